Context: an optimization exercise on an open-source flow, tuned for small area, a short achievable clock period and few clock cycles per item. The choices shown serve that exercise and are no tape-out recipe.
At most, simulation tests tie the RTL to the original design; equivalence was not proved.
Runs are listed by start time; runs that overlapped did not see each other's results, and the first one shown may already differ from the original design.
Not every run is shown, and edits may drop behaviour that the tests do not exercise.
Function not checked in runs 4 to 9 and 15 to 22: the RTL went through the layout flow alone.
Power and IR drop assume default switching activity.

==> flow/design.v <==
package hls_kernel_pkg;
  localparam int DEF_WIDTH   = 32;
  localparam int DEF_DEPTH   = 8;
  localparam int DEF_MUL_LAT = 2;
  typedef enum logic [2:0] {
    S_IDLE,
    S_READ,
    S_MUL,
    S_ACC,
    S_DONE
  } state_t;
endpackage
module hls_pipe_mul
#(
  parameter int WIDTH   = hls_kernel_pkg::DEF_WIDTH,
  parameter int MUL_LAT = hls_kernel_pkg::DEF_MUL_LAT
) (
  input  logic             clk,
  input  logic [WIDTH-1:0] i_a,
  input  logic [WIDTH-1:0] i_b,
  output logic [WIDTH-1:0] o_p
);
  logic [MUL_LAT-1:0][WIDTH-1:0] r_p;
  always_ff @(posedge clk) begin
    r_p[0] <= i_a * i_b;
    for (int k = 1; k < MUL_LAT; k++) r_p[k] <= r_p[k-1];
  end
  assign o_p = r_p[MUL_LAT-1];
endmodule
module hls_dot_kernel
#(
  parameter int WIDTH   = hls_kernel_pkg::DEF_WIDTH,
  parameter int DEPTH   = hls_kernel_pkg::DEF_DEPTH,
  parameter int MUL_LAT = hls_kernel_pkg::DEF_MUL_LAT
) (
  input  logic                     clk,
  input  logic                     reset,
  input  logic                     start,
  input  logic [$clog2(DEPTH):0]   len,
  input  logic                     wr_en,
  input  logic                     wr_sel,
  input  logic [$clog2(DEPTH)-1:0] wr_addr,
  input  logic [WIDTH-1:0]         wr_data,
  output logic                     busy,
  output logic                     finished,
  output logic [WIDTH-1:0]         return_val
);
  localparam int IW = $clog2(DEPTH);
  localparam int LW = IW + 1;
  localparam int CW = (MUL_LAT > 1) ? $clog2(MUL_LAT) : 1;
  localparam logic [CW-1:0] MC_LAST = CW'(MUL_LAT - 1);
  hls_kernel_pkg::state_t           r_state, w_next;
  logic [LW-1:0]    r_n;
  logic [IW-1:0]    r_idx;
  logic [CW-1:0]    r_mcnt;
  logic [WIDTH-1:0] r_acc, r_ret, r_xa, r_ya;
  logic             r_fin;
  logic [WIDTH-1:0] r_mem_x [DEPTH];
  logic [WIDTH-1:0] r_mem_y [DEPTH];
  logic             r_sh_vld, r_sh_sel;
  logic [IW-1:0]    r_sh_addr;
  logic [WIDTH-1:0] r_sh_old;
  logic             w_open, w_last;
  logic [LW-1:0]    w_len_c;
  logic [WIDTH-1:0] w_rx, w_ry, w_prod;
  assign w_open  = (r_state == hls_kernel_pkg::S_IDLE) || (r_state == hls_kernel_pkg::S_DONE);
  assign w_len_c = (len > LW'(DEPTH)) ? LW'(DEPTH) : len;
  assign w_last  = ({1'b0, r_idx} == (r_n - LW'(1)));
  assign w_rx = (r_sh_vld && !r_sh_sel && r_sh_addr == r_idx) ? r_sh_old : r_mem_x[r_idx];
  assign w_ry = (r_sh_vld &&  r_sh_sel && r_sh_addr == r_idx) ? r_sh_old : r_mem_y[r_idx];
  always_ff @(posedge clk) begin
    if (reset) r_state <= hls_kernel_pkg::S_IDLE;
    else       r_state <= w_next;
  end
  always_comb begin
    w_next = r_state;
    case (r_state)
      hls_kernel_pkg::S_IDLE, hls_kernel_pkg::S_DONE: if (start) w_next = (w_len_c != '0) ? hls_kernel_pkg::S_READ : hls_kernel_pkg::S_DONE;
      hls_kernel_pkg::S_READ:         w_next = hls_kernel_pkg::S_MUL;
      hls_kernel_pkg::S_MUL:          if (r_mcnt == MC_LAST) w_next = hls_kernel_pkg::S_ACC;
      hls_kernel_pkg::S_ACC:          w_next = w_last ? hls_kernel_pkg::S_DONE : hls_kernel_pkg::S_READ;
      default:        w_next = hls_kernel_pkg::S_IDLE;
    endcase
  end
  always_ff @(posedge clk) begin
    if (reset) begin
      r_n      <= '0;
      r_idx    <= '0;
      r_mcnt   <= '0;
      r_acc    <= '0;
      r_ret    <= '0;
      r_fin    <= 1'b0;
      r_sh_vld <= 1'b0;
    end else begin
      case (r_state)
        hls_kernel_pkg::S_IDLE, hls_kernel_pkg::S_DONE: if (start) begin
          r_n       <= w_len_c;
          r_idx     <= '0;
          r_acc     <= '0;
          r_fin     <= (w_len_c == '0);
          if (w_len_c == '0) r_ret <= '0;
          r_sh_vld  <= wr_en;
          r_sh_sel  <= wr_sel;
          r_sh_addr <= wr_addr;
          r_sh_old  <= wr_sel ? r_mem_y[wr_addr] : r_mem_x[wr_addr];
        end
        hls_kernel_pkg::S_READ: begin
          r_xa   <= w_rx;
          r_ya   <= w_ry;
          r_mcnt <= '0;
        end
        hls_kernel_pkg::S_MUL: r_mcnt <= r_mcnt + CW'(1);
        hls_kernel_pkg::S_ACC: begin
          r_acc <= r_acc + w_prod;
          if (w_last) begin
            r_ret <= r_acc + w_prod;
            r_fin <= 1'b1;
          end else begin
            r_idx <= r_idx + IW'(1);
          end
        end
        default: ;
      endcase
    end
  end
  always_ff @(posedge clk) begin
    if (!reset && wr_en && w_open) begin
      if (wr_sel) r_mem_y[wr_addr] <= wr_data;
      else            r_mem_x[wr_addr] <= wr_data;
    end
  end
  hls_pipe_mul #(.WIDTH(WIDTH), .MUL_LAT(MUL_LAT)) u_mul (
    .clk (clk),
    .i_a (r_xa),
    .i_b (r_ya),
    .o_p (w_prod)
  );
  assign busy       = (r_state == hls_kernel_pkg::S_READ) || (r_state == hls_kernel_pkg::S_MUL) || (r_state == hls_kernel_pkg::S_ACC);
  assign finished   = r_fin;
  assign return_val = r_ret;
endmodule
==> flow/run.sh <==
#!/bin/bash
# synth_recipe.tcl (not shown) runs the flow's synth.tcl, then flattens the netlist and writes it again
# the make line also repeats each setting of config.mk as NAME=value (left out here)
make -C /OpenROAD-flow-scripts/flow DESIGN_CONFIG=/design/flow/config.mk WORK_HOME=/design/flow/orfs CLKGATE_MAP_FILE= SYNTH_SCRIPT=/design/flow/synth_recipe.tcl finish
==> flow/config.mk <==
export PLATFORM = sky130hd
export DESIGN_NAME = hls_dot_kernel
export DESIGN_NICKNAME = hls_dot_kernel
export VERILOG_FILES = /design/flow/design.v
export SDC_FILE = /design/flow/constraint.sdc
export NUM_CORES = 4
export LEC_CHECK = 0
export CAP_MARGIN = 20
export CORE_MARGIN = 2
export CORE_UTILIZATION = 40
export SLEW_MARGIN = 20
==> flow/constraint.sdc <==
create_clock -name core_clock -period 8.0 [get_ports {clk}]
set_input_delay 1.6000 -clock core_clock [delete_from_list [all_inputs] [get_ports {clk}]]
set_output_delay 1.6000 -clock core_clock [all_outputs]
set_load 0.01 [all_outputs]
==> results of run 1 <==
==> state kept, by name, summed over array words and instances (netlist names), 3 cells and up, named ones only <==
name	cells
r_mem_x	256
r_mem_y	256
u_mul.r_p	64
r_acc	32
r_ret	32
r_sh_old	32
r_xa	32
r_ya	32
r_n	4
r_idx	3
r_sh_addr	3
r_state	3
==> worst max-delay path, stage by stage (launching register included) <==
cell and delay (ps):
edfxtp_1 970, and2_1 260, fa_1 420, fa_1 500, fa_1 520, inv_1 50
fa_1 480, inv_1 50, fa_1 480, fa_1 510, fa_1 490, inv_1 50
fa_1 480, inv_1 50, ha_1 350, a21o_1 200, a21o_1 170, a221o_1 340
a31oi_1 280, o21ai_1 190, a21oi_1 340, o21ai_1 130, xor2_1 150
==> cell type report <==
type	instances	area, um2
fillers	10700	65000
multi-input cells	2512	24500
flip-flops and latches	756	21300
clock buffers	95	2150
well taps	1600	2000
repair buffers	170	1520
inverters	394	1480
clock inverters	57	515
diodes	3	7.51
==> metrics by stage <==
stage	area, um2	util, %
final	53400	45.1
after detailed placement	50700	42.8
after global placement	50700	42.8
after CTS	53400	45.1
after floorplan	47900	-
after global routing	53400	45.1
==> layout by cell type, fill, tap and decap left out, types with 42 or more instances in the layout <==
cell type | synthesis | layout
a21oi_1 | 167 | 167
a221oi_1 | 45 | 45
a22o_1 | 43 | 43
a22oi_1 | 71 | 71
and2_1 | 338 | 336
buf_4 | 0 | 91
clkbuf_16 | 0 | 83
clkdlybuf4s50_1 | 0 | 72
dfxtp_1 | 144 | 141
edfxtp_1 | 612 | 612
fa_1 | 409 | 409
ha_1 | 156 | 156
inv_1 | 394 | 394
mux2i_1 | 106 | 106
mux4_2 | 137 | 137
nand2_1 | 345 | 345
nand3_1 | 42 | 42
nor2_1 | 172 | 155
o21ai_0 | 88 | 88
xnor2_1 | 91 | 91
==> cells by family after synthesis <==
| logic type | after synthesis | synth area share, % |
|---|---|---|
| fa+ha+maj | 565 | 21.2 |
| flops | 756 | 44.4 |
| simple gates | 973 | 9.98 |
| buf+inv | 627 | 4.93 |
| compound gates | 584 | 8.05 |
| xor+xnor | 122 | 2.23 |
| mux | 268 | 9.25 |
==> routing by layer <==
| layer | up-vias | share of wire, % | wire length (um) | track usage [%] |
|---|---|---|---|---|
| met5 | - | 0.049 | 66 | 0 |
| met1 | 15800 | 41 | 54300 | 28.4 |
| met2 | 1090 | 49 | 65800 | 37.4 |
| li1 | 13600 | - | - | - |
| met4 | 10 | 3.2 | 4260 | 7.21 |
| met3 | 248 | 6.8 | 9020 | 3.89 |
==> path summary, 6_finish.rpt <==
| check | start | end | slack (ps) | cells after the start |
|---|---|---|---|---|
| min | u_mul.r_p[7] | u_mul.r_p[39] | 320 | 0 |
| max reg2reg | r_ya[5] | u_mul.r_p[30] | 430 | 22 |
| max | r_ya[5] | u_mul.r_p[30] | 430 | 22 |
| min reg2reg | u_mul.r_p[7] | u_mul.r_p[39] | 320 | 0 |
==> results.cfg, run 1 <==
[detailed_routing]
firstDrtPassIters = 5
wire_per_inst_um = 23.9
wl_mm = 134
vias = 30800
drtIter0Drc = 2831
viasPerCell = 5.51
final_antenna_net_count = 0
drc = 0

[synth]
syn_area_um2 = 47900
synth.distinct_cells = 69
syn_avg_cell_area_um2 = 12.3
synth-seq-cells = 756
synth-edff-count = 612
synth_top_area_share_pct = 38.4
synth_common_cells = edfxtp_1, fa_1, inv_1, nand2_1, and2_1
postSynth.asyncResetShare_pct = 0
synthTopCellsByArea = edfxtp_1, fa_1, mux4_2
synth_most_common_cell = edfxtp_1
yosysSeqAreaShare_pct = 44.4
yosysTopAreaCell = edfxtp_1
syn_nets = 4504
ys.flop_type = edfxtp_1
netlist_instances = 3895
yosys_warnings = 2

[hold_path]
hp-class = flop to flop

[timing]
whs_ps = 317
clock-skew-final_ps = 40.8
min_period_ps = 7570
fin_ws_ps = 435
drv_slew = 0
fin_setup_tns_ps = 0
min_period_over_period_pct = 94.6
worstMarginPinSlew_ps = 1180
max_freq_ghz = 0.132
finalHoldViolations = 0
slew-limit-headroom_pct = 20.7
rsz0062_at_grt = false
setup_violations = 0

[placed_design]
place_congestion = 0.873
io_buffers = 77
dp.final_hpwl_mm = 90.9
dp_slack_ps = 465
placed_cells = 5431

[grt]
grt_overflow_total = 0
grtUsageTotal_pct = 22.0
grt_antenna_before_repair = 10
grt_pass1_vias = 31700
grt_max_degree = 81
grt_pass1_wl_mm = 201

[clocking]
clkSinkCount = 756
h-tree-depth = 3
cts_hold_buf = 0
cts.clk_slew.worst_paths_ps = 60
postCtsResizedCells = 0
clk_latency_ps = 680
cts_buffers = 82
clk_path_buf_depth = 3
cts_tree = built
postCtsSetupBuffers = 0
root_buffer = clkbuf_16

[cells_and_area]
areaGrowthSynthToFinish_pct = 11.5
drive_gt1_share_pct = 10.8
instances_no_fill = 5587
final_nets = 4525

[run]
maxCapViolCount = 0

[floorplan]
rows = 126
coreArea_um2 = 118000
num_io_pins = 78
die_area_um2 = 123000
start_util_pct = 40.5
die_y_um = 350
fp.dieW_um = 350

[status]
status = timing/DRC/antenna clean

[worst_setup_path]
crit_fanout = 27
critPathKind = flop to flop
critPathArrivalTime_ps = 8100
endpoint_kind = flop
start_kind = flop
required_ps = 8530
Testbench counts, summed over its fixed seeds: cycles 14,641, items 384.
Power of run 1 is not shown: default switching activity piles up to over one toggle a cycle in this logic, so the estimate is an artifact.
==> inputs of run 2 (changes only) <==
==> flow/design.v (replaced) <==
package hls_kernel_pkg;
  localparam int DEF_WIDTH = 32;
  localparam int DEF_DEPTH = 8;
endpackage
module hls_pipe_mul (
  input  logic        clk,
  input  logic [31:0] i_a,
  input  logic [31:0] i_b,
  input  logic [31:0] i_acc,
  output logic [31:0] o_p
);
  logic [118:0] r_s;
  logic w1, w2, w3, w4, w5, w6, w7, w8, w9, w10, w11, w12, w13, w14, w15, w16, w17, w18, w19, w20, w21, w22, w23, w24, w25, w26, w27, w28, w29, w30, w31, w32, w33, w34, w35, w36, w37, w38, w39, w40, w41, w42, w43, w44, w45, w46, w47, w48, w49, w50, w51, w52, w53, w54, w55, w56, w57, w58, w59, w60, w61, w62, w63, w64, w65, w66, w67, w68, w69, w70, w71, w72, w73, w74, w75, w76, w77, w78, w79, w80, w81, w82, w83, w84, w85, w86, w87, w88, w89, w90, w91, w92, w93, w94, w95, w96, w97, w98, w99, w100, w101, w102, w103, w104, w105, w106, w107, w108, w109, w110, w111, w112, w113, w114, w115, w116, w117, w118, w119, w120, w121, w122, w123, w124, w125, w126, w127, w128, w129, w130, w131, w132, w133, w134, w135, w136, w137, w138, w139, w140, w141, w142, w143, w144, w145, w146, w147, w148, w149, w150, w151, w152, w153, w154, w155, w156, w157, w158, w159, w160, w161, w162, w163, w164, w165, w166, w167, w168, w169, w170, w171, w172, w173, w174, w175, w176, w177, w178, w179, w180, w181, w182, w183, w184, w185, w186, w187, w188, w189, w190, w191, w192, w193, w194, w195, w196, w197, w198, w199, w200, w201, w202, w203, w204, w205, w206, w207, w208, w209, w210, w211, w212, w213, w214, w215, w216, w217, w218, w219, w220, w221, w222, w223, w224, w225, w226, w227, w228, w229, w230, w231, w232, w233, w234, w235, w236, w237, w238, w239, w240, w241, w242, w243, w244, w245, w246, w247, w248, w249, w250, w251, w252, w253, w254, w255, w256, w257, w258, w259, w260, w261, w262, w263, w264, w265, w266, w267, w268, w269, w270, w271, w272, w273, w274, w275, w276, w277, w278, w279, w280, w281, w282, w283, w284, w285, w286, w287, w288, w289, w290, w291, w292, w293, w294, w295, w296, w297, w298, w299, w300, w301, w302, w303, w304, w305, w306, w307, w308, w309, w310, w311, w312, w313, w314, w315, w316, w317, w318, w319, w320, w321, w322, w323, w324, w325, w326, w327, w328, w329, w330, w331, w332, w333, w334, w335, w336, w337, w338, w339, w340, w341, w342, w343, w344, w345, w346, w347, w348, w349, w350, w351, w352, w353, w354, w355, w356, w357, w358, w359, w360, w361, w362, w363, w364, w365, w366, w367, w368, w369, w370, w371, w372, w373, w374, w375, w376, w377, w378, w379, w380, w381, w382, w383, w384, w385, w386, w387, w388, w389, w390, w391, w392, w393, w394, w395, w396, w397, w398, w399, w400, w401, w402, w403, w404, w405, w406, w407, w408, w409, w410, w411, w412, w413, w414, w415, w416, w417, w418, w419, w420, w421, w422, w423, w424, w425, w426, w427, w428, w429, w430, w431, w432, w433, w434, w435, w436, w437, w438, w439, w440, w441, w442, w443, w444, w445, w446, w447, w448, w449, w450, w451, w452, w453, w454, w455, w456, w457, w458, w459, w460, w461, w462, w463, w464, w465, w466, w467, w468, w469, w470, w471, w472, w473, w474, w475, w476, w477, w478, w479, w480, w481, w482, w483, w484, w485, w486, w487, w488, w489, w490, w491, w492, w493, w494, w495, w496, w497, w498, w499, w500, w501, w502, w503, w504, w505, w506, w507, w508, w509, w510, w511, w512, w513, w514, w515, w516, w517, w518, w519, w520, w521, w522, w523, w524, w525, w526, w527, w528, w529, w530, w531, w532, w533, w534, w535, w536, w537, w538, w539, w540, w541, w542, w543, w544, w545, w546, w547, w548, w549, w550, w551, w552, w553, w554, w555, w556, w557, w558, w559, w560, w561, w562, w563, w564, w565, w566, w567, w568, w569, w570, w571, w572, w573, w574, w575, w576, w577, w578, w579, w580, w581, w582, w583, w584, w585, w586, w587, w588, w589, w590, w591, w592, w593, w594, w595, w596, w597, w598, w599, w600, w601, w602, w603, w604, w605, w606, w607, w608, w609, w610, w611, w612, w613, w614, w615, w616, w617, w618, w619, w620, w621, w622, w623, w624, w625, w626, w627, w628, w629, w630, w631, w632, w633, w634, w635, w636, w637, w638, w639, w640, w641, w642, w643, w644, w645, w646, w647, w648, w649, w650, w651, w652, w653, w654, w655, w656, w657, w658, w659, w660, w661, w662, w663, w664, w665, w666, w667, w668, w669, w670, w671, w672, w673, w674, w675, w676, w677, w678, w679, w680, w681, w682, w683, w684, w685, w686, w687, w688, w689, w690, w691, w692, w693, w694, w695, w696, w697, w698, w699, w700, w701, w702, w703, w704, w705, w706, w707, w708, w709, w710, w711, w712, w713, w714, w715, w716, w717, w718, w719, w720, w721, w722, w723, w724, w725, w726, w727, w728, w729, w730, w731, w732, w733, w734, w735, w736, w737, w738, w739, w740, w741, w742, w743, w744, w745, w746, w747, w748, w749, w750, w751, w752, w753, w754, w755, w756, w757, w758, w759, w760, w761, w762, w763, w764, w765, w766, w767, w768, w769, w770, w771, w772, w773, w774, w775, w776, w777, w778, w779, w780, w781, w782, w783, w784, w785, w786, w787, w788, w789, w790, w791, w792, w793, w794, w795, w796, w797, w798, w799, w800, w801, w802, w803, w804, w805, w806, w807, w808, w809, w810, w811, w812, w813, w814, w815, w816, w817, w818, w819, w820, w821, w822, w823, w824, w825, w826, w827, w828, w829, w830, w831, w832, w833, w834, w835, w836, w837, w838, w839, w840, w841, w842, w843, w844, w845, w846, w847, w848;
  assign w1 = i_b[1];
  assign w2 = i_b[0] ^ 1'b0;
  assign w3 = (i_b[1] & ~i_b[0] & ~1'b0) | (~i_b[1] & i_b[0] & 1'b0);
  assign w4 = ((w2 & i_a[0]) | (w3 & 1'b0)) ^ w1;
  assign w5 = ((w2 & i_a[1]) | (w3 & i_a[0])) ^ w1;
  assign w6 = ((w2 & i_a[2]) | (w3 & i_a[1])) ^ w1;
  assign w7 = ((w2 & i_a[3]) | (w3 & i_a[2])) ^ w1;
  assign w8 = ((w2 & i_a[4]) | (w3 & i_a[3])) ^ w1;
  assign w9 = ((w2 & i_a[5]) | (w3 & i_a[4])) ^ w1;
  assign w10 = ((w2 & i_a[6]) | (w3 & i_a[5])) ^ w1;
  assign w11 = ((w2 & i_a[7]) | (w3 & i_a[6])) ^ w1;
  assign w12 = ((w2 & i_a[8]) | (w3 & i_a[7])) ^ w1;
  assign w13 = ((w2 & i_a[9]) | (w3 & i_a[8])) ^ w1;
  assign w14 = ((w2 & i_a[10]) | (w3 & i_a[9])) ^ w1;
  assign w15 = ((w2 & i_a[11]) | (w3 & i_a[10])) ^ w1;
  assign w16 = ((w2 & i_a[12]) | (w3 & i_a[11])) ^ w1;
  assign w17 = ((w2 & i_a[13]) | (w3 & i_a[12])) ^ w1;
  assign w18 = ((w2 & i_a[14]) | (w3 & i_a[13])) ^ w1;
  assign w19 = ((w2 & i_a[15]) | (w3 & i_a[14])) ^ w1;
  assign w20 = ((w2 & i_a[16]) | (w3 & i_a[15])) ^ w1;
  assign w21 = ((w2 & i_a[17]) | (w3 & i_a[16])) ^ w1;
  assign w22 = ((w2 & i_a[18]) | (w3 & i_a[17])) ^ w1;
  assign w23 = ((w2 & i_a[19]) | (w3 & i_a[18])) ^ w1;
  assign w24 = ((w2 & i_a[20]) | (w3 & i_a[19])) ^ w1;
  assign w25 = ((w2 & i_a[21]) | (w3 & i_a[20])) ^ w1;
  assign w26 = ((w2 & i_a[22]) | (w3 & i_a[21])) ^ w1;
  assign w27 = ((w2 & i_a[23]) | (w3 & i_a[22])) ^ w1;
  assign w28 = ((w2 & i_a[24]) | (w3 & i_a[23])) ^ w1;
  assign w29 = ((w2 & i_a[25]) | (w3 & i_a[24])) ^ w1;
  assign w30 = ((w2 & i_a[26]) | (w3 & i_a[25])) ^ w1;
  assign w31 = ((w2 & i_a[27]) | (w3 & i_a[26])) ^ w1;
  assign w32 = ((w2 & i_a[28]) | (w3 & i_a[27])) ^ w1;
  assign w33 = ((w2 & i_a[29]) | (w3 & i_a[28])) ^ w1;
  assign w34 = ((w2 & i_a[30]) | (w3 & i_a[29])) ^ w1;
  assign w35 = ((w2 & i_a[31]) | (w3 & i_a[30])) ^ w1;
  assign w36 = i_b[3];
  assign w37 = i_b[2] ^ i_b[1];
  assign w38 = (i_b[3] & ~i_b[2] & ~i_b[1]) | (~i_b[3] & i_b[2] & i_b[1]);
  assign w39 = ((w37 & i_a[0]) | (w38 & 1'b0)) ^ w36;
  assign w40 = ((w37 & i_a[1]) | (w38 & i_a[0])) ^ w36;
  assign w41 = ((w37 & i_a[2]) | (w38 & i_a[1])) ^ w36;
  assign w42 = ((w37 & i_a[3]) | (w38 & i_a[2])) ^ w36;
  assign w43 = ((w37 & i_a[4]) | (w38 & i_a[3])) ^ w36;
  assign w44 = ((w37 & i_a[5]) | (w38 & i_a[4])) ^ w36;
  assign w45 = ((w37 & i_a[6]) | (w38 & i_a[5])) ^ w36;
  assign w46 = ((w37 & i_a[7]) | (w38 & i_a[6])) ^ w36;
  assign w47 = ((w37 & i_a[8]) | (w38 & i_a[7])) ^ w36;
  assign w48 = ((w37 & i_a[9]) | (w38 & i_a[8])) ^ w36;
  assign w49 = ((w37 & i_a[10]) | (w38 & i_a[9])) ^ w36;
  assign w50 = ((w37 & i_a[11]) | (w38 & i_a[10])) ^ w36;
  assign w51 = ((w37 & i_a[12]) | (w38 & i_a[11])) ^ w36;
  assign w52 = ((w37 & i_a[13]) | (w38 & i_a[12])) ^ w36;
  assign w53 = ((w37 & i_a[14]) | (w38 & i_a[13])) ^ w36;
  assign w54 = ((w37 & i_a[15]) | (w38 & i_a[14])) ^ w36;
  assign w55 = ((w37 & i_a[16]) | (w38 & i_a[15])) ^ w36;
  assign w56 = ((w37 & i_a[17]) | (w38 & i_a[16])) ^ w36;
  assign w57 = ((w37 & i_a[18]) | (w38 & i_a[17])) ^ w36;
  assign w58 = ((w37 & i_a[19]) | (w38 & i_a[18])) ^ w36;
  assign w59 = ((w37 & i_a[20]) | (w38 & i_a[19])) ^ w36;
  assign w60 = ((w37 & i_a[21]) | (w38 & i_a[20])) ^ w36;
  assign w61 = ((w37 & i_a[22]) | (w38 & i_a[21])) ^ w36;
  assign w62 = ((w37 & i_a[23]) | (w38 & i_a[22])) ^ w36;
  assign w63 = ((w37 & i_a[24]) | (w38 & i_a[23])) ^ w36;
  assign w64 = ((w37 & i_a[25]) | (w38 & i_a[24])) ^ w36;
  assign w65 = ((w37 & i_a[26]) | (w38 & i_a[25])) ^ w36;
  assign w66 = ((w37 & i_a[27]) | (w38 & i_a[26])) ^ w36;
  assign w67 = ((w37 & i_a[28]) | (w38 & i_a[27])) ^ w36;
  assign w68 = ((w37 & i_a[29]) | (w38 & i_a[28])) ^ w36;
  assign w69 = i_b[5];
  assign w70 = i_b[4] ^ i_b[3];
  assign w71 = (i_b[5] & ~i_b[4] & ~i_b[3]) | (~i_b[5] & i_b[4] & i_b[3]);
  assign w72 = ((w70 & i_a[0]) | (w71 & 1'b0)) ^ w69;
  assign w73 = ((w70 & i_a[1]) | (w71 & i_a[0])) ^ w69;
  assign w74 = ((w70 & i_a[2]) | (w71 & i_a[1])) ^ w69;
  assign w75 = ((w70 & i_a[3]) | (w71 & i_a[2])) ^ w69;
  assign w76 = ((w70 & i_a[4]) | (w71 & i_a[3])) ^ w69;
  assign w77 = ((w70 & i_a[5]) | (w71 & i_a[4])) ^ w69;
  assign w78 = ((w70 & i_a[6]) | (w71 & i_a[5])) ^ w69;
  assign w79 = ((w70 & i_a[7]) | (w71 & i_a[6])) ^ w69;
  assign w80 = ((w70 & i_a[8]) | (w71 & i_a[7])) ^ w69;
  assign w81 = ((w70 & i_a[9]) | (w71 & i_a[8])) ^ w69;
  assign w82 = ((w70 & i_a[10]) | (w71 & i_a[9])) ^ w69;
  assign w83 = ((w70 & i_a[11]) | (w71 & i_a[10])) ^ w69;
  assign w84 = ((w70 & i_a[12]) | (w71 & i_a[11])) ^ w69;
  assign w85 = ((w70 & i_a[13]) | (w71 & i_a[12])) ^ w69;
  assign w86 = ((w70 & i_a[14]) | (w71 & i_a[13])) ^ w69;
  assign w87 = ((w70 & i_a[15]) | (w71 & i_a[14])) ^ w69;
  assign w88 = ((w70 & i_a[16]) | (w71 & i_a[15])) ^ w69;
  assign w89 = ((w70 & i_a[17]) | (w71 & i_a[16])) ^ w69;
  assign w90 = ((w70 & i_a[18]) | (w71 & i_a[17])) ^ w69;
  assign w91 = ((w70 & i_a[19]) | (w71 & i_a[18])) ^ w69;
  assign w92 = ((w70 & i_a[20]) | (w71 & i_a[19])) ^ w69;
  assign w93 = ((w70 & i_a[21]) | (w71 & i_a[20])) ^ w69;
  assign w94 = ((w70 & i_a[22]) | (w71 & i_a[21])) ^ w69;
  assign w95 = ((w70 & i_a[23]) | (w71 & i_a[22])) ^ w69;
  assign w96 = ((w70 & i_a[24]) | (w71 & i_a[23])) ^ w69;
  assign w97 = ((w70 & i_a[25]) | (w71 & i_a[24])) ^ w69;
  assign w98 = ((w70 & i_a[26]) | (w71 & i_a[25])) ^ w69;
  assign w99 = ((w70 & i_a[27]) | (w71 & i_a[26])) ^ w69;
  assign w100 = i_b[7];
  assign w101 = i_b[6] ^ i_b[5];
  assign w102 = (i_b[7] & ~i_b[6] & ~i_b[5]) | (~i_b[7] & i_b[6] & i_b[5]);
  assign w103 = ((w101 & i_a[0]) | (w102 & 1'b0)) ^ w100;
  assign w104 = ((w101 & i_a[1]) | (w102 & i_a[0])) ^ w100;
  assign w105 = ((w101 & i_a[2]) | (w102 & i_a[1])) ^ w100;
  assign w106 = ((w101 & i_a[3]) | (w102 & i_a[2])) ^ w100;
  assign w107 = ((w101 & i_a[4]) | (w102 & i_a[3])) ^ w100;
  assign w108 = ((w101 & i_a[5]) | (w102 & i_a[4])) ^ w100;
  assign w109 = ((w101 & i_a[6]) | (w102 & i_a[5])) ^ w100;
  assign w110 = ((w101 & i_a[7]) | (w102 & i_a[6])) ^ w100;
  assign w111 = ((w101 & i_a[8]) | (w102 & i_a[7])) ^ w100;
  assign w112 = ((w101 & i_a[9]) | (w102 & i_a[8])) ^ w100;
  assign w113 = ((w101 & i_a[10]) | (w102 & i_a[9])) ^ w100;
  assign w114 = ((w101 & i_a[11]) | (w102 & i_a[10])) ^ w100;
  assign w115 = ((w101 & i_a[12]) | (w102 & i_a[11])) ^ w100;
  assign w116 = ((w101 & i_a[13]) | (w102 & i_a[12])) ^ w100;
  assign w117 = ((w101 & i_a[14]) | (w102 & i_a[13])) ^ w100;
  assign w118 = ((w101 & i_a[15]) | (w102 & i_a[14])) ^ w100;
  assign w119 = ((w101 & i_a[16]) | (w102 & i_a[15])) ^ w100;
  assign w120 = ((w101 & i_a[17]) | (w102 & i_a[16])) ^ w100;
  assign w121 = ((w101 & i_a[18]) | (w102 & i_a[17])) ^ w100;
  assign w122 = ((w101 & i_a[19]) | (w102 & i_a[18])) ^ w100;
  assign w123 = ((w101 & i_a[20]) | (w102 & i_a[19])) ^ w100;
  assign w124 = ((w101 & i_a[21]) | (w102 & i_a[20])) ^ w100;
  assign w125 = ((w101 & i_a[22]) | (w102 & i_a[21])) ^ w100;
  assign w126 = ((w101 & i_a[23]) | (w102 & i_a[22])) ^ w100;
  assign w127 = ((w101 & i_a[24]) | (w102 & i_a[23])) ^ w100;
  assign w128 = ((w101 & i_a[25]) | (w102 & i_a[24])) ^ w100;
  assign w129 = i_b[9];
  assign w130 = i_b[8] ^ i_b[7];
  assign w131 = (i_b[9] & ~i_b[8] & ~i_b[7]) | (~i_b[9] & i_b[8] & i_b[7]);
  assign w132 = ((w130 & i_a[0]) | (w131 & 1'b0)) ^ w129;
  assign w133 = ((w130 & i_a[1]) | (w131 & i_a[0])) ^ w129;
  assign w134 = ((w130 & i_a[2]) | (w131 & i_a[1])) ^ w129;
  assign w135 = ((w130 & i_a[3]) | (w131 & i_a[2])) ^ w129;
  assign w136 = ((w130 & i_a[4]) | (w131 & i_a[3])) ^ w129;
  assign w137 = ((w130 & i_a[5]) | (w131 & i_a[4])) ^ w129;
  assign w138 = ((w130 & i_a[6]) | (w131 & i_a[5])) ^ w129;
  assign w139 = ((w130 & i_a[7]) | (w131 & i_a[6])) ^ w129;
  assign w140 = ((w130 & i_a[8]) | (w131 & i_a[7])) ^ w129;
  assign w141 = ((w130 & i_a[9]) | (w131 & i_a[8])) ^ w129;
  assign w142 = ((w130 & i_a[10]) | (w131 & i_a[9])) ^ w129;
  assign w143 = ((w130 & i_a[11]) | (w131 & i_a[10])) ^ w129;
  assign w144 = ((w130 & i_a[12]) | (w131 & i_a[11])) ^ w129;
  assign w145 = ((w130 & i_a[13]) | (w131 & i_a[12])) ^ w129;
  assign w146 = ((w130 & i_a[14]) | (w131 & i_a[13])) ^ w129;
  assign w147 = ((w130 & i_a[15]) | (w131 & i_a[14])) ^ w129;
  assign w148 = ((w130 & i_a[16]) | (w131 & i_a[15])) ^ w129;
  assign w149 = ((w130 & i_a[17]) | (w131 & i_a[16])) ^ w129;
  assign w150 = ((w130 & i_a[18]) | (w131 & i_a[17])) ^ w129;
  assign w151 = ((w130 & i_a[19]) | (w131 & i_a[18])) ^ w129;
  assign w152 = ((w130 & i_a[20]) | (w131 & i_a[19])) ^ w129;
  assign w153 = ((w130 & i_a[21]) | (w131 & i_a[20])) ^ w129;
  assign w154 = ((w130 & i_a[22]) | (w131 & i_a[21])) ^ w129;
  assign w155 = ((w130 & i_a[23]) | (w131 & i_a[22])) ^ w129;
  assign w156 = i_b[11];
  assign w157 = i_b[10] ^ i_b[9];
  assign w158 = (i_b[11] & ~i_b[10] & ~i_b[9]) | (~i_b[11] & i_b[10] & i_b[9]);
  assign w159 = ((w157 & i_a[0]) | (w158 & 1'b0)) ^ w156;
  assign w160 = ((w157 & i_a[1]) | (w158 & i_a[0])) ^ w156;
  assign w161 = ((w157 & i_a[2]) | (w158 & i_a[1])) ^ w156;
  assign w162 = ((w157 & i_a[3]) | (w158 & i_a[2])) ^ w156;
  assign w163 = ((w157 & i_a[4]) | (w158 & i_a[3])) ^ w156;
  assign w164 = ((w157 & i_a[5]) | (w158 & i_a[4])) ^ w156;
  assign w165 = ((w157 & i_a[6]) | (w158 & i_a[5])) ^ w156;
  assign w166 = ((w157 & i_a[7]) | (w158 & i_a[6])) ^ w156;
  assign w167 = ((w157 & i_a[8]) | (w158 & i_a[7])) ^ w156;
  assign w168 = ((w157 & i_a[9]) | (w158 & i_a[8])) ^ w156;
  assign w169 = ((w157 & i_a[10]) | (w158 & i_a[9])) ^ w156;
  assign w170 = ((w157 & i_a[11]) | (w158 & i_a[10])) ^ w156;
  assign w171 = ((w157 & i_a[12]) | (w158 & i_a[11])) ^ w156;
  assign w172 = ((w157 & i_a[13]) | (w158 & i_a[12])) ^ w156;
  assign w173 = ((w157 & i_a[14]) | (w158 & i_a[13])) ^ w156;
  assign w174 = ((w157 & i_a[15]) | (w158 & i_a[14])) ^ w156;
  assign w175 = ((w157 & i_a[16]) | (w158 & i_a[15])) ^ w156;
  assign w176 = ((w157 & i_a[17]) | (w158 & i_a[16])) ^ w156;
  assign w177 = ((w157 & i_a[18]) | (w158 & i_a[17])) ^ w156;
  assign w178 = ((w157 & i_a[19]) | (w158 & i_a[18])) ^ w156;
  assign w179 = ((w157 & i_a[20]) | (w158 & i_a[19])) ^ w156;
  assign w180 = ((w157 & i_a[21]) | (w158 & i_a[20])) ^ w156;
  assign w181 = i_b[13];
  assign w182 = i_b[12] ^ i_b[11];
  assign w183 = (i_b[13] & ~i_b[12] & ~i_b[11]) | (~i_b[13] & i_b[12] & i_b[11]);
  assign w184 = ((w182 & i_a[0]) | (w183 & 1'b0)) ^ w181;
  assign w185 = ((w182 & i_a[1]) | (w183 & i_a[0])) ^ w181;
  assign w186 = ((w182 & i_a[2]) | (w183 & i_a[1])) ^ w181;
  assign w187 = ((w182 & i_a[3]) | (w183 & i_a[2])) ^ w181;
  assign w188 = ((w182 & i_a[4]) | (w183 & i_a[3])) ^ w181;
  assign w189 = ((w182 & i_a[5]) | (w183 & i_a[4])) ^ w181;
  assign w190 = ((w182 & i_a[6]) | (w183 & i_a[5])) ^ w181;
  assign w191 = ((w182 & i_a[7]) | (w183 & i_a[6])) ^ w181;
  assign w192 = ((w182 & i_a[8]) | (w183 & i_a[7])) ^ w181;
  assign w193 = ((w182 & i_a[9]) | (w183 & i_a[8])) ^ w181;
  assign w194 = ((w182 & i_a[10]) | (w183 & i_a[9])) ^ w181;
  assign w195 = ((w182 & i_a[11]) | (w183 & i_a[10])) ^ w181;
  assign w196 = ((w182 & i_a[12]) | (w183 & i_a[11])) ^ w181;
  assign w197 = ((w182 & i_a[13]) | (w183 & i_a[12])) ^ w181;
  assign w198 = ((w182 & i_a[14]) | (w183 & i_a[13])) ^ w181;
  assign w199 = ((w182 & i_a[15]) | (w183 & i_a[14])) ^ w181;
  assign w200 = ((w182 & i_a[16]) | (w183 & i_a[15])) ^ w181;
  assign w201 = ((w182 & i_a[17]) | (w183 & i_a[16])) ^ w181;
  assign w202 = ((w182 & i_a[18]) | (w183 & i_a[17])) ^ w181;
  assign w203 = ((w182 & i_a[19]) | (w183 & i_a[18])) ^ w181;
  assign w204 = i_b[15];
  assign w205 = i_b[14] ^ i_b[13];
  assign w206 = (i_b[15] & ~i_b[14] & ~i_b[13]) | (~i_b[15] & i_b[14] & i_b[13]);
  assign w207 = ((w205 & i_a[0]) | (w206 & 1'b0)) ^ w204;
  assign w208 = ((w205 & i_a[1]) | (w206 & i_a[0])) ^ w204;
  assign w209 = ((w205 & i_a[2]) | (w206 & i_a[1])) ^ w204;
  assign w210 = ((w205 & i_a[3]) | (w206 & i_a[2])) ^ w204;
  assign w211 = ((w205 & i_a[4]) | (w206 & i_a[3])) ^ w204;
  assign w212 = ((w205 & i_a[5]) | (w206 & i_a[4])) ^ w204;
  assign w213 = ((w205 & i_a[6]) | (w206 & i_a[5])) ^ w204;
  assign w214 = ((w205 & i_a[7]) | (w206 & i_a[6])) ^ w204;
  assign w215 = ((w205 & i_a[8]) | (w206 & i_a[7])) ^ w204;
  assign w216 = ((w205 & i_a[9]) | (w206 & i_a[8])) ^ w204;
  assign w217 = ((w205 & i_a[10]) | (w206 & i_a[9])) ^ w204;
  assign w218 = ((w205 & i_a[11]) | (w206 & i_a[10])) ^ w204;
  assign w219 = ((w205 & i_a[12]) | (w206 & i_a[11])) ^ w204;
  assign w220 = ((w205 & i_a[13]) | (w206 & i_a[12])) ^ w204;
  assign w221 = ((w205 & i_a[14]) | (w206 & i_a[13])) ^ w204;
  assign w222 = ((w205 & i_a[15]) | (w206 & i_a[14])) ^ w204;
  assign w223 = ((w205 & i_a[16]) | (w206 & i_a[15])) ^ w204;
  assign w224 = ((w205 & i_a[17]) | (w206 & i_a[16])) ^ w204;
  assign w225 = i_b[17];
  assign w226 = i_b[16] ^ i_b[15];
  assign w227 = (i_b[17] & ~i_b[16] & ~i_b[15]) | (~i_b[17] & i_b[16] & i_b[15]);
  assign w228 = ((w226 & i_a[0]) | (w227 & 1'b0)) ^ w225;
  assign w229 = ((w226 & i_a[1]) | (w227 & i_a[0])) ^ w225;
  assign w230 = ((w226 & i_a[2]) | (w227 & i_a[1])) ^ w225;
  assign w231 = ((w226 & i_a[3]) | (w227 & i_a[2])) ^ w225;
  assign w232 = ((w226 & i_a[4]) | (w227 & i_a[3])) ^ w225;
  assign w233 = ((w226 & i_a[5]) | (w227 & i_a[4])) ^ w225;
  assign w234 = ((w226 & i_a[6]) | (w227 & i_a[5])) ^ w225;
  assign w235 = ((w226 & i_a[7]) | (w227 & i_a[6])) ^ w225;
  assign w236 = ((w226 & i_a[8]) | (w227 & i_a[7])) ^ w225;
  assign w237 = ((w226 & i_a[9]) | (w227 & i_a[8])) ^ w225;
  assign w238 = ((w226 & i_a[10]) | (w227 & i_a[9])) ^ w225;
  assign w239 = ((w226 & i_a[11]) | (w227 & i_a[10])) ^ w225;
  assign w240 = ((w226 & i_a[12]) | (w227 & i_a[11])) ^ w225;
  assign w241 = ((w226 & i_a[13]) | (w227 & i_a[12])) ^ w225;
  assign w242 = ((w226 & i_a[14]) | (w227 & i_a[13])) ^ w225;
  assign w243 = ((w226 & i_a[15]) | (w227 & i_a[14])) ^ w225;
  assign w244 = i_b[19];
  assign w245 = i_b[18] ^ i_b[17];
  assign w246 = (i_b[19] & ~i_b[18] & ~i_b[17]) | (~i_b[19] & i_b[18] & i_b[17]);
  assign w247 = ((w245 & i_a[0]) | (w246 & 1'b0)) ^ w244;
  assign w248 = ((w245 & i_a[1]) | (w246 & i_a[0])) ^ w244;
  assign w249 = ((w245 & i_a[2]) | (w246 & i_a[1])) ^ w244;
  assign w250 = ((w245 & i_a[3]) | (w246 & i_a[2])) ^ w244;
  assign w251 = ((w245 & i_a[4]) | (w246 & i_a[3])) ^ w244;
  assign w252 = ((w245 & i_a[5]) | (w246 & i_a[4])) ^ w244;
  assign w253 = ((w245 & i_a[6]) | (w246 & i_a[5])) ^ w244;
  assign w254 = ((w245 & i_a[7]) | (w246 & i_a[6])) ^ w244;
  assign w255 = ((w245 & i_a[8]) | (w246 & i_a[7])) ^ w244;
  assign w256 = ((w245 & i_a[9]) | (w246 & i_a[8])) ^ w244;
  assign w257 = ((w245 & i_a[10]) | (w246 & i_a[9])) ^ w244;
  assign w258 = ((w245 & i_a[11]) | (w246 & i_a[10])) ^ w244;
  assign w259 = ((w245 & i_a[12]) | (w246 & i_a[11])) ^ w244;
  assign w260 = ((w245 & i_a[13]) | (w246 & i_a[12])) ^ w244;
  assign w261 = i_b[21];
  assign w262 = i_b[20] ^ i_b[19];
  assign w263 = (i_b[21] & ~i_b[20] & ~i_b[19]) | (~i_b[21] & i_b[20] & i_b[19]);
  assign w264 = ((w262 & i_a[0]) | (w263 & 1'b0)) ^ w261;
  assign w265 = ((w262 & i_a[1]) | (w263 & i_a[0])) ^ w261;
  assign w266 = ((w262 & i_a[2]) | (w263 & i_a[1])) ^ w261;
  assign w267 = ((w262 & i_a[3]) | (w263 & i_a[2])) ^ w261;
  assign w268 = ((w262 & i_a[4]) | (w263 & i_a[3])) ^ w261;
  assign w269 = ((w262 & i_a[5]) | (w263 & i_a[4])) ^ w261;
  assign w270 = ((w262 & i_a[6]) | (w263 & i_a[5])) ^ w261;
  assign w271 = ((w262 & i_a[7]) | (w263 & i_a[6])) ^ w261;
  assign w272 = ((w262 & i_a[8]) | (w263 & i_a[7])) ^ w261;
  assign w273 = ((w262 & i_a[9]) | (w263 & i_a[8])) ^ w261;
  assign w274 = ((w262 & i_a[10]) | (w263 & i_a[9])) ^ w261;
  assign w275 = ((w262 & i_a[11]) | (w263 & i_a[10])) ^ w261;
  assign w276 = i_b[23];
  assign w277 = i_b[22] ^ i_b[21];
  assign w278 = (i_b[23] & ~i_b[22] & ~i_b[21]) | (~i_b[23] & i_b[22] & i_b[21]);
  assign w279 = ((w277 & i_a[0]) | (w278 & 1'b0)) ^ w276;
  assign w280 = ((w277 & i_a[1]) | (w278 & i_a[0])) ^ w276;
  assign w281 = ((w277 & i_a[2]) | (w278 & i_a[1])) ^ w276;
  assign w282 = ((w277 & i_a[3]) | (w278 & i_a[2])) ^ w276;
  assign w283 = ((w277 & i_a[4]) | (w278 & i_a[3])) ^ w276;
  assign w284 = ((w277 & i_a[5]) | (w278 & i_a[4])) ^ w276;
  assign w285 = ((w277 & i_a[6]) | (w278 & i_a[5])) ^ w276;
  assign w286 = ((w277 & i_a[7]) | (w278 & i_a[6])) ^ w276;
  assign w287 = ((w277 & i_a[8]) | (w278 & i_a[7])) ^ w276;
  assign w288 = ((w277 & i_a[9]) | (w278 & i_a[8])) ^ w276;
  assign w289 = i_b[25];
  assign w290 = i_b[24] ^ i_b[23];
  assign w291 = (i_b[25] & ~i_b[24] & ~i_b[23]) | (~i_b[25] & i_b[24] & i_b[23]);
  assign w292 = ((w290 & i_a[0]) | (w291 & 1'b0)) ^ w289;
  assign w293 = ((w290 & i_a[1]) | (w291 & i_a[0])) ^ w289;
  assign w294 = ((w290 & i_a[2]) | (w291 & i_a[1])) ^ w289;
  assign w295 = ((w290 & i_a[3]) | (w291 & i_a[2])) ^ w289;
  assign w296 = ((w290 & i_a[4]) | (w291 & i_a[3])) ^ w289;
  assign w297 = ((w290 & i_a[5]) | (w291 & i_a[4])) ^ w289;
  assign w298 = ((w290 & i_a[6]) | (w291 & i_a[5])) ^ w289;
  assign w299 = ((w290 & i_a[7]) | (w291 & i_a[6])) ^ w289;
  assign w300 = i_b[27];
  assign w301 = i_b[26] ^ i_b[25];
  assign w302 = (i_b[27] & ~i_b[26] & ~i_b[25]) | (~i_b[27] & i_b[26] & i_b[25]);
  assign w303 = ((w301 & i_a[0]) | (w302 & 1'b0)) ^ w300;
  assign w304 = ((w301 & i_a[1]) | (w302 & i_a[0])) ^ w300;
  assign w305 = ((w301 & i_a[2]) | (w302 & i_a[1])) ^ w300;
  assign w306 = ((w301 & i_a[3]) | (w302 & i_a[2])) ^ w300;
  assign w307 = ((w301 & i_a[4]) | (w302 & i_a[3])) ^ w300;
  assign w308 = ((w301 & i_a[5]) | (w302 & i_a[4])) ^ w300;
  assign w309 = i_b[29];
  assign w310 = i_b[28] ^ i_b[27];
  assign w311 = (i_b[29] & ~i_b[28] & ~i_b[27]) | (~i_b[29] & i_b[28] & i_b[27]);
  assign w312 = ((w310 & i_a[0]) | (w311 & 1'b0)) ^ w309;
  assign w313 = ((w310 & i_a[1]) | (w311 & i_a[0])) ^ w309;
  assign w314 = ((w310 & i_a[2]) | (w311 & i_a[1])) ^ w309;
  assign w315 = ((w310 & i_a[3]) | (w311 & i_a[2])) ^ w309;
  assign w316 = i_b[31];
  assign w317 = i_b[30] ^ i_b[29];
  assign w318 = (i_b[31] & ~i_b[30] & ~i_b[29]) | (~i_b[31] & i_b[30] & i_b[29]);
  assign w319 = ((w317 & i_a[0]) | (w318 & 1'b0)) ^ w316;
  assign w320 = ((w317 & i_a[1]) | (w318 & i_a[0])) ^ w316;
  assign w321 = w28 ^ w61;
  assign w322 = w28 & w61;
  assign w323 = w29 ^ w62;
  assign w324 = w29 & w62;
  assign w325 = w30 ^ w63 ^ w94;
  assign w326 = (w30 & w63) | (w30 & w94) | (w63 & w94);
  assign w327 = w123 ^ w150;
  assign w328 = w123 & w150;
  assign w329 = w31 ^ w64 ^ w95;
  assign w330 = (w31 & w64) | (w31 & w95) | (w64 & w95);
  assign w331 = w124 ^ w151;
  assign w332 = w124 & w151;
  assign w333 = w32 ^ w65 ^ w96;
  assign w334 = (w32 & w65) | (w32 & w96) | (w65 & w96);
  assign w335 = w125 ^ w152 ^ w177;
  assign w336 = (w125 & w152) | (w125 & w177) | (w152 & w177);
  assign w337 = w200 ^ w221;
  assign w338 = w200 & w221;
  assign w339 = w33 ^ w66 ^ w97;
  assign w340 = (w33 & w66) | (w33 & w97) | (w66 & w97);
  assign w341 = w126 ^ w153 ^ w178;
  assign w342 = (w126 & w153) | (w126 & w178) | (w153 & w178);
  assign w343 = w201 ^ w222;
  assign w344 = w201 & w222;
  assign w345 = w34 ^ w67 ^ w98;
  assign w346 = (w34 & w67) | (w34 & w98) | (w67 & w98);
  assign w347 = w127 ^ w154 ^ w179;
  assign w348 = (w127 & w154) | (w127 & w179) | (w154 & w179);
  assign w349 = w202 ^ w223 ^ w242;
  assign w350 = (w202 & w223) | (w202 & w242) | (w223 & w242);
  assign w351 = w259 ^ w274;
  assign w352 = w259 & w274;
  assign w353 = w35 ^ w68 ^ w99;
  assign w354 = w128 ^ w155 ^ w180;
  assign w355 = w203 ^ w224 ^ w243;
  assign w356 = w260 ^ w275;
  assign w357 = w20 ^ w53;
  assign w358 = w20 & w53;
  assign w359 = w21 ^ w54;
  assign w360 = w21 & w54;
  assign w361 = w22 ^ w55 ^ w86;
  assign w362 = (w22 & w55) | (w22 & w86) | (w55 & w86);
  assign w363 = w115 ^ w142;
  assign w364 = w115 & w142;
  assign w365 = w23 ^ w56 ^ w87;
  assign w366 = (w23 & w56) | (w23 & w87) | (w56 & w87);
  assign w367 = w116 ^ w143;
  assign w368 = w116 & w143;
  assign w369 = w24 ^ w57 ^ w88;
  assign w370 = (w24 & w57) | (w24 & w88) | (w57 & w88);
  assign w371 = w117 ^ w144 ^ w169;
  assign w372 = (w117 & w144) | (w117 & w169) | (w144 & w169);
  assign w373 = w192 ^ w213;
  assign w374 = w192 & w213;
  assign w375 = w25 ^ w58 ^ w89;
  assign w376 = (w25 & w58) | (w25 & w89) | (w58 & w89);
  assign w377 = w118 ^ w145 ^ w170;
  assign w378 = (w118 & w145) | (w118 & w170) | (w145 & w170);
  assign w379 = w193 ^ w214;
  assign w380 = w193 & w214;
  assign w381 = w26 ^ w59 ^ w90;
  assign w382 = (w26 & w59) | (w26 & w90) | (w59 & w90);
  assign w383 = w119 ^ w146 ^ w171;
  assign w384 = (w119 & w146) | (w119 & w171) | (w146 & w171);
  assign w385 = w194 ^ w215 ^ w234;
  assign w386 = (w194 & w215) | (w194 & w234) | (w215 & w234);
  assign w387 = w251 ^ w266;
  assign w388 = w251 & w266;
  assign w389 = w27 ^ w60 ^ w91;
  assign w390 = (w27 & w60) | (w27 & w91) | (w60 & w91);
  assign w391 = w120 ^ w147 ^ w172;
  assign w392 = (w120 & w147) | (w120 & w172) | (w147 & w172);
  assign w393 = w195 ^ w216 ^ w235;
  assign w394 = (w195 & w216) | (w195 & w235) | (w216 & w235);
  assign w395 = w252 ^ w267;
  assign w396 = w252 & w267;
  assign w397 = w92 ^ w121 ^ w148;
  assign w398 = (w92 & w121) | (w92 & w148) | (w121 & w148);
  assign w399 = w173 ^ w196 ^ w217;
  assign w400 = (w173 & w196) | (w173 & w217) | (w196 & w217);
  assign w401 = w236 ^ w253 ^ w268;
  assign w402 = (w236 & w253) | (w236 & w268) | (w253 & w268);
  assign w403 = w281 ^ w292 ^ w289;
  assign w404 = (w281 & w292) | (w281 & w289) | (w292 & w289);
  assign w405 = w93 ^ w122 ^ w149;
  assign w406 = (w93 & w122) | (w93 & w149) | (w122 & w149);
  assign w407 = w174 ^ w197 ^ w218;
  assign w408 = (w174 & w197) | (w174 & w218) | (w197 & w218);
  assign w409 = w237 ^ w254 ^ w269;
  assign w410 = (w237 & w254) | (w237 & w269) | (w254 & w269);
  assign w411 = w282 ^ w293 ^ w322;
  assign w412 = (w282 & w293) | (w282 & w322) | (w293 & w322);
  assign w413 = w175 ^ w198 ^ w219;
  assign w414 = (w175 & w198) | (w175 & w219) | (w198 & w219);
  assign w415 = w238 ^ w255 ^ w270;
  assign w416 = (w238 & w255) | (w238 & w270) | (w255 & w270);
  assign w417 = w283 ^ w294 ^ w303;
  assign w418 = (w283 & w294) | (w283 & w303) | (w294 & w303);
  assign w419 = w300 ^ w324 ^ w325;
  assign w420 = (w300 & w324) | (w300 & w325) | (w324 & w325);
  assign w421 = w176 ^ w199 ^ w220;
  assign w422 = (w176 & w199) | (w176 & w220) | (w199 & w220);
  assign w423 = w239 ^ w256 ^ w271;
  assign w424 = (w239 & w256) | (w239 & w271) | (w256 & w271);
  assign w425 = w284 ^ w295 ^ w304;
  assign w426 = (w284 & w295) | (w284 & w304) | (w295 & w304);
  assign w427 = w326 ^ w328 ^ w329;
  assign w428 = (w326 & w328) | (w326 & w329) | (w328 & w329);
  assign w429 = w240 ^ w257 ^ w272;
  assign w430 = (w240 & w257) | (w240 & w272) | (w257 & w272);
  assign w431 = w285 ^ w296 ^ w305;
  assign w432 = (w285 & w296) | (w285 & w305) | (w296 & w305);
  assign w433 = w312 ^ w309 ^ w330;
  assign w434 = (w312 & w309) | (w312 & w330) | (w309 & w330);
  assign w435 = w332 ^ w333 ^ w335;
  assign w436 = (w332 & w333) | (w332 & w335) | (w333 & w335);
  assign w437 = w241 ^ w258 ^ w273;
  assign w438 = (w241 & w258) | (w241 & w273) | (w258 & w273);
  assign w439 = w286 ^ w297 ^ w306;
  assign w440 = (w286 & w297) | (w286 & w306) | (w297 & w306);
  assign w441 = w313 ^ w334 ^ w336;
  assign w442 = (w313 & w334) | (w313 & w336) | (w334 & w336);
  assign w443 = w338 ^ w339 ^ w341;
  assign w444 = (w338 & w339) | (w338 & w341) | (w339 & w341);
  assign w445 = w287 ^ w298 ^ w307;
  assign w446 = (w287 & w298) | (w287 & w307) | (w298 & w307);
  assign w447 = w314 ^ w319 ^ w316;
  assign w448 = (w314 & w319) | (w314 & w316) | (w319 & w316);
  assign w449 = w340 ^ w342 ^ w344;
  assign w450 = (w340 & w342) | (w340 & w344) | (w342 & w344);
  assign w451 = w345 ^ w347 ^ w349;
  assign w452 = (w345 & w347) | (w345 & w349) | (w347 & w349);
  assign w453 = w288 ^ w299 ^ w308;
  assign w454 = w315 ^ w320 ^ w346;
  assign w455 = w348 ^ w350 ^ w352;
  assign w456 = w353 ^ w354 ^ w355;
  assign w457 = w14 ^ w47;
  assign w458 = w14 & w47;
  assign w459 = w15 ^ w48;
  assign w460 = w15 & w48;
  assign w461 = w16 ^ w49 ^ w80;
  assign w462 = (w16 & w49) | (w16 & w80) | (w49 & w80);
  assign w463 = w109 ^ w136;
  assign w464 = w109 & w136;
  assign w465 = w17 ^ w50 ^ w81;
  assign w466 = (w17 & w50) | (w17 & w81) | (w50 & w81);
  assign w467 = w110 ^ w137;
  assign w468 = w110 & w137;
  assign w469 = w18 ^ w51 ^ w82;
  assign w470 = (w18 & w51) | (w18 & w82) | (w51 & w82);
  assign w471 = w111 ^ w138 ^ w163;
  assign w472 = (w111 & w138) | (w111 & w163) | (w138 & w163);
  assign w473 = w186 ^ w207;
  assign w474 = w186 & w207;
  assign w475 = w19 ^ w52 ^ w83;
  assign w476 = (w19 & w52) | (w19 & w83) | (w52 & w83);
  assign w477 = w112 ^ w139 ^ w164;
  assign w478 = (w112 & w139) | (w112 & w164) | (w139 & w164);
  assign w479 = w187 ^ w208;
  assign w480 = w187 & w208;
  assign w481 = w84 ^ w113 ^ w140;
  assign w482 = (w84 & w113) | (w84 & w140) | (w113 & w140);
  assign w483 = w165 ^ w188 ^ w209;
  assign w484 = (w165 & w188) | (w165 & w209) | (w188 & w209);
  assign w485 = w228 ^ w225 ^ w357;
  assign w486 = (w228 & w225) | (w228 & w357) | (w225 & w357);
  assign w487 = w85 ^ w114 ^ w141;
  assign w488 = (w85 & w114) | (w85 & w141) | (w114 & w141);
  assign w489 = w166 ^ w189 ^ w210;
  assign w490 = (w166 & w189) | (w166 & w210) | (w189 & w210);
  assign w491 = w229 ^ w358 ^ w359;
  assign w492 = (w229 & w358) | (w229 & w359) | (w358 & w359);
  assign w493 = w167 ^ w190 ^ w211;
  assign w494 = (w167 & w190) | (w167 & w211) | (w190 & w211);
  assign w495 = w230 ^ w247 ^ w244;
  assign w496 = (w230 & w247) | (w230 & w244) | (w247 & w244);
  assign w497 = w360 ^ w361 ^ w363;
  assign w498 = (w360 & w361) | (w360 & w363) | (w361 & w363);
  assign w499 = w168 ^ w191 ^ w212;
  assign w500 = (w168 & w191) | (w168 & w212) | (w191 & w212);
  assign w501 = w231 ^ w248 ^ w362;
  assign w502 = (w231 & w248) | (w231 & w362) | (w248 & w362);
  assign w503 = w364 ^ w365 ^ w367;
  assign w504 = (w364 & w365) | (w364 & w367) | (w365 & w367);
  assign w505 = w232 ^ w249 ^ w264;
  assign w506 = (w232 & w249) | (w232 & w264) | (w249 & w264);
  assign w507 = w261 ^ w366 ^ w368;
  assign w508 = (w261 & w366) | (w261 & w368) | (w366 & w368);
  assign w509 = w369 ^ w371 ^ w373;
  assign w510 = (w369 & w371) | (w369 & w373) | (w371 & w373);
  assign w511 = w233 ^ w250 ^ w265;
  assign w512 = (w233 & w250) | (w233 & w265) | (w250 & w265);
  assign w513 = w370 ^ w372 ^ w374;
  assign w514 = (w370 & w372) | (w370 & w374) | (w372 & w374);
  assign w515 = w375 ^ w377 ^ w379;
  assign w516 = (w375 & w377) | (w375 & w379) | (w377 & w379);
  assign w517 = w279 ^ w276 ^ w376;
  assign w518 = (w279 & w276) | (w279 & w376) | (w276 & w376);
  assign w519 = w378 ^ w380 ^ w381;
  assign w520 = (w378 & w380) | (w378 & w381) | (w380 & w381);
  assign w521 = w383 ^ w385 ^ w387;
  assign w522 = (w383 & w385) | (w383 & w387) | (w385 & w387);
  assign w523 = w280 ^ w382 ^ w384;
  assign w524 = (w280 & w382) | (w280 & w384) | (w382 & w384);
  assign w525 = w386 ^ w388 ^ w389;
  assign w526 = (w386 & w388) | (w386 & w389) | (w388 & w389);
  assign w527 = w391 ^ w393 ^ w395;
  assign w528 = (w391 & w393) | (w391 & w395) | (w393 & w395);
  assign w529 = w321 ^ w390 ^ w392;
  assign w530 = (w321 & w390) | (w321 & w392) | (w390 & w392);
  assign w531 = w394 ^ w396 ^ w397;
  assign w532 = (w394 & w396) | (w394 & w397) | (w396 & w397);
  assign w533 = w399 ^ w401 ^ w403;
  assign w534 = (w399 & w401) | (w399 & w403) | (w401 & w403);
  assign w535 = w323 ^ w398 ^ w400;
  assign w536 = (w323 & w398) | (w323 & w400) | (w398 & w400);
  assign w537 = w402 ^ w404 ^ w405;
  assign w538 = (w402 & w404) | (w402 & w405) | (w404 & w405);
  assign w539 = w407 ^ w409 ^ w411;
  assign w540 = (w407 & w409) | (w407 & w411) | (w409 & w411);
  assign w541 = w327 ^ w406 ^ w408;
  assign w542 = (w327 & w406) | (w327 & w408) | (w406 & w408);
  assign w543 = w410 ^ w412 ^ w413;
  assign w544 = (w410 & w412) | (w410 & w413) | (w412 & w413);
  assign w545 = w415 ^ w417 ^ w419;
  assign w546 = (w415 & w417) | (w415 & w419) | (w417 & w419);
  assign w547 = w331 ^ w414 ^ w416;
  assign w548 = (w331 & w414) | (w331 & w416) | (w414 & w416);
  assign w549 = w418 ^ w420 ^ w421;
  assign w550 = (w418 & w420) | (w418 & w421) | (w420 & w421);
  assign w551 = w423 ^ w425 ^ w427;
  assign w552 = (w423 & w425) | (w423 & w427) | (w425 & w427);
  assign w553 = w337 ^ w422 ^ w424;
  assign w554 = (w337 & w422) | (w337 & w424) | (w422 & w424);
  assign w555 = w426 ^ w428 ^ w429;
  assign w556 = (w426 & w428) | (w426 & w429) | (w428 & w429);
  assign w557 = w431 ^ w433 ^ w435;
  assign w558 = (w431 & w433) | (w431 & w435) | (w433 & w435);
  assign w559 = w343 ^ w430 ^ w432;
  assign w560 = (w343 & w430) | (w343 & w432) | (w430 & w432);
  assign w561 = w434 ^ w436 ^ w437;
  assign w562 = (w434 & w436) | (w434 & w437) | (w436 & w437);
  assign w563 = w439 ^ w441 ^ w443;
  assign w564 = (w439 & w441) | (w439 & w443) | (w441 & w443);
  assign w565 = w351 ^ w438 ^ w440;
  assign w566 = (w351 & w438) | (w351 & w440) | (w438 & w440);
  assign w567 = w442 ^ w444 ^ w445;
  assign w568 = (w442 & w444) | (w442 & w445) | (w444 & w445);
  assign w569 = w447 ^ w449 ^ w451;
  assign w570 = (w447 & w449) | (w447 & w451) | (w449 & w451);
  assign w571 = w356 ^ w446 ^ w448;
  assign w572 = w450 ^ w452 ^ w453;
  assign w573 = w454 ^ w455 ^ w456;
  assign w574 = w10 ^ w43;
  assign w575 = w10 & w43;
  assign w576 = w11 ^ w44;
  assign w577 = w11 & w44;
  assign w578 = w12 ^ w45 ^ w76;
  assign w579 = (w12 & w45) | (w12 & w76) | (w45 & w76);
  assign w580 = w105 ^ w132;
  assign w581 = w105 & w132;
  assign w582 = w13 ^ w46 ^ w77;
  assign w583 = (w13 & w46) | (w13 & w77) | (w46 & w77);
  assign w584 = w106 ^ w133;
  assign w585 = w106 & w133;
  assign w586 = w78 ^ w107 ^ w134;
  assign w587 = (w78 & w107) | (w78 & w134) | (w107 & w134);
  assign w588 = w159 ^ w156 ^ w457;
  assign w589 = (w159 & w156) | (w159 & w457) | (w156 & w457);
  assign w590 = w79 ^ w108 ^ w135;
  assign w591 = (w79 & w108) | (w79 & w135) | (w108 & w135);
  assign w592 = w160 ^ w458 ^ w459;
  assign w593 = (w160 & w458) | (w160 & w459) | (w458 & w459);
  assign w594 = w161 ^ w184 ^ w181;
  assign w595 = (w161 & w184) | (w161 & w181) | (w184 & w181);
  assign w596 = w460 ^ w461 ^ w463;
  assign w597 = (w460 & w461) | (w460 & w463) | (w461 & w463);
  assign w598 = w162 ^ w185 ^ w462;
  assign w599 = (w162 & w185) | (w162 & w462) | (w185 & w462);
  assign w600 = w464 ^ w465 ^ w467;
  assign w601 = (w464 & w465) | (w464 & w467) | (w465 & w467);
  assign w602 = w204 ^ w466 ^ w468;
  assign w603 = (w204 & w466) | (w204 & w468) | (w466 & w468);
  assign w604 = w469 ^ w471 ^ w473;
  assign w605 = (w469 & w471) | (w469 & w473) | (w471 & w473);
  assign w606 = w470 ^ w472 ^ w474;
  assign w607 = (w470 & w472) | (w470 & w474) | (w472 & w474);
  assign w608 = w475 ^ w477 ^ w479;
  assign w609 = (w475 & w477) | (w475 & w479) | (w477 & w479);
  assign w610 = w476 ^ w478 ^ w480;
  assign w611 = (w476 & w478) | (w476 & w480) | (w478 & w480);
  assign w612 = w481 ^ w483 ^ w485;
  assign w613 = (w481 & w483) | (w481 & w485) | (w483 & w485);
  assign w614 = w482 ^ w484 ^ w486;
  assign w615 = (w482 & w484) | (w482 & w486) | (w484 & w486);
  assign w616 = w487 ^ w489 ^ w491;
  assign w617 = (w487 & w489) | (w487 & w491) | (w489 & w491);
  assign w618 = w488 ^ w490 ^ w492;
  assign w619 = (w488 & w490) | (w488 & w492) | (w490 & w492);
  assign w620 = w493 ^ w495 ^ w497;
  assign w621 = (w493 & w495) | (w493 & w497) | (w495 & w497);
  assign w622 = w494 ^ w496 ^ w498;
  assign w623 = (w494 & w496) | (w494 & w498) | (w496 & w498);
  assign w624 = w499 ^ w501 ^ w503;
  assign w625 = (w499 & w501) | (w499 & w503) | (w501 & w503);
  assign w626 = w500 ^ w502 ^ w504;
  assign w627 = (w500 & w502) | (w500 & w504) | (w502 & w504);
  assign w628 = w505 ^ w507 ^ w509;
  assign w629 = (w505 & w507) | (w505 & w509) | (w507 & w509);
  assign w630 = w506 ^ w508 ^ w510;
  assign w631 = (w506 & w508) | (w506 & w510) | (w508 & w510);
  assign w632 = w511 ^ w513 ^ w515;
  assign w633 = (w511 & w513) | (w511 & w515) | (w513 & w515);
  assign w634 = w512 ^ w514 ^ w516;
  assign w635 = (w512 & w514) | (w512 & w516) | (w514 & w516);
  assign w636 = w517 ^ w519 ^ w521;
  assign w637 = (w517 & w519) | (w517 & w521) | (w519 & w521);
  assign w638 = w518 ^ w520 ^ w522;
  assign w639 = (w518 & w520) | (w518 & w522) | (w520 & w522);
  assign w640 = w523 ^ w525 ^ w527;
  assign w641 = (w523 & w525) | (w523 & w527) | (w525 & w527);
  assign w642 = w524 ^ w526 ^ w528;
  assign w643 = (w524 & w526) | (w524 & w528) | (w526 & w528);
  assign w644 = w529 ^ w531 ^ w533;
  assign w645 = (w529 & w531) | (w529 & w533) | (w531 & w533);
  assign w646 = w530 ^ w532 ^ w534;
  assign w647 = (w530 & w532) | (w530 & w534) | (w532 & w534);
  assign w648 = w535 ^ w537 ^ w539;
  assign w649 = (w535 & w537) | (w535 & w539) | (w537 & w539);
  assign w650 = w536 ^ w538 ^ w540;
  assign w651 = (w536 & w538) | (w536 & w540) | (w538 & w540);
  assign w652 = w541 ^ w543 ^ w545;
  assign w653 = (w541 & w543) | (w541 & w545) | (w543 & w545);
  assign w654 = w542 ^ w544 ^ w546;
  assign w655 = (w542 & w544) | (w542 & w546) | (w544 & w546);
  assign w656 = w547 ^ w549 ^ w551;
  assign w657 = (w547 & w549) | (w547 & w551) | (w549 & w551);
  assign w658 = w548 ^ w550 ^ w552;
  assign w659 = (w548 & w550) | (w548 & w552) | (w550 & w552);
  assign w660 = w553 ^ w555 ^ w557;
  assign w661 = (w553 & w555) | (w553 & w557) | (w555 & w557);
  assign w662 = w554 ^ w556 ^ w558;
  assign w663 = (w554 & w556) | (w554 & w558) | (w556 & w558);
  assign w664 = w559 ^ w561 ^ w563;
  assign w665 = (w559 & w561) | (w559 & w563) | (w561 & w563);
  assign w666 = w560 ^ w562 ^ w564;
  assign w667 = (w560 & w562) | (w560 & w564) | (w562 & w564);
  assign w668 = w565 ^ w567 ^ w569;
  assign w669 = (w565 & w567) | (w565 & w569) | (w567 & w569);
  assign w670 = w566 ^ w568 ^ w570;
  assign w671 = w571 ^ w572 ^ w573;
  always_ff @(posedge clk) begin
      r_s[0] <= w4;
      r_s[1] <= w1;
      r_s[2] <= w5;
      r_s[3] <= w6;
      r_s[4] <= w39;
      r_s[5] <= w36;
      r_s[6] <= w7;
      r_s[7] <= w40;
      r_s[8] <= w8;
      r_s[9] <= w41;
      r_s[10] <= w72;
      r_s[11] <= w69;
      r_s[12] <= w9;
      r_s[13] <= w42;
      r_s[14] <= w73;
      r_s[15] <= w74;
      r_s[16] <= w103;
      r_s[17] <= w100;
      r_s[18] <= w574;
      r_s[19] <= w75;
      r_s[20] <= w104;
      r_s[21] <= w575;
      r_s[22] <= w576;
      r_s[23] <= w129;
      r_s[24] <= w577;
      r_s[25] <= w578;
      r_s[26] <= w580;
      r_s[27] <= w579;
      r_s[28] <= w581;
      r_s[29] <= w582;
      r_s[30] <= w584;
      r_s[31] <= w583;
      r_s[32] <= w585;
      r_s[33] <= w586;
      r_s[34] <= w588;
      r_s[35] <= w587;
      r_s[36] <= w589;
      r_s[37] <= w590;
      r_s[38] <= w592;
      r_s[39] <= w591;
      r_s[40] <= w593;
      r_s[41] <= w594;
      r_s[42] <= w596;
      r_s[43] <= w595;
      r_s[44] <= w597;
      r_s[45] <= w598;
      r_s[46] <= w600;
      r_s[47] <= w599;
      r_s[48] <= w601;
      r_s[49] <= w602;
      r_s[50] <= w604;
      r_s[51] <= w603;
      r_s[52] <= w605;
      r_s[53] <= w606;
      r_s[54] <= w608;
      r_s[55] <= w607;
      r_s[56] <= w609;
      r_s[57] <= w610;
      r_s[58] <= w612;
      r_s[59] <= w611;
      r_s[60] <= w613;
      r_s[61] <= w614;
      r_s[62] <= w616;
      r_s[63] <= w615;
      r_s[64] <= w617;
      r_s[65] <= w618;
      r_s[66] <= w620;
      r_s[67] <= w619;
      r_s[68] <= w621;
      r_s[69] <= w622;
      r_s[70] <= w624;
      r_s[71] <= w623;
      r_s[72] <= w625;
      r_s[73] <= w626;
      r_s[74] <= w628;
      r_s[75] <= w627;
      r_s[76] <= w629;
      r_s[77] <= w630;
      r_s[78] <= w632;
      r_s[79] <= w631;
      r_s[80] <= w633;
      r_s[81] <= w634;
      r_s[82] <= w636;
      r_s[83] <= w635;
      r_s[84] <= w637;
      r_s[85] <= w638;
      r_s[86] <= w640;
      r_s[87] <= w639;
      r_s[88] <= w641;
      r_s[89] <= w642;
      r_s[90] <= w644;
      r_s[91] <= w643;
      r_s[92] <= w645;
      r_s[93] <= w646;
      r_s[94] <= w648;
      r_s[95] <= w647;
      r_s[96] <= w649;
      r_s[97] <= w650;
      r_s[98] <= w652;
      r_s[99] <= w651;
      r_s[100] <= w653;
      r_s[101] <= w654;
      r_s[102] <= w656;
      r_s[103] <= w655;
      r_s[104] <= w657;
      r_s[105] <= w658;
      r_s[106] <= w660;
      r_s[107] <= w659;
      r_s[108] <= w661;
      r_s[109] <= w662;
      r_s[110] <= w664;
      r_s[111] <= w663;
      r_s[112] <= w665;
      r_s[113] <= w666;
      r_s[114] <= w668;
      r_s[115] <= w667;
      r_s[116] <= w669;
      r_s[117] <= w670;
      r_s[118] <= w671;
  end
  assign w672 = r_s[8] ^ r_s[9];
  assign w673 = r_s[8] & r_s[9];
  assign w674 = r_s[12] ^ r_s[13];
  assign w675 = r_s[12] & r_s[13];
  assign w676 = r_s[15] ^ r_s[16] ^ r_s[17];
  assign w677 = (r_s[15] & r_s[16]) | (r_s[15] & r_s[17]) | (r_s[16] & r_s[17]);
  assign w678 = r_s[19] ^ r_s[20] ^ r_s[21];
  assign w679 = (r_s[19] & r_s[20]) | (r_s[19] & r_s[21]) | (r_s[20] & r_s[21]);
  assign w680 = r_s[23] ^ r_s[24] ^ r_s[25];
  assign w681 = (r_s[23] & r_s[24]) | (r_s[23] & r_s[25]) | (r_s[24] & r_s[25]);
  assign w682 = r_s[27] ^ r_s[28] ^ r_s[29];
  assign w683 = (r_s[27] & r_s[28]) | (r_s[27] & r_s[29]) | (r_s[28] & r_s[29]);
  assign w684 = r_s[31] ^ r_s[32] ^ r_s[33];
  assign w685 = (r_s[31] & r_s[32]) | (r_s[31] & r_s[33]) | (r_s[32] & r_s[33]);
  assign w686 = r_s[35] ^ r_s[36] ^ r_s[37];
  assign w687 = (r_s[35] & r_s[36]) | (r_s[35] & r_s[37]) | (r_s[36] & r_s[37]);
  assign w688 = r_s[39] ^ r_s[40] ^ r_s[41];
  assign w689 = (r_s[39] & r_s[40]) | (r_s[39] & r_s[41]) | (r_s[40] & r_s[41]);
  assign w690 = r_s[43] ^ r_s[44] ^ r_s[45];
  assign w691 = (r_s[43] & r_s[44]) | (r_s[43] & r_s[45]) | (r_s[44] & r_s[45]);
  assign w692 = r_s[47] ^ r_s[48] ^ r_s[49];
  assign w693 = (r_s[47] & r_s[48]) | (r_s[47] & r_s[49]) | (r_s[48] & r_s[49]);
  assign w694 = r_s[51] ^ r_s[52] ^ r_s[53];
  assign w695 = (r_s[51] & r_s[52]) | (r_s[51] & r_s[53]) | (r_s[52] & r_s[53]);
  assign w696 = r_s[55] ^ r_s[56] ^ r_s[57];
  assign w697 = (r_s[55] & r_s[56]) | (r_s[55] & r_s[57]) | (r_s[56] & r_s[57]);
  assign w698 = r_s[59] ^ r_s[60] ^ r_s[61];
  assign w699 = (r_s[59] & r_s[60]) | (r_s[59] & r_s[61]) | (r_s[60] & r_s[61]);
  assign w700 = r_s[63] ^ r_s[64] ^ r_s[65];
  assign w701 = (r_s[63] & r_s[64]) | (r_s[63] & r_s[65]) | (r_s[64] & r_s[65]);
  assign w702 = r_s[67] ^ r_s[68] ^ r_s[69];
  assign w703 = (r_s[67] & r_s[68]) | (r_s[67] & r_s[69]) | (r_s[68] & r_s[69]);
  assign w704 = r_s[71] ^ r_s[72] ^ r_s[73];
  assign w705 = (r_s[71] & r_s[72]) | (r_s[71] & r_s[73]) | (r_s[72] & r_s[73]);
  assign w706 = r_s[75] ^ r_s[76] ^ r_s[77];
  assign w707 = (r_s[75] & r_s[76]) | (r_s[75] & r_s[77]) | (r_s[76] & r_s[77]);
  assign w708 = r_s[79] ^ r_s[80] ^ r_s[81];
  assign w709 = (r_s[79] & r_s[80]) | (r_s[79] & r_s[81]) | (r_s[80] & r_s[81]);
  assign w710 = r_s[83] ^ r_s[84] ^ r_s[85];
  assign w711 = (r_s[83] & r_s[84]) | (r_s[83] & r_s[85]) | (r_s[84] & r_s[85]);
  assign w712 = r_s[87] ^ r_s[88] ^ r_s[89];
  assign w713 = (r_s[87] & r_s[88]) | (r_s[87] & r_s[89]) | (r_s[88] & r_s[89]);
  assign w714 = r_s[91] ^ r_s[92] ^ r_s[93];
  assign w715 = (r_s[91] & r_s[92]) | (r_s[91] & r_s[93]) | (r_s[92] & r_s[93]);
  assign w716 = r_s[95] ^ r_s[96] ^ r_s[97];
  assign w717 = (r_s[95] & r_s[96]) | (r_s[95] & r_s[97]) | (r_s[96] & r_s[97]);
  assign w718 = r_s[99] ^ r_s[100] ^ r_s[101];
  assign w719 = (r_s[99] & r_s[100]) | (r_s[99] & r_s[101]) | (r_s[100] & r_s[101]);
  assign w720 = r_s[103] ^ r_s[104] ^ r_s[105];
  assign w721 = (r_s[103] & r_s[104]) | (r_s[103] & r_s[105]) | (r_s[104] & r_s[105]);
  assign w722 = r_s[107] ^ r_s[108] ^ r_s[109];
  assign w723 = (r_s[107] & r_s[108]) | (r_s[107] & r_s[109]) | (r_s[108] & r_s[109]);
  assign w724 = r_s[111] ^ r_s[112] ^ r_s[113];
  assign w725 = (r_s[111] & r_s[112]) | (r_s[111] & r_s[113]) | (r_s[112] & r_s[113]);
  assign w726 = r_s[115] ^ r_s[116] ^ r_s[117];
  assign w727 = r_s[3] ^ r_s[4];
  assign w728 = r_s[3] & r_s[4];
  assign w729 = r_s[6] ^ r_s[7];
  assign w730 = r_s[6] & r_s[7];
  assign w731 = r_s[10] ^ r_s[11] ^ i_acc[4];
  assign w732 = (r_s[10] & r_s[11]) | (r_s[10] & i_acc[4]) | (r_s[11] & i_acc[4]);
  assign w733 = r_s[14] ^ i_acc[5] ^ w673;
  assign w734 = (r_s[14] & i_acc[5]) | (r_s[14] & w673) | (i_acc[5] & w673);
  assign w735 = r_s[18] ^ i_acc[6] ^ w675;
  assign w736 = (r_s[18] & i_acc[6]) | (r_s[18] & w675) | (i_acc[6] & w675);
  assign w737 = r_s[22] ^ i_acc[7] ^ w677;
  assign w738 = (r_s[22] & i_acc[7]) | (r_s[22] & w677) | (i_acc[7] & w677);
  assign w739 = r_s[26] ^ i_acc[8] ^ w679;
  assign w740 = (r_s[26] & i_acc[8]) | (r_s[26] & w679) | (i_acc[8] & w679);
  assign w741 = r_s[30] ^ i_acc[9] ^ w681;
  assign w742 = (r_s[30] & i_acc[9]) | (r_s[30] & w681) | (i_acc[9] & w681);
  assign w743 = r_s[34] ^ i_acc[10] ^ w683;
  assign w744 = (r_s[34] & i_acc[10]) | (r_s[34] & w683) | (i_acc[10] & w683);
  assign w745 = r_s[38] ^ i_acc[11] ^ w685;
  assign w746 = (r_s[38] & i_acc[11]) | (r_s[38] & w685) | (i_acc[11] & w685);
  assign w747 = r_s[42] ^ i_acc[12] ^ w687;
  assign w748 = (r_s[42] & i_acc[12]) | (r_s[42] & w687) | (i_acc[12] & w687);
  assign w749 = r_s[46] ^ i_acc[13] ^ w689;
  assign w750 = (r_s[46] & i_acc[13]) | (r_s[46] & w689) | (i_acc[13] & w689);
  assign w751 = r_s[50] ^ i_acc[14] ^ w691;
  assign w752 = (r_s[50] & i_acc[14]) | (r_s[50] & w691) | (i_acc[14] & w691);
  assign w753 = r_s[54] ^ i_acc[15] ^ w693;
  assign w754 = (r_s[54] & i_acc[15]) | (r_s[54] & w693) | (i_acc[15] & w693);
  assign w755 = r_s[58] ^ i_acc[16] ^ w695;
  assign w756 = (r_s[58] & i_acc[16]) | (r_s[58] & w695) | (i_acc[16] & w695);
  assign w757 = r_s[62] ^ i_acc[17] ^ w697;
  assign w758 = (r_s[62] & i_acc[17]) | (r_s[62] & w697) | (i_acc[17] & w697);
  assign w759 = r_s[66] ^ i_acc[18] ^ w699;
  assign w760 = (r_s[66] & i_acc[18]) | (r_s[66] & w699) | (i_acc[18] & w699);
  assign w761 = r_s[70] ^ i_acc[19] ^ w701;
  assign w762 = (r_s[70] & i_acc[19]) | (r_s[70] & w701) | (i_acc[19] & w701);
  assign w763 = r_s[74] ^ i_acc[20] ^ w703;
  assign w764 = (r_s[74] & i_acc[20]) | (r_s[74] & w703) | (i_acc[20] & w703);
  assign w765 = r_s[78] ^ i_acc[21] ^ w705;
  assign w766 = (r_s[78] & i_acc[21]) | (r_s[78] & w705) | (i_acc[21] & w705);
  assign w767 = r_s[82] ^ i_acc[22] ^ w707;
  assign w768 = (r_s[82] & i_acc[22]) | (r_s[82] & w707) | (i_acc[22] & w707);
  assign w769 = r_s[86] ^ i_acc[23] ^ w709;
  assign w770 = (r_s[86] & i_acc[23]) | (r_s[86] & w709) | (i_acc[23] & w709);
  assign w771 = r_s[90] ^ i_acc[24] ^ w711;
  assign w772 = (r_s[90] & i_acc[24]) | (r_s[90] & w711) | (i_acc[24] & w711);
  assign w773 = r_s[94] ^ i_acc[25] ^ w713;
  assign w774 = (r_s[94] & i_acc[25]) | (r_s[94] & w713) | (i_acc[25] & w713);
  assign w775 = r_s[98] ^ i_acc[26] ^ w715;
  assign w776 = (r_s[98] & i_acc[26]) | (r_s[98] & w715) | (i_acc[26] & w715);
  assign w777 = r_s[102] ^ i_acc[27] ^ w717;
  assign w778 = (r_s[102] & i_acc[27]) | (r_s[102] & w717) | (i_acc[27] & w717);
  assign w779 = r_s[106] ^ i_acc[28] ^ w719;
  assign w780 = (r_s[106] & i_acc[28]) | (r_s[106] & w719) | (i_acc[28] & w719);
  assign w781 = r_s[110] ^ i_acc[29] ^ w721;
  assign w782 = (r_s[110] & i_acc[29]) | (r_s[110] & w721) | (i_acc[29] & w721);
  assign w783 = r_s[114] ^ i_acc[30] ^ w723;
  assign w784 = (r_s[114] & i_acc[30]) | (r_s[114] & w723) | (i_acc[30] & w723);
  assign w785 = r_s[118] ^ i_acc[31] ^ w725;
  assign w786 = r_s[0] ^ r_s[1];
  assign w787 = r_s[0] & r_s[1];
  assign w788 = r_s[2] ^ i_acc[1];
  assign w789 = r_s[2] & i_acc[1];
  assign w790 = r_s[5] ^ i_acc[2] ^ w727;
  assign w791 = (r_s[5] & i_acc[2]) | (r_s[5] & w727) | (i_acc[2] & w727);
  assign w792 = i_acc[3] ^ w728 ^ w729;
  assign w793 = (i_acc[3] & w728) | (i_acc[3] & w729) | (w728 & w729);
  assign w794 = w672 ^ w730 ^ w731;
  assign w795 = (w672 & w730) | (w672 & w731) | (w730 & w731);
  assign w796 = w674 ^ w732 ^ w733;
  assign w797 = (w674 & w732) | (w674 & w733) | (w732 & w733);
  assign w798 = w676 ^ w734 ^ w735;
  assign w799 = (w676 & w734) | (w676 & w735) | (w734 & w735);
  assign w800 = w678 ^ w736 ^ w737;
  assign w801 = (w678 & w736) | (w678 & w737) | (w736 & w737);
  assign w802 = w680 ^ w738 ^ w739;
  assign w803 = (w680 & w738) | (w680 & w739) | (w738 & w739);
  assign w804 = w682 ^ w740 ^ w741;
  assign w805 = (w682 & w740) | (w682 & w741) | (w740 & w741);
  assign w806 = w684 ^ w742 ^ w743;
  assign w807 = (w684 & w742) | (w684 & w743) | (w742 & w743);
  assign w808 = w686 ^ w744 ^ w745;
  assign w809 = (w686 & w744) | (w686 & w745) | (w744 & w745);
  assign w810 = w688 ^ w746 ^ w747;
  assign w811 = (w688 & w746) | (w688 & w747) | (w746 & w747);
  assign w812 = w690 ^ w748 ^ w749;
  assign w813 = (w690 & w748) | (w690 & w749) | (w748 & w749);
  assign w814 = w692 ^ w750 ^ w751;
  assign w815 = (w692 & w750) | (w692 & w751) | (w750 & w751);
  assign w816 = w694 ^ w752 ^ w753;
  assign w817 = (w694 & w752) | (w694 & w753) | (w752 & w753);
  assign w818 = w696 ^ w754 ^ w755;
  assign w819 = (w696 & w754) | (w696 & w755) | (w754 & w755);
  assign w820 = w698 ^ w756 ^ w757;
  assign w821 = (w698 & w756) | (w698 & w757) | (w756 & w757);
  assign w822 = w700 ^ w758 ^ w759;
  assign w823 = (w700 & w758) | (w700 & w759) | (w758 & w759);
  assign w824 = w702 ^ w760 ^ w761;
  assign w825 = (w702 & w760) | (w702 & w761) | (w760 & w761);
  assign w826 = w704 ^ w762 ^ w763;
  assign w827 = (w704 & w762) | (w704 & w763) | (w762 & w763);
  assign w828 = w706 ^ w764 ^ w765;
  assign w829 = (w706 & w764) | (w706 & w765) | (w764 & w765);
  assign w830 = w708 ^ w766 ^ w767;
  assign w831 = (w708 & w766) | (w708 & w767) | (w766 & w767);
  assign w832 = w710 ^ w768 ^ w769;
  assign w833 = (w710 & w768) | (w710 & w769) | (w768 & w769);
  assign w834 = w712 ^ w770 ^ w771;
  assign w835 = (w712 & w770) | (w712 & w771) | (w770 & w771);
  assign w836 = w714 ^ w772 ^ w773;
  assign w837 = (w714 & w772) | (w714 & w773) | (w772 & w773);
  assign w838 = w716 ^ w774 ^ w775;
  assign w839 = (w716 & w774) | (w716 & w775) | (w774 & w775);
  assign w840 = w718 ^ w776 ^ w777;
  assign w841 = (w718 & w776) | (w718 & w777) | (w776 & w777);
  assign w842 = w720 ^ w778 ^ w779;
  assign w843 = (w720 & w778) | (w720 & w779) | (w778 & w779);
  assign w844 = w722 ^ w780 ^ w781;
  assign w845 = (w722 & w780) | (w722 & w781) | (w780 & w781);
  assign w846 = w724 ^ w782 ^ w783;
  assign w847 = (w724 & w782) | (w724 & w783) | (w782 & w783);
  assign w848 = w726 ^ w784 ^ w785;
  logic [31:0] w_r0, w_r1;
  assign w_r0 = {w847, w845, w843, w841, w839, w837, w835, w833, w831, w829, w827, w825, w823, w821, w819, w817, w815, w813, w811, w809, w807, w805, w803, w801, w799, w797, w795, w793, w791, w789, w787, i_acc[0]};
  assign w_r1 = {w848, w846, w844, w842, w840, w838, w836, w834, w832, w830, w828, w826, w824, w822, w820, w818, w816, w814, w812, w810, w808, w806, w804, w802, w800, w798, w796, w794, w792, w790, w788, w786};
  assign o_p = w_r0 + w_r1;
endmodule
module hls_dot_kernel (
  input  logic        clk,
  input  logic        reset,
  input  logic        start,
  input  logic [3:0]  len,
  input  logic        wr_en,
  input  logic        wr_sel,
  input  logic [2:0]  wr_addr,
  input  logic [31:0] wr_data,
  output logic        busy,
  output logic        finished,
  output logic [31:0] return_val
);
  logic [31:0] r_mem_x [8];
  logic [31:0] r_mem_y [8];
  logic        r_busy, r_fin;
  logic [31:0] r_ret;
  logic [7:0]  r_fl;
  logic        r_dirty;
  logic        r_pd_vld, r_pd_sel;
  logic [2:0]  r_pd_addr;
  logic [31:0] r_pd_data;
  logic        r_fb_run, r_fb_mark;
  logic [2:0]  r_fb_cnt, r_fb_last;
  logic [31:0] r_a, r_b, r_acc;
  logic        r_clr1, r_clr2;     
  logic        r_lat, r_zero;      
  logic        w_idle, w_acc_st, w_acc_wr, w_fast, w_zero;
  logic [3:0]  w_len_c;
  logic [7:0]  w_mask;
  logic        w_pd_issue, w_we, w_wsel, w_mark;
  logic [2:0]  w_waddr;
  logic [31:0] w_wdata, w_p;
  assign w_idle   = !r_busy;
  assign w_acc_st = start && !reset && w_idle;
  assign w_acc_wr = wr_en && !reset && w_idle;
  assign w_len_c  = (len > 4'd8) ? 4'd8 : len;
  assign w_mask   = 8'((9'd1 << w_len_c) - 9'd1);
  assign w_zero   = (w_len_c == 4'd0);
  assign w_fast   = w_zero || (!r_dirty && (r_fl == w_mask));
  assign w_pd_issue = r_pd_vld && (reset || !r_fb_run);
  assign w_we    = w_pd_issue || (w_acc_wr && !w_acc_st);
  assign w_wsel  = w_pd_issue ? r_pd_sel  : wr_sel;
  assign w_waddr = w_pd_issue ? r_pd_addr : wr_addr;
  assign w_wdata = w_pd_issue ? r_pd_data : wr_data;
  assign w_mark = (w_acc_st && w_fast) || r_fb_mark;
  always_ff @(posedge clk) begin
    if (w_we) begin
      if (w_wsel) r_mem_y[w_waddr] <= w_wdata;
      else        r_mem_x[w_waddr] <= w_wdata;
    end
  end
  always_ff @(posedge clk) begin
    if (r_fb_run) begin
      r_a <= r_mem_x[r_fb_cnt];
      r_b <= r_mem_y[r_fb_cnt];
    end else begin
      r_a <= r_mem_x[w_waddr];
      r_b <= (w_we && w_wsel) ? w_wdata : 32'd0;
    end
    r_clr1 <= w_mark || (r_fb_run && r_fb_cnt == 3'd0);
    r_clr2 <= r_clr1;
  end
  hls_pipe_mul u_mul (
    .clk  (clk),
    .i_a  (r_a),
    .i_b  (r_b),
    .i_acc(r_clr2 ? 32'd0 : r_acc),
    .o_p  (w_p)
  );
  always_ff @(posedge clk) r_acc <= w_p;
  always_ff @(posedge clk) begin
    if (reset) begin
      r_busy    <= 1'b0;
      r_fin     <= 1'b0;
      r_lat     <= 1'b0;
      r_fb_run  <= 1'b0;
      r_fb_mark <= 1'b0;
      r_dirty   <= 1'b1;
      r_fl      <= 8'd0;
    end else begin
      r_lat     <= w_mark;
      r_zero    <= w_acc_st && w_zero;
      r_fb_mark <= r_fb_run && (r_fb_cnt == r_fb_last);
      if (w_acc_st) begin
        r_busy <= 1'b1;
        r_fin  <= 1'b0;
      end else if (r_lat) begin
        r_busy <= 1'b0;
        r_fin  <= 1'b1;
      end
      if (w_acc_st && !w_fast) begin
        r_fb_run  <= 1'b1;
        r_fb_last <= 3'(w_len_c - 4'd1);
        r_fb_cnt  <= 3'd0;
      end else if (r_fb_run) begin
        if (r_fb_cnt == r_fb_last) r_fb_run <= 1'b0;
        r_fb_cnt <= r_fb_cnt + 3'd1;
      end
      if (w_mark) begin
        r_dirty <= 1'b0;
        r_fl    <= (w_we && w_wsel) ? 8'(1 << w_waddr) : 8'd0;
      end else if (w_we) begin
        if (r_fl[w_waddr]) r_dirty <= 1'b1;
        if (w_wsel) r_fl[w_waddr] <= 1'b1;
      end
    end
  end
  always_ff @(posedge clk) begin
    if (r_lat) r_ret <= r_zero ? 32'd0 : w_p;
  end
  always_ff @(posedge clk) begin
    if (w_acc_st && w_acc_wr) begin
      r_pd_vld  <= 1'b1;
      r_pd_sel  <= wr_sel;
      r_pd_addr <= wr_addr;
      r_pd_data <= wr_data;
    end else if (w_pd_issue) begin
      r_pd_vld  <= 1'b0;
    end
  end
  assign busy       = r_busy;
  assign finished   = r_fin;
  assign return_val = r_ret;
endmodule
==> run 2 against run 1 <==
Net effect: register-to-register slack better by 2800 ps; die area about the same; clock skew shrank 5.8 ps; critical path depth down 13; sequential share of layout area increased by 2.3 points; worst setup slack better by 2300 ps; routed wire length grew 1.9%; synthesized cell count up 11%; count of clock-buffer cells in the layout increased by 19; hold slack better by 43 ps.
==> results.cfg, run 2 <==
[synth]
synth_top_area_share_pct = 36.8
syn_nets = 4664
synth-edff-count = 587
syn_avg_cell_area_um2 = 11.1
postSynth.asyncResetShare_pct = 0
synth.distinct_cells = 80
ys.flop_type = edfxtp_1
netlist_instances = 4325
syn_area_um2 = 47900
synth_common_cells = edfxtp_1, nor2_1, a21oi_1, clkbuf_1, inv_1
yosys_warnings = 2
yosysTopAreaCell = edfxtp_1
yosysSeqAreaShare_pct = 46.7
synthTopCellsByArea = edfxtp_1, dfxtp_1, fa_1
synth-seq-cells = 822
synth_most_common_cell = edfxtp_1

[placed_design]
io_buffers = 77
place_congestion = 0.881
dp_slack_ps = 1860
placed_cells = 5694
dp.final_hpwl_mm = 88.2
placed_area_um2 = 50100

[cells_and_area]
largestRegisters = r_mem_x: 256 flops, r_mem_y: 256 flops, u_mul.r_s: 119 flops
layout_commonest_cell = edfxtp_1
drive_gt1_share_pct = 12.1
num_antenna_cells = 0
most-common-layout-cells = edfxtp_1, nor2_1, a21oi_1, inv_1, nand2_1
areaGrowthSynthToFinish_pct = 11.1
final_nets = 4527
fin_area_um2 = 53200
instances_no_fill = 5865
fillCellCount = 10800

[run]
maxCapViolCount = 0

[clocking]
clkSinkCount = 822
cts_hold_buf = 0
cts_tree = built
clk_latency_ps = 690
cts_buffers = 90
h-tree-depth = 3
cts.clk_slew.worst_paths_ps = 60
postCtsSetupBuffers = 0
root_buffer = clkbuf_16
postCtsResizedCells = 0
clk_path_buf_depth = 3

[worst_setup_path]
crit_fanout = 36
start_kind = input pin
endpoint_kind = flop
critPathKind = input pin to flop
critPathArrivalTime_ps = 5600
required_ps = 8370

[floorplan]
fp.dieW_um = 350
coreArea_um2 = 118000
start_util_pct = 40.4
num_io_pins = 78
rows = 126
die_y_um = 350
die_area_um2 = 122000

[timing]
drv_slew = 0
fin_setup_tns_ps = 0
rsz0062_at_grt = false
max_freq_ghz = 0.191
worstMarginPinSlew_ps = 1100
setup_violations = 0
finalHoldViolations = 0
fin_ws_ps = 2780
min_period_ps = 5220
min_period_over_period_pct = 65.3
clock-skew-final_ps = 35.0
slew-limit-headroom_pct = 26.8

[detailed_routing]
firstDrtPassIters = 5
final_antenna_net_count = 0
drtIter0Drc = 3708
drc = 0
viasPerCell = 5.82
wl_mm = 136
wire_per_inst_um = 23.2
vias = 34100

[grt]
grt_pass1_wl_mm = 206
grt_max_degree = 103
grt_antenna_before_repair = 3
grt_pass1_vias = 32600
grtUsageTotal_pct = 22.0
grt_overflow_total = 0

[pwr]
power_frac_clock_pct = 21.1
p_comb_share_pct = 50.7
p_per_area_nw_per_um2 = 379
swShare_pct = 40.4
p_sw_mw = 8.15
p_int_mw = 12.0
power_frac_seq_pct = 28.1
irDropWorstVdd_v = 0.000436
power.leakage_nw = 19.0

[hold_path]
hp-class = flop to flop

[status]
status = timing/DRC/antenna clean
## run 2: cells by family (layout without fill, tap and decap cells)
kind of cell | Yosys count | count (layout) | share of synthesized area, %
flip-flops | 822 | 822 | 46.7
adder cells (fa/ha/maj) | 346 | 346 | 12.2
AO/OA/AOI/OAI | 1127 | 1127 | 15.4
buffers and inverters | 677 | 617 | 5.42
XOR/XNOR | 148 | 148 | 2.71
multiplexers | 249 | 249 | 8.78
AND/OR/NAND/NOR | 956 | 956 | 8.86
## run 2: power groups by stage
| stage | logic (mW) | clock network, mW | registers [mW] |
|---|---|---|---|
| CTS | 10.3 | 4.35 | 5.67 |
| global placement | 10.1 | 0 | 5.75 |
| global route | 11.5 | 4.52 | 5.72 |
| detailed placement | 10.2 | 0 | 5.76 |
| finish | 10.2 | 4.25 | 5.67 |
| floorplan | 7.67 | 0 | 5.54 |
## run 2: cell type report
class                      instances  area, um2  area share, %
sequential                       822      22400           42.1
inverter                         275       1030           1.94
clock inverter                    55        663           1.25
clock buffer                     114       2420           4.55
tap                             1600       2000           3.76
multi-input combinational       2826      23100           43.5
timing repair buffer             173       1580           2.96
## run 2: worst max-delay path: stages
cell and delay [ps]:
clkdlybuf4s50_1 600, nand2b_1 380, nand2_4 510, mux2i_2 790
inv_2 410, nor2_1 280, nand2_1 180, nor2_4 570
buf_16 240
## run 2: path summary, 6_finish.rpt
check / end / startpoint / cells after the start / slack, ps
max: r_mem_x[1][23] / reset / 9 / 2780
min: r_clr2 / r_clr1 / 0 / 360
max reg2reg: r_ret[19] / r_clr2 / 14 / 3210
min reg2reg: r_clr2 / r_clr1 / 0 / 360
## run 2: per-stage QoR
step | utilization (%) | total power [mW] | hold slack (ps)
after detailed placement | 42.3 | 16.0 | 356
after global routing | 44.9 | 21.7 | 372
after global placement | 42.2 | 15.8 | 364
after CTS | 44.9 | 20.3 | 366
after floorplan | - | 13.2 | 310
final | 44.9 | 20.2 | 360
## run 2: routing by layer
metal | routed length (um) | GRT usage, % | up-vias
li1 | - | - | 15500
met2 | 63800 | 35.7 | 1529
met1 | 57900 | 30.6 | 16900
met5 | 0 | 0 | -
met3 | 10500 | 3.17 | 232
met4 | 3860 | 6.59 | 0
Testbench counts for the RTL of run 2, summed over its fixed seeds: cycles 4,726, items 384.
==> inputs of run 3 (changes only) <==
--- a/flow/design.v
+++ b/flow/design.v
@@ -1008,3 +1008,2 @@
   logic [2:0]  r_pd_addr;
-  logic [31:0] r_pd_data;
   logic        r_fb_run, r_fb_mark;
@@ -1018,3 +1017,3 @@
   logic        w_pd_issue, w_we, w_wsel, w_mark;
-  logic [2:0]  w_waddr;
+  logic [2:0]  w_waddr, w_raddr;
   logic [31:0] w_wdata, w_p;
@@ -1031,3 +1030,3 @@
   assign w_waddr = w_pd_issue ? r_pd_addr : wr_addr;
-  assign w_wdata = w_pd_issue ? r_pd_data : wr_data;
+  assign w_wdata = w_pd_issue ? r_ret : wr_data;
   assign w_mark = (w_acc_st && w_fast) || r_fb_mark;
@@ -1039,10 +1038,7 @@
   end
+  assign w_raddr = r_fb_run ? r_fb_cnt : w_waddr;
   always_ff @(posedge clk) begin
-    if (r_fb_run) begin
-      r_a <= r_mem_x[r_fb_cnt];
-      r_b <= r_mem_y[r_fb_cnt];
-    end else begin
-      r_a <= r_mem_x[w_waddr];
-      r_b <= (w_we && w_wsel) ? w_wdata : 32'd0;
-    end
+    r_a <= r_mem_x[w_raddr];
+    if (r_fb_run) r_b <= r_mem_y[r_fb_cnt];
+    else          r_b <= (w_we && w_wsel) ? w_wdata : 32'd0;
     r_clr1 <= w_mark || (r_fb_run && r_fb_cnt == 3'd0);
@@ -1096,3 +1092,4 @@
   always_ff @(posedge clk) begin
-    if (r_lat) r_ret <= r_zero ? 32'd0 : w_p;
+    if (r_lat)                       r_ret <= r_zero ? 32'd0 : w_p;
+    else if (w_acc_st && w_acc_wr)   r_ret <= wr_data;
   end
@@ -1103,3 +1100,2 @@
       r_pd_addr <= wr_addr;
-      r_pd_data <= wr_data;
     end else if (w_pd_issue) begin
==> run 3 against run 2 <==
Net effect: still clean on timing, DRC and antenna; global-route usage is 0.94 points higher; worst setup slack worse by 430 ps; critical path depth is 2 lower; core utilization is 0.21 points lower; critical endpoint is now r_mem_y[2][22]; largest cell class unchanged.
==> results.cfg, run 3 <==
[clocking]
clk_path_buf_depth = 3
clk_latency_ps = 670
cts.clk_slew.worst_paths_ps = 70
postCtsResizedCells = 0
postCtsSetupBuffers = 0
cts_buffers = 83
cts_tree = built
root_buffer = clkbuf_16
cts_hold_buf = 0
clkSinkCount = 790
h-tree-depth = 3

[synth]
postSynth.asyncResetShare_pct = 0
synth_common_cells = edfxtp_1, nor2_1, nand2_1, inv_1, a21oi_1
netlist_instances = 4111
synth.distinct_cells = 78
synth-edff-count = 555
yosysSeqAreaShare_pct = 46.8
yosys_warnings = 2
yosysTopAreaCell = edfxtp_1
syn_avg_cell_area_um2 = 11.1
syn_nets = 4449
synth_most_common_cell = edfxtp_1
synthTopCellsByArea = edfxtp_1, dfxtp_1, fa_1
synth-seq-cells = 790
ys.flop_type = edfxtp_1
synth_top_area_share_pct = 36.5
syn_area_um2 = 45600

[floorplan]
coreArea_um2 = 113000
die_area_um2 = 117000
num_io_pins = 78
fp.dieW_um = 342
start_util_pct = 40.4
rows = 123
die_y_um = 342

[grt]
grt_pass1_wl_mm = 198
grt_overflow_total = 0
grt_antenna_before_repair = 8
grt_max_degree = 84
grtUsageTotal_pct = 23.0
grt_pass1_vias = 29500

[detailed_routing]
wire_per_inst_um = 24.5
firstDrtPassIters = 7
wl_mm = 136
drc = 0
viasPerCell = 5.78
final_antenna_net_count = 0
vias = 32100
drtIter0Drc = 3983

[cells_and_area]
final_nets = 4313
most-common-layout-cells = edfxtp_1, nor2_1, nand2_1, inv_1, a21oi_1
areaGrowthSynthToFinish_pct = 10.6
largestRegisters = r_mem_x: 256 flops, r_mem_y: 256 flops, u_mul.r_s: 119 flops
fin_area_um2 = 50400
layout_commonest_cell = edfxtp_1
fin_util_pct = 44.7
instances_no_fill = 5547
drive_gt1_share_pct = 11.5

[worst_setup_path]
endpoint_kind = flop
required_ps = 8290
critPathSlowestCell = nor2_4
crit_path_cell_trace = clkdlybuf4s50_1, nand2b_4, nand2_2, mux2i_1, nor2_1, nand2_1, nor2_4
start_kind = input pin
critPathKind = input pin to flop
critPathArrivalTime_ps = 5940
max_stage_delay_ps = 930
critPathBufInv = 1
critPathTopFamily = simple AND/OR/NAND/NOR gates
crit_fanout = 38

[timing]
clock-skew-final_ps = 35.9
setup_violations = 0
worstMarginPinSlew_ps = 1110
rsz0062_at_grt = false
slew-limit-headroom_pct = 26.0
min_period_ps = 5660
min_period_over_period_pct = 70.7
fin_setup_tns_ps = 0
max_freq_ghz = 0.177
finalHoldViolations = 0
drv_slew = 0

[placed_design]
placed_cells = 5387
io_buffers = 77
dp.final_hpwl_mm = 91.3
place_congestion = 0.920
placed_area_um2 = 47600

[status]
status = timing/DRC/antenna clean

[run]
maxCapViolCount = 0

[hold_path]
hp-class = flop to flop
run 3: final cells by class:
| type | count | area [um2] |
|---|---|---|
| Antenna cell | 3 | 7.51 |
| Clock buffer | 111 | 2360 |
| Clock inverter | 43 | 460 |
| Fill cell | 10300 | 62400 |
| Inverter | 314 | 1180 |
| Multi-Input combinational cell | 2628 | 21700 |
| Sequential cell | 790 | 21400 |
| Tap cell | 1500 | 1880 |
| Timing Repair Buffer | 158 | 1430 |
run 3: path summary, 6_finish.rpt:
check	to	slack, ps	startpoint	depth (start not counted)
max	r_mem_y[2][22]	2340	reset	7
min	r_clr2	410	r_clr1	0
max reg2reg	r_ret[29]	2880	r_clr2	14
min reg2reg	r_clr2	410	r_clr1	0
run 3: per-stage QoR:
stage / hold WS [ps] / setup WS, ps
2_1_floorplan: 310 / 3430
3_3_place_gp: 381 / 1840
3_5_place_dp: 386 / 1690
4_1_cts: 404 / 2390
5_1_grt: 408 / 2070
6_report: 412 / 2340
run 3: kinds of logic (layout without fill, tap and decap cells):
family | Yosys count | after routing | share of synthesized area (%)
buf+inv | 693 | 626 | 5.90
fa+ha+maj | 353 | 353 | 12.9
simple gates | 863 | 863 | 8.09
xor+xnor | 149 | 149 | 2.89
compound gates | 1027 | 1027 | 14.4
other cells | 0 | 3 | 0
mux | 236 | 236 | 8.91
flops | 790 | 790 | 46.8
run 3: metal layers:
layer  part of all wire [%]  global-route usage [%]  vias up
li1                       -                       -    14500
met2                     46                    35.4     1415
met1                     42                    32.4    15900
met3                    7.6                    3.09      298
met4                    4.8                    10.2        0
met5                      0                       0        -
Testbench counts for the RTL of run 3, summed over its fixed seeds: cycles 4,726, items 384.
Power of run 3 is not shown: the default activity estimate is doubtful for this run.
==> inputs of run 4 (changes only) <==
--- a/flow/design.v
+++ b/flow/design.v
@@ -1027,6 +1027,6 @@
   assign w_pd_issue = r_pd_vld && (reset || !r_fb_run);
-  assign w_we    = w_pd_issue || (w_acc_wr && !w_acc_st);
-  assign w_wsel  = w_pd_issue ? r_pd_sel  : wr_sel;
-  assign w_waddr = w_pd_issue ? r_pd_addr : wr_addr;
-  assign w_wdata = w_pd_issue ? r_ret : wr_data;
+  assign w_we    = r_pd_vld ? (reset || !r_fb_run) : (w_acc_wr && !w_acc_st);
+  assign w_wsel  = r_pd_vld ? r_pd_sel  : wr_sel;
+  assign w_waddr = r_pd_vld ? r_pd_addr : wr_addr;
+  assign w_wdata = r_pd_vld ? r_ret : wr_data;
   assign w_mark = (w_acc_st && w_fast) || r_fb_mark;
--- a/flow/config.mk
+++ b/flow/config.mk
@@ -7,2 +7,3 @@
 export LEC_CHECK = 0
+export ABC_CLOCK_PERIOD_IN_PS = 3000
 export CAP_MARGIN = 20
@@ -10,2 +11,3 @@
 export CORE_UTILIZATION = 40
+export SETUP_SLACK_MARGIN = 5
 export SLEW_MARGIN = 20
==> run 4 against run 3 <==
Net effect: still clean; worst setup slack better by 1700 ps; critical path depth up 5; flip-flop and latch count unchanged; register-to-register slack better by 1200 ps; routed wire length up 17%; first-iteration DRC count up 15%; area after synthesis up 0.86%; count of clock-buffer cells in the layout up 17; maximum frequency up 43%; critical path type is now flop to flop; critical endpoint is now r_ret[25].
==> results.cfg, run 4 <==
[synth]
postSynth.asyncResetShare_pct = 0
synth-simple-area-share_pct = 8.70
syn_nets = 4516
syn_area_um2 = 46000
synth_top_area_share_pct = 36.2
yosysSeqAreaShare_pct = 46.4
yosysTopAreaCell = edfxtp_1
synth-seq-cells = 790
synth.distinct_cells = 79
synthMuxAreaShare_pct = 8.97
yosys_warnings = 2
synthXorXnorAreaFrac_pct = 2.88
synth_comb_area_leader = compound AO/OA/AOI/OAI gates
ys.flop_type = edfxtp_1
synth_most_common_cell = edfxtp_1
synth_common_cells = edfxtp_1, nor2_1, nand2_1, inv_1, a21oi_1
synth-compound-area-share_pct = 14.4
synth-adder-area-share_pct = 12.7
synth-edff-count = 555
syn_avg_cell_area_um2 = 11.0
synthTopCellsByArea = edfxtp_1, dfxtp_1, fa_1
netlist_instances = 4178

[cells_and_area]
fin_util_pct = 50.8
seq_area_um2 = 21500
final_nets = 4693
multiInputGateArea_um2 = 24600
areaGrowthSynthToFinish_pct = 26.0
fillCellCount = 9777
drive_gt1_share_pct = 29.3
largestRegisters = r_mem_x: 256 flops, r_mem_y: 256 flops, u_mul.r_s: 119 flops
most-common-layout-cells = edfxtp_1, nand2_1, nor2_1, a21oi_1, inv_1
layout_commonest_cell = edfxtp_1

[worst_setup_path]
crit_path_cell_trace = buf_8, nor2b_1, fa_1, fa_1, ha_4, nand4_1, or2_4, o311ai_4, buf_6, a211oi_4, o211a_1, a221o_1
endpoint_kind = flop
critPathKind = flop to flop
critPathSlowestCell = fa_1
ff2ff_path_depth = 12
max_stage_delay_ps = 560
ff2ff_setup_slack_ps = 4040
crit_path_start = r_clr2
critPathArrivalTime_ps = 4350
crit_path_end = r_ret[25]
worst_path_most_repeated_cell = fa_1
crit_fanout = 6
r2r_end = r_ret[25]
start_kind = flop
r2r_start = r_clr2
required_ps = 8390

[hold_path]
hp-class = flop to flop
worstHoldStart = r_clr1

[grt]
grt_max_degree = 69
grtUsageTotal_pct = 26.4
grt_pass1_vias = 33600
grt_pass1_wl_mm = 229
grt_overflow_total = 0
grt_antenna_before_repair = 8

[clocking]
root_buffer = clkbuf_16
clkSinkCount = 790
clk_path_buf_depth = 3
clk_latency_ps = 670
cts.clk_slew.worst_paths_ps = 70
cts_tree = built
cts_buffers = 85
h-tree-depth = 3

[placed_design]
dp.final_hpwl_mm = 89.7
place_congestion = 0.902
io_buffers = 77
dp_slack_ps = 2660

[timing]
max_freq_ghz = 0.253
clock-skew-final_ps = 29.1
worstMarginPinSlew_ps = 1020
fin_ws_ps = 4040
rsz0062_at_grt = true
min_period_ps = 3960
whs_ps = 513
finalHoldViolations = 0
drv_slew = 0
slew-limit-headroom_pct = 31.6
min_period_over_period_pct = 49.5
fin_setup_tns_ps = 0
setup_violations = 0

[detailed_routing]
vias = 35200
viasPerCell = 5.92
drc = 0
drtIter0Drc = 4582
final_antenna_net_count = 0
wl_mm = 159
firstDrtPassIters = 6
wire_per_inst_um = 26.8

[status]
status = timing/DRC/antenna clean

[floorplan]
start_util_pct = 40.3
coreArea_um2 = 114000
die_y_um = 343
rows = 124
num_io_pins = 78
fp.dieW_um = 343
die_area_um2 = 118000

[run]
maxCapViolCount = 0
run 4: final cells by class:
type                       count  area share [%]
multi-input combinational   2703            42.4
tap                         1512            3.26
antenna                        6          0.0259
timing repair buffer         468            10.2
inverter                     307            2.13
clock inverter                29           0.690
sequential                   790            37.1
clock buffer                 128            4.25
run 4: timing repair:
| action | CTS | global route |
|---|---|---|
| endpoints found under the hold margin | 0 | 0 |
| setup buffers | 216 | 56 |
| hold buffers | 0 | 0 |
| pin swaps | 151 | 98 |
| cloned | 46 | 5 |
| endpoints found under the setup margin | 796 | 414 |
| gates resized for setup | 645 | 204 |
run 4: metrics by stage:
step                cells  instance area (um2)
finish               5943                58000
detailed placement   5457                48400
CTS                  5876                56600
global placement     5457                48400
global route         5940                58000
floorplan            4178                47500
run 4: worst max-delay path, delay by kind of cell, from the launching register on:
family | cells | cell delay (ps)
buffers and inverters | 2 | 340
AND/OR/NAND/NOR | 3 | 580
AO/OA/AOI/OAI | 4 | 940
adder cells (fa/ha/maj) | 3 | 1340
flip-flops | 1 | 470
run 4: worst min path at each step:
stage	to	slack, ps	cells past startpoint
floorplan	r_clr2	310	0
global placement	u_mul.r_s[1]	500	0
detailed placement	u_mul.r_s[1]	500	0
CTS	r_fin	520	2
global route	r_clr2	510	0
finish	r_clr2	510	0
run 4: routing by layer:
metal | GRT usage, % | wire length [um]
met4 | 11.4 | 8000
met5 | 0 | 43
met3 | 5.17 | 16000
met2 | 41.7 | 73600
met1 | 35.5 | 61500
run 4: logic make-up (layout without fill, tap and decap cells):
group / count (synthesis) / in the layout
AO/OA/AOI/OAI: 1038 / 1038
AND/OR/NAND/NOR: 921 / 931
flip-flops: 790 / 790
buffers and inverters: 696 / 932
adder cells (fa/ha/maj): 347 / 347
multiplexers: 236 / 237
XOR/XNOR: 150 / 150
other: 0 / 6
Power of run 4 is not shown: the default activity estimate is doubtful for this run.
==> inputs of run 5 (changes only) <==
--- a/flow/config.mk
+++ b/flow/config.mk
@@ -7,6 +7,6 @@
 export LEC_CHECK = 0
-export ABC_CLOCK_PERIOD_IN_PS = 3000
+export ABC_CLOCK_PERIOD_IN_PS = 2500
 export CAP_MARGIN = 20
 export CORE_MARGIN = 2
-export CORE_UTILIZATION = 40
+export CORE_UTILIZATION = 55
 export SETUP_SLACK_MARGIN = 5
==> run 5 against run 4 <==
Net effect: still clean; sequential share of layout area is essentially flat; critical path depth is 1 higher; area after synthesis unchanged; worst setup slack gained 11 ps; non-clock buffer count up 35; core utilization increased by 19 points; routed wire length rose by 5.2%; synthesized cell count is the same; hold slack lost 12 ps; register-to-register slack is essentially flat; maximum frequency rose by 0.27%; design area is essentially flat; critical path type unchanged; highest routed layer unchanged.
==> results.cfg, run 5 <==
[cells_and_area]
areaGrowthSynthToFinish_pct = 26.0
layout_commonest_cell = edfxtp_1
instances_no_fill = 5541
fillCellCount = 5823
most-common-layout-cells = edfxtp_1, nand2_1, nor2_1, a21oi_1, inv_1
final_nets = 4726
largestRegisters = r_mem_x: 256 flops, r_mem_y: 256 flops, u_mul.r_s: 119 flops
drive_gt1_share_pct = 30.1

[timing]
min_period_ps = 3950
max_freq_ghz = 0.253
min_period_over_period_pct = 49.4
whs_ps = 501
slew-limit-headroom_pct = 34.3
drv_slew = 0
fin_setup_tns_ps = 0
setup_violations = 0
finalHoldViolations = 0
rsz0062_at_grt = true
fin_ws_ps = 4050
clock-skew-final_ps = 58.6
worstMarginPinSlew_ps = 986

[floorplan]
rows = 106
start_util_pct = 55.2
die_y_um = 293
fp.dieW_um = 293
num_io_pins = 78
coreArea_um2 = 83300
die_area_um2 = 86000

[worst_setup_path]
crit_path_cell_trace = inv_1, fa_2, inv_1, fa_1, fa_2, ha_4, a21oi_1, nor2b_1, o21ai_1, o311ai_4, a211oi_4, nor2_2, a221o_1
required_ps = 8410
endpoint_kind = flop
critPathBufInv = 2
crit_fanout = 7
critPathArrivalTime_ps = 4360
critPathKind = flop to flop
critPathSlowestCell = fa_2
critPathTopFamily = adder cells
max_stage_delay_ps = 590
start_kind = flop

[grt]
grt_overflow_total = 0
grt_antenna_before_repair = 8
grt_pass1_wl_mm = 240
grtUsageTotal_pct = 38.5
grt_max_degree = 72
grt_pass1_vias = 35100

[clocking]
root_buffer = clkbuf_16
h-tree-depth = 3
cts_hold_buf = 0
cts.clk_slew.worst_paths_ps = 60
clkSinkCount = 790
cts_tree = built
cts_buffers = 84
clk_latency_ps = 680
clk_path_buf_depth = 3

[detailed_routing]
wl_mm = 167
vias = 35800
drtIter0Drc = 4073
drc = 0
viasPerCell = 6.46
final_antenna_net_count = 0
firstDrtPassIters = 8
wire_per_inst_um = 30.2

[synth]
synthTopCellsByArea = edfxtp_1, dfxtp_1, fa_1
postSynth.asyncResetShare_pct = 0
yosys_warnings = 2
ys.flop_type = edfxtp_1
syn_avg_cell_area_um2 = 11.0
netlist_instances = 4178
syn_nets = 4516
synth_common_cells = edfxtp_1, nor2_1, nand2_1, inv_1, a21oi_1
synth-edff-count = 555
yosysSeqAreaShare_pct = 46.4
syn_area_um2 = 46000
synth.distinct_cells = 79
synth_most_common_cell = edfxtp_1
synth_top_area_share_pct = 36.2
synth-seq-cells = 790
yosysTopAreaCell = edfxtp_1

[status]
status = timing/DRC/antenna clean

[placed_design]
dp.final_hpwl_mm = 94.8
dp_slack_ps = 2810
place_congestion = 0.925
placed_cells = 5023
io_buffers = 77

[run]
maxCapViolCount = 0

[hold_path]
hp-class = flop to flop
==> run 5: changes by cell type in the layout (fill, tap and decap cells not counted), sizes merged <==
cell / change
dlygate4sd2: -3
buf: +30
bufbuf: +5
clkinvlp: +2
diode: -4
bufinv: +5
mux2i: -1
clkinv: +16
clkdlybuf4s15: +4
clkbuf: -24
==> run 5: final cells by class <==
type / instances / area, um2 / area share [%]
Antenna cell: 2 / 5.00 / 0.00863
Clock buffer: 105 / 2270 / 3.92
Clock inverter: 52 / 673 / 1.16
Inverter: 307 / 1230 / 2.12
Multi-Input combinational cell: 2702 / 24400 / 42.1
Sequential cell: 790 / 21500 / 37.1
Tap cell: 1080 / 1350 / 2.33
Timing Repair Buffer: 503 / 6550 / 11.3
==> run 5: logic make-up (layout without fill, tap and decap cells) <==
kind of cell / after synthesis / count (layout) / synth area share [%]
XOR/XNOR: 150 / 150 / 2.88
AND/OR/NAND/NOR: 921 / 931 / 8.70
adder cells (fa/ha/maj): 347 / 347 / 12.7
flip-flops: 790 / 790 / 46.4
other: 0 / 2 / 0
buffers and inverters: 696 / 967 / 5.94
AO/OA/AOI/OAI: 1038 / 1038 / 14.4
multiplexers: 236 / 236 / 8.97
==> run 5: worst paths after layout <==
path	end	start	slack, ps	depth (start not counted)
min	r_fin	r_fin	500	2
min reg2reg	r_fin	r_fin	500	2
max	r_ret[25]	u_mul.r_s[27]	4050	13
max reg2reg	r_ret[25]	u_mul.r_s[27]	4050	13
==> run 5: per-stage QoR <==
step / instance area [um2] / utilization, %
after floorplan: 47500 / -
after global placement: 47900 / 57.5
after detailed placement: 47900 / 57.5
after CTS: 56800 / 68.2
after global routing: 58000 / 69.6
final: 58000 / 69.6
==> run 5: timing repair <==
item / CTS / global route
cloned: 56 / 7
setup buffers: 245 / 51
pin swaps: 202 / 112
gates resized for setup: 697 / 160
setup endpoints to repair: 806 / 335
==> run 5: worst register-to-register path, delay by kind of cell (launching register included) <==
kind / cells / cell delay, ps
AOI/OAI and AO/OA: 5 / 1460
buffers and inverters: 2 / 130
DFF: 1 / 300
adders and majority gates: 4 / 1640
and+or+nand+nor: 2 / 180
==> run 5: routing by layer <==
layer	wire length [um]	vias to the layer above	GRT usage, %
met2	77600	2137	61.5
li1	-	15400	-
met5	67	-	0
met4	13700	10	24.9
met1	60000	17700	48.0
met3	16100	605	7.90
Power of run 5 is not shown: the default activity estimate is doubtful for this run.
==> inputs of run 6 (changes only) <==
==> flow/design.v (replaced) <==
package hls_kernel_pkg;
  localparam int DEF_WIDTH = 32;
  localparam int DEF_DEPTH = 8;
endpackage
module hls_pipe_mul (
  input  logic        clk,
  input  logic [31:0] i_a,
  input  logic [15:0] i_neg,    
  input  logic [15:0] i_one,
  input  logic [15:0] i_two,
  input  logic [31:0] i_acc,
  output logic [31:0] o_p
);
  logic [91:0] r_s;
  logic w1, w2, w3, w4, w5, w6, w7, w8, w9, w10, w11, w12, w13, w14, w15, w16, w17, w18, w19, w20, w21, w22, w23, w24, w25, w26, w27, w28, w29, w30, w31, w32, w33, w34, w35, w36, w37, w38, w39, w40, w41, w42, w43, w44, w45, w46, w47, w48, w49, w50, w51, w52, w53, w54, w55, w56, w57, w58, w59, w60, w61, w62, w63, w64, w65, w66, w67, w68, w69, w70, w71, w72, w73, w74, w75, w76, w77, w78, w79, w80, w81, w82, w83, w84, w85, w86, w87, w88, w89, w90, w91, w92, w93, w94, w95, w96, w97, w98, w99, w100, w101, w102, w103, w104, w105, w106, w107, w108, w109, w110, w111, w112, w113, w114, w115, w116, w117, w118, w119, w120, w121, w122, w123, w124, w125, w126, w127, w128, w129, w130, w131, w132, w133, w134, w135, w136, w137, w138, w139, w140, w141, w142, w143, w144, w145, w146, w147, w148, w149, w150, w151, w152, w153, w154, w155, w156, w157, w158, w159, w160, w161, w162, w163, w164, w165, w166, w167, w168, w169, w170, w171, w172, w173, w174, w175, w176, w177, w178, w179, w180, w181, w182, w183, w184, w185, w186, w187, w188, w189, w190, w191, w192, w193, w194, w195, w196, w197, w198, w199, w200, w201, w202, w203, w204, w205, w206, w207, w208, w209, w210, w211, w212, w213, w214, w215, w216, w217, w218, w219, w220, w221, w222, w223, w224, w225, w226, w227, w228, w229, w230, w231, w232, w233, w234, w235, w236, w237, w238, w239, w240, w241, w242, w243, w244, w245, w246, w247, w248, w249, w250, w251, w252, w253, w254, w255, w256, w257, w258, w259, w260, w261, w262, w263, w264, w265, w266, w267, w268, w269, w270, w271, w272, w273, w274, w275, w276, w277, w278, w279, w280, w281, w282, w283, w284, w285, w286, w287, w288, w289, w290, w291, w292, w293, w294, w295, w296, w297, w298, w299, w300, w301, w302, w303, w304, w305, w306, w307, w308, w309, w310, w311, w312, w313, w314, w315, w316, w317, w318, w319, w320, w321, w322, w323, w324, w325, w326, w327, w328, w329, w330, w331, w332, w333, w334, w335, w336, w337, w338, w339, w340, w341, w342, w343, w344, w345, w346, w347, w348, w349, w350, w351, w352, w353, w354, w355, w356, w357, w358, w359, w360, w361, w362, w363, w364, w365, w366, w367, w368, w369, w370, w371, w372, w373, w374, w375, w376, w377, w378, w379, w380, w381, w382, w383, w384, w385, w386, w387, w388, w389, w390, w391, w392, w393, w394, w395, w396, w397, w398, w399, w400, w401, w402, w403, w404, w405, w406, w407, w408, w409, w410, w411, w412, w413, w414, w415, w416, w417, w418, w419, w420, w421, w422, w423, w424, w425, w426, w427, w428, w429, w430, w431, w432, w433, w434, w435, w436, w437, w438, w439, w440, w441, w442, w443, w444, w445, w446, w447, w448, w449, w450, w451, w452, w453, w454, w455, w456, w457, w458, w459, w460, w461, w462, w463, w464, w465, w466, w467, w468, w469, w470, w471, w472, w473, w474, w475, w476, w477, w478, w479, w480, w481, w482, w483, w484, w485, w486, w487, w488, w489, w490, w491, w492, w493, w494, w495, w496, w497, w498, w499, w500, w501, w502, w503, w504, w505, w506, w507, w508, w509, w510, w511, w512, w513, w514, w515, w516, w517, w518, w519, w520, w521, w522, w523, w524, w525, w526, w527, w528, w529, w530, w531, w532, w533, w534, w535, w536, w537, w538, w539, w540, w541, w542, w543, w544, w545, w546, w547, w548, w549, w550, w551, w552, w553, w554, w555, w556, w557, w558, w559, w560, w561, w562, w563, w564, w565, w566, w567, w568, w569, w570, w571, w572, w573, w574, w575, w576, w577, w578, w579, w580, w581, w582, w583, w584, w585, w586, w587, w588, w589, w590, w591, w592, w593, w594, w595, w596, w597, w598, w599, w600, w601, w602, w603, w604, w605, w606, w607, w608, w609, w610, w611, w612, w613, w614, w615, w616, w617, w618, w619, w620, w621, w622, w623, w624, w625, w626, w627, w628, w629, w630, w631, w632, w633, w634, w635, w636, w637, w638, w639, w640, w641, w642, w643, w644, w645, w646, w647, w648, w649, w650, w651, w652, w653, w654, w655, w656, w657, w658, w659, w660, w661, w662, w663, w664, w665, w666, w667, w668, w669, w670, w671, w672, w673, w674, w675, w676, w677, w678, w679, w680, w681, w682, w683, w684, w685, w686, w687, w688, w689, w690, w691, w692, w693, w694, w695, w696, w697, w698, w699, w700, w701, w702, w703, w704, w705, w706, w707, w708, w709, w710, w711, w712, w713, w714, w715, w716, w717, w718, w719, w720, w721, w722, w723, w724, w725, w726, w727, w728, w729, w730, w731, w732, w733, w734, w735, w736, w737, w738, w739, w740, w741, w742, w743, w744, w745, w746, w747, w748, w749, w750, w751, w752, w753, w754, w755, w756, w757, w758, w759, w760, w761, w762, w763, w764, w765, w766, w767, w768, w769, w770, w771, w772, w773, w774, w775, w776, w777, w778, w779, w780, w781, w782, w783, w784, w785, w786, w787, w788, w789, w790, w791, w792, w793, w794, w795, w796, w797, w798, w799, w800;
  assign w1 = ((i_one[0] & i_a[0]) | (i_two[0] & 1'b0)) ^ i_neg[0];
  assign w2 = ((i_one[0] & i_a[1]) | (i_two[0] & i_a[0])) ^ i_neg[0];
  assign w3 = ((i_one[0] & i_a[2]) | (i_two[0] & i_a[1])) ^ i_neg[0];
  assign w4 = ((i_one[0] & i_a[3]) | (i_two[0] & i_a[2])) ^ i_neg[0];
  assign w5 = ((i_one[0] & i_a[4]) | (i_two[0] & i_a[3])) ^ i_neg[0];
  assign w6 = ((i_one[0] & i_a[5]) | (i_two[0] & i_a[4])) ^ i_neg[0];
  assign w7 = ((i_one[0] & i_a[6]) | (i_two[0] & i_a[5])) ^ i_neg[0];
  assign w8 = ((i_one[0] & i_a[7]) | (i_two[0] & i_a[6])) ^ i_neg[0];
  assign w9 = ((i_one[0] & i_a[8]) | (i_two[0] & i_a[7])) ^ i_neg[0];
  assign w10 = ((i_one[0] & i_a[9]) | (i_two[0] & i_a[8])) ^ i_neg[0];
  assign w11 = ((i_one[0] & i_a[10]) | (i_two[0] & i_a[9])) ^ i_neg[0];
  assign w12 = ((i_one[0] & i_a[11]) | (i_two[0] & i_a[10])) ^ i_neg[0];
  assign w13 = ((i_one[0] & i_a[12]) | (i_two[0] & i_a[11])) ^ i_neg[0];
  assign w14 = ((i_one[0] & i_a[13]) | (i_two[0] & i_a[12])) ^ i_neg[0];
  assign w15 = ((i_one[0] & i_a[14]) | (i_two[0] & i_a[13])) ^ i_neg[0];
  assign w16 = ((i_one[0] & i_a[15]) | (i_two[0] & i_a[14])) ^ i_neg[0];
  assign w17 = ((i_one[0] & i_a[16]) | (i_two[0] & i_a[15])) ^ i_neg[0];
  assign w18 = ((i_one[0] & i_a[17]) | (i_two[0] & i_a[16])) ^ i_neg[0];
  assign w19 = ((i_one[0] & i_a[18]) | (i_two[0] & i_a[17])) ^ i_neg[0];
  assign w20 = ((i_one[0] & i_a[19]) | (i_two[0] & i_a[18])) ^ i_neg[0];
  assign w21 = ((i_one[0] & i_a[20]) | (i_two[0] & i_a[19])) ^ i_neg[0];
  assign w22 = ((i_one[0] & i_a[21]) | (i_two[0] & i_a[20])) ^ i_neg[0];
  assign w23 = ((i_one[0] & i_a[22]) | (i_two[0] & i_a[21])) ^ i_neg[0];
  assign w24 = ((i_one[0] & i_a[23]) | (i_two[0] & i_a[22])) ^ i_neg[0];
  assign w25 = ((i_one[0] & i_a[24]) | (i_two[0] & i_a[23])) ^ i_neg[0];
  assign w26 = ((i_one[0] & i_a[25]) | (i_two[0] & i_a[24])) ^ i_neg[0];
  assign w27 = ((i_one[0] & i_a[26]) | (i_two[0] & i_a[25])) ^ i_neg[0];
  assign w28 = ((i_one[0] & i_a[27]) | (i_two[0] & i_a[26])) ^ i_neg[0];
  assign w29 = ((i_one[0] & i_a[28]) | (i_two[0] & i_a[27])) ^ i_neg[0];
  assign w30 = ((i_one[0] & i_a[29]) | (i_two[0] & i_a[28])) ^ i_neg[0];
  assign w31 = ((i_one[0] & i_a[30]) | (i_two[0] & i_a[29])) ^ i_neg[0];
  assign w32 = ((i_one[0] & i_a[31]) | (i_two[0] & i_a[30])) ^ i_neg[0];
  assign w33 = ((i_one[1] & i_a[0]) | (i_two[1] & 1'b0)) ^ i_neg[1];
  assign w34 = ((i_one[1] & i_a[1]) | (i_two[1] & i_a[0])) ^ i_neg[1];
  assign w35 = ((i_one[1] & i_a[2]) | (i_two[1] & i_a[1])) ^ i_neg[1];
  assign w36 = ((i_one[1] & i_a[3]) | (i_two[1] & i_a[2])) ^ i_neg[1];
  assign w37 = ((i_one[1] & i_a[4]) | (i_two[1] & i_a[3])) ^ i_neg[1];
  assign w38 = ((i_one[1] & i_a[5]) | (i_two[1] & i_a[4])) ^ i_neg[1];
  assign w39 = ((i_one[1] & i_a[6]) | (i_two[1] & i_a[5])) ^ i_neg[1];
  assign w40 = ((i_one[1] & i_a[7]) | (i_two[1] & i_a[6])) ^ i_neg[1];
  assign w41 = ((i_one[1] & i_a[8]) | (i_two[1] & i_a[7])) ^ i_neg[1];
  assign w42 = ((i_one[1] & i_a[9]) | (i_two[1] & i_a[8])) ^ i_neg[1];
  assign w43 = ((i_one[1] & i_a[10]) | (i_two[1] & i_a[9])) ^ i_neg[1];
  assign w44 = ((i_one[1] & i_a[11]) | (i_two[1] & i_a[10])) ^ i_neg[1];
  assign w45 = ((i_one[1] & i_a[12]) | (i_two[1] & i_a[11])) ^ i_neg[1];
  assign w46 = ((i_one[1] & i_a[13]) | (i_two[1] & i_a[12])) ^ i_neg[1];
  assign w47 = ((i_one[1] & i_a[14]) | (i_two[1] & i_a[13])) ^ i_neg[1];
  assign w48 = ((i_one[1] & i_a[15]) | (i_two[1] & i_a[14])) ^ i_neg[1];
  assign w49 = ((i_one[1] & i_a[16]) | (i_two[1] & i_a[15])) ^ i_neg[1];
  assign w50 = ((i_one[1] & i_a[17]) | (i_two[1] & i_a[16])) ^ i_neg[1];
  assign w51 = ((i_one[1] & i_a[18]) | (i_two[1] & i_a[17])) ^ i_neg[1];
  assign w52 = ((i_one[1] & i_a[19]) | (i_two[1] & i_a[18])) ^ i_neg[1];
  assign w53 = ((i_one[1] & i_a[20]) | (i_two[1] & i_a[19])) ^ i_neg[1];
  assign w54 = ((i_one[1] & i_a[21]) | (i_two[1] & i_a[20])) ^ i_neg[1];
  assign w55 = ((i_one[1] & i_a[22]) | (i_two[1] & i_a[21])) ^ i_neg[1];
  assign w56 = ((i_one[1] & i_a[23]) | (i_two[1] & i_a[22])) ^ i_neg[1];
  assign w57 = ((i_one[1] & i_a[24]) | (i_two[1] & i_a[23])) ^ i_neg[1];
  assign w58 = ((i_one[1] & i_a[25]) | (i_two[1] & i_a[24])) ^ i_neg[1];
  assign w59 = ((i_one[1] & i_a[26]) | (i_two[1] & i_a[25])) ^ i_neg[1];
  assign w60 = ((i_one[1] & i_a[27]) | (i_two[1] & i_a[26])) ^ i_neg[1];
  assign w61 = ((i_one[1] & i_a[28]) | (i_two[1] & i_a[27])) ^ i_neg[1];
  assign w62 = ((i_one[1] & i_a[29]) | (i_two[1] & i_a[28])) ^ i_neg[1];
  assign w63 = ((i_one[2] & i_a[0]) | (i_two[2] & 1'b0)) ^ i_neg[2];
  assign w64 = ((i_one[2] & i_a[1]) | (i_two[2] & i_a[0])) ^ i_neg[2];
  assign w65 = ((i_one[2] & i_a[2]) | (i_two[2] & i_a[1])) ^ i_neg[2];
  assign w66 = ((i_one[2] & i_a[3]) | (i_two[2] & i_a[2])) ^ i_neg[2];
  assign w67 = ((i_one[2] & i_a[4]) | (i_two[2] & i_a[3])) ^ i_neg[2];
  assign w68 = ((i_one[2] & i_a[5]) | (i_two[2] & i_a[4])) ^ i_neg[2];
  assign w69 = ((i_one[2] & i_a[6]) | (i_two[2] & i_a[5])) ^ i_neg[2];
  assign w70 = ((i_one[2] & i_a[7]) | (i_two[2] & i_a[6])) ^ i_neg[2];
  assign w71 = ((i_one[2] & i_a[8]) | (i_two[2] & i_a[7])) ^ i_neg[2];
  assign w72 = ((i_one[2] & i_a[9]) | (i_two[2] & i_a[8])) ^ i_neg[2];
  assign w73 = ((i_one[2] & i_a[10]) | (i_two[2] & i_a[9])) ^ i_neg[2];
  assign w74 = ((i_one[2] & i_a[11]) | (i_two[2] & i_a[10])) ^ i_neg[2];
  assign w75 = ((i_one[2] & i_a[12]) | (i_two[2] & i_a[11])) ^ i_neg[2];
  assign w76 = ((i_one[2] & i_a[13]) | (i_two[2] & i_a[12])) ^ i_neg[2];
  assign w77 = ((i_one[2] & i_a[14]) | (i_two[2] & i_a[13])) ^ i_neg[2];
  assign w78 = ((i_one[2] & i_a[15]) | (i_two[2] & i_a[14])) ^ i_neg[2];
  assign w79 = ((i_one[2] & i_a[16]) | (i_two[2] & i_a[15])) ^ i_neg[2];
  assign w80 = ((i_one[2] & i_a[17]) | (i_two[2] & i_a[16])) ^ i_neg[2];
  assign w81 = ((i_one[2] & i_a[18]) | (i_two[2] & i_a[17])) ^ i_neg[2];
  assign w82 = ((i_one[2] & i_a[19]) | (i_two[2] & i_a[18])) ^ i_neg[2];
  assign w83 = ((i_one[2] & i_a[20]) | (i_two[2] & i_a[19])) ^ i_neg[2];
  assign w84 = ((i_one[2] & i_a[21]) | (i_two[2] & i_a[20])) ^ i_neg[2];
  assign w85 = ((i_one[2] & i_a[22]) | (i_two[2] & i_a[21])) ^ i_neg[2];
  assign w86 = ((i_one[2] & i_a[23]) | (i_two[2] & i_a[22])) ^ i_neg[2];
  assign w87 = ((i_one[2] & i_a[24]) | (i_two[2] & i_a[23])) ^ i_neg[2];
  assign w88 = ((i_one[2] & i_a[25]) | (i_two[2] & i_a[24])) ^ i_neg[2];
  assign w89 = ((i_one[2] & i_a[26]) | (i_two[2] & i_a[25])) ^ i_neg[2];
  assign w90 = ((i_one[2] & i_a[27]) | (i_two[2] & i_a[26])) ^ i_neg[2];
  assign w91 = ((i_one[3] & i_a[0]) | (i_two[3] & 1'b0)) ^ i_neg[3];
  assign w92 = ((i_one[3] & i_a[1]) | (i_two[3] & i_a[0])) ^ i_neg[3];
  assign w93 = ((i_one[3] & i_a[2]) | (i_two[3] & i_a[1])) ^ i_neg[3];
  assign w94 = ((i_one[3] & i_a[3]) | (i_two[3] & i_a[2])) ^ i_neg[3];
  assign w95 = ((i_one[3] & i_a[4]) | (i_two[3] & i_a[3])) ^ i_neg[3];
  assign w96 = ((i_one[3] & i_a[5]) | (i_two[3] & i_a[4])) ^ i_neg[3];
  assign w97 = ((i_one[3] & i_a[6]) | (i_two[3] & i_a[5])) ^ i_neg[3];
  assign w98 = ((i_one[3] & i_a[7]) | (i_two[3] & i_a[6])) ^ i_neg[3];
  assign w99 = ((i_one[3] & i_a[8]) | (i_two[3] & i_a[7])) ^ i_neg[3];
  assign w100 = ((i_one[3] & i_a[9]) | (i_two[3] & i_a[8])) ^ i_neg[3];
  assign w101 = ((i_one[3] & i_a[10]) | (i_two[3] & i_a[9])) ^ i_neg[3];
  assign w102 = ((i_one[3] & i_a[11]) | (i_two[3] & i_a[10])) ^ i_neg[3];
  assign w103 = ((i_one[3] & i_a[12]) | (i_two[3] & i_a[11])) ^ i_neg[3];
  assign w104 = ((i_one[3] & i_a[13]) | (i_two[3] & i_a[12])) ^ i_neg[3];
  assign w105 = ((i_one[3] & i_a[14]) | (i_two[3] & i_a[13])) ^ i_neg[3];
  assign w106 = ((i_one[3] & i_a[15]) | (i_two[3] & i_a[14])) ^ i_neg[3];
  assign w107 = ((i_one[3] & i_a[16]) | (i_two[3] & i_a[15])) ^ i_neg[3];
  assign w108 = ((i_one[3] & i_a[17]) | (i_two[3] & i_a[16])) ^ i_neg[3];
  assign w109 = ((i_one[3] & i_a[18]) | (i_two[3] & i_a[17])) ^ i_neg[3];
  assign w110 = ((i_one[3] & i_a[19]) | (i_two[3] & i_a[18])) ^ i_neg[3];
  assign w111 = ((i_one[3] & i_a[20]) | (i_two[3] & i_a[19])) ^ i_neg[3];
  assign w112 = ((i_one[3] & i_a[21]) | (i_two[3] & i_a[20])) ^ i_neg[3];
  assign w113 = ((i_one[3] & i_a[22]) | (i_two[3] & i_a[21])) ^ i_neg[3];
  assign w114 = ((i_one[3] & i_a[23]) | (i_two[3] & i_a[22])) ^ i_neg[3];
  assign w115 = ((i_one[3] & i_a[24]) | (i_two[3] & i_a[23])) ^ i_neg[3];
  assign w116 = ((i_one[3] & i_a[25]) | (i_two[3] & i_a[24])) ^ i_neg[3];
  assign w117 = ((i_one[4] & i_a[0]) | (i_two[4] & 1'b0)) ^ i_neg[4];
  assign w118 = ((i_one[4] & i_a[1]) | (i_two[4] & i_a[0])) ^ i_neg[4];
  assign w119 = ((i_one[4] & i_a[2]) | (i_two[4] & i_a[1])) ^ i_neg[4];
  assign w120 = ((i_one[4] & i_a[3]) | (i_two[4] & i_a[2])) ^ i_neg[4];
  assign w121 = ((i_one[4] & i_a[4]) | (i_two[4] & i_a[3])) ^ i_neg[4];
  assign w122 = ((i_one[4] & i_a[5]) | (i_two[4] & i_a[4])) ^ i_neg[4];
  assign w123 = ((i_one[4] & i_a[6]) | (i_two[4] & i_a[5])) ^ i_neg[4];
  assign w124 = ((i_one[4] & i_a[7]) | (i_two[4] & i_a[6])) ^ i_neg[4];
  assign w125 = ((i_one[4] & i_a[8]) | (i_two[4] & i_a[7])) ^ i_neg[4];
  assign w126 = ((i_one[4] & i_a[9]) | (i_two[4] & i_a[8])) ^ i_neg[4];
  assign w127 = ((i_one[4] & i_a[10]) | (i_two[4] & i_a[9])) ^ i_neg[4];
  assign w128 = ((i_one[4] & i_a[11]) | (i_two[4] & i_a[10])) ^ i_neg[4];
  assign w129 = ((i_one[4] & i_a[12]) | (i_two[4] & i_a[11])) ^ i_neg[4];
  assign w130 = ((i_one[4] & i_a[13]) | (i_two[4] & i_a[12])) ^ i_neg[4];
  assign w131 = ((i_one[4] & i_a[14]) | (i_two[4] & i_a[13])) ^ i_neg[4];
  assign w132 = ((i_one[4] & i_a[15]) | (i_two[4] & i_a[14])) ^ i_neg[4];
  assign w133 = ((i_one[4] & i_a[16]) | (i_two[4] & i_a[15])) ^ i_neg[4];
  assign w134 = ((i_one[4] & i_a[17]) | (i_two[4] & i_a[16])) ^ i_neg[4];
  assign w135 = ((i_one[4] & i_a[18]) | (i_two[4] & i_a[17])) ^ i_neg[4];
  assign w136 = ((i_one[4] & i_a[19]) | (i_two[4] & i_a[18])) ^ i_neg[4];
  assign w137 = ((i_one[4] & i_a[20]) | (i_two[4] & i_a[19])) ^ i_neg[4];
  assign w138 = ((i_one[4] & i_a[21]) | (i_two[4] & i_a[20])) ^ i_neg[4];
  assign w139 = ((i_one[4] & i_a[22]) | (i_two[4] & i_a[21])) ^ i_neg[4];
  assign w140 = ((i_one[4] & i_a[23]) | (i_two[4] & i_a[22])) ^ i_neg[4];
  assign w141 = ((i_one[5] & i_a[0]) | (i_two[5] & 1'b0)) ^ i_neg[5];
  assign w142 = ((i_one[5] & i_a[1]) | (i_two[5] & i_a[0])) ^ i_neg[5];
  assign w143 = ((i_one[5] & i_a[2]) | (i_two[5] & i_a[1])) ^ i_neg[5];
  assign w144 = ((i_one[5] & i_a[3]) | (i_two[5] & i_a[2])) ^ i_neg[5];
  assign w145 = ((i_one[5] & i_a[4]) | (i_two[5] & i_a[3])) ^ i_neg[5];
  assign w146 = ((i_one[5] & i_a[5]) | (i_two[5] & i_a[4])) ^ i_neg[5];
  assign w147 = ((i_one[5] & i_a[6]) | (i_two[5] & i_a[5])) ^ i_neg[5];
  assign w148 = ((i_one[5] & i_a[7]) | (i_two[5] & i_a[6])) ^ i_neg[5];
  assign w149 = ((i_one[5] & i_a[8]) | (i_two[5] & i_a[7])) ^ i_neg[5];
  assign w150 = ((i_one[5] & i_a[9]) | (i_two[5] & i_a[8])) ^ i_neg[5];
  assign w151 = ((i_one[5] & i_a[10]) | (i_two[5] & i_a[9])) ^ i_neg[5];
  assign w152 = ((i_one[5] & i_a[11]) | (i_two[5] & i_a[10])) ^ i_neg[5];
  assign w153 = ((i_one[5] & i_a[12]) | (i_two[5] & i_a[11])) ^ i_neg[5];
  assign w154 = ((i_one[5] & i_a[13]) | (i_two[5] & i_a[12])) ^ i_neg[5];
  assign w155 = ((i_one[5] & i_a[14]) | (i_two[5] & i_a[13])) ^ i_neg[5];
  assign w156 = ((i_one[5] & i_a[15]) | (i_two[5] & i_a[14])) ^ i_neg[5];
  assign w157 = ((i_one[5] & i_a[16]) | (i_two[5] & i_a[15])) ^ i_neg[5];
  assign w158 = ((i_one[5] & i_a[17]) | (i_two[5] & i_a[16])) ^ i_neg[5];
  assign w159 = ((i_one[5] & i_a[18]) | (i_two[5] & i_a[17])) ^ i_neg[5];
  assign w160 = ((i_one[5] & i_a[19]) | (i_two[5] & i_a[18])) ^ i_neg[5];
  assign w161 = ((i_one[5] & i_a[20]) | (i_two[5] & i_a[19])) ^ i_neg[5];
  assign w162 = ((i_one[5] & i_a[21]) | (i_two[5] & i_a[20])) ^ i_neg[5];
  assign w163 = ((i_one[6] & i_a[0]) | (i_two[6] & 1'b0)) ^ i_neg[6];
  assign w164 = ((i_one[6] & i_a[1]) | (i_two[6] & i_a[0])) ^ i_neg[6];
  assign w165 = ((i_one[6] & i_a[2]) | (i_two[6] & i_a[1])) ^ i_neg[6];
  assign w166 = ((i_one[6] & i_a[3]) | (i_two[6] & i_a[2])) ^ i_neg[6];
  assign w167 = ((i_one[6] & i_a[4]) | (i_two[6] & i_a[3])) ^ i_neg[6];
  assign w168 = ((i_one[6] & i_a[5]) | (i_two[6] & i_a[4])) ^ i_neg[6];
  assign w169 = ((i_one[6] & i_a[6]) | (i_two[6] & i_a[5])) ^ i_neg[6];
  assign w170 = ((i_one[6] & i_a[7]) | (i_two[6] & i_a[6])) ^ i_neg[6];
  assign w171 = ((i_one[6] & i_a[8]) | (i_two[6] & i_a[7])) ^ i_neg[6];
  assign w172 = ((i_one[6] & i_a[9]) | (i_two[6] & i_a[8])) ^ i_neg[6];
  assign w173 = ((i_one[6] & i_a[10]) | (i_two[6] & i_a[9])) ^ i_neg[6];
  assign w174 = ((i_one[6] & i_a[11]) | (i_two[6] & i_a[10])) ^ i_neg[6];
  assign w175 = ((i_one[6] & i_a[12]) | (i_two[6] & i_a[11])) ^ i_neg[6];
  assign w176 = ((i_one[6] & i_a[13]) | (i_two[6] & i_a[12])) ^ i_neg[6];
  assign w177 = ((i_one[6] & i_a[14]) | (i_two[6] & i_a[13])) ^ i_neg[6];
  assign w178 = ((i_one[6] & i_a[15]) | (i_two[6] & i_a[14])) ^ i_neg[6];
  assign w179 = ((i_one[6] & i_a[16]) | (i_two[6] & i_a[15])) ^ i_neg[6];
  assign w180 = ((i_one[6] & i_a[17]) | (i_two[6] & i_a[16])) ^ i_neg[6];
  assign w181 = ((i_one[6] & i_a[18]) | (i_two[6] & i_a[17])) ^ i_neg[6];
  assign w182 = ((i_one[6] & i_a[19]) | (i_two[6] & i_a[18])) ^ i_neg[6];
  assign w183 = ((i_one[7] & i_a[0]) | (i_two[7] & 1'b0)) ^ i_neg[7];
  assign w184 = ((i_one[7] & i_a[1]) | (i_two[7] & i_a[0])) ^ i_neg[7];
  assign w185 = ((i_one[7] & i_a[2]) | (i_two[7] & i_a[1])) ^ i_neg[7];
  assign w186 = ((i_one[7] & i_a[3]) | (i_two[7] & i_a[2])) ^ i_neg[7];
  assign w187 = ((i_one[7] & i_a[4]) | (i_two[7] & i_a[3])) ^ i_neg[7];
  assign w188 = ((i_one[7] & i_a[5]) | (i_two[7] & i_a[4])) ^ i_neg[7];
  assign w189 = ((i_one[7] & i_a[6]) | (i_two[7] & i_a[5])) ^ i_neg[7];
  assign w190 = ((i_one[7] & i_a[7]) | (i_two[7] & i_a[6])) ^ i_neg[7];
  assign w191 = ((i_one[7] & i_a[8]) | (i_two[7] & i_a[7])) ^ i_neg[7];
  assign w192 = ((i_one[7] & i_a[9]) | (i_two[7] & i_a[8])) ^ i_neg[7];
  assign w193 = ((i_one[7] & i_a[10]) | (i_two[7] & i_a[9])) ^ i_neg[7];
  assign w194 = ((i_one[7] & i_a[11]) | (i_two[7] & i_a[10])) ^ i_neg[7];
  assign w195 = ((i_one[7] & i_a[12]) | (i_two[7] & i_a[11])) ^ i_neg[7];
  assign w196 = ((i_one[7] & i_a[13]) | (i_two[7] & i_a[12])) ^ i_neg[7];
  assign w197 = ((i_one[7] & i_a[14]) | (i_two[7] & i_a[13])) ^ i_neg[7];
  assign w198 = ((i_one[7] & i_a[15]) | (i_two[7] & i_a[14])) ^ i_neg[7];
  assign w199 = ((i_one[7] & i_a[16]) | (i_two[7] & i_a[15])) ^ i_neg[7];
  assign w200 = ((i_one[7] & i_a[17]) | (i_two[7] & i_a[16])) ^ i_neg[7];
  assign w201 = ((i_one[8] & i_a[0]) | (i_two[8] & 1'b0)) ^ i_neg[8];
  assign w202 = ((i_one[8] & i_a[1]) | (i_two[8] & i_a[0])) ^ i_neg[8];
  assign w203 = ((i_one[8] & i_a[2]) | (i_two[8] & i_a[1])) ^ i_neg[8];
  assign w204 = ((i_one[8] & i_a[3]) | (i_two[8] & i_a[2])) ^ i_neg[8];
  assign w205 = ((i_one[8] & i_a[4]) | (i_two[8] & i_a[3])) ^ i_neg[8];
  assign w206 = ((i_one[8] & i_a[5]) | (i_two[8] & i_a[4])) ^ i_neg[8];
  assign w207 = ((i_one[8] & i_a[6]) | (i_two[8] & i_a[5])) ^ i_neg[8];
  assign w208 = ((i_one[8] & i_a[7]) | (i_two[8] & i_a[6])) ^ i_neg[8];
  assign w209 = ((i_one[8] & i_a[8]) | (i_two[8] & i_a[7])) ^ i_neg[8];
  assign w210 = ((i_one[8] & i_a[9]) | (i_two[8] & i_a[8])) ^ i_neg[8];
  assign w211 = ((i_one[8] & i_a[10]) | (i_two[8] & i_a[9])) ^ i_neg[8];
  assign w212 = ((i_one[8] & i_a[11]) | (i_two[8] & i_a[10])) ^ i_neg[8];
  assign w213 = ((i_one[8] & i_a[12]) | (i_two[8] & i_a[11])) ^ i_neg[8];
  assign w214 = ((i_one[8] & i_a[13]) | (i_two[8] & i_a[12])) ^ i_neg[8];
  assign w215 = ((i_one[8] & i_a[14]) | (i_two[8] & i_a[13])) ^ i_neg[8];
  assign w216 = ((i_one[8] & i_a[15]) | (i_two[8] & i_a[14])) ^ i_neg[8];
  assign w217 = ((i_one[9] & i_a[0]) | (i_two[9] & 1'b0)) ^ i_neg[9];
  assign w218 = ((i_one[9] & i_a[1]) | (i_two[9] & i_a[0])) ^ i_neg[9];
  assign w219 = ((i_one[9] & i_a[2]) | (i_two[9] & i_a[1])) ^ i_neg[9];
  assign w220 = ((i_one[9] & i_a[3]) | (i_two[9] & i_a[2])) ^ i_neg[9];
  assign w221 = ((i_one[9] & i_a[4]) | (i_two[9] & i_a[3])) ^ i_neg[9];
  assign w222 = ((i_one[9] & i_a[5]) | (i_two[9] & i_a[4])) ^ i_neg[9];
  assign w223 = ((i_one[9] & i_a[6]) | (i_two[9] & i_a[5])) ^ i_neg[9];
  assign w224 = ((i_one[9] & i_a[7]) | (i_two[9] & i_a[6])) ^ i_neg[9];
  assign w225 = ((i_one[9] & i_a[8]) | (i_two[9] & i_a[7])) ^ i_neg[9];
  assign w226 = ((i_one[9] & i_a[9]) | (i_two[9] & i_a[8])) ^ i_neg[9];
  assign w227 = ((i_one[9] & i_a[10]) | (i_two[9] & i_a[9])) ^ i_neg[9];
  assign w228 = ((i_one[9] & i_a[11]) | (i_two[9] & i_a[10])) ^ i_neg[9];
  assign w229 = ((i_one[9] & i_a[12]) | (i_two[9] & i_a[11])) ^ i_neg[9];
  assign w230 = ((i_one[9] & i_a[13]) | (i_two[9] & i_a[12])) ^ i_neg[9];
  assign w231 = ((i_one[10] & i_a[0]) | (i_two[10] & 1'b0)) ^ i_neg[10];
  assign w232 = ((i_one[10] & i_a[1]) | (i_two[10] & i_a[0])) ^ i_neg[10];
  assign w233 = ((i_one[10] & i_a[2]) | (i_two[10] & i_a[1])) ^ i_neg[10];
  assign w234 = ((i_one[10] & i_a[3]) | (i_two[10] & i_a[2])) ^ i_neg[10];
  assign w235 = ((i_one[10] & i_a[4]) | (i_two[10] & i_a[3])) ^ i_neg[10];
  assign w236 = ((i_one[10] & i_a[5]) | (i_two[10] & i_a[4])) ^ i_neg[10];
  assign w237 = ((i_one[10] & i_a[6]) | (i_two[10] & i_a[5])) ^ i_neg[10];
  assign w238 = ((i_one[10] & i_a[7]) | (i_two[10] & i_a[6])) ^ i_neg[10];
  assign w239 = ((i_one[10] & i_a[8]) | (i_two[10] & i_a[7])) ^ i_neg[10];
  assign w240 = ((i_one[10] & i_a[9]) | (i_two[10] & i_a[8])) ^ i_neg[10];
  assign w241 = ((i_one[10] & i_a[10]) | (i_two[10] & i_a[9])) ^ i_neg[10];
  assign w242 = ((i_one[10] & i_a[11]) | (i_two[10] & i_a[10])) ^ i_neg[10];
  assign w243 = ((i_one[11] & i_a[0]) | (i_two[11] & 1'b0)) ^ i_neg[11];
  assign w244 = ((i_one[11] & i_a[1]) | (i_two[11] & i_a[0])) ^ i_neg[11];
  assign w245 = ((i_one[11] & i_a[2]) | (i_two[11] & i_a[1])) ^ i_neg[11];
  assign w246 = ((i_one[11] & i_a[3]) | (i_two[11] & i_a[2])) ^ i_neg[11];
  assign w247 = ((i_one[11] & i_a[4]) | (i_two[11] & i_a[3])) ^ i_neg[11];
  assign w248 = ((i_one[11] & i_a[5]) | (i_two[11] & i_a[4])) ^ i_neg[11];
  assign w249 = ((i_one[11] & i_a[6]) | (i_two[11] & i_a[5])) ^ i_neg[11];
  assign w250 = ((i_one[11] & i_a[7]) | (i_two[11] & i_a[6])) ^ i_neg[11];
  assign w251 = ((i_one[11] & i_a[8]) | (i_two[11] & i_a[7])) ^ i_neg[11];
  assign w252 = ((i_one[11] & i_a[9]) | (i_two[11] & i_a[8])) ^ i_neg[11];
  assign w253 = ((i_one[12] & i_a[0]) | (i_two[12] & 1'b0)) ^ i_neg[12];
  assign w254 = ((i_one[12] & i_a[1]) | (i_two[12] & i_a[0])) ^ i_neg[12];
  assign w255 = ((i_one[12] & i_a[2]) | (i_two[12] & i_a[1])) ^ i_neg[12];
  assign w256 = ((i_one[12] & i_a[3]) | (i_two[12] & i_a[2])) ^ i_neg[12];
  assign w257 = ((i_one[12] & i_a[4]) | (i_two[12] & i_a[3])) ^ i_neg[12];
  assign w258 = ((i_one[12] & i_a[5]) | (i_two[12] & i_a[4])) ^ i_neg[12];
  assign w259 = ((i_one[12] & i_a[6]) | (i_two[12] & i_a[5])) ^ i_neg[12];
  assign w260 = ((i_one[12] & i_a[7]) | (i_two[12] & i_a[6])) ^ i_neg[12];
  assign w261 = ((i_one[13] & i_a[0]) | (i_two[13] & 1'b0)) ^ i_neg[13];
  assign w262 = ((i_one[13] & i_a[1]) | (i_two[13] & i_a[0])) ^ i_neg[13];
  assign w263 = ((i_one[13] & i_a[2]) | (i_two[13] & i_a[1])) ^ i_neg[13];
  assign w264 = ((i_one[13] & i_a[3]) | (i_two[13] & i_a[2])) ^ i_neg[13];
  assign w265 = ((i_one[13] & i_a[4]) | (i_two[13] & i_a[3])) ^ i_neg[13];
  assign w266 = ((i_one[13] & i_a[5]) | (i_two[13] & i_a[4])) ^ i_neg[13];
  assign w267 = ((i_one[14] & i_a[0]) | (i_two[14] & 1'b0)) ^ i_neg[14];
  assign w268 = ((i_one[14] & i_a[1]) | (i_two[14] & i_a[0])) ^ i_neg[14];
  assign w269 = ((i_one[14] & i_a[2]) | (i_two[14] & i_a[1])) ^ i_neg[14];
  assign w270 = ((i_one[14] & i_a[3]) | (i_two[14] & i_a[2])) ^ i_neg[14];
  assign w271 = ((i_one[15] & i_a[0]) | (i_two[15] & 1'b0)) ^ i_neg[15];
  assign w272 = ((i_one[15] & i_a[1]) | (i_two[15] & i_a[0])) ^ i_neg[15];
  assign w273 = w25 ^ w55;
  assign w274 = w25 & w55;
  assign w275 = w26 ^ w56;
  assign w276 = w26 & w56;
  assign w277 = w27 ^ w57 ^ w85;
  assign w278 = (w27 & w57) | (w27 & w85) | (w57 & w85);
  assign w279 = w111 ^ w135;
  assign w280 = w111 & w135;
  assign w281 = w28 ^ w58 ^ w86;
  assign w282 = (w28 & w58) | (w28 & w86) | (w58 & w86);
  assign w283 = w112 ^ w136;
  assign w284 = w112 & w136;
  assign w285 = w29 ^ w59 ^ w87;
  assign w286 = (w29 & w59) | (w29 & w87) | (w59 & w87);
  assign w287 = w113 ^ w137 ^ w159;
  assign w288 = (w113 & w137) | (w113 & w159) | (w137 & w159);
  assign w289 = w179 ^ w197;
  assign w290 = w179 & w197;
  assign w291 = w30 ^ w60 ^ w88;
  assign w292 = (w30 & w60) | (w30 & w88) | (w60 & w88);
  assign w293 = w114 ^ w138 ^ w160;
  assign w294 = (w114 & w138) | (w114 & w160) | (w138 & w160);
  assign w295 = w180 ^ w198;
  assign w296 = w180 & w198;
  assign w297 = w31 ^ w61 ^ w89;
  assign w298 = (w31 & w61) | (w31 & w89) | (w61 & w89);
  assign w299 = w115 ^ w139 ^ w161;
  assign w300 = (w115 & w139) | (w115 & w161) | (w139 & w161);
  assign w301 = w181 ^ w199 ^ w215;
  assign w302 = (w181 & w199) | (w181 & w215) | (w199 & w215);
  assign w303 = w229 ^ w241;
  assign w304 = w229 & w241;
  assign w305 = w32 ^ w62 ^ w90;
  assign w306 = w116 ^ w140 ^ w162;
  assign w307 = w182 ^ w200 ^ w216;
  assign w308 = w230 ^ w242;
  assign w309 = w17 ^ w47;
  assign w310 = w17 & w47;
  assign w311 = w18 ^ w48;
  assign w312 = w18 & w48;
  assign w313 = w19 ^ w49 ^ w77;
  assign w314 = (w19 & w49) | (w19 & w77) | (w49 & w77);
  assign w315 = w103 ^ w127;
  assign w316 = w103 & w127;
  assign w317 = w20 ^ w50 ^ w78;
  assign w318 = (w20 & w50) | (w20 & w78) | (w50 & w78);
  assign w319 = w104 ^ w128;
  assign w320 = w104 & w128;
  assign w321 = w21 ^ w51 ^ w79;
  assign w322 = (w21 & w51) | (w21 & w79) | (w51 & w79);
  assign w323 = w105 ^ w129 ^ w151;
  assign w324 = (w105 & w129) | (w105 & w151) | (w129 & w151);
  assign w325 = w171 ^ w189;
  assign w326 = w171 & w189;
  assign w327 = w22 ^ w52 ^ w80;
  assign w328 = (w22 & w52) | (w22 & w80) | (w52 & w80);
  assign w329 = w106 ^ w130 ^ w152;
  assign w330 = (w106 & w130) | (w106 & w152) | (w130 & w152);
  assign w331 = w172 ^ w190;
  assign w332 = w172 & w190;
  assign w333 = w23 ^ w53 ^ w81;
  assign w334 = (w23 & w53) | (w23 & w81) | (w53 & w81);
  assign w335 = w107 ^ w131 ^ w153;
  assign w336 = (w107 & w131) | (w107 & w153) | (w131 & w153);
  assign w337 = w173 ^ w191 ^ w207;
  assign w338 = (w173 & w191) | (w173 & w207) | (w191 & w207);
  assign w339 = w221 ^ w233;
  assign w340 = w221 & w233;
  assign w341 = w24 ^ w54 ^ w82;
  assign w342 = (w24 & w54) | (w24 & w82) | (w54 & w82);
  assign w343 = w108 ^ w132 ^ w154;
  assign w344 = (w108 & w132) | (w108 & w154) | (w132 & w154);
  assign w345 = w174 ^ w192 ^ w208;
  assign w346 = (w174 & w192) | (w174 & w208) | (w192 & w208);
  assign w347 = w222 ^ w234;
  assign w348 = w222 & w234;
  assign w349 = w83 ^ w109 ^ w133;
  assign w350 = (w83 & w109) | (w83 & w133) | (w109 & w133);
  assign w351 = w155 ^ w175 ^ w193;
  assign w352 = (w155 & w175) | (w155 & w193) | (w175 & w193);
  assign w353 = w209 ^ w223 ^ w235;
  assign w354 = (w209 & w223) | (w209 & w235) | (w223 & w235);
  assign w355 = w245 ^ w253 ^ i_neg[12];
  assign w356 = (w245 & w253) | (w245 & i_neg[12]) | (w253 & i_neg[12]);
  assign w357 = w84 ^ w110 ^ w134;
  assign w358 = (w84 & w110) | (w84 & w134) | (w110 & w134);
  assign w359 = w156 ^ w176 ^ w194;
  assign w360 = (w156 & w176) | (w156 & w194) | (w176 & w194);
  assign w361 = w210 ^ w224 ^ w236;
  assign w362 = (w210 & w224) | (w210 & w236) | (w224 & w236);
  assign w363 = w246 ^ w254 ^ w274;
  assign w364 = (w246 & w254) | (w246 & w274) | (w254 & w274);
  assign w365 = w157 ^ w177 ^ w195;
  assign w366 = (w157 & w177) | (w157 & w195) | (w177 & w195);
  assign w367 = w211 ^ w225 ^ w237;
  assign w368 = (w211 & w225) | (w211 & w237) | (w225 & w237);
  assign w369 = w247 ^ w255 ^ w261;
  assign w370 = (w247 & w255) | (w247 & w261) | (w255 & w261);
  assign w371 = i_neg[13] ^ w276 ^ w277;
  assign w372 = (i_neg[13] & w276) | (i_neg[13] & w277) | (w276 & w277);
  assign w373 = w158 ^ w178 ^ w196;
  assign w374 = (w158 & w178) | (w158 & w196) | (w178 & w196);
  assign w375 = w212 ^ w226 ^ w238;
  assign w376 = (w212 & w226) | (w212 & w238) | (w226 & w238);
  assign w377 = w248 ^ w256 ^ w262;
  assign w378 = (w248 & w256) | (w248 & w262) | (w256 & w262);
  assign w379 = w278 ^ w280 ^ w281;
  assign w380 = (w278 & w280) | (w278 & w281) | (w280 & w281);
  assign w381 = w213 ^ w227 ^ w239;
  assign w382 = (w213 & w227) | (w213 & w239) | (w227 & w239);
  assign w383 = w249 ^ w257 ^ w263;
  assign w384 = (w249 & w257) | (w249 & w263) | (w257 & w263);
  assign w385 = w267 ^ i_neg[14] ^ w282;
  assign w386 = (w267 & i_neg[14]) | (w267 & w282) | (i_neg[14] & w282);
  assign w387 = w284 ^ w285 ^ w287;
  assign w388 = (w284 & w285) | (w284 & w287) | (w285 & w287);
  assign w389 = w214 ^ w228 ^ w240;
  assign w390 = (w214 & w228) | (w214 & w240) | (w228 & w240);
  assign w391 = w250 ^ w258 ^ w264;
  assign w392 = (w250 & w258) | (w250 & w264) | (w258 & w264);
  assign w393 = w268 ^ w286 ^ w288;
  assign w394 = (w268 & w286) | (w268 & w288) | (w286 & w288);
  assign w395 = w290 ^ w291 ^ w293;
  assign w396 = (w290 & w291) | (w290 & w293) | (w291 & w293);
  assign w397 = w251 ^ w259 ^ w265;
  assign w398 = (w251 & w259) | (w251 & w265) | (w259 & w265);
  assign w399 = w269 ^ w271 ^ i_neg[15];
  assign w400 = (w269 & w271) | (w269 & i_neg[15]) | (w271 & i_neg[15]);
  assign w401 = w292 ^ w294 ^ w296;
  assign w402 = (w292 & w294) | (w292 & w296) | (w294 & w296);
  assign w403 = w297 ^ w299 ^ w301;
  assign w404 = (w297 & w299) | (w297 & w301) | (w299 & w301);
  assign w405 = w252 ^ w260 ^ w266;
  assign w406 = w270 ^ w272 ^ w298;
  assign w407 = w300 ^ w302 ^ w304;
  assign w408 = w305 ^ w306 ^ w307;
  assign w409 = w11 ^ w41;
  assign w410 = w11 & w41;
  assign w411 = w12 ^ w42;
  assign w412 = w12 & w42;
  assign w413 = w13 ^ w43 ^ w71;
  assign w414 = (w13 & w43) | (w13 & w71) | (w43 & w71);
  assign w415 = w97 ^ w121;
  assign w416 = w97 & w121;
  assign w417 = w14 ^ w44 ^ w72;
  assign w418 = (w14 & w44) | (w14 & w72) | (w44 & w72);
  assign w419 = w98 ^ w122;
  assign w420 = w98 & w122;
  assign w421 = w15 ^ w45 ^ w73;
  assign w422 = (w15 & w45) | (w15 & w73) | (w45 & w73);
  assign w423 = w99 ^ w123 ^ w145;
  assign w424 = (w99 & w123) | (w99 & w145) | (w123 & w145);
  assign w425 = w165 ^ w183;
  assign w426 = w165 & w183;
  assign w427 = w16 ^ w46 ^ w74;
  assign w428 = (w16 & w46) | (w16 & w74) | (w46 & w74);
  assign w429 = w100 ^ w124 ^ w146;
  assign w430 = (w100 & w124) | (w100 & w146) | (w124 & w146);
  assign w431 = w166 ^ w184;
  assign w432 = w166 & w184;
  assign w433 = w75 ^ w101 ^ w125;
  assign w434 = (w75 & w101) | (w75 & w125) | (w101 & w125);
  assign w435 = w147 ^ w167 ^ w185;
  assign w436 = (w147 & w167) | (w147 & w185) | (w167 & w185);
  assign w437 = w201 ^ i_neg[8] ^ w309;
  assign w438 = (w201 & i_neg[8]) | (w201 & w309) | (i_neg[8] & w309);
  assign w439 = w76 ^ w102 ^ w126;
  assign w440 = (w76 & w102) | (w76 & w126) | (w102 & w126);
  assign w441 = w148 ^ w168 ^ w186;
  assign w442 = (w148 & w168) | (w148 & w186) | (w168 & w186);
  assign w443 = w202 ^ w310 ^ w311;
  assign w444 = (w202 & w310) | (w202 & w311) | (w310 & w311);
  assign w445 = w149 ^ w169 ^ w187;
  assign w446 = (w149 & w169) | (w149 & w187) | (w169 & w187);
  assign w447 = w203 ^ w217 ^ i_neg[9];
  assign w448 = (w203 & w217) | (w203 & i_neg[9]) | (w217 & i_neg[9]);
  assign w449 = w312 ^ w313 ^ w315;
  assign w450 = (w312 & w313) | (w312 & w315) | (w313 & w315);
  assign w451 = w150 ^ w170 ^ w188;
  assign w452 = (w150 & w170) | (w150 & w188) | (w170 & w188);
  assign w453 = w204 ^ w218 ^ w314;
  assign w454 = (w204 & w218) | (w204 & w314) | (w218 & w314);
  assign w455 = w316 ^ w317 ^ w319;
  assign w456 = (w316 & w317) | (w316 & w319) | (w317 & w319);
  assign w457 = w205 ^ w219 ^ w231;
  assign w458 = (w205 & w219) | (w205 & w231) | (w219 & w231);
  assign w459 = i_neg[10] ^ w318 ^ w320;
  assign w460 = (i_neg[10] & w318) | (i_neg[10] & w320) | (w318 & w320);
  assign w461 = w321 ^ w323 ^ w325;
  assign w462 = (w321 & w323) | (w321 & w325) | (w323 & w325);
  assign w463 = w206 ^ w220 ^ w232;
  assign w464 = (w206 & w220) | (w206 & w232) | (w220 & w232);
  assign w465 = w322 ^ w324 ^ w326;
  assign w466 = (w322 & w324) | (w322 & w326) | (w324 & w326);
  assign w467 = w327 ^ w329 ^ w331;
  assign w468 = (w327 & w329) | (w327 & w331) | (w329 & w331);
  assign w469 = w243 ^ i_neg[11] ^ w328;
  assign w470 = (w243 & i_neg[11]) | (w243 & w328) | (i_neg[11] & w328);
  assign w471 = w330 ^ w332 ^ w333;
  assign w472 = (w330 & w332) | (w330 & w333) | (w332 & w333);
  assign w473 = w335 ^ w337 ^ w339;
  assign w474 = (w335 & w337) | (w335 & w339) | (w337 & w339);
  assign w475 = w244 ^ w334 ^ w336;
  assign w476 = (w244 & w334) | (w244 & w336) | (w334 & w336);
  assign w477 = w338 ^ w340 ^ w341;
  assign w478 = (w338 & w340) | (w338 & w341) | (w340 & w341);
  assign w479 = w343 ^ w345 ^ w347;
  assign w480 = (w343 & w345) | (w343 & w347) | (w345 & w347);
  assign w481 = w273 ^ w342 ^ w344;
  assign w482 = (w273 & w342) | (w273 & w344) | (w342 & w344);
  assign w483 = w346 ^ w348 ^ w349;
  assign w484 = (w346 & w348) | (w346 & w349) | (w348 & w349);
  assign w485 = w351 ^ w353 ^ w355;
  assign w486 = (w351 & w353) | (w351 & w355) | (w353 & w355);
  assign w487 = w275 ^ w350 ^ w352;
  assign w488 = (w275 & w350) | (w275 & w352) | (w350 & w352);
  assign w489 = w354 ^ w356 ^ w357;
  assign w490 = (w354 & w356) | (w354 & w357) | (w356 & w357);
  assign w491 = w359 ^ w361 ^ w363;
  assign w492 = (w359 & w361) | (w359 & w363) | (w361 & w363);
  assign w493 = w279 ^ w358 ^ w360;
  assign w494 = (w279 & w358) | (w279 & w360) | (w358 & w360);
  assign w495 = w362 ^ w364 ^ w365;
  assign w496 = (w362 & w364) | (w362 & w365) | (w364 & w365);
  assign w497 = w367 ^ w369 ^ w371;
  assign w498 = (w367 & w369) | (w367 & w371) | (w369 & w371);
  assign w499 = w283 ^ w366 ^ w368;
  assign w500 = (w283 & w366) | (w283 & w368) | (w366 & w368);
  assign w501 = w370 ^ w372 ^ w373;
  assign w502 = (w370 & w372) | (w370 & w373) | (w372 & w373);
  assign w503 = w375 ^ w377 ^ w379;
  assign w504 = (w375 & w377) | (w375 & w379) | (w377 & w379);
  assign w505 = w289 ^ w374 ^ w376;
  assign w506 = (w289 & w374) | (w289 & w376) | (w374 & w376);
  assign w507 = w378 ^ w380 ^ w381;
  assign w508 = (w378 & w380) | (w378 & w381) | (w380 & w381);
  assign w509 = w383 ^ w385 ^ w387;
  assign w510 = (w383 & w385) | (w383 & w387) | (w385 & w387);
  assign w511 = w295 ^ w382 ^ w384;
  assign w512 = (w295 & w382) | (w295 & w384) | (w382 & w384);
  assign w513 = w386 ^ w388 ^ w389;
  assign w514 = (w386 & w388) | (w386 & w389) | (w388 & w389);
  assign w515 = w391 ^ w393 ^ w395;
  assign w516 = (w391 & w393) | (w391 & w395) | (w393 & w395);
  assign w517 = w303 ^ w390 ^ w392;
  assign w518 = (w303 & w390) | (w303 & w392) | (w390 & w392);
  assign w519 = w394 ^ w396 ^ w397;
  assign w520 = (w394 & w396) | (w394 & w397) | (w396 & w397);
  assign w521 = w399 ^ w401 ^ w403;
  assign w522 = (w399 & w401) | (w399 & w403) | (w401 & w403);
  assign w523 = w308 ^ w398 ^ w400;
  assign w524 = w402 ^ w404 ^ w405;
  assign w525 = w406 ^ w407 ^ w408;
  assign w526 = w7 ^ w37;
  assign w527 = w7 & w37;
  assign w528 = w8 ^ w38;
  assign w529 = w8 & w38;
  assign w530 = w9 ^ w39 ^ w67;
  assign w531 = (w9 & w39) | (w9 & w67) | (w39 & w67);
  assign w532 = w93 ^ w117;
  assign w533 = w93 & w117;
  assign w534 = w10 ^ w40 ^ w68;
  assign w535 = (w10 & w40) | (w10 & w68) | (w40 & w68);
  assign w536 = w94 ^ w118;
  assign w537 = w94 & w118;
  assign w538 = w69 ^ w95 ^ w119;
  assign w539 = (w69 & w95) | (w69 & w119) | (w95 & w119);
  assign w540 = w141 ^ i_neg[5] ^ w409;
  assign w541 = (w141 & i_neg[5]) | (w141 & w409) | (i_neg[5] & w409);
  assign w542 = w70 ^ w96 ^ w120;
  assign w543 = (w70 & w96) | (w70 & w120) | (w96 & w120);
  assign w544 = w142 ^ w410 ^ w411;
  assign w545 = (w142 & w410) | (w142 & w411) | (w410 & w411);
  assign w546 = w143 ^ w163 ^ i_neg[6];
  assign w547 = (w143 & w163) | (w143 & i_neg[6]) | (w163 & i_neg[6]);
  assign w548 = w412 ^ w413 ^ w415;
  assign w549 = (w412 & w413) | (w412 & w415) | (w413 & w415);
  assign w550 = w144 ^ w164 ^ w414;
  assign w551 = (w144 & w164) | (w144 & w414) | (w164 & w414);
  assign w552 = w416 ^ w417 ^ w419;
  assign w553 = (w416 & w417) | (w416 & w419) | (w417 & w419);
  assign w554 = i_neg[7] ^ w418 ^ w420;
  assign w555 = (i_neg[7] & w418) | (i_neg[7] & w420) | (w418 & w420);
  assign w556 = w421 ^ w423 ^ w425;
  assign w557 = (w421 & w423) | (w421 & w425) | (w423 & w425);
  assign w558 = w422 ^ w424 ^ w426;
  assign w559 = (w422 & w424) | (w422 & w426) | (w424 & w426);
  assign w560 = w427 ^ w429 ^ w431;
  assign w561 = (w427 & w429) | (w427 & w431) | (w429 & w431);
  assign w562 = w428 ^ w430 ^ w432;
  assign w563 = (w428 & w430) | (w428 & w432) | (w430 & w432);
  assign w564 = w433 ^ w435 ^ w437;
  assign w565 = (w433 & w435) | (w433 & w437) | (w435 & w437);
  assign w566 = w434 ^ w436 ^ w438;
  assign w567 = (w434 & w436) | (w434 & w438) | (w436 & w438);
  assign w568 = w439 ^ w441 ^ w443;
  assign w569 = (w439 & w441) | (w439 & w443) | (w441 & w443);
  assign w570 = w440 ^ w442 ^ w444;
  assign w571 = (w440 & w442) | (w440 & w444) | (w442 & w444);
  assign w572 = w445 ^ w447 ^ w449;
  assign w573 = (w445 & w447) | (w445 & w449) | (w447 & w449);
  assign w574 = w446 ^ w448 ^ w450;
  assign w575 = (w446 & w448) | (w446 & w450) | (w448 & w450);
  assign w576 = w451 ^ w453 ^ w455;
  assign w577 = (w451 & w453) | (w451 & w455) | (w453 & w455);
  assign w578 = w452 ^ w454 ^ w456;
  assign w579 = (w452 & w454) | (w452 & w456) | (w454 & w456);
  assign w580 = w457 ^ w459 ^ w461;
  assign w581 = (w457 & w459) | (w457 & w461) | (w459 & w461);
  assign w582 = w458 ^ w460 ^ w462;
  assign w583 = (w458 & w460) | (w458 & w462) | (w460 & w462);
  assign w584 = w463 ^ w465 ^ w467;
  assign w585 = (w463 & w465) | (w463 & w467) | (w465 & w467);
  assign w586 = w464 ^ w466 ^ w468;
  assign w587 = (w464 & w466) | (w464 & w468) | (w466 & w468);
  assign w588 = w469 ^ w471 ^ w473;
  assign w589 = (w469 & w471) | (w469 & w473) | (w471 & w473);
  assign w590 = w470 ^ w472 ^ w474;
  assign w591 = (w470 & w472) | (w470 & w474) | (w472 & w474);
  assign w592 = w475 ^ w477 ^ w479;
  assign w593 = (w475 & w477) | (w475 & w479) | (w477 & w479);
  assign w594 = w476 ^ w478 ^ w480;
  assign w595 = (w476 & w478) | (w476 & w480) | (w478 & w480);
  assign w596 = w481 ^ w483 ^ w485;
  assign w597 = (w481 & w483) | (w481 & w485) | (w483 & w485);
  assign w598 = w482 ^ w484 ^ w486;
  assign w599 = (w482 & w484) | (w482 & w486) | (w484 & w486);
  assign w600 = w487 ^ w489 ^ w491;
  assign w601 = (w487 & w489) | (w487 & w491) | (w489 & w491);
  assign w602 = w488 ^ w490 ^ w492;
  assign w603 = (w488 & w490) | (w488 & w492) | (w490 & w492);
  assign w604 = w493 ^ w495 ^ w497;
  assign w605 = (w493 & w495) | (w493 & w497) | (w495 & w497);
  assign w606 = w494 ^ w496 ^ w498;
  assign w607 = (w494 & w496) | (w494 & w498) | (w496 & w498);
  assign w608 = w499 ^ w501 ^ w503;
  assign w609 = (w499 & w501) | (w499 & w503) | (w501 & w503);
  assign w610 = w500 ^ w502 ^ w504;
  assign w611 = (w500 & w502) | (w500 & w504) | (w502 & w504);
  assign w612 = w505 ^ w507 ^ w509;
  assign w613 = (w505 & w507) | (w505 & w509) | (w507 & w509);
  assign w614 = w506 ^ w508 ^ w510;
  assign w615 = (w506 & w508) | (w506 & w510) | (w508 & w510);
  assign w616 = w511 ^ w513 ^ w515;
  assign w617 = (w511 & w513) | (w511 & w515) | (w513 & w515);
  assign w618 = w512 ^ w514 ^ w516;
  assign w619 = (w512 & w514) | (w512 & w516) | (w514 & w516);
  assign w620 = w517 ^ w519 ^ w521;
  assign w621 = (w517 & w519) | (w517 & w521) | (w519 & w521);
  assign w622 = w518 ^ w520 ^ w522;
  assign w623 = w523 ^ w524 ^ w525;
  assign w624 = w5 ^ w35;
  assign w625 = w5 & w35;
  assign w626 = w6 ^ w36;
  assign w627 = w6 & w36;
  assign w628 = w65 ^ w91 ^ i_neg[3];
  assign w629 = (w65 & w91) | (w65 & i_neg[3]) | (w91 & i_neg[3]);
  assign w630 = w66 ^ w92 ^ w527;
  assign w631 = (w66 & w92) | (w66 & w527) | (w92 & w527);
  assign w632 = i_neg[4] ^ w529 ^ w530;
  assign w633 = (i_neg[4] & w529) | (i_neg[4] & w530) | (w529 & w530);
  assign w634 = w531 ^ w533 ^ w534;
  assign w635 = (w531 & w533) | (w531 & w534) | (w533 & w534);
  assign w636 = w535 ^ w537 ^ w538;
  assign w637 = (w535 & w537) | (w535 & w538) | (w537 & w538);
  assign w638 = w539 ^ w541 ^ w542;
  assign w639 = (w539 & w541) | (w539 & w542) | (w541 & w542);
  assign w640 = w543 ^ w545 ^ w546;
  assign w641 = (w543 & w545) | (w543 & w546) | (w545 & w546);
  assign w642 = w547 ^ w549 ^ w550;
  assign w643 = (w547 & w549) | (w547 & w550) | (w549 & w550);
  assign w644 = w551 ^ w553 ^ w554;
  assign w645 = (w551 & w553) | (w551 & w554) | (w553 & w554);
  assign w646 = w555 ^ w557 ^ w558;
  assign w647 = (w555 & w557) | (w555 & w558) | (w557 & w558);
  assign w648 = w559 ^ w561 ^ w562;
  assign w649 = (w559 & w561) | (w559 & w562) | (w561 & w562);
  assign w650 = w563 ^ w565 ^ w566;
  assign w651 = (w563 & w565) | (w563 & w566) | (w565 & w566);
  assign w652 = w567 ^ w569 ^ w570;
  assign w653 = (w567 & w569) | (w567 & w570) | (w569 & w570);
  assign w654 = w571 ^ w573 ^ w574;
  assign w655 = (w571 & w573) | (w571 & w574) | (w573 & w574);
  assign w656 = w575 ^ w577 ^ w578;
  assign w657 = (w575 & w577) | (w575 & w578) | (w577 & w578);
  assign w658 = w579 ^ w581 ^ w582;
  assign w659 = (w579 & w581) | (w579 & w582) | (w581 & w582);
  assign w660 = w583 ^ w585 ^ w586;
  assign w661 = (w583 & w585) | (w583 & w586) | (w585 & w586);
  assign w662 = w587 ^ w589 ^ w590;
  assign w663 = (w587 & w589) | (w587 & w590) | (w589 & w590);
  assign w664 = w591 ^ w593 ^ w594;
  assign w665 = (w591 & w593) | (w591 & w594) | (w593 & w594);
  assign w666 = w595 ^ w597 ^ w598;
  assign w667 = (w595 & w597) | (w595 & w598) | (w597 & w598);
  assign w668 = w599 ^ w601 ^ w602;
  assign w669 = (w599 & w601) | (w599 & w602) | (w601 & w602);
  assign w670 = w603 ^ w605 ^ w606;
  assign w671 = (w603 & w605) | (w603 & w606) | (w605 & w606);
  assign w672 = w607 ^ w609 ^ w610;
  assign w673 = (w607 & w609) | (w607 & w610) | (w609 & w610);
  assign w674 = w611 ^ w613 ^ w614;
  assign w675 = (w611 & w613) | (w611 & w614) | (w613 & w614);
  assign w676 = w615 ^ w617 ^ w618;
  assign w677 = (w615 & w617) | (w615 & w618) | (w617 & w618);
  assign w678 = w619 ^ w621 ^ w622;
  always_ff @(posedge clk) begin
      r_s[0] <= w1;
      r_s[1] <= i_neg[0];
      r_s[2] <= w2;
      r_s[3] <= w3;
      r_s[4] <= w33;
      r_s[5] <= i_neg[1];
      r_s[6] <= w4;
      r_s[7] <= w34;
      r_s[8] <= w63;
      r_s[9] <= i_neg[2];
      r_s[10] <= w624;
      r_s[11] <= w64;
      r_s[12] <= w625;
      r_s[13] <= w626;
      r_s[14] <= w526;
      r_s[15] <= w627;
      r_s[16] <= w628;
      r_s[17] <= w528;
      r_s[18] <= w629;
      r_s[19] <= w630;
      r_s[20] <= w532;
      r_s[21] <= w631;
      r_s[22] <= w632;
      r_s[23] <= w536;
      r_s[24] <= w633;
      r_s[25] <= w634;
      r_s[26] <= w540;
      r_s[27] <= w635;
      r_s[28] <= w636;
      r_s[29] <= w544;
      r_s[30] <= w637;
      r_s[31] <= w638;
      r_s[32] <= w548;
      r_s[33] <= w639;
      r_s[34] <= w640;
      r_s[35] <= w552;
      r_s[36] <= w641;
      r_s[37] <= w642;
      r_s[38] <= w556;
      r_s[39] <= w643;
      r_s[40] <= w644;
      r_s[41] <= w560;
      r_s[42] <= w645;
      r_s[43] <= w646;
      r_s[44] <= w564;
      r_s[45] <= w647;
      r_s[46] <= w648;
      r_s[47] <= w568;
      r_s[48] <= w649;
      r_s[49] <= w650;
      r_s[50] <= w572;
      r_s[51] <= w651;
      r_s[52] <= w652;
      r_s[53] <= w576;
      r_s[54] <= w653;
      r_s[55] <= w654;
      r_s[56] <= w580;
      r_s[57] <= w655;
      r_s[58] <= w656;
      r_s[59] <= w584;
      r_s[60] <= w657;
      r_s[61] <= w658;
      r_s[62] <= w588;
      r_s[63] <= w659;
      r_s[64] <= w660;
      r_s[65] <= w592;
      r_s[66] <= w661;
      r_s[67] <= w662;
      r_s[68] <= w596;
      r_s[69] <= w663;
      r_s[70] <= w664;
      r_s[71] <= w600;
      r_s[72] <= w665;
      r_s[73] <= w666;
      r_s[74] <= w604;
      r_s[75] <= w667;
      r_s[76] <= w668;
      r_s[77] <= w608;
      r_s[78] <= w669;
      r_s[79] <= w670;
      r_s[80] <= w612;
      r_s[81] <= w671;
      r_s[82] <= w672;
      r_s[83] <= w616;
      r_s[84] <= w673;
      r_s[85] <= w674;
      r_s[86] <= w620;
      r_s[87] <= w675;
      r_s[88] <= w676;
      r_s[89] <= w623;
      r_s[90] <= w677;
      r_s[91] <= w678;
  end
  assign w679 = r_s[3] ^ r_s[4];
  assign w680 = r_s[3] & r_s[4];
  assign w681 = r_s[6] ^ r_s[7];
  assign w682 = r_s[6] & r_s[7];
  assign w683 = r_s[8] ^ r_s[9] ^ r_s[10];
  assign w684 = (r_s[8] & r_s[9]) | (r_s[8] & r_s[10]) | (r_s[9] & r_s[10]);
  assign w685 = r_s[11] ^ r_s[12] ^ r_s[13];
  assign w686 = (r_s[11] & r_s[12]) | (r_s[11] & r_s[13]) | (r_s[12] & r_s[13]);
  assign w687 = r_s[14] ^ r_s[15] ^ r_s[16];
  assign w688 = (r_s[14] & r_s[15]) | (r_s[14] & r_s[16]) | (r_s[15] & r_s[16]);
  assign w689 = r_s[17] ^ r_s[18] ^ r_s[19];
  assign w690 = (r_s[17] & r_s[18]) | (r_s[17] & r_s[19]) | (r_s[18] & r_s[19]);
  assign w691 = r_s[20] ^ r_s[21] ^ r_s[22];
  assign w692 = (r_s[20] & r_s[21]) | (r_s[20] & r_s[22]) | (r_s[21] & r_s[22]);
  assign w693 = r_s[23] ^ r_s[24] ^ r_s[25];
  assign w694 = (r_s[23] & r_s[24]) | (r_s[23] & r_s[25]) | (r_s[24] & r_s[25]);
  assign w695 = r_s[26] ^ r_s[27] ^ r_s[28];
  assign w696 = (r_s[26] & r_s[27]) | (r_s[26] & r_s[28]) | (r_s[27] & r_s[28]);
  assign w697 = r_s[29] ^ r_s[30] ^ r_s[31];
  assign w698 = (r_s[29] & r_s[30]) | (r_s[29] & r_s[31]) | (r_s[30] & r_s[31]);
  assign w699 = r_s[32] ^ r_s[33] ^ r_s[34];
  assign w700 = (r_s[32] & r_s[33]) | (r_s[32] & r_s[34]) | (r_s[33] & r_s[34]);
  assign w701 = r_s[35] ^ r_s[36] ^ r_s[37];
  assign w702 = (r_s[35] & r_s[36]) | (r_s[35] & r_s[37]) | (r_s[36] & r_s[37]);
  assign w703 = r_s[38] ^ r_s[39] ^ r_s[40];
  assign w704 = (r_s[38] & r_s[39]) | (r_s[38] & r_s[40]) | (r_s[39] & r_s[40]);
  assign w705 = r_s[41] ^ r_s[42] ^ r_s[43];
  assign w706 = (r_s[41] & r_s[42]) | (r_s[41] & r_s[43]) | (r_s[42] & r_s[43]);
  assign w707 = r_s[44] ^ r_s[45] ^ r_s[46];
  assign w708 = (r_s[44] & r_s[45]) | (r_s[44] & r_s[46]) | (r_s[45] & r_s[46]);
  assign w709 = r_s[47] ^ r_s[48] ^ r_s[49];
  assign w710 = (r_s[47] & r_s[48]) | (r_s[47] & r_s[49]) | (r_s[48] & r_s[49]);
  assign w711 = r_s[50] ^ r_s[51] ^ r_s[52];
  assign w712 = (r_s[50] & r_s[51]) | (r_s[50] & r_s[52]) | (r_s[51] & r_s[52]);
  assign w713 = r_s[53] ^ r_s[54] ^ r_s[55];
  assign w714 = (r_s[53] & r_s[54]) | (r_s[53] & r_s[55]) | (r_s[54] & r_s[55]);
  assign w715 = r_s[56] ^ r_s[57] ^ r_s[58];
  assign w716 = (r_s[56] & r_s[57]) | (r_s[56] & r_s[58]) | (r_s[57] & r_s[58]);
  assign w717 = r_s[59] ^ r_s[60] ^ r_s[61];
  assign w718 = (r_s[59] & r_s[60]) | (r_s[59] & r_s[61]) | (r_s[60] & r_s[61]);
  assign w719 = r_s[62] ^ r_s[63] ^ r_s[64];
  assign w720 = (r_s[62] & r_s[63]) | (r_s[62] & r_s[64]) | (r_s[63] & r_s[64]);
  assign w721 = r_s[65] ^ r_s[66] ^ r_s[67];
  assign w722 = (r_s[65] & r_s[66]) | (r_s[65] & r_s[67]) | (r_s[66] & r_s[67]);
  assign w723 = r_s[68] ^ r_s[69] ^ r_s[70];
  assign w724 = (r_s[68] & r_s[69]) | (r_s[68] & r_s[70]) | (r_s[69] & r_s[70]);
  assign w725 = r_s[71] ^ r_s[72] ^ r_s[73];
  assign w726 = (r_s[71] & r_s[72]) | (r_s[71] & r_s[73]) | (r_s[72] & r_s[73]);
  assign w727 = r_s[74] ^ r_s[75] ^ r_s[76];
  assign w728 = (r_s[74] & r_s[75]) | (r_s[74] & r_s[76]) | (r_s[75] & r_s[76]);
  assign w729 = r_s[77] ^ r_s[78] ^ r_s[79];
  assign w730 = (r_s[77] & r_s[78]) | (r_s[77] & r_s[79]) | (r_s[78] & r_s[79]);
  assign w731 = r_s[80] ^ r_s[81] ^ r_s[82];
  assign w732 = (r_s[80] & r_s[81]) | (r_s[80] & r_s[82]) | (r_s[81] & r_s[82]);
  assign w733 = r_s[83] ^ r_s[84] ^ r_s[85];
  assign w734 = (r_s[83] & r_s[84]) | (r_s[83] & r_s[85]) | (r_s[84] & r_s[85]);
  assign w735 = r_s[86] ^ r_s[87] ^ r_s[88];
  assign w736 = (r_s[86] & r_s[87]) | (r_s[86] & r_s[88]) | (r_s[87] & r_s[88]);
  assign w737 = r_s[89] ^ r_s[90] ^ r_s[91];
  assign w738 = r_s[0] ^ r_s[1];
  assign w739 = r_s[0] & r_s[1];
  assign w740 = r_s[2] ^ i_acc[1];
  assign w741 = r_s[2] & i_acc[1];
  assign w742 = r_s[5] ^ i_acc[2] ^ w679;
  assign w743 = (r_s[5] & i_acc[2]) | (r_s[5] & w679) | (i_acc[2] & w679);
  assign w744 = i_acc[3] ^ w680 ^ w681;
  assign w745 = (i_acc[3] & w680) | (i_acc[3] & w681) | (w680 & w681);
  assign w746 = i_acc[4] ^ w682 ^ w683;
  assign w747 = (i_acc[4] & w682) | (i_acc[4] & w683) | (w682 & w683);
  assign w748 = i_acc[5] ^ w684 ^ w685;
  assign w749 = (i_acc[5] & w684) | (i_acc[5] & w685) | (w684 & w685);
  assign w750 = i_acc[6] ^ w686 ^ w687;
  assign w751 = (i_acc[6] & w686) | (i_acc[6] & w687) | (w686 & w687);
  assign w752 = i_acc[7] ^ w688 ^ w689;
  assign w753 = (i_acc[7] & w688) | (i_acc[7] & w689) | (w688 & w689);
  assign w754 = i_acc[8] ^ w690 ^ w691;
  assign w755 = (i_acc[8] & w690) | (i_acc[8] & w691) | (w690 & w691);
  assign w756 = i_acc[9] ^ w692 ^ w693;
  assign w757 = (i_acc[9] & w692) | (i_acc[9] & w693) | (w692 & w693);
  assign w758 = i_acc[10] ^ w694 ^ w695;
  assign w759 = (i_acc[10] & w694) | (i_acc[10] & w695) | (w694 & w695);
  assign w760 = i_acc[11] ^ w696 ^ w697;
  assign w761 = (i_acc[11] & w696) | (i_acc[11] & w697) | (w696 & w697);
  assign w762 = i_acc[12] ^ w698 ^ w699;
  assign w763 = (i_acc[12] & w698) | (i_acc[12] & w699) | (w698 & w699);
  assign w764 = i_acc[13] ^ w700 ^ w701;
  assign w765 = (i_acc[13] & w700) | (i_acc[13] & w701) | (w700 & w701);
  assign w766 = i_acc[14] ^ w702 ^ w703;
  assign w767 = (i_acc[14] & w702) | (i_acc[14] & w703) | (w702 & w703);
  assign w768 = i_acc[15] ^ w704 ^ w705;
  assign w769 = (i_acc[15] & w704) | (i_acc[15] & w705) | (w704 & w705);
  assign w770 = i_acc[16] ^ w706 ^ w707;
  assign w771 = (i_acc[16] & w706) | (i_acc[16] & w707) | (w706 & w707);
  assign w772 = i_acc[17] ^ w708 ^ w709;
  assign w773 = (i_acc[17] & w708) | (i_acc[17] & w709) | (w708 & w709);
  assign w774 = i_acc[18] ^ w710 ^ w711;
  assign w775 = (i_acc[18] & w710) | (i_acc[18] & w711) | (w710 & w711);
  assign w776 = i_acc[19] ^ w712 ^ w713;
  assign w777 = (i_acc[19] & w712) | (i_acc[19] & w713) | (w712 & w713);
  assign w778 = i_acc[20] ^ w714 ^ w715;
  assign w779 = (i_acc[20] & w714) | (i_acc[20] & w715) | (w714 & w715);
  assign w780 = i_acc[21] ^ w716 ^ w717;
  assign w781 = (i_acc[21] & w716) | (i_acc[21] & w717) | (w716 & w717);
  assign w782 = i_acc[22] ^ w718 ^ w719;
  assign w783 = (i_acc[22] & w718) | (i_acc[22] & w719) | (w718 & w719);
  assign w784 = i_acc[23] ^ w720 ^ w721;
  assign w785 = (i_acc[23] & w720) | (i_acc[23] & w721) | (w720 & w721);
  assign w786 = i_acc[24] ^ w722 ^ w723;
  assign w787 = (i_acc[24] & w722) | (i_acc[24] & w723) | (w722 & w723);
  assign w788 = i_acc[25] ^ w724 ^ w725;
  assign w789 = (i_acc[25] & w724) | (i_acc[25] & w725) | (w724 & w725);
  assign w790 = i_acc[26] ^ w726 ^ w727;
  assign w791 = (i_acc[26] & w726) | (i_acc[26] & w727) | (w726 & w727);
  assign w792 = i_acc[27] ^ w728 ^ w729;
  assign w793 = (i_acc[27] & w728) | (i_acc[27] & w729) | (w728 & w729);
  assign w794 = i_acc[28] ^ w730 ^ w731;
  assign w795 = (i_acc[28] & w730) | (i_acc[28] & w731) | (w730 & w731);
  assign w796 = i_acc[29] ^ w732 ^ w733;
  assign w797 = (i_acc[29] & w732) | (i_acc[29] & w733) | (w732 & w733);
  assign w798 = i_acc[30] ^ w734 ^ w735;
  assign w799 = (i_acc[30] & w734) | (i_acc[30] & w735) | (w734 & w735);
  assign w800 = i_acc[31] ^ w736 ^ w737;
  logic [31:0] w_r0, w_r1;
  assign w_r0 = {w799, w797, w795, w793, w791, w789, w787, w785, w783, w781, w779, w777, w775, w773, w771, w769, w767, w765, w763, w761, w759, w757, w755, w753, w751, w749, w747, w745, w743, w741, w739, i_acc[0]};
  assign w_r1 = {w800, w798, w796, w794, w792, w790, w788, w786, w784, w782, w780, w778, w776, w774, w772, w770, w768, w766, w764, w762, w760, w758, w756, w754, w752, w750, w748, w746, w744, w742, w740, w738};
  assign o_p = w_r0 + w_r1;
endmodule
module hls_dot_kernel (
  input  logic        clk,
  input  logic        reset,
  input  logic        start,
  input  logic [3:0]  len,
  input  logic        wr_en,
  input  logic        wr_sel,
  input  logic [2:0]  wr_addr,
  input  logic [31:0] wr_data,
  output logic        busy,
  output logic        finished,
  output logic [31:0] return_val
);
  logic [31:0] r_mem_x [8];
  logic [31:0] r_mem_y [8];
  logic        r_busy, r_fin;
  logic [31:0] r_ret;
  logic [7:0]  r_fl;
  logic        r_dirty;
  logic        r_pd_vld, r_pd_sel;
  logic [2:0]  r_pd_addr;
  logic        r_fb_run, r_fb_mark;
  logic [2:0]  r_fb_cnt, r_fb_last;
  logic [31:0] r_a, r_acc, w_b;
  logic [32:0] w_bx;
  logic [15:0] r_neg, r_one, r_two;
  logic        r_clr1, r_clr2;     
  logic        r_lat, r_zero;      
  logic        w_idle, w_acc_st, w_acc_wr, w_fast, w_zero;
  logic [3:0]  w_len_c;
  logic [7:0]  w_mask;
  logic        w_pd_issue, w_we, w_wsel, w_mark;
  logic [2:0]  w_waddr, w_raddr;
  logic [31:0] w_wdata, w_p;
  assign w_idle   = !r_busy;
  assign w_acc_st = start && !reset && w_idle;
  assign w_acc_wr = wr_en && !reset && w_idle;
  assign w_len_c  = (len > 4'd8) ? 4'd8 : len;
  assign w_mask   = 8'((9'd1 << w_len_c) - 9'd1);
  assign w_zero   = (w_len_c == 4'd0);
  assign w_fast   = w_zero || (!r_dirty && (r_fl == w_mask));
  assign w_pd_issue = r_pd_vld && (reset || !r_fb_run);
  assign w_we    = r_pd_vld ? (reset || !r_fb_run) : (w_acc_wr && !w_acc_st);
  assign w_wsel  = r_pd_vld ? r_pd_sel  : wr_sel;
  assign w_waddr = r_pd_vld ? r_pd_addr : wr_addr;
  assign w_wdata = r_pd_vld ? r_ret : wr_data;
  assign w_mark = (w_acc_st && w_fast) || r_fb_mark;
  always_ff @(posedge clk) begin
    if (w_we) begin
      if (w_wsel) r_mem_y[w_waddr] <= w_wdata;
      else        r_mem_x[w_waddr] <= w_wdata;
    end
  end
  assign w_raddr = r_fb_run ? r_fb_cnt : w_waddr;
  assign w_b = r_fb_run ? r_mem_y[r_fb_cnt] : ((w_we && w_wsel) ? w_wdata : 32'd0);
  assign w_bx = {w_b, 1'b0};
  always_ff @(posedge clk) begin
    r_a <= r_mem_x[w_raddr];
    for (int r = 0; r < 16; r++) begin
      r_neg[r] <= w_bx[2*r+2];
      r_one[r] <= w_bx[2*r+1] ^ w_bx[2*r];
      r_two[r] <= (w_bx[2*r+2] && !w_bx[2*r+1] && !w_bx[2*r]) ||
                  (!w_bx[2*r+2] && w_bx[2*r+1] && w_bx[2*r]);
    end
    r_clr1 <= w_mark || (r_fb_run && r_fb_cnt == 3'd0);
    r_clr2 <= r_clr1;
  end
  hls_pipe_mul u_mul (
    .clk  (clk),
    .i_a  (r_a),
    .i_neg(r_neg),
    .i_one(r_one),
    .i_two(r_two),
    .i_acc(r_clr2 ? 32'd0 : r_acc),
    .o_p  (w_p)
  );
  always_ff @(posedge clk) r_acc <= w_p;
  always_ff @(posedge clk) begin
    if (reset) begin
      r_busy    <= 1'b0;
      r_fin     <= 1'b0;
      r_lat     <= 1'b0;
      r_fb_run  <= 1'b0;
      r_fb_mark <= 1'b0;
      r_dirty   <= 1'b1;
      r_fl      <= 8'd0;
    end else begin
      r_lat     <= w_mark;
      r_zero    <= w_acc_st && w_zero;
      r_fb_mark <= r_fb_run && (r_fb_cnt == r_fb_last);
      if (w_acc_st) begin
        r_busy <= 1'b1;
        r_fin  <= 1'b0;
      end else if (r_lat) begin
        r_busy <= 1'b0;
        r_fin  <= 1'b1;
      end
      if (w_acc_st && !w_fast) begin
        r_fb_run  <= 1'b1;
        r_fb_last <= 3'(w_len_c - 4'd1);
        r_fb_cnt  <= 3'd0;
      end else if (r_fb_run) begin
        if (r_fb_cnt == r_fb_last) r_fb_run <= 1'b0;
        r_fb_cnt <= r_fb_cnt + 3'd1;
      end
      if (w_mark) begin
        r_dirty <= 1'b0;
        r_fl    <= (w_we && w_wsel) ? 8'(1 << w_waddr) : 8'd0;
      end else if (w_we) begin
        if (r_fl[w_waddr]) r_dirty <= 1'b1;
        if (w_wsel) r_fl[w_waddr] <= 1'b1;
      end
    end
  end
  always_ff @(posedge clk) begin
    if (r_lat)                       r_ret <= r_zero ? 32'd0 : w_p;
    else if (w_acc_st && w_acc_wr)   r_ret <= wr_data;
  end
  always_ff @(posedge clk) begin
    if (w_acc_st && w_acc_wr) begin
      r_pd_vld  <= 1'b1;
      r_pd_sel  <= wr_sel;
      r_pd_addr <= wr_addr;
    end else if (w_pd_issue) begin
      r_pd_vld  <= 1'b0;
    end
  end
  assign busy       = r_busy;
  assign finished   = r_fin;
  assign return_val = r_ret;
endmodule
--- a/flow/config.mk
+++ b/flow/config.mk
@@ -7,7 +7,6 @@
 export LEC_CHECK = 0
-export ABC_CLOCK_PERIOD_IN_PS = 2500
 export CAP_MARGIN = 20
 export CORE_MARGIN = 2
-export CORE_UTILIZATION = 55
-export SETUP_SLACK_MARGIN = 5
+export CORE_UTILIZATION = 40
+export SETUP_SLACK_MARGIN = 4.6
 export SLEW_MARGIN = 20
==> run 6 against run 5 <==
Net effect: final cell count shrank 19%; still clean on timing, DRC and antenna; register-to-register slack gained 110 ps; core utilization shrank 20 points; clock skew shrank 23 ps; global-route usage shrank 15 points.
==> results.cfg, run 6 <==
[timing]
finalHoldViolations = 0
rsz0062_at_grt = true
drv_slew = 0
setup_violations = 0
min_period_ps = 3840
slew-limit-headroom_pct = 25.5
fin_setup_tns_ps = 0
worstMarginPinSlew_ps = 1120
max_freq_ghz = 0.260
clock-skew-final_ps = 35.2
min_period_over_period_pct = 48.0
whs_ps = 370

[worst_setup_path]
critPathSlowestCell = o211ai_1
endpoint_kind = flop
r2r_start = u_mul.r_s[38]
critPathArrivalTime_ps = 4250
critPathBufInv = 2
cp.depth = 12
critPathKind = flop to flop
start_kind = flop
max_stage_delay_ps = 570
ff2ff_setup_slack_ps = 4160
r2r_end = r_ret[29]
required_ps = 8410
crit_path_start = u_mul.r_s[38]
crit_path_cell_trace = fa_1, inv_1, fa_1, inv_2, ha_4, a21o_1, a21oi_2, o32ai_2, or3_4, o211ai_1, nor3_1, or3_1
crit_path_end = r_ret[29]
ff2ff_path_depth = 12
worst_path_most_repeated_cell = fa_1
crit_fanout = 4
critPathTopFamily = adder cells

[detailed_routing]
drtIter0Drc = 3197
firstDrtPassIters = 8
vias = 26000
drc = 0
wire_per_inst_um = 27.4
viasPerCell = 5.80
final_antenna_net_count = 0
wl_mm = 123

[clocking]
cts_tree = built
cts_hold_buf = 0
cts_buffers = 83
clk_path_buf_depth = 3
root_buffer = clkbuf_16
clkSinkCount = 779
clk_latency_ps = 670
h-tree-depth = 3
cts.clk_slew.worst_paths_ps = 60

[synth]
synth-seq-cells = 779
yosys_warnings = 2
synth_most_common_cell = edfxtp_1
yosysSeqAreaShare_pct = 52.4
synthTopCellsByArea = edfxtp_1, dfxtp_1, fa_1
yosysTopAreaCell = edfxtp_1
postSynth.asyncResetShare_pct = 0
syn_nets = 3259
synth-edff-count = 555
netlist_instances = 2922
syn_avg_cell_area_um2 = 13.8
ys.flop_type = edfxtp_1
synth.distinct_cells = 77
synth_top_area_share_pct = 41.3
syn_area_um2 = 40400
synth_common_cells = edfxtp_1, a22oi_1, inv_1, dfxtp_1, xnor2_1

[floorplan]
num_io_pins = 78
start_util_pct = 40.3
fp.dieW_um = 322
die_area_um2 = 104000
coreArea_um2 = 100000
die_y_um = 322
rows = 116

[grt]
grt_pass1_vias = 27200
grtUsageTotal_pct = 23.5
grt_antenna_before_repair = 7
grt_overflow_total = 0
grtUsageMet3_pct = 4.86
top_usage_layer = met2
grt_pass1_wl_mm = 178
grt_use_met2_pct = 37.2
met1_usage_pct = 30.8
grt_max_degree = 65

[cells_and_area]
fillCellCount = 8329
largestRegisters = r_mem_x: 256 flops, r_mem_y: 256 flops, u_mul.r_s: 92 flops
drive_gt1_share_pct = 27.6
fin_util_pct = 49.4
final_nets = 3459
layout_commonest_cell = edfxtp_1
areaGrowthSynthToFinish_pct = 22.4
most-common-layout-cells = edfxtp_1, a22oi_1, inv_1, xnor2_1, fa_1
fin_area_um2 = 49400

[placed_design]
dp.final_hpwl_mm = 75.0
io_buffers = 77
placed_area_um2 = 43100
place_congestion = 0.862

[status]
status = timing/DRC/antenna clean

[hold_path]
hp-class = flop to flop

[run]
maxCapViolCount = 0
run 6: changes by cell type after synthesis, sizes merged, moves of 123 or more:
cell / delta
xnor2: +123
o21ai: -201
nor2: -297
nand2: -235
a22oi: +230
a21oi: -251
run 6: cell families after synthesis:
| group | after synthesis | synth area share [%] |
|---|---|---|
| compound gates | 481 | 8.67 |
| xor+xnor | 358 | 7.76 |
| fa+ha+maj | 293 | 13.1 |
| buf+inv | 463 | 4.36 |
| flops | 779 | 52.4 |
| mux | 230 | 9.96 |
| simple gates | 318 | 3.76 |
run 6: worst min path at each step:
stage                       from     end  slack, ps  cells past startpoint
after detailed placement  r_clr1  r_clr2        370                      0
after global placement    r_clr1  r_clr2        380                      0
final                     r_clr1  r_clr2        370                      0
after global routing      r_clr1  r_clr2        380                      0
after CTS                 r_clr1  r_clr2        380                      0
after floorplan           r_clr1  r_clr2        310                      0
run 6: worst reg2reg max path, cell delays in order (launching register included):
cell	delay [ps]
dfxtp_2	320
fa_1	530
inv_1	50
fa_1	500
inv_2	50
ha_4	240
a21o_1	200
a21oi_2	160
o32ai_2	120
or3_4	340
o211ai_1	570
nor3_1	120
or3_1	390
run 6: layout make-up:
type	count	area (um2)	share of cell area (%)
timing repair buffer	309	3660	7.40
antenna	2	5.00	0.0101
multi-input combinational	1687	19000	38.4
clock buffer	109	2320	4.69
tap	1298	1620	3.29
clock inverter	45	582	1.18
sequential	779	21300	43.0
inverter	262	988	2.00
run 6: metal layers:
| metal | wire [um] | part of all wire (%) |
|---|---|---|
| met1 | 49100 | 40 |
| met2 | 57300 | 47 |
| met3 | 10800 | 8.8 |
| met4 | 5820 | 4.7 |
| met5 | 7 | 0.0057 |
run 6: what timing repair did:
item | CTS | global route
setup buffers | 123 | 26
pin swaps | 93 | 47
gates resized for setup | 282 | 79
cloned | 20 | 4
endpoints found under the setup margin | 704 | 187
run 6: metrics by stage:
| step | setup slack (ps) | std cells |
|---|---|---|
| 2_1_floorplan | 4180 | 2922 |
| 6_report | 4160 | 4491 |
| 5_1_grt | 4140 | 4491 |
| 3_5_place_dp | 2980 | 4162 |
| 3_3_place_gp | 3050 | 4154 |
| 4_1_cts | 4270 | 4459 |
Power of run 6 is not shown: the default activity estimate is doubtful for this run.
==> inputs of run 7 (changes only) <==
--- a/flow/design.v
+++ b/flow/design.v
@@ -933,17 +933,16 @@
   logic        r_dirty;
-  logic        r_pd_vld, r_pd_sel;
-  logic [2:0]  r_pd_addr;
   logic        r_fb_run, r_fb_mark;
   logic [2:0]  r_fb_cnt, r_fb_last;
-  logic [31:0] r_a, r_acc, w_b;
-  logic [32:0] w_bx;
-  logic [15:0] r_neg, r_one, r_two;
-  logic        r_clr1, r_clr2;     
-  logic        r_lat, r_zero;      
-  logic        w_idle, w_acc_st, w_acc_wr, w_fast, w_zero;
+  logic        r_sh_vld;
+  logic [2:0]  r_sh_addr;
+  logic [31:0] r_a, r_acc;
+  logic [15:0] r_neg, r_one, r_two;    
+  logic        r_clr1, r_clr2;         
+  logic        r_lat;                  
+  logic        w_idle, w_acc_st, w_acc_wr, w_fast, w_fb_st, w_mark, w_mul_y;
   logic [3:0]  w_len_c;
   logic [7:0]  w_mask;
-  logic        w_pd_issue, w_we, w_wsel, w_mark;
-  logic [2:0]  w_waddr, w_raddr;
-  logic [31:0] w_wdata, w_p;
+  logic [2:0]  w_raddr;
+  logic [31:0] w_b, w_p;
+  logic [32:0] w_bx;
   assign w_idle   = !r_busy;
@@ -953,18 +952,15 @@
   assign w_mask   = 8'((9'd1 << w_len_c) - 9'd1);
-  assign w_zero   = (w_len_c == 4'd0);
-  assign w_fast   = w_zero || (!r_dirty && (r_fl == w_mask));
-  assign w_pd_issue = r_pd_vld && (reset || !r_fb_run);
-  assign w_we    = r_pd_vld ? (reset || !r_fb_run) : (w_acc_wr && !w_acc_st);
-  assign w_wsel  = r_pd_vld ? r_pd_sel  : wr_sel;
-  assign w_waddr = r_pd_vld ? r_pd_addr : wr_addr;
-  assign w_wdata = r_pd_vld ? r_ret : wr_data;
+  assign w_fast   = (w_len_c != 4'd0) && !r_dirty && (r_fl == w_mask);
+  assign w_fb_st  = w_acc_st && !w_fast;
   assign w_mark = (w_acc_st && w_fast) || r_fb_mark;
   always_ff @(posedge clk) begin
-    if (w_we) begin
-      if (w_wsel) r_mem_y[w_waddr] <= w_wdata;
-      else        r_mem_x[w_waddr] <= w_wdata;
+    if (w_acc_wr) begin
+      if (wr_sel) r_mem_y[wr_addr] <= wr_data;
+      else        r_mem_x[wr_addr] <= wr_data;
     end
   end
-  assign w_raddr = r_fb_run ? r_fb_cnt : w_waddr;
-  assign w_b = r_fb_run ? r_mem_y[r_fb_cnt] : ((w_we && w_wsel) ? w_wdata : 32'd0);
+  assign w_raddr = r_fb_run ? r_fb_cnt : wr_addr;
+  assign w_mul_y = r_fb_run ? !(r_sh_vld && r_sh_addr == r_fb_cnt)
+                            : (w_fb_st ? (w_acc_wr && {1'b0, wr_addr} < w_len_c) : 1'b0);
+  assign w_b  = w_mul_y ? r_mem_y[w_raddr] : ((w_acc_wr && wr_sel && !w_fb_st) ? wr_data : 32'd0);
   assign w_bx = {w_b, 1'b0};
@@ -978,3 +974,3 @@
     end
-    r_clr1 <= w_mark || (r_fb_run && r_fb_cnt == 3'd0);
+    r_clr1 <= w_mark || w_fb_st;
     r_clr2 <= r_clr1;
@@ -992,2 +988,5 @@
   always_ff @(posedge clk) begin
+    if (r_lat) r_ret <= w_p;
+  end
+  always_ff @(posedge clk) begin
     if (reset) begin
@@ -1002,4 +1001,2 @@
       r_lat     <= w_mark;
-      r_zero    <= w_acc_st && w_zero;
-      r_fb_mark <= r_fb_run && (r_fb_cnt == r_fb_last);
       if (w_acc_st) begin
@@ -1011,9 +1008,15 @@
       end
-      if (w_acc_st && !w_fast) begin
-        r_fb_run  <= 1'b1;
+      if (w_fb_st) begin
+        r_fb_run  <= (w_len_c != 4'd0);
+        r_fb_mark <= (w_len_c == 4'd0);
         r_fb_last <= 3'(w_len_c - 4'd1);
         r_fb_cnt  <= 3'd0;
-      end else if (r_fb_run) begin
-        if (r_fb_cnt == r_fb_last) r_fb_run <= 1'b0;
-        r_fb_cnt <= r_fb_cnt + 3'd1;
+        r_sh_vld  <= w_acc_wr;
+        r_sh_addr <= wr_addr;
+      end else begin
+        r_fb_mark <= r_fb_run && (r_fb_cnt == r_fb_last);
+        if (r_fb_run) begin
+          if (r_fb_cnt == r_fb_last) r_fb_run <= 1'b0;
+          r_fb_cnt <= r_fb_cnt + 3'd1;
+        end
       end
@@ -1021,21 +1024,8 @@
         r_dirty <= 1'b0;
-        r_fl    <= (w_we && w_wsel) ? 8'(1 << w_waddr) : 8'd0;
-      end else if (w_we) begin
-        if (r_fl[w_waddr]) r_dirty <= 1'b1;
-        if (w_wsel) r_fl[w_waddr] <= 1'b1;
+        r_fl    <= (w_acc_wr && wr_sel) ? 8'(1 << wr_addr) : 8'd0;
+      end else if (w_acc_wr) begin
+        if (r_fl[wr_addr]) r_dirty <= 1'b1;
+        if (wr_sel) r_fl[wr_addr] <= 1'b1;
       end
     end
-  end
-  always_ff @(posedge clk) begin
-    if (r_lat)                       r_ret <= r_zero ? 32'd0 : w_p;
-    else if (w_acc_st && w_acc_wr)   r_ret <= wr_data;
-  end
-  always_ff @(posedge clk) begin
-    if (w_acc_st && w_acc_wr) begin
-      r_pd_vld  <= 1'b1;
-      r_pd_sel  <= wr_sel;
-      r_pd_addr <= wr_addr;
-    end else if (w_pd_issue) begin
-      r_pd_vld  <= 1'b0;
-    end
   end
--- a/flow/config.mk
+++ b/flow/config.mk
@@ -10,3 +10,2 @@
 export CORE_UTILIZATION = 40
-export SETUP_SLACK_MARGIN = 4.6
 export SLEW_MARGIN = 20
==> run 7 against run 6 <==
Net effect: still clean; final cell count down 9.6%; hold slack got worse by 31 ps; register-to-register slack got worse by 420 ps; critical path depth is 2 higher; design area down 10%; non-clock buffer count down 173; count of clock-buffer cells in the layout fell by 3.
==> results.cfg, run 7 <==
[cells_and_area]
seq_area_um2 = 21000
multiInputGateArea_um2 = 17100
fillCellCount = 8617
final_nets = 3041
drive_gt1_share_pct = 15.0
areaGrowthSynthToFinish_pct = 12.4
layout_commonest_cell = edfxtp_1
largestRegisters = r_mem_x: 256 flops, r_mem_y: 256 flops, u_mul.r_s: 92 flops
most-common-layout-cells = edfxtp_1, a22oi_1, fa_1, dfxtp_1, xnor2_1

[clocking]
postCtsSetupBuffers = 0
cts_buffers = 82
clkSinkCount = 774
clk_latency_ps = 650
cts.clk_slew.worst_paths_ps = 60
cts_hold_buf = 0
postCtsResizedCells = 0
root_buffer = clkbuf_16
clk_path_buf_depth = 3
h-tree-depth = 3
cts_tree = built

[floorplan]
start_util_pct = 40.2
rows = 115
die_y_um = 318
fp.dieW_um = 318
num_io_pins = 78
coreArea_um2 = 98100
die_area_um2 = 101000

[timing]
clock-skew-final_ps = 23.1
fin_setup_tns_ps = 0
setup_violations = 0
max_freq_ghz = 0.191
min_period_ps = 5250
min_period_over_period_pct = 65.6
finalHoldViolations = 0
whs_ps = 339
rsz0062_at_grt = false
drv_slew = 0
slew-limit-headroom_pct = 18.9
worstMarginPinSlew_ps = 1210
fin_ws_ps = 2750

[grt]
grt_antenna_before_repair = 5
grt_max_degree = 129
grt_pass1_vias = 24100
grtUsageTotal_pct = 19.5
grt_pass1_wl_mm = 151
grt_overflow_total = 0

[pwr]
swShare_pct = 36.4
power_frac_clock_pct = 23.8
p_sw_mw = 5.66
power.leakage_nw = 15.6
p_per_area_nw_per_um2 = 350
power_frac_seq_pct = 33.8
p_int_mw = 9.88
p_comb_share_pct = 42.4
irDropWorstVdd_v = 0.000235

[worst_setup_path]
critPathBufInv = 2
r2r_end = u_mul.r_s[88]
endpoint_kind = flop
crit_fanout = 16
max_stage_delay_ps = 750
critPathKind = input pin to flop
required_ps = 8570
ff2ff_path_depth = 10
ff2ff_setup_slack_ps = 3740
start_kind = input pin
r2r_start = r_two[5]
crit_path_cell_trace = clkdlybuf4s50_1, nand2b_1, ha_1, nand2_1, ha_1, xnor2_1, xnor2_1, o22ai_1, and3_2, a21boi_4, buf_4, o22ai_2, nand2b_1, mux2i_1
critPathSlowestCell = clkdlybuf4s50_1
crit_path_end = r_two[14]
crit_path_start = len[3]
critPathTopFamily = buffers and inverters
critPathArrivalTime_ps = 5820
cp.depth = 14

[detailed_routing]
drtIter0Drc = 1959
drc = 0
firstDrtPassIters = 7
wire_per_inst_um = 24.1
viasPerCell = 5.51
final_antenna_net_count = 0
wl_mm = 98.0
vias = 22400

[placed_design]
place_congestion = 0.898
dp_slack_ps = 2150
io_buffers = 77
dp.final_hpwl_mm = 62.5

[hold_path]
hp-class = flop to flop
hold-path-cell-count = 0
worstHoldStart = r_clr1

[synth]
synth.distinct_cells = 71
synth-seq-cells = 774
yosysSeqAreaShare_pct = 53.3
postSynth.asyncResetShare_pct = 0
syn_area_um2 = 39500
syn_avg_cell_area_um2 = 14.8
yosys_warnings = 2
syn_nets = 3006
ys.flop_type = edfxtp_1
synthTopCellsByArea = edfxtp_1, dfxtp_1, fa_1
synth_common_cells = edfxtp_1, a22oi_1, dfxtp_1, fa_1, xnor2_1
synth_most_common_cell = edfxtp_1
netlist_instances = 2667
yosysTopAreaCell = edfxtp_1
synth-edff-count = 554
synth_top_area_share_pct = 42.2

[run]
maxCapViolCount = 0

[status]
status = timing/DRC/antenna clean
[run 7: layout make-up]
type | instances | area share [%]
Tap cell | 1287 | 3.63
Inverter | 183 | 1.55
Multi-Input combinational cell | 1525 | 38.6
Clock buffer | 106 | 5.04
Clock inverter | 47 | 0.942
Sequential cell | 774 | 47.5
Timing Repair Buffer | 136 | 2.79
Antenna cell | 3 | 0.0169
[run 7: power groups by stage]
stage | registers [mW] | logic [mW] | clock network, mW
final | 5.25 | 6.59 | 3.70
after global routing | 5.28 | 7.48 | 3.96
after CTS | 5.25 | 6.64 | 3.80
after detailed placement | 5.33 | 6.61 | 0
after global placement | 5.32 | 6.48 | 0
after floorplan | 5.19 | 4.89 | 0
[run 7: cells by family after synthesis]
kind of cell	share of synthesized area, %
xor+xnor	7.99
simple gates	3.03
compound gates	8.53
fa+ha+maj	13.5
mux	9.92
flops	53.3
buf+inv	3.72
[run 7: how the worst min path moves through the flow]
stage / to / slack [ps]
2_1_floorplan: r_clr2 / 310
3_3_place_gp: r_clr2 / 320
3_5_place_dp: r_clr2 / 320
4_1_cts: r_clr2 / 350
5_1_grt: r_clr2 / 350
6_report: r_clr2 / 340
[run 7: metal layers]
metal / vias up / routed length (um) / track usage (%)
met1: 11600 / 41900 / 26.3
met4: 6 / 3060 / 6.86
li1: 9774 / - / -
met5: - / 38 / 0
met2: 824 / 46900 / 32.0
met3: 193 / 6070 / 3.16
[run 7: metrics by stage]
step | std cells | instance area [um2] | util [%] | power [mW]
floorplan | 2667 | 39500 | - | 10.1
global placement | 3905 | 41700 | 42.5 | 11.8
detailed placement | 3905 | 41700 | 42.5 | 11.9
CTS | 4058 | 44300 | 45.2 | 15.7
global route | 4060 | 44400 | 45.2 | 16.7
finish | 4061 | 44400 | 45.2 | 15.5
==> inputs of run 8 (changes only) <==
--- a/flow/config.mk
+++ b/flow/config.mk
@@ -10,2 +10,3 @@
 export CORE_UTILIZATION = 40
+export SETUP_SLACK_MARGIN = 4.6
 export SLEW_MARGIN = 20
==> run 8 against run 7 <==
Net effect: via count increased by 4.2%; sequential power hardly changed; final cell count is 2.9% higher; core utilization is 3.2 points higher; non-clock buffer count grew 116; total power increased by 12%; critical path depth is 1 lower; critical endpoint is now r_ret[27].
==> results.cfg, run 8 <==
[synth]
synth_comb_area_leader = adder cells
synth-adder-area-share_pct = 13.5
postSynth.asyncResetShare_pct = 0
syn_nets = 3006
synth_top_area_share_pct = 42.2
synth-simple-area-share_pct = 3.03
syn_area_um2 = 39500
netlist_instances = 2667
synthMuxAreaShare_pct = 9.92
ys.flop_type = edfxtp_1
yosysSeqAreaShare_pct = 53.3
synth-edff-count = 554
synth-compound-area-share_pct = 8.53
yosys_warnings = 2
yosysTopAreaCell = edfxtp_1
synth.distinct_cells = 71
synth_most_common_cell = edfxtp_1
synth_common_cells = edfxtp_1, a22oi_1, dfxtp_1, fa_1, xnor2_1
synthXorXnorAreaFrac_pct = 7.99
synthTopCellsByArea = edfxtp_1, dfxtp_1, fa_1
syn_avg_cell_area_um2 = 14.8
synth-seq-cells = 774

[clocking]
cts_tree = built
clk_latency_ps = 670
h-tree-depth = 3
root_buffer = clkbuf_16
clkSinkCount = 774
cts.clk_slew.worst_paths_ps = 60
clk_path_buf_depth = 3
cts_buffers = 82
cts_hold_buf = 0

[cells_and_area]
layout_commonest_cell = edfxtp_1
most-common-layout-cells = edfxtp_1, a22oi_1, xnor2_1, fa_1, dfxtp_1
fin_area_um2 = 47500
largestRegisters = r_mem_x: 256 flops, r_mem_y: 256 flops, u_mul.r_s: 92 flops
areaGrowthSynthToFinish_pct = 20.4
drive_gt1_share_pct = 25.4
final_nets = 3159

[timing]
fin_setup_tns_ps = 0
finalHoldViolations = 0
clock-skew-final_ps = 32.1
min_period_ps = 3610
whs_ps = 336
slew-limit-headroom_pct = 35.9
fin_ws_ps = 4390
drv_slew = 0
setup_violations = 0
min_period_over_period_pct = 45.1
worstMarginPinSlew_ps = 958
rsz0062_at_grt = true
max_freq_ghz = 0.277

[worst_setup_path]
cp.depth = 13
required_ps = 8400
crit_path_start = u_mul.r_s[8]
critPathTopFamily = adder cells
start_kind = flop
critPathArrivalTime_ps = 4010
r2r_start = u_mul.r_s[8]
crit_path_end = r_ret[27]
ff2ff_path_depth = 13
critPathSlowestCell = or4_4
crit_fanout = 5
critPathBufInv = 3
endpoint_kind = flop
r2r_end = r_ret[27]
crit_path_cell_trace = fa_1, inv_1, fa_1, inv_2, ha_4, o21a_1, o31ai_4, o211a_1, or4_4, buf_6, a31oi_4, nor2_2, xnor2_2
critPathKind = flop to flop
ff2ff_setup_slack_ps = 4390
max_stage_delay_ps = 540
worst_path_most_repeated_cell = fa_1

[grt]
grtUsageTotal_pct = 20.9
grt_pass1_vias = 24600
grt_max_degree = 115
grt_use_met2_pct = 35.1
grt_pass1_wl_mm = 159
top_usage_layer = met2
grt_overflow_total = 0
met1_usage_pct = 27.4
grt_antenna_before_repair = 5
grtUsageMet3_pct = 3.85

[floorplan]
fp.dieW_um = 318
coreArea_um2 = 98100
rows = 115
num_io_pins = 78
start_util_pct = 40.2
die_area_um2 = 101000
die_y_um = 318

[detailed_routing]
vias = 23300
wire_per_inst_um = 25.6
final_antenna_net_count = 0
drc = 0
drtIter0Drc = 2178
wl_mm = 107
firstDrtPassIters = 6
viasPerCell = 5.59

[placed_design]
io_buffers = 77
dp_slack_ps = 2360
place_congestion = 0.891
dp.final_hpwl_mm = 62.2
placed_area_um2 = 41900

[hold_path]
hp-class = flop to flop
hold-path-cell-count = 0

[status]
status = timing/DRC/antenna clean

[pwr]
p_per_area_nw_per_um2 = 365
irDropWorstVdd_v = 0.000259
power.total_mw = 17.4
power.leakage_nw = 16.8

[run]
maxCapViolCount = 0
[run 8: power breakdown]
part	internal (mW)	leakage, nW	switching (mW)	total, mW
clock	2.28	1.38	1.63	3.91
combinational	3.67	8.59	4.51	8.18
sequential	5.00	6.84	0.264	5.27
total	11.0	16.8	6.40	17.4
[run 8: how the worst min path moves through the flow]
| stage | end | startpoint | slack (ps) |
|---|---|---|---|
| floorplan | r_clr2 | r_clr1 | 310 |
| global placement | r_clr2 | r_clr1 | 330 |
| finish | r_clr2 | r_clr1 | 340 |
| global route | r_clr2 | r_clr1 | 340 |
| detailed placement | r_clr2 | r_clr1 | 330 |
| CTS | r_clr2 | r_clr1 | 340 |
[run 8: cell families after synthesis]
group	after synthesis
simple gates	234
fa+ha+maj	295
flops	774
compound gates	410
mux	226
xor+xnor	360
buf+inv	368
[run 8: repair_timing]
item | in CTS | in global routing
setup endpoints to repair | 675 | 417
gates resized for setup | 280 | 100
pin swaps | 69 | 72
endpoints found under the hold margin | 0 | 0
setup buffers | 67 | 32
gates cloned | 14 | 3
[run 8: stage by stage]
step	utilization, %	cells
after floorplan	-	2667
after CTS	47.6	4141
after global placement	42.7	3907
final	48.4	4177
after global routing	48.4	4176
after detailed placement	42.7	3907
[run 8: final cells by class]
type                       instances  area, um2
timing repair buffer             252       3070
antenna                            1       2.50
inverter                         183        687
tap                             1287       1610
clock inverter                    47        544
clock buffer                     106       2260
multi-input combinational       1527      18200
fill                            8316      50600
sequential                       774      21200
[run 8: layer usage]
layer | part of all wire, % | vias up | routed length (um)
met3 | 6.7 | 236 | 7160
met4 | 3.5 | 8 | 3740
met2 | 49 | 934 | 52000
li1 | - | 10000 | -
met1 | 41 | 12100 | 44100
met5 | 0.047 | - | 50
==> inputs of run 9 (changes only) <==
--- a/flow/config.mk
+++ b/flow/config.mk
@@ -10,3 +10,3 @@
 export CORE_UTILIZATION = 40
-export SETUP_SLACK_MARGIN = 4.6
+export SETUP_SLACK_MARGIN = 5
 export SLEW_MARGIN = 20
==> run 9 against run 8 <==
Net effect: highest routed layer unchanged; hold slack better by 4.1 ps; critical path depth is 3 higher; worst setup slack lost 20 ps.
==> results.cfg, run 9 <==
[status]
status = timing/DRC/antenna clean

[grt]
grt_pass1_wl_mm = 161
grt_pass1_vias = 25000
grtUsageTotal_pct = 21.2
grt_overflow_total = 0
grt_antenna_before_repair = 2
grt_max_degree = 129

[clocking]
clk_path_buf_depth = 3
cts_hold_buf = 0
cts_buffers = 85
clk_latency_ps = 670
h-tree-depth = 3
root_buffer = clkbuf_16
clkSinkCount = 774
cts.clk_slew.worst_paths_ps = 60
cts_tree = built

[detailed_routing]
final_antenna_net_count = 0
firstDrtPassIters = 6
drc = 0
wire_per_inst_um = 25.7
drtIter0Drc = 2224
viasPerCell = 5.57
wl_mm = 109
vias = 23600

[worst_setup_path]
critPathSlowestCell = a311o_2
worst_path_most_repeated_cell = buf_12
crit_path_cell_trace = buf_6, nor2b_4, inv_4, ha_4, nand2_4, ha_4, xnor2_2, xnor2_1, o22ai_1, and3_4, buf_12, a311o_2, buf_12, buf_12, o2bb2ai_4, mux2i_1
ff2ff_path_depth = 12
critPathArrivalTime_ps = 4200
crit_fanout = 5
critPathKind = input pin to flop
r2r_end = r_ret[29]
ff2ff_setup_slack_ps = 4390
required_ps = 8580
endpoint_kind = flop
start_kind = input pin
max_stage_delay_ps = 430
r2r_start = u_mul.r_s[8]

[synth]
synth_top_area_share_pct = 42.2
syn_avg_cell_area_um2 = 14.8
synth.distinct_cells = 71
syn_area_um2 = 39500
synthTopCellsByArea = edfxtp_1, dfxtp_1, fa_1
postSynth.asyncResetShare_pct = 0
yosysTopAreaCell = edfxtp_1
ys.flop_type = edfxtp_1
yosysSeqAreaShare_pct = 53.3
netlist_instances = 2667
syn_nets = 3006
synth-edff-count = 554
synth-seq-cells = 774
synth_most_common_cell = edfxtp_1
synth_common_cells = edfxtp_1, a22oi_1, dfxtp_1, fa_1, xnor2_1
yosys_warnings = 2

[pwr]
power.leakage_nw = 17.1
power_frac_clock_pct = 22.1
irDropWorstVdd_v = 0.000269
swShare_pct = 36.7
p_int_mw = 11.4
p_per_area_nw_per_um2 = 371
power.total_mw = 18.0
power_frac_seq_pct = 29.3
p_sw_mw = 6.62
p_comb_share_pct = 48.6

[floorplan]
coreArea_um2 = 98100
fp.dieW_um = 318
start_util_pct = 40.2
rows = 115
num_io_pins = 78
die_y_um = 318
die_area_um2 = 101000

[timing]
fin_setup_tns_ps = 0
min_period_ps = 3630
whs_ps = 340
slew-limit-headroom_pct = 39.8
max_freq_ghz = 0.276
worstMarginPinSlew_ps = 903
rsz0062_at_grt = true
drv_slew = 0
setup_violations = 0
min_period_over_period_pct = 45.3
clock-skew-final_ps = 28.2
finalHoldViolations = 0

[placed_design]
io_buffers = 77
place_congestion = 0.848
dp.final_hpwl_mm = 62.2

[hold_path]
worstHoldStart = r_clr1
hp-class = flop to flop
hold-path-cell-count = 0
min_to = r_clr2

[cells_and_area]
drive_gt1_share_pct = 30.2
largestRegisters = r_mem_x: 256 flops, r_mem_y: 256 flops, u_mul.r_s: 92 flops
layout_commonest_cell = edfxtp_1
most-common-layout-cells = edfxtp_1, a22oi_1, xnor2_1, fa_1, dfxtp_1
final_nets = 3208
areaGrowthSynthToFinish_pct = 23.3
fin_util_pct = 49.6

[run]
maxCapViolCount = 0
## run 9: timing repair
action,in CTS,in global routing
endpoints found under the setup margin,735,574
gates resized for setup,456,92
setup buffers,105,38
pin swaps,122,74
cloned,17,5
## run 9: cell type report
class,instances,area (um2)
Antenna cell,1,2.50
Clock buffer,117,2380
Clock inverter,42,510
Fill cell,8251,49500
Inverter,183,691
Multi-Input combinational cell,1527,18600
Sequential cell,774,21200
Tap cell,1287,1610
Timing Repair Buffer,298,3700
## run 9: how the worst max path moves through the flow
stage,startpoint,endpoint
after floorplan,len[3],r_two[10]
after global placement,len[3],r_two[15]
after detailed placement,len[3],r_two[14]
after CTS,u_mul.r_s[8],r_ret[29]
after global routing,len[0],r_two[1]
final,len[0],r_two[4]
## run 9: cell families after synthesis
logic type / count (synthesis) / synth area share [%]
buf+inv: 368 / 3.72
simple gates: 234 / 3.03
flops: 774 / 53.3
fa+ha+maj: 295 / 13.5
compound gates: 410 / 8.53
xor+xnor: 360 / 7.99
mux: 226 / 9.92
## run 9: metal layers
layer  vias to the layer above  track usage, %  routed length (um)
li1                      10100               -                   -
met1                     12300            27.9               45000
met2                       962            35.6               52400
met3                       224            3.34                7060
met4                         2            7.78                3980
met5                         -               0                  11
## run 9: power by group through the flow
stage	sequential, mW	clock (mW)	combinational (mW)
floorplan	5.20	0	5.35
detailed placement	5.36	0	7.03
CTS	5.28	4.06	8.28
finish	5.29	3.98	8.77
global route	5.32	4.21	9.62
global placement	5.35	0	6.88
## run 9: through the flow
step	instances	instance area (um2)	setup slack, ps
floorplan	2667	40600	4040
global placement	3904	42200	2590
detailed placement	3904	42200	2480
CTS	4185	47800	4350
global route	4228	48600	4280
finish	4229	48600	4370
## run 9: worst max-delay path, delay by kind of cell
family / cells / cell delay, ps
AOI/OAI and AO/OA: 3 / 660
xor gates and xnor gates: 2 / 330
adders and majority gates: 2 / 360
buffers and inverters: 5 / 620
muxes: 1 / 220
and+or+nand+nor: 3 / 390
==> inputs of run 10 (changes only) <==
--- a/flow/design.v
+++ b/flow/design.v
@@ -952,3 +952,3 @@
   assign w_mask   = 8'((9'd1 << w_len_c) - 9'd1);
-  assign w_fast   = (w_len_c != 4'd0) && !r_dirty && (r_fl == w_mask);
+  assign w_fast   = (w_len_c != 4'd0) && !r_dirty && (r_fl == w_mask) && !wr_en;
   assign w_fb_st  = w_acc_st && !w_fast;
@@ -963,4 +963,4 @@
   assign w_mul_y = r_fb_run ? !(r_sh_vld && r_sh_addr == r_fb_cnt)
-                            : (w_fb_st ? (w_acc_wr && {1'b0, wr_addr} < w_len_c) : 1'b0);
-  assign w_b  = w_mul_y ? r_mem_y[w_raddr] : ((w_acc_wr && wr_sel && !w_fb_st) ? wr_data : 32'd0);
+                            : (w_acc_st && w_acc_wr && {1'b0, wr_addr} < w_len_c);
+  assign w_b  = w_mul_y ? r_mem_y[w_raddr] : ((w_acc_wr && wr_sel && !w_acc_st) ? wr_data : 32'd0);
   assign w_bx = {w_b, 1'b0};
@@ -974,3 +974,3 @@
     end
-    r_clr1 <= w_mark || w_fb_st;
+    r_clr1 <= w_acc_st || r_fb_mark;
     r_clr2 <= r_clr1;
@@ -1008,5 +1008,5 @@
       end
-      if (w_fb_st) begin
-        r_fb_run  <= (w_len_c != 4'd0);
-        r_fb_mark <= (w_len_c == 4'd0);
+      if (w_acc_st) begin
+        r_fb_run  <= !w_fast && (w_len_c != 4'd0);
+        r_fb_mark <= !w_fast && (w_len_c == 4'd0);
         r_fb_last <= 3'(w_len_c - 4'd1);
@@ -1022,5 +1022,5 @@
       end
-      if (w_mark) begin
+      if (w_acc_st) begin
         r_dirty <= 1'b0;
-        r_fl    <= (w_acc_wr && wr_sel) ? 8'(1 << wr_addr) : 8'd0;
+        r_fl    <= 8'd0;
       end else if (w_acc_wr) begin
--- a/flow/config.mk
+++ b/flow/config.mk
@@ -7,2 +7,3 @@
 export LEC_CHECK = 0
+export ABC_CLOCK_PERIOD_IN_PS = 3500
 export CAP_MARGIN = 20
@@ -10,3 +11,3 @@
 export CORE_UTILIZATION = 40
-export SETUP_SLACK_MARGIN = 5
+export SETUP_SLACK_MARGIN = 4.6
 export SLEW_MARGIN = 20
==> run 10 against run 9 <==
Net effect: area after synthesis shrank 0.16%; critical path depth shrank 2; clock power shrank 5%; design area shrank 3.7%; clock skew grew 28 ps; final cell count grew 0.14%; synthesized cell count grew 3.2%; total power grew 10%; global-route usage shrank 0.58 points; critical endpoint is now r_ret[31]; largest cell class unchanged.
==> results.cfg, run 10 <==
[grt]
grt_antenna_before_repair = 1
grt_overflow_total = 0
grt_max_degree = 56
grtUsageTotal_pct = 20.6
grt_pass1_vias = 24500
grt_pass1_wl_mm = 157

[timing]
setup_violations = 0
drv_slew = 0
clock-skew-final_ps = 56.4
slew-limit-headroom_pct = 29.2
whs_ps = 338
min_period_ps = 3540
min_period_over_period_pct = 44.2
fin_ws_ps = 4460
fin_setup_tns_ps = 0
rsz0062_at_grt = true
max_freq_ghz = 0.283
worstMarginPinSlew_ps = 1050
finalHoldViolations = 0

[pwr]
irDropWorstVdd_v = 0.000356
p_per_area_nw_per_um2 = 424
power.total_mw = 19.8
p_comb_share_pct = 53.8
power_frac_seq_pct = 27.1
p_int_mw = 12.0
swShare_pct = 39.5
power.leakage_nw = 16.6
p_sw_mw = 7.83
power_frac_clock_pct = 19.1

[synth]
synth-edff-count = 554
syn_avg_cell_area_um2 = 14.3
syn_area_um2 = 39400
synth_top_area_share_pct = 42.2
synth-seq-cells = 774
synth_most_common_cell = edfxtp_1
yosys_warnings = 2
postSynth.asyncResetShare_pct = 0
syn_nets = 3083
ys.flop_type = edfxtp_1
netlist_instances = 2753
synth_common_cells = edfxtp_1, a22oi_1, inv_1, dfxtp_1, fa_1
synthTopCellsByArea = edfxtp_1, dfxtp_1, fa_1
synth.distinct_cells = 69
yosysTopAreaCell = edfxtp_1
yosysSeqAreaShare_pct = 53.4

[clocking]
cts_buffers = 84
cts.clk_slew.worst_paths_ps = 60
root_buffer = clkbuf_16
h-tree-depth = 3
clk_latency_ps = 670
cts_tree = built
clkSinkCount = 774
clk_path_buf_depth = 3

[placed_design]
place_congestion = 0.883
io_buffers = 77
dp.final_hpwl_mm = 60.9
placed_cells = 3975
placed_area_um2 = 41600
dp_slack_ps = 3020

[worst_setup_path]
crit_fanout = 4
endpoint_kind = flop
critPathArrivalTime_ps = 3950
start_kind = flop
critPathKind = flop to flop
required_ps = 8420

[detailed_routing]
wl_mm = 106
drc = 0
wl_met2_mm = 51.8
highest_layer = met4
firstDrtPassIters = 6
met3_wirelength_mm = 7.10
viasPerCell = 5.51
drtIter0Drc = 2332
route.layer.met1.wl_mm = 43.5
final_antenna_net_count = 0
vias = 23400
wire_per_inst_um = 25.0

[floorplan]
num_io_pins = 78
die_y_um = 318
coreArea_um2 = 98000
start_util_pct = 40.2
rows = 115
fp.dieW_um = 318
die_area_um2 = 101000

[status]
status = timing/DRC/antenna clean

[cells_and_area]
fillCellCount = 8310
fin_util_pct = 47.8
largestRegisters = r_mem_x: 256 flops, r_mem_y: 256 flops, u_mul.r_s: 92 flops
areaGrowthSynthToFinish_pct = 19.0
instances_no_fill = 4235
drive_gt1_share_pct = 24.7
most-common-layout-cells = edfxtp_1, a22oi_1, inv_1, fa_1, xnor2_1
fin_area_um2 = 46900
layout_commonest_cell = edfxtp_1
seq_area_um2 = 21200
multiInputGateArea_um2 = 17700
final_nets = 3206

[hold_path]
hp-class = flop to flop

[run]
maxCapViolCount = 0
## run 10: changes by cell type in the layout (fill, tap and decap cells not counted), sizes merged, moves of 16 or more
| cell | before | now |
|---|---|---|
| o21ai | 21 | 62 |
| clkdlybuf4s50 | 35 | 69 |
| mux2i | 57 | 39 |
| dlygate4sd2 | 33 | 2 |
| buf | 212 | 141 |
| inv | 184 | 230 |
| nand2 | 47 | 69 |
| a21oi | 30 | 46 |
## run 10: logic make-up after synthesis
family,share of synthesized area (%)
buf+inv,4.50
flops,53.4
simple gates,3.53
fa+ha+maj,13.2
xor+xnor,7.94
mux,9.58
compound gates,7.82
## run 10: area by class of cell
class / instances / share of cell area, %
tap: 1287 / 3.44
clock inverter: 40 / 0.862
timing repair buffer: 234 / 5.90
multi-input combinational: 1556 / 37.8
antenna: 1 / 0.00534
inverter: 226 / 1.82
clock buffer: 117 / 4.99
sequential: 774 / 45.2
## run 10: power by group through the flow
stage / clock, mW / sequential [mW] / combinational, mW
finish: 3.79 / 5.38 / 10.7
global route: 4.03 / 5.41 / 11.7
CTS: 3.87 / 5.37 / 9.78
detailed placement: 0 / 5.46 / 8.30
global placement: 0 / 5.46 / 8.09
floorplan: 0 / 5.28 / 6.11
## run 10: critical path, stage by stage, from the launching register on
cell,delay (ps)
dfxtp_2,320
inv_2,30
fa_2,560
inv_2,40
fa_1,490
ha_4,310
nand2_4,60
or3_4,400
o21ai_4,110
nor2_4,90
a2111oi_4,290
buf_4,190
buf_6,100
nor2_4,40
o311ai_4,280
## run 10: what timing repair did
item | CTS | global route
resized for setup | 277 | 108
hold buffers | 0 | 0
setup buffers | 61 | 23
pin swaps | 58 | 57
setup endpoints to repair | 550 | 491
gates cloned | 15 | 3
## run 10: path summary, 6_finish.rpt
check | from | endpoint | slack (ps) | cells past startpoint
setup / recovery | u_mul.r_s[25] | r_ret[31] | 4460 | 14
hold / removal | r_clr1 | r_clr2 | 340 | 0
setup reg to reg | u_mul.r_s[25] | r_ret[31] | 4460 | 14
hold reg to reg | r_clr1 | r_clr2 | 340 | 0
## run 10: metal layers
layer	up-vias	GRT usage, %
met1	12000	27.5
met2	949	34.6
met4	0	7.23
met3	222	3.07
met5	-	0
li1	10200	-
Testbench counts for the RTL of run 10, summed over its fixed seeds: cycles 4,726, items 384.
==> inputs of run 11 (changes only) <==
--- a/flow/config.mk
+++ b/flow/config.mk
@@ -7,3 +7,2 @@
 export LEC_CHECK = 0
-export ABC_CLOCK_PERIOD_IN_PS = 3500
 export CAP_MARGIN = 20
==> run 11 against run 10 <==
Net effect: count of clock-buffer cells in the layout unchanged; sequential power hardly changed; largest power group unchanged; largest cell class unchanged; critical path depth unchanged; critical path type unchanged.
==> results.cfg, run 11 <==
[status]
status = timing/DRC/antenna clean

[cells_and_area]
most-common-layout-cells = edfxtp_1, a22oi_1, inv_1, fa_1, xnor2_1
instances_no_fill = 4235
largestRegisters = r_mem_x: 256 flops, r_mem_y: 256 flops, u_mul.r_s: 92 flops
layout_commonest_cell = edfxtp_1
areaGrowthSynthToFinish_pct = 19.0
drive_gt1_share_pct = 24.7
fillCellCount = 8310
final_nets = 3206

[synth]
synth.distinct_cells = 69
synth-seq-cells = 774
syn_avg_cell_area_um2 = 14.3
syn_area_um2 = 39400
synthTopCellsByArea = edfxtp_1, dfxtp_1, fa_1
synth_common_cells = edfxtp_1, a22oi_1, inv_1, dfxtp_1, fa_1
synth_top_area_share_pct = 42.2
yosysTopAreaCell = edfxtp_1
yosys_warnings = 2
netlist_instances = 2753
syn_nets = 3083
yosysSeqAreaShare_pct = 53.4
synth_most_common_cell = edfxtp_1
ys.flop_type = edfxtp_1
postSynth.asyncResetShare_pct = 0
synth-edff-count = 554

[clocking]
clk_latency_ps = 670
h-tree-depth = 3
root_buffer = clkbuf_16
clk_path_buf_depth = 3
cts_buffers = 84
cts.clk_slew.worst_paths_ps = 60
clkSinkCount = 774
cts_tree = built

[timing]
whs_ps = 338
min_period_over_period_pct = 44.2
min_period_ps = 3540
max_freq_ghz = 0.283
fin_setup_tns_ps = 0
worstMarginPinSlew_ps = 1050
rsz0062_at_grt = true
finalHoldViolations = 0
clock-skew-final_ps = 56.4
drv_slew = 0
fin_ws_ps = 4460
setup_violations = 0
slew-limit-headroom_pct = 29.2

[worst_setup_path]
crit_path_cell_trace = inv_2, fa_2, inv_2, fa_1, ha_4, nand2_4, or3_4, o21ai_4, nor2_4, a2111oi_4, buf_4, buf_6, nor2_4, o311ai_4
crit_fanout = 4
critPathArrivalTime_ps = 3950
start_kind = flop
max_stage_delay_ps = 560
endpoint_kind = flop
critPathKind = flop to flop
critPathSlowestCell = fa_2
critPathTopFamily = adder cells
critPathBufInv = 4
required_ps = 8420

[placed_design]
placed_cells = 3975
io_buffers = 77
dp_slack_ps = 3020
place_congestion = 0.883
dp.final_hpwl_mm = 60.9

[grt]
grt_pass1_vias = 24500
grtUsageTotal_pct = 20.6
grt_antenna_before_repair = 1
grt_max_degree = 56
grt_pass1_wl_mm = 157
grt_overflow_total = 0

[detailed_routing]
firstDrtPassIters = 6
wl_met2_mm = 51.8
viasPerCell = 5.51
drc = 0
route.layer.met1.wl_mm = 43.5
wire_per_inst_um = 25.0
highest_layer = met4
vias = 23400
wl_mm = 106
drtIter0Drc = 2332
met3_wirelength_mm = 7.10
final_antenna_net_count = 0

[hold_path]
hp-class = flop to flop

[floorplan]
rows = 115
die_y_um = 318
coreArea_um2 = 98000
start_util_pct = 40.2
fp.dieW_um = 318
num_io_pins = 78
die_area_um2 = 101000

[pwr]
power_frac_seq_pct = 27.1
p_sw_mw = 7.83
p_comb_share_pct = 53.8
irDropWorstVdd_v = 0.000356
power_frac_clock_pct = 19.1
swShare_pct = 39.5
p_int_mw = 12.0
power.leakage_nw = 16.6
p_per_area_nw_per_um2 = 424

[run]
maxCapViolCount = 0
==> run 11: worst reg2reg max path, cell delays in order (launching register included) <==
cell       delay, ps
dfxtp_2          320
inv_2             40
fa_2             560
inv_2             40
fa_1             490
ha_4             320
nand2_4           60
or3_4            400
o21ai_4          110
nor2_4            90
a2111oi_4        290
buf_4            190
buf_6            110
nor2_4            40
o311ai_4         280
==> run 11: routing by layer <==
layer | GRT usage, % | vias to the layer above
met5 | 0 | -
met4 | 7.23 | 0
met3 | 3.07 | 222
met2 | 34.6 | 949
met1 | 27.5 | 12000
li1 | - | 10200
==> run 11: cell families after synthesis <==
kind of cell | share of synthesized area [%]
mux | 9.58
compound gates | 7.82
fa+ha+maj | 13.2
flops | 53.4
buf+inv | 4.50
simple gates | 3.53
xor+xnor | 7.94
==> run 11: repair_timing <==
item | CTS | global route
pin swaps | 58 | 57
gates cloned | 15 | 3
resized for setup | 277 | 108
hold buffers | 0 | 0
setup buffers | 61 | 23
hold endpoints to repair | 0 | 0
endpoints found under the setup margin | 550 | 491
==> run 11: power groups by stage <==
stage	combinational [mW]	sequential, mW	clock, mW
after global placement	8.09	5.46	0
final	10.7	5.38	3.79
after floorplan	6.11	5.28	0
after CTS	9.78	5.37	3.87
after detailed placement	8.30	5.46	0
after global routing	11.7	5.41	4.03
==> run 11: worst paths after layout <==
path / slack (ps) / endpoint / from / depth (start not counted)
max: 4460 / r_ret[31] / u_mul.r_s[25] / 14
max reg2reg: 4460 / r_ret[31] / u_mul.r_s[25] / 14
min: 340 / r_clr2 / r_clr1 / 0
min reg2reg: 340 / r_clr2 / r_clr1 / 0
==> run 11: layout make-up <==
cell class | count | area (um2) | share of cell area (%)
clock buffers | 117 | 2340 | 4.99
multi-input cells | 1556 | 17700 | 37.8
inverters | 226 | 852 | 1.82
diodes | 1 | 2.50 | 0.00534
flip-flops and latches | 774 | 21200 | 45.2
repair buffers | 234 | 2770 | 5.90
clock inverters | 40 | 404 | 0.862
well taps | 1287 | 1610 | 3.44
==> run 11: per-stage QoR <==
stage               utilization [%]  power [mW]  instance area, um2
floorplan                         -        11.4               39700
global placement               42.4        13.5               41600
detailed placement             42.4        13.8               41600
CTS                            47.3        19.0               46300
global route                   47.8        21.1               46900
finish                         47.8        19.8               46900
==> inputs of run 12 (changes only) <==
==> flow/flow/run.sh (new file) <==
#!/bin/bash
# The standard layout (standard.sh, synthesis unchanged), except that
# buffer_ports buffers the ports with buf_4 cells instead of the delay buffer
# it picks by itself. make's whole output goes to flow_make.log; ORFS keeps
# each step's log under orfs/logs/.
set -euo pipefail
bash standard.sh "BUFFER_PORTS_ARGS=-buffer_cell sky130_fd_sc_hd__buf_4" finish > flow_make.log 2>&1
==> flow/standard.sh (new file) <==
#!/bin/bash
# synth_recipe.tcl (not shown) runs the flow's synth.tcl, then flattens the netlist and writes it again
# the make line also repeats each setting of config.mk as NAME=value (left out here)
make -C /OpenROAD-flow-scripts/flow DESIGN_CONFIG=/design/flow/config.mk WORK_HOME=/design/flow/orfs CLKGATE_MAP_FILE= SYNTH_SCRIPT=/design/flow/synth_recipe.tcl "${@:-finish}"
removed: flow/run.sh
==> run 12 against run 11 <==
Net effect: still clean on timing, DRC and antenna; register-to-register slack got worse by 20 ps; count of clock-buffer cells in the layout is 1 higher; final cell count down 0.73%; critical path depth up 1; first-iteration DRC count down 12%; global-route usage shrank 0.82 points; clock power is 3% higher; die area unchanged; flip-flop and latch count unchanged; core utilization decreased by 1.0 points; maximum frequency down 0.59%; routed wire length decreased by 4.4%; highest routed layer unchanged.
==> results.cfg, run 12 <==
[synth]
yosys_warnings = 2
netlist_instances = 2753
synth-seq-cells = 774
ys.flop_type = edfxtp_1
synth_most_common_cell = edfxtp_1
synth.distinct_cells = 69
syn_area_um2 = 39400
yosysTopAreaCell = edfxtp_1
syn_nets = 3083
synth-edff-count = 554
synth_common_cells = edfxtp_1, a22oi_1, inv_1, dfxtp_1, fa_1
synth_top_area_share_pct = 42.2
yosysSeqAreaShare_pct = 53.4
postSynth.asyncResetShare_pct = 0
synthTopCellsByArea = edfxtp_1, dfxtp_1, fa_1
syn_avg_cell_area_um2 = 14.3

[detailed_routing]
wl_mm = 101
vias = 23200
wire_per_inst_um = 24.1
drtIter0Drc = 2061
viasPerCell = 5.51
final_antenna_net_count = 0
firstDrtPassIters = 5
drc = 0

[floorplan]
rows = 115
coreArea_um2 = 98000
fp.dieW_um = 318
num_io_pins = 78
start_util_pct = 40.2
die_y_um = 318
die_area_um2 = 101000

[worst_setup_path]
critPathSlowestCell = fa_2
crit_fanout = 4
ff2ff_path_depth = 15
required_ps = 8370
r2r_end = r_ret[28]
r2r_start = u_mul.r_s[23]
start_kind = flop
endpoint_kind = flop
critPathArrivalTime_ps = 3930
critPathKind = flop to flop
crit_path_cell_trace = inv_1, fa_2, inv_2, fa_1, ha_4, buf_4, buf_6, a21oi_4, o211ai_1, a21boi_1, o31ai_2, buf_4, a21oi_4, a211oi_2, xor2_1
max_stage_delay_ps = 550
ff2ff_setup_slack_ps = 4440

[timing]
whs_ps = 323
slew-limit-headroom_pct = 41.4
drv_slew = 0
finalHoldViolations = 0
clock-skew-final_ps = 53.4
rsz0062_at_grt = true
min_period_over_period_pct = 44.5
fin_setup_tns_ps = 0
max_freq_ghz = 0.281
min_period_ps = 3560
setup_violations = 0
worstMarginPinSlew_ps = 879

[hold_path]
hold-path-cell-count = 0
hp-class = flop to flop
min_to = r_clr2
worstHoldStart = r_clr1

[cells_and_area]
most-common-layout-cells = edfxtp_1, a22oi_1, inv_1, fa_1, xnor2_1
layout_commonest_cell = edfxtp_1
drive_gt1_share_pct = 24.5
areaGrowthSynthToFinish_pct = 16.3
final_nets = 3177
fillCellCount = 8330
num_antenna_cells = 0
largestRegisters = r_mem_x: 256 flops, r_mem_y: 256 flops, u_mul.r_s: 92 flops

[grt]
grt_pass1_vias = 24500
grt_overflow_total = 0
grtUsageTotal_pct = 19.8
grt_pass1_wl_mm = 153
grt_antenna_before_repair = 0
grt_max_degree = 92

[clocking]
cts_buffers = 84
clkSinkCount = 774
cts_tree = built
h-tree-depth = 3
clk_latency_ps = 660
cts.clk_slew.worst_paths_ps = 60
clk_path_buf_depth = 3
root_buffer = clkbuf_16

[placed_design]
place_congestion = 0.860
io_buffers = 77
dp.final_hpwl_mm = 61.6

[pwr]
p_per_area_nw_per_um2 = 419
power.total_mw = 19.2
irDropWorstVdd_v = 0.000367
power.leakage_nw = 16.4

[status]
status = timing/DRC/antenna clean

[run]
maxCapViolCount = 0
run 12: cell count changes in the layout (fill, tap and decap cells not counted), sizes merged:
cell / previous run / this run
dlymetal6s2s: 2 / 0
dlygate4sd2: 2 / 0
bufinv: 3 / 7
a21o: 14 / 13
diode: 1 / 0
buf: 141 / 199
clkdlybuf4s15: 1 / 0
clkinvlp: 4 / 2
inv: 230 / 229
clkbuf: 123 / 119
bufbuf: 13 / 6
clkdlybuf4s50: 69 / 0
clkinv: 29 / 26
run 12: where the power goes:
part           switching (mW)  leakage, nW  total [mW]  internal, mW
Sequential              0.279         6.84        5.37          5.10
Clock                    1.59         1.37        3.89          2.30
Combinational            5.61         8.19        9.94          4.34
run 12: how the worst max path moves through the flow:
stage / startpoint / end / slack [ps] / cells after the start
floorplan: reset / r_mem_y[3][0] / 4460 / 6
global placement: r_clr2 / r_ret[30] / 3480 / 11
detailed placement: wr_addr[2] / r_two[14] / 3500 / 9
CTS: u_mul.r_s[25] / r_ret[25] / 4380 / 12
global route: u_mul.r_s[24] / r_ret[28] / 4330 / 15
finish: u_mul.r_s[23] / r_ret[28] / 4440 / 15
run 12: kinds of logic (layout without fill, tap and decap cells):
kind of cell	after synthesis	count (layout)	share of synthesized area (%)
compound gates	426	426	7.82
xor+xnor	357	357	7.94
mux	207	207	9.58
flops	774	774	53.4
buf+inv	424	588	4.50
fa+ha+maj	286	286	13.2
simple gates	279	279	3.53
run 12: metrics by stage:
stage                     setup WS [ps]  cell area (um2)  cells  utilization (%)
after floorplan                    4460            39700   2753                -
after global placement             3480            41300   3968             42.2
after detailed placement           3500            41300   3968             42.2
after CTS                          4380            45500   4188             46.4
after global routing               4330            45800   4204             46.8
final                              4440            45800   4204             46.8
run 12: final cells by class:
cell class / instances / area, um2 / area share (%)
repair buffers: 206 / 1990 / 4.35
flip-flops and latches: 774 / 21200 / 46.2
clock inverters: 38 / 442 / 0.964
well taps: 1287 / 1610 / 3.51
inverters: 226 / 852 / 1.86
multi-input cells: 1555 / 17400 / 38.0
clock buffers: 118 / 2360 / 5.14
run 12: timing repair:
| item | CTS | global route |
|---|---|---|
| setup buffers | 58 | 14 |
| resized for setup | 191 | 70 |
| pin swaps | 53 | 46 |
| hold buffers | 0 | 0 |
| setup endpoints to repair | 112 | 59 |
| cloned | 6 | 2 |
run 12: per-layer routing:
layer / vias up / track usage (%) / routed length, um
met5: - / 0 / 0
met4: 0 / 6.91 / 3400
met3: 194 / 3.13 / 5730
met2: 781 / 33.3 / 49700
met1: 12100 / 26.1 / 42500
li1: 10100 / - / -
run 12: worst max-delay path, delay by kind of cell, from the launching register on:
kind,cells,cell delay [ps]
fa+ha+maj,3,1310
compound gates,6,950
buf+inv,5,520
flops,1,330
xor+xnor,1,160
==> inputs of run 13 (changes only) <==
==> flow/flow/run.sh (replaced) <==
#!/bin/bash
# The standard layout (standard.sh) with two changes: buffer_ports buffers
# the ports with buf_4 cells instead of the delay buffer it picks by itself,
# and synthesis leaves full and half adders to abc (no ADDER_MAP_FILE) instead
# of mapping them to the slow fa/ha cells. Registers are untouched. make's
# whole output goes to flow_make.log; ORFS keeps each step's log in orfs/logs/.
set -euo pipefail
bash standard.sh "BUFFER_PORTS_ARGS=-buffer_cell sky130_fd_sc_hd__buf_4" "ADDER_MAP_FILE=" finish > flow_make.log 2>&1
==> run 13 against run 12 <==
Net effect: still clean on timing, DRC and antenna; hold slack better by 72 ps; die area increased by 2.1%; register-to-register slack lost 1000 ps; area after synthesis grew 2.1%; largest cell class unchanged.
==> results.cfg, run 13 <==
[status]
status = timing/DRC/antenna clean

[floorplan]
rows = 116
die_y_um = 321
die_area_um2 = 103000
start_util_pct = 40.3
fp.dieW_um = 321
num_io_pins = 78
coreArea_um2 = 99900

[cells_and_area]
drive_gt1_share_pct = 19.3
fillCellCount = 8908
areaGrowthSynthToFinish_pct = 16.0
largestRegisters = r_mem_x: 256 flops, r_mem_y: 256 flops, u_mul.r_s: 92 flops
fin_util_pct = 46.7
final_nets = 3341
most-common-layout-cells = xnor2_1, edfxtp_1, nand2_1, a22oi_1, dfxtp_1
layout_commonest_cell = xnor2_1
instances_no_fill = 4667

[worst_setup_path]
crit_path_cell_trace = xor3_2, maj3_2, a32o_1, a211oi_2, a211oi_1, a311o_1, o21ai_4, o2111ai_1, and2_4, maj3_2, a31oi_4, nor3_2, buf_4, a21oi_4, o21bai_1, a31o_1, maj3_2, xnor2_2
worst_path_most_repeated_cell = maj3_2
crit_fanout = 5
start_kind = flop
ff2ff_path_depth = 18
max_stage_delay_ps = 450
endpoint_kind = flop
r2r_start = u_mul.r_s[30]
critPathSlowestCell = xor3_2
critPathKind = flop to flop
critPathArrivalTime_ps = 4930
ff2ff_setup_slack_ps = 3430
required_ps = 8370
r2r_end = r_ret[31]

[synth]
ys.flop_type = edfxtp_1
synthTopCellsByArea = edfxtp_1, xnor2_1, dfxtp_1
syn_nets = 3261
synth.distinct_cells = 69
synth_top_area_share_pct = 41.4
postSynth.asyncResetShare_pct = 0
synth_common_cells = xnor2_1, edfxtp_1, nand2_1, a22oi_1, dfxtp_1
synth-edff-count = 554
synth_most_common_cell = xnor2_1
syn_area_um2 = 40200
synth-seq-cells = 774
syn_avg_cell_area_um2 = 12.5
yosysSeqAreaShare_pct = 52.3
yosys_warnings = 2
yosysTopAreaCell = edfxtp_1
netlist_instances = 3217

[detailed_routing]
viasPerCell = 5.38
vias = 25100
drc = 0
wl_mm = 101
firstDrtPassIters = 7
wire_per_inst_um = 21.7
drtIter0Drc = 2133
final_antenna_net_count = 0

[timing]
max_freq_ghz = 0.219
slew-limit-headroom_pct = 26.7
rsz0062_at_grt = true
min_period_ps = 4570
finalHoldViolations = 0
fin_setup_tns_ps = 0
min_period_over_period_pct = 57.1
fin_ws_ps = 3430
clock-skew-final_ps = 32.2
worstMarginPinSlew_ps = 1070
drv_slew = 0
setup_violations = 0

[placed_design]
dp_slack_ps = 2820
dp.final_hpwl_mm = 62.4
io_buffers = 77
place_congestion = 0.829
placed_cells = 4456

[clocking]
cts_hold_buf = 0
clk_latency_ps = 660
cts.clk_slew.worst_paths_ps = 60
clk_path_buf_depth = 3
cts_buffers = 84
clkSinkCount = 774
root_buffer = clkbuf_16
cts_tree = built
h-tree-depth = 3

[hold_path]
hold-path-cell-count = 0
hp-class = flop to flop
min_to = r_clr2
worstHoldStart = r_clr1

[grt]
met1_usage_pct = 26.4
top_usage_layer = met2
grtUsageTotal_pct = 19.4
grt_antenna_before_repair = 4
grt_pass1_vias = 24700
grtUsageMet3_pct = 3.13
grt_max_degree = 129
grt_use_met2_pct = 32.1
grt_overflow_total = 0
grt_pass1_wl_mm = 153

[run]
maxCapViolCount = 0
-- run 13: changes by cell type after synthesis, sizes merged, moves of 27 or more --
cell / change
a21oi: +34
a31oi: +27
buf: -30
clkbuf: +29
fa: -217
ha: -69
inv: -178
maj3: +176
mux2: -36
nand2: +208
nor2: +56
xnor2: +453
-- run 13: worst max-delay path, delay by kind of cell, from the launching register on --
family                   cells  cell delay [ps]
XOR/XNOR                     2              600
buffers and inverters        1              170
AO/OA/AOI/OAI               10             1870
AND/OR/NAND/NOR              2              240
adder cells (fa/ha/maj)      3             1080
flip-flops                   1              320
-- run 13: worst max-delay path by stage --
stage,startpoint,end,slack (ps),cells past startpoint
global route,u_mul.r_s[30],r_ret[31],3270,18
finish,u_mul.r_s[30],r_ret[31],3430,18
detailed placement,r_clr2,r_ret[31],2820,17
global placement,r_clr2,r_ret[31],2880,17
CTS,u_mul.r_s[37],r_ret[31],3440,18
floorplan,u_mul.r_s[34],r_ret[31],3890,18
-- run 13: timing repair --
item	4_1_cts	5_1_grt
pin swaps	13	4
setup endpoints to repair	98	78
gates cloned	3	1
resized for setup	66	67
setup buffers	32	17
-- run 13: cell families (layout without fill, tap and decap cells) --
group | Yosys count | count (layout) | synth area share, %
xor gates and xnor gates | 811 | 811 | 18.5
DFF | 774 | 774 | 52.3
and+or+nand+nor | 548 | 548 | 5.96
AOI/OAI and AO/OA | 503 | 503 | 8.54
buffers and inverters | 246 | 396 | 2.32
adders and majority gates | 176 | 176 | 4.40
muxes | 159 | 159 | 8.01
other | 0 | 2 | 0
-- run 13: per-stage QoR --
stage | hold WS (ps) | area [um2]
floorplan | 310 | 41100
global placement | 392 | 42800
detailed placement | 388 | 42800
CTS | 395 | 46200
global route | 395 | 46600
finish | 395 | 46600
-- run 13: final cells by class --
cell class	instances	area [um2]	share of cell area (%)
Timing Repair Buffer	191	1720	3.68
Sequential cell	774	21100	45.2
Antenna cell	2	5.00	0.0107
Tap cell	1298	1620	3.48
Inverter	49	184	0.394
Clock buffer	114	2290	4.90
Multi-Input combinational cell	2197	19300	41.4
Clock inverter	42	417	0.893
-- run 13: routing by layer --
layer	vias to the layer above	part of all wire, %	wire length [um]
li1	11800	-	-
met1	12400	45	45300
met2	686	47	48000
met3	154	5.4	5460
met4	6	2.3	2330
met5	-	0.040	40
Power of run 13 is not shown: the default activity estimate is doubtful for this run.
==> inputs of run 14 (changes only) <==
==> flow/flow/run.sh (replaced) <==
#!/bin/bash
# The standard layout (standard.sh, synthesis unchanged), except that
# buffer_ports buffers the ports with buf_4 cells instead of the delay buffer
# it picks by itself. make's whole output goes to flow_make.log; ORFS keeps
# each step's log under orfs/logs/.
set -euo pipefail
bash standard.sh "BUFFER_PORTS_ARGS=-buffer_cell sky130_fd_sc_hd__buf_4" finish > flow_make.log 2>&1
--- a/flow/config.mk
+++ b/flow/config.mk
@@ -10,2 +10,4 @@
 export CORE_UTILIZATION = 40
+export CTS_BUF_LIST = sky130_fd_sc_hd__clkbuf_8 sky130_fd_sc_hd__clkbuf_16
+export CTS_CLUSTER_SIZE = 30
 export SETUP_SLACK_MARGIN = 4.6
==> run 14 against run 13 <==
Net effect: die area fell by 2.0%; core utilization rose by 0.064 points; area after synthesis fell by 2.0%; design area fell by 1.7%; synthesized cell count fell by 14%.
==> results.cfg, run 14 <==
[pwr]
irDropWorstVdd_v = 0.000367
power.leakage_nw = 16.5
p_per_area_nw_per_um2 = 419

[worst_setup_path]
critPathKind = flop to flop
r2r_end = r_ret[28]
max_stage_delay_ps = 550
critPathTopFamily = adder cells
cp.depth = 15
crit_fanout = 4
crit_path_cell_trace = inv_1, fa_2, inv_2, fa_1, ha_4, buf_4, buf_6, a21oi_4, o211ai_1, a21boi_1, o31ai_2, buf_4, a21oi_4, a211oi_2, xor2_1
critPathBufInv = 5
endpoint_kind = flop
r2r_start = u_mul.r_s[23]
required_ps = 8380
ff2ff_path_depth = 15
critPathSlowestCell = fa_2
critPathArrivalTime_ps = 3940
start_kind = flop
crit_path_end = r_ret[28]
crit_path_start = u_mul.r_s[23]
ff2ff_setup_slack_ps = 4440

[detailed_routing]
wl_mm = 101
drtIter0Drc = 1968
wire_per_inst_um = 24.1
met3_wirelength_mm = 5.85
firstDrtPassIters = 8
final_antenna_net_count = 0
viasPerCell = 5.51
wl_met2_mm = 49.7
route.layer.met1.wl_mm = 42.5
highest_layer = met4
vias = 23200
drc = 0

[synth]
synthMuxAreaShare_pct = 9.58
postSynth.asyncResetShare_pct = 0
synth_most_common_cell = edfxtp_1
syn_nets = 3083
synthTopCellsByArea = edfxtp_1, dfxtp_1, fa_1
synth-adder-area-share_pct = 13.2
synth-simple-area-share_pct = 3.53
syn_avg_cell_area_um2 = 14.3
yosysSeqAreaShare_pct = 53.4
synth.distinct_cells = 69
synth_top_area_share_pct = 42.2
syn_area_um2 = 39400
yosys_warnings = 2
yosysTopAreaCell = edfxtp_1
synth_comb_area_leader = adder cells
synth-seq-cells = 774
synth-compound-area-share_pct = 7.82
synth-edff-count = 554
synthXorXnorAreaFrac_pct = 7.94
netlist_instances = 2753
synth_common_cells = edfxtp_1, a22oi_1, inv_1, dfxtp_1, fa_1
ys.flop_type = edfxtp_1

[grt]
grt_overflow_total = 0
grt_antenna_before_repair = 0
grt_pass1_vias = 24500
grtUsageTotal_pct = 19.8
grt_max_degree = 92
grt_pass1_wl_mm = 153

[cells_and_area]
areaGrowthSynthToFinish_pct = 16.3
most-common-layout-cells = edfxtp_1, inv_1, a22oi_1, fa_1, xnor2_1
fillCellCount = 8330
largestRegisters = r_mem_x: 256 flops, r_mem_y: 256 flops, u_mul.r_s: 92 flops
drive_gt1_share_pct = 24.4
fin_util_pct = 46.8
num_antenna_cells = 0
layout_commonest_cell = edfxtp_1
instances_no_fill = 4204
final_nets = 3177

[floorplan]
num_io_pins = 78
coreArea_um2 = 98000
die_area_um2 = 101000
start_util_pct = 40.2
die_y_um = 318
rows = 115
fp.dieW_um = 318

[timing]
min_period_ps = 3560
whs_ps = 323
drv_slew = 0
max_freq_ghz = 0.281
min_period_over_period_pct = 44.5
finalHoldViolations = 0
worstMarginPinSlew_ps = 866
fin_setup_tns_ps = 0
rsz0062_at_grt = true
setup_violations = 0
slew-limit-headroom_pct = 42.3
clock-skew-final_ps = 55.3
fin_ws_ps = 4440

[clocking]
clkSinkCount = 774
h-tree-depth = 3
clk_path_buf_depth = 3
cts_tree = built
cts_hold_buf = 0
root_buffer = clkbuf_16
cts_buffers = 84
cts.clk_slew.worst_paths_ps = 60
clk_latency_ps = 660

[placed_design]
io_buffers = 77
placed_cells = 3968
dp_slack_ps = 3500
place_congestion = 0.860
dp.final_hpwl_mm = 61.6

[hold_path]
hp-class = flop to flop
hold-path-cell-count = 0

[status]
status = timing/DRC/antenna clean

[run]
maxCapViolCount = 0
run 14: how the worst min path moves through the flow:
stage,start,slack (ps),end
2_1_floorplan,r_clr1,310,r_clr2
3_3_place_gp,r_clr1,320,r_clr2
3_5_place_dp,r_clr1,310,r_clr2
4_1_cts,r_clr1,330,r_clr2
5_1_grt,r_clr1,330,r_clr2
6_report,r_clr1,320,r_clr2
run 14: cell families (layout without fill, tap and decap cells):
kind of cell    count (synthesis)  count (layout)
flops                         774             774
compound gates                426             426
buf+inv                       424             588
xor+xnor                      357             357
fa+ha+maj                     286             286
simple gates                  279             279
mux                           207             207
run 14: repair_timing:
item / CTS / global route
cloned: 6 / 2
setup buffers: 58 / 14
gates resized for setup: 191 / 70
setup endpoints to repair: 112 / 59
pin swaps: 53 / 46
run 14: layout make-up:
type	count	area (um2)	share of cell area (%)
Clock buffer	94	2260	4.94
Clock inverter	62	532	1.16
Inverter	226	852	1.86
Multi-Input combinational cell	1555	17400	38.0
Sequential cell	774	21200	46.2
Tap cell	1287	1610	3.51
Timing Repair Buffer	206	1990	4.35
run 14: power breakdown:
part / total [mW] / internal [mW] / leakage [nW] / switching [mW]
sequential: 5.38 / 5.10 / 6.84 / 0.280
clock: 3.85 / 2.26 / 1.47 / 1.59
combinational: 9.95 / 4.34 / 8.19 / 5.61
total: 19.2 / 11.7 / 16.5 / 7.48
run 14: routing by layer:
metal  GRT usage [%]  up-vias
met1            26.1    12100
met3            3.13      192
met5               0        -
met2            33.3      835
met4            6.91        0
li1                -    10100
run 14: through the flow:
step	instance area [um2]	power, mW
5_1_grt	45800	20.5
3_3_place_gp	41300	13.4
2_1_floorplan	39700	11.4
3_5_place_dp	41300	13.6
6_report	45800	19.2
4_1_cts	45500	18.6
==> inputs of run 15 (changes only) <==
--- a/flow/design.v
+++ b/flow/design.v
@@ -912,3 +912,331 @@
   assign w_r1 = {w800, w798, w796, w794, w792, w790, w788, w786, w784, w782, w780, w778, w776, w774, w772, w770, w768, w766, w764, w762, w760, w758, w756, w754, w752, w750, w748, w746, w744, w742, w740, w738};
-  assign o_p = w_r0 + w_r1;
+  logic [31:0] w_g0, w_p0;
+  assign w_g0 = w_r0 & w_r1;
+  assign w_p0 = w_r0 ^ w_r1;
+  logic [31:0] w_g1, w_p1;
+  assign w_g1[0] = w_g0[0];
+  assign w_p1[0] = w_p0[0];
+  assign w_g1[1] = w_g0[1] | (w_p0[1] & w_g0[0]);
+  assign w_p1[1] = w_p0[1] & w_p0[0];
+  assign w_g1[2] = w_g0[2] | (w_p0[2] & w_g0[1]);
+  assign w_p1[2] = w_p0[2] & w_p0[1];
+  assign w_g1[3] = w_g0[3] | (w_p0[3] & w_g0[2]);
+  assign w_p1[3] = w_p0[3] & w_p0[2];
+  assign w_g1[4] = w_g0[4] | (w_p0[4] & w_g0[3]);
+  assign w_p1[4] = w_p0[4] & w_p0[3];
+  assign w_g1[5] = w_g0[5] | (w_p0[5] & w_g0[4]);
+  assign w_p1[5] = w_p0[5] & w_p0[4];
+  assign w_g1[6] = w_g0[6] | (w_p0[6] & w_g0[5]);
+  assign w_p1[6] = w_p0[6] & w_p0[5];
+  assign w_g1[7] = w_g0[7] | (w_p0[7] & w_g0[6]);
+  assign w_p1[7] = w_p0[7] & w_p0[6];
+  assign w_g1[8] = w_g0[8] | (w_p0[8] & w_g0[7]);
+  assign w_p1[8] = w_p0[8] & w_p0[7];
+  assign w_g1[9] = w_g0[9] | (w_p0[9] & w_g0[8]);
+  assign w_p1[9] = w_p0[9] & w_p0[8];
+  assign w_g1[10] = w_g0[10] | (w_p0[10] & w_g0[9]);
+  assign w_p1[10] = w_p0[10] & w_p0[9];
+  assign w_g1[11] = w_g0[11] | (w_p0[11] & w_g0[10]);
+  assign w_p1[11] = w_p0[11] & w_p0[10];
+  assign w_g1[12] = w_g0[12] | (w_p0[12] & w_g0[11]);
+  assign w_p1[12] = w_p0[12] & w_p0[11];
+  assign w_g1[13] = w_g0[13] | (w_p0[13] & w_g0[12]);
+  assign w_p1[13] = w_p0[13] & w_p0[12];
+  assign w_g1[14] = w_g0[14] | (w_p0[14] & w_g0[13]);
+  assign w_p1[14] = w_p0[14] & w_p0[13];
+  assign w_g1[15] = w_g0[15] | (w_p0[15] & w_g0[14]);
+  assign w_p1[15] = w_p0[15] & w_p0[14];
+  assign w_g1[16] = w_g0[16] | (w_p0[16] & w_g0[15]);
+  assign w_p1[16] = w_p0[16] & w_p0[15];
+  assign w_g1[17] = w_g0[17] | (w_p0[17] & w_g0[16]);
+  assign w_p1[17] = w_p0[17] & w_p0[16];
+  assign w_g1[18] = w_g0[18] | (w_p0[18] & w_g0[17]);
+  assign w_p1[18] = w_p0[18] & w_p0[17];
+  assign w_g1[19] = w_g0[19] | (w_p0[19] & w_g0[18]);
+  assign w_p1[19] = w_p0[19] & w_p0[18];
+  assign w_g1[20] = w_g0[20] | (w_p0[20] & w_g0[19]);
+  assign w_p1[20] = w_p0[20] & w_p0[19];
+  assign w_g1[21] = w_g0[21] | (w_p0[21] & w_g0[20]);
+  assign w_p1[21] = w_p0[21] & w_p0[20];
+  assign w_g1[22] = w_g0[22] | (w_p0[22] & w_g0[21]);
+  assign w_p1[22] = w_p0[22] & w_p0[21];
+  assign w_g1[23] = w_g0[23] | (w_p0[23] & w_g0[22]);
+  assign w_p1[23] = w_p0[23] & w_p0[22];
+  assign w_g1[24] = w_g0[24] | (w_p0[24] & w_g0[23]);
+  assign w_p1[24] = w_p0[24] & w_p0[23];
+  assign w_g1[25] = w_g0[25] | (w_p0[25] & w_g0[24]);
+  assign w_p1[25] = w_p0[25] & w_p0[24];
+  assign w_g1[26] = w_g0[26] | (w_p0[26] & w_g0[25]);
+  assign w_p1[26] = w_p0[26] & w_p0[25];
+  assign w_g1[27] = w_g0[27] | (w_p0[27] & w_g0[26]);
+  assign w_p1[27] = w_p0[27] & w_p0[26];
+  assign w_g1[28] = w_g0[28] | (w_p0[28] & w_g0[27]);
+  assign w_p1[28] = w_p0[28] & w_p0[27];
+  assign w_g1[29] = w_g0[29] | (w_p0[29] & w_g0[28]);
+  assign w_p1[29] = w_p0[29] & w_p0[28];
+  assign w_g1[30] = w_g0[30] | (w_p0[30] & w_g0[29]);
+  assign w_p1[30] = w_p0[30] & w_p0[29];
+  assign w_g1[31] = w_g0[31] | (w_p0[31] & w_g0[30]);
+  assign w_p1[31] = w_p0[31] & w_p0[30];
+  logic [31:0] w_g2, w_p2;
+  assign w_g2[0] = w_g1[0];
+  assign w_p2[0] = w_p1[0];
+  assign w_g2[1] = w_g1[1];
+  assign w_p2[1] = w_p1[1];
+  assign w_g2[2] = w_g1[2] | (w_p1[2] & w_g1[0]);
+  assign w_p2[2] = w_p1[2] & w_p1[0];
+  assign w_g2[3] = w_g1[3] | (w_p1[3] & w_g1[1]);
+  assign w_p2[3] = w_p1[3] & w_p1[1];
+  assign w_g2[4] = w_g1[4] | (w_p1[4] & w_g1[2]);
+  assign w_p2[4] = w_p1[4] & w_p1[2];
+  assign w_g2[5] = w_g1[5] | (w_p1[5] & w_g1[3]);
+  assign w_p2[5] = w_p1[5] & w_p1[3];
+  assign w_g2[6] = w_g1[6] | (w_p1[6] & w_g1[4]);
+  assign w_p2[6] = w_p1[6] & w_p1[4];
+  assign w_g2[7] = w_g1[7] | (w_p1[7] & w_g1[5]);
+  assign w_p2[7] = w_p1[7] & w_p1[5];
+  assign w_g2[8] = w_g1[8] | (w_p1[8] & w_g1[6]);
+  assign w_p2[8] = w_p1[8] & w_p1[6];
+  assign w_g2[9] = w_g1[9] | (w_p1[9] & w_g1[7]);
+  assign w_p2[9] = w_p1[9] & w_p1[7];
+  assign w_g2[10] = w_g1[10] | (w_p1[10] & w_g1[8]);
+  assign w_p2[10] = w_p1[10] & w_p1[8];
+  assign w_g2[11] = w_g1[11] | (w_p1[11] & w_g1[9]);
+  assign w_p2[11] = w_p1[11] & w_p1[9];
+  assign w_g2[12] = w_g1[12] | (w_p1[12] & w_g1[10]);
+  assign w_p2[12] = w_p1[12] & w_p1[10];
+  assign w_g2[13] = w_g1[13] | (w_p1[13] & w_g1[11]);
+  assign w_p2[13] = w_p1[13] & w_p1[11];
+  assign w_g2[14] = w_g1[14] | (w_p1[14] & w_g1[12]);
+  assign w_p2[14] = w_p1[14] & w_p1[12];
+  assign w_g2[15] = w_g1[15] | (w_p1[15] & w_g1[13]);
+  assign w_p2[15] = w_p1[15] & w_p1[13];
+  assign w_g2[16] = w_g1[16] | (w_p1[16] & w_g1[14]);
+  assign w_p2[16] = w_p1[16] & w_p1[14];
+  assign w_g2[17] = w_g1[17] | (w_p1[17] & w_g1[15]);
+  assign w_p2[17] = w_p1[17] & w_p1[15];
+  assign w_g2[18] = w_g1[18] | (w_p1[18] & w_g1[16]);
+  assign w_p2[18] = w_p1[18] & w_p1[16];
+  assign w_g2[19] = w_g1[19] | (w_p1[19] & w_g1[17]);
+  assign w_p2[19] = w_p1[19] & w_p1[17];
+  assign w_g2[20] = w_g1[20] | (w_p1[20] & w_g1[18]);
+  assign w_p2[20] = w_p1[20] & w_p1[18];
+  assign w_g2[21] = w_g1[21] | (w_p1[21] & w_g1[19]);
+  assign w_p2[21] = w_p1[21] & w_p1[19];
+  assign w_g2[22] = w_g1[22] | (w_p1[22] & w_g1[20]);
+  assign w_p2[22] = w_p1[22] & w_p1[20];
+  assign w_g2[23] = w_g1[23] | (w_p1[23] & w_g1[21]);
+  assign w_p2[23] = w_p1[23] & w_p1[21];
+  assign w_g2[24] = w_g1[24] | (w_p1[24] & w_g1[22]);
+  assign w_p2[24] = w_p1[24] & w_p1[22];
+  assign w_g2[25] = w_g1[25] | (w_p1[25] & w_g1[23]);
+  assign w_p2[25] = w_p1[25] & w_p1[23];
+  assign w_g2[26] = w_g1[26] | (w_p1[26] & w_g1[24]);
+  assign w_p2[26] = w_p1[26] & w_p1[24];
+  assign w_g2[27] = w_g1[27] | (w_p1[27] & w_g1[25]);
+  assign w_p2[27] = w_p1[27] & w_p1[25];
+  assign w_g2[28] = w_g1[28] | (w_p1[28] & w_g1[26]);
+  assign w_p2[28] = w_p1[28] & w_p1[26];
+  assign w_g2[29] = w_g1[29] | (w_p1[29] & w_g1[27]);
+  assign w_p2[29] = w_p1[29] & w_p1[27];
+  assign w_g2[30] = w_g1[30] | (w_p1[30] & w_g1[28]);
+  assign w_p2[30] = w_p1[30] & w_p1[28];
+  assign w_g2[31] = w_g1[31] | (w_p1[31] & w_g1[29]);
+  assign w_p2[31] = w_p1[31] & w_p1[29];
+  logic [31:0] w_g3, w_p3;
+  assign w_g3[0] = w_g2[0];
+  assign w_p3[0] = w_p2[0];
+  assign w_g3[1] = w_g2[1];
+  assign w_p3[1] = w_p2[1];
+  assign w_g3[2] = w_g2[2];
+  assign w_p3[2] = w_p2[2];
+  assign w_g3[3] = w_g2[3];
+  assign w_p3[3] = w_p2[3];
+  assign w_g3[4] = w_g2[4] | (w_p2[4] & w_g2[0]);
+  assign w_p3[4] = w_p2[4] & w_p2[0];
+  assign w_g3[5] = w_g2[5] | (w_p2[5] & w_g2[1]);
+  assign w_p3[5] = w_p2[5] & w_p2[1];
+  assign w_g3[6] = w_g2[6] | (w_p2[6] & w_g2[2]);
+  assign w_p3[6] = w_p2[6] & w_p2[2];
+  assign w_g3[7] = w_g2[7] | (w_p2[7] & w_g2[3]);
+  assign w_p3[7] = w_p2[7] & w_p2[3];
+  assign w_g3[8] = w_g2[8] | (w_p2[8] & w_g2[4]);
+  assign w_p3[8] = w_p2[8] & w_p2[4];
+  assign w_g3[9] = w_g2[9] | (w_p2[9] & w_g2[5]);
+  assign w_p3[9] = w_p2[9] & w_p2[5];
+  assign w_g3[10] = w_g2[10] | (w_p2[10] & w_g2[6]);
+  assign w_p3[10] = w_p2[10] & w_p2[6];
+  assign w_g3[11] = w_g2[11] | (w_p2[11] & w_g2[7]);
+  assign w_p3[11] = w_p2[11] & w_p2[7];
+  assign w_g3[12] = w_g2[12] | (w_p2[12] & w_g2[8]);
+  assign w_p3[12] = w_p2[12] & w_p2[8];
+  assign w_g3[13] = w_g2[13] | (w_p2[13] & w_g2[9]);
+  assign w_p3[13] = w_p2[13] & w_p2[9];
+  assign w_g3[14] = w_g2[14] | (w_p2[14] & w_g2[10]);
+  assign w_p3[14] = w_p2[14] & w_p2[10];
+  assign w_g3[15] = w_g2[15] | (w_p2[15] & w_g2[11]);
+  assign w_p3[15] = w_p2[15] & w_p2[11];
+  assign w_g3[16] = w_g2[16] | (w_p2[16] & w_g2[12]);
+  assign w_p3[16] = w_p2[16] & w_p2[12];
+  assign w_g3[17] = w_g2[17] | (w_p2[17] & w_g2[13]);
+  assign w_p3[17] = w_p2[17] & w_p2[13];
+  assign w_g3[18] = w_g2[18] | (w_p2[18] & w_g2[14]);
+  assign w_p3[18] = w_p2[18] & w_p2[14];
+  assign w_g3[19] = w_g2[19] | (w_p2[19] & w_g2[15]);
+  assign w_p3[19] = w_p2[19] & w_p2[15];
+  assign w_g3[20] = w_g2[20] | (w_p2[20] & w_g2[16]);
+  assign w_p3[20] = w_p2[20] & w_p2[16];
+  assign w_g3[21] = w_g2[21] | (w_p2[21] & w_g2[17]);
+  assign w_p3[21] = w_p2[21] & w_p2[17];
+  assign w_g3[22] = w_g2[22] | (w_p2[22] & w_g2[18]);
+  assign w_p3[22] = w_p2[22] & w_p2[18];
+  assign w_g3[23] = w_g2[23] | (w_p2[23] & w_g2[19]);
+  assign w_p3[23] = w_p2[23] & w_p2[19];
+  assign w_g3[24] = w_g2[24] | (w_p2[24] & w_g2[20]);
+  assign w_p3[24] = w_p2[24] & w_p2[20];
+  assign w_g3[25] = w_g2[25] | (w_p2[25] & w_g2[21]);
+  assign w_p3[25] = w_p2[25] & w_p2[21];
+  assign w_g3[26] = w_g2[26] | (w_p2[26] & w_g2[22]);
+  assign w_p3[26] = w_p2[26] & w_p2[22];
+  assign w_g3[27] = w_g2[27] | (w_p2[27] & w_g2[23]);
+  assign w_p3[27] = w_p2[27] & w_p2[23];
+  assign w_g3[28] = w_g2[28] | (w_p2[28] & w_g2[24]);
+  assign w_p3[28] = w_p2[28] & w_p2[24];
+  assign w_g3[29] = w_g2[29] | (w_p2[29] & w_g2[25]);
+  assign w_p3[29] = w_p2[29] & w_p2[25];
+  assign w_g3[30] = w_g2[30] | (w_p2[30] & w_g2[26]);
+  assign w_p3[30] = w_p2[30] & w_p2[26];
+  assign w_g3[31] = w_g2[31] | (w_p2[31] & w_g2[27]);
+  assign w_p3[31] = w_p2[31] & w_p2[27];
+  logic [31:0] w_g4, w_p4;
+  assign w_g4[0] = w_g3[0];
+  assign w_p4[0] = w_p3[0];
+  assign w_g4[1] = w_g3[1];
+  assign w_p4[1] = w_p3[1];
+  assign w_g4[2] = w_g3[2];
+  assign w_p4[2] = w_p3[2];
+  assign w_g4[3] = w_g3[3];
+  assign w_p4[3] = w_p3[3];
+  assign w_g4[4] = w_g3[4];
+  assign w_p4[4] = w_p3[4];
+  assign w_g4[5] = w_g3[5];
+  assign w_p4[5] = w_p3[5];
+  assign w_g4[6] = w_g3[6];
+  assign w_p4[6] = w_p3[6];
+  assign w_g4[7] = w_g3[7];
+  assign w_p4[7] = w_p3[7];
+  assign w_g4[8] = w_g3[8] | (w_p3[8] & w_g3[0]);
+  assign w_p4[8] = w_p3[8] & w_p3[0];
+  assign w_g4[9] = w_g3[9] | (w_p3[9] & w_g3[1]);
+  assign w_p4[9] = w_p3[9] & w_p3[1];
+  assign w_g4[10] = w_g3[10] | (w_p3[10] & w_g3[2]);
+  assign w_p4[10] = w_p3[10] & w_p3[2];
+  assign w_g4[11] = w_g3[11] | (w_p3[11] & w_g3[3]);
+  assign w_p4[11] = w_p3[11] & w_p3[3];
+  assign w_g4[12] = w_g3[12] | (w_p3[12] & w_g3[4]);
+  assign w_p4[12] = w_p3[12] & w_p3[4];
+  assign w_g4[13] = w_g3[13] | (w_p3[13] & w_g3[5]);
+  assign w_p4[13] = w_p3[13] & w_p3[5];
+  assign w_g4[14] = w_g3[14] | (w_p3[14] & w_g3[6]);
+  assign w_p4[14] = w_p3[14] & w_p3[6];
+  assign w_g4[15] = w_g3[15] | (w_p3[15] & w_g3[7]);
+  assign w_p4[15] = w_p3[15] & w_p3[7];
+  assign w_g4[16] = w_g3[16] | (w_p3[16] & w_g3[8]);
+  assign w_p4[16] = w_p3[16] & w_p3[8];
+  assign w_g4[17] = w_g3[17] | (w_p3[17] & w_g3[9]);
+  assign w_p4[17] = w_p3[17] & w_p3[9];
+  assign w_g4[18] = w_g3[18] | (w_p3[18] & w_g3[10]);
+  assign w_p4[18] = w_p3[18] & w_p3[10];
+  assign w_g4[19] = w_g3[19] | (w_p3[19] & w_g3[11]);
+  assign w_p4[19] = w_p3[19] & w_p3[11];
+  assign w_g4[20] = w_g3[20] | (w_p3[20] & w_g3[12]);
+  assign w_p4[20] = w_p3[20] & w_p3[12];
+  assign w_g4[21] = w_g3[21] | (w_p3[21] & w_g3[13]);
+  assign w_p4[21] = w_p3[21] & w_p3[13];
+  assign w_g4[22] = w_g3[22] | (w_p3[22] & w_g3[14]);
+  assign w_p4[22] = w_p3[22] & w_p3[14];
+  assign w_g4[23] = w_g3[23] | (w_p3[23] & w_g3[15]);
+  assign w_p4[23] = w_p3[23] & w_p3[15];
+  assign w_g4[24] = w_g3[24] | (w_p3[24] & w_g3[16]);
+  assign w_p4[24] = w_p3[24] & w_p3[16];
+  assign w_g4[25] = w_g3[25] | (w_p3[25] & w_g3[17]);
+  assign w_p4[25] = w_p3[25] & w_p3[17];
+  assign w_g4[26] = w_g3[26] | (w_p3[26] & w_g3[18]);
+  assign w_p4[26] = w_p3[26] & w_p3[18];
+  assign w_g4[27] = w_g3[27] | (w_p3[27] & w_g3[19]);
+  assign w_p4[27] = w_p3[27] & w_p3[19];
+  assign w_g4[28] = w_g3[28] | (w_p3[28] & w_g3[20]);
+  assign w_p4[28] = w_p3[28] & w_p3[20];
+  assign w_g4[29] = w_g3[29] | (w_p3[29] & w_g3[21]);
+  assign w_p4[29] = w_p3[29] & w_p3[21];
+  assign w_g4[30] = w_g3[30] | (w_p3[30] & w_g3[22]);
+  assign w_p4[30] = w_p3[30] & w_p3[22];
+  assign w_g4[31] = w_g3[31] | (w_p3[31] & w_g3[23]);
+  assign w_p4[31] = w_p3[31] & w_p3[23];
+  logic [31:0] w_g5, w_p5;
+  assign w_g5[0] = w_g4[0];
+  assign w_p5[0] = w_p4[0];
+  assign w_g5[1] = w_g4[1];
+  assign w_p5[1] = w_p4[1];
+  assign w_g5[2] = w_g4[2];
+  assign w_p5[2] = w_p4[2];
+  assign w_g5[3] = w_g4[3];
+  assign w_p5[3] = w_p4[3];
+  assign w_g5[4] = w_g4[4];
+  assign w_p5[4] = w_p4[4];
+  assign w_g5[5] = w_g4[5];
+  assign w_p5[5] = w_p4[5];
+  assign w_g5[6] = w_g4[6];
+  assign w_p5[6] = w_p4[6];
+  assign w_g5[7] = w_g4[7];
+  assign w_p5[7] = w_p4[7];
+  assign w_g5[8] = w_g4[8];
+  assign w_p5[8] = w_p4[8];
+  assign w_g5[9] = w_g4[9];
+  assign w_p5[9] = w_p4[9];
+  assign w_g5[10] = w_g4[10];
+  assign w_p5[10] = w_p4[10];
+  assign w_g5[11] = w_g4[11];
+  assign w_p5[11] = w_p4[11];
+  assign w_g5[12] = w_g4[12];
+  assign w_p5[12] = w_p4[12];
+  assign w_g5[13] = w_g4[13];
+  assign w_p5[13] = w_p4[13];
+  assign w_g5[14] = w_g4[14];
+  assign w_p5[14] = w_p4[14];
+  assign w_g5[15] = w_g4[15];
+  assign w_p5[15] = w_p4[15];
+  assign w_g5[16] = w_g4[16] | (w_p4[16] & w_g4[0]);
+  assign w_p5[16] = w_p4[16] & w_p4[0];
+  assign w_g5[17] = w_g4[17] | (w_p4[17] & w_g4[1]);
+  assign w_p5[17] = w_p4[17] & w_p4[1];
+  assign w_g5[18] = w_g4[18] | (w_p4[18] & w_g4[2]);
+  assign w_p5[18] = w_p4[18] & w_p4[2];
+  assign w_g5[19] = w_g4[19] | (w_p4[19] & w_g4[3]);
+  assign w_p5[19] = w_p4[19] & w_p4[3];
+  assign w_g5[20] = w_g4[20] | (w_p4[20] & w_g4[4]);
+  assign w_p5[20] = w_p4[20] & w_p4[4];
+  assign w_g5[21] = w_g4[21] | (w_p4[21] & w_g4[5]);
+  assign w_p5[21] = w_p4[21] & w_p4[5];
+  assign w_g5[22] = w_g4[22] | (w_p4[22] & w_g4[6]);
+  assign w_p5[22] = w_p4[22] & w_p4[6];
+  assign w_g5[23] = w_g4[23] | (w_p4[23] & w_g4[7]);
+  assign w_p5[23] = w_p4[23] & w_p4[7];
+  assign w_g5[24] = w_g4[24] | (w_p4[24] & w_g4[8]);
+  assign w_p5[24] = w_p4[24] & w_p4[8];
+  assign w_g5[25] = w_g4[25] | (w_p4[25] & w_g4[9]);
+  assign w_p5[25] = w_p4[25] & w_p4[9];
+  assign w_g5[26] = w_g4[26] | (w_p4[26] & w_g4[10]);
+  assign w_p5[26] = w_p4[26] & w_p4[10];
+  assign w_g5[27] = w_g4[27] | (w_p4[27] & w_g4[11]);
+  assign w_p5[27] = w_p4[27] & w_p4[11];
+  assign w_g5[28] = w_g4[28] | (w_p4[28] & w_g4[12]);
+  assign w_p5[28] = w_p4[28] & w_p4[12];
+  assign w_g5[29] = w_g4[29] | (w_p4[29] & w_g4[13]);
+  assign w_p5[29] = w_p4[29] & w_p4[13];
+  assign w_g5[30] = w_g4[30] | (w_p4[30] & w_g4[14]);
+  assign w_p5[30] = w_p4[30] & w_p4[14];
+  assign w_g5[31] = w_g4[31] | (w_p4[31] & w_g4[15]);
+  assign w_p5[31] = w_p4[31] & w_p4[15];
+  assign o_p = w_p0 ^ {w_g5[30:0], 1'b0};
 endmodule
==> flow/flow/run.sh (replaced) <==
#!/bin/bash
# The standard layout (standard.sh) with two changes: buffer_ports buffers
# the ports with buf_4 cells instead of the delay buffer it picks by itself,
# and synthesis leaves full and half adders to abc (no ADDER_MAP_FILE) instead
# of mapping them to the slow fa/ha cells. Registers are untouched. make's
# whole output goes to flow_make.log; ORFS keeps each step's log in orfs/logs/.
set -euo pipefail
bash standard.sh "BUFFER_PORTS_ARGS=-buffer_cell sky130_fd_sc_hd__buf_4" "ADDER_MAP_FILE=" finish > flow_make.log 2>&1
--- a/flow/config.mk
+++ b/flow/config.mk
@@ -10,4 +10,2 @@
 export CORE_UTILIZATION = 40
-export CTS_BUF_LIST = sky130_fd_sc_hd__clkbuf_8 sky130_fd_sc_hd__clkbuf_16
-export CTS_CLUSTER_SIZE = 30
 export SETUP_SLACK_MARGIN = 4.6
==> run 15 against run 14 <==
Net effect: still clean on timing, DRC and antenna; clock skew is 17 ps lower; sequential share of layout area is 0.58 points lower; worst setup slack better by 3.8 ps; core utilization is 0.62 points lower; total power is 3.3% higher; first-iteration DRC count is 0.66% higher; hold slack better by 11 ps; maximum frequency is 0.11% higher; combinational power is 5% higher; critical path type unchanged; largest cell class unchanged; highest routed layer is now met5.
==> results.cfg, run 15 <==
[synth]
synth-edff-count = 554
synth.distinct_cells = 75
syn_nets = 3203
syn_avg_cell_area_um2 = 12.8
yosysSeqAreaShare_pct = 52.2
yosysTopAreaCell = edfxtp_1
postSynth.asyncResetShare_pct = 0
syn_area_um2 = 40300
synth_most_common_cell = xnor2_1
synth_top_area_share_pct = 41.3
yosys_warnings = 2
synth-seq-cells = 774
netlist_instances = 3159
ys.flop_type = edfxtp_1
synth_common_cells = xnor2_1, edfxtp_1, a22oi_1, dfxtp_1, nand2_1
synthTopCellsByArea = edfxtp_1, xnor2_1, dfxtp_1

[detailed_routing]
wl_mm = 100
drc = 0
wire_per_inst_um = 21.8
viasPerCell = 5.38
vias = 24700
firstDrtPassIters = 5
final_antenna_net_count = 0
drtIter0Drc = 1981

[cells_and_area]
fin_util_pct = 46.2
fillCellCount = 8791
num_antenna_cells = 0
most-common-layout-cells = xnor2_1, edfxtp_1, a22oi_1, dfxtp_1, nand2_1
final_nets = 3265
layout_commonest_cell = xnor2_1
instances_no_fill = 4591
areaGrowthSynthToFinish_pct = 14.6
largestRegisters = r_mem_x: 256 flops, r_mem_y: 256 flops, u_mul.r_s: 92 flops
drive_gt1_share_pct = 18.3
fin_area_um2 = 46200

[grt]
grt_pass1_wl_mm = 153
grt_antenna_before_repair = 4
grtUsageTotal_pct = 19.4
grt_overflow_total = 0
grt_pass1_vias = 24800
grt_max_degree = 129

[clocking]
clk_latency_ps = 660
cts_tree = built
root_buffer = clkbuf_16
cts_buffers = 84
clkSinkCount = 774
h-tree-depth = 3
clk_path_buf_depth = 3
cts.clk_slew.worst_paths_ps = 60

[worst_setup_path]
start_kind = flop
crit_fanout = 16
critPathArrivalTime_ps = 3910
critPathTopFamily = simple AND/OR/NAND/NOR gates
crit_path_cell_trace = buf_12, and2b_1, xnor2_1, xnor2_1, xor2_1, nand2b_4, or3_4, a211oi_4, nor3b_4, o21bai_4, o31a_1, nand2_2, a311oi_2, nand4_1
max_stage_delay_ps = 410
ff2ff_setup_slack_ps = 4440
critPathBufInv = 1
worst_path_most_repeated_cell = xnor2_1
required_ps = 8350
critPathKind = flop to flop
critPathSlowestCell = or3_4
endpoint_kind = flop

[timing]
fin_setup_tns_ps = 0
worstMarginPinSlew_ps = 1160
rsz0062_at_grt = true
clock-skew-final_ps = 38.0
min_period_ps = 3560
slew-limit-headroom_pct = 22.6
fin_ws_ps = 4440
drv_slew = 0
finalHoldViolations = 0
max_freq_ghz = 0.281
min_period_over_period_pct = 44.5
whs_ps = 335
setup_violations = 0

[placed_design]
io_buffers = 77
dp.final_hpwl_mm = 61.0
dp_slack_ps = 3320
place_congestion = 0.844
placed_area_um2 = 42400
placed_cells = 4401

[floorplan]
num_io_pins = 78
die_y_um = 321
fp.dieW_um = 321
die_area_um2 = 103000
rows = 116
start_util_pct = 40.3
coreArea_um2 = 100000

[pwr]
power.total_mw = 19.8
irDropWorstVdd_v = 0.000287
p_per_area_nw_per_um2 = 429
power.leakage_nw = 15.1

[hold_path]
hp-class = flop to flop

[run]
maxCapViolCount = 0

[status]
status = timing/DRC/antenna clean
[run 15: cell types whose count changed after synthesis, sizes merged, moves of 14 or more]
cell | previous run | this run
ha | 69 | 0
xnor2 | 195 | 648
maj3 | 0 | 175
nor2 | 60 | 126
a21oi | 46 | 61
nand2 | 69 | 175
fa | 217 | 0
o21ai | 62 | 92
and2 | 3 | 19
buf | 79 | 65
inv | 226 | 38
[run 15: what timing repair did]
action | CTS | global route
cloned | 3 | 1
endpoints found under the setup margin | 73 | 53
pin swaps | 26 | 20
setup buffers | 22 | 6
hold buffers | 0 | 0
resized for setup | 50 | 58
[run 15: worst reg2reg max path, stage by stage (launching register included)]
cell and delay, ps:
dfxtp_4 350, buf_12 140, and2b_1 240, xnor2_1 140
xnor2_1 220, xor2_1 310, nand2b_4 90, or3_4 410
a211oi_4 300, nor3b_4 110, o21bai_4 170, o31a_1 270
nand2_2 120, a311oi_2 220, nand4_1 160
[run 15: power by group]
part / internal, mW / total [mW] / switching (mW)
clock network: 2.40 / 4.03 / 1.63
registers: 5.07 / 5.40 / 0.330
logic: 4.77 / 10.4 / 5.63
total: 12.2 / 19.8 / 7.59
[run 15: cell families (layout without fill, tap and decap cells)]
kind of cell             count (synthesis)  after routing  synth area share, %
XOR/XNOR                               822            822                 18.2
flip-flops                             774            774                 52.2
buffers and inverters                  228            362                 2.21
AND/OR/NAND/NOR                        466            466                 5.31
adder cells (fa/ha/maj)                175            175                 4.38
multiplexers                           209            209                 9.34
AO/OA/AOI/OAI                          485            485                 8.29
[run 15: final timing paths]
path | startpoint | to | cells after the start
setup / recovery | r_clr2 | r_ret[28] | 14
hold / removal | r_clr1 | r_clr2 | 0
setup reg to reg | r_clr2 | r_ret[28] | 14
hold reg to reg | r_clr1 | r_clr2 | 0
[run 15: layer usage]
metal  vias up  part of all wire, %  global-route usage [%]  routed length, um
met5         -                0.026                       0                 26
met4         4                  3.1                    6.28               3060
met3       192                  5.4                    3.16               5430
met2       645                   48                    33.0              48500
met1     12300                   43                    25.3              43100
li1      11600                    -                       -                  -
[run 15: layout make-up]
type | count | area, um2 | share of cell area (%)
clock inverters | 43 | 546 | 1.18
repair buffers | 165 | 1450 | 3.14
multi-input cells | 2157 | 18900 | 41.0
clock buffers | 115 | 2380 | 5.17
inverters | 39 | 148 | 0.320
flip-flops and latches | 774 | 21100 | 45.6
well taps | 1298 | 1620 | 3.52
==> inputs of run 16 (changes only) <==
==> flow/flow/run.sh (replaced) <==
#!/bin/bash
# The standard layout (standard.sh, synthesis unchanged), except that
# buffer_ports buffers the ports with buf_4 cells instead of the delay buffer
# it picks by itself. make's whole output goes to flow_make.log; ORFS keeps
# each step's log under orfs/logs/.
set -euo pipefail
bash standard.sh "BUFFER_PORTS_ARGS=-buffer_cell sky130_fd_sc_hd__buf_4" finish > flow_make.log 2>&1
==> run 16 against run 15 <==
Net effect: critical path depth is 3 lower; worst setup slack improved by 45 ps; largest cell class unchanged; design area shrank 0.31%; still clean on timing, DRC and antenna; critical path type unchanged; critical endpoint is now u_mul.r_s[82]; first-iteration DRC count up 0.86%.
==> results.cfg, run 16 <==
[timing]
max_freq_ghz = 0.285
slew-limit-headroom_pct = 34.6
fin_ws_ps = 4490
finalHoldViolations = 0
setup_violations = 0
drv_slew = 0
min_period_over_period_pct = 43.9
min_period_ps = 3510
worstMarginPinSlew_ps = 981
rsz0062_at_grt = true
clock-skew-final_ps = 30.9
fin_setup_tns_ps = 0
whs_ps = 426

[detailed_routing]
drtIter0Drc = 1998
viasPerCell = 5.58
final_antenna_net_count = 0
drc = 0
firstDrtPassIters = 5
vias = 23300
wl_mm = 107
wire_per_inst_um = 25.5

[synth]
synth-edff-count = 554
synth-seq-cells = 774
synth_common_cells = edfxtp_1, a22oi_1, xnor2_1, dfxtp_1, fa_1
postSynth.asyncResetShare_pct = 0
syn_nets = 3060
synthTopCellsByArea = edfxtp_1, dfxtp_1, fa_1
synth.distinct_cells = 73
yosysSeqAreaShare_pct = 53.3
yosys_warnings = 2
netlist_instances = 2725
synth_top_area_share_pct = 42.1
syn_area_um2 = 39500
synth_most_common_cell = edfxtp_1
ys.flop_type = edfxtp_1
syn_avg_cell_area_um2 = 14.5
yosysTopAreaCell = edfxtp_1

[clocking]
clk_path_buf_depth = 3
root_buffer = clkbuf_16
clkSinkCount = 774
cts.clk_slew.worst_paths_ps = 60
cts_hold_buf = 0
h-tree-depth = 3
clk_latency_ps = 650
cts_buffers = 82
cts_tree = built

[run]
maxCapViolCount = 0

[worst_setup_path]
crit_path_cell_trace = buf_12, a22oi_2, xor2_2, fa_1, inv_2, fa_1, inv_1, fa_2, inv_2, fa_2, fa_2
critPathSlowestCell = fa_1
ff2ff_setup_slack_ps = 4490
cp.depth = 11
crit_fanout = 6
crit_path_start = r_two[2]
critPathTopFamily = adder cells
r2r_start = r_two[2]
critPathBufInv = 4
max_stage_delay_ps = 560
critPathKind = flop to flop
ff2ff_path_depth = 11
start_kind = flop
crit_path_end = u_mul.r_s[82]
required_ps = 8570
endpoint_kind = flop
worst_path_most_repeated_cell = fa_2
critPathArrivalTime_ps = 4090
r2r_end = u_mul.r_s[82]

[placed_design]
placed_area_um2 = 41400
dp_slack_ps = 3440
io_buffers = 77
placed_cells = 3943
dp.final_hpwl_mm = 63.3
place_congestion = 0.894

[cells_and_area]
largestRegisters = r_mem_x: 256 flops, r_mem_y: 256 flops, u_mul.r_s: 92 flops
most-common-layout-cells = edfxtp_1, a22oi_1, xnor2_1, fa_1, inv_1
num_antenna_cells = 0
fillCellCount = 8506
layout_commonest_cell = edfxtp_1
final_nets = 3148
fin_area_um2 = 46000
drive_gt1_share_pct = 23.7
areaGrowthSynthToFinish_pct = 16.6
instances_no_fill = 4169
fin_util_pct = 46.9

[floorplan]
rows = 115
num_io_pins = 78
die_y_um = 318
die_area_um2 = 101000
coreArea_um2 = 98100
start_util_pct = 40.2
fp.dieW_um = 318

[grt]
grt_max_degree = 113
grtUsageTotal_pct = 20.8
grt_pass1_vias = 24700
grt_antenna_before_repair = 3
grt_overflow_total = 0
grt_pass1_wl_mm = 158

[pwr]
power.leakage_nw = 16.5
power.total_mw = 19.9
irDropWorstVdd_v = 0.000437
p_per_area_nw_per_um2 = 432

[hold_path]
hp-class = flop to flop

[status]
status = timing/DRC/antenna clean
-- run 16: cell count changes after synthesis, sizes merged, moves of 16 or more --
cell	change
xnor2	-423
nor2	-58
maj3	-175
fa	+217
mux2	+16
xor2	-34
ha	+74
o21ai	-71
and2	-16
a21o	+19
inv	+157
nand3	-23
nand2	-110
-- run 16: worst reg2reg max path: stages (launching register included) --
cell     delay (ps)
dfxtp_4         360
buf_12          140
a22oi_2         200
xor2_2          110
fa_1            560
inv_2            50
fa_1            530
inv_1            70
fa_2            530
inv_2            40
fa_2            330
fa_2            530
-- run 16: repair_timing --
item,in CTS,in global routing
pin swaps,36,49
gates cloned,11,2
setup endpoints to repair,108,50
resized for setup,171,84
setup buffers,30,30
-- run 16: logic make-up after synthesis --
group	Yosys count	synth area share, %
xor gates and xnor gates	360	7.99
adders and majority gates	291	13.4
DFF	774	53.3
AOI/OAI and AO/OA	426	7.73
muxes	236	10.4
buffers and inverters	393	4.18
and+or+nand+nor	245	3.03
-- run 16: report_power, final --
group	switching, mW	internal [mW]	leakage [nW]
sequential	0.333	5.09	6.84
combinational	5.74	4.87	8.35
clock	1.60	2.24	1.34
total	7.67	12.2	16.5
-- run 16: how the worst min path moves through the flow --
| stage | slack [ps] | cells after the start | start | end |
|---|---|---|---|---|
| floorplan | 310 | 0 | r_clr1 | r_clr2 |
| global placement | 420 | 0 | r_clr1 | r_clr2 |
| detailed placement | 410 | 0 | r_clr1 | r_clr2 |
| CTS | 410 | 0 | r_clr1 | r_clr2 |
| global route | 420 | 0 | r_clr1 | r_clr2 |
| finish | 430 | 0 | r_clr1 | r_clr2 |
-- run 16: final cells by class --
class | instances | area (um2) | area share, %
Sequential cell | 774 | 21200 | 46.0
Inverter | 195 | 736 | 1.60
Timing Repair Buffer | 202 | 2130 | 4.64
Tap cell | 1287 | 1610 | 3.50
Clock inverter | 45 | 477 | 1.04
Multi-Input combinational cell | 1558 | 17600 | 38.3
Clock buffer | 108 | 2270 | 4.94
-- run 16: per-layer routing --
metal,GRT usage [%],up-vias,part of all wire (%)
met2,34.4,886,48
li1,-,10000,-
met4,7.67,0,3.5
met1,27.8,12100,42
met3,3.13,240,5.9
met5,0,-,0
==> inputs of run 17 (changes only) <==
==> flow/run.sh (new file) <==
#!/bin/bash
# synth_recipe.tcl (not shown) runs the flow's synth.tcl, then flattens the netlist and writes it again
# the make line also repeats each setting of config.mk as NAME=value (left out here)
make -C /OpenROAD-flow-scripts/flow DESIGN_CONFIG=/design/flow/config.mk WORK_HOME=/design/flow/orfs CLKGATE_MAP_FILE= SYNTH_SCRIPT=/design/flow/synth_recipe.tcl finish
--- a/flow/config.mk
+++ b/flow/config.mk
@@ -9,3 +9,3 @@
 export CORE_MARGIN = 2
-export CORE_UTILIZATION = 40
+export CORE_UTILIZATION = 65
 export SETUP_SLACK_MARGIN = 4.6
removed: flow/flow/run.sh
removed: flow/standard.sh
==> run 17 against run 16 <==
Net effect: now fails the layout checks on antenna rules; global-route usage rose by 13 points; core utilization rose by 29 points; area after synthesis did not move; design area fell by 0.10%; maximum frequency fell by 1.5%; non-clock buffer count rose by 45; critical path depth rose by 1; register-to-register slack got worse by 50 ps; die area fell by 38%; worst setup slack got worse by 53 ps; critical path type unchanged; highest routed layer unchanged.
==> results.cfg, run 17 <==
[status]
status = finished with violations
violations = antenna rules

[hold_path]
hp-class = flop to flop

[grt]
grt_pass1_vias = 25300
grt_antenna_before_repair = 3
grt_pass1_wl_mm = 158
grt_overflow_total = 0
grtUsageTotal_pct = 34.1
grt_max_degree = 57

[cells_and_area]
multiInputGateArea_um2 = 17700
areaGrowthSynthToFinish_pct = 16.5
seq_area_um2 = 21100
layout_commonest_cell = edfxtp_1
fin_util_pct = 76.3
fillCellCount = 3507
final_nets = 3188
largestRegisters = r_mem_x: 256 flops, r_mem_y: 256 flops, u_mul.r_s: 92 flops
drive_gt1_share_pct = 22.2
most-common-layout-cells = edfxtp_1, a22oi_1, xnor2_1, fa_1, dfxtp_1

[synth]
synthTopCellsByArea = edfxtp_1, dfxtp_1, fa_1
synth-seq-cells = 774
syn_area_um2 = 39500
ys.flop_type = edfxtp_1
syn_avg_cell_area_um2 = 14.5
synth_top_area_share_pct = 42.1
synth-edff-count = 554
postSynth.asyncResetShare_pct = 0
netlist_instances = 2725
synth_common_cells = edfxtp_1, a22oi_1, xnor2_1, dfxtp_1, fa_1
syn_nets = 3060
yosysTopAreaCell = edfxtp_1
yosysSeqAreaShare_pct = 53.3
synth_most_common_cell = edfxtp_1
synth.distinct_cells = 73
yosys_warnings = 2

[worst_setup_path]
start_kind = flop
critPathKind = flop to flop
required_ps = 8350
endpoint_kind = flop
critPathBufInv = 2
max_stage_delay_ps = 550
critPathArrivalTime_ps = 3910
crit_fanout = 4
critPathTopFamily = compound AO/OA/AOI/OAI gates
crit_path_cell_trace = fa_1, inv_2, fa_1, inv_2, ha_4, a21oi_2, o22ai_2, a32o_2, a211oi_4, o211ai_1, a21oi_1, a31o_2
critPathSlowestCell = fa_1

[clocking]
clk_path_buf_depth = 3
cts_buffers = 77
cts_hold_buf = 0
cts_tree = built
h-tree-depth = 3
clk_latency_ps = 630
root_buffer = clkbuf_16
cts.clk_slew.worst_paths_ps = 60
clkSinkCount = 774

[detailed_routing]
wl_mm = 105
drtIter0Drc = 2605
vias = 24000
wire_per_inst_um = 28.3
final_antenna_net_count = 1
drc = 0
viasPerCell = 6.49
firstDrtPassIters = 6

[placed_design]
dp.final_hpwl_mm = 61.7
place_congestion = 0.943
io_buffers = 77

[floorplan]
die_y_um = 250
die_area_um2 = 62700
rows = 90
num_io_pins = 78
coreArea_um2 = 60200
start_util_pct = 65.5
fp.dieW_um = 250

[timing]
drv_slew = 0
fin_setup_tns_ps = 0
worstMarginPinSlew_ps = 841
setup_violations = 0
rsz0062_at_grt = true
max_freq_ghz = 0.281
finalHoldViolations = 0
min_period_ps = 3570
clock-skew-final_ps = 24.5
min_period_over_period_pct = 44.6
slew-limit-headroom_pct = 43.9

[run]
maxCapViolCount = 0
-- run 17: cell type report --
| type | count | share of cell area, % |
|---|---|---|
| diodes | 7 | 0.0381 |
| clock buffers | 107 | 4.87 |
| clock inverters | 33 | 0.697 |
| inverters | 195 | 1.60 |
| multi-input cells | 1558 | 38.5 |
| flip-flops and latches | 774 | 46.0 |
| well taps | 782 | 2.13 |
| repair buffers | 247 | 6.18 |
-- run 17: what timing repair did --
action / CTS / global route
cloned: 15 / 1
endpoints found under the setup margin: 627 / 81
setup buffers: 54 / 21
gates resized for setup: 252 / 69
pin swaps: 49 / 37
-- run 17: path summary, 6_finish.rpt --
path / from / to / slack [ps] / cells after the start
setup / recovery: u_mul.r_s[8] / r_ret[28] / 4430 / 12
setup reg to reg: u_mul.r_s[8] / r_ret[28] / 4430 / 12
hold / removal: r_clr1 / r_clr2 / 330 / 0
hold reg to reg: r_clr1 / r_clr2 / 330 / 0
-- run 17: metal layers --
metal | GRT usage, % | vias to the layer above | share of wire (%)
met5 | 0 | - | 0
met2 | 56.7 | 1233 | 49
met3 | 5.84 | 309 | 7.8
met4 | 16.8 | 0 | 4.9
met1 | 44.0 | 12400 | 38
li1 | - | 10100 | -
-- run 17: worst register-to-register path, cell delays in order (launching register included) --
cell,delay [ps]
dfxtp_2,320
fa_1,550
inv_2,40
fa_1,490
inv_2,50
ha_4,290
a21oi_2,60
o22ai_2,270
a32o_2,300
a211oi_4,110
o211ai_1,400
a21oi_1,150
a31o_2,290
-- run 17: cell families (layout without fill, tap and decap cells) --
family / count (synthesis) / count (layout) / synth area share (%)
flops: 774 / 774 / 53.3
compound gates: 426 / 426 / 7.73
buf+inv: 393 / 582 / 4.18
xor+xnor: 360 / 360 / 7.99
fa+ha+maj: 291 / 291 / 13.4
simple gates: 245 / 245 / 3.03
mux: 236 / 236 / 10.4
other cells: 0 / 7 / 0
-- run 17: metrics by stage --
stage	hold slack, ps	setup WS (ps)	area (um2)	instances
floorplan	310	4420	39700	2725
global placement	312	3100	41100	3465
detailed placement	317	3010	41100	3465
CTS	333	4490	45600	3674
global route	348	4380	46000	3696
finish	333	4430	46000	3703
Power of run 17 is not shown: the default activity estimate is doubtful for this run.
==> inputs of run 18 (changes only) <==
--- a/flow/config.mk
+++ b/flow/config.mk
@@ -9,3 +9,3 @@
 export CORE_MARGIN = 2
-export CORE_UTILIZATION = 65
+export CORE_UTILIZATION = 40
 export SETUP_SLACK_MARGIN = 4.6
==> run 18 against run 17 <==
Net effect: the run now finishes clean; die area grew 61%; critical path depth grew 2; maximum frequency shrank 1.3%; via count shrank 2.7%; routed wire length grew 0.36%; count of clock-buffer cells in the layout grew 10; core utilization shrank 28 points; largest cell class unchanged.
==> results.cfg, run 18 <==
[worst_setup_path]
required_ps = 8390
endpoint_kind = flop
r2r_start = u_mul.r_s[10]
crit_fanout = 4
critPathArrivalTime_ps = 4000
start_kind = flop
critPathKind = flop to flop
crit_path_start = u_mul.r_s[10]

[timing]
max_freq_ghz = 0.277
drv_slew = 0
finalHoldViolations = 0
clock-skew-final_ps = 40.8
fin_ws_ps = 4390
slew-limit-headroom_pct = 34.2
worstMarginPinSlew_ps = 987
setup_violations = 0
rsz0062_at_grt = true
fin_setup_tns_ps = 0
min_period_ps = 3610
min_period_over_period_pct = 45.2

[synth]
synth.distinct_cells = 73
yosys_warnings = 2
syn_nets = 3060
synth-seq-cells = 774
synth_common_cells = edfxtp_1, a22oi_1, xnor2_1, dfxtp_1, fa_1
syn_area_um2 = 39500
yosysTopAreaCell = edfxtp_1
postSynth.asyncResetShare_pct = 0
yosysSeqAreaShare_pct = 53.3
synth_top_area_share_pct = 42.1
netlist_instances = 2725
synth_most_common_cell = edfxtp_1
synthTopCellsByArea = edfxtp_1, dfxtp_1, fa_1
synth-edff-count = 554
ys.flop_type = edfxtp_1
syn_avg_cell_area_um2 = 14.5

[pwr]
power.total_mw = 20.1
p_per_area_nw_per_um2 = 428
irDropWorstVdd_v = 0.000454
power.leakage_nw = 16.9

[clocking]
clk_path_buf_depth = 3
cts_hold_buf = 0
cts_buffers = 82
clkSinkCount = 774
cts_tree = built
clk_latency_ps = 660
cts.clk_slew.worst_paths_ps = 60
root_buffer = clkbuf_16
h-tree-depth = 3

[floorplan]
fp.dieW_um = 318
die_y_um = 318
die_area_um2 = 101000
start_util_pct = 40.2
coreArea_um2 = 98100
num_io_pins = 78
rows = 115

[grt]
grt_max_degree = 57
grtUsageMet3_pct = 3.56
grt_pass1_wl_mm = 157
met1_usage_pct = 27.2
grtUsageTotal_pct = 20.5
grt_use_met2_pct = 33.9
top_usage_layer = met2
grt_antenna_before_repair = 7
grt_overflow_total = 0
grt_pass1_vias = 24800

[placed_design]
placed_area_um2 = 41600
place_congestion = 0.920
dp_slack_ps = 2800
io_buffers = 77
placed_cells = 3952
dp.final_hpwl_mm = 62.5

[cells_and_area]
largestRegisters = r_mem_x: 256 flops, r_mem_y: 256 flops, u_mul.r_s: 92 flops
drive_gt1_share_pct = 23.2
final_nets = 3178
areaGrowthSynthToFinish_pct = 19.1
fin_area_um2 = 47000
layout_commonest_cell = edfxtp_1
fillCellCount = 8337
most-common-layout-cells = edfxtp_1, a22oi_1, xnor2_1, fa_1, dfxtp_1
instances_no_fill = 4201

[detailed_routing]
final_antenna_net_count = 0
firstDrtPassIters = 6
drc = 0
vias = 23400
wire_per_inst_um = 25.0
viasPerCell = 5.56
drtIter0Drc = 2396
wl_mm = 105

[status]
status = timing/DRC/antenna clean

[run]
maxCapViolCount = 0

[hold_path]
worstHoldStart = r_clr1
hp-class = flop to flop
[run 18: worst paths after layout]
path	endpoint	slack, ps	depth (start not counted)
setup / recovery	r_ret[28]	4390	14
hold / removal	r_clr2	360	0
setup reg to reg	r_ret[28]	4390	14
hold reg to reg	r_clr2	360	0
[run 18: final cells by class]
class | instances | area [um2] | share of cell area (%)
diodes | 1 | 2.50 | 0.00532
clock buffers | 117 | 2420 | 5.15
clock inverters | 37 | 548 | 1.17
inverters | 195 | 736 | 1.56
multi-input cells | 1558 | 17700 | 37.7
flip-flops and latches | 774 | 21200 | 45.0
well taps | 1287 | 1610 | 3.42
repair buffers | 232 | 2820 | 6.00
[run 18: report_power, final]
part           internal [mW]  switching (mW)  leakage (nW)
registers               5.09           0.307          6.84
logic                   4.78            5.87          8.59
clock network           2.46            1.61          1.45
total                   12.3            7.79          16.9
[run 18: what timing repair did]
item,4_1_cts,5_1_grt
gates resized for setup,226,124
gates cloned,16,5
pin swaps,45,60
endpoints found under the setup margin,556,261
setup buffers,47,26
[run 18: kinds of logic (layout without fill, tap and decap cells)]
kind of cell / count (synthesis) / count (layout) / share of synthesized area [%]
compound gates: 426 / 426 / 7.73
xor+xnor: 360 / 360 / 7.99
fa+ha+maj: 291 / 291 / 13.4
buf+inv: 393 / 581 / 4.18
flops: 774 / 774 / 53.3
mux: 236 / 236 / 10.4
other cells: 0 / 1 / 0
simple gates: 245 / 245 / 3.03
[run 18: through the flow]
step	util [%]	hold slack, ps
final	47.9	364
after global routing	47.9	378
after CTS	47.2	379
after detailed placement	42.4	370
after global placement	42.4	362
after floorplan	-	310
[run 18: critical path, cell delays in order, from the launching register on]
cell and delay, ps:
dfxtp_2 320, fa_1 540, inv_2 40, fa_1 520, inv_2 50, ha_4 290, a21oi_4 60, o22ai_4 190
buf_6 130, a32o_2 270, a211oi_4 90, buf_6 140, o211ai_1 350, a21oi_1 130, a31o_2 240
[run 18: per-layer routing]
layer | up-vias | wire length, um
met5 | - | 48
met4 | 6 | 3700
met3 | 245 | 6980
met2 | 908 | 50600
met1 | 12100 | 43900
li1 | 10100 | -
==> inputs of run 19 (changes only) <==
--- a/flow/config.mk
+++ b/flow/config.mk
@@ -10,3 +10,3 @@
 export CORE_UTILIZATION = 40
-export SETUP_SLACK_MARGIN = 4.6
+export SETUP_SLACK_MARGIN = 4.4
 export SLEW_MARGIN = 20
==> run 19 against run 18 <==
Net effect: global-route usage decreased by 0.35 points; maximum frequency increased by 1.1%; worst setup slack improved by 41 ps.
==> results.cfg, run 19 <==
[timing]
setup_violations = 0
drv_slew = 0
whs_ps = 329
slew-limit-headroom_pct = 24.6
fin_ws_ps = 4430
rsz0062_at_grt = true
clock-skew-final_ps = 65.3
min_period_over_period_pct = 44.7
min_period_ps = 3570
fin_setup_tns_ps = 0
worstMarginPinSlew_ps = 1130
max_freq_ghz = 0.280
finalHoldViolations = 0

[synth]
synth_top_area_share_pct = 42.1
synthTopCellsByArea = edfxtp_1, dfxtp_1, fa_1
yosysTopAreaCell = edfxtp_1
synth_most_common_cell = edfxtp_1
postSynth.asyncResetShare_pct = 0
netlist_instances = 2725
yosys_warnings = 2
synth-seq-cells = 774
synth.distinct_cells = 73
synth-edff-count = 554
syn_avg_cell_area_um2 = 14.5
synth_common_cells = edfxtp_1, a22oi_1, xnor2_1, dfxtp_1, fa_1
ys.flop_type = edfxtp_1
syn_area_um2 = 39500
syn_nets = 3060
yosysSeqAreaShare_pct = 53.3

[detailed_routing]
drtIter0Drc = 1925
firstDrtPassIters = 8
wl_mm = 103
wl_met2_mm = 49.6
route.layer.met1.wl_mm = 41.9
wire_per_inst_um = 24.9
met3_wirelength_mm = 7.29
drc = 0
final_antenna_net_count = 0
highest_layer = met5
viasPerCell = 5.52
vias = 22900

[placed_design]
io_buffers = 77
placed_area_um2 = 41500
dp.final_hpwl_mm = 61.0
place_congestion = 0.877
dp_slack_ps = 3220

[clocking]
cts_hold_buf = 0
cts.clk_slew.worst_paths_ps = 60
cts_buffers = 84
root_buffer = clkbuf_16
h-tree-depth = 3
clk_latency_ps = 680
clk_path_buf_depth = 3
clkSinkCount = 774
cts_tree = built

[worst_setup_path]
start_kind = flop
critPathArrivalTime_ps = 4070
ff2ff_setup_slack_ps = 4430
r2r_end = u_mul.r_s[85]
required_ps = 8500
r2r_start = r_two[2]
ff2ff_path_depth = 11
critPathKind = flop to flop
endpoint_kind = flop
crit_fanout = 14

[grt]
grtUsageTotal_pct = 20.2
grt_antenna_before_repair = 5
grt_pass1_vias = 24300
grt_max_degree = 65
grt_overflow_total = 0
grt_pass1_wl_mm = 154

[floorplan]
start_util_pct = 40.2
die_area_um2 = 101000
die_y_um = 318
fp.dieW_um = 318
rows = 115
coreArea_um2 = 98100
num_io_pins = 78

[hold_path]
hp-class = flop to flop
min_to = r_clr2
worstHoldStart = r_clr1
hold-path-cell-count = 0

[cells_and_area]
fin_area_um2 = 45800
drive_gt1_share_pct = 18.6
areaGrowthSynthToFinish_pct = 16.1
largestRegisters = r_mem_x: 256 flops, r_mem_y: 256 flops, u_mul.r_s: 92 flops
layout_commonest_cell = edfxtp_1
final_nets = 3125
most-common-layout-cells = edfxtp_1, a22oi_1, xnor2_1, fa_1, inv_1

[pwr]
irDropWorstVdd_v = 0.000344
power.total_mw = 18.7
power.leakage_nw = 16.4
p_per_area_nw_per_um2 = 408

[status]
status = timing/DRC/antenna clean

[run]
maxCapViolCount = 0
==> run 19: cell count changes in the layout (fill, tap and decap cells not counted), sizes merged, moves of 2 or more <==
cell / previous run / this run
bufbuf: 13 / 10
dlymetal6s2s: 1 / 3
inv: 197 / 200
clkdlybuf4s50: 69 / 71
bufinv: 10 / 7
clkinv: 24 / 37
clkinvlp: 1 / 3
buf: 137 / 87
clkbuf: 126 / 109
==> run 19: report_power, final <==
group	internal [mW]	switching (mW)	leakage [nW]	total (mW)
clock	2.30	1.67	1.43	3.97
sequential	5.09	0.329	6.84	5.42
combinational	3.99	5.33	8.18	9.32
total	11.4	7.33	16.4	18.7
==> run 19: routing by layer <==
| metal | vias to the layer above | track usage (%) |
|---|---|---|
| met4 | 8 | 7.75 |
| met5 | - | 0 |
| met2 | 902 | 33.8 |
| met1 | 11800 | 25.9 |
| li1 | 9982 | - |
| met3 | 265 | 3.89 |
==> run 19: worst max-delay path, stage by stage (launching register included) <==
cell and delay (ps):
dfxtp_4 350, buf_12 150, a22oi_2 230, xor2_2 100
fa_1 560, inv_1 60, fa_1 500, inv_1 60
fa_2 540, inv_1 60, fa_2 340, fa_1 430
==> run 19: cell families after synthesis <==
family	share of synthesized area, %
buffers and inverters	4.18
multiplexers	10.4
XOR/XNOR	7.99
AO/OA/AOI/OAI	7.73
AND/OR/NAND/NOR	3.03
adder cells (fa/ha/maj)	13.4
flip-flops	53.3
==> run 19: area by class of cell <==
| class | count | area, um2 |
|---|---|---|
| Timing Repair Buffer | 177 | 2200 |
| Sequential cell | 774 | 21100 |
| Tap cell | 1287 | 1610 |
| Fill cell | 8462 | 52300 |
| Clock buffer | 106 | 2300 |
| Antenna cell | 1 | 2.50 |
| Clock inverter | 52 | 611 |
| Inverter | 195 | 736 |
| Multi-Input combinational cell | 1558 | 17200 |
==> run 19: repair_timing <==
item | 4_1_cts | 5_1_grt
gates resized for setup | 120 | 63
setup buffers | 13 | 19
gates cloned | 11 | 3
endpoints found under the setup margin | 189 | 321
pin swaps | 7 | 21
==> run 19: how the worst max path moves through the flow <==
stage / start / end / slack (ps)
after floorplan: reset / r_mem_x[3][0] / 3970
final: r_two[2] / u_mul.r_s[85] / 4430
after CTS: wr_addr[1] / r_a[12] / 4390
after global placement: wr_addr[0] / r_one[9] / 3280
after detailed placement: len[3] / r_two[2] / 3220
after global routing: r_two[2] / u_mul.r_s[85] / 4330
==> run 19: through the flow <==
| step | util, % | std cells |
|---|---|---|
| floorplan | - | 2725 |
| global placement | 42.3 | 3945 |
| detailed placement | 42.3 | 3945 |
| CTS | 46.2 | 4127 |
| global route | 46.7 | 4150 |
| finish | 46.7 | 4150 |
==> inputs of run 20 (changes only) <==
==> flow/flow/run.sh (new file) <==
#!/bin/bash
# The standard layout (standard.sh) with two changes: buffer_ports buffers
# the ports with buf_4 cells instead of the delay buffer it picks by itself,
# and synthesis leaves full and half adders to abc (no ADDER_MAP_FILE) instead
# of mapping them to the slow fa/ha cells. Registers are untouched. make's
# whole output goes to flow_make.log; ORFS keeps each step's log in orfs/logs/.
set -euo pipefail
bash standard.sh "BUFFER_PORTS_ARGS=-buffer_cell sky130_fd_sc_hd__buf_4" "ADDER_MAP_FILE=" finish > flow_make.log 2>&1
==> flow/standard.sh (new file) <==
#!/bin/bash
# synth_recipe.tcl (not shown) runs the flow's synth.tcl, then flattens the netlist and writes it again
# the make line also repeats each setting of config.mk as NAME=value (left out here)
make -C /OpenROAD-flow-scripts/flow DESIGN_CONFIG=/design/flow/config.mk WORK_HOME=/design/flow/orfs CLKGATE_MAP_FILE= SYNTH_SCRIPT=/design/flow/synth_recipe.tcl "${@:-finish}"
--- a/flow/config.mk
+++ b/flow/config.mk
@@ -10,3 +10,3 @@
 export CORE_UTILIZATION = 40
-export SETUP_SLACK_MARGIN = 4.4
+export SETUP_SLACK_MARGIN = 5
 export SLEW_MARGIN = 20
removed: flow/run.sh
==> run 20 against run 19 <==
Net effect: register-to-register slack got worse by 50 ps; hold slack got worse by 2.4 ps; core utilization grew 1.4 points; area after synthesis grew 2.0%; combinational power rose by 24%; sequential power hardly changed; synthesized cell count grew 16%; design area increased by 5.0%; total power increased by 12%.
==> results.cfg, run 20 <==
[clocking]
h-tree-depth = 3
clk_path_buf_depth = 3
cts_tree = built
clk_latency_ps = 670
cts_buffers = 83
cts.clk_slew.worst_paths_ps = 60
root_buffer = clkbuf_16
clkSinkCount = 774

[timing]
min_period_ps = 3620
max_freq_ghz = 0.276
worstMarginPinSlew_ps = 960
slew-limit-headroom_pct = 36.0
fin_setup_tns_ps = 0
finalHoldViolations = 0
drv_slew = 0
setup_violations = 0
clock-skew-final_ps = 34.0
min_period_over_period_pct = 45.3
rsz0062_at_grt = true

[detailed_routing]
vias = 25500
drc = 0
viasPerCell = 5.46
drtIter0Drc = 1992
wire_per_inst_um = 23.1
final_antenna_net_count = 0
wl_mm = 108
firstDrtPassIters = 5

[placed_design]
placed_area_um2 = 42600
dp.final_hpwl_mm = 62.1
place_congestion = 0.844
io_buffers = 77
placed_cells = 4400

[cells_and_area]
drive_gt1_share_pct = 24.5
most-common-layout-cells = xnor2_1, edfxtp_1, a22oi_1, dfxtp_1, buf_4
fillCellCount = 8627
fin_area_um2 = 48100
instances_no_fill = 4667
final_nets = 3342
areaGrowthSynthToFinish_pct = 19.5
fin_util_pct = 48.1
layout_commonest_cell = xnor2_1
largestRegisters = r_mem_x: 256 flops, r_mem_y: 256 flops, u_mul.r_s: 92 flops
num_antenna_cells = 0

[worst_setup_path]
critPathArrivalTime_ps = 4220
required_ps = 8600
start_kind = flop
endpoint_kind = flop
critPathKind = flop to flop
crit_fanout = 6

[synth]
synth-seq-cells = 774
yosysTopAreaCell = edfxtp_1
ys.flop_type = edfxtp_1
postSynth.asyncResetShare_pct = 0
netlist_instances = 3159
yosys_warnings = 2
synth_common_cells = xnor2_1, edfxtp_1, a22oi_1, dfxtp_1, nand2_1
synth.distinct_cells = 75
synth-edff-count = 554
synthTopCellsByArea = edfxtp_1, xnor2_1, dfxtp_1
yosysSeqAreaShare_pct = 52.2
syn_avg_cell_area_um2 = 12.8
synth_top_area_share_pct = 41.3
synth_most_common_cell = xnor2_1
syn_nets = 3203
syn_area_um2 = 40300

[grt]
grt_overflow_total = 0
grt_antenna_before_repair = 4
grt_max_degree = 65
grtUsageTotal_pct = 20.3
grt_pass1_vias = 24900
grt_pass1_wl_mm = 158

[pwr]
power.leakage_nw = 15.9
swShare_pct = 38.3
p_per_area_nw_per_um2 = 435
p_sw_mw = 8.03
power.total_mw = 21.0
p_comb_share_pct = 55.3
power_frac_seq_pct = 25.9
irDropWorstVdd_v = 0.000332
power_frac_clock_pct = 18.8
p_int_mw = 12.9

[hold_path]
hp-class = flop to flop

[floorplan]
die_area_um2 = 103000
num_io_pins = 78
start_util_pct = 40.3
fp.dieW_um = 321
die_y_um = 321
coreArea_um2 = 100000
rows = 116

[status]
status = timing/DRC/antenna clean

[run]
maxCapViolCount = 0
run 20: changes by cell type in the layout (fill, tap and decap cells not counted), moves of 71 or more:
cell / previous run / this run
buf_4: 56 / 169
clkdlybuf4s50_1: 71 / 0
fa_1: 212 / 0
inv_1: 191 / 36
maj3_1: 0 / 153
nand2_1: 65 / 166
xnor2_1: 223 / 601
run 20: final cells by class:
cell class	count	area, um2	area share (%)
inverters	39	158	0.328
multi-input cells	2157	19700	40.9
flip-flops and latches	774	21200	44.0
clock inverters	37	463	0.962
well taps	1298	1620	3.38
clock buffers	119	2390	4.98
repair buffers	243	2650	5.51
run 20: power by group through the flow:
stage / clock network, mW / registers [mW] / logic (mW)
after floorplan: 0 / 5.30 / 7.83
after global placement: 0 / 5.48 / 9.39
after detailed placement: 0 / 5.48 / 9.51
after CTS: 4.04 / 5.40 / 10.6
after global routing: 4.20 / 5.46 / 12.6
final: 3.95 / 5.42 / 11.6
run 20: critical path, stage by stage (launching register included):
cell	delay, ps
dfxtp_4	440
buf_6	160
and2b_2	240
maj3_2	360
xnor2_2	150
or2_1	230
or3_4	380
a211oi_4	230
nor3b_4	80
buf_12	140
o21bai_4	160
o31a_1	270
buf_6	140
a21oi_4	60
o221ai_2	160
xor2_1	220
buf_4	140
run 20: logic make-up after synthesis:
family                   share of synthesized area, %
multiplexers                                     9.34
flip-flops                                       52.2
AND/OR/NAND/NOR                                  5.31
XOR/XNOR                                         18.2
adder cells (fa/ha/maj)                          4.38
buffers and inverters                            2.21
AO/OA/AOI/OAI                                    8.29
run 20: what timing repair did:
action / in CTS / in global routing
gates cloned: 10 / 9
setup endpoints to repair: 224 / 72
resized for setup: 139 / 181
hold buffers: 0 / 0
pin swaps: 37 / 55
setup buffers: 49 / 43
endpoints found under the hold margin: 0 / 0
run 20: worst paths after layout:
kind | from | endpoint | slack [ps] | cells past startpoint
worst min-delay path | r_clr1 | r_clr2 | 330 | 0
worst max-delay path | r_clr2 | r_acc[30] | 4380 | 16
worst max register to register | r_clr2 | r_acc[30] | 4380 | 16
worst min register to register | r_clr1 | r_clr2 | 330 | 0
run 20: through the flow:
stage / hold WS [ps] / setup slack (ps)
floorplan: 310 / 4540
global placement: 314 / 3400
detailed placement: 316 / 3340
CTS: 328 / 4330
global route: 332 / 4240
finish: 326 / 4380
run 20: layer usage:
| metal | GRT usage (%) | vias up | wire [um] |
|---|---|---|---|
| li1 | - | 11800 | - |
| met3 | 3.24 | 208 | 6280 |
| met4 | 6.49 | 4 | 3450 |
| met5 | 0 | - | 24 |
| met2 | 35.3 | 742 | 53800 |
| met1 | 25.8 | 12700 | 44500 |
==> inputs of run 21 (changes only) <==
--- a/flow/design.v
+++ b/flow/design.v
@@ -1267,3 +1267,3 @@
   logic [15:0] r_neg, r_one, r_two;    
-  logic        r_clr1, r_clr2;         
+  logic        r_clr1;                 
   logic        r_lat;                  
@@ -1303,3 +1303,2 @@
     r_clr1 <= w_acc_st || r_fb_mark;
-    r_clr2 <= r_clr1;
   end
@@ -1311,6 +1310,6 @@
     .i_two(r_two),
-    .i_acc(r_clr2 ? 32'd0 : r_acc),
+    .i_acc(r_acc),
     .o_p  (w_p)
   );
-  always_ff @(posedge clk) r_acc <= w_p;
+  always_ff @(posedge clk) r_acc <= r_clr1 ? 32'd0 : w_p;
   always_ff @(posedge clk) begin
==> run 21 against run 20 <==
Net effect: sequential power rose by 2%; area after synthesis rose by 1.5%; hold slack improved by 170 ps; core utilization barely moved; count of clock-buffer cells in the layout fell by 4; critical path type unchanged; largest cell class unchanged; largest power group unchanged.
==> results.cfg, run 21 <==
[grt]
grt_pass1_wl_mm = 163
grtUsageTotal_pct = 21.0
grt_overflow_total = 0
grt_antenna_before_repair = 2
grt_max_degree = 65
grt_pass1_vias = 25200

[synth]
yosys_warnings = 2
postSynth.asyncResetShare_pct = 0
synth_most_common_cell = xnor2_1
synth_common_cells = xnor2_1, edfxtp_1, a22oi_1, dfxtp_1, maj3_1
synthTopCellsByArea = edfxtp_1, xnor2_1, dfxtp_1
netlist_instances = 3159
synth-seq-cells = 773
synth.distinct_cells = 86
yosysSeqAreaShare_pct = 51.4
ys.flop_type = edfxtp_1
syn_avg_cell_area_um2 = 12.9
syn_area_um2 = 40900
synth-edff-count = 554
synth_top_area_share_pct = 40.7
yosysTopAreaCell = edfxtp_1
syn_nets = 3203

[floorplan]
coreArea_um2 = 102000
fp.dieW_um = 324
num_io_pins = 78
die_y_um = 324
start_util_pct = 40.2
die_area_um2 = 105000
rows = 117

[timing]
slew-limit-headroom_pct = 23.5
min_period_over_period_pct = 44.5
worstMarginPinSlew_ps = 1140
drv_slew = 0
clock-skew-final_ps = 51.3
setup_violations = 0
fin_setup_tns_ps = 0
finalHoldViolations = 0
min_period_ps = 3560
max_freq_ghz = 0.281
fin_ws_ps = 4440
rsz0062_at_grt = true

[clocking]
clk_latency_ps = 680
clk_path_buf_depth = 3
h-tree-depth = 3
cts_tree = built
cts.clk_slew.worst_paths_ps = 60
clkSinkCount = 773
root_buffer = clkbuf_16
cts_buffers = 84

[detailed_routing]
route.layer.met1.wl_mm = 49.5
wire_per_inst_um = 23.8
drc = 0
drtIter0Drc = 2540
wl_met2_mm = 52.1
highest_layer = met5
firstDrtPassIters = 7
wl_mm = 113
viasPerCell = 5.48
vias = 26000
final_antenna_net_count = 0
met3_wirelength_mm = 7.16

[cells_and_area]
areaGrowthSynthToFinish_pct = 19.7
final_nets = 3348
fin_area_um2 = 48900
drive_gt1_share_pct = 24.8
most-common-layout-cells = xnor2_1, edfxtp_1, a22oi_1, buf_4, dfxtp_1
layout_commonest_cell = xnor2_1
largestRegisters = r_mem_x: 256 flops, r_mem_y: 256 flops, u_mul.r_s: 92 flops
fillCellCount = 8901

[pwr]
p_int_mw = 13.7
power_frac_clock_pct = 17.9
p_sw_mw = 8.67
swShare_pct = 38.7
power_frac_seq_pct = 24.6
power.leakage_nw = 16.4
p_per_area_nw_per_um2 = 458
irDropWorstVdd_v = 0.000352
p_comb_share_pct = 57.5

[worst_setup_path]
crit_fanout = 4
critPathArrivalTime_ps = 4130
critPathKind = flop to flop
start_kind = flop
required_ps = 8570
endpoint_kind = flop

[placed_design]
io_buffers = 77
dp_slack_ps = 3280
place_congestion = 0.849
dp.final_hpwl_mm = 64.0
placed_area_um2 = 43300

[status]
status = timing/DRC/antenna clean

[hold_path]
hp-class = flop to flop

[run]
maxCapViolCount = 0
[run 21: worst max-delay path, cell delays in order, from the launching register on]
cell	delay, ps
dfxtp_2	320
maj3_2	320
a211o_1	290
maj3_2	360
a211oi_4	310
o22ai_2	170
a21oi_2	280
o31a_4	230
o221ai_4	210
a211oi_2	340
a211oi_4	80
or3b_1	400
a31oi_2	160
[run 21: cells by family (layout without fill, tap and decap cells)]
group | count (synthesis) | after routing | share of synthesized area, %
muxes | 209 | 209 | 9.21
AOI/OAI and AO/OA | 528 | 528 | 8.95
adders and majority gates | 176 | 176 | 4.33
other | 0 | 4 | 0
buffers and inverters | 229 | 445 | 2.16
xor gates and xnor gates | 803 | 803 | 18.9
DFF | 773 | 773 | 51.4
and+or+nand+nor | 441 | 441 | 5.04
[run 21: what timing repair did]
item | CTS | global route
cloned | 16 | 8
setup buffers | 54 | 42
resized for setup | 211 | 114
setup endpoints to repair | 197 | 90
hold buffers | 0 | 0
pin swaps | 53 | 47
[run 21: layout make-up]
| type | instances | area, um2 | share of cell area, % |
|---|---|---|---|
| clock inverter | 42 | 528 | 1.08 |
| tap | 1368 | 1710 | 3.50 |
| timing repair buffer | 253 | 2830 | 5.78 |
| multi-input combinational | 2157 | 20200 | 41.2 |
| antenna | 4 | 10.0 | 0.0205 |
| clock buffer | 115 | 2360 | 4.83 |
| sequential | 773 | 21200 | 43.3 |
| inverter | 35 | 145 | 0.297 |
[run 21: final timing paths]
| check | slack [ps] | from | depth (start not counted) | to |
|---|---|---|---|---|
| hold / removal | 500 | r_dirty | 2 | r_dirty |
| setup / recovery | 4440 | u_mul.r_s[0] | 12 | r_acc[25] |
| hold reg to reg | 500 | r_dirty | 2 | r_dirty |
| setup reg to reg | 4440 | u_mul.r_s[0] | 12 | r_acc[25] |
[run 21: power groups by stage]
stage / combinational [mW] / sequential (mW) / clock [mW]
finish: 12.9 / 5.51 / 4.01
global route: 14.0 / 5.54 / 4.25
CTS: 12.0 / 5.51 / 4.09
detailed placement: 10.7 / 5.57 / 0
global placement: 10.6 / 5.57 / 0
floorplan: 8.79 / 5.35 / 0
[run 21: per-layer routing]
layer,global-route usage (%),vias to the layer above
met2,33.4,900
met1,28.6,13000
met3,3.60,237
met5,0,-
met4,8.15,4
li1,-,11900
[run 21: per-stage QoR]
stage | power (mW) | hold WS, ps | std cells | utilization [%]
3_5_place_dp | 16.3 | 464 | 4466 | 42.6
6_report | 22.4 | 496 | 4747 | 48.2
3_3_place_gp | 16.2 | 461 | 4466 | 42.6
4_1_cts | 21.6 | 488 | 4693 | 47.1
2_1_floorplan | 14.1 | 326 | 3159 | -
5_1_grt | 23.8 | 503 | 4743 | 48.2
==> inputs of run 22 (changes only) <==
==> flow/run.sh (new file) <==
#!/bin/bash
# synth_recipe.tcl (not shown) runs the flow's synth.tcl, then flattens the netlist and writes it again
# the make line also repeats each setting of config.mk as NAME=value (left out here)
make -C /OpenROAD-flow-scripts/flow DESIGN_CONFIG=/design/flow/config.mk WORK_HOME=/design/flow/orfs CLKGATE_MAP_FILE= SYNTH_SCRIPT=/design/flow/synth_recipe.tcl finish
--- a/flow/config.mk
+++ b/flow/config.mk
@@ -10,3 +10,3 @@
 export CORE_UTILIZATION = 40
-export SETUP_SLACK_MARGIN = 5
+export SETUP_SLACK_MARGIN = 4.6
 export SLEW_MARGIN = 20
removed: flow/flow/run.sh
removed: flow/standard.sh
==> run 22 against run 21 <==
Net effect: final cell count shrank 8.5%; synthesized cell count shrank 10%; flip-flop and latch count is the same; total power shrank 6.5%.
==> results.cfg, run 22 <==
[grt]
grt_pass1_vias = 25300
grt_overflow_total = 0
grt_pass1_wl_mm = 166
grt_antenna_before_repair = 3
grtUsageTotal_pct = 21.8
grt_max_degree = 53

[worst_setup_path]
crit_fanout = 5
r2r_end = r_acc[25]
critPathArrivalTime_ps = 4140
critPathKind = flop to flop
ff2ff_path_depth = 10
endpoint_kind = flop
r2r_start = u_mul.r_s[50]
ff2ff_setup_slack_ps = 4400
start_kind = flop
required_ps = 8540

[synth]
synth_common_cells = edfxtp_1, a22oi_1, inv_1, xnor2_1, dfxtp_1
yosysSeqAreaShare_pct = 52.5
ys.flop_type = edfxtp_1
syn_avg_cell_area_um2 = 14.1
synth-seq-cells = 773
yosys_warnings = 2
synth-edff-count = 554
postSynth.asyncResetShare_pct = 0
synthTopCellsByArea = edfxtp_1, dfxtp_1, fa_1
netlist_instances = 2844
synth_top_area_share_pct = 41.5
synth.distinct_cells = 71
syn_nets = 3179
synth_most_common_cell = edfxtp_1
yosysTopAreaCell = edfxtp_1
syn_area_um2 = 40000

[cells_and_area]
largestRegisters = r_mem_x: 256 flops, r_mem_y: 256 flops, u_mul.r_s: 92 flops
areaGrowthSynthToFinish_pct = 19.3
instances_no_fill = 4345
layout_commonest_cell = edfxtp_1
num_antenna_cells = 0
final_nets = 3310
most-common-layout-cells = edfxtp_1, a22oi_1, inv_1, xnor2_1, fa_1
fillCellCount = 8460
drive_gt1_share_pct = 22.7

[floorplan]
num_io_pins = 78
fp.dieW_um = 320
rows = 116
start_util_pct = 40.2
coreArea_um2 = 99700
die_area_um2 = 103000
die_y_um = 320

[clocking]
cts_buffers = 87
cts_tree = built
clk_path_buf_depth = 3
clkSinkCount = 773
cts.clk_slew.worst_paths_ps = 60
root_buffer = clkbuf_16
cts_hold_buf = 0
h-tree-depth = 3
clk_latency_ps = 680

[hold_path]
hold-path-cell-count = 2
min_to = r_fin
worstHoldStart = r_fin
hp-class = flop to flop

[placed_design]
place_congestion = 0.841
dp.final_hpwl_mm = 61.8
io_buffers = 77
placed_cells = 4085

[pwr]
power.leakage_nw = 17.5
irDropWorstVdd_v = 0.000417
p_per_area_nw_per_um2 = 439

[detailed_routing]
final_antenna_net_count = 0
wl_mm = 112
drc = 0
vias = 24200
viasPerCell = 5.58
wire_per_inst_um = 25.8
drtIter0Drc = 2386
firstDrtPassIters = 6

[run]
maxCapViolCount = 0

[status]
status = timing/DRC/antenna clean

[timing]
finalHoldViolations = 0
max_freq_ghz = 0.278
clock-skew-final_ps = 60.4
slew-limit-headroom_pct = 36.1
min_period_over_period_pct = 45.0
min_period_ps = 3600
fin_setup_tns_ps = 0
worstMarginPinSlew_ps = 958
setup_violations = 0
drv_slew = 0
rsz0062_at_grt = true
run 22: area by class of cell:
| class | instances | area [um2] | share of cell area (%) |
|---|---|---|---|
| clock buffer | 119 | 2480 | 5.19 |
| sequential | 773 | 21100 | 44.3 |
| clock inverter | 42 | 429 | 0.899 |
| multi-input combinational | 1625 | 18200 | 38.2 |
| inverter | 250 | 946 | 1.98 |
| timing repair buffer | 238 | 2900 | 6.07 |
| tap | 1298 | 1620 | 3.40 |
run 22: how the worst max path moves through the flow:
| stage | from | to | slack [ps] | depth (start not counted) |
|---|---|---|---|---|
| after global placement | len[3] | r_two[2] | 2940 | 11 |
| after floorplan | len[3] | r_fb_run | 4450 | 12 |
| after CTS | u_mul.r_s[10] | r_ret[25] | 4490 | 12 |
| after detailed placement | len[3] | r_two[2] | 2920 | 11 |
| after global routing | u_mul.r_s[41] | r_acc[25] | 4350 | 12 |
| final | u_mul.r_s[50] | r_acc[25] | 4400 | 10 |
run 22: stage by stage:
| step | instance area (um2) | hold WS, ps | utilization (%) | setup slack (ps) | power [mW] |
|---|---|---|---|---|---|
| 2_1_floorplan | 40300 | 326 | - | 4450 | 12.0 |
| 3_3_place_gp | 42300 | 465 | 42.4 | 2940 | 14.2 |
| 3_5_place_dp | 42300 | 494 | 42.4 | 2920 | 14.3 |
| 4_1_cts | 47100 | 506 | 47.3 | 4490 | 19.8 |
| 5_1_grt | 47800 | 540 | 47.9 | 4350 | 22.4 |
| 6_report | 47800 | 507 | 47.9 | 4400 | 21.0 |
run 22: critical path, stage by stage (launching register included):
cell and delay, ps:
dfxtp_1 330, fa_1 610, fa_1 470, ha_4 200, a211oi_2 220, o211ai_1 130
a221o_2 430, o31ai_4 360, a21oi_4 120, a31oi_4 260, mux2_4 320
run 22: timing repair:
item	in CTS	in global routing
endpoints found under the setup margin	597	434
setup buffers	54	24
gates resized for setup	215	120
gates cloned	19	2
pin swaps	47	56
run 22: where the power goes:
part           total (mW)  internal [mW]  switching, mW  leakage [nW]
registers            5.34           5.06          0.278          6.83
clock network        4.00           2.35           1.65          1.44
logic                11.6           5.31           6.31          9.20
total                21.0           12.7           8.24          17.5
run 22: cell families after synthesis:
group / Yosys count / synth area share [%]
flip-flops: 773 / 52.5
AO/OA/AOI/OAI: 418 / 7.51
multiplexers: 306 / 11.2
adder cells (fa/ha/maj): 291 / 13.2
buffers and inverters: 446 / 4.57
AND/OR/NAND/NOR: 251 / 3.17
XOR/XNOR: 359 / 7.85
run 22: metal layers:
metal	routed length, um	part of all wire [%]	global-route usage [%]	vias up
li1	-	-	-	10400
met1	45900	41	28.1	12600
met2	55100	49	36.9	983
met3	7250	6.5	3.71	269
met4	4060	3.6	8.21	4
met5	32	0.028	0	-
==> inputs of run 23 (changes only) <==
--- a/flow/design.v
+++ b/flow/design.v
@@ -13,3 +13,3 @@
 );
-  logic [91:0] r_s;
+  logic [62:0] r_s;
   logic w1, w2, w3, w4, w5, w6, w7, w8, w9, w10, w11, w12, w13, w14, w15, w16, w17, w18, w19, w20, w21, w22, w23, w24, w25, w26, w27, w28, w29, w30, w31, w32, w33, w34, w35, w36, w37, w38, w39, w40, w41, w42, w43, w44, w45, w46, w47, w48, w49, w50, w51, w52, w53, w54, w55, w56, w57, w58, w59, w60, w61, w62, w63, w64, w65, w66, w67, w68, w69, w70, w71, w72, w73, w74, w75, w76, w77, w78, w79, w80, w81, w82, w83, w84, w85, w86, w87, w88, w89, w90, w91, w92, w93, w94, w95, w96, w97, w98, w99, w100, w101, w102, w103, w104, w105, w106, w107, w108, w109, w110, w111, w112, w113, w114, w115, w116, w117, w118, w119, w120, w121, w122, w123, w124, w125, w126, w127, w128, w129, w130, w131, w132, w133, w134, w135, w136, w137, w138, w139, w140, w141, w142, w143, w144, w145, w146, w147, w148, w149, w150, w151, w152, w153, w154, w155, w156, w157, w158, w159, w160, w161, w162, w163, w164, w165, w166, w167, w168, w169, w170, w171, w172, w173, w174, w175, w176, w177, w178, w179, w180, w181, w182, w183, w184, w185, w186, w187, w188, w189, w190, w191, w192, w193, w194, w195, w196, w197, w198, w199, w200, w201, w202, w203, w204, w205, w206, w207, w208, w209, w210, w211, w212, w213, w214, w215, w216, w217, w218, w219, w220, w221, w222, w223, w224, w225, w226, w227, w228, w229, w230, w231, w232, w233, w234, w235, w236, w237, w238, w239, w240, w241, w242, w243, w244, w245, w246, w247, w248, w249, w250, w251, w252, w253, w254, w255, w256, w257, w258, w259, w260, w261, w262, w263, w264, w265, w266, w267, w268, w269, w270, w271, w272, w273, w274, w275, w276, w277, w278, w279, w280, w281, w282, w283, w284, w285, w286, w287, w288, w289, w290, w291, w292, w293, w294, w295, w296, w297, w298, w299, w300, w301, w302, w303, w304, w305, w306, w307, w308, w309, w310, w311, w312, w313, w314, w315, w316, w317, w318, w319, w320, w321, w322, w323, w324, w325, w326, w327, w328, w329, w330, w331, w332, w333, w334, w335, w336, w337, w338, w339, w340, w341, w342, w343, w344, w345, w346, w347, w348, w349, w350, w351, w352, w353, w354, w355, w356, w357, w358, w359, w360, w361, w362, w363, w364, w365, w366, w367, w368, w369, w370, w371, w372, w373, w374, w375, w376, w377, w378, w379, w380, w381, w382, w383, w384, w385, w386, w387, w388, w389, w390, w391, w392, w393, w394, w395, w396, w397, w398, w399, w400, w401, w402, w403, w404, w405, w406, w407, w408, w409, w410, w411, w412, w413, w414, w415, w416, w417, w418, w419, w420, w421, w422, w423, w424, w425, w426, w427, w428, w429, w430, w431, w432, w433, w434, w435, w436, w437, w438, w439, w440, w441, w442, w443, w444, w445, w446, w447, w448, w449, w450, w451, w452, w453, w454, w455, w456, w457, w458, w459, w460, w461, w462, w463, w464, w465, w466, w467, w468, w469, w470, w471, w472, w473, w474, w475, w476, w477, w478, w479, w480, w481, w482, w483, w484, w485, w486, w487, w488, w489, w490, w491, w492, w493, w494, w495, w496, w497, w498, w499, w500, w501, w502, w503, w504, w505, w506, w507, w508, w509, w510, w511, w512, w513, w514, w515, w516, w517, w518, w519, w520, w521, w522, w523, w524, w525, w526, w527, w528, w529, w530, w531, w532, w533, w534, w535, w536, w537, w538, w539, w540, w541, w542, w543, w544, w545, w546, w547, w548, w549, w550, w551, w552, w553, w554, w555, w556, w557, w558, w559, w560, w561, w562, w563, w564, w565, w566, w567, w568, w569, w570, w571, w572, w573, w574, w575, w576, w577, w578, w579, w580, w581, w582, w583, w584, w585, w586, w587, w588, w589, w590, w591, w592, w593, w594, w595, w596, w597, w598, w599, w600, w601, w602, w603, w604, w605, w606, w607, w608, w609, w610, w611, w612, w613, w614, w615, w616, w617, w618, w619, w620, w621, w622, w623, w624, w625, w626, w627, w628, w629, w630, w631, w632, w633, w634, w635, w636, w637, w638, w639, w640, w641, w642, w643, w644, w645, w646, w647, w648, w649, w650, w651, w652, w653, w654, w655, w656, w657, w658, w659, w660, w661, w662, w663, w664, w665, w666, w667, w668, w669, w670, w671, w672, w673, w674, w675, w676, w677, w678, w679, w680, w681, w682, w683, w684, w685, w686, w687, w688, w689, w690, w691, w692, w693, w694, w695, w696, w697, w698, w699, w700, w701, w702, w703, w704, w705, w706, w707, w708, w709, w710, w711, w712, w713, w714, w715, w716, w717, w718, w719, w720, w721, w722, w723, w724, w725, w726, w727, w728, w729, w730, w731, w732, w733, w734, w735, w736, w737, w738, w739, w740, w741, w742, w743, w744, w745, w746, w747, w748, w749, w750, w751, w752, w753, w754, w755, w756, w757, w758, w759, w760, w761, w762, w763, w764, w765, w766, w767, w768, w769, w770, w771, w772, w773, w774, w775, w776, w777, w778, w779, w780, w781, w782, w783, w784, w785, w786, w787, w788, w789, w790, w791, w792, w793, w794, w795, w796, w797, w798, w799, w800;
@@ -693,2 +693,61 @@
   assign w678 = w619 ^ w621 ^ w622;
+  assign w679 = w3 ^ w33;
+  assign w680 = w3 & w33;
+  assign w681 = w4 ^ w34;
+  assign w682 = w4 & w34;
+  assign w683 = w63 ^ i_neg[2] ^ w624;
+  assign w684 = (w63 & i_neg[2]) | (w63 & w624) | (i_neg[2] & w624);
+  assign w685 = w64 ^ w625 ^ w626;
+  assign w686 = (w64 & w625) | (w64 & w626) | (w625 & w626);
+  assign w687 = w526 ^ w627 ^ w628;
+  assign w688 = (w526 & w627) | (w526 & w628) | (w627 & w628);
+  assign w689 = w528 ^ w629 ^ w630;
+  assign w690 = (w528 & w629) | (w528 & w630) | (w629 & w630);
+  assign w691 = w532 ^ w631 ^ w632;
+  assign w692 = (w532 & w631) | (w532 & w632) | (w631 & w632);
+  assign w693 = w536 ^ w633 ^ w634;
+  assign w694 = (w536 & w633) | (w536 & w634) | (w633 & w634);
+  assign w695 = w540 ^ w635 ^ w636;
+  assign w696 = (w540 & w635) | (w540 & w636) | (w635 & w636);
+  assign w697 = w544 ^ w637 ^ w638;
+  assign w698 = (w544 & w637) | (w544 & w638) | (w637 & w638);
+  assign w699 = w548 ^ w639 ^ w640;
+  assign w700 = (w548 & w639) | (w548 & w640) | (w639 & w640);
+  assign w701 = w552 ^ w641 ^ w642;
+  assign w702 = (w552 & w641) | (w552 & w642) | (w641 & w642);
+  assign w703 = w556 ^ w643 ^ w644;
+  assign w704 = (w556 & w643) | (w556 & w644) | (w643 & w644);
+  assign w705 = w560 ^ w645 ^ w646;
+  assign w706 = (w560 & w645) | (w560 & w646) | (w645 & w646);
+  assign w707 = w564 ^ w647 ^ w648;
+  assign w708 = (w564 & w647) | (w564 & w648) | (w647 & w648);
+  assign w709 = w568 ^ w649 ^ w650;
+  assign w710 = (w568 & w649) | (w568 & w650) | (w649 & w650);
+  assign w711 = w572 ^ w651 ^ w652;
+  assign w712 = (w572 & w651) | (w572 & w652) | (w651 & w652);
+  assign w713 = w576 ^ w653 ^ w654;
+  assign w714 = (w576 & w653) | (w576 & w654) | (w653 & w654);
+  assign w715 = w580 ^ w655 ^ w656;
+  assign w716 = (w580 & w655) | (w580 & w656) | (w655 & w656);
+  assign w717 = w584 ^ w657 ^ w658;
+  assign w718 = (w584 & w657) | (w584 & w658) | (w657 & w658);
+  assign w719 = w588 ^ w659 ^ w660;
+  assign w720 = (w588 & w659) | (w588 & w660) | (w659 & w660);
+  assign w721 = w592 ^ w661 ^ w662;
+  assign w722 = (w592 & w661) | (w592 & w662) | (w661 & w662);
+  assign w723 = w596 ^ w663 ^ w664;
+  assign w724 = (w596 & w663) | (w596 & w664) | (w663 & w664);
+  assign w725 = w600 ^ w665 ^ w666;
+  assign w726 = (w600 & w665) | (w600 & w666) | (w665 & w666);
+  assign w727 = w604 ^ w667 ^ w668;
+  assign w728 = (w604 & w667) | (w604 & w668) | (w667 & w668);
+  assign w729 = w608 ^ w669 ^ w670;
+  assign w730 = (w608 & w669) | (w608 & w670) | (w669 & w670);
+  assign w731 = w612 ^ w671 ^ w672;
+  assign w732 = (w612 & w671) | (w612 & w672) | (w671 & w672);
+  assign w733 = w616 ^ w673 ^ w674;
+  assign w734 = (w616 & w673) | (w616 & w674) | (w673 & w674);
+  assign w735 = w620 ^ w675 ^ w676;
+  assign w736 = (w620 & w675) | (w620 & w676) | (w675 & w676);
+  assign w737 = w623 ^ w677 ^ w678;
   always_ff @(posedge clk) begin
@@ -697,151 +756,63 @@
       r_s[2] <= w2;
-      r_s[3] <= w3;
-      r_s[4] <= w33;
-      r_s[5] <= i_neg[1];
-      r_s[6] <= w4;
-      r_s[7] <= w34;
-      r_s[8] <= w63;
-      r_s[9] <= i_neg[2];
-      r_s[10] <= w624;
-      r_s[11] <= w64;
-      r_s[12] <= w625;
-      r_s[13] <= w626;
-      r_s[14] <= w526;
-      r_s[15] <= w627;
-      r_s[16] <= w628;
-      r_s[17] <= w528;
-      r_s[18] <= w629;
-      r_s[19] <= w630;
-      r_s[20] <= w532;
-      r_s[21] <= w631;
-      r_s[22] <= w632;
-      r_s[23] <= w536;
-      r_s[24] <= w633;
-      r_s[25] <= w634;
-      r_s[26] <= w540;
-      r_s[27] <= w635;
-      r_s[28] <= w636;
-      r_s[29] <= w544;
-      r_s[30] <= w637;
-      r_s[31] <= w638;
-      r_s[32] <= w548;
-      r_s[33] <= w639;
-      r_s[34] <= w640;
-      r_s[35] <= w552;
-      r_s[36] <= w641;
-      r_s[37] <= w642;
-      r_s[38] <= w556;
-      r_s[39] <= w643;
-      r_s[40] <= w644;
-      r_s[41] <= w560;
-      r_s[42] <= w645;
-      r_s[43] <= w646;
-      r_s[44] <= w564;
-      r_s[45] <= w647;
-      r_s[46] <= w648;
-      r_s[47] <= w568;
-      r_s[48] <= w649;
-      r_s[49] <= w650;
-      r_s[50] <= w572;
-      r_s[51] <= w651;
-      r_s[52] <= w652;
-      r_s[53] <= w576;
-      r_s[54] <= w653;
-      r_s[55] <= w654;
-      r_s[56] <= w580;
-      r_s[57] <= w655;
-      r_s[58] <= w656;
-      r_s[59] <= w584;
-      r_s[60] <= w657;
-      r_s[61] <= w658;
-      r_s[62] <= w588;
-      r_s[63] <= w659;
-      r_s[64] <= w660;
-      r_s[65] <= w592;
-      r_s[66] <= w661;
-      r_s[67] <= w662;
-      r_s[68] <= w596;
-      r_s[69] <= w663;
-      r_s[70] <= w664;
-      r_s[71] <= w600;
-      r_s[72] <= w665;
-      r_s[73] <= w666;
-      r_s[74] <= w604;
-      r_s[75] <= w667;
-      r_s[76] <= w668;
-      r_s[77] <= w608;
-      r_s[78] <= w669;
-      r_s[79] <= w670;
-      r_s[80] <= w612;
-      r_s[81] <= w671;
-      r_s[82] <= w672;
-      r_s[83] <= w616;
-      r_s[84] <= w673;
-      r_s[85] <= w674;
-      r_s[86] <= w620;
-      r_s[87] <= w675;
-      r_s[88] <= w676;
-      r_s[89] <= w623;
-      r_s[90] <= w677;
-      r_s[91] <= w678;
+      r_s[3] <= i_neg[1];
+      r_s[4] <= w679;
+      r_s[5] <= w680;
+      r_s[6] <= w681;
+      r_s[7] <= w682;
+      r_s[8] <= w683;
+      r_s[9] <= w684;
+      r_s[10] <= w685;
+      r_s[11] <= w686;
+      r_s[12] <= w687;
+      r_s[13] <= w688;
+      r_s[14] <= w689;
+      r_s[15] <= w690;
+      r_s[16] <= w691;
+      r_s[17] <= w692;
+      r_s[18] <= w693;
+      r_s[19] <= w694;
+      r_s[20] <= w695;
+      r_s[21] <= w696;
+      r_s[22] <= w697;
+      r_s[23] <= w698;
+      r_s[24] <= w699;
+      r_s[25] <= w700;
+      r_s[26] <= w701;
+      r_s[27] <= w702;
+      r_s[28] <= w703;
+      r_s[29] <= w704;
+      r_s[30] <= w705;
+      r_s[31] <= w706;
+      r_s[32] <= w707;
+      r_s[33] <= w708;
+      r_s[34] <= w709;
+      r_s[35] <= w710;
+      r_s[36] <= w711;
+      r_s[37] <= w712;
+      r_s[38] <= w713;
+      r_s[39] <= w714;
+      r_s[40] <= w715;
+      r_s[41] <= w716;
+      r_s[42] <= w717;
+      r_s[43] <= w718;
+      r_s[44] <= w719;
+      r_s[45] <= w720;
+      r_s[46] <= w721;
+      r_s[47] <= w722;
+      r_s[48] <= w723;
+      r_s[49] <= w724;
+      r_s[50] <= w725;
+      r_s[51] <= w726;
+      r_s[52] <= w727;
+      r_s[53] <= w728;
+      r_s[54] <= w729;
+      r_s[55] <= w730;
+      r_s[56] <= w731;
+      r_s[57] <= w732;
+      r_s[58] <= w733;
+      r_s[59] <= w734;
+      r_s[60] <= w735;
+      r_s[61] <= w736;
+      r_s[62] <= w737;
   end
-  assign w679 = r_s[3] ^ r_s[4];
-  assign w680 = r_s[3] & r_s[4];
-  assign w681 = r_s[6] ^ r_s[7];
-  assign w682 = r_s[6] & r_s[7];
-  assign w683 = r_s[8] ^ r_s[9] ^ r_s[10];
-  assign w684 = (r_s[8] & r_s[9]) | (r_s[8] & r_s[10]) | (r_s[9] & r_s[10]);
-  assign w685 = r_s[11] ^ r_s[12] ^ r_s[13];
-  assign w686 = (r_s[11] & r_s[12]) | (r_s[11] & r_s[13]) | (r_s[12] & r_s[13]);
-  assign w687 = r_s[14] ^ r_s[15] ^ r_s[16];
-  assign w688 = (r_s[14] & r_s[15]) | (r_s[14] & r_s[16]) | (r_s[15] & r_s[16]);
-  assign w689 = r_s[17] ^ r_s[18] ^ r_s[19];
-  assign w690 = (r_s[17] & r_s[18]) | (r_s[17] & r_s[19]) | (r_s[18] & r_s[19]);
-  assign w691 = r_s[20] ^ r_s[21] ^ r_s[22];
-  assign w692 = (r_s[20] & r_s[21]) | (r_s[20] & r_s[22]) | (r_s[21] & r_s[22]);
-  assign w693 = r_s[23] ^ r_s[24] ^ r_s[25];
-  assign w694 = (r_s[23] & r_s[24]) | (r_s[23] & r_s[25]) | (r_s[24] & r_s[25]);
-  assign w695 = r_s[26] ^ r_s[27] ^ r_s[28];
-  assign w696 = (r_s[26] & r_s[27]) | (r_s[26] & r_s[28]) | (r_s[27] & r_s[28]);
-  assign w697 = r_s[29] ^ r_s[30] ^ r_s[31];
-  assign w698 = (r_s[29] & r_s[30]) | (r_s[29] & r_s[31]) | (r_s[30] & r_s[31]);
-  assign w699 = r_s[32] ^ r_s[33] ^ r_s[34];
-  assign w700 = (r_s[32] & r_s[33]) | (r_s[32] & r_s[34]) | (r_s[33] & r_s[34]);
-  assign w701 = r_s[35] ^ r_s[36] ^ r_s[37];
-  assign w702 = (r_s[35] & r_s[36]) | (r_s[35] & r_s[37]) | (r_s[36] & r_s[37]);
-  assign w703 = r_s[38] ^ r_s[39] ^ r_s[40];
-  assign w704 = (r_s[38] & r_s[39]) | (r_s[38] & r_s[40]) | (r_s[39] & r_s[40]);
-  assign w705 = r_s[41] ^ r_s[42] ^ r_s[43];
-  assign w706 = (r_s[41] & r_s[42]) | (r_s[41] & r_s[43]) | (r_s[42] & r_s[43]);
-  assign w707 = r_s[44] ^ r_s[45] ^ r_s[46];
-  assign w708 = (r_s[44] & r_s[45]) | (r_s[44] & r_s[46]) | (r_s[45] & r_s[46]);
-  assign w709 = r_s[47] ^ r_s[48] ^ r_s[49];
-  assign w710 = (r_s[47] & r_s[48]) | (r_s[47] & r_s[49]) | (r_s[48] & r_s[49]);
-  assign w711 = r_s[50] ^ r_s[51] ^ r_s[52];
-  assign w712 = (r_s[50] & r_s[51]) | (r_s[50] & r_s[52]) | (r_s[51] & r_s[52]);
-  assign w713 = r_s[53] ^ r_s[54] ^ r_s[55];
-  assign w714 = (r_s[53] & r_s[54]) | (r_s[53] & r_s[55]) | (r_s[54] & r_s[55]);
-  assign w715 = r_s[56] ^ r_s[57] ^ r_s[58];
-  assign w716 = (r_s[56] & r_s[57]) | (r_s[56] & r_s[58]) | (r_s[57] & r_s[58]);
-  assign w717 = r_s[59] ^ r_s[60] ^ r_s[61];
-  assign w718 = (r_s[59] & r_s[60]) | (r_s[59] & r_s[61]) | (r_s[60] & r_s[61]);
-  assign w719 = r_s[62] ^ r_s[63] ^ r_s[64];
-  assign w720 = (r_s[62] & r_s[63]) | (r_s[62] & r_s[64]) | (r_s[63] & r_s[64]);
-  assign w721 = r_s[65] ^ r_s[66] ^ r_s[67];
-  assign w722 = (r_s[65] & r_s[66]) | (r_s[65] & r_s[67]) | (r_s[66] & r_s[67]);
-  assign w723 = r_s[68] ^ r_s[69] ^ r_s[70];
-  assign w724 = (r_s[68] & r_s[69]) | (r_s[68] & r_s[70]) | (r_s[69] & r_s[70]);
-  assign w725 = r_s[71] ^ r_s[72] ^ r_s[73];
-  assign w726 = (r_s[71] & r_s[72]) | (r_s[71] & r_s[73]) | (r_s[72] & r_s[73]);
-  assign w727 = r_s[74] ^ r_s[75] ^ r_s[76];
-  assign w728 = (r_s[74] & r_s[75]) | (r_s[74] & r_s[76]) | (r_s[75] & r_s[76]);
-  assign w729 = r_s[77] ^ r_s[78] ^ r_s[79];
-  assign w730 = (r_s[77] & r_s[78]) | (r_s[77] & r_s[79]) | (r_s[78] & r_s[79]);
-  assign w731 = r_s[80] ^ r_s[81] ^ r_s[82];
-  assign w732 = (r_s[80] & r_s[81]) | (r_s[80] & r_s[82]) | (r_s[81] & r_s[82]);
-  assign w733 = r_s[83] ^ r_s[84] ^ r_s[85];
-  assign w734 = (r_s[83] & r_s[84]) | (r_s[83] & r_s[85]) | (r_s[84] & r_s[85]);
-  assign w735 = r_s[86] ^ r_s[87] ^ r_s[88];
-  assign w736 = (r_s[86] & r_s[87]) | (r_s[86] & r_s[88]) | (r_s[87] & r_s[88]);
-  assign w737 = r_s[89] ^ r_s[90] ^ r_s[91];
   assign w738 = r_s[0] ^ r_s[1];
@@ -850,61 +821,61 @@
   assign w741 = r_s[2] & i_acc[1];
-  assign w742 = r_s[5] ^ i_acc[2] ^ w679;
-  assign w743 = (r_s[5] & i_acc[2]) | (r_s[5] & w679) | (i_acc[2] & w679);
-  assign w744 = i_acc[3] ^ w680 ^ w681;
-  assign w745 = (i_acc[3] & w680) | (i_acc[3] & w681) | (w680 & w681);
-  assign w746 = i_acc[4] ^ w682 ^ w683;
-  assign w747 = (i_acc[4] & w682) | (i_acc[4] & w683) | (w682 & w683);
-  assign w748 = i_acc[5] ^ w684 ^ w685;
-  assign w749 = (i_acc[5] & w684) | (i_acc[5] & w685) | (w684 & w685);
-  assign w750 = i_acc[6] ^ w686 ^ w687;
-  assign w751 = (i_acc[6] & w686) | (i_acc[6] & w687) | (w686 & w687);
-  assign w752 = i_acc[7] ^ w688 ^ w689;
-  assign w753 = (i_acc[7] & w688) | (i_acc[7] & w689) | (w688 & w689);
-  assign w754 = i_acc[8] ^ w690 ^ w691;
-  assign w755 = (i_acc[8] & w690) | (i_acc[8] & w691) | (w690 & w691);
-  assign w756 = i_acc[9] ^ w692 ^ w693;
-  assign w757 = (i_acc[9] & w692) | (i_acc[9] & w693) | (w692 & w693);
-  assign w758 = i_acc[10] ^ w694 ^ w695;
-  assign w759 = (i_acc[10] & w694) | (i_acc[10] & w695) | (w694 & w695);
-  assign w760 = i_acc[11] ^ w696 ^ w697;
-  assign w761 = (i_acc[11] & w696) | (i_acc[11] & w697) | (w696 & w697);
-  assign w762 = i_acc[12] ^ w698 ^ w699;
-  assign w763 = (i_acc[12] & w698) | (i_acc[12] & w699) | (w698 & w699);
-  assign w764 = i_acc[13] ^ w700 ^ w701;
-  assign w765 = (i_acc[13] & w700) | (i_acc[13] & w701) | (w700 & w701);
-  assign w766 = i_acc[14] ^ w702 ^ w703;
-  assign w767 = (i_acc[14] & w702) | (i_acc[14] & w703) | (w702 & w703);
-  assign w768 = i_acc[15] ^ w704 ^ w705;
-  assign w769 = (i_acc[15] & w704) | (i_acc[15] & w705) | (w704 & w705);
-  assign w770 = i_acc[16] ^ w706 ^ w707;
-  assign w771 = (i_acc[16] & w706) | (i_acc[16] & w707) | (w706 & w707);
-  assign w772 = i_acc[17] ^ w708 ^ w709;
-  assign w773 = (i_acc[17] & w708) | (i_acc[17] & w709) | (w708 & w709);
-  assign w774 = i_acc[18] ^ w710 ^ w711;
-  assign w775 = (i_acc[18] & w710) | (i_acc[18] & w711) | (w710 & w711);
-  assign w776 = i_acc[19] ^ w712 ^ w713;
-  assign w777 = (i_acc[19] & w712) | (i_acc[19] & w713) | (w712 & w713);
-  assign w778 = i_acc[20] ^ w714 ^ w715;
-  assign w779 = (i_acc[20] & w714) | (i_acc[20] & w715) | (w714 & w715);
-  assign w780 = i_acc[21] ^ w716 ^ w717;
-  assign w781 = (i_acc[21] & w716) | (i_acc[21] & w717) | (w716 & w717);
-  assign w782 = i_acc[22] ^ w718 ^ w719;
-  assign w783 = (i_acc[22] & w718) | (i_acc[22] & w719) | (w718 & w719);
-  assign w784 = i_acc[23] ^ w720 ^ w721;
-  assign w785 = (i_acc[23] & w720) | (i_acc[23] & w721) | (w720 & w721);
-  assign w786 = i_acc[24] ^ w722 ^ w723;
-  assign w787 = (i_acc[24] & w722) | (i_acc[24] & w723) | (w722 & w723);
-  assign w788 = i_acc[25] ^ w724 ^ w725;
-  assign w789 = (i_acc[25] & w724) | (i_acc[25] & w725) | (w724 & w725);
-  assign w790 = i_acc[26] ^ w726 ^ w727;
-  assign w791 = (i_acc[26] & w726) | (i_acc[26] & w727) | (w726 & w727);
-  assign w792 = i_acc[27] ^ w728 ^ w729;
-  assign w793 = (i_acc[27] & w728) | (i_acc[27] & w729) | (w728 & w729);
-  assign w794 = i_acc[28] ^ w730 ^ w731;
-  assign w795 = (i_acc[28] & w730) | (i_acc[28] & w731) | (w730 & w731);
-  assign w796 = i_acc[29] ^ w732 ^ w733;
-  assign w797 = (i_acc[29] & w732) | (i_acc[29] & w733) | (w732 & w733);
-  assign w798 = i_acc[30] ^ w734 ^ w735;
-  assign w799 = (i_acc[30] & w734) | (i_acc[30] & w735) | (w734 & w735);
-  assign w800 = i_acc[31] ^ w736 ^ w737;
+  assign w742 = r_s[3] ^ r_s[4] ^ i_acc[2];
+  assign w743 = (r_s[3] & r_s[4]) | (r_s[3] & i_acc[2]) | (r_s[4] & i_acc[2]);
+  assign w744 = r_s[5] ^ r_s[6] ^ i_acc[3];
+  assign w745 = (r_s[5] & r_s[6]) | (r_s[5] & i_acc[3]) | (r_s[6] & i_acc[3]);
+  assign w746 = r_s[7] ^ r_s[8] ^ i_acc[4];
+  assign w747 = (r_s[7] & r_s[8]) | (r_s[7] & i_acc[4]) | (r_s[8] & i_acc[4]);
+  assign w748 = r_s[9] ^ r_s[10] ^ i_acc[5];
+  assign w749 = (r_s[9] & r_s[10]) | (r_s[9] & i_acc[5]) | (r_s[10] & i_acc[5]);
+  assign w750 = r_s[11] ^ r_s[12] ^ i_acc[6];
+  assign w751 = (r_s[11] & r_s[12]) | (r_s[11] & i_acc[6]) | (r_s[12] & i_acc[6]);
+  assign w752 = r_s[13] ^ r_s[14] ^ i_acc[7];
+  assign w753 = (r_s[13] & r_s[14]) | (r_s[13] & i_acc[7]) | (r_s[14] & i_acc[7]);
+  assign w754 = r_s[15] ^ r_s[16] ^ i_acc[8];
+  assign w755 = (r_s[15] & r_s[16]) | (r_s[15] & i_acc[8]) | (r_s[16] & i_acc[8]);
+  assign w756 = r_s[17] ^ r_s[18] ^ i_acc[9];
+  assign w757 = (r_s[17] & r_s[18]) | (r_s[17] & i_acc[9]) | (r_s[18] & i_acc[9]);
+  assign w758 = r_s[19] ^ r_s[20] ^ i_acc[10];
+  assign w759 = (r_s[19] & r_s[20]) | (r_s[19] & i_acc[10]) | (r_s[20] & i_acc[10]);
+  assign w760 = r_s[21] ^ r_s[22] ^ i_acc[11];
+  assign w761 = (r_s[21] & r_s[22]) | (r_s[21] & i_acc[11]) | (r_s[22] & i_acc[11]);
+  assign w762 = r_s[23] ^ r_s[24] ^ i_acc[12];
+  assign w763 = (r_s[23] & r_s[24]) | (r_s[23] & i_acc[12]) | (r_s[24] & i_acc[12]);
+  assign w764 = r_s[25] ^ r_s[26] ^ i_acc[13];
+  assign w765 = (r_s[25] & r_s[26]) | (r_s[25] & i_acc[13]) | (r_s[26] & i_acc[13]);
+  assign w766 = r_s[27] ^ r_s[28] ^ i_acc[14];
+  assign w767 = (r_s[27] & r_s[28]) | (r_s[27] & i_acc[14]) | (r_s[28] & i_acc[14]);
+  assign w768 = r_s[29] ^ r_s[30] ^ i_acc[15];
+  assign w769 = (r_s[29] & r_s[30]) | (r_s[29] & i_acc[15]) | (r_s[30] & i_acc[15]);
+  assign w770 = r_s[31] ^ r_s[32] ^ i_acc[16];
+  assign w771 = (r_s[31] & r_s[32]) | (r_s[31] & i_acc[16]) | (r_s[32] & i_acc[16]);
+  assign w772 = r_s[33] ^ r_s[34] ^ i_acc[17];
+  assign w773 = (r_s[33] & r_s[34]) | (r_s[33] & i_acc[17]) | (r_s[34] & i_acc[17]);
+  assign w774 = r_s[35] ^ r_s[36] ^ i_acc[18];
+  assign w775 = (r_s[35] & r_s[36]) | (r_s[35] & i_acc[18]) | (r_s[36] & i_acc[18]);
+  assign w776 = r_s[37] ^ r_s[38] ^ i_acc[19];
+  assign w777 = (r_s[37] & r_s[38]) | (r_s[37] & i_acc[19]) | (r_s[38] & i_acc[19]);
+  assign w778 = r_s[39] ^ r_s[40] ^ i_acc[20];
+  assign w779 = (r_s[39] & r_s[40]) | (r_s[39] & i_acc[20]) | (r_s[40] & i_acc[20]);
+  assign w780 = r_s[41] ^ r_s[42] ^ i_acc[21];
+  assign w781 = (r_s[41] & r_s[42]) | (r_s[41] & i_acc[21]) | (r_s[42] & i_acc[21]);
+  assign w782 = r_s[43] ^ r_s[44] ^ i_acc[22];
+  assign w783 = (r_s[43] & r_s[44]) | (r_s[43] & i_acc[22]) | (r_s[44] & i_acc[22]);
+  assign w784 = r_s[45] ^ r_s[46] ^ i_acc[23];
+  assign w785 = (r_s[45] & r_s[46]) | (r_s[45] & i_acc[23]) | (r_s[46] & i_acc[23]);
+  assign w786 = r_s[47] ^ r_s[48] ^ i_acc[24];
+  assign w787 = (r_s[47] & r_s[48]) | (r_s[47] & i_acc[24]) | (r_s[48] & i_acc[24]);
+  assign w788 = r_s[49] ^ r_s[50] ^ i_acc[25];
+  assign w789 = (r_s[49] & r_s[50]) | (r_s[49] & i_acc[25]) | (r_s[50] & i_acc[25]);
+  assign w790 = r_s[51] ^ r_s[52] ^ i_acc[26];
+  assign w791 = (r_s[51] & r_s[52]) | (r_s[51] & i_acc[26]) | (r_s[52] & i_acc[26]);
+  assign w792 = r_s[53] ^ r_s[54] ^ i_acc[27];
+  assign w793 = (r_s[53] & r_s[54]) | (r_s[53] & i_acc[27]) | (r_s[54] & i_acc[27]);
+  assign w794 = r_s[55] ^ r_s[56] ^ i_acc[28];
+  assign w795 = (r_s[55] & r_s[56]) | (r_s[55] & i_acc[28]) | (r_s[56] & i_acc[28]);
+  assign w796 = r_s[57] ^ r_s[58] ^ i_acc[29];
+  assign w797 = (r_s[57] & r_s[58]) | (r_s[57] & i_acc[29]) | (r_s[58] & i_acc[29]);
+  assign w798 = r_s[59] ^ r_s[60] ^ i_acc[30];
+  assign w799 = (r_s[59] & r_s[60]) | (r_s[59] & i_acc[30]) | (r_s[60] & i_acc[30]);
+  assign w800 = r_s[61] ^ r_s[62] ^ i_acc[31];
   logic [31:0] w_r0, w_r1;
==> flow/flow/run.sh (new file) <==
#!/bin/bash
# The standard layout (standard.sh) with two changes: buffer_ports buffers
# the ports with buf_4 cells instead of the delay buffer it picks by itself,
# and synthesis leaves full and half adders to abc (no ADDER_MAP_FILE) instead
# of mapping them to the slow fa/ha cells. Registers are untouched. make's
# whole output goes to flow_make.log; ORFS keeps each step's log in orfs/logs/.
set -euo pipefail
bash standard.sh "BUFFER_PORTS_ARGS=-buffer_cell sky130_fd_sc_hd__buf_4" "ADDER_MAP_FILE=" finish > flow_make.log 2>&1
==> flow/standard.sh (new file) <==
#!/bin/bash
# synth_recipe.tcl (not shown) runs the flow's synth.tcl, then flattens the netlist and writes it again
# the make line also repeats each setting of config.mk as NAME=value (left out here)
make -C /OpenROAD-flow-scripts/flow DESIGN_CONFIG=/design/flow/config.mk WORK_HOME=/design/flow/orfs CLKGATE_MAP_FILE= SYNTH_SCRIPT=/design/flow/synth_recipe.tcl "${@:-finish}"
--- a/flow/config.mk
+++ b/flow/config.mk
@@ -10,3 +10,3 @@
 export CORE_UTILIZATION = 40
-export SETUP_SLACK_MARGIN = 4.6
+export SETUP_SLACK_MARGIN = 5
 export SLEW_MARGIN = 20
removed: flow/run.sh
==> run 23 against run 22 <==
Net effect: area after synthesis about the same; non-clock buffer count is 72 higher; critical endpoint is now r_acc[30]; core utilization increased by 2.5 points; sequential share of layout area is 3.2 points lower; flip-flop and latch count down 29; still clean; final cell count grew 7.8%; design area up 5.1%; register-to-register slack better by 310 ps; sequential power decreased by 3%.
==> results.cfg, run 23 <==
[cells_and_area]
drive_gt1_share_pct = 31.6
largestRegisters = r_mem_x: 256 flops, r_mem_y: 256 flops, u_mul.r_s: 63 flops
num_antenna_cells = 0
layout_commonest_cell = edfxtp_1
most-common-layout-cells = edfxtp_1, xnor2_1, a22oi_1, buf_4, nand2_1
fin_util_pct = 50.4
areaGrowthSynthToFinish_pct = 25.3
final_nets = 3360
fillCellCount = 8363

[timing]
whs_ps = 468
fin_setup_tns_ps = 0
drv_slew = 0
slew-limit-headroom_pct = 36.3
min_period_over_period_pct = 41.1
min_period_ps = 3290
setup_violations = 0
clock-skew-final_ps = 42.1
max_freq_ghz = 0.304
finalHoldViolations = 0
rsz0062_at_grt = true
worstMarginPinSlew_ps = 950

[floorplan]
rows = 116
coreArea_um2 = 99700
die_y_um = 321
start_util_pct = 40.2
die_area_um2 = 103000
num_io_pins = 78
fp.dieW_um = 321

[worst_setup_path]
critPathTopFamily = compound AO/OA/AOI/OAI gates
critPathKind = flop to flop
crit_path_cell_trace = xnor3_2, or3_1, a21o_1, a211o_1, a2111o_1, a21o_4, a41oi_4, o22ai_2, or3_4, a21oi_4
r2r_start = u_mul.r_s[24]
crit_fanout = 3
max_stage_delay_ps = 410
ff2ff_path_depth = 10
start_kind = flop
critPathArrivalTime_ps = 3850
required_ps = 8560
cp.depth = 10
critPathBufInv = 0
endpoint_kind = flop
crit_path_start = u_mul.r_s[24]
critPathSlowestCell = xnor3_2

[synth]
netlist_instances = 3112
synth-edff-count = 554
syn_avg_cell_area_um2 = 12.9
ys.flop_type = edfxtp_1
synth-seq-cells = 744
synth.distinct_cells = 66
synth_common_cells = xnor2_1, edfxtp_1, a22oi_1, dfxtp_1, maj3_1
synthTopCellsByArea = edfxtp_1, xnor2_1, dfxtp_1
synth_top_area_share_pct = 41.5
syn_area_um2 = 40100
yosysTopAreaCell = edfxtp_1
postSynth.asyncResetShare_pct = 0
yosys_warnings = 2
syn_nets = 3156
synth_most_common_cell = xnor2_1
yosysSeqAreaShare_pct = 51.0

[hold_path]
hp-class = flop to flop
worstHoldStart = r_fb_mark
hold-path-cell-count = 2

[detailed_routing]
wire_per_inst_um = 23.9
drtIter0Drc = 2368
final_antenna_net_count = 0
viasPerCell = 5.53
wl_mm = 112
drc = 0
firstDrtPassIters = 5
vias = 25900

[pwr]
p_int_mw = 12.7
p_sw_mw = 7.59
power_frac_clock_pct = 18.4
power_frac_seq_pct = 25.4
power.total_mw = 20.3
p_comb_share_pct = 56.2
irDropWorstVdd_v = 0.000284
p_per_area_nw_per_um2 = 404
power.leakage_nw = 17.0
swShare_pct = 37.4

[clocking]
clkSinkCount = 744
cts_tree = built
clk_latency_ps = 670
cts.clk_slew.worst_paths_ps = 60
clk_path_buf_depth = 3
h-tree-depth = 3
cts_buffers = 81
root_buffer = clkbuf_16
cts_hold_buf = 0

[placed_design]
place_congestion = 0.809
io_buffers = 77
dp.final_hpwl_mm = 62.9

[grt]
grt_overflow_total = 0
grt_antenna_before_repair = 1
grt_max_degree = 65
grt_pass1_wl_mm = 161
grt_pass1_vias = 25200
grtUsageTotal_pct = 20.8

[run]
maxCapViolCount = 0

[status]
status = timing/DRC/antenna clean
==> run 23: cell type report <==
type | count | area, um2 | share of cell area [%]
inverter | 43 | 175 | 0.349
clock buffer | 124 | 2370 | 4.72
sequential | 744 | 20600 | 41.1
clock inverter | 27 | 339 | 0.675
tap | 1298 | 1620 | 3.23
multi-input combinational | 2136 | 21300 | 42.5
timing repair buffer | 310 | 3760 | 7.50
==> run 23: power groups by stage <==
stage                     Combinational [mW]  Sequential [mW]  Clock [mW]
after floorplan                         7.45             5.01           0
final                                   11.4             5.16        3.74
after global placement                  8.83             5.21           0
after detailed placement                8.93             5.21           0
after global routing                    12.3             5.20        3.97
after CTS                               10.1             5.14        3.82
==> run 23: kinds of logic after synthesis <==
| logic type | Yosys count | share of synthesized area (%) |
|---|---|---|
| XOR/XNOR | 796 | 19.0 |
| flip-flops | 744 | 51.0 |
| AO/OA/AOI/OAI | 525 | 8.98 |
| AND/OR/NAND/NOR | 428 | 4.90 |
| buffers and inverters | 233 | 2.31 |
| multiplexers | 209 | 9.38 |
| adder cells (fa/ha/maj) | 177 | 4.43 |
==> run 23: worst paths after layout <==
kind / to / slack [ps]
worst max-delay path: r_acc[30] / 4710
worst min-delay path: r_lat / 470
worst max register to register: r_acc[30] / 4710
worst min register to register: r_lat / 470
==> run 23: what timing repair did <==
| item | 4_1_cts | 5_1_grt |
|---|---|---|
| pin swaps | 101 | 137 |
| gates cloned | 19 | 11 |
| hold endpoints to repair | 0 | 0 |
| setup buffers | 68 | 83 |
| resized for setup | 306 | 353 |
| endpoints found under the setup margin | 141 | 115 |
==> run 23: tightest hold or removal path, stage by stage, from the launching register on <==
cell and delay (ps):
dfxtp_1 320, a21oi_1 40, nor2_1 70
==> run 23: per-stage QoR <==
step           cell area [um2]  setup slack [ps]  instances
3_5_place_dp             42400              3260       4350
2_1_floorplan            40800              4520       3112
4_1_cts                  47400              4700       4588
3_3_place_gp             42400              3300       4350
6_report                 50200              4710       4682
5_1_grt                  50200              4660       4682
==> run 23: per-layer routing <==
metal	track usage [%]	vias to the layer above	part of all wire, %
met5	0	-	0
met4	6.72	0	3.6
met3	3.21	215	5.9
met2	34.7	808	48
met1	27.6	13000	42
li1	-	11900	-
Testbench counts for the RTL of run 23, summed over its fixed seeds: cycles 4,726, items 384.
==> inputs of run 24 (changes only) <==
==> flow/run.sh (new file) <==
#!/bin/bash
# synth_recipe.tcl (not shown) runs the flow's synth.tcl, then flattens the netlist and writes it again
# the make line also repeats each setting of config.mk as NAME=value (left out here)
make -C /OpenROAD-flow-scripts/flow DESIGN_CONFIG=/design/flow/config.mk WORK_HOME=/design/flow/orfs CLKGATE_MAP_FILE= SYNTH_SCRIPT=/design/flow/synth_recipe.tcl finish
--- a/flow/config.mk
+++ b/flow/config.mk
@@ -10,3 +10,3 @@
 export CORE_UTILIZATION = 40
-export SETUP_SLACK_MARGIN = 5
+export SETUP_SLACK_MARGIN = 4.6
 export SLEW_MARGIN = 20
removed: flow/flow/run.sh
removed: flow/standard.sh
==> run 24 against run 23 <==
Net effect: still clean on timing, DRC and antenna; routed wire length decreased by 9.9%; non-clock buffer count decreased by 116; clock power decreased by 3%; total power decreased by 17%; design area decreased by 9.5%; combinational power decreased by 28%; clock skew decreased by 11 ps; sequential share of layout area increased by 4.1 points; via count decreased by 12%; die area decreased by 3.4%; critical path type unchanged; critical endpoint is now u_mul.r_s[62].
==> results.cfg, run 24 <==
[grt]
grt_pass1_wl_mm = 152
grt_pass1_vias = 24200
grt_overflow_total = 0
grt_max_degree = 65
grtUsageTotal_pct = 20.3
grt_antenna_before_repair = 1

[hold_path]
hold-path-cell-count = 2
hp-class = flop to flop

[placed_design]
placed_cells = 3931
place_congestion = 0.892
dp.final_hpwl_mm = 60.1
io_buffers = 77

[cells_and_area]
most-common-layout-cells = edfxtp_1, xnor2_1, a22oi_1, inv_1, fa_1
layout_commonest_cell = edfxtp_1
instances_no_fill = 4139
fillCellCount = 8228
final_nets = 3130
areaGrowthSynthToFinish_pct = 17.5
largestRegisters = r_mem_x: 256 flops, r_mem_y: 256 flops, u_mul.r_s: 63 flops
num_antenna_cells = 0
drive_gt1_share_pct = 23.4

[worst_setup_path]
ff2ff_path_depth = 15
crit_fanout = 19
endpoint_kind = flop
critPathArrivalTime_ps = 4740
max_stage_delay_ps = 530
start_kind = flop
crit_path_cell_trace = buf_8, a22oi_1, xor2_1, fa_1, fa_1, fa_1, inv_1, fa_1, xnor2_1, xnor2_1, xnor2_1, xnor2_1, xnor2_1, xnor2_1, xnor2_1
required_ps = 8560
worst_path_most_repeated_cell = xnor2_1
critPathTopFamily = adder cells
critPathBufInv = 2
critPathSlowestCell = fa_1
cp.depth = 15
critPathKind = flop to flop

[clocking]
clk_latency_ps = 640
clkSinkCount = 744
cts.clk_slew.worst_paths_ps = 70
root_buffer = clkbuf_16
cts_buffers = 80
clk_path_buf_depth = 3
cts_hold_buf = 0
cts_tree = built
h-tree-depth = 3

[timing]
finalHoldViolations = 0
whs_ps = 479
setup_violations = 0
rsz0062_at_grt = true
worstMarginPinSlew_ps = 882
fin_setup_tns_ps = 0
slew-limit-headroom_pct = 41.2
max_freq_ghz = 0.239
drv_slew = 0
min_period_over_period_pct = 52.3
min_period_ps = 4190
clock-skew-final_ps = 30.9

[detailed_routing]
drtIter0Drc = 2228
firstDrtPassIters = 5
drc = 0
vias = 22800
final_antenna_net_count = 0
wl_mm = 101
wire_per_inst_um = 24.3
viasPerCell = 5.51

[floorplan]
die_y_um = 315
fp.dieW_um = 315
rows = 114
coreArea_um2 = 96300
num_io_pins = 78
start_util_pct = 40.2
die_area_um2 = 99200

[pwr]
irDropWorstVdd_v = 0.000208
power.total_mw = 16.9
power.leakage_nw = 15.8
p_per_area_nw_per_um2 = 372

[synth]
synth.distinct_cells = 60
syn_area_um2 = 38700
syn_avg_cell_area_um2 = 14.3
yosysSeqAreaShare_pct = 52.8
synthTopCellsByArea = edfxtp_1, fa_1, dfxtp_1
netlist_instances = 2709
synth_common_cells = edfxtp_1, a22oi_1, xnor2_1, fa_1, inv_1
ys.flop_type = edfxtp_1
postSynth.asyncResetShare_pct = 0
synth_top_area_share_pct = 43.0
synth_most_common_cell = edfxtp_1
yosysTopAreaCell = edfxtp_1
synth-seq-cells = 744
yosys_warnings = 2
synth-edff-count = 554
syn_nets = 3043

[run]
maxCapViolCount = 0

[status]
status = timing/DRC/antenna clean
## run 24: cell types whose count changed in the layout (fill, tap and decap cells not counted), sizes merged, moves of 30 or more
cell,change
fa,+216
nand2,-64
and2,-45
ha,+74
clkdlybuf4s50,+69
nor2b,+30
mux2,+41
xnor2,-366
nor2,-32
maj3,-177
o21ai,-51
inv,+173
buf,-187
## run 24: worst paths after layout
check        startpoint       endpoint  slack (ps)
max             r_a[13]  u_mul.r_s[62]        3810
min reg2reg       r_fin          r_fin         480
max reg2reg     r_a[13]  u_mul.r_s[62]        3810
min               r_fin          r_fin         480
## run 24: worst register-to-register path, cell delays in order (launching register included)
cell     delay [ps]
dfxtp_1         470
buf_8           250
a22oi_1         140
xor2_1          190
fa_1            530
fa_1            460
fa_1            510
inv_1            50
fa_1            390
xnor2_1         210
xnor2_1         160
xnor2_1         150
xnor2_1         160
xnor2_1         160
xnor2_1         150
xnor2_1         160
## run 24: per-layer routing
layer | wire length (um) | vias up | track usage (%) | share of wire [%]
met5 | 13 | - | 0 | 0.013
met4 | 2710 | 2 | 6.35 | 2.7
li1 | - | 9940 | - | -
met3 | 6510 | 183 | 3.52 | 6.5
met1 | 42300 | 11800 | 27.3 | 42
met2 | 49100 | 844 | 33.7 | 49
## run 24: area by class of cell
cell class	instances	area [um2]	share of cell area, %
timing repair buffer	194	2470	5.43
multi-input combinational	1565	17400	38.4
sequential	744	20500	45.2
clock inverter	38	347	0.763
tap	1276	1600	3.51
clock buffer	111	2250	4.96
inverter	211	810	1.78
## run 24: cells by family after synthesis
group | after synthesis | share of synthesized area [%]
mux | 245 | 10.8
flops | 744 | 52.8
xor+xnor | 362 | 8.19
compound gates | 404 | 7.36
simple gates | 264 | 3.11
fa+ha+maj | 290 | 13.6
buf+inv | 400 | 4.16
## run 24: what timing repair did
item,4_1_cts,5_1_grt
pin swaps,53,42
setup buffers,33,11
gates resized for setup,206,102
setup endpoints to repair,300,388
gates cloned,14,1
## run 24: power by group
group          internal (mW)  switching [mW]  total, mW
registers               4.77           0.289       5.06
clock network           2.08            1.54       3.62
logic                   3.65            4.59       8.24
total                   10.5            6.42       16.9
## run 24: through the flow
step	instance area [um2]	worst slack [ps]	util [%]
after floorplan	39400	3930	-
after global placement	41100	2820	42.7
after detailed placement	41100	2680	42.7
after CTS	45100	3870	46.8
after global routing	45400	3700	47.2
final	45400	3810	47.2
==> inputs of run 25 (changes only) <==
==> flow/flow/run.sh (new file) <==
#!/bin/bash
# The standard layout (standard.sh) with two changes: buffer_ports buffers
# the ports with buf_4 cells instead of the delay buffer it picks by itself,
# and synthesis leaves full and half adders to abc (no ADDER_MAP_FILE) instead
# of mapping them to the slow fa/ha cells. Registers are untouched. make's
# whole output goes to flow_make.log; ORFS keeps each step's log in orfs/logs/.
set -euo pipefail
bash standard.sh "BUFFER_PORTS_ARGS=-buffer_cell sky130_fd_sc_hd__buf_4" "ADDER_MAP_FILE=" finish > flow_make.log 2>&1
==> flow/standard.sh (new file) <==
#!/bin/bash
# synth_recipe.tcl (not shown) runs the flow's synth.tcl, then flattens the netlist and writes it again
# the make line also repeats each setting of config.mk as NAME=value (left out here)
make -C /OpenROAD-flow-scripts/flow DESIGN_CONFIG=/design/flow/config.mk WORK_HOME=/design/flow/orfs CLKGATE_MAP_FILE= SYNTH_SCRIPT=/design/flow/synth_recipe.tcl "${@:-finish}"
--- a/flow/config.mk
+++ b/flow/config.mk
@@ -10,2 +10,4 @@
 export CORE_UTILIZATION = 40
+export CTS_CLUSTER_DIAMETER = 50
+export CTS_CLUSTER_SIZE = 30
 export SETUP_SLACK_MARGIN = 4.6
removed: flow/run.sh
==> run 25 against run 24 <==
Net effect: largest power group unchanged; sequential share of layout area is 0.80 points lower; largest cell class unchanged; routed wire length increased by 1.9%; flip-flop and latch count stayed put; die area rose by 3.5%; still clean on timing, DRC and antenna; count of clock-buffer cells in the layout fell by 21; first-iteration DRC count decreased by 12%.
==> results.cfg, run 25 <==
[timing]
max_freq_ghz = 0.293
clock-skew-final_ps = 61.0
drv_slew = 0
fin_setup_tns_ps = 0
setup_violations = 0
min_period_over_period_pct = 42.7
worstMarginPinSlew_ps = 940
slew-limit-headroom_pct = 37.3
fin_ws_ps = 4580
min_period_ps = 3420
finalHoldViolations = 0
rsz0062_at_grt = true

[synth]
syn_area_um2 = 40100
synth.distinct_cells = 66
postSynth.asyncResetShare_pct = 0
synthTopCellsByArea = edfxtp_1, xnor2_1, dfxtp_1
netlist_instances = 3112
synth-seq-cells = 744
synth_most_common_cell = xnor2_1
yosys_warnings = 2
yosysSeqAreaShare_pct = 51.0
syn_nets = 3156
yosysTopAreaCell = edfxtp_1
syn_avg_cell_area_um2 = 12.9
ys.flop_type = edfxtp_1
synth_top_area_share_pct = 41.5
synth_common_cells = xnor2_1, edfxtp_1, a22oi_1, dfxtp_1, maj3_1
synth-edff-count = 554

[run]
maxCapViolCount = 0

[placed_design]
dp_slack_ps = 3380
dp.final_hpwl_mm = 63.0
place_congestion = 0.785
io_buffers = 77

[pwr]
p_int_mw = 11.4
swShare_pct = 37.8
p_per_area_nw_per_um2 = 398
power.leakage_nw = 15.2
p_comb_share_pct = 51.0
power.total_mw = 18.4
irDropWorstVdd_v = 0.000230
p_sw_mw = 6.97
power_frac_clock_pct = 21.2
power_frac_seq_pct = 27.8

[worst_setup_path]
required_ps = 8540
r2r_start = r_neg[3]
critPathArrivalTime_ps = 3950
critPathKind = flop to flop
endpoint_kind = flop
ff2ff_path_depth = 10
crit_path_start = r_neg[3]
start_kind = flop
crit_fanout = 26

[cells_and_area]
layout_commonest_cell = xnor2_1
fillCellCount = 8802
most-common-layout-cells = xnor2_1, edfxtp_1, a22oi_1, maj3_1, nand2_1
areaGrowthSynthToFinish_pct = 15.4
largestRegisters = r_mem_x: 256 flops, r_mem_y: 256 flops, u_mul.r_s: 63 flops
num_antenna_cells = 0
drive_gt1_share_pct = 19.6
final_nets = 3207

[hold_path]
worstHoldStart = r_fb_mark
hold-path-cell-count = 2
hp-class = flop to flop

[grt]
grt_antenna_before_repair = 3
grt_use_met2_pct = 32.5
top_usage_layer = met2
met1_usage_pct = 26.8
grtUsageTotal_pct = 19.7
grt_overflow_total = 0
grtUsageMet3_pct = 3.04
grt_pass1_vias = 24700
grt_pass1_wl_mm = 154
grt_max_degree = 129

[detailed_routing]
drc = 0
wl_mm = 103
drtIter0Drc = 1960
firstDrtPassIters = 5
wire_per_inst_um = 22.6
final_antenna_net_count = 0
viasPerCell = 5.47
vias = 24800

[clocking]
cts.clk_slew.worst_paths_ps = 80
cts_hold_buf = 0
clkSinkCount = 744
cts_buffers = 81
h-tree-depth = 3
root_buffer = clkbuf_16
clk_latency_ps = 700
cts_tree = built
clk_path_buf_depth = 3

[floorplan]
start_util_pct = 40.2
num_io_pins = 78
rows = 116
coreArea_um2 = 99700
die_area_um2 = 103000
fp.dieW_um = 321
die_y_um = 321

[status]
status = timing/DRC/antenna clean
-- run 25: cell types whose count changed in the layout (fill, tap and decap cells not counted), sizes merged, moves of 47 or more --
| cell | previous run | this run |
|---|---|---|
| maj3 | 0 | 177 |
| fa | 216 | 0 |
| buf | 102 | 149 |
| nand2 | 98 | 162 |
| clkdlybuf4s50 | 69 | 0 |
| xnor2 | 225 | 591 |
| ha | 74 | 0 |
| inv | 214 | 67 |
| o21ai | 41 | 92 |
-- run 25: timing repair --
item	in CTS	in global routing
resized for setup	91	95
endpoints found under the hold margin	0	0
setup buffers	5	10
endpoints found under the setup margin	93	55
pin swaps	15	28
gates cloned	3	5
-- run 25: kinds of logic after synthesis --
kind of cell / after synthesis / share of synthesized area, %
xor+xnor: 796 / 19.0
compound gates: 525 / 8.98
flops: 744 / 51.0
buf+inv: 233 / 2.31
fa+ha+maj: 177 / 4.43
mux: 209 / 9.38
simple gates: 428 / 4.90
-- run 25: power groups by stage --
stage               sequential, mW  clock [mW]  combinational, mW
floorplan                     5.01           0               7.42
global placement              5.17           0               8.80
detailed placement            5.18           0               8.90
CTS                           5.11        3.99               9.14
global route                  5.16        4.15               10.3
finish                        5.13        3.90               9.38
-- run 25: per-layer routing --
| layer | vias up | part of all wire (%) |
|---|---|---|
| li1 | 11600 | - |
| met1 | 12300 | 44 |
| met2 | 728 | 47 |
| met3 | 161 | 5.9 |
| met4 | 6 | 2.1 |
| met5 | - | 0.039 |
-- run 25: worst max-delay path: stages (launching register included) --
cell and delay (ps):
dfxtp_1 330, clkbuf_8 340, xor2_1 260, xor3_2 540, xnor2_2 170, xnor2_2 210, xnor3_2 330, maj3_2 350
xnor2_2 140, xnor2_1 160, maj3_1 360
-- run 25: area by class of cell --
| cell class | count | area (um2) | area share (%) |
|---|---|---|---|
| flip-flops and latches | 744 | 20500 | 44.4 |
| repair buffers | 158 | 1650 | 3.58 |
| clock inverters | 62 | 779 | 1.69 |
| clock buffers | 90 | 2070 | 4.48 |
| multi-input cells | 2135 | 19400 | 42.0 |
| inverters | 43 | 161 | 0.349 |
| well taps | 1298 | 1620 | 3.51 |
-- run 25: worst paths after layout --
path	endpoint	slack, ps
max	u_mul.r_s[61]	4580
min	r_lat	470
max reg2reg	u_mul.r_s[61]	4580
min reg2reg	r_lat	470
-- run 25: metrics by stage --
step / hold slack (ps) / std cells / instance area, um2 / utilization (%)
floorplan: 326 / 3112 / 40700 / -
global placement: 443 / 4354 / 42300 / 42.4
detailed placement: 460 / 4354 / 42300 / 42.4
CTS: 474 / 4514 / 45600 / 45.8
global route: 491 / 4530 / 46200 / 46.4
finish: 468 / 4530 / 46200 / 46.4
==> inputs of run 26 (changes only) <==
--- a/flow/config.mk
+++ b/flow/config.mk
@@ -10,4 +10,4 @@
 export CORE_UTILIZATION = 40
-export CTS_CLUSTER_DIAMETER = 50
-export CTS_CLUSTER_SIZE = 30
+export CTS_CLUSTER_DIAMETER = 80
+export CTS_CLUSTER_SIZE = 24
 export SETUP_SLACK_MARGIN = 4.6
==> run 26 against run 25 <==
Net effect: largest cell class unchanged; routed wire length increased by 0.23%; worst setup slack improved by 46 ps; design area decreased by 2.9%; area after synthesis unchanged; sequential share of layout area increased by 1.3 points; still clean; largest power group unchanged; die area unchanged; via count decreased by 0.86%.
==> results.cfg, run 26 <==
[floorplan]
num_io_pins = 78
die_y_um = 321
rows = 116
start_util_pct = 40.2
coreArea_um2 = 99700
die_area_um2 = 103000
fp.dieW_um = 321

[synth]
yosysSeqAreaShare_pct = 51.0
synth-seq-cells = 744
synthTopCellsByArea = edfxtp_1, xnor2_1, dfxtp_1
synth_most_common_cell = xnor2_1
netlist_instances = 3112
synth.distinct_cells = 66
yosys_warnings = 2
ys.flop_type = edfxtp_1
synth-edff-count = 554
synth_top_area_share_pct = 41.5
syn_area_um2 = 40100
yosysTopAreaCell = edfxtp_1
syn_nets = 3156
synth_common_cells = xnor2_1, edfxtp_1, a22oi_1, dfxtp_1, maj3_1
postSynth.asyncResetShare_pct = 0
syn_avg_cell_area_um2 = 12.9

[detailed_routing]
viasPerCell = 5.51
final_antenna_net_count = 0
wire_per_inst_um = 23.0
drtIter0Drc = 1958
drc = 0
wl_mm = 103
vias = 24600
firstDrtPassIters = 7

[worst_setup_path]
start_kind = flop
required_ps = 8480
critPathKind = flop to flop
crit_fanout = 26
endpoint_kind = flop
critPathArrivalTime_ps = 3850
ff2ff_path_depth = 10

[grt]
grt_antenna_before_repair = 3
grtUsageTotal_pct = 19.4
grt_pass1_vias = 24300
met1_usage_pct = 26.7
grt_overflow_total = 0
grt_use_met2_pct = 32.3
grt_max_degree = 129
grt_pass1_wl_mm = 152
grtUsageMet3_pct = 2.64
top_usage_layer = met2

[placed_design]
io_buffers = 77
dp.final_hpwl_mm = 63.0
dp_slack_ps = 3380
place_congestion = 0.785

[cells_and_area]
layout_commonest_cell = xnor2_1
largestRegisters = r_mem_x: 256 flops, r_mem_y: 256 flops, u_mul.r_s: 63 flops
final_nets = 3172
drive_gt1_share_pct = 17.8
num_antenna_cells = 0
areaGrowthSynthToFinish_pct = 12.0
most-common-layout-cells = xnor2_1, edfxtp_1, a22oi_1, maj3_1, nand2_1

[clocking]
clk_latency_ps = 630
root_buffer = clkbuf_16
clk_path_buf_depth = 3
h-tree-depth = 2
clkSinkCount = 744
cts_tree = built
cts.clk_slew.worst_paths_ps = 100
cts_buffers = 43

[pwr]
power.total_mw = 16.9
p_int_mw = 10.4
irDropWorstVdd_v = 0.000226
power.leakage_nw = 14.6
power_frac_seq_pct = 30.2
power_frac_clock_pct = 14.5
p_per_area_nw_per_um2 = 378
p_comb_share_pct = 55.3
swShare_pct = 38.6
p_sw_mw = 6.54

[timing]
setup_violations = 0
slew-limit-headroom_pct = 25.6
fin_setup_tns_ps = 0
rsz0062_at_grt = true
max_freq_ghz = 0.297
min_period_ps = 3370
drv_slew = 0
finalHoldViolations = 0
min_period_over_period_pct = 42.1
worstMarginPinSlew_ps = 1110
fin_ws_ps = 4630
clock-skew-final_ps = 37.3
whs_ps = 478

[status]
status = timing/DRC/antenna clean

[hold_path]
hold-path-cell-count = 2
hp-class = flop to flop

[run]
maxCapViolCount = 0
run 26: cell count changes in the layout (fill, tap and decap cells not counted), moves of 4 or more:
cell / delta
clkbuf_16: -34
bufinv_16: -4
inv_6: -5
inv_8: -10
clkbuf_1: +9
clkinvlp_4: -5
clkinv_8: -5
dfxtp_2: +4
clkinv_2: -7
run 26: kinds of logic after synthesis:
logic type                 synth area share, %
AOI/OAI and AO/OA                         8.98
DFF                                       51.0
xor gates and xnor gates                  19.0
buffers and inverters                     2.31
adders and majority gates                 4.43
muxes                                     9.38
and+or+nand+nor                           4.90
run 26: final cells by class:
type                       instances  area [um2]
inverter                          43         161
clock inverter                    19         253
timing repair buffer             161        1710
sequential                       744       20500
fill                            8908       54800
tap                             1298        1620
clock buffer                      61        1160
multi-input combinational       2135       19400
run 26: path summary, 6_finish.rpt:
path                            startpoint       endpoint  slack, ps
worst max-delay path              r_neg[3]  u_mul.r_s[61]       4630
worst max register to register    r_neg[3]  u_mul.r_s[61]       4630
worst min register to register   r_fb_mark          r_lat        480
worst min-delay path             r_fb_mark          r_lat        480
run 26: per-layer routing:
layer / vias to the layer above / part of all wire (%)
li1: 11500 / -
met1: 12300 / 44
met2: 702 / 48
met3: 136 / 5.6
met4: 6 / 2.2
met5: - / 0.044
run 26: critical path, stage by stage (launching register included):
cell and delay [ps]:
dfxtp_1 370, buf_8 310, xor2_1 250, xor3_2 530, xnor2_2 170, xnor2_2 210, xnor3_2 320, maj3_2 350
xnor2_2 140, xnor2_1 160, maj3_1 370
run 26: repair_timing:
| item | CTS | global route |
|---|---|---|
| setup endpoints to repair | 88 | 60 |
| resized for setup | 91 | 90 |
| hold buffers | 0 | 0 |
| pin swaps | 14 | 26 |
| setup buffers | 6 | 9 |
| cloned | 4 | 8 |
run 26: metrics by stage:
| step | utilization [%] | cell area [um2] | cells |
|---|---|---|---|
| 3_3_place_gp | 42.4 | 42300 | 4354 |
| 4_1_cts | 44.4 | 44200 | 4444 |
| 6_report | 45.0 | 44900 | 4461 |
| 5_1_grt | 45.0 | 44900 | 4461 |
| 2_1_floorplan | - | 40700 | 3112 |
| 3_5_place_dp | 42.4 | 42300 | 4354 |
run 26: power groups by stage:
stage / logic [mW] / clock network, mW / registers [mW]
CTS: 9.13 / 2.54 / 5.10
finish: 9.37 / 2.46 / 5.12
floorplan: 7.42 / 0 / 5.01
global placement: 8.80 / 0 / 5.17
detailed placement: 8.90 / 0 / 5.18
global route: 10.3 / 2.65 / 5.16
==> inputs of run 27 (changes only) <==
--- a/flow/config.mk
+++ b/flow/config.mk
@@ -10,4 +10,2 @@
 export CORE_UTILIZATION = 40
-export CTS_CLUSTER_DIAMETER = 80
-export CTS_CLUSTER_SIZE = 24
 export SETUP_SLACK_MARGIN = 4.6
==> run 27 against run 26 <==
Net effect: clock power is 47% higher; register-to-register slack better by 20 ps; hold slack worse by 7.7 ps; routed wire length is 0.44% higher; core utilization is 1.1 points higher; first-iteration DRC count is 5.7% lower; sequential share of layout area is 1.1 points lower; largest power group unchanged; highest routed layer unchanged.
==> results.cfg, run 27 <==
[status]
status = timing/DRC/antenna clean

[detailed_routing]
final_antenna_net_count = 0
drtIter0Drc = 1847
wl_mm = 103
firstDrtPassIters = 7
vias = 24900
drc = 0
viasPerCell = 5.49
wire_per_inst_um = 22.8

[grt]
grt_overflow_total = 0
grt_pass1_wl_mm = 155
grtUsageTotal_pct = 19.7
grt_pass1_vias = 24700
grt_max_degree = 129
grt_antenna_before_repair = 3

[floorplan]
die_area_um2 = 103000
num_io_pins = 78
coreArea_um2 = 99700
fp.dieW_um = 321
start_util_pct = 40.2
rows = 116
die_y_um = 321

[clocking]
clk_path_buf_depth = 3
h-tree-depth = 3
cts_hold_buf = 0
clk_latency_ps = 660
clkSinkCount = 744
cts.clk_slew.worst_paths_ps = 60
cts_buffers = 81
root_buffer = clkbuf_16
cts_tree = built

[cells_and_area]
final_nets = 3206
fillCellCount = 8822
largestRegisters = r_mem_x: 256 flops, r_mem_y: 256 flops, u_mul.r_s: 63 flops
layout_commonest_cell = xnor2_1
drive_gt1_share_pct = 19.4
areaGrowthSynthToFinish_pct = 14.8
most-common-layout-cells = xnor2_1, edfxtp_1, a22oi_1, maj3_1, nand2_1

[timing]
drv_slew = 0
rsz0062_at_grt = true
min_period_ps = 3350
clock-skew-final_ps = 24.1
finalHoldViolations = 0
fin_setup_tns_ps = 0
worstMarginPinSlew_ps = 1100
min_period_over_period_pct = 41.9
setup_violations = 0
max_freq_ghz = 0.299
slew-limit-headroom_pct = 26.4

[synth]
syn_nets = 3156
syn_area_um2 = 40100
synth_common_cells = xnor2_1, edfxtp_1, a22oi_1, dfxtp_1, maj3_1
yosys_warnings = 2
syn_avg_cell_area_um2 = 12.9
postSynth.asyncResetShare_pct = 0
yosysTopAreaCell = edfxtp_1
synth_most_common_cell = xnor2_1
synthTopCellsByArea = edfxtp_1, xnor2_1, dfxtp_1
yosysSeqAreaShare_pct = 51.0
synth-seq-cells = 744
synth-edff-count = 554
netlist_instances = 3112
ys.flop_type = edfxtp_1
synth.distinct_cells = 66
synth_top_area_share_pct = 41.5

[worst_setup_path]
crit_path_cell_trace = buf_12, a22oi_2, xor2_1, xor3_2, xnor2_2, xnor2_2, xnor3_2, maj3_2, xnor2_2, xnor2_1, maj3_1
ff2ff_setup_slack_ps = 4650
max_stage_delay_ps = 540
critPathKind = flop to flop
start_kind = flop
worst_path_most_repeated_cell = xnor2_2
r2r_end = u_mul.r_s[61]
critPathSlowestCell = xor3_2
r2r_start = r_two[3]
endpoint_kind = flop
ff2ff_path_depth = 11
required_ps = 8520
crit_fanout = 13
critPathArrivalTime_ps = 3870

[hold_path]
min_to = r_lat
hold-path-cell-count = 2
hp-class = flop to flop
worstHoldStart = r_fb_mark

[placed_design]
io_buffers = 77
dp.final_hpwl_mm = 63.0
place_congestion = 0.785

[pwr]
power.total_mw = 18.1
swShare_pct = 37.2
p_int_mw = 11.4
power.leakage_nw = 15.2
p_sw_mw = 6.74
power_frac_seq_pct = 28.3
p_comb_share_pct = 51.7
power_frac_clock_pct = 19.9
p_per_area_nw_per_um2 = 394
irDropWorstVdd_v = 0.000228

[run]
maxCapViolCount = 0
## run 27: cell counts after synthesis
Identical to the previous run, type by type.
## run 27: worst max-delay path: cells and delay by family, from the launching register on
kind,cells,cell delay (ps)
buffers and inverters,1,160
XOR/XNOR,7,1770
AO/OA/AOI/OAI,1,170
adder cells (fa/ha/maj),2,720
flip-flops,1,380
## run 27: logic make-up (layout without fill, tap and decap cells)
kind of cell,count (synthesis),in the layout,share of synthesized area (%)
xor gates and xnor gates,796,796,19.0
DFF,744,744,51.0
AOI/OAI and AO/OA,525,525,8.98
and+or+nand+nor,428,428,4.90
buffers and inverters,233,351,2.31
muxes,209,209,9.38
adders and majority gates,177,177,4.43
other,0,1,0
## run 27: power groups by stage
stage                     clock network, mW  logic, mW  registers, mW
after detailed placement                  0       8.90           5.18
final                                  3.61       9.36           5.13
after global routing                   3.86       10.3           5.17
after CTS                              3.71       9.17           5.11
after global placement                    0       8.80           5.17
after floorplan                           0       7.42           5.01
## run 27: layout make-up
class	instances	area (um2)	area share [%]
diodes	1	2.50	0.00544
clock inverters	45	354	0.770
well taps	1298	1620	3.53
multi-input cells	2135	19400	42.2
flip-flops and latches	744	20500	44.6
inverters	43	161	0.351
clock buffers	106	2230	4.86
repair buffers	157	1660	3.62
## run 27: what timing repair did
item                       CTS  global route
gates cloned                 4             6
setup buffers                7             6
setup endpoints to repair   87            52
pin swaps                   14            28
gates resized for setup     90            95
## run 27: worst max-delay path by stage
| stage | to | cells after the start | slack [ps] | from |
|---|---|---|---|---|
| global route | u_mul.r_s[61] | 11 | 4560 | r_two[3] |
| finish | u_mul.r_s[61] | 11 | 4650 | r_two[3] |
| CTS | r_acc[26] | 12 | 4570 | r_acc[0] |
| floorplan | r_a[10] | 8 | 4510 | wr_addr[0] |
| global placement | r_two[6] | 9 | 3370 | wr_addr[0] |
| detailed placement | r_two[6] | 9 | 3380 | wr_addr[0] |
## run 27: routing by layer
| layer | track usage, % | wire length (um) |
|---|---|---|
| met5 | 0 | 25 |
| met4 | 5.79 | 2320 |
| met3 | 3.05 | 6060 |
| met2 | 32.7 | 48900 |
| met1 | 26.8 | 45900 |
## run 27: stage by stage
stage | instance area, um2 | worst slack (ps) | std cells | hold slack (ps) | utilization [%]
floorplan | 40700 | 4510 | 3112 | 326 | -
global placement | 42300 | 3370 | 4354 | 443 | 42.4
detailed placement | 42300 | 3380 | 4354 | 460 | 42.4
CTS | 45400 | 4570 | 4516 | 475 | 45.5
global route | 46000 | 4560 | 4528 | 491 | 46.1
finish | 46000 | 4650 | 4529 | 470 | 46.1
==> inputs of run 28 (changes only) <==
--- a/flow/design.v
+++ b/flow/design.v
@@ -1240,3 +1240,3 @@
   logic        r_lat;                  
-  logic        w_idle, w_acc_st, w_acc_wr, w_fast, w_fb_st, w_mark, w_mul_y;
+  logic        w_idle, w_acc_st, w_acc_wr, w_fast, w_mark, w_mul_y;
   logic [3:0]  w_len_c;
@@ -1252,3 +1252,2 @@
   assign w_fast   = (w_len_c != 4'd0) && !r_dirty && (r_fl == w_mask) && !wr_en;
-  assign w_fb_st  = w_acc_st && !w_fast;
   assign w_mark = (w_acc_st && w_fast) || r_fb_mark;
--- a/flow/config.mk
+++ b/flow/config.mk
@@ -10,2 +10,4 @@
 export CORE_UTILIZATION = 40
+export CTS_CLUSTER_DIAMETER = 80
+export CTS_CLUSTER_SIZE = 24
 export SETUP_SLACK_MARGIN = 4.6
==> run 28 against run 27 <==
Net effect: design area shrank 2.4%; sequential power barely moved; clock power fell by 32%; global-route usage is 0.37 points lower; area after synthesis did not move; maximum frequency down 0.60%; first-iteration DRC count is 6.0% higher; total power shrank 6.4%; combinational power is essentially flat; final cell count shrank 1.5%; clock skew grew 13 ps; hold slack better by 7.7 ps; critical path type unchanged; largest cell class unchanged.
==> results.cfg, run 28 <==
[pwr]
p_comb_share_pct = 55.3
swShare_pct = 38.6
p_int_mw = 10.4
p_per_area_nw_per_um2 = 378
irDropWorstVdd_v = 0.000226
power.leakage_nw = 14.6
power_frac_seq_pct = 30.2
p_sw_mw = 6.54
power.total_mw = 16.9
power_frac_clock_pct = 14.5

[worst_setup_path]
max_stage_delay_ps = 530
r2r_end = u_mul.r_s[61]
critPathTopFamily = XOR/XNOR gates
critPathSlowestCell = xor3_2
crit_fanout = 26
worst_path_most_repeated_cell = xnor2_2
crit_path_start = r_neg[3]
critPathArrivalTime_ps = 3850
critPathKind = flop to flop
start_kind = flop
ff2ff_setup_slack_ps = 4630
required_ps = 8480
ff2ff_path_depth = 10
critPathBufInv = 1
endpoint_kind = flop
r2r_start = r_neg[3]
crit_path_cell_trace = buf_8, xor2_1, xor3_2, xnor2_2, xnor2_2, xnor3_2, maj3_2, xnor2_2, xnor2_1, maj3_1

[detailed_routing]
final_antenna_net_count = 0
wl_mm = 103
vias = 24600
firstDrtPassIters = 7
drc = 0
wire_per_inst_um = 23.0
drtIter0Drc = 1958
viasPerCell = 5.51

[timing]
fin_setup_tns_ps = 0
rsz0062_at_grt = true
max_freq_ghz = 0.297
worstMarginPinSlew_ps = 1110
min_period_over_period_pct = 42.1
clock-skew-final_ps = 37.3
finalHoldViolations = 0
slew-limit-headroom_pct = 25.6
setup_violations = 0
min_period_ps = 3370
drv_slew = 0

[synth]
synth_top_area_share_pct = 41.5
synth.distinct_cells = 66
yosysTopAreaCell = edfxtp_1
syn_area_um2 = 40100
syn_nets = 3156
synth_most_common_cell = xnor2_1
syn_avg_cell_area_um2 = 12.9
synth-edff-count = 554
netlist_instances = 3112
synthTopCellsByArea = edfxtp_1, xnor2_1, dfxtp_1
synth_common_cells = xnor2_1, edfxtp_1, a22oi_1, dfxtp_1, maj3_1
yosysSeqAreaShare_pct = 51.0
postSynth.asyncResetShare_pct = 0
yosys_warnings = 2
synth-seq-cells = 744
ys.flop_type = edfxtp_1

[floorplan]
coreArea_um2 = 99700
num_io_pins = 78
die_area_um2 = 103000
rows = 116
start_util_pct = 40.2
fp.dieW_um = 321
die_y_um = 321

[cells_and_area]
layout_commonest_cell = xnor2_1
seq_area_um2 = 20500
drive_gt1_share_pct = 17.8
multiInputGateArea_um2 = 19400
final_nets = 3172
fin_area_um2 = 44900
num_antenna_cells = 0
largestRegisters = r_mem_x: 256 flops, r_mem_y: 256 flops, u_mul.r_s: 63 flops
fillCellCount = 8908
most-common-layout-cells = xnor2_1, edfxtp_1, a22oi_1, maj3_1, nand2_1
areaGrowthSynthToFinish_pct = 12.0

[grt]
grt_max_degree = 129
grtUsageTotal_pct = 19.4
grt_overflow_total = 0
grt_antenna_before_repair = 3
grt_pass1_vias = 24300
grt_pass1_wl_mm = 152

[clocking]
cts.clk_slew.worst_paths_ps = 100
cts_tree = built
clkSinkCount = 744
clk_latency_ps = 630
clk_path_buf_depth = 3
cts_buffers = 43
h-tree-depth = 2
root_buffer = clkbuf_16
cts_hold_buf = 0

[placed_design]
place_congestion = 0.785
placed_area_um2 = 42300
dp.final_hpwl_mm = 63.0
io_buffers = 77

[hold_path]
hp-class = flop to flop
worstHoldStart = r_fb_mark
hold-path-cell-count = 2
min_to = r_lat

[run]
maxCapViolCount = 0

[status]
status = timing/DRC/antenna clean
[run 28: cell counts after synthesis]
Identical to the previous run, type by type.
[run 28: cell type report]
type	count	share of cell area (%)
inverter	43	0.360
tap	1298	3.62
multi-input combinational	2135	43.3
timing repair buffer	161	3.82
clock buffer	61	2.60
sequential	744	45.7
clock inverter	19	0.563
[run 28: routing by layer]
layer	track usage, %	wire (um)
met5	0	45
met4	4.79	2290
met3	2.64	5770
met2	32.3	49000
met1	26.7	45600
[run 28: kinds of logic after synthesis]
kind of cell / share of synthesized area, %
xor+xnor: 19.0
flops: 51.0
simple gates: 4.90
compound gates: 8.98
mux: 9.38
fa+ha+maj: 4.43
buf+inv: 2.31
[run 28: repair_timing]
action,in CTS,in global routing
cloned,4,8
hold endpoints to repair,0,0
setup buffers,6,9
gates resized for setup,91,90
endpoints found under the setup margin,88,60
pin swaps,14,26
[run 28: how the worst max path moves through the flow]
stage,cells past startpoint,slack (ps),to
6_report,10,4630,u_mul.r_s[61]
5_1_grt,10,4520,u_mul.r_s[61]
4_1_cts,11,4580,r_acc[26]
3_5_place_dp,9,3380,r_two[6]
3_3_place_gp,9,3370,r_two[6]
2_1_floorplan,8,4510,r_a[10]
[run 28: power groups by stage]
stage	Sequential [mW]	Clock (mW)	Combinational [mW]
after floorplan	5.01	0	7.42
after global placement	5.17	0	8.80
after detailed placement	5.18	0	8.90
after CTS	5.10	2.54	9.13
after global routing	5.16	2.65	10.3
final	5.12	2.46	9.37
[run 28: tightest hold or removal path: cells and delay by family, from the launching register on]
kind / cells / cell delay (ps)
compound gates: 1 / 40
simple gates: 1 / 70
flops: 1 / 340
[run 28: metrics by stage]
stage,util (%),std cells,hold WS (ps),setup WS [ps]
final,45.0,4461,478,4630
after global routing,45.0,4461,499,4520
after CTS,44.4,4444,482,4580
after detailed placement,42.4,4354,460,3380
after global placement,42.4,4354,443,3370
after floorplan,-,3112,326,4510
Testbench counts for the RTL of run 28, summed over its fixed seeds: cycles 4,726, items 384.
==> inputs of run 29 (changes only) <==
--- a/flow/config.mk
+++ b/flow/config.mk
@@ -9,3 +9,3 @@
 export CORE_MARGIN = 2
-export CORE_UTILIZATION = 40
+export CORE_UTILIZATION = 50
 export CTS_CLUSTER_DIAMETER = 80
==> run 29 against run 28 <==
Net effect: register-to-register slack barely moved; die area fell by 20%; global-route usage rose by 5.1 points; area after synthesis did not move; synthesized cell count did not move; highest routed layer is now met4; count of clock-buffer cells in the layout rose by 1; critical path depth rose by 3; flip-flop and latch count did not move; via count rose by 2.9%.
==> results.cfg, run 29 <==
[cells_and_area]
multiInputGateArea_um2 = 19400
largestRegisters = r_mem_x: 256 flops, r_mem_y: 256 flops, u_mul.r_s: 63 flops
seq_area_um2 = 20500
fillCellCount = 6456
num_antenna_cells = 0
final_nets = 3203
areaGrowthSynthToFinish_pct = 12.0
drive_gt1_share_pct = 18.6
layout_commonest_cell = xnor2_1
most-common-layout-cells = xnor2_1, edfxtp_1, a22oi_1, maj3_1, nand2_1

[floorplan]
coreArea_um2 = 79100
die_area_um2 = 82400
num_io_pins = 78
rows = 103
die_y_um = 287
start_util_pct = 50.6
fp.dieW_um = 287

[worst_setup_path]
ff2ff_setup_slack_ps = 4640
start_kind = flop
critPathKind = flop to flop
max_stage_delay_ps = 510
crit_fanout = 11
required_ps = 8500
crit_path_cell_trace = buf_12, a22oi_2, xnor2_1, xnor3_2, buf_4, xor3_2, buf_4, nand2b_1, a21o_1, maj3_2, xnor2_2, xnor2_2, maj3_2
critPathArrivalTime_ps = 3860
endpoint_kind = flop
critPathSlowestCell = xnor3_2

[detailed_routing]
drtIter0Drc = 2439
vias = 25300
viasPerCell = 5.96
final_antenna_net_count = 0
wire_per_inst_um = 24.5
drc = 0
wl_mm = 104
firstDrtPassIters = 6

[grt]
grt_pass1_wl_mm = 153
grt_antenna_before_repair = 0
grtUsageTotal_pct = 24.5
grt_overflow_total = 0
grt_pass1_vias = 24600
grt_max_degree = 87

[timing]
rsz0062_at_grt = true
fin_setup_tns_ps = 0
setup_violations = 0
fin_ws_ps = 4640
slew-limit-headroom_pct = 29.3
min_period_ps = 3360
whs_ps = 476
finalHoldViolations = 0
max_freq_ghz = 0.297
drv_slew = 0
clock-skew-final_ps = 24.4
min_period_over_period_pct = 42.0
worstMarginPinSlew_ps = 1050

[status]
status = timing/DRC/antenna clean

[synth]
synth-edff-count = 554
netlist_instances = 3112
ys.flop_type = edfxtp_1
synth_top_area_share_pct = 41.5
syn_avg_cell_area_um2 = 12.9
synthTopCellsByArea = edfxtp_1, xnor2_1, dfxtp_1
yosys_warnings = 2
synth-seq-cells = 744
syn_area_um2 = 40100
postSynth.asyncResetShare_pct = 0
syn_nets = 3156
yosysTopAreaCell = edfxtp_1
synth.distinct_cells = 66
synth_common_cells = xnor2_1, edfxtp_1, a22oi_1, dfxtp_1, maj3_1
synth_most_common_cell = xnor2_1
yosysSeqAreaShare_pct = 51.0

[clocking]
cts_tree = built
cts_buffers = 42
clk_path_buf_depth = 3
clkSinkCount = 744
cts.clk_slew.worst_paths_ps = 100
root_buffer = clkbuf_16
h-tree-depth = 2
clk_latency_ps = 630

[placed_design]
io_buffers = 77
dp_slack_ps = 3440
dp.final_hpwl_mm = 63.4
place_congestion = 0.825

[pwr]
irDropWorstVdd_v = 0.000305
p_per_area_nw_per_um2 = 383
power.total_mw = 17.2
swShare_pct = 38.6
p_sw_mw = 6.65
power_frac_seq_pct = 29.7
power.leakage_nw = 14.8
power_frac_clock_pct = 14.3
p_comb_share_pct = 56.0
p_int_mw = 10.6

[hold_path]
hp-class = flop to flop

[run]
maxCapViolCount = 0
==> run 29: cell type report <==
class                   count  share of cell area (%)
flip-flops and latches    744                    45.8
multi-input cells        2135                    43.2
repair buffers            193                    4.53
well taps                1050                    2.93
clock buffers              62                    2.56
clock inverters            16                   0.621
inverters                  43                   0.360
==> run 29: worst max-delay path, delay by kind of cell, from the launching register on <==
kind            cells  cell delay, ps
buf+inv             3             430
compound gates      2             400
flops               1             370
xor+xnor            5            1320
simple gates        1              50
fa+ha+maj           2             660
==> run 29: kinds of logic after synthesis <==
logic type | synth area share (%)
mux | 9.38
compound gates | 8.98
flops | 51.0
simple gates | 4.90
fa+ha+maj | 4.43
buf+inv | 2.31
xor+xnor | 19.0
==> run 29: power by group through the flow <==
| stage | clock [mW] | combinational [mW] | sequential (mW) |
|---|---|---|---|
| 2_1_floorplan | 0 | 7.42 | 5.01 |
| 3_3_place_gp | 0 | 8.78 | 5.17 |
| 3_5_place_dp | 0 | 8.95 | 5.18 |
| 4_1_cts | 2.52 | 9.29 | 5.10 |
| 5_1_grt | 2.66 | 10.6 | 5.15 |
| 6_report | 2.46 | 9.64 | 5.11 |
==> run 29: path summary, 6_finish.rpt <==
check,start,end,cells after the start
max reg2reg,r_two[5],u_mul.r_s[61],13
min reg2reg,r_fin,r_fin,1
min,r_fin,r_fin,1
max,r_two[5],u_mul.r_s[61],13
==> run 29: per-stage QoR <==
step	area (um2)	util, %	cells
after CTS	44000	55.6	4198
after detailed placement	42000	53.1	4107
after global routing	44900	56.7	4243
final	44900	56.7	4243
after global placement	42000	53.1	4107
after floorplan	40700	-	3112
==> run 29: layer usage <==
layer	GRT usage (%)	vias to the layer above	wire length (um)
met5	0	-	0
met2	40.7	840	49400
met1	33.8	12800	44700
met4	7.12	0	2900
met3	3.25	163	6800
li1	-	11500	-
==> run 29: timing repair <==
action / 4_1_cts / 5_1_grt
gates cloned: 4 / 9
gates resized for setup: 88 / 112
pin swaps: 13 / 42
hold buffers: 0 / 0
setup buffers: 9 / 36
setup endpoints to repair: 98 / 76
==> inputs of run 30 (changes only) <==
--- a/flow/config.mk
+++ b/flow/config.mk
@@ -9,3 +9,3 @@
 export CORE_MARGIN = 2
-export CORE_UTILIZATION = 50
+export CORE_UTILIZATION = 40
 export CTS_CLUSTER_DIAMETER = 80
@@ -14 +14,2 @@
 export SLEW_MARGIN = 20
+export TNS_END_PERCENT = 20
==> run 30 against run 29 <==
Net effect: flip-flop and latch count is the same; final cell count rose by 5.3%; total power shrank 1.0%; sequential share of layout area shrank 0.12 points; hold slack got worse by 0.98 ps; combinational power is 2% lower; largest power group unchanged.
==> results.cfg, run 30 <==
[synth]
ys.flop_type = edfxtp_1
yosys_warnings = 2
synth_top_area_share_pct = 41.5
synth_common_cells = xnor2_1, edfxtp_1, a22oi_1, dfxtp_1, maj3_1
yosysSeqAreaShare_pct = 51.0
syn_avg_cell_area_um2 = 12.9
synthTopCellsByArea = edfxtp_1, xnor2_1, dfxtp_1
synth-edff-count = 554
synth-seq-cells = 744
synth_most_common_cell = xnor2_1
netlist_instances = 3112
syn_area_um2 = 40100
postSynth.asyncResetShare_pct = 0
synth.distinct_cells = 66
yosysTopAreaCell = edfxtp_1
syn_nets = 3156

[clocking]
cts_hold_buf = 0
cts_tree = built
clk_latency_ps = 640
cts.clk_slew.worst_paths_ps = 90
h-tree-depth = 2
clk_path_buf_depth = 3
clkSinkCount = 744
cts_buffers = 44
root_buffer = clkbuf_16

[cells_and_area]
drive_gt1_share_pct = 17.8
areaGrowthSynthToFinish_pct = 12.2
final_nets = 3180
multiInputGateArea_um2 = 19400
fin_util_pct = 45.1
fin_area_um2 = 44900
fillCellCount = 8827
most-common-layout-cells = xnor2_1, edfxtp_1, a22oi_1, maj3_1, nand2_1
num_antenna_cells = 0
layout_commonest_cell = xnor2_1
largestRegisters = r_mem_x: 256 flops, r_mem_y: 256 flops, u_mul.r_s: 63 flops
seq_area_um2 = 20500
instances_no_fill = 4470

[worst_setup_path]
required_ps = 8350
r2r_start = u_mul.r_s[20]
crit_path_start = u_mul.r_s[20]
start_kind = flop
crit_fanout = 5
endpoint_kind = flop
ff2ff_path_depth = 10
crit_path_end = r_ret[30]
ff2ff_setup_slack_ps = 4650
critPathArrivalTime_ps = 3700
r2r_end = r_ret[30]
critPathKind = flop to flop

[grt]
met1_usage_pct = 26.9
grtUsageMet3_pct = 2.32
top_usage_layer = met2
grt_use_met2_pct = 31.3
grt_max_degree = 129
grtUsageTotal_pct = 19.0
grt_pass1_vias = 23800
grt_overflow_total = 0
grt_pass1_wl_mm = 150
grt_antenna_before_repair = 3

[detailed_routing]
vias = 24400
wire_per_inst_um = 22.2
drtIter0Drc = 1923
final_antenna_net_count = 0
viasPerCell = 5.46
wl_mm = 99.2
drc = 0
firstDrtPassIters = 6

[placed_design]
placed_cells = 4357
place_congestion = 0.787
placed_area_um2 = 42300
io_buffers = 77
dp.final_hpwl_mm = 63.3

[pwr]
power_frac_clock_pct = 14.6
p_comb_share_pct = 55.4
p_sw_mw = 6.54
irDropWorstVdd_v = 0.000265
p_per_area_nw_per_um2 = 379
swShare_pct = 38.4
power_frac_seq_pct = 30.0
power.leakage_nw = 14.6
p_int_mw = 10.5

[floorplan]
coreArea_um2 = 99700
fp.dieW_um = 321
die_y_um = 321
start_util_pct = 40.2
rows = 116
num_io_pins = 78
die_area_um2 = 103000

[hold_path]
hp-class = flop to flop

[timing]
slew-limit-headroom_pct = 36.6
clock-skew-final_ps = 40.8
min_period_ps = 3350
drv_slew = 0
finalHoldViolations = 0
worstMarginPinSlew_ps = 950
fin_setup_tns_ps = 0
setup_violations = 0
rsz0062_at_grt = true
whs_ps = 475
min_period_over_period_pct = 41.9
max_freq_ghz = 0.299

[run]
maxCapViolCount = 0

[status]
status = timing/DRC/antenna clean
==> run 30: cell types whose count changed in the layout (fill, tap and decap cells not counted), moves of 4 or more <==
cell | previous run | this run
dfxtp_4 | 20 | 10
clkbuf_8 | 0 | 4
dfxtp_2 | 23 | 27
a22oi_2 | 7 | 3
a22oi_1 | 253 | 257
nand3_1 | 37 | 42
dfxtp_1 | 147 | 153
buf_4 | 146 | 121
inv_12 | 0 | 4
nand3_2 | 5 | 0
==> run 30: final cells by class <==
type	count	area share [%]
clock inverter	19	0.596
clock buffer	63	2.66
tap	1298	3.61
timing repair buffer	167	3.97
sequential	744	45.6
inverter	43	0.359
multi-input combinational	2136	43.2
==> run 30: metal layers <==
layer | share of wire (%) | vias to the layer above
met3 | 5.3 | 104
met2 | 48 | 627
met5 | 0.038 | -
li1 | - | 11500
met4 | 1.8 | 6
met1 | 45 | 12200
==> run 30: cells by family after synthesis <==
kind of cell,after synthesis,share of synthesized area (%)
xor+xnor,796,19.0
flops,744,51.0
buf+inv,233,2.31
compound gates,525,8.98
fa+ha+maj,177,4.43
mux,209,9.38
simple gates,428,4.90
==> run 30: power by group through the flow <==
stage                     sequential (mW)  clock [mW]  combinational [mW]
after floorplan                      5.01           0                7.42
after global placement               5.16           0                8.80
after detailed placement             5.16           0                8.91
after CTS                            5.08        2.56                9.17
after global routing                 5.15        2.69                10.4
final                                5.10        2.49                9.44
==> run 30: critical path, cell delays in order, from the launching register on <==
cell,delay (ps)
dfxtp_1,370
xor3_1,560
and2_1,190
maj3_1,360
o21ai_0,400
o21a_1,290
a21o_4,180
a41oi_4,170
a211oi_2,310
or3_4,180
nand2_1,60
==> run 30: repair_timing <==
action | CTS | global route
gates resized for setup | 90 | 99
setup endpoints to repair | 99 | 66
gates cloned | 5 | 6
pin swaps | 18 | 39
setup buffers | 7 | 13
==> run 30: metrics by stage <==
step	setup slack, ps	total power, mW
after floorplan	4440	12.4
after detailed placement	3010	14.1
after global placement	3100	14.0
after CTS	4520	16.8
after global routing	4510	18.3
final	4650	17.0
==> run 30: worst min-delay path by stage <==
stage                   from      endpoint  slack, ps  depth (start not counted)
floorplan           r_neg[0]  u_mul.r_s[1]        330                          0
global placement       r_fin         r_fin        450                          1
detailed placement     r_fin         r_fin        460                          1
CTS                    r_fin         r_fin        480                          1
global route           r_fin         r_fin        510                          1
finish                 r_fin         r_fin        470                          1
==> inputs of run 31 (changes only) <==
--- a/flow/config.mk
+++ b/flow/config.mk
@@ -14,2 +14,2 @@
 export SLEW_MARGIN = 20
-export TNS_END_PERCENT = 20
+export TNS_END_PERCENT = 50
==> run 31 against run 30 <==
Net effect: still clean; combinational power is essentially flat; clock skew shrank 22 ps; flip-flop and latch count is the same; largest power group unchanged; highest routed layer unchanged.
==> results.cfg, run 31 <==
[grt]
grt_antenna_before_repair = 4
grt_overflow_total = 0
grt_pass1_wl_mm = 150
grtUsageTotal_pct = 19.0
grt_max_degree = 129
grt_pass1_vias = 23800

[floorplan]
die_y_um = 321
die_area_um2 = 103000
rows = 116
start_util_pct = 40.2
coreArea_um2 = 99700
num_io_pins = 78
fp.dieW_um = 321

[timing]
drv_slew = 0
whs_ps = 475
finalHoldViolations = 0
max_freq_ghz = 0.299
min_period_ps = 3340
fin_setup_tns_ps = 0
rsz0062_at_grt = true
clock-skew-final_ps = 18.4
worstMarginPinSlew_ps = 1080
min_period_over_period_pct = 41.8
slew-limit-headroom_pct = 28.0
setup_violations = 0

[detailed_routing]
drtIter0Drc = 2124
wire_per_inst_um = 22.4
vias = 24500
wl_mm = 100
viasPerCell = 5.47
drc = 0
final_antenna_net_count = 0
firstDrtPassIters = 5

[synth]
syn_nets = 3156
ys.flop_type = edfxtp_1
syn_avg_cell_area_um2 = 12.9
synth_most_common_cell = xnor2_1
synth-edff-count = 554
yosysSeqAreaShare_pct = 51.0
yosys_warnings = 2
synth_common_cells = xnor2_1, edfxtp_1, a22oi_1, dfxtp_1, maj3_1
synth_top_area_share_pct = 41.5
syn_area_um2 = 40100
postSynth.asyncResetShare_pct = 0
synth.distinct_cells = 66
netlist_instances = 3112
synthTopCellsByArea = edfxtp_1, xnor2_1, dfxtp_1
synth-seq-cells = 744
yosysTopAreaCell = edfxtp_1

[pwr]
power.total_mw = 17.1
p_per_area_nw_per_um2 = 380
irDropWorstVdd_v = 0.000396
power.leakage_nw = 14.6

[worst_setup_path]
r2r_start = u_mul.r_s[24]
start_kind = flop
crit_path_start = u_mul.r_s[24]
critPathKind = flop to flop
max_stage_delay_ps = 430
critPathSlowestCell = xnor3_2
critPathTopFamily = compound AO/OA/AOI/OAI gates
crit_path_cell_trace = xnor3_2, or3_1, a21o_1, a21oi_1, o2111ai_2, a31oi_2, a211oi_2, maj3_1, xnor2_1, and2_1
endpoint_kind = flop
r2r_end = r_acc[25]
critPathBufInv = 0
ff2ff_path_depth = 10
critPathArrivalTime_ps = 3870
required_ps = 8530
ff2ff_setup_slack_ps = 4660
crit_fanout = 3

[hold_path]
hold-path-cell-count = 2
worstHoldStart = r_fb_mark
min_to = r_lat
hp-class = flop to flop

[clocking]
cts_tree = built
root_buffer = clkbuf_16
clk_path_buf_depth = 3
cts.clk_slew.worst_paths_ps = 90
cts_buffers = 43
clkSinkCount = 744
h-tree-depth = 2
clk_latency_ps = 630

[cells_and_area]
instances_no_fill = 4468
drive_gt1_share_pct = 17.9
final_nets = 3178
fillCellCount = 8858
seq_area_um2 = 20500
most-common-layout-cells = xnor2_1, edfxtp_1, a22oi_1, maj3_1, nand2_1
layout_commonest_cell = xnor2_1
areaGrowthSynthToFinish_pct = 12.0
largestRegisters = r_mem_x: 256 flops, r_mem_y: 256 flops, u_mul.r_s: 63 flops
multiInputGateArea_um2 = 19400

[run]
maxCapViolCount = 0

[placed_design]
place_congestion = 0.794
placed_cells = 4356
dp.final_hpwl_mm = 63.1
io_buffers = 77

[status]
status = timing/DRC/antenna clean
-- run 31: cell counts after synthesis --
No cell type changed its count.
-- run 31: area by class of cell --
class,instances,share of cell area (%)
tap,1298,3.62
antenna,1,0.00558
clock inverter,19,0.605
timing repair buffer,167,3.89
inverter,43,0.360
clock buffer,61,2.64
sequential,744,45.7
multi-input combinational,2135,43.1
-- run 31: logic make-up (layout without fill, tap and decap cells) --
group	after synthesis	count (layout)	share of synthesized area [%]
muxes	209	209	9.38
DFF	744	744	51.0
and+or+nand+nor	428	428	4.90
AOI/OAI and AO/OA	525	525	8.98
adders and majority gates	177	177	4.43
buffers and inverters	233	290	2.31
other	0	1	0
xor gates and xnor gates	796	796	19.0
-- run 31: through the flow --
stage | cell area (um2) | setup WS (ps) | utilization [%]
6_report | 44900 | 4660 | 45.0
5_1_grt | 44900 | 4570 | 45.0
2_1_floorplan | 40700 | 4510 | -
4_1_cts | 44200 | 4530 | 44.3
3_5_place_dp | 42300 | 3590 | 42.5
3_3_place_gp | 42300 | 3660 | 42.5
-- run 31: report_power, final --
part	leakage (nW)	internal (mW)	switching [mW]
combinational	7.31	4.62	4.83
sequential	6.58	4.73	0.374
clock	0.697	1.14	1.37
-- run 31: repair_timing --
action | in CTS | in global routing
setup buffers | 6 | 15
hold buffers | 0 | 0
cloned | 3 | 7
gates resized for setup | 76 | 109
pin swaps | 10 | 29
setup endpoints to repair | 72 | 67
-- run 31: worst reg2reg max path, cell delays in order, from the launching register on --
cell       delay (ps)
dfxtp_2           350
xnor3_2           430
or3_1             350
a21o_1            200
a21oi_1           370
o2111ai_2         310
a31oi_2           440
a211oi_2          110
maj3_1            380
xnor2_1           140
and2_1            170
-- run 31: how the worst max path moves through the flow --
stage	depth (start not counted)	slack [ps]	endpoint
2_1_floorplan	8	4510	r_a[10]
3_3_place_gp	12	3660	r_two[4]
3_5_place_dp	12	3590	r_two[4]
4_1_cts	10	4530	r_acc[30]
5_1_grt	11	4570	r_acc[26]
6_report	10	4660	r_acc[25]
-- run 31: layer usage --
layer / vias to the layer above / part of all wire, % / GRT usage, %
met1: 12200 / 45 / 26.7
met3: 125 / 5.5 / 2.39
met4: 4 / 2.2 / 4.84
met5: - / 0.026 / 0
met2: 669 / 47 / 31.2
li1: 11500 / - / -

[static timing again, ports no longer ideal]
The results above use ideal ports. As a check the final layouts listed here were re-extracted and re-timed, cells and wires unchanged.
Step 1, drivers: a clkbuf_16 drives clk and a buf_2 each remaining input, both assumed.
Step 2 adds t to the input delays and takes it off the output delays; t is the mean of the earliest and latest rising clock arrival at the registers after step 1. Input paths then give back, and output paths get back, about the clock's delay inside the block.
a / b / c = no drivers / after step 1 / after step 2; a / b = the first two.
run | shift t [ns] | setup WS [ns] | hold WS [ns] | worst slew at a driven data input, ns | pins driven straight from the clock port
run 1 | 0.734 | 0.435 / 0.435 / 0.435 | 0.317 / 0.317 / 0.317 | 0.13 | 1
run 2 | 0.736 | 2.778 / 2.821 / 2.085 | 0.360 / 0.360 / 0.360 | 0.07 | 1
run 3 | 0.724 | 2.345 / 2.386 / 1.661 | 0.412 / 0.412 / 0.412 | 0.08 | 1
run 4 | 0.732 | 4.040 / 4.040 / 3.960 | 0.513 / 0.513 / 0.513 | 0.11 | 1
run 5 | 0.722 | 4.051 / 4.051 / 3.943 | 0.501 / 0.501 / 0.501 | 0.10 | 1
run 6 | 0.721 | 4.160 / 4.160 / 3.948 | 0.370 / 0.370 / 0.370 | 0.10 | 1
run 7 | 0.708 | 2.755 / 2.799 / 2.092 | 0.339 / 0.339 / 0.339 | 0.10 | 1
run 8 | 0.718 | 4.393 / 4.393 / 3.689 | 0.336 / 0.336 / 0.336 | 0.11 | 1
run 9 | 0.728 | 4.373 / 4.390 / 3.664 | 0.340 / 0.340 / 0.340 | 0.11 | 1
run 10 | 0.710 | 4.464 / 4.464 / 4.050 | 0.338 / 0.338 / 0.338 | 0.07 | 1
run 11 | 0.710 | 4.464 / 4.464 / 4.050 | 0.338 / 0.338 / 0.338 | 0.07 | 1
run 12 | 0.706 | 4.443 / 4.443 / 3.981 | 0.323 / 0.323 / 0.323 | 0.07 | 1
run 13 | 0.714 | 3.434 / 3.434 / 3.434 | 0.395 / 0.395 / 0.395 | 0.09 | 1
run 14 | 0.708 | 4.439 / 4.439 / 3.984 | 0.323 / 0.323 / 0.323 | 0.07 | 1
run 15 | 0.714 | 4.443 / 4.443 / 4.112 | 0.335 / 0.335 / 0.335 | 0.11 | 1
run 16 | 0.706 | 4.488 / 4.488 / 4.008 | 0.426 / 0.426 / 0.426 | 0.14 | 1
run 17 | 0.682 | 4.435 / 4.435 / 4.039 | 0.333 / 0.333 / 0.333 | 0.11 | 1
run 18 | 0.701 | 4.387 / 4.387 / 4.030 | 0.364 / 0.364 / 0.364 | 0.14 | 1
run 19 | 0.722 | 4.427 / 4.427 / 3.868 | 0.329 / 0.329 / 0.329 | 0.15 | 1
run 20 | 0.723 | 4.378 / 4.378 / 4.293 | 0.326 / 0.326 / 0.326 | 0.11 | 1
run 21 | 0.726 | 4.439 / 4.439 / 4.364 | 0.496 / 0.496 / 0.496 | 0.10 | 1
run 22 | 0.724 | 4.402 / 4.402 / 3.990 | 0.507 / 0.507 / 0.507 | 0.15 | 1
run 23 | 0.712 | 4.712 / 4.712 / 4.125 | 0.468 / 0.468 / 0.468 | 0.16 | 1
run 24 | 0.694 | 3.814 / 3.814 / 3.814 | 0.479 / 0.479 / 0.479 | 0.11 | 1
run 25 | 0.734 | 4.584 / 4.584 / 4.039 | 0.468 / 0.468 / 0.468 | 0.13 | 1
run 26 | 0.682 | 4.630 / 4.630 / 4.042 | 0.478 / 0.478 / 0.478 | 0.12 | 1
run 27 | 0.710 | 4.651 / 4.651 / 4.052 | 0.470 / 0.470 / 0.470 | 0.11 | 1
run 28 | 0.682 | 4.630 / 4.630 / 4.042 | 0.478 / 0.478 / 0.478 | 0.12 | 1
run 29 | 0.684 | 4.636 / 4.636 / 4.064 | 0.476 / 0.476 / 0.476 | 0.15 | 1
run 30 | 0.686 | 4.651 / 4.651 / 4.053 | 0.475 / 0.475 / 0.475 | 0.13 | 1
run 31 | 0.690 | 4.660 / 4.660 / 4.074 | 0.475 / 0.475 / 0.475 | 0.14 | 1
The setup slack of run 9, which loses most, moves by +0.017 ns with the drivers and by -0.709 ns with both steps.
